This is an optimization exercise on Yosys and OpenROAD, whose aim is small area, a short achievable clock period and few clock cycles per item, not a production implementation. Where RTL was checked, it was by simulation tests only, not by an equivalence proof against the original. Order is by start time. A run may have started before the one above it ended, and the first run may already hold edits. Some runs may be left out. An edit can pass the tests and still lose a function that they never use. Function not checked in runs 2 to 11, 14, 16, 18 to 22, 26 to 28 and 32 to 34: the RTL went through the layout flow alone. Power figures rest on the tool's default switching activity, not on a simulated workload.

`design/flow/run.sh`:
```
#!/bin/bash
# synth_recipe.tcl (not shown) runs the flow's synth.tcl, then flattens the netlist and writes it again
# the make line also repeats each setting of config.mk as NAME=value (left out here)
make -C /OpenROAD-flow-scripts/flow DESIGN_CONFIG=/design/flow/config.mk WORK_HOME=/design/flow/orfs CLKGATE_MAP_FILE= SYNTH_SCRIPT=/design/flow/synth_recipe.tcl finish
```
`design/flow/config.mk`:
```
export PLATFORM = sky130hd
export DESIGN_NAME = stream_reader_top
export DESIGN_NICKNAME = stream_reader_top
export VERILOG_FILES = /design/flow/design.v
export SDC_FILE = /design/flow/constraint.sdc
export NUM_CORES = 4
export LEC_CHECK = 0
export CAP_MARGIN = 20
export CORE_MARGIN = 2
export CORE_UTILIZATION = 40
export SLEW_MARGIN = 20
```
`design/flow/constraint.sdc`:
```
create_clock -name core_clock -period 5.5 [get_ports {clk_i}]
set_input_delay 1.1000 -clock core_clock [delete_from_list [all_inputs] [get_ports {clk_i}]]
set_output_delay 1.1000 -clock core_clock [all_outputs]
set_load 0.01 [all_outputs]
```
`design/flow/design.v`:
```
`timescale 1ns/1ps
`default_nettype none
package mem_bus_pkg;
    localparam int unsigned ADDR_W = 32;
    localparam int unsigned BEAT_W = 64;
    localparam int unsigned WORD_W = 32;
    localparam int unsigned WORDS_PER_BEAT = BEAT_W / WORD_W;
endpackage
`default_nettype wire
`timescale 1ns/1ps
`default_nettype none
package stream_pkg;
    localparam int unsigned NODE_NUM = 4;
    localparam int unsigned LANE_FIFO_DEPTH = 8;
    localparam int unsigned MAX_OUTSTANDING = 10;
    localparam int unsigned COUNT_W = 4;
    localparam int unsigned OFFS_W = 17;
    localparam int unsigned CFG_W = 64;
    localparam int unsigned TRANS_W = NODE_NUM + 1;
endpackage
`default_nettype wire
`timescale 1ns/1ps
`default_nettype none
module stream_fifo #(
    parameter int unsigned WIDTH = 32,
    parameter int unsigned DEPTH = 8
) (
    input  logic                       clk_i,
    input  logic                       rst_ni,
    input  logic                       push_i,
    input  logic [WIDTH-1:0]           data_i,
    input  logic                       pop_i,
    output logic [WIDTH-1:0]           data_o,
    output logic                       empty_o,
    output logic                       full_o,
    output logic [$clog2(DEPTH+1)-1:0] count_o
);
    logic [WIDTH-1:0]           mem_q [DEPTH];
    logic [$clog2(DEPTH)-1:0]   wr_ptr_q;
    logic [$clog2(DEPTH)-1:0]   rd_ptr_q;
    logic [$clog2(DEPTH+1)-1:0] count_q;
    logic                       push_ok;
    logic                       pop_ok;
    assign empty_o = (count_q == '0);
    assign full_o  = (32'(count_q) == DEPTH);
    assign count_o = count_q;
    assign data_o  = mem_q[rd_ptr_q];
    assign push_ok = push_i && (!full_o || pop_i);
    assign pop_ok  = pop_i && !empty_o;
    always_ff @(posedge clk_i) begin
        if (push_ok) begin
            mem_q[wr_ptr_q] <= data_i;
        end
    end
    always_ff @(posedge clk_i or negedge rst_ni) begin
        if (!rst_ni) begin
            wr_ptr_q <= '0;
            rd_ptr_q <= '0;
            count_q  <= '0;
        end else begin
            if (push_ok) begin
                wr_ptr_q <= (32'(wr_ptr_q) == DEPTH - 1) ? '0 : wr_ptr_q + 1'b1;
            end
            if (pop_ok) begin
                rd_ptr_q <= (32'(rd_ptr_q) == DEPTH - 1) ? '0 : rd_ptr_q + 1'b1;
            end
            if (push_ok && !pop_ok) begin
                count_q <= count_q + 1'b1;
            end else if (!push_ok && pop_ok) begin
                count_q <= count_q - 1'b1;
            end
        end
    end
endmodule
`default_nettype wire
`timescale 1ns/1ps
`default_nettype none
module node_stream_lane (
    input  logic        clk_i,
    input  logic        rst_ni,
    input  logic [63:0] cfg_i,
    input  logic        active_i,
    input  logic        restart_i,
    input  logic        grant_i,
    input  logic        push_i,
    input  logic [31:0] word_i,
    output logic        req_o,
    output logic [31:0] req_addr_o,
    output logic        end_o,
    output logic [31:0] data_o,
    output logic        valid_o,
    input  logic        ready_i
);
    localparam int unsigned OFFS_W          = stream_pkg::OFFS_W;
    localparam int unsigned COUNT_W         = stream_pkg::COUNT_W;
    localparam int unsigned LANE_FIFO_DEPTH = stream_pkg::LANE_FIFO_DEPTH;
    logic [31:0]        cfg_base;
    logic [15:0]        cfg_size;
    logic [15:0]        cfg_stride;
    logic [OFFS_W-1:0]  offset_q;
    logic [COUNT_W-1:0] pending_q;
    logic [COUNT_W-1:0] fifo_count;
    logic [COUNT_W:0]   fill;
    logic               fifo_empty;
    logic               pop;
    assign cfg_base   = cfg_i[63:32];
    assign cfg_size   = cfg_i[31:16];
    assign cfg_stride = cfg_i[15:0];
    always_ff @(posedge clk_i or negedge rst_ni) begin
        if (!rst_ni) begin
            offset_q <= '0;
        end else if (restart_i) begin
            offset_q <= '0;
        end else if (grant_i) begin
            offset_q <= offset_q + {1'b0, cfg_stride};
        end
    end
    always_ff @(posedge clk_i or negedge rst_ni) begin
        if (!rst_ni) begin
            pending_q <= '0;
        end else if (grant_i && !push_i) begin
            pending_q <= pending_q + 1'b1;
        end else if (!grant_i && push_i) begin
            pending_q <= pending_q - 1'b1;
        end
    end
    assign fill  = {1'b0, fifo_count} + {1'b0, pending_q};
    assign end_o = (offset_q >= {1'b0, cfg_size});
    assign req_o      = active_i && !end_o && (32'(fill) < LANE_FIFO_DEPTH);
    assign req_addr_o = cfg_base + {{(32-OFFS_W){1'b0}}, offset_q};
    assign valid_o = !fifo_empty;
    assign pop     = valid_o && ready_i;
    stream_fifo #(
        .WIDTH (32),
        .DEPTH (LANE_FIFO_DEPTH)
    ) u_data_fifo (
        .clk_i   (clk_i),
        .rst_ni  (rst_ni),
        .push_i  (push_i),
        .data_i  (word_i),
        .pop_i   (pop),
        .data_o  (data_o),
        .empty_o (fifo_empty),
        .full_o  (),
        .count_o (fifo_count)
    );
endmodule
`default_nettype wire
`timescale 1ns/1ps
`default_nettype none
module read_issue_ctrl #(
    parameter int unsigned NODE_NUM = 4
) (
    input  logic                   clk_i,
    input  logic                   rst_ni,
    input  logic                   start_i,
    input  logic [NODE_NUM-1:0]    lane_req_i,
    input  logic [32*NODE_NUM-1:0] lane_addr_i,
    input  logic [NODE_NUM-1:0]    lane_end_i,
    input  logic                   outst_empty_i,
    input  logic                   outst_full_i,
    output logic [NODE_NUM-1:0]    grant_o,
    output logic                   active_o,
    output logic                   restart_o,
    output logic [NODE_NUM:0]      trans_o,
    output logic                   trans_push_o,
    output logic                   done_o,
    output logic [31:0]            ar_addr_o,
    output logic                   ar_valid_o,
    input  logic                   ar_ready_i
);
    logic                  run_q;
    logic                  run_d;
    logic [NODE_NUM-1:0]   rot_prev_q;
    logic [NODE_NUM-1:0]   rot_prev_d;
    logic [2*NODE_NUM-1:0] double_req;
    logic [2*NODE_NUM-1:0] double_grant;
    logic                  ar_free;
    logic                  arb_enable;
    logic                  new_trans;
    logic                  wait_q;
    logic                  wait_d;
    logic [31:0]           sel_addr;
    logic [31:0]           addr_q;
    always_comb begin
        run_d = run_q;
        if (start_i) begin
            run_d = 1'b1;
        end else if (run_q && (&lane_end_i) && outst_empty_i) begin
            run_d = 1'b0;
        end
    end
    assign active_o  = run_q;
    assign restart_o = run_q && !run_d;
    assign done_o    = !run_q;
    assign ar_free    = !wait_q || ar_ready_i;
    assign arb_enable = ar_free && !outst_full_i;
    always_comb begin
        double_req   = {lane_req_i, lane_req_i};
        double_grant = double_req & ~(double_req - {{NODE_NUM{1'b0}}, rot_prev_q});
        if (arb_enable) begin
            grant_o = double_grant[NODE_NUM-1:0] | double_grant[2*NODE_NUM-1:NODE_NUM];
        end else begin
            grant_o = '0;
        end
    end
    assign new_trans = |grant_o;
    assign rot_prev_d = new_trans ? {grant_o[NODE_NUM-2:0], grant_o[NODE_NUM-1]} : rot_prev_q;
    always_comb begin
        sel_addr = '0;
        for (int i = 0; i < NODE_NUM; i++) begin
            if (grant_o[i]) begin
                sel_addr = sel_addr | lane_addr_i[32*i +: 32];
            end
        end
    end
    assign wait_d = ar_free ? new_trans : wait_q;
    assign trans_o      = {grant_o, sel_addr[2]};
    assign trans_push_o = new_trans;
    assign ar_valid_o = wait_q;
    assign ar_addr_o  = {addr_q[31:3], 3'b000};
    always_ff @(posedge clk_i or negedge rst_ni) begin
        if (!rst_ni) begin
            run_q      <= 1'b0;
            wait_q     <= 1'b0;
            rot_prev_q <= {{(NODE_NUM-1){1'b0}}, 1'b1};
        end else begin
            run_q      <= run_d;
            wait_q     <= wait_d;
            rot_prev_q <= rot_prev_d;
        end
    end
    always_ff @(posedge clk_i) begin
        if (new_trans) begin
            addr_q <= sel_addr;
        end
    end
endmodule
`default_nettype wire
`timescale 1ns/1ps
`default_nettype none
module read_return_steer #(
    parameter int unsigned NODE_NUM        = 4,
    parameter int unsigned MAX_OUTSTANDING = 10
) (
    input  logic                clk_i,
    input  logic                rst_ni,
    input  logic [NODE_NUM:0]   trans_i,
    input  logic                trans_push_i,
    input  logic [63:0]         r_data_i,
    input  logic                r_valid_i,
    output logic                r_ready_o,
    output logic [31:0]         word_o,
    output logic [NODE_NUM-1:0] lane_push_o,
    output logic                outst_empty_o,
    output logic                outst_full_o
);
    logic [NODE_NUM:0] head;
    assign r_ready_o = 1'b1;
    assign word_o = head[0] ? r_data_i[63:32] : r_data_i[31:0];
    assign lane_push_o = r_valid_i ? head[NODE_NUM:1] : '0;
    stream_fifo #(
        .WIDTH (NODE_NUM + 1),
        .DEPTH (MAX_OUTSTANDING)
    ) u_tracker (
        .clk_i   (clk_i),
        .rst_ni  (rst_ni),
        .push_i  (trans_push_i),
        .data_i  (trans_i),
        .pop_i   (r_valid_i),
        .data_o  (head),
        .empty_o (outst_empty_o),
        .full_o  (outst_full_o),
        .count_o ()
    );
endmodule
`default_nettype wire
`timescale 1ns/1ps
`default_nettype none
module stream_reader_top (
    input  logic          clk_i,
    input  logic          rst_ni,
    input  logic          start_i,
    input  logic [255:0]  lane_cfg_i,
    output logic          done_o,
    output logic [31:0]   ar_addr_o,
    output logic          ar_valid_o,
    input  logic          ar_ready_i,
    input  logic [63:0]   r_data_i,
    input  logic          r_valid_i,
    output logic          r_ready_o,
    output logic [127:0]  data_o,
    output logic [3:0]    valid_o,
    input  logic [3:0]    ready_i
);
    localparam int unsigned NODE_NUM = stream_pkg::NODE_NUM;
    logic [NODE_NUM-1:0]    lane_req;
    logic [32*NODE_NUM-1:0] lane_addr;
    logic [NODE_NUM-1:0]    lane_end;
    logic [NODE_NUM-1:0]    grant;
    logic                   active;
    logic                   restart;
    logic [NODE_NUM:0]      trans;
    logic                   trans_push;
    logic                   outst_empty;
    logic                   outst_full;
    logic [31:0]            ret_word;
    logic [NODE_NUM-1:0]    lane_push;
    read_issue_ctrl #(
        .NODE_NUM (NODE_NUM)
    ) u_issue (
        .clk_i         (clk_i),
        .rst_ni        (rst_ni),
        .start_i       (start_i),
        .lane_req_i    (lane_req),
        .lane_addr_i   (lane_addr),
        .lane_end_i    (lane_end),
        .outst_empty_i (outst_empty),
        .outst_full_i  (outst_full),
        .grant_o       (grant),
        .active_o      (active),
        .restart_o     (restart),
        .trans_o       (trans),
        .trans_push_o  (trans_push),
        .done_o        (done_o),
        .ar_addr_o     (ar_addr_o),
        .ar_valid_o    (ar_valid_o),
        .ar_ready_i    (ar_ready_i)
    );
    read_return_steer #(
        .NODE_NUM        (NODE_NUM),
        .MAX_OUTSTANDING (stream_pkg::MAX_OUTSTANDING)
    ) u_steer (
        .clk_i         (clk_i),
        .rst_ni        (rst_ni),
        .trans_i       (trans),
        .trans_push_i  (trans_push),
        .r_data_i      (r_data_i),
        .r_valid_i     (r_valid_i),
        .r_ready_o     (r_ready_o),
        .word_o        (ret_word),
        .lane_push_o   (lane_push),
        .outst_empty_o (outst_empty),
        .outst_full_o  (outst_full)
    );
    for (genvar i = 0; i < NODE_NUM; i++) begin : g_lane
        node_stream_lane u_lane (
            .clk_i      (clk_i),
            .rst_ni     (rst_ni),
            .cfg_i      (lane_cfg_i[64*i +: 64]),
            .active_i   (active),
            .restart_i  (restart),
            .grant_i    (grant[i]),
            .push_i     (lane_push[i]),
            .word_i     (ret_word),
            .req_o      (lane_req[i]),
            .req_addr_o (lane_addr[32*i +: 32]),
            .end_o      (lane_end[i]),
            .data_o     (data_o[32*i +: 32]),
            .valid_o    (valid_o[i]),
            .ready_i    (ready_i[i])
        );
    end
endmodule
`default_nettype wire
```
==> impl_metrics.json, run 1 <==
{
  "hold_viol": 0,
  "p_per_area_nw_per_um2": 614,
  "synth_area_um2": 57200,
  "crit_type": "primary input to register",
  "fin_worst_skew_ns": 0.0295,
  "wl_per_cell_um": 25.4,
  "period_needed_ns": 5.25,
  "maxCapViolCount": 0,
  "portBuffers": 491,
  "finalCritPeriodShare_pct": 95.4,
  "grt_pass1_wl_um": 228000,
  "cts_tree": "built",
  "relSlewSlack_pct": 30.5,
  "initial_core_util_pct": 40.4,
  "ys.flop_type": "edfxtp_1",
  "die_h_um": 382,
  "root_buffer": "clkbuf_16",
  "ys_ff_latch": 1245,
  "hpwl_um": 103000,
  "gp_congestion": 0.916,
  "cpPeakStageDelay_ns": 0.63,
  "clk_pin_slew_worst_paths_ns": 0.06,
  "core_area_um2": 142000,
  "rsz0062_at_grt": "false",
  "final_cells": 6136,
  "cpMaxStageDelayCell": "o311ai_1",
  "dieWidth_um": 382,
  "final-setup-viol-count": 0,
  "ioPinCount": 496,
  "synthArstFlopShare_pct": 11.4,
  "drtIter0Drc": 2508,
  "final_area_um2": 69500,
  "antenna_found_initial": 29,
  "rr_startpoint": "g_lane[1].u_lane.u_data_fifo.count_q[3]",
  "nFillCells": 11900,
  "critPathRequiredTime_ns": 6.13,
  "cts.sink_count": 1245,
  "worst_pin_slew_ns": 1.04,
  "totalWireLength_um": 156000,
  "vias": 33600,
  "yosysSeqAreaShare_pct": 64.1,
  "viasPerCell": 5.47,
  "num_rows": 138,
  "antenna_left": 0,
  "drtPass1Iterations": 5,
  "ff_latch_area_um2": 36700,
  "first_global_vias": 34200,
  "synth_cell_types": 95,
  "nNetsFinal": 4704,
  "cts_resized": 0,
  "leakagePower_nw": 24.5,
  "irDropWorstVdd_mv": 0.818,
  "setup_tns_ns": 0,
  "end_kind": "register",
  "multi_input_area_um2": 19700,
  "dieArea_um2": 146000,
  "numCtsBuffers": 135,
  "cts_max_level": 4,
  "synth_edf_count": 1103,
  "post_cts_buffers": 0,
  "holdCritPathClass": "primary input to async pin",
  "cts_buffer_depth": 3,
  "avgSynthCellArea_um2": 16.4,
  "place_area_um2": 65300,
  "drive_above_1_share_pct": 19.7,
  "holdBufCountCts": 0,
  "cp_max_fo": 5,
  "clock_latency_ns": 0.76,
  "postLayoutCoreUtil_pct": 49.0,
  "grt_max_degree": 86,
  "grt_overflow": 0,
  "crit_start": "lane_cfg_i[145]",
  "cp_data_arrival_time_ns": 5.88,
  "yosys_warnings": 4,
  "syn-instance-count": 3487,
  "drc": 0,
  "status": "no timing/DRC/antenna violations",
  "fmax_ghz": 0.191,
  "track_usage_pct": 21.3,
  "drv_slew": 0,
  "start_kind": "primary input",
  "syn2layout_area_growth_pct": 21.5,
  "dp.cells": 5864
}
[cell usage in the layout (no fill, tap or decap), types with 18 or more instances in the layout]
cell,instances
nor2_1,106
clkdlybuf4s50_1,490
mux4_2,266
a21oi_1,145
dfrtp_1,131
o21ai_0,66
a211oi_1,22
mux2_2,181
inv_1,132
nand2b_1,30
a31oi_1,23
a21o_1,56
xnor2_1,116
ha_1,250
clkinv_1,25
clkbuf_16,136
and3_1,29
nor3_1,56
edfxtp_1,1103
buf_4,114
nand4_1,33
o22ai_1,23
xor2_1,77
clkbuf_1,40
diode_2,31
nand3_1,61
nor3_2,18
nand2_1,133
[synth_stat cells, drive strengths merged (29+ instances only)]
master / count / area share, %
nand4: 34 / 0.38
clkbuf: 74 / 0.49
a21oi: 147 / 1.3
nor3: 74 / 0.66
mux2: 181 / 3.6
dfrtp: 141 / 6.2
inv: 135 / 0.89
nor2: 115 / 0.76
nand2: 133 / 0.87
xor2: 77 / 1.2
xnor2: 116 / 1.8
edfxtp: 1103 / 58
mux4: 266 / 10
nand3: 61 / 0.53
ha: 250 / 5.5
and3: 29 / 0.32
a21o: 56 / 0.73
buf: 57 / 0.47
o21ai: 70 / 0.61
nand2b: 30 / 0.33
[report_power, final]
group	internal [W]	total [W]	switching, W
Combinational	0.00859	0.0187	0.0102
Sequential	0.0137	0.0154	0.00170
Clock	0.00488	0.00856	0.00368
Total	0.0271	0.0427	0.0155
[cell families (layout without fill, tap and decap cells)]
family,Yosys count,after routing,share of synthesized area [%]
flip-flops,1245,1245,64.1
adder cells (fa/ha/maj),264,264,5.96
AO/OA/AOI/OAI,483,483,5.65
buffers and inverters,267,993,1.87
other,2,35,0.0131
AND/OR/NAND/NOR,569,569,5.11
multiplexers,464,464,14.3
XOR/XNOR,193,193,2.96
[layer usage]
metal  GRT usage [%]  part of all wire, %  up-vias
met5               0                0.035        -
met3            3.87                  5.8      223
met4            7.94                  3.3        8
li1                -                    -    15100
met1            28.8                   43    17200
met2            34.5                   48     1001
[through the flow]
step	setup WS (ns)	total power [W]	hold slack (ns)
final	0.253	0.0427	0.332
after global routing	0.0416	0.0452	0.345
after CTS	0.341	0.0432	0.312
after detailed placement	-0.463	0.0345	0.470
after global placement	-0.445	0.0343	0.462
after floorplan	0.00626	0.0264	0.446
[registers in the layout, indices dropped and copies added (netlist names)]
signal and flops:
g_lane.u_lane.offset_q 68, g_lane.u_lane.pending_q 16, g_lane.u_lane.u_data_fifo.count_q 16, g_lane.u_lane.u_data_fifo.mem_q 1024
g_lane.u_lane.u_data_fifo.rd_ptr_q 12, g_lane.u_lane.u_data_fifo.wr_ptr_q 12, u_issue.addr_q 29, u_issue.rot_prev_q 4
u_issue.run_q 1, u_issue.wait_q 1, u_steer.u_tracker.count_q 4, u_steer.u_tracker.mem_q 50
u_steer.u_tracker.rd_ptr_q 4, u_steer.u_tracker.wr_ptr_q 4
[critical path, delay by kind of cell]
| family | cells | cell delay (ns) |
|---|---|---|
| fa+ha+maj | 4 | 1.04 |
| simple gates | 4 | 0.46 |
| buf+inv | 7 | 1.04 |
| compound gates | 9 | 1.97 |
| xor+xnor | 2 | 0.28 |
[path summary, 6_finish.rpt]
kind                                                             to  slack (ns)  cells after the start
setup / recovery                       u_steer.u_tracker.count_q[3]        0.25                     26
hold / removal                        g_lane[0].u_lane.offset_q[16]        0.33                      1
hold reg to reg                       g_lane[0].u_lane.pending_q[3]        0.47                      1
max in group asynchronous  g_lane[3].u_lane.u_data_fifo.rd_ptr_q[0]        4.13                      2
setup reg to reg                       u_steer.u_tracker.count_q[3]        0.48                     24
min in group core_clock               g_lane[0].u_lane.pending_q[3]        0.47                      1
[area by class of cell]
class / instances / share of cell area [%]
Antenna cell: 31 / 0.112
Clock buffer: 183 / 5.25
Clock inverter: 58 / 0.761
Inverter: 136 / 0.752
Multi-Input combinational cell: 1977 / 28.3
Sequential cell: 1245 / 52.8
Tap cell: 1890 / 3.40
Timing Repair Buffer: 616 / 8.62
Testbench counts, summed over its fixed seeds: cycles 36,853, words 20,790.
==> run 2: changes to the inputs <==
--- a/design/flow/design.v
+++ b/design/flow/design.v
@@ -13,5 +13,5 @@
     localparam int unsigned NODE_NUM = 4;
     localparam int unsigned LANE_FIFO_DEPTH = 8;
-    localparam int unsigned MAX_OUTSTANDING = 10;
+    localparam int unsigned MAX_OUTSTANDING = 16;
     localparam int unsigned COUNT_W = 4;
     localparam int unsigned OFFS_W = 17;
@@ -294,71 +294,129 @@
     input  logic [3:0]    ready_i
 );
-    localparam int unsigned NODE_NUM = stream_pkg::NODE_NUM;
-    logic [NODE_NUM-1:0]    lane_req;
-    logic [32*NODE_NUM-1:0] lane_addr;
-    logic [NODE_NUM-1:0]    lane_end;
-    logic [NODE_NUM-1:0]    grant;
-    logic                   active;
-    logic                   restart;
-    logic [NODE_NUM:0]      trans;
-    logic                   trans_push;
-    logic                   outst_empty;
-    logic                   outst_full;
-    logic [31:0]            ret_word;
-    logic [NODE_NUM-1:0]    lane_push;
-    read_issue_ctrl #(
-        .NODE_NUM (NODE_NUM)
-    ) u_issue (
-        .clk_i         (clk_i),
-        .rst_ni        (rst_ni),
-        .start_i       (start_i),
-        .lane_req_i    (lane_req),
-        .lane_addr_i   (lane_addr),
-        .lane_end_i    (lane_end),
-        .outst_empty_i (outst_empty),
-        .outst_full_i  (outst_full),
-        .grant_o       (grant),
-        .active_o      (active),
-        .restart_o     (restart),
-        .trans_o       (trans),
-        .trans_push_o  (trans_push),
-        .done_o        (done_o),
-        .ar_addr_o     (ar_addr_o),
-        .ar_valid_o    (ar_valid_o),
-        .ar_ready_i    (ar_ready_i)
-    );
-    read_return_steer #(
-        .NODE_NUM        (NODE_NUM),
-        .MAX_OUTSTANDING (stream_pkg::MAX_OUTSTANDING)
-    ) u_steer (
-        .clk_i         (clk_i),
-        .rst_ni        (rst_ni),
-        .trans_i       (trans),
-        .trans_push_i  (trans_push),
-        .r_data_i      (r_data_i),
-        .r_valid_i     (r_valid_i),
-        .r_ready_o     (r_ready_o),
-        .word_o        (ret_word),
-        .lane_push_o   (lane_push),
-        .outst_empty_o (outst_empty),
-        .outst_full_o  (outst_full)
-    );
-    for (genvar i = 0; i < NODE_NUM; i++) begin : g_lane
-        node_stream_lane u_lane (
-            .clk_i      (clk_i),
-            .rst_ni     (rst_ni),
-            .cfg_i      (lane_cfg_i[64*i +: 64]),
-            .active_i   (active),
-            .restart_i  (restart),
-            .grant_i    (grant[i]),
-            .push_i     (lane_push[i]),
-            .word_i     (ret_word),
-            .req_o      (lane_req[i]),
-            .req_addr_o (lane_addr[32*i +: 32]),
-            .end_o      (lane_end[i]),
-            .data_o     (data_o[32*i +: 32]),
-            .valid_o    (valid_o[i]),
-            .ready_i    (ready_i[i])
-        );
+    localparam int unsigned NL    = stream_pkg::NODE_NUM;
+    localparam int unsigned TRK_D = stream_pkg::MAX_OUTSTANDING;
+    localparam int unsigned PTR_W = $clog2(TRK_D);
+    logic        run_q;
+    logic        issued_q;    
+    logic [1:0]  cur_q;       
+    logic [16:0] off_q;       
+    logic        ar_valid_q;
+    logic [31:3] ar_addr_q;
+    logic        trk_full;
+    logic        trk_empty;
+    logic [31:0] cur_base;
+    logic [16:0] cur_size;
+    logic [15:0] cur_stride;
+    logic [31:0] cur_addr;
+    logic        lane_end;
+    logic        s4;
+    logic        hi_owed;
+    logic        two;
+    logic [16:0] step;
+    logic        ar_free;
+    logic        issue;
+    logic        finish;
+    always_comb begin
+        cur_base   = lane_cfg_i[64*cur_q+32 +: 32];
+        cur_size   = {1'b0, lane_cfg_i[64*cur_q+16 +: 16]};
+        cur_stride = lane_cfg_i[64*cur_q +: 16];
+    end
+    assign cur_addr = cur_base + {15'b0, off_q};
+    assign lane_end = (off_q >= cur_size);
+    assign s4       = (cur_stride == 16'd4);
+    assign hi_owed  = ((off_q + 17'd4) < cur_size);
+    assign two      = s4 && !cur_addr[2] && hi_owed;
+    assign step     = (s4 && !cur_addr[2]) ? 17'd8 : {1'b0, cur_stride};
+    assign ar_free = !ar_valid_q || ar_ready_i;
+    assign issue   = run_q && !issued_q && !lane_end && !trk_full && ar_free;
+    assign finish  = run_q && issued_q && trk_empty && !ar_valid_q;
+    always_ff @(posedge clk_i or negedge rst_ni) begin
+        if (!rst_ni) begin
+            run_q      <= 1'b0;
+            issued_q   <= 1'b0;
+            cur_q      <= '0;
+            off_q      <= '0;
+            ar_valid_q <= 1'b0;
+        end else begin
+            if (start_i) begin
+                run_q <= 1'b1;
+            end else if (finish) begin
+                run_q <= 1'b0;
+            end
+            if (finish) begin
+                issued_q <= 1'b0;
+            end else if (run_q && lane_end && cur_q == 2'(NL - 1)) begin
+                issued_q <= 1'b1;
+            end
+            if (run_q && !issued_q && lane_end) begin
+                cur_q <= cur_q + 1'b1;
+                off_q <= '0;
+            end else if (issue) begin
+                off_q <= off_q + step;
+            end
+            if (ar_free) begin
+                ar_valid_q <= issue;
+            end
+        end
+    end
+    always_ff @(posedge clk_i) begin
+        if (issue) begin
+            ar_addr_q <= cur_addr[31:3];
+        end
+    end
+    assign done_o     = !run_q;
+    assign ar_valid_o = ar_valid_q;
+    assign ar_addr_o  = {ar_addr_q, 3'b000};
+    logic [3:0]       trk_q [TRK_D];
+    logic [PTR_W-1:0] wr_q;
+    logic [PTR_W-1:0] rd_q;
+    logic [PTR_W:0]   cnt_q;
+    logic             lo_done_q;
+    logic [3:0]       head;
+    logic [1:0]       hl;
+    logic             half;
+    logic             last;
+    logic             take;
+    logic             pop;
+    assign trk_full  = (32'(cnt_q) == TRK_D);
+    assign trk_empty = (cnt_q == '0);
+    assign head      = trk_q[rd_q];
+    assign hl        = head[3:2];
+    assign half = head[1] || lo_done_q;
+    assign last = !head[0] || lo_done_q;
+    assign take = r_valid_i && !trk_empty && ready_i[hl];
+    assign pop  = take && last;
+    always_ff @(posedge clk_i) begin
+        if (issue) begin
+            trk_q[wr_q] <= {cur_q, cur_addr[2], two};
+        end
+    end
+    always_ff @(posedge clk_i or negedge rst_ni) begin
+        if (!rst_ni) begin
+            wr_q      <= '0;
+            rd_q      <= '0;
+            cnt_q     <= '0;
+            lo_done_q <= 1'b0;
+        end else begin
+            if (issue) begin
+                wr_q <= wr_q + 1'b1;
+            end
+            if (pop) begin
+                rd_q <= rd_q + 1'b1;
+            end
+            if (issue && !pop) begin
+                cnt_q <= cnt_q + 1'b1;
+            end else if (!issue && pop) begin
+                cnt_q <= cnt_q - 1'b1;
+            end
+            if (take) begin
+                lo_done_q <= !last;
+            end
+        end
+    end
+    assign r_ready_o = pop;
+    for (genvar l = 0; l < NL; l++) begin : g_lane
+        assign valid_o[l]         = r_valid_i && !trk_empty && (hl == 2'(l));
+        assign data_o[32*l +: 32] = half ? r_data_i[63:32] : r_data_i[31:0];
     end
 endmodule
==> run 2 against run 1 <==
Compared with the run above:
- via count decreased by 75%
- non-clock buffer count decreased by 102
- setup slack improved by 0.21 ns
- highest routed layer is now met4
==> impl_metrics.json, run 2 <==
{
  "status": "no timing/DRC/antenna violations",
  "drv_slew": 0,
  "antenna_left": 0,
  "cts.sink_count": 129,
  "ys_ff_latch": 129,
  "cpMostUsedCell": "nand4_1",
  "holdCritPathClass": "register to register",
  "wl_per_cell_um": 22.8,
  "cp_data_arrival_time_ns": 5.09,
  "use_met2_pct": 44.4,
  "reg2reg_slack_ns": 0.67,
  "vias": 8553,
  "worstPathCellList": "clkdlybuf4s50_1 > mux4_2 > inv_1 > ha_1 > nand4_1 > nor3_1 > a41o_1 > a211oi_1 > nand4_1 > clkinv_1 > buf_4 > nand2_1 > nor3b_1",
  "reg_top3": "trk_q: 64 flops, ar_addr_q: 29 flops, off_q: 17 flops",
  "yosys-top-cells-count": "buf_4 (105), edfxtp_1 (93), mux4_2 (77)",
  "p_per_area_nw_per_um2": 608,
  "num_rows": 58,
  "hold_viol": 0,
  "clk_pin_slew_worst_paths_ns": 0.06,
  "grt_pass1_wl_um": 52300,
  "fmax_ghz": 0.198,
  "hpwl_um": 31000,
  "numCtsBuffers": 17,
  "first_global_vias": 8456,
  "totalWireLength_um": 36700,
  "period_needed_ns": 5.04,
  "start_kind": "primary input",
  "irDropWorstVdd_mv": 0.323,
  "final_cells": 1609,
  "min-delay-start": "issued_q",
  "regMostFlops": "trk_q",
  "holdBufCountCts": 0,
  "synth_top_cell_area_share_pct": 27.0,
  "whs_path_depth": 2,
  "drtPass1Iterations": 7,
  "critical_path.top_delay_family": "simple AND/OR/NAND/NOR gates",
  "portBuffers": 492,
  "grt_overflow": 0,
  "final_cell_mix": "clkdlybuf4s50_1 (491), edfxtp_1 (93), mux4_2 (77)",
  "clock_latency_ns": 0.43,
  "antenna_found_initial": 2,
  "avgSynthCellArea_um2": 12.1,
  "final-setup-viol-count": 0,
  "final_area_um2": 15600,
  "rr_startpoint": "cur_q[0]",
  "dp.cells": 1574,
  "track_usage_pct": 26.7,
  "cts_tree": "built",
  "initial_core_util_pct": 40.9,
  "cts_resized": 0,
  "synth_area_um2": 10400,
  "largest_reg_flops": 64,
  "nNetsFinal": 1667,
  "min_to": "issued_q",
  "viasPerCell": 5.32,
  "rsz0062_at_grt": "false",
  "multi_input_area_um2": 5630,
  "crit_buf_inv": 4,
  "crit_type": "primary input to register",
  "total_power_w": 0.00945,
  "cts_max_level": 4,
  "cts_buffer_depth": 2,
  "reg2regPathDepth": 13,
  "yosys_warnings": 1,
  "final_common_cell": "clkdlybuf4s50_1",
  "worst_pin_slew_ns": 0.916,
  "drtIter0Drc": 547,
  "holdWs_ns": 0.516,
  "syn2layout_area_growth_pct": 50.2,
  "grt_max_degree": 50,
  "leakagePower_nw": 5.98,
  "ys_top_cells_by_area": "edfxtp_1 (27%), mux4_2 (17%), ha_1 (8.8%)",
  "dieArea_um2": 27200,
  "crit_cells": 13,
  "synth_area_leader_cell": "edfxtp_1",
  "yosysSeqAreaShare_pct": 35.7,
  "maxCapViolCount": 0,
  "nFillCells": 2046,
  "core_area_um2": 25300,
  "synth_edf_count": 93,
  "synth.most_common_cell": "buf_4",
  "ioPinCount": 496,
  "ff_latch_area_um2": 3700,
  "synth_cell_types": 64,
  "drive_above_1_share_pct": 14.2,
  "use_met3_pct": 7.11,
  "critPathRequiredTime_ns": 5.55,
  "gp_congestion": 0.859,
  "cpPeakStageDelay_ns": 0.66,
  "busiest_layer": "met2",
  "relSlewSlack_pct": 38.9,
  "place_area_um2": 15000,
  "ys.flop_type": "edfxtp_1",
  "fin_worst_skew_ns": 0.0148,
  "r2r_end": "trk_q[5][2]",
  "grt.met1_usage_pct": 34.3,
  "root_buffer": "clkbuf_16",
  "cp_max_fo": 49,
  "cpMaxStageDelayCell": "nor3b_1",
  "finalCritPeriodShare_pct": 91.7,
  "end_kind": "register",
  "syn-instance-count": 858,
  "synthArstFlopShare_pct": 27.9,
  "die_h_um": 165,
  "post_cts_buffers": 0,
  "dieWidth_um": 165,
  "drc": 0
}
==> run 2: worst reg2reg max path: stages (launching register included) <==
cell	delay, ns
dfrtp_4	0.68
buf_4	0.28
mux4_2	0.53
inv_1	0.12
ha_1	0.25
nand4_1	0.09
nor2_1	0.07
a41o_1	0.22
a211oi_1	0.41
nand4_1	0.19
clkinv_1	0.15
buf_4	0.51
nand2_1	0.31
nor3b_1	0.66
==> run 2: cells by family after synthesis <==
kind of cell | after synthesis | share of synthesized area, %
AO/OA/AOI/OAI | 135 | 8.89
multiplexers | 125 | 22.2
adder cells (fa/ha/maj) | 75 | 9.21
AND/OR/NAND/NOR | 159 | 8.28
XOR/XNOR | 67 | 5.67
other | 1 | 0.0362
buffers and inverters | 167 | 10.1
flip-flops | 129 | 35.7
==> run 2: final cells by class <==
class	instances	area share, %
Tap cell	330	2.65
Antenna cell	3	0.0483
Multi-Input combinational cell	564	36.2
Timing Repair Buffer	514	32.8
Clock inverter	15	0.861
Sequential cell	129	23.8
Inverter	37	0.893
Clock buffer	17	2.73
==> run 2: worst max-delay path by stage <==
stage,start,endpoint,slack [ns]
3_5_place_dp,lane_cfg_i[216],trk_q[5][0],-0.005
2_1_floorplan,cur_q[0],cnt_q[4],0.003
5_1_grt,lane_cfg_i[216],trk_q[5][2],0.16
4_1_cts,rd_q[0],data_o[113],0.42
6_report,lane_cfg_i[216],trk_q[5][2],0.46
3_3_place_gp,lane_cfg_i[216],trk_q[5][1],0.14
==> run 2: per-layer routing <==
metal  vias to the layer above  part of all wire, %  wire length, µm
met4                         0                  2.0              731
met1                      4165                   40            14700
met2                       349                   50            18500
met3                        30                  7.8             2880
met5                         -                    0                0
li1                       4009                    -                -
==> run 2: where the power goes <==
group	total (W)	switching (W)	leakage (nW)	internal, W
Combinational	0.00638	0.00307	4.39	0.00331
Clock	0.00108	0.000482	0.281	0.000597
Sequential	0.00200	0.000449	1.31	0.00155
Total	0.00945	0.00400	5.98	0.00546
==> run 2: through the flow <==
| step | setup WS [ns] | util (%) | setup TNS (ns) |
|---|---|---|---|
| 2_1_floorplan | 0.00291 | - | 0 |
| 3_3_place_gp | 0.142 | 59.2 | 0 |
| 3_5_place_dp | -0.00542 | 59.2 | -0.0213 |
| 4_1_cts | 0.423 | 61.4 | 0 |
| 5_1_grt | 0.159 | 61.4 | 0 |
| 6_report | 0.458 | 61.4 | 0 |
==> run 3: changes to the inputs <==
--- a/design/flow/design.v
+++ b/design/flow/design.v
@@ -315,6 +315,7 @@
     logic [16:0] step;
     logic        ar_free;
+    logic        reading;
     logic        issue;
-    logic        finish;
+    logic        drained;
     always_comb begin
         cur_base   = lane_cfg_i[64*cur_q+32 +: 32];
@@ -328,7 +329,8 @@
     assign two      = s4 && !cur_addr[2] && hi_owed;
     assign step     = (s4 && !cur_addr[2]) ? 17'd8 : {1'b0, cur_stride};
+    assign reading = start_i || (run_q && !issued_q);
     assign ar_free = !ar_valid_q || ar_ready_i;
-    assign issue   = run_q && !issued_q && !lane_end && !trk_full && ar_free;
-    assign finish  = run_q && issued_q && trk_empty && !ar_valid_q;
+    assign issue   = reading && !lane_end && !trk_full && ar_free;
+    assign drained = issued_q && trk_empty && !ar_valid_q;
     always_ff @(posedge clk_i or negedge rst_ni) begin
         if (!rst_ni) begin
@@ -341,17 +343,18 @@
             if (start_i) begin
                 run_q <= 1'b1;
-            end else if (finish) begin
+            end else if (drained) begin
                 run_q <= 1'b0;
             end
-            if (finish) begin
-                issued_q <= 1'b0;
-            end else if (run_q && lane_end && cur_q == 2'(NL - 1)) begin
-                issued_q <= 1'b1;
-            end
-            if (run_q && !issued_q && lane_end) begin
-                cur_q <= cur_q + 1'b1;
-                off_q <= '0;
-            end else if (issue) begin
-                off_q <= off_q + step;
+            if (reading && lane_end) begin
+                cur_q    <= cur_q + 1'b1;
+                off_q    <= '0;
+                issued_q <= (cur_q == 2'(NL - 1));
+            end else begin
+                if (issue) begin
+                    off_q <= off_q + step;
+                end
+                if (start_i) begin
+                    issued_q <= 1'b0;
+                end
             end
             if (ar_free) begin
@@ -361,17 +364,18 @@
     end
     always_ff @(posedge clk_i) begin
-        if (issue) begin
+        if (ar_free) begin
             ar_addr_q <= cur_addr[31:3];
         end
     end
-    assign done_o     = !run_q;
+    assign done_o     = !run_q || drained;
     assign ar_valid_o = ar_valid_q;
     assign ar_addr_o  = {ar_addr_q, 3'b000};
-    logic [3:0]       trk_q [TRK_D];
+    logic [3:0]       ring_q [TRK_D];
     logic [PTR_W-1:0] wr_q;
     logic [PTR_W-1:0] rd_q;
     logic [PTR_W:0]   cnt_q;
+    logic [3:0]       head_q;
     logic             lo_done_q;
-    logic [3:0]       head;
+    logic [3:0]       entry;
     logic [1:0]       hl;
     logic             half;
@@ -379,15 +383,17 @@
     logic             take;
     logic             pop;
+    logic             to_head;
+    assign entry     = {cur_q, cur_addr[2], two};
     assign trk_full  = (32'(cnt_q) == TRK_D);
     assign trk_empty = (cnt_q == '0);
-    assign head      = trk_q[rd_q];
-    assign hl        = head[3:2];
-    assign half = head[1] || lo_done_q;
-    assign last = !head[0] || lo_done_q;
+    assign hl        = head_q[3:2];
+    assign half = head_q[1] || lo_done_q;
+    assign last = !head_q[0] || lo_done_q;
     assign take = r_valid_i && !trk_empty && ready_i[hl];
     assign pop  = take && last;
+    assign to_head = (cnt_q == '0) || ((cnt_q == 1) && pop);
     always_ff @(posedge clk_i) begin
-        if (issue) begin
-            trk_q[wr_q] <= {cur_q, cur_addr[2], two};
+        if (ar_free) begin
+            ring_q[wr_q] <= entry;
         end
     end
@@ -397,11 +403,15 @@
             rd_q      <= '0;
             cnt_q     <= '0;
+            head_q    <= '0;
             lo_done_q <= 1'b0;
         end else begin
-            if (issue) begin
+            if (issue && !to_head) begin
                 wr_q <= wr_q + 1'b1;
             end
-            if (pop) begin
-                rd_q <= rd_q + 1'b1;
+            if (issue && to_head) begin
+                head_q <= entry;
+            end else if (pop && cnt_q > 1) begin
+                head_q <= ring_q[rd_q];
+                rd_q   <= rd_q + 1'b1;
             end
             if (issue && !pop) begin
==> design/flow/flow/run.sh (new file) <==
#!/bin/bash
# Standard layout, with the smallest plain buffer on every port
set -o pipefail
export BUFFER_PORTS_ARGS="-buffer_cell sky130_fd_sc_hd__buf_1"
bash standard.sh > standard.log 2>&1
==> design/flow/standard.sh (new file) <==
#!/bin/bash
# synth_recipe.tcl (not shown) runs the flow's synth.tcl, then flattens the netlist and writes it again
# the make line also repeats each setting of config.mk as NAME=value (left out here)
make -C /OpenROAD-flow-scripts/flow DESIGN_CONFIG=/design/flow/config.mk WORK_HOME=/design/flow/orfs CLKGATE_MAP_FILE= SYNTH_SCRIPT=/design/flow/synth_recipe.tcl "${@:-finish}"
removed: design/flow/run.sh
==> run 3 against run 2 <==
Compared with the run above:
- worst hold slack improved by 0.0051 ns
- fmax rose by 9.8%
- area after synthesis grew 1.3%
- critical path type is now register to register
- largest cell class unchanged
- highest routed layer unchanged
==> impl_metrics.json, run 3 <==
{
  "status": "no timing/DRC/antenna violations",
  "worst_pin_slew_ns": 0.998,
  "drtPass1Iterations": 4,
  "irDropWorstVdd_mv": 0.291,
  "reg_top3": "ring_q: 64 flops, ar_addr_q: 29 flops, off_q: 17 flops",
  "relSlewSlack_pct": 33.2,
  "ys_ff_latch": 133,
  "post_cts_buffers": 0,
  "final_area_um2": 12500,
  "gp_congestion": 0.878,
  "first_global_vias": 8212,
  "regMostFlops": "ring_q",
  "drive_above_1_share_pct": 12.8,
  "fmax_ghz": 0.218,
  "cts_resized": 0,
  "use_met2_pct": 46.0,
  "drv_slew": 0,
  "cts_tree": "built",
  "grt_max_degree": 41,
  "core_area_um2": 25900,
  "worstPathCellList": "buf_4 > mux4_2 > ha_1 > xnor2_1 > nor2_1 > nor2b_1 > ha_1 > nor2b_1 > o21ai_0 > a211oi_1 > o31ai_1 > o2111ai_1 > a21oi_1 > xnor2_1 > a32o_1",
  "leakagePower_nw": 4.69,
  "wl_per_cell_um": 20.8,
  "period_needed_ns": 4.59,
  "hold_viol": 0,
  "crit_type": "register to register",
  "critPathRequiredTime_ns": 5.81,
  "busiest_layer": "met2",
  "clk_pin_slew_worst_paths_ns": 0.06,
  "drc": 0,
  "maxCapViolCount": 0,
  "setup_tns_ns": 0,
  "portBuffers": 492,
  "final_common_cell": "buf_1",
  "synth.most_common_cell": "buf_4",
  "drtIter0Drc": 537,
  "clock_latency_ns": 0.42,
  "antenna_left": 0,
  "holdCritPathClass": "register to register",
  "dieWidth_um": 166,
  "reg2reg_slack_ns": 0.91,
  "ioPinCount": 496,
  "die_h_um": 166,
  "synth_area_leader_cell": "edfxtp_1",
  "vias": 8560,
  "avgSynthCellArea_um2": 12.2,
  "cpMaxStageDelayCell": "dfrtp_4",
  "antenna_found_initial": 14,
  "synth_edf_count": 93,
  "end_kind": "register",
  "final_cells": 1608,
  "fin_worst_skew_ns": 0.00968,
  "initial_core_util_pct": 40.5,
  "yosysSeqAreaShare_pct": 36.2,
  "syn2layout_area_growth_pct": 19.5,
  "cts.sink_count": 133,
  "dieArea_um2": 27500,
  "place_area_um2": 12000,
  "syn-instance-count": 861,
  "grt_pass1_wl_um": 48700,
  "cts_buffer_depth": 2,
  "synth_area_um2": 10500,
  "start_kind": "register",
  "root_buffer": "clkbuf_16",
  "grt_overflow": 0,
  "rsz0062_at_grt": "false",
  "grt.met1_usage_pct": 25.2,
  "final_cell_mix": "buf_1 (491), edfxtp_1 (93), mux4_2 (76)",
  "dp.cells": 1573,
  "holdBufCountCts": 0,
  "synthArstFlopShare_pct": 30.1,
  "hpwl_um": 28200,
  "yosys_warnings": 1,
  "nNetsFinal": 1660,
  "ys_top_cells_by_area": "edfxtp_1 (27%), mux4_2 (16%), dfrtp_1 (9.5%)",
  "cp_max_fo": 24,
  "cpPeakStageDelay_ns": 0.69,
  "num_rows": 59,
  "final-setup-viol-count": 0,
  "finalCritPeriodShare_pct": 83.5,
  "cp_data_arrival_time_ns": 4.90,
  "numCtsBuffers": 17,
  "track_usage_pct": 23.8,
  "yosys-top-cells-count": "buf_4 (100), edfxtp_1 (93), mux4_2 (76)",
  "synth_cell_types": 70,
  "synth_top_cell_area_share_pct": 26.6,
  "ys.flop_type": "edfxtp_1",
  "viasPerCell": 5.32,
  "use_met3_pct": 3.24,
  "largest_reg_flops": 64,
  "p_per_area_nw_per_um2": 627,
  "cts_max_level": 4,
  "totalWireLength_um": 33400
}
run 3: cell types whose count changed in the layout (fill, tap and decap cells not counted), sizes merged, moves of 5 or more:
cell	before	now
mux4	79	85
a21oi	37	26
nor2	24	37
mux2i	6	1
mux2	40	33
o21ai	27	16
clkdlybuf4s50	491	0
buf	23	500
and3	6	14
run 3: path summary, 6_finish.rpt:
check	from	endpoint	cells after the start
worst max-delay path	cur_q[0]	off_q[14]	15
worst min-delay path	cnt_q[4]	cnt_q[4]	1
worst max register to register	cur_q[0]	off_q[14]	15
worst min register to register	cnt_q[4]	cnt_q[4]	1
max in group asynchronous	rst_ni	cur_q[1]	2
min in group asynchronous	rst_ni	run_q	2
run 3: kinds of logic after synthesis:
| family | synth area share (%) |
|---|---|
| buffers and inverters | 9.95 |
| AOI/OAI and AO/OA | 8.16 |
| muxes | 22.2 |
| other | 0.0358 |
| DFF | 36.2 |
| xor gates and xnor gates | 5.34 |
| and+or+nand+nor | 9.23 |
| adders and majority gates | 8.90 |
run 3: worst max-delay path, delay by kind of cell, from the launching register on:
family	cells	cell delay [ns]
multiplexers	1	0.53
adder cells (fa/ha/maj)	2	0.62
AO/OA/AOI/OAI	6	1.52
buffers and inverters	1	0.33
AND/OR/NAND/NOR	3	0.41
flip-flops	1	0.69
XOR/XNOR	2	0.37
run 3: where the power goes:
group / switching (W) / internal, W / leakage (nW)
Sequential: 0.000460 / 0.00160 / 1.37
Combinational: 0.00255 / 0.00219 / 3.07
Clock: 0.000447 / 0.000624 / 0.261
Total: 0.00345 / 0.00441 / 4.69
run 3: metal layers:
layer / share of wire, % / routed length, µm
met1: 35 / 11600
met2: 55 / 18500
met3: 5.0 / 1670
met4: 4.8 / 1620
met5: 0 / 0
run 3: layout make-up:
cell class,count,area [µm²]
Antenna cell,3,7.51
Clock buffer,18,429
Clock inverter,14,125
Inverter,45,169
Fill cell,2418,13400
Tap cell,335,419
Multi-Input combinational cell,559,5670
Sequential cell,133,3800
Timing Repair Buffer,501,1920
run 3: metrics by stage:
stage / worst slack, ns / hold WS (ns) / util [%] / power [W]
5_1_grt: 0.479 / 0.542 / 48.4 / 0.00847
3_5_place_dp: 0.675 / 0.511 / 46.2 / 0.00684
2_1_floorplan: 0.0758 / 0.471 / - / 0.00580
3_3_place_gp: 0.724 / 0.500 / 46.2 / 0.00677
4_1_cts: 0.866 / 0.523 / 48.4 / 0.00793
6_report: 0.909 / 0.521 / 48.4 / 0.00786
==> run 4: changes to the inputs <==
--- a/design/flow/config.mk
+++ b/design/flow/config.mk
@@ -6,6 +6,8 @@
 export NUM_CORES = 4
 export LEC_CHECK = 0
+export ABC_CLOCK_PERIOD_IN_PS = 2800
 export CAP_MARGIN = 20
 export CORE_MARGIN = 2
 export CORE_UTILIZATION = 40
+export SETUP_SLACK_MARGIN = 2.5
 export SLEW_MARGIN = 20
==> run 4 against run 3 <==
Compared with the run above:
- first-iteration DRC count grew 4.7%
- setup slack gained 0.74 ns
- clock power grew 6%
- utilization grew 6.0 points
- die area is the same
==> impl_metrics.json, run 4 <==
{
  "status": "no timing/DRC/antenna violations",
  "first_global_vias": 8543,
  "p_comb_share_pct": 66.9,
  "postLayoutCoreUtil_pct": 54.4,
  "gp_congestion": 0.861,
  "total_power_w": 0.00956,
  "multi_input_area_um2": 6270,
  "reg2regPathDepth": 17,
  "start_kind": "primary input",
  "holdCritPathClass": "register to register",
  "crit_buf_inv": 2,
  "p_per_area_nw_per_um2": 678,
  "crit_cells": 16,
  "root_buffer": "clkbuf_16",
  "ys_ff_latch": 133,
  "portBuffers": 492,
  "power_frac_clock_pct": 11.9,
  "synthArstFlopShare_pct": 30.1,
  "num_rows": 59,
  "power_frac_seq_pct": 21.2,
  "maxCapViolCount": 0,
  "clk_pin_slew_worst_paths_ns": 0.06,
  "irDropWorstVdd_mv": 0.341,
  "initial_core_util_pct": 40.5,
  "avgSynthCellArea_um2": 12.2,
  "grt_max_degree": 41,
  "track_usage_pct": 25.9,
  "fin_worst_skew_ns": 0.00903,
  "nFillCells": 2285,
  "ys_top_cells_by_area": "edfxtp_1 (27%), mux4_2 (16%), dfrtp_1 (9.5%)",
  "grt_pass1_wl_um": 52000,
  "syn-instance-count": 861,
  "fmax_ghz": 0.260,
  "clock_latency_ns": 0.43,
  "leakagePower_nw": 5.32,
  "period_needed_ns": 3.85,
  "regMostFlops": "ring_q",
  "cpMaxStageDelayCell": "mux4_2",
  "die_h_um": 166,
  "cpPeakStageDelay_ns": 0.51,
  "setup_tns_ns": 0,
  "final_cell_mix": "buf_1 (484), edfxtp_1 (93), mux4_2 (81)",
  "worstPathCellList": "buf_1 > mux4_2 > ha_4 > a31oi_4 > xnor2_4 > nor2_4 > or2_4 > ha_4 > o21ai_4 > a211oi_2 > o31ai_2 > buf_4 > o21bai_1 > a21oi_1 > xnor2_1 > a22o_1",
  "synth.most_common_cell": "buf_4",
  "end_kind": "register",
  "largest_reg_flops": 64,
  "critical_path.top_delay_family": "compound AO/OA/AOI/OAI gates",
  "numCtsBuffers": 17,
  "crit_type": "primary input to register",
  "synth_area_um2": 10500,
  "antenna_found_initial": 16,
  "yosysSeqAreaShare_pct": 36.2,
  "hpwl_um": 29100,
  "final_area_um2": 14100,
  "reg_top3": "ring_q: 64 flops, ar_addr_q: 29 flops, off_q: 17 flops",
  "nNetsFinal": 1736,
  "finalCritPeriodShare_pct": 70.0,
  "totalWireLength_um": 37800,
  "cts.sink_count": 133,
  "vias": 9147,
  "drtIter0Drc": 562,
  "synth_cell_types": 70,
  "grt_overflow": 0,
  "hold_viol": 0,
  "yosys_warnings": 1,
  "ioPinCount": 496,
  "worst_pin_slew_ns": 0.888,
  "antenna_left": 0,
  "syn2layout_area_growth_pct": 34.4,
  "synth_top_cell_area_share_pct": 26.6,
  "final-setup-viol-count": 0,
  "critPathRequiredTime_ns": 5.81,
  "cts_max_level": 4,
  "drv_slew": 0,
  "dieArea_um2": 27500,
  "core_area_um2": 25900,
  "cts_buffer_depth": 2,
  "yosys-top-cells-count": "buf_4 (100), edfxtp_1 (93), mux4_2 (76)",
  "place_area_um2": 12100,
  "cts_tree": "built",
  "wl_per_cell_um": 22.4,
  "cp_data_arrival_time_ns": 4.16,
  "viasPerCell": 5.42,
  "whs_path_depth": 1,
  "cp_max_fo": 3,
  "synth_area_leader_cell": "edfxtp_1",
  "ys.flop_type": "edfxtp_1",
  "drtPass1Iterations": 5,
  "rsz0062_at_grt": "true",
  "internal_power_w": 0.00544,
  "relSlewSlack_pct": 40.8,
  "synth_edf_count": 93,
  "swShare_pct": 43.1,
  "p_sw_w": 0.00412,
  "ff_latch_area_um2": 3810,
  "drive_above_1_share_pct": 25.5,
  "drc": 0,
  "dieWidth_um": 166,
  "final_common_cell": "buf_1",
  "cpMostUsedCell": "ha_4"
}
## run 4: logic make-up after synthesis
family,share of synthesized area (%)
other cells,0.0358
compound gates,8.16
simple gates,9.23
fa+ha+maj,8.90
flops,36.2
xor+xnor,5.34
mux,22.2
buf+inv,9.95
## run 4: timing repair
item                                    CTS  global route
cloned                                    2             2
pin swaps                                34            34
setup buffers                            39            32
hold buffers                              0             0
hold endpoints to repair                  0             0
endpoints found under the setup margin  208            90
gates resized for setup                  71            84
## run 4: layer usage
layer	routed length [µm]	share of wire [%]	GRT usage, %	up-vias
li1	-	-	-	4149
met1	12800	34	27.1	4466
met2	21700	57	51.0	459
met3	2080	5.5	3.91	73
met4	1200	3.2	10.7	0
met5	0	0	0	-
## run 4: worst reg2reg max path, delay by kind of cell (launching register included)
kind | cells | cell delay, ns
simple gates | 5 | 0.98
flops | 1 | 0.51
compound gates | 6 | 0.90
fa+ha+maj | 1 | 0.27
xor+xnor | 1 | 0.14
mux | 1 | 0.47
buf+inv | 3 | 0.45
## run 4: worst paths after layout
kind / start / to / slack, ns
min in group asynchronous: rst_ni / off_q[0] / 0.76
worst min-delay path: head_q[0] / head_q[0] / 0.53
worst max register to register: cur_q[0] / off_q[12] / 1.66
max in group asynchronous: rst_ni / cur_q[1] / 4.26
worst max-delay path: lane_cfg_i[225] / off_q[12] / 1.65
worst min register to register: head_q[0] / head_q[0] / 0.53
## run 4: area by class of cell
type	instances	share of cell area, %
Multi-Input combinational cell	560	44.5
Sequential cell	133	27.1
Timing Repair Buffer	576	20.0
Clock buffer	19	3.21
Tap cell	335	2.97
Inverter	45	1.20
Clock inverter	13	0.977
Antenna cell	6	0.107
## run 4: stage by stage
step	cells	hold WS, ns	setup WS [ns]
after floorplan	863	0.471	1.26
after global placement	1574	0.504	0.824
after detailed placement	1574	0.511	0.714
after CTS	1647	0.533	1.64
after global routing	1687	0.561	1.54
final	1687	0.531	1.65
## run 4: power by group through the flow
stage / clock, W / combinational, W / sequential [W]
after floorplan: 0 / 0.00408 / 0.00187
after global placement: 0 / 0.00481 / 0.00210
after detailed placement: 0 / 0.00488 / 0.00210
after CTS: 0.00115 / 0.00573 / 0.00202
after global routing: 0.00119 / 0.00688 / 0.00207
final: 0.00113 / 0.00639 / 0.00203
==> run 5: changes to the inputs <==
--- a/design/flow/config.mk
+++ b/design/flow/config.mk
@@ -10,4 +10,3 @@
 export CORE_MARGIN = 2
 export CORE_UTILIZATION = 40
-export SETUP_SLACK_MARGIN = 2.5
 export SLEW_MARGIN = 20
==> run 5 against run 4 <==
Compared with the run above:
- total power is 18% lower
- utilization is 6.0 points lower
- critical path depth is 1 lower
- fmax is 16% lower
- non-clock buffer count is 75 lower
- still clean on timing, DRC and antenna
- critical endpoint is now off_q[14]
- routed wire length is 11% lower
- setup slack worse by 0.74 ns
- first-iteration DRC count is 4.4% lower
- final cell count is 4.7% lower
- clock skew is 0.00065 ns higher
- area after synthesis stayed put
- global-route usage is 2.1 points lower
==> impl_metrics.json, run 5 <==
{
  "hold_viol": 0,
  "root_buffer": "clkbuf_16",
  "first_global_vias": 8212,
  "synthArstFlopShare_pct": 30.1,
  "min_to": "cnt_q[4]",
  "cts_max_level": 4,
  "cpPeakStageDelay_ns": 0.69,
  "final-setup-viol-count": 0,
  "synth_cell_types": 70,
  "worst_pin_slew_ns": 0.998,
  "whs_path_depth": 1,
  "fmax_ghz": 0.218,
  "largest_reg_flops": 64,
  "synth_area_um2": 10500,
  "cp_data_arrival_time_ns": 4.90,
  "ioPinCount": 496,
  "drv_slew": 0,
  "critical_path.top_delay_family": "compound AO/OA/AOI/OAI gates",
  "worstPathCellList": "buf_4 > mux4_2 > ha_1 > xnor2_1 > nor2_1 > nor2b_1 > ha_1 > nor2b_1 > o21ai_0 > a211oi_1 > o31ai_1 > o2111ai_1 > a21oi_1 > xnor2_1 > a32o_1",
  "totalWireLength_um": 33400,
  "clock_latency_ns": 0.42,
  "start_kind": "register",
  "maxCapViolCount": 0,
  "gp_congestion": 0.878,
  "grt_pass1_wl_um": 48700,
  "post_cts_buffers": 0,
  "numCtsBuffers": 17,
  "drtIter0Drc": 537,
  "rr_startpoint": "cur_q[0]",
  "synth_top_cell_area_share_pct": 26.6,
  "cts.sink_count": 133,
  "grt_max_degree": 41,
  "setup_tns_ns": 0,
  "dieWidth_um": 166,
  "synth_area_leader_cell": "edfxtp_1",
  "core_area_um2": 25900,
  "grt_overflow": 0,
  "cp_max_fo": 24,
  "r2r_end": "off_q[14]",
  "reg_top3": "ring_q: 64 flops, ar_addr_q: 29 flops, off_q: 17 flops",
  "holdBufCountCts": 0,
  "crit_buf_inv": 1,
  "period_needed_ns": 4.59,
  "yosys-top-cells-count": "buf_4 (100), edfxtp_1 (93), mux4_2 (76)",
  "avgSynthCellArea_um2": 12.2,
  "syn2layout_area_growth_pct": 19.5,
  "portBuffers": 492,
  "synth.most_common_cell": "buf_4",
  "final_common_cell": "buf_1",
  "vias": 8560,
  "hpwl_um": 28200,
  "ys_ff_latch": 133,
  "dieArea_um2": 27500,
  "initial_core_util_pct": 40.5,
  "die_h_um": 166,
  "clk_pin_slew_worst_paths_ns": 0.06,
  "cts_tree": "built",
  "cpMaxStageDelayCell": "dfrtp_4",
  "holdWs_ns": 0.521,
  "crit_type": "register to register",
  "wl_per_cell_um": 20.8,
  "dp.cells": 1573,
  "final_cell_mix": "buf_1 (491), edfxtp_1 (93), mux4_2 (76)",
  "leakagePower_nw": 4.69,
  "rsz0062_at_grt": "false",
  "reg2regPathDepth": 15,
  "yosysSeqAreaShare_pct": 36.2,
  "place_area_um2": 12000,
  "total_power_w": 0.00786,
  "min-delay-start": "cnt_q[4]",
  "relSlewSlack_pct": 33.2,
  "regMostFlops": "ring_q",
  "antenna_left": 0,
  "nNetsFinal": 1660,
  "drtPass1Iterations": 4,
  "end_kind": "register",
  "holdCritPathClass": "register to register",
  "syn-instance-count": 861,
  "final_cells": 1608,
  "track_usage_pct": 23.8,
  "antenna_found_initial": 14,
  "final_area_um2": 12500,
  "fin_worst_skew_ns": 0.00968,
  "viasPerCell": 5.32,
  "cts_resized": 0,
  "ys.flop_type": "edfxtp_1",
  "num_rows": 59,
  "critPathRequiredTime_ns": 5.81,
  "status": "no timing/DRC/antenna violations",
  "finalCritPeriodShare_pct": 83.5,
  "irDropWorstVdd_mv": 0.291,
  "cts_buffer_depth": 2,
  "p_per_area_nw_per_um2": 627,
  "reg2reg_slack_ns": 0.91,
  "drc": 0,
  "ys_top_cells_by_area": "edfxtp_1 (27%), mux4_2 (16%), dfrtp_1 (9.5%)",
  "synth_edf_count": 93,
  "yosys_warnings": 1,
  "drive_above_1_share_pct": 12.8
}
==> run 5: routing by layer <==
layer | part of all wire, % | routed length (µm) | vias to the layer above | track usage, %
met5 | 0 | 0 | - | 0
met4 | 4.8 | 1620 | 0 | 11.8
met3 | 5.0 | 1670 | 74 | 3.24
met2 | 55 | 18500 | 413 | 46.0
met1 | 35 | 11600 | 4079 | 25.2
li1 | - | - | 3994 | -
==> run 5: cells by family after synthesis <==
group / synth area share (%)
buffers and inverters: 9.95
adders and majority gates: 8.90
DFF: 36.2
xor gates and xnor gates: 5.34
and+or+nand+nor: 9.23
other: 0.0358
muxes: 22.2
AOI/OAI and AO/OA: 8.16
==> run 5: area by class of cell <==
type                    instances  area [µm²]
multi-input cells             559        5670
diodes                          3        7.51
inverters                      45         169
well taps                     335         419
fillers                      2418       13400
flip-flops and latches        133        3800
clock inverters                14         125
clock buffers                  18         429
repair buffers                501        1920
==> run 5: where the power goes <==
| part | total (W) | switching [W] | internal (W) |
|---|---|---|---|
| combinational | 0.00473 | 0.00255 | 0.00219 |
| sequential | 0.00206 | 0.000460 | 0.00160 |
| clock | 0.00107 | 0.000447 | 0.000624 |
| total | 0.00786 | 0.00345 | 0.00441 |
==> run 5: metrics by stage <==
step	setup WS [ns]	utilization [%]
finish	0.909	48.4
global route	0.479	48.4
CTS	0.866	48.4
detailed placement	0.675	46.2
global placement	0.724	46.2
floorplan	0.0758	-
==> run 5: worst max-delay path by stage <==
stage	from	end	slack, ns	cells past startpoint
floorplan	cur_q[1]	off_q[14]	0.08	19
CTS	cur_q[0]	off_q[14]	0.87	15
global route	cur_q[0]	off_q[14]	0.48	15
detailed placement	lane_cfg_i[97]	off_q[14]	0.67	16
finish	cur_q[0]	off_q[14]	0.91	15
global placement	lane_cfg_i[97]	off_q[14]	0.72	16
==> run 6: changes to the inputs <==
--- a/design/flow/design.v
+++ b/design/flow/design.v
@@ -313,5 +313,4 @@
     logic        hi_owed;
     logic        two;
-    logic [16:0] step;
     logic        ar_free;
     logic        reading;
@@ -328,5 +327,10 @@
     assign hi_owed  = ((off_q + 17'd4) < cur_size);
     assign two      = s4 && !cur_addr[2] && hi_owed;
-    assign step     = (s4 && !cur_addr[2]) ? 17'd8 : {1'b0, cur_stride};
+    logic [16:0] off_p8;
+    logic [16:0] off_ps;
+    logic [16:0] off_next;
+    assign off_p8   = off_q + 17'd8;
+    assign off_ps   = off_q + {1'b0, cur_stride};
+    assign off_next = (s4 && !cur_addr[2]) ? off_p8 : off_ps;
     assign reading = start_i || (run_q && !issued_q);
     assign ar_free = !ar_valid_q || ar_ready_i;
@@ -352,5 +356,5 @@
             end else begin
                 if (issue) begin
-                    off_q <= off_q + step;
+                    off_q <= off_next;
                 end
                 if (start_i) begin
@@ -390,6 +394,12 @@
     assign half = head_q[1] || lo_done_q;
     assign last = !head_q[0] || lo_done_q;
-    assign take = r_valid_i && !trk_empty && ready_i[hl];
-    assign pop  = take && last;
+    logic [NL-1:0] head_sel;
+    logic [NL-1:0] pop_sel;
+    for (genvar l = 0; l < NL; l++) begin : g_sel
+        assign head_sel[l] = !trk_empty && (hl == 2'(l));
+        assign pop_sel[l]  = head_sel[l] && last;
+    end
+    assign take = r_valid_i && |(ready_i & head_sel);
+    assign pop  = r_valid_i && |(ready_i & pop_sel);
     assign to_head = (cnt_q == '0) || ((cnt_q == 1) && pop);
     always_ff @(posedge clk_i) begin
@@ -427,5 +437,5 @@
     assign r_ready_o = pop;
     for (genvar l = 0; l < NL; l++) begin : g_lane
-        assign valid_o[l]         = r_valid_i && !trk_empty && (hl == 2'(l));
+        assign valid_o[l]         = r_valid_i && head_sel[l];
         assign data_o[32*l +: 32] = half ? r_data_i[63:32] : r_data_i[31:0];
     end
--- a/design/flow/config.mk
+++ b/design/flow/config.mk
@@ -6,7 +6,7 @@
 export NUM_CORES = 4
 export LEC_CHECK = 0
-export ABC_CLOCK_PERIOD_IN_PS = 2800
 export CAP_MARGIN = 20
 export CORE_MARGIN = 2
 export CORE_UTILIZATION = 40
+export SETUP_SLACK_MARGIN = 2.5
 export SLEW_MARGIN = 20
==> run 6 against run 5 <==
Compared with the run above:
- final cell count rose by 7.2%
- sequential cell count did not move
- count of clock-buffer cells in the layout fell by 1
- sequential share of layout area fell by 3.6 points
- setup slack improved by 0.57 ns
- synthesized cell count rose by 5.0%
- first-iteration DRC count rose by 31%
- largest power group unchanged
- critical path depth fell by 2
- combinational power rose by 43%
==> impl_metrics.json, run 6 <==
{
  "status": "no timing/DRC/antenna violations",
  "die_h_um": 166,
  "hold_viol": 0,
  "antenna_left": 0,
  "ioPinCount": 496,
  "regMostFlops": "ring_q",
  "ys_ff_latch": 133,
  "clock_latency_ns": 0.42,
  "finalCritPeriodShare_pct": 73.0,
  "root_buffer": "clkbuf_16",
  "final_common_cell": "buf_1",
  "cts_max_level": 4,
  "cts_buffer_depth": 2,
  "critPathRequiredTime_ns": 5.81,
  "final_area_um2": 14300,
  "ys_top_cells_by_area": "edfxtp_1 (27%), mux4_2 (18%), dfrtp_1 (9.5%)",
  "rsz0062_at_grt": "true",
  "gp_congestion": 0.894,
  "holdWs_ns": 0.526,
  "cp_max_fo": 4,
  "dieArea_um2": 27600,
  "drtPass1Iterations": 5,
  "totalWireLength_um": 37400,
  "wl_per_cell_um": 21.7,
  "cts.sink_count": 133,
  "synth_area_um2": 10500,
  "nFillCells": 2238,
  "place_ws_ns": 0.897,
  "relSlewSlack_pct": 28.6,
  "syn2layout_area_growth_pct": 35.6,
  "first_global_vias": 8828,
  "fmax_ghz": 0.249,
  "reg_top3": "ring_q: 64 flops, ar_addr_q: 29 flops, off_q: 17 flops",
  "cp_data_arrival_time_ns": 4.33,
  "final-setup-viol-count": 0,
  "leakagePower_nw": 5.31,
  "use_met3_pct": 2.79,
  "synth_cell_types": 59,
  "final_cell_mix": "buf_1 (487), edfxtp_1 (93), mux4_2 (85)",
  "synthArstFlopShare_pct": 30.1,
  "yosys-top-cells-count": "buf_4 (99), edfxtp_1 (93), mux4_2 (85)",
  "track_usage_pct": 25.7,
  "num_rows": 59,
  "antenna-diode-count": 0,
  "busiest_layer": "met2",
  "synth.most_common_cell": "buf_4",
  "syn-instance-count": 904,
  "grt_overflow": 0,
  "nNetsFinal": 1780,
  "largest_reg_flops": 64,
  "fin_worst_skew_ns": 0.0122,
  "period_needed_ns": 4.02,
  "setup_tns_ns": 0,
  "drc": 0,
  "grt_pass1_wl_um": 53500,
  "drv_slew": 0,
  "yosys_warnings": 1,
  "initial_core_util_pct": 40.6,
  "hpwl_um": 28800,
  "ys.flop_type": "edfxtp_1",
  "maxCapViolCount": 0,
  "dieWidth_um": 166,
  "avgSynthCellArea_um2": 11.6,
  "crit_type": "primary input to register",
  "drive_above_1_share_pct": 27.1,
  "start_kind": "primary input",
  "portBuffers": 492,
  "p_per_area_nw_per_um2": 692,
  "grt_max_degree": 46,
  "grt.met1_usage_pct": 35.8,
  "synth_area_leader_cell": "edfxtp_1",
  "numCtsBuffers": 17,
  "antenna_found_initial": 1,
  "holdBufCountCts": 0,
  "worst_pin_slew_ns": 1.06,
  "synth_top_cell_area_share_pct": 26.5,
  "vias": 9527,
  "drtIter0Drc": 704,
  "viasPerCell": 5.53,
  "yosysSeqAreaShare_pct": 36.1,
  "holdCritPathClass": "register to register",
  "irDropWorstVdd_mv": 0.330,
  "core_area_um2": 25900,
  "place_area_um2": 12100,
  "use_met2_pct": 43.0,
  "clk_pin_slew_worst_paths_ns": 0.06,
  "setup_ws_ns": 1.48,
  "end_kind": "register",
  "cts_tree": "built",
  "synth_edf_count": 93
}
## run 6: changes by cell type in the layout (fill, tap and decap cells not counted), moves of 10 or more
cell and change:
buf_4 +42, nor2_2 +10, buf_12 +12, o21ai_2 +14, and2_1 -10, dfrtp_2 +10, ha_1 -15, buf_6 +25
nor2_4 +11, ha_4 +16, dfrtp_1 -10, nand3_1 -13
## run 6: worst max-delay path, stage by stage
cell and delay, ns:
buf_6 0.10, mux4_2 0.48, inv_2 0.10, ha_4 0.21
a211oi_4 0.25, o2111ai_1 0.13, a221o_1 0.34, a221o_1 0.36
and2_4 0.16, or3_4 0.39, buf_6 0.15, or4_4 0.47
o311ai_1 0.09
## run 6: logic make-up (layout without fill, tap and decap cells)
group,Yosys count,after routing,share of synthesized area (%)
DFF,133,133,36.1
other,1,3,0.0356
and+or+nand+nor,202,204,9.37
AOI/OAI and AO/OA,129,129,7.97
adders and majority gates,75,75,8.99
muxes,121,121,22.0
xor gates and xnor gates,67,67,5.58
buffers and inverters,176,657,9.99
## run 6: final timing paths
path / from / to / slack, ns / depth (start not counted)
max: lane_cfg_i[212] / off_q[12] / 1.48 / 13
min: head_q[0] / head_q[0] / 0.53 / 1
max reg2reg: cur_q[0] / off_q[12] / 1.61 / 14
min reg2reg: head_q[0] / head_q[0] / 0.53 / 1
max in group asynchronous: rst_ni / cur_q[1] / 4.33 / 2
min in group asynchronous: rst_ni / cur_q[0] / 0.75 / 2
## run 6: timing repair
item	in CTS	in global routing
pin swaps	48	49
setup buffers	55	25
gates cloned	3	0
resized for setup	115	99
setup endpoints to repair	209	136
## run 6: power by group
group	switching [W]	leakage (nW)	internal [W]
combinational	0.00349	3.70	0.00327
sequential	0.000424	1.35	0.00162
clock	0.000456	0.265	0.000623
total	0.00437	5.31	0.00551
## run 6: final cells by class
type                       instances  area, µm²  area share (%)
clock buffer                      17        425            2.98
clock inverter                    15        126           0.886
inverter                          43        174            1.22
multi-input combinational        599       6480            45.4
sequential                       133       3810            26.7
tap                              335        419            2.94
timing repair buffer             582       2830            19.8
## run 6: layer usage
layer	wire, µm	part of all wire, %
met1	15400	41
met2	18500	49
met3	2500	6.7
met4	927	2.5
met5	13	0.035
## run 6: per-stage QoR
step / cells / util [%] / total power [W]
after floorplan: 906 / - / 0.00601
after global placement: 1609 / 46.7 / 0.00705
after detailed placement: 1609 / 46.7 / 0.00711
after CTS: 1699 / 52.7 / 0.00921
after global routing: 1724 / 55.1 / 0.0105
final: 1724 / 55.1 / 0.00988
==> run 7: changes to the inputs <==
--- a/design/flow/design.v
+++ b/design/flow/design.v
@@ -300,17 +300,22 @@
     logic        issued_q;    
     logic [1:0]  cur_q;       
-    logic [16:0] off_q;       
+    logic [14:0] ow_q;        
     logic        ar_valid_q;
     logic [31:3] ar_addr_q;
     logic        trk_full;
     logic        trk_empty;
-    logic [31:0] cur_base;
+    logic [31:2] cur_base;
     logic [16:0] cur_size;
-    logic [15:0] cur_stride;
-    logic [31:0] cur_addr;
+    logic [13:0] cur_stride;
+    logic [31:2] cur_addr;
+    logic        odd;
     logic        lane_end;
     logic        s4;
     logic        hi_owed;
     logic        two;
+    logic        pair;
+    logic [14:0] ow_p2;
+    logic [14:0] ow_ps;
+    logic [14:0] ow_next;
     logic        ar_free;
     logic        reading;
@@ -318,19 +323,18 @@
     logic        drained;
     always_comb begin
-        cur_base   = lane_cfg_i[64*cur_q+32 +: 32];
+        cur_base   = lane_cfg_i[64*cur_q+34 +: 30];
         cur_size   = {1'b0, lane_cfg_i[64*cur_q+16 +: 16]};
-        cur_stride = lane_cfg_i[64*cur_q +: 16];
+        cur_stride = lane_cfg_i[64*cur_q+2 +: 14];
     end
-    assign cur_addr = cur_base + {15'b0, off_q};
-    assign lane_end = (off_q >= cur_size);
-    assign s4       = (cur_stride == 16'd4);
-    assign hi_owed  = ((off_q + 17'd4) < cur_size);
-    assign two      = s4 && !cur_addr[2] && hi_owed;
-    logic [16:0] off_p8;
-    logic [16:0] off_ps;
-    logic [16:0] off_next;
-    assign off_p8   = off_q + 17'd8;
-    assign off_ps   = off_q + {1'b0, cur_stride};
-    assign off_next = (s4 && !cur_addr[2]) ? off_p8 : off_ps;
+    assign cur_addr = cur_base + {15'b0, ow_q};
+    assign odd      = cur_base[2] ^ ow_q[0];
+    assign lane_end = ({ow_q, 2'b00} >= cur_size);
+    assign s4       = (cur_stride == 14'd1);
+    assign hi_owed  = ({ow_q + 15'd1, 2'b00} < cur_size);
+    assign pair     = s4 && !odd;
+    assign two      = pair && hi_owed;
+    assign ow_p2   = ow_q + 15'd2;
+    assign ow_ps   = ow_q + {1'b0, cur_stride};
+    assign ow_next = pair ? ow_p2 : ow_ps;
     assign reading = start_i || (run_q && !issued_q);
     assign ar_free = !ar_valid_q || ar_ready_i;
@@ -342,5 +346,5 @@
             issued_q   <= 1'b0;
             cur_q      <= '0;
-            off_q      <= '0;
+            ow_q       <= '0;
             ar_valid_q <= 1'b0;
         end else begin
@@ -352,9 +356,9 @@
             if (reading && lane_end) begin
                 cur_q    <= cur_q + 1'b1;
-                off_q    <= '0;
+                ow_q     <= '0;
                 issued_q <= (cur_q == 2'(NL - 1));
             end else begin
                 if (issue) begin
-                    off_q <= off_next;
+                    ow_q <= ow_next;
                 end
                 if (start_i) begin
@@ -388,5 +392,5 @@
     logic             pop;
     logic             to_head;
-    assign entry     = {cur_q, cur_addr[2], two};
+    assign entry     = {cur_q, odd, two};
     assign trk_full  = (32'(cnt_q) == TRK_D);
     assign trk_empty = (cnt_q == '0);
==> run 7 against run 6 <==
Compared with the run above:
- combinational power up 1%
- critical path depth shrank 2
- routed wire length is 1.1% lower
- largest cell class unchanged
- final cell count barely moved
- sequential share of layout area down 0.62 points
- still clean
- sequential power decreased by 7%
- non-clock buffer count is 9 lower
==> impl_metrics.json, run 7 <==
{
  "dieArea_um2": 27700,
  "grt_max_degree": 39,
  "initial_core_util_pct": 40.6,
  "nNetsFinal": 1775,
  "clock_latency_ns": 0.43,
  "yosys-top-cells-count": "buf_4 (100), edfxtp_1 (93), mux4_2 (80)",
  "yosysSeqAreaShare_pct": 35.5,
  "hpwl_um": 27300,
  "drv_slew": 0,
  "syn2layout_area_growth_pct": 36.9,
  "relSlewSlack_pct": 32.2,
  "num_rows": 59,
  "start_kind": "primary input",
  "cts.sink_count": 131,
  "antenna-diode-count": 0,
  "viasPerCell": 5.57,
  "fin_worst_skew_ns": 0.0105,
  "die_h_um": 166,
  "final_area_um2": 14400,
  "ys_top_cells_by_area": "edfxtp_1 (26%), mux4_2 (17%), dfrtp_1 (9.0%)",
  "yosys_warnings": 1,
  "synth_edf_count": 93,
  "place_area_um2": 12300,
  "fmax_ghz": 0.283,
  "final_common_cell": "buf_1",
  "irDropWorstVdd_mv": 0.300,
  "maxCapViolCount": 0,
  "largest_reg_flops": 64,
  "final_cell_mix": "buf_1 (470), edfxtp_1 (93), mux4_2 (80)",
  "reg2reg_slack_ns": 2.02,
  "drc": 0,
  "vias": 9597,
  "total_power_w": 0.00993,
  "drive_above_1_share_pct": 29.7,
  "period_needed_ns": 3.54,
  "crit_type": "primary input to register",
  "drtIter0Drc": 666,
  "p_per_area_nw_per_um2": 687,
  "grt_pass1_wl_um": 53600,
  "regMostFlops": "ring_q",
  "cp_max_fo": 3,
  "syn-instance-count": 915,
  "cpPeakStageDelay_ns": 0.54,
  "grt_overflow": 0,
  "worst_pin_slew_ns": 1.01,
  "critPathRequiredTime_ns": 5.82,
  "holdBufCountCts": 0,
  "drtPass1Iterations": 5,
  "dieWidth_um": 166,
  "numCtsBuffers": 17,
  "root_buffer": "clkbuf_16",
  "reg_top3": "ring_q: 64 flops, ar_addr_q: 29 flops, ow_q: 15 flops",
  "first_global_vias": 9109,
  "rr_startpoint": "cur_q[0]",
  "ys_ff_latch": 131,
  "core_area_um2": 26000,
  "totalWireLength_um": 36900,
  "synth_cell_types": 68,
  "antenna_found_initial": 0,
  "synth_area_um2": 10500,
  "synth_top_cell_area_share_pct": 26.5,
  "gp_congestion": 0.872,
  "synth_area_leader_cell": "edfxtp_1",
  "min-delay-start": "cnt_q[4]",
  "status": "no timing/DRC/antenna violations",
  "crit_buf_inv": 1,
  "worstPathCellList": "buf_1 > mux4_2 > ha_4 > fa_2 > a211o_1 > a2111oi_4 > o21bai_2 > xor2_1 > nor2_1 > a41o_1 > a2111oi_2",
  "cts_tree": "built",
  "cts_max_level": 4,
  "ys.flop_type": "edfxtp_1",
  "hold_viol": 0,
  "crit_start": "lane_cfg_i[194]",
  "finalCritPeriodShare_pct": 64.3,
  "cpMaxStageDelayCell": "mux4_2",
  "end_kind": "register",
  "holdCritPathClass": "register to register",
  "synth.most_common_cell": "buf_4",
  "final-setup-viol-count": 0,
  "cp_data_arrival_time_ns": 3.86,
  "setup_tns_ns": 0,
  "critical_path.top_delay_family": "compound AO/OA/AOI/OAI gates",
  "synthArstFlopShare_pct": 29.0,
  "antenna_left": 0,
  "ioPinCount": 496,
  "clk_pin_slew_worst_paths_ns": 0.07,
  "rsz0062_at_grt": "true",
  "avgSynthCellArea_um2": 11.5,
  "cts_buffer_depth": 2,
  "portBuffers": 476,
  "track_usage_pct": 25.6,
  "wl_per_cell_um": 21.4,
  "leakagePower_nw": 5.32
}
run 7: cell count changes in the layout (fill, tap and decap cells not counted), sizes merged, moves of 5 or more:
| cell | before | now |
|---|---|---|
| a2111oi | 0 | 5 |
| a211oi | 3 | 9 |
| a221o | 5 | 0 |
| and3 | 20 | 10 |
| buf | 580 | 570 |
| ha | 74 | 69 |
| mux4 | 85 | 80 |
| nand3 | 13 | 22 |
| nand3b | 0 | 5 |
| nor2 | 63 | 43 |
| nor3 | 7 | 25 |
| o21ai | 39 | 27 |
| xnor2 | 47 | 39 |
run 7: logic make-up (layout without fill, tap and decap cells):
family | after synthesis | in the layout | share of synthesized area, %
flip-flops | 131 | 131 | 35.5
adder cells (fa/ha/maj) | 71 | 71 | 8.57
AND/OR/NAND/NOR | 214 | 217 | 10.5
other | 1 | 3 | 0.0356
buffers and inverters | 176 | 644 | 10.1
XOR/XNOR | 60 | 60 | 4.98
AO/OA/AOI/OAI | 147 | 147 | 9.54
multiplexers | 115 | 115 | 20.8
run 7: timing repair:
action,CTS,global route
setup endpoints to repair,205,87
gates resized for setup,123,60
pin swaps,60,42
cloned,3,0
setup buffers,68,22
run 7: layout make-up:
type	instances	area, µm²
inverters	39	154
flip-flops and latches	131	3770
fillers	2202	11500
clock inverters	15	183
repair buffers	573	2760
well taps	335	419
clock buffers	17	425
multi-input cells	613	6730
run 7: layer usage:
layer / share of wire, % / GRT usage, %
met5: 0 / 0
met4: 2.6 / 7.08
met3: 6.8 / 4.00
met2: 51 / 44.1
met1: 40 / 33.8
run 7: power breakdown:
group	internal (W)	switching, W
combinational	0.00325	0.00360
clock	0.000654	0.000519
sequential	0.00156	0.000347
total	0.00546	0.00446
run 7: final timing paths:
kind,to,depth (start not counted)
worst max-delay path,ow_q[10],11
worst min-delay path,cnt_q[4],1
worst max register to register,ow_q[10],11
worst min register to register,cnt_q[4],1
max in group asynchronous,ow_q[4],2
min in group asynchronous,rd_q[2],2
run 7: worst reg2reg max path: stages (launching register included):
cell and delay, ns:
dfrtp_4 0.47, buf_12 0.16, mux4_2 0.60, ha_4 0.21, fa_2 0.33, a211o_1 0.31
a2111oi_4 0.37, o21bai_2 0.13, xor2_1 0.19, nor2_1 0.06, a41o_1 0.22, a2111oi_2 0.33
run 7: per-stage QoR:
step	hold WS [ns]	setup WS (ns)	util (%)	std cells
floorplan	0.454	1.81	-	917
finish	0.520	1.96	55.6	1723
global placement	0.505	1.40	47.1	1598
detailed placement	0.505	1.38	47.1	1598
CTS	0.527	1.97	54.0	1701
global route	0.557	1.84	55.6	1723
==> run 8: changes to the inputs <==
--- a/design/flow/design.v
+++ b/design/flow/design.v
@@ -300,52 +300,45 @@
     logic        issued_q;    
     logic [1:0]  cur_q;       
-    logic [14:0] ow_q;        
-    logic        ar_valid_q;
-    logic [31:3] ar_addr_q;
+    logic [31:2] addr_q;      
+    logic [15:0] rem_q;       
+    logic [15:2] stride_q;
     logic        trk_full;
     logic        trk_empty;
-    logic [31:2] cur_base;
-    logic [16:0] cur_size;
-    logic [13:0] cur_stride;
-    logic [31:2] cur_addr;
-    logic        odd;
+    logic [1:0]  nxt;
+    logic [31:2] nxt_base;
+    logic [15:0] nxt_size;
+    logic [15:2] nxt_stride;
+    logic        reading;
     logic        lane_end;
-    logic        s4;
-    logic        hi_owed;
-    logic        two;
+    logic        lane_load;
     logic        pair;
-    logic [14:0] ow_p2;
-    logic [14:0] ow_ps;
-    logic [14:0] ow_next;
-    logic        ar_free;
-    logic        reading;
-    logic        issue;
+    logic        two;
+    logic [15:0] step;
+    logic [16:0] rem_diff;
+    logic        ar_take;
     logic        drained;
+    assign nxt = cur_q + 1'b1;
     always_comb begin
-        cur_base   = lane_cfg_i[64*cur_q+34 +: 30];
-        cur_size   = {1'b0, lane_cfg_i[64*cur_q+16 +: 16]};
-        cur_stride = lane_cfg_i[64*cur_q+2 +: 14];
+        nxt_base   = lane_cfg_i[64*nxt+34 +: 30];
+        nxt_size   = lane_cfg_i[64*nxt+16 +: 16];
+        nxt_stride = lane_cfg_i[64*nxt+2 +: 14];
     end
-    assign cur_addr = cur_base + {15'b0, ow_q};
-    assign odd      = cur_base[2] ^ ow_q[0];
-    assign lane_end = ({ow_q, 2'b00} >= cur_size);
-    assign s4       = (cur_stride == 14'd1);
-    assign hi_owed  = ({ow_q + 15'd1, 2'b00} < cur_size);
-    assign pair     = s4 && !odd;
-    assign two      = pair && hi_owed;
-    assign ow_p2   = ow_q + 15'd2;
-    assign ow_ps   = ow_q + {1'b0, cur_stride};
-    assign ow_next = pair ? ow_p2 : ow_ps;
-    assign reading = start_i || (run_q && !issued_q);
-    assign ar_free = !ar_valid_q || ar_ready_i;
-    assign issue   = reading && !lane_end && !trk_full && ar_free;
-    assign drained = issued_q && trk_empty && !ar_valid_q;
+    assign reading   = run_q && !issued_q;
+    assign lane_end  = (rem_q == '0);
+    assign lane_load = start_i || (reading && lane_end && cur_q != 2'(NL - 1));
+    assign pair     = (stride_q == 14'd1) && !addr_q[2];
+    assign two      = pair && (rem_q > 16'd4);
+    assign step     = pair ? 16'd8 : {stride_q, 2'b00};
+    assign rem_diff = {1'b0, rem_q} - {1'b0, step};
+    assign ar_valid_o = reading && !lane_end && !trk_full;
+    assign ar_addr_o  = {addr_q[31:3], 3'b000};
+    assign ar_take    = ar_valid_o && ar_ready_i;
+    assign drained    = issued_q && trk_empty;
+    assign done_o     = !run_q || drained;
     always_ff @(posedge clk_i or negedge rst_ni) begin
         if (!rst_ni) begin
-            run_q      <= 1'b0;
-            issued_q   <= 1'b0;
-            cur_q      <= '0;
-            ow_q       <= '0;
-            ar_valid_q <= 1'b0;
+            run_q    <= 1'b0;
+            issued_q <= 1'b0;
+            cur_q    <= 2'(NL - 1);
         end else begin
             if (start_i) begin
@@ -354,29 +347,22 @@
                 run_q <= 1'b0;
             end
-            if (reading && lane_end) begin
-                cur_q    <= cur_q + 1'b1;
-                ow_q     <= '0;
-                issued_q <= (cur_q == 2'(NL - 1));
-            end else begin
-                if (issue) begin
-                    ow_q <= ow_next;
-                end
-                if (start_i) begin
-                    issued_q <= 1'b0;
-                end
-            end
-            if (ar_free) begin
-                ar_valid_q <= issue;
+            if (lane_load) begin
+                cur_q    <= nxt;
+                issued_q <= 1'b0;
+            end else if (reading && lane_end) begin
+                issued_q <= 1'b1;
             end
         end
     end
     always_ff @(posedge clk_i) begin
-        if (ar_free) begin
-            ar_addr_q <= cur_addr[31:3];
+        if (lane_load) begin
+            addr_q   <= nxt_base;
+            rem_q    <= nxt_size;
+            stride_q <= nxt_stride;
+        end else if (ar_take) begin
+            addr_q <= addr_q + {16'b0, step[15:2]};
+            rem_q  <= rem_diff[16] ? '0 : rem_diff[15:0];
         end
     end
-    assign done_o     = !run_q || drained;
-    assign ar_valid_o = ar_valid_q;
-    assign ar_addr_o  = {ar_addr_q, 3'b000};
     logic [3:0]       ring_q [TRK_D];
     logic [PTR_W-1:0] wr_q;
@@ -389,8 +375,10 @@
     logic             half;
     logic             last;
+    logic [NL-1:0]    head_sel;
+    logic [NL-1:0]    pop_sel;
     logic             take;
     logic             pop;
     logic             to_head;
-    assign entry     = {cur_q, odd, two};
+    assign entry     = {cur_q, addr_q[2], two};
     assign trk_full  = (32'(cnt_q) == TRK_D);
     assign trk_empty = (cnt_q == '0);
@@ -398,6 +386,4 @@
     assign half = head_q[1] || lo_done_q;
     assign last = !head_q[0] || lo_done_q;
-    logic [NL-1:0] head_sel;
-    logic [NL-1:0] pop_sel;
     for (genvar l = 0; l < NL; l++) begin : g_sel
         assign head_sel[l] = !trk_empty && (hl == 2'(l));
@@ -408,6 +394,9 @@
     assign to_head = (cnt_q == '0) || ((cnt_q == 1) && pop);
     always_ff @(posedge clk_i) begin
-        if (ar_free) begin
-            ring_q[wr_q] <= entry;
+        ring_q[wr_q] <= entry;
+        if (ar_take && to_head) begin
+            head_q <= entry;
+        end else if (pop && cnt_q > 1) begin
+            head_q <= ring_q[rd_q];
         end
     end
@@ -417,19 +406,15 @@
             rd_q      <= '0;
             cnt_q     <= '0;
-            head_q    <= '0;
             lo_done_q <= 1'b0;
         end else begin
-            if (issue && !to_head) begin
+            if (ar_take && !to_head) begin
                 wr_q <= wr_q + 1'b1;
             end
-            if (issue && to_head) begin
-                head_q <= entry;
-            end else if (pop && cnt_q > 1) begin
-                head_q <= ring_q[rd_q];
-                rd_q   <= rd_q + 1'b1;
+            if (pop && cnt_q > 1) begin
+                rd_q <= rd_q + 1'b1;
             end
-            if (issue && !pop) begin
+            if (ar_take && !pop) begin
                 cnt_q <= cnt_q + 1'b1;
-            end else if (!issue && pop) begin
+            end else if (!ar_take && pop) begin
                 cnt_q <= cnt_q - 1'b1;
             end
==> run 8 against run 7 <==
Compared with the run above:
- sequential cell count increased by 15
- highest routed layer unchanged
- area after synthesis increased by 2.3%
- first-iteration DRC count decreased by 6.6%
- via count decreased by 5.1%
- cell area decreased by 6.1%
==> impl_metrics.json, run 8 <==
{
  "status": "no timing/DRC/antenna violations",
  "r2r_end": "rem_q[1]",
  "end_kind": "register",
  "track_usage_pct": 23.9,
  "synth_area_um2": 10800,
  "power_frac_seq_pct": 25.5,
  "cp_max_fo": 6,
  "period_needed_ns": 3.07,
  "yosys_warnings": 1,
  "hpwl_um": 26600,
  "p_comb_share_pct": 60.7,
  "dieArea_um2": 28300,
  "critical_path.top_delay_family": "simple AND/OR/NAND/NOR gates",
  "antenna-diode-count": 0,
  "cts_tree": "built",
  "relSlewSlack_pct": 41.7,
  "synthArstFlopShare_pct": 12.3,
  "vias": 9112,
  "dieWidth_um": 168,
  "syn-instance-count": 927,
  "first_global_vias": 8336,
  "numCtsBuffers": 17,
  "syn2layout_area_growth_pct": 25.8,
  "portBuffers": 476,
  "yosysSeqAreaShare_pct": 39.8,
  "grt_max_degree": 56,
  "drc": 0,
  "largest_reg_flops": 64,
  "reg2regPathDepth": 11,
  "antenna_left": 0,
  "final_common_cell": "buf_1",
  "synth_top_cell_area_share_pct": 35.6,
  "wl_per_cell_um": 21.4,
  "drv_slew": 0,
  "setup_ws_ns": 2.43,
  "cpMaxStageDelayCell": "edfxtp_1",
  "fmax_ghz": 0.326,
  "fin_worst_skew_ns": 0.0143,
  "nFillCells": 2410,
  "synth.most_common_cell": "buf_4",
  "synth_edf_count": 128,
  "drtIter0Drc": 622,
  "internal_power_w": 0.00500,
  "rr_startpoint": "stride_q[12]",
  "finalCritPeriodShare_pct": 55.7,
  "leakagePower_nw": 4.88,
  "crit_type": "register to register",
  "final_cell_mix": "buf_1 (459), edfxtp_1 (128), mux4_2 (77)",
  "nNetsFinal": 1677,
  "root_buffer": "clkbuf_16",
  "synth_cell_types": 66,
  "reg_top3": "ring_q: 64 flops, addr_q: 30 flops, rem_q: 16 flops",
  "hold_viol": 0,
  "swShare_pct": 43.8,
  "crit_buf_inv": 1,
  "holdCritPathClass": "register to register",
  "cp_data_arrival_time_ns": 3.20,
  "power_frac_clock_pct": 13.8,
  "critPathRequiredTime_ns": 5.63,
  "viasPerCell": 5.48,
  "totalWireLength_um": 35600,
  "avgSynthCellArea_um2": 11.6,
  "drtPass1Iterations": 5,
  "ioPinCount": 496,
  "whs_path_depth": 1,
  "ys.flop_type": "edfxtp_1",
  "core_area_um2": 26700,
  "min_to": "cnt_q[4]",
  "cpMostUsedCell": "a21o_1",
  "irDropWorstVdd_mv": 0.437,
  "maxCapViolCount": 0,
  "min-delay-start": "cnt_q[4]",
  "num_rows": 60,
  "rsz0062_at_grt": "true",
  "setup_tns_ns": 0,
  "final-setup-viol-count": 0,
  "regMostFlops": "ring_q",
  "total_power_w": 0.00890,
  "place_ws_ns": 1.69,
  "ys_top_cells_by_area": "edfxtp_1 (36%), mux4_2 (16%), buf_4 (9.1%)",
  "gp_congestion": 0.956,
  "die_h_um": 168,
  "clock_latency_ns": 0.43,
  "start_kind": "register",
  "cts_max_level": 4,
  "cts_buffer_depth": 2,
  "worstPathCellList": "nor4_2 > nand4_1 > nand2b_1 > inv_2 > fa_2 > a21o_1 > a221oi_4 > and3_4 > or2_4 > a21o_4 > a21o_1",
  "clk_pin_slew_worst_paths_ns": 0.07,
  "antenna_found_initial": 0,
  "grt_overflow": 0,
  "p_per_area_nw_per_um2": 656,
  "ys_ff_latch": 146,
  "drive_above_1_share_pct": 22.3,
  "cpPeakStageDelay_ns": 0.46,
  "yosys-top-cells-count": "buf_4 (130), edfxtp_1 (128), mux4_2 (77)",
  "synth_area_leader_cell": "edfxtp_1",
  "grt_pass1_wl_um": 50100,
  "reg2reg_slack_ns": 2.43,
  "cts.sink_count": 146,
  "initial_core_util_pct": 40.3,
  "p_sw_w": 0.00390,
  "worst_pin_slew_ns": 0.869
}
## run 8: logic make-up after synthesis
kind of cell	share of synthesized area (%)
adders and majority gates	4.66
and+or+nand+nor	10.3
muxes	20.4
DFF	39.8
xor gates and xnor gates	3.25
AOI/OAI and AO/OA	9.38
buffers and inverters	12.1
other	0.0348
## run 8: layout make-up
type,count,area [µm²],share of cell area [%]
inverter,31,119,0.876
timing repair buffer,540,2450,18.1
clock buffer,20,500,3.69
multi-input combinational,573,5630,41.5
clock inverter,12,129,0.950
sequential,146,4300,31.7
tap,341,427,3.15
## run 8: layer usage
layer	vias to the layer above	wire length, µm	track usage (%)
met4	0	805	7.23
met5	-	0	0
met1	4472	13400	28.3
met2	453	19700	45.6
li1	4135	-	-
met3	52	1810	2.33
## run 8: through the flow
step | std cells | utilization (%) | hold slack [ns] | area, µm²
detailed placement | 1573 | 44.6 | 0.526 | 11900
global placement | 1573 | 44.6 | 0.523 | 11900
finish | 1663 | 50.8 | 0.533 | 13600
floorplan | 929 | - | 0.461 | 10800
CTS | 1648 | 48.9 | 0.538 | 13100
global route | 1663 | 50.8 | 0.546 | 13600
## run 8: worst reg2reg max path, cell delays in order (launching register included)
cell and delay [ns]:
edfxtp_1 0.46, nor4_2 0.29, nand4_1 0.19, nand2b_1 0.16, inv_2 0.07, fa_2 0.36, a21o_1 0.23, a221oi_4 0.25
and3_4 0.23, or2_4 0.15, a21o_4 0.20, a21o_1 0.16
## run 8: power groups by stage
stage                     Clock, W  Sequential [W]  Combinational [W]
after global routing       0.00129         0.00232            0.00584
final                      0.00123         0.00227            0.00540
after CTS                  0.00124         0.00225            0.00499
after floorplan                  0         0.00202            0.00389
after global placement           0         0.00231            0.00446
after detailed placement         0         0.00232            0.00449
## run 8: how the worst max path moves through the flow
stage | from | endpoint | slack [ns] | cells past startpoint
after floorplan | addr_q[2] | rem_q[0] | 2.46 | 12
after global placement | addr_q[2] | rem_q[0] | 1.75 | 12
after detailed placement | addr_q[2] | rem_q[1] | 1.69 | 12
after CTS | stride_q[12] | head_q[0] | 2.36 | 14
after global routing | stride_q[7] | rem_q[1] | 2.28 | 11
final | stride_q[12] | rem_q[1] | 2.43 | 11
## run 8: what timing repair did
item	CTS	global route
cloned	2	2
pin swaps	26	32
hold endpoints to repair	0	0
hold buffers	0	0
gates resized for setup	35	95
setup buffers	41	13
setup endpoints to repair	191	123
==> run 9: changes to the inputs <==
--- a/design/flow/config.mk
+++ b/design/flow/config.mk
@@ -9,4 +9,4 @@
 export CORE_MARGIN = 2
 export CORE_UTILIZATION = 40
-export SETUP_SLACK_MARGIN = 2.5
+export SETUP_SLACK_MARGIN = 1.5
 export SLEW_MARGIN = 20
==> run 9 against run 8 <==
Compared with the run above:
- still clean on timing, DRC and antenna
- worst hold slack better by 0.017 ns
- global-route usage is 1.3 points lower
- combinational power is 17% lower
- utilization is 4.0 points lower
- setup slack worse by 0.57 ns
- count of clock-buffer cells in the layout is 2 higher
==> impl_metrics.json, run 9 <==
{
  "cpMostUsedCell": "a21o_1",
  "cp_max_fo": 12,
  "totalWireLength_um": 32800,
  "cpMaxStageDelayCell": "edfxtp_1",
  "gp_congestion": 0.906,
  "final_area_um2": 12500,
  "drive_above_1_share_pct": 13.4,
  "period_needed_ns": 3.63,
  "ioPinCount": 496,
  "synth_area_leader_cell": "edfxtp_1",
  "setup_ws_ns": 1.87,
  "cts_tree": "built",
  "setup_tns_ns": 0,
  "core_area_um2": 26700,
  "leakagePower_nw": 4.34,
  "worst_pin_slew_ns": 1.03,
  "synth_cell_types": 66,
  "clock_latency_ns": 0.42,
  "worstPathCellList": "nor4_1 > nand4_1 > nand2b_1 > inv_1 > fa_1 > a21o_1 > a221oi_1 > and3_1 > or2_4 > a21o_2 > a21o_1",
  "first_global_vias": 7942,
  "largest_reg_flops": 64,
  "yosys_warnings": 1,
  "dieArea_um2": 28300,
  "grt_max_degree": 59,
  "root_buffer": "clkbuf_16",
  "relSlewSlack_pct": 30.7,
  "hold_viol": 0,
  "reg_top3": "ring_q: 64 flops, addr_q: 30 flops, rem_q: 16 flops",
  "cpPeakStageDelay_ns": 0.47,
  "place_area_um2": 11900,
  "synth.most_common_cell": "buf_4",
  "regMostFlops": "ring_q",
  "ys.flop_type": "edfxtp_1",
  "clk_pin_slew_worst_paths_ns": 0.06,
  "vias": 8606,
  "place_ws_ns": 1.74,
  "antenna_left": 0,
  "portBuffers": 476,
  "cts_buffer_depth": 2,
  "ys_ff_latch": 146,
  "ys_top_cells_by_area": "edfxtp_1 (36%), mux4_2 (16%), buf_4 (9.1%)",
  "synth_edf_count": 128,
  "final_common_cell": "buf_1",
  "drc": 0,
  "final-setup-viol-count": 0,
  "end_kind": "register",
  "syn-instance-count": 927,
  "status": "no timing/DRC/antenna violations",
  "fin_worst_skew_ns": 0.00987,
  "crit_type": "register to register",
  "synth_top_cell_area_share_pct": 35.6,
  "antenna_found_initial": 1,
  "final_cell_mix": "buf_1 (476), edfxtp_1 (128), mux4_2 (77)",
  "viasPerCell": 5.36,
  "synthArstFlopShare_pct": 12.3,
  "yosys-top-cells-count": "buf_4 (130), edfxtp_1 (128), mux4_2 (77)",
  "yosysSeqAreaShare_pct": 39.8,
  "initial_core_util_pct": 40.3,
  "drtIter0Drc": 486,
  "holdCritPathClass": "register to register",
  "cts_max_level": 4,
  "synth_area_um2": 10800,
  "avgSynthCellArea_um2": 11.6,
  "dieWidth_um": 168,
  "finalCritPeriodShare_pct": 66.0,
  "holdBufCountCts": 0,
  "track_usage_pct": 22.6,
  "drv_slew": 0,
  "cts.sink_count": 146,
  "p_per_area_nw_per_um2": 633,
  "irDropWorstVdd_mv": 0.415,
  "num_rows": 60,
  "wl_per_cell_um": 20.4,
  "cp_data_arrival_time_ns": 3.76,
  "die_h_um": 168,
  "maxCapViolCount": 0,
  "rsz0062_at_grt": "false",
  "grt_overflow": 0,
  "grt_pass1_wl_um": 47200,
  "syn2layout_area_growth_pct": 15.9,
  "fmax_ghz": 0.275,
  "hpwl_um": 26700,
  "drtPass1Iterations": 5,
  "nNetsFinal": 1620,
  "critPathRequiredTime_ns": 5.63,
  "start_kind": "register",
  "numCtsBuffers": 17
}
[run 9: cell counts after synthesis]
Identical to the previous run, type by type.
[run 9: final timing paths]
kind	start	to	slack (ns)	cells past startpoint
min in group asynchronous	rst_ni	wr_q[3]	0.65	2
worst max register to register	stride_q[10]	rem_q[1]	1.87	11
worst min-delay path	cnt_q[4]	cnt_q[4]	0.55	1
max in group asynchronous	rst_ni	cur_q[0]	4.57	2
worst max-delay path	stride_q[10]	rem_q[1]	1.87	11
worst min register to register	cnt_q[4]	cnt_q[4]	0.55	1
[run 9: critical path, delay by kind of cell (launching register included)]
| family | cells | cell delay, ns |
|---|---|---|
| AO/OA/AOI/OAI | 4 | 1.17 |
| AND/OR/NAND/NOR | 5 | 1.13 |
| flip-flops | 1 | 0.47 |
| adder cells (fa/ha/maj) | 1 | 0.45 |
| buffers and inverters | 1 | 0.11 |
[run 9: through the flow]
| stage | utilization (%) | power [W] | hold slack [ns] | instances |
|---|---|---|---|---|
| after floorplan | - | 0.00589 | 0.461 | 929 |
| after CTS | 46.8 | 0.00796 | 0.542 | 1605 |
| after global placement | 44.5 | 0.00674 | 0.519 | 1573 |
| final | 46.8 | 0.00791 | 0.550 | 1606 |
| after global routing | 46.8 | 0.00848 | 0.578 | 1605 |
| after detailed placement | 44.6 | 0.00678 | 0.527 | 1574 |
[run 9: cell type report]
class | instances | area (µm²)
diodes | 1 | 2.50
multi-input cells | 571 | 5210
fillers | 2513 | 14200
clock buffers | 22 | 444
clock inverters | 9 | 134
repair buffers | 485 | 1870
flip-flops and latches | 146 | 4300
well taps | 341 | 427
inverters | 31 | 116
[run 9: what timing repair did]
| action | in CTS | in global routing |
|---|---|---|
| setup buffers | 0 | 0 |
| endpoints found under the setup margin | 0 | 2 |
| gates resized for setup | 0 | 1 |
[run 9: kinds of logic (layout without fill, tap and decap cells)]
family | after synthesis | count (layout) | synth area share, %
simple gates | 220 | 220 | 10.3
buf+inv | 212 | 547 | 12.1
compound gates | 150 | 150 | 9.38
flops | 146 | 146 | 39.8
mux | 119 | 119 | 20.4
xor+xnor | 40 | 40 | 3.25
fa+ha+maj | 39 | 39 | 4.66
other cells | 1 | 4 | 0.0348
[run 9: metal layers]
metal / global-route usage (%) / share of wire [%] / vias up
met5: 0 / 0 / -
met4: 10.0 / 3.7 / 0
met3: 3.50 / 6.5 / 60
met2: 40.7 / 52 / 441
met1: 26.7 / 37 / 4099
li1: - / - / 4006
[run 9: power by group]
| part | internal [W] | switching [W] | total [W] |
|---|---|---|---|
| logic | 0.00200 | 0.00250 | 0.00450 |
| clock network | 0.000710 | 0.000440 | 0.00115 |
| registers | 0.00180 | 0.000461 | 0.00226 |
| total | 0.00451 | 0.00340 | 0.00791 |
==> run 10: changes to the inputs <==
--- a/design/flow/design.v
+++ b/design/flow/design.v
@@ -301,6 +301,7 @@
     logic [1:0]  cur_q;       
     logic [31:2] addr_q;      
-    logic [15:0] rem_q;       
-    logic [15:2] stride_q;
+    logic [16:0] rem_q;       
+    logic [15:2] step_q;      
+    logic        s4_q;        
     logic        trk_full;
     logic        trk_empty;
@@ -309,11 +310,9 @@
     logic [15:0] nxt_size;
     logic [15:2] nxt_stride;
+    logic        nxt_s4;
     logic        reading;
     logic        lane_end;
     logic        lane_load;
-    logic        pair;
     logic        two;
-    logic [15:0] step;
-    logic [16:0] rem_diff;
     logic        ar_take;
     logic        drained;
@@ -324,11 +323,9 @@
         nxt_stride = lane_cfg_i[64*nxt+2 +: 14];
     end
+    assign nxt_s4 = (nxt_stride == 14'd1);
     assign reading   = run_q && !issued_q;
-    assign lane_end  = (rem_q == '0);
+    assign lane_end  = rem_q[16] || (rem_q == '0);
     assign lane_load = start_i || (reading && lane_end && cur_q != 2'(NL - 1));
-    assign pair     = (stride_q == 14'd1) && !addr_q[2];
-    assign two      = pair && (rem_q > 16'd4);
-    assign step     = pair ? 16'd8 : {stride_q, 2'b00};
-    assign rem_diff = {1'b0, rem_q} - {1'b0, step};
+    assign two = s4_q && !addr_q[2] && (rem_q > 17'sd4);
     assign ar_valid_o = reading && !lane_end && !trk_full;
     assign ar_addr_o  = {addr_q[31:3], 3'b000};
@@ -357,10 +354,14 @@
     always_ff @(posedge clk_i) begin
         if (lane_load) begin
-            addr_q   <= nxt_base;
-            rem_q    <= nxt_size;
-            stride_q <= nxt_stride;
+            addr_q <= nxt_base;
+            rem_q  <= {1'b0, nxt_size};
+            s4_q   <= nxt_s4;
+            step_q <= nxt_s4 ? (nxt_base[2] ? 14'd1 : 14'd2) : nxt_stride;
         end else if (ar_take) begin
-            addr_q <= addr_q + {16'b0, step[15:2]};
-            rem_q  <= rem_diff[16] ? '0 : rem_diff[15:0];
+            addr_q <= addr_q + {16'b0, step_q};
+            rem_q  <= rem_q - {1'b0, step_q, 2'b00};
+            if (s4_q) begin
+                step_q <= 14'd2;
+            end
         end
     end
==> run 10 against run 9 <==
Compared with the run above:
- via count shrank 2.8%
- area after synthesis shrank 0.27%
- combinational power is essentially flat
- first-iteration DRC count grew 9.3%
- largest cell class unchanged
==> impl_metrics.json, run 10 <==
{
  "synth_area_leader_cell": "edfxtp_1",
  "holdWs_ns": 0.501,
  "syn2layout_area_growth_pct": 16.2,
  "die_h_um": 168,
  "p_sw_w": 0.00350,
  "drive_above_1_share_pct": 14.0,
  "status": "no timing/DRC/antenna violations",
  "num_rows": 60,
  "antenna_found_initial": 1,
  "holdCritPathClass": "register to register",
  "end_kind": "register",
  "setup_tns_ns": 0,
  "cts_tree": "built",
  "grt_pass1_wl_um": 46100,
  "regMostFlops": "ring_q",
  "p_comb_share_pct": 55.8,
  "final_cell_mix": "buf_1 (476), edfxtp_1 (129), mux4_2 (81), nand2_1 (81), o21ai_0 (54)",
  "largest_reg_flops": 64,
  "internal_power_w": 0.00458,
  "cpMaxStageDelayCell": "dfstp_4",
  "syn-instance-count": 897,
  "holdBufCountCts": 0,
  "ys.flop_type": "edfxtp_1",
  "yosysSeqAreaShare_pct": 40.4,
  "reg_top3": "ring_q: 64 flops, addr_q: 30 flops, rem_q: 17 flops",
  "p_per_area_nw_per_um2": 647,
  "cpPeakStageDelay_ns": 1.03,
  "hold_viol": 0,
  "nNetsFinal": 1609,
  "worst_pin_slew_ns": 0.903,
  "cts.sink_count": 148,
  "crit_buf_inv": 1,
  "portBuffers": 476,
  "setup_ws_ns": 1.83,
  "gp_congestion": 0.869,
  "antenna_left": 0,
  "vias": 8369,
  "wl_per_cell_um": 19.7,
  "reg2reg_slack_ns": 1.83,
  "post_cts_buffers": 0,
  "ys_top_cells_by_area": "edfxtp_1 (36%), mux4_2 (17%), buf_4 (9.1%)",
  "viasPerCell": 5.25,
  "maxCapViolCount": 0,
  "initial_core_util_pct": 40.4,
  "irDropWorstVdd_mv": 0.250,
  "cts_max_level": 4,
  "avgSynthCellArea_um2": 12.0,
  "grt_overflow": 0,
  "synthArstFlopShare_pct": 12.2,
  "period_needed_ns": 3.67,
  "totalWireLength_um": 31400,
  "start_kind": "register",
  "final-setup-viol-count": 0,
  "track_usage_pct": 21.6,
  "hpwl_um": 25500,
  "root_buffer": "clkbuf_16",
  "synth_cell_types": 65,
  "grt_max_degree": 70,
  "swShare_pct": 43.4,
  "clock_latency_ns": 0.42,
  "crit_type": "register to register",
  "nFillCells": 2475,
  "first_global_vias": 8035,
  "cts_buffer_depth": 2,
  "place_ws_ns": 1.82,
  "clk_pin_slew_worst_paths_ns": 0.07,
  "fmax_ghz": 0.272,
  "final_common_cell": "buf_1",
  "cp_max_fo": 45,
  "numCtsBuffers": 17,
  "synth_area_um2": 10800,
  "cts_resized": 0,
  "total_power_w": 0.00808,
  "power_frac_seq_pct": 30.1,
  "leakagePower_nw": 4.37,
  "rsz0062_at_grt": "false",
  "core_area_um2": 26700,
  "synth_edf_count": 129,
  "ioPinCount": 496,
  "dp.cells": 1561,
  "worstPathCellList": "ha_2 > buf_4 > mux4_2 > nor4_1 > nand3b_1 > nor3_1 > nor2_1",
  "drtIter0Drc": 531,
  "relSlewSlack_pct": 39.6,
  "synth_top_cell_area_share_pct": 36.0,
  "ys_ff_latch": 148,
  "synth.most_common_cell": "buf_4",
  "cp_data_arrival_time_ns": 3.85,
  "critical_path.top_delay_family": "flip-flops",
  "final_cells": 1594,
  "yosys_warnings": 1,
  "drv_slew": 0,
  "multi_input_area_um2": 5170,
  "critPathRequiredTime_ns": 5.67,
  "dieArea_um2": 28200,
  "drtPass1Iterations": 5,
  "drc": 0,
  "power_frac_clock_pct": 14.1,
  "yosys-top-cells-count": "buf_4 (130), edfxtp_1 (129), mux4_2 (81), nand2_1 (81), o21ai_0 (54)",
  "ff_latch_area_um2": 4350,
  "dieWidth_um": 168,
  "fin_worst_skew_ns": 0.0107,
  "finalCritPeriodShare_pct": 66.8
}
## run 10: cell count changes in the layout (fill, tap and decap cells not counted), moves of 5 or more
| cell | delta |
|---|---|
| a21oi_1 | -5 |
| o211ai_1 | +10 |
| or3_1 | -6 |
| nor2b_1 | -7 |
| nor3_1 | -10 |
| nand2_1 | +7 |
| xnor2_1 | -10 |
| o31ai_1 | -6 |
| and2_1 | +14 |
| nor2_1 | -7 |
| xor2_1 | +17 |
| clkbuf_1 | -5 |
| o21ai_0 | +13 |
| a31oi_1 | -7 |
## run 10: per-layer routing
metal / vias up / share of wire [%] / GRT usage, %
met5: - / 0 / 0
met2: 387 / 51 / 38.1
met1: 4026 / 41 / 27.8
met4: 0 / 1.5 / 5.41
met3: 22 / 6.3 / 3.64
li1: 3934 / - / -
## run 10: cells by family (layout without fill, tap and decap cells)
group	after synthesis	after routing	share of synthesized area [%]
and+or+nand+nor	206	206	9.62
buffers and inverters	193	546	11.7
DFF	148	148	40.4
AOI/OAI and AO/OA	142	142	8.54
muxes	119	119	20.9
xor gates and xnor gates	47	47	3.83
adders and majority gates	41	41	4.91
other	1	4	0.0349
## run 10: worst register-to-register path, delay by kind of cell, from the launching register on
family        cells  cell delay, ns
mux               1            0.40
buf+inv           1            0.33
flops             1            1.03
simple gates      4            0.87
fa+ha+maj         1            0.80
## run 10: layout make-up
| type | count | share of cell area (%) |
|---|---|---|
| Antenna cell | 1 | 0.0200 |
| Timing Repair Buffer | 484 | 14.8 |
| Tap cell | 341 | 3.41 |
| Clock buffer | 18 | 3.51 |
| Inverter | 30 | 0.901 |
| Clock inverter | 14 | 1.15 |
| Multi-Input combinational cell | 558 | 41.4 |
| Sequential cell | 148 | 34.8 |
## run 10: worst paths after layout
kind | from | cells past startpoint | end
worst max-delay path | cur_q[0] | 7 | step_q[2]
worst min-delay path | cnt_q[4] | 1 | cnt_q[4]
worst max register to register | cur_q[0] | 7 | step_q[2]
worst min register to register | cnt_q[4] | 1 | cnt_q[4]
max in group asynchronous | rst_ni | 2 | cur_q[0]
min in group asynchronous | rst_ni | 2 | rd_q[1]
## run 10: power by group through the flow
stage                     combinational, W  clock [W]  sequential [W]
after floorplan                    0.00394          0         0.00211
after global placement             0.00445          0         0.00244
after detailed placement           0.00451          0         0.00246
after CTS                          0.00453    0.00116         0.00244
after global routing               0.00495    0.00121         0.00251
final                              0.00450    0.00114         0.00243
## run 10: metrics by stage
| stage | cell area (µm²) | util [%] |
|---|---|---|
| 2_1_floorplan | 10800 | - |
| 3_3_place_gp | 11900 | 44.7 |
| 3_5_place_dp | 11900 | 44.7 |
| 4_1_cts | 12500 | 46.9 |
| 5_1_grt | 12500 | 46.9 |
| 6_report | 12500 | 46.9 |
==> run 11: changes to the inputs <==
--- a/design/flow/design.v
+++ b/design/flow/design.v
@@ -370,47 +370,43 @@
     logic [PTR_W-1:0] rd_q;
     logic [PTR_W:0]   cnt_q;
-    logic [3:0]       head_q;
-    logic             lo_done_q;
+    logic [NL-1:0]    sel_q;
+    logic             half_q;
+    logic             last_q;
     logic [3:0]       entry;
-    logic [1:0]       hl;
-    logic             half;
-    logic             last;
-    logic [NL-1:0]    head_sel;
+    logic [3:0]       load;
+    logic [NL-1:0]    load_sel;
     logic [NL-1:0]    pop_sel;
     logic             take;
     logic             pop;
     logic             to_head;
+    logic             from_ring;
     assign entry     = {cur_q, addr_q[2], two};
     assign trk_full  = (32'(cnt_q) == TRK_D);
     assign trk_empty = (cnt_q == '0);
-    assign hl        = head_q[3:2];
-    assign half = head_q[1] || lo_done_q;
-    assign last = !head_q[0] || lo_done_q;
+    assign pop_sel = last_q ? sel_q : '0;
+    assign take    = r_valid_i && |(ready_i & sel_q);
+    assign pop     = r_valid_i && |(ready_i & pop_sel);
+    assign to_head   = ar_take && ((cnt_q == '0) || ((cnt_q == 1) && pop));
+    assign from_ring = pop && (cnt_q > 1);
+    assign load      = from_ring ? ring_q[rd_q] : entry;
     for (genvar l = 0; l < NL; l++) begin : g_sel
-        assign head_sel[l] = !trk_empty && (hl == 2'(l));
-        assign pop_sel[l]  = head_sel[l] && last;
+        assign load_sel[l] = (load[3:2] == 2'(l));
     end
-    assign take = r_valid_i && |(ready_i & head_sel);
-    assign pop  = r_valid_i && |(ready_i & pop_sel);
-    assign to_head = (cnt_q == '0) || ((cnt_q == 1) && pop);
     always_ff @(posedge clk_i) begin
         ring_q[wr_q] <= entry;
-        if (ar_take && to_head) begin
-            head_q <= entry;
-        end else if (pop && cnt_q > 1) begin
-            head_q <= ring_q[rd_q];
-        end
     end
     always_ff @(posedge clk_i or negedge rst_ni) begin
         if (!rst_ni) begin
-            wr_q      <= '0;
-            rd_q      <= '0;
-            cnt_q     <= '0;
-            lo_done_q <= 1'b0;
+            wr_q   <= '0;
+            rd_q   <= '0;
+            cnt_q  <= '0;
+            sel_q  <= '0;
+            half_q <= 1'b0;
+            last_q <= 1'b0;
         end else begin
             if (ar_take && !to_head) begin
                 wr_q <= wr_q + 1'b1;
             end
-            if (pop && cnt_q > 1) begin
+            if (from_ring) begin
                 rd_q <= rd_q + 1'b1;
             end
@@ -420,6 +416,13 @@
                 cnt_q <= cnt_q - 1'b1;
             end
-            if (take) begin
-                lo_done_q <= !last;
+            if (to_head || from_ring) begin
+                sel_q  <= load_sel;
+                half_q <= load[1];
+                last_q <= !load[0];
+            end else if (pop) begin
+                sel_q  <= '0;
+            end else if (take) begin
+                half_q <= 1'b1;
+                last_q <= 1'b1;
             end
         end
@@ -427,6 +430,6 @@
     assign r_ready_o = pop;
     for (genvar l = 0; l < NL; l++) begin : g_lane
-        assign valid_o[l]         = r_valid_i && head_sel[l];
-        assign data_o[32*l +: 32] = half ? r_data_i[63:32] : r_data_i[31:0];
+        assign valid_o[l]         = r_valid_i && sel_q[l];
+        assign data_o[32*l +: 32] = half_q ? r_data_i[63:32] : r_data_i[31:0];
     end
 endmodule
--- a/design/flow/config.mk
+++ b/design/flow/config.mk
@@ -9,4 +9,4 @@
 export CORE_MARGIN = 2
 export CORE_UTILIZATION = 40
-export SETUP_SLACK_MARGIN = 1.5
+export SETUP_SLACK_MARGIN = 2.5
 export SLEW_MARGIN = 20
==> run 11 against run 10 <==
Compared with the run above:
- non-clock buffer count is 10 higher
- register-to-register slack better by 0.81 ns
- final cell count grew 1.3%
- total power up 3.2%
- global-route usage is 0.66 points higher
- setup slack better by 0.52 ns
- area after synthesis barely moved
- critical endpoint is now ar_valid_o
- largest cell class unchanged
==> impl_metrics.json, run 11 <==
{
  "synth.most_common_cell": "buf_4",
  "ys_ff_latch": 149,
  "hpwl_um": 26100,
  "finalCritPeriodShare_pct": 57.2,
  "die_h_um": 168,
  "synth_area_um2": 10800,
  "status": "no timing/DRC/antenna violations",
  "cp_max_fo": 2,
  "holdCritPathClass": "register to register",
  "synth_top_cell_area_share_pct": 34.9,
  "final-setup-viol-count": 0,
  "cp_data_arrival_time_ns": 2.05,
  "drive_above_1_share_pct": 15.2,
  "vias": 8460,
  "end_kind": "output port",
  "cts.sink_count": 149,
  "clk_pin_slew_worst_paths_ns": 0.07,
  "antenna_left": 0,
  "first_global_vias": 8040,
  "crit_start": "rem_q[9]",
  "yosys_warnings": 1,
  "grt_max_degree": 68,
  "r2r_end": "addr_q[21]",
  "reg_top3": "ring_q: 64 flops, addr_q: 30 flops, rem_q: 17 flops",
  "root_buffer": "clkbuf_16",
  "synth_cell_types": 70,
  "synth_edf_count": 125,
  "num_rows": 60,
  "min-delay-start": "sel_q[0]",
  "dp.cells": 1574,
  "ioPinCount": 496,
  "drtPass1Iterations": 5,
  "core_area_um2": 26700,
  "irDropWorstVdd_mv": 0.273,
  "multi_input_area_um2": 5210,
  "yosys-top-cells-count": "buf_4 (136), edfxtp_1 (125), nand2_1 (94)",
  "period_needed_ns": 3.15,
  "drv_slew": 0,
  "start_kind": "register",
  "setup_tns_ns": 0,
  "relSlewSlack_pct": 43.4,
  "leakagePower_nw": 4.52,
  "final_cells": 1615,
  "ys.flop_type": "edfxtp_1",
  "fmax_ghz": 0.318,
  "drc": 0,
  "worst_pin_slew_ns": 0.849,
  "drtIter0Drc": 472,
  "holdBufCountCts": 0,
  "cts_tree": "built",
  "synth_area_leader_cell": "edfxtp_1",
  "wl_per_cell_um": 20.0,
  "p_per_area_nw_per_um2": 656,
  "regMostFlops": "ring_q",
  "reg2reg_slack_ns": 2.64,
  "critPathRequiredTime_ns": 4.40,
  "largest_reg_flops": 64,
  "antenna-diode-count": 0,
  "synthArstFlopShare_pct": 15.4,
  "fin_worst_skew_ns": 0.0170,
  "final_common_cell": "buf_1",
  "crit_type": "register to output port",
  "dieWidth_um": 168,
  "maxCapViolCount": 0,
  "ys_top_cells_by_area": "edfxtp_1 (35%), mux4_2 (16%), buf_4 (9.5%)",
  "final_cell_mix": "buf_1 (474), edfxtp_1 (125), nand2_1 (92)",
  "antenna_found_initial": 3,
  "syn-instance-count": 911,
  "reg2regPathDepth": 8,
  "viasPerCell": 5.24,
  "syn2layout_area_growth_pct": 18.2,
  "place_area_um2": 11900,
  "initial_core_util_pct": 40.3,
  "nNetsFinal": 1631,
  "cts_max_level": 4,
  "cts_buffer_depth": 2,
  "numCtsBuffers": 17,
  "nFillCells": 2490,
  "grt_overflow": 0,
  "whs_path_depth": 2,
  "avgSynthCellArea_um2": 11.8,
  "final_area_um2": 12700,
  "gp_congestion": 0.850,
  "grt_pass1_wl_um": 46700,
  "rr_startpoint": "rem_q[9]",
  "min_to": "sel_q[0]",
  "hold_viol": 0,
  "clock_latency_ns": 0.43,
  "portBuffers": 476,
  "dieArea_um2": 28200,
  "totalWireLength_um": 32400,
  "track_usage_pct": 22.3,
  "yosysSeqAreaShare_pct": 40.5,
  "ff_latch_area_um2": 4360,
  "rsz0062_at_grt": "true"
}
## run 11: cell count changes in the layout (fill, tap and decap cells not counted), sizes merged, moves of 5 or more
cell    change
buf         +9
o21ai       +5
and2        +5
nand3       -5
xor2       -14
nand2      +13
xnor2      +14
dfrtp       +5
o211ai     -14
## run 11: logic make-up (layout without fill, tap and decap cells)
logic type      count (synthesis)  in the layout  share of synthesized area, %
buf+inv                       194            555                          11.7
xor+xnor                       47             47                          3.83
fa+ha+maj                      41             41                          4.91
mux                           116            116                          20.3
flops                         149            149                          40.5
other cells                     1              3                        0.0349
simple gates                  225            225                          10.5
compound gates                138            138                          8.22
## run 11: final cells by class
class                   count  share of cell area (%)
clock buffers              17                    3.35
clock inverters            15                    1.63
inverters                  29                   0.955
repair buffers            494                    15.4
multi-input cells         570                    41.0
flip-flops and latches    149                    34.3
well taps                 341                    3.36
## run 11: worst max-delay path, cell delays in order (launching register included)
cell	delay (ns)
edfxtp_1	0.42
nor4_2	0.36
nand4_1	0.23
o41ai_4	0.36
nor2b_4	0.10
buf_6	0.14
## run 11: what timing repair did
item / 4_1_cts / 5_1_grt
gates resized for setup: 10 / 11
hold endpoints to repair: 0 / 0
setup buffers: 5 / 4
endpoints found under the setup margin: 66 / 75
pin swaps: 4 / 5
## run 11: per-stage QoR
step           util (%)  power, W  setup slack [ns]  hold slack, ns
6_report           47.7   0.00833              2.35           0.519
4_1_cts            47.4   0.00834              2.26           0.518
5_1_grt            47.7   0.00893              2.24           0.569
3_3_place_gp       44.6   0.00692              2.05           0.498
3_5_place_dp       44.6   0.00697              2.01           0.507
2_1_floorplan         -   0.00607              2.52           0.464
## run 11: routing by layer
metal	GRT usage, %	up-vias	routed length [µm]
li1	-	3962	-
met1	25.7	4055	12300
met2	41.4	392	17300
met3	3.95	49	1790
met4	7.67	2	943
met5	0	-	18
## run 11: worst max path at each step
stage	endpoint	slack [ns]	cells past startpoint
floorplan	addr_q[28]	2.52	9
global placement	rem_q[7]	2.05	8
detailed placement	rem_q[10]	2.01	8
CTS	ar_valid_o	2.26	5
global route	ar_valid_o	2.24	5
finish	ar_valid_o	2.35	5
## run 11: power by group
group / leakage, nW / switching [W] / total, W / internal [W]
clock: 0.311 / 0.000513 / 0.00125 / 0.000737
sequential: 1.50 / 0.000433 / 0.00231 / 0.00187
combinational: 2.71 / 0.00266 / 0.00478 / 0.00212
==> run 12: changes to the inputs <==
--- a/design/flow/design.v
+++ b/design/flow/design.v
@@ -301,8 +301,8 @@
     logic [1:0]  cur_q;       
     logic [31:2] addr_q;      
-    logic [16:0] rem_q;       
+    logic [15:0] rem_q;       
+    logic        end_q;       
     logic [15:2] step_q;      
     logic        s4_q;        
-    logic        trk_full;
     logic        trk_empty;
     logic [1:0]  nxt;
@@ -316,4 +316,6 @@
     logic        two;
     logic        ar_take;
+    logic        last_rd;
+    logic        trk_full_q;
     logic        drained;
     assign nxt = cur_q + 1'b1;
@@ -325,8 +327,9 @@
     assign nxt_s4 = (nxt_stride == 14'd1);
     assign reading   = run_q && !issued_q;
-    assign lane_end  = rem_q[16] || (rem_q == '0);
+    assign lane_end  = end_q;
     assign lane_load = start_i || (reading && lane_end && cur_q != 2'(NL - 1));
-    assign two = s4_q && !addr_q[2] && (rem_q > 17'sd4);
-    assign ar_valid_o = reading && !lane_end && !trk_full;
+    assign two = s4_q && !addr_q[2] && (rem_q > 16'd4);
+    assign last_rd = (rem_q <= {step_q, 2'b00});
+    assign ar_valid_o = reading && !lane_end && !trk_full_q;
     assign ar_addr_o  = {addr_q[31:3], 3'b000};
     assign ar_take    = ar_valid_o && ar_ready_i;
@@ -338,5 +341,11 @@
             issued_q <= 1'b0;
             cur_q    <= 2'(NL - 1);
+            end_q    <= 1'b1;
         end else begin
+            if (lane_load) begin
+                end_q <= (nxt_size == '0);
+            end else if (ar_take) begin
+                end_q <= last_rd;
+            end
             if (start_i) begin
                 run_q <= 1'b1;
@@ -355,10 +364,10 @@
         if (lane_load) begin
             addr_q <= nxt_base;
-            rem_q  <= {1'b0, nxt_size};
+            rem_q  <= nxt_size;
             s4_q   <= nxt_s4;
             step_q <= nxt_s4 ? (nxt_base[2] ? 14'd1 : 14'd2) : nxt_stride;
         end else if (ar_take) begin
             addr_q <= addr_q + {16'b0, step_q};
-            rem_q  <= rem_q - {1'b0, step_q, 2'b00};
+            rem_q  <= rem_q - {step_q, 2'b00};
             if (s4_q) begin
                 step_q <= 14'd2;
@@ -382,5 +391,4 @@
     logic             from_ring;
     assign entry     = {cur_q, addr_q[2], two};
-    assign trk_full  = (32'(cnt_q) == TRK_D);
     assign trk_empty = (cnt_q == '0);
     assign pop_sel = last_q ? sel_q : '0;
@@ -402,4 +410,5 @@
             cnt_q  <= '0;
             sel_q  <= '0;
+            trk_full_q <= 1'b0;
             half_q <= 1'b0;
             last_q <= 1'b0;
@@ -411,4 +420,5 @@
                 rd_q <= rd_q + 1'b1;
             end
+            trk_full_q <= !pop && (trk_full_q || (ar_take && 32'(cnt_q) == TRK_D - 1));
             if (ar_take && !pop) begin
                 cnt_q <= cnt_q + 1'b1;
--- a/design/flow/config.mk
+++ b/design/flow/config.mk
@@ -9,4 +9,4 @@
 export CORE_MARGIN = 2
 export CORE_UTILIZATION = 40
-export SETUP_SLACK_MARGIN = 2.5
+export SETUP_SLACK_MARGIN = 3.0
 export SLEW_MARGIN = 20
==> run 12 against run 11 <==
Compared with the run above:
- largest cell class unchanged
- synthesized cell count up 2.5%
- clock power about the same
- area after synthesis up 0.59%
- fmax up 11%
- cell area up 16%
- critical path type is now primary input to output port
- routed wire length up 8.1%
- highest routed layer unchanged
- count of clock-buffer cells in the layout up 2
- critical path depth up 1
- still clean on timing, DRC and antenna
==> impl_metrics.json, run 12 <==
{
  "grt_overflow": 0,
  "syn-instance-count": 934,
  "ys_top_cells_by_area": "edfxtp_1 (35%), mux4_2 (14%), buf_4 (9.1%)",
  "drtIter0Drc": 607,
  "avgSynthCellArea_um2": 11.6,
  "total_power_w": 0.00978,
  "drive_above_1_share_pct": 30.8,
  "worstPathCellList": "buf_1 > a22oi_2 > a21boi_4 > nand2_2 > inv_2 > buf_6",
  "nFillCells": 2240,
  "r2r_end": "addr_q[16]",
  "final-setup-viol-count": 0,
  "cpPeakStageDelay_ns": 0.18,
  "yosys-top-cells-count": "buf_4 (131), edfxtp_1 (125), nand2_1 (91)",
  "cp_data_arrival_time_ns": 1.73,
  "track_usage_pct": 23.0,
  "p_per_area_nw_per_um2": 662,
  "rr_startpoint": "addr_q[2]",
  "final_common_cell": "buf_1",
  "holdCritPathClass": "register to register",
  "dieArea_um2": 28400,
  "final_cell_mix": "buf_1 (335), buf_6 (146), edfxtp_1 (125)",
  "drc": 0,
  "ys.flop_type": "edfxtp_1",
  "crit_type": "primary input to output port",
  "crit_buf_inv": 3,
  "critical_path.top_delay_family": "buffers and inverters",
  "leakagePower_nw": 5.76,
  "crit_path_end": "r_ready_o",
  "hpwl_um": 25800,
  "irDropWorstVdd_mv": 0.292,
  "initial_core_util_pct": 40.5,
  "wl_per_cell_um": 20.8,
  "ioPinCount": 496,
  "worst_pin_slew_ns": 0.735,
  "num_rows": 60,
  "start_kind": "primary input",
  "dp.cells": 1588,
  "regMostFlops": "ring_q",
  "fin_worst_skew_ns": 0.0121,
  "yosys_warnings": 1,
  "place_area_um2": 12100,
  "first_global_vias": 8452,
  "cts_tree": "built",
  "synthArstFlopShare_pct": 16.7,
  "critPathRequiredTime_ns": 4.40,
  "vias": 9031,
  "synth_top_cell_area_share_pct": 34.7,
  "portBuffers": 476,
  "cts_buffer_depth": 2,
  "grt_pass1_wl_um": 48800,
  "antenna_left": 0,
  "numCtsBuffers": 17,
  "largest_reg_flops": 64,
  "relSlewSlack_pct": 50.9,
  "dieWidth_um": 168,
  "cts_max_level": 4,
  "synth_cell_types": 57,
  "clock_latency_ns": 0.42,
  "hold_viol": 0,
  "place_ws_ns": 1.75,
  "nNetsFinal": 1697,
  "maxCapViolCount": 0,
  "ys_ff_latch": 150,
  "synth_area_um2": 10800,
  "synth_edf_count": 125,
  "synth_area_leader_cell": "edfxtp_1",
  "cpMaxStageDelayCell": "a21boi_4",
  "syn2layout_area_growth_pct": 36.6,
  "cp_max_fo": 2,
  "crit_cells": 6,
  "grt_max_degree": 64,
  "cts.sink_count": 150,
  "final_area_um2": 14800,
  "setup_tns_ns": 0,
  "period_needed_ns": 2.83,
  "reg_top3": "ring_q: 64 flops, addr_q: 30 flops, rem_q: 16 flops",
  "end_kind": "output port",
  "reg2reg_slack_ns": 2.97,
  "final_cells": 1680,
  "fmax_ghz": 0.353,
  "viasPerCell": 5.38,
  "synth.most_common_cell": "buf_4",
  "crit_start": "ready_i[1]",
  "rsz0062_at_grt": "true",
  "drv_slew": 0,
  "totalWireLength_um": 35000,
  "drtPass1Iterations": 5,
  "die_h_um": 168,
  "yosysSeqAreaShare_pct": 40.5,
  "root_buffer": "clkbuf_16",
  "antenna_found_initial": 1,
  "gp_congestion": 0.892,
  "status": "no timing/DRC/antenna violations",
  "clk_pin_slew_worst_paths_ns": 0.06,
  "reg2regPathDepth": 9,
  "antenna-diode-count": 0,
  "setup_ws_ns": 2.67,
  "core_area_um2": 26700,
  "finalCritPeriodShare_pct": 51.4
}
-- run 12: changes by cell type in the layout (fill, tap and decap cells not counted), moves of 12 or more --
cell      previous run  this run
buf_6                6       146
buf_1              474       335
buf_4               12        50
mux2_4               0        33
mux2_2              33         1
o21ai_1             31        13
o211ai_1             0        12
-- run 12: worst min path at each step --
stage          depth (start not counted)        from    endpoint  slack [ns]
2_1_floorplan                          2  trk_full_q  trk_full_q        0.46
3_3_place_gp                           1    cnt_q[3]    cnt_q[3]        0.50
3_5_place_dp                           2  trk_full_q  trk_full_q        0.50
4_1_cts                                1    cnt_q[3]    cnt_q[3]        0.53
5_1_grt                                1    cnt_q[2]    cnt_q[2]        0.59
6_report                               1    cnt_q[2]    cnt_q[2]        0.56
-- run 12: logic make-up after synthesis --
family	synth area share, %
buffers and inverters	12.1
xor gates and xnor gates	3.97
AOI/OAI and AO/OA	7.58
other	0.0347
DFF	40.5
adders and majority gates	5.00
and+or+nand+nor	10.3
muxes	20.5
-- run 12: stage by stage --
stage | utilization [%] | hold WS [ns]
after global routing | 55.3 | 0.594
after detailed placement | 45.3 | 0.503
after CTS | 52.6 | 0.533
after global placement | 45.3 | 0.500
after floorplan | - | 0.464
final | 55.3 | 0.565
-- run 12: area by class of cell --
cell class,instances,area [µm²],area share [%]
clock inverters,13,205,1.39
well taps,341,427,2.89
repair buffers,542,3520,23.8
flip-flops and latches,150,4410,29.8
multi-input cells,575,5630,38.1
inverters,40,153,1.03
clock buffers,19,433,2.93
-- run 12: metal layers --
metal / wire [µm] / track usage (%) / share of wire, %
met5: 13 / 0 / 0.037
met3: 1890 / 2.99 / 5.4
met1: 13200 / 26.8 / 38
met4: 1650 / 11.4 / 4.7
met2: 18200 / 41.5 / 52
-- run 12: repair_timing --
item / 4_1_cts / 5_1_grt
hold buffers: 0 / 0
gates resized for setup: 284 / 124
pin swaps: 11 / 35
endpoints found under the setup margin: 268 / 176
gates cloned: 1 / 2
setup buffers: 27 / 30
-- run 12: report_power, final --
| group | switching (W) | leakage (nW) | total (W) | internal (W) |
|---|---|---|---|---|
| logic | 0.00308 | 3.95 | 0.00618 | 0.00310 |
| clock network | 0.000473 | 0.303 | 0.00128 | 0.000804 |
| registers | 0.000425 | 1.51 | 0.00233 | 0.00190 |
| total | 0.00397 | 5.76 | 0.00978 | 0.00581 |
Testbench counts for the RTL of run 12, summed over its fixed seeds: cycles 28,101, words 20,790.
==> run 13: changes to the inputs <==
--- a/design/flow/config.mk
+++ b/design/flow/config.mk
@@ -9,4 +9,4 @@
 export CORE_MARGIN = 2
 export CORE_UTILIZATION = 40
-export SETUP_SLACK_MARGIN = 3.0
+export SETUP_SLACK_MARGIN = 2.5
 export SLEW_MARGIN = 20
==> run 13 against run 12 <==
Compared with the run above:
- setup slack lost 0.11 ns
- register-to-register slack lost 0.27 ns
- non-clock buffer count is 54 lower
- sequential cell count unchanged
- sequential share of layout area is 4.8 points higher
- global-route usage decreased by 2.1 points
- still clean on timing, DRC and antenna
- first-iteration DRC count decreased by 28%
- die area unchanged
- critical path type unchanged
- utilization shrank 7.8 points
- routed wire length is 12% lower
- area after synthesis did not move
- clock power fell by 5%
- largest cell class unchanged
==> impl_metrics.json, run 13 <==
{
  "min-delay-start": "trk_full_q",
  "irDropWorstVdd_mv": 0.316,
  "reg2regPathDepth": 5,
  "hpwl_um": 24700,
  "drtPass1Iterations": 5,
  "ys_ff_latch": 150,
  "use_met2_pct": 37.1,
  "drv_slew": 0,
  "power_frac_clock_pct": 14.8,
  "rr_startpoint": "rd_q[1]",
  "viasPerCell": 5.25,
  "totalWireLength_um": 30900,
  "setup_tns_ns": 0,
  "internal_power_w": 0.00474,
  "ys_top_cells_by_area": "edfxtp_1 (35%), mux4_2 (14%), buf_4 (9.1%)",
  "grt_pass1_wl_um": 44700,
  "synth.most_common_cell": "buf_4",
  "synth_compound_area_share_pct": 7.58,
  "swShare_pct": 42.4,
  "fmax_ghz": 0.340,
  "core_area_um2": 26700,
  "reg2reg_slack_ns": 2.70,
  "synth_area_um2": 10800,
  "p_sw_w": 0.00349,
  "cp_data_arrival_time_ns": 1.84,
  "muxShareOfSynthArea_pct": 20.5,
  "portBuffers": 476,
  "period_needed_ns": 2.94,
  "numCtsBuffers": 17,
  "drive_above_1_share_pct": 12.7,
  "cts_tree": "built",
  "clk_pin_slew_worst_paths_ns": 0.06,
  "initial_core_util_pct": 40.5,
  "finalCritPeriodShare_pct": 53.4,
  "reg_top3": "ring_q: 64 flops, addr_q: 30 flops, rem_q: 16 flops",
  "yosys_warnings": 1,
  "nFillCells": 2503,
  "vias": 8538,
  "cpMaxStageDelayCell": "a21boi_4",
  "synth_xor_area_share_pct": 3.97,
  "place_area_um2": 11900,
  "holdCritPathClass": "register to register",
  "relSlewSlack_pct": 42.2,
  "cpPeakStageDelay_ns": 0.20,
  "clock_latency_ns": 0.42,
  "synth_cell_types": 57,
  "end_kind": "output port",
  "nNetsFinal": 1643,
  "antenna-diode-count": 0,
  "synthArstFlopShare_pct": 16.7,
  "gp_congestion": 0.911,
  "p_comb_share_pct": 56.8,
  "synth_edf_count": 125,
  "critPathRequiredTime_ns": 4.40,
  "wl_per_cell_um": 19.0,
  "crit_type": "primary input to output port",
  "largest_reg_flops": 64,
  "cts_buffer_depth": 2,
  "yosys-top-cells-count": "buf_4 (131), edfxtp_1 (125), nand2_1 (91)",
  "synth_area_leader_cell": "edfxtp_1",
  "worst_pin_slew_ns": 0.867,
  "ys.flop_type": "edfxtp_1",
  "min_to": "trk_full_q",
  "status": "no timing/DRC/antenna violations",
  "grt_max_degree": 65,
  "final-setup-viol-count": 0,
  "grt.met1_usage_pct": 25.3,
  "first_global_vias": 8097,
  "final_area_um2": 12700,
  "worstPathCellList": "buf_1 > a22oi_2 > a21boi_4 > nand2_2 > inv_2 > buf_2",
  "root_buffer": "clkbuf_16",
  "leakagePower_nw": 4.52,
  "syn2layout_area_growth_pct": 17.2,
  "p_per_area_nw_per_um2": 649,
  "antenna_found_initial": 0,
  "r2r_end": "sel_q[3]",
  "avgSynthCellArea_um2": 11.6,
  "drc": 0,
  "holdWs_ns": 0.515,
  "num_rows": 60,
  "maxCapViolCount": 0,
  "start_kind": "primary input",
  "synth-adder-area-share_pct": 5.00,
  "use_met3_pct": 2.47,
  "cts_max_level": 4,
  "final_cells": 1626,
  "regMostFlops": "ring_q",
  "yosysSeqAreaShare_pct": 40.5,
  "ioPinCount": 496,
  "dieArea_um2": 28400,
  "syn-instance-count": 934,
  "power_frac_seq_pct": 28.4,
  "dp.cells": 1590,
  "busiest_layer": "met2",
  "cts.sink_count": 150,
  "dieWidth_um": 168,
  "final_common_cell": "buf_1",
  "antenna_left": 0,
  "hold_viol": 0,
  "drtIter0Drc": 437,
  "whs_path_depth": 2,
  "die_h_um": 168,
  "rsz0062_at_grt": "false",
  "synth_comb_area_leader": "multiplexers",
  "track_usage_pct": 20.9,
  "final_cell_mix": "buf_1 (474), edfxtp_1 (125), nand2_1 (89)",
  "cp_max_fo": 4,
  "synth_top_cell_area_share_pct": 34.7,
  "grt_overflow": 0,
  "synth_simple_gate_area_share_pct": 10.3,
  "fin_worst_skew_ns": 0.0127
}
-- run 13: worst max-delay path: cells and delay by family --
kind	cells	cell delay [ns]
AOI/OAI and AO/OA	2	0.30
buffers and inverters	3	0.34
and+or+nand+nor	1	0.10
-- run 13: power by group through the flow --
stage          Sequential [W]  Combinational [W]  Clock, W
5_1_grt               0.00241            0.00512   0.00129
6_report              0.00234            0.00467   0.00122
3_3_place_gp          0.00240            0.00444         0
3_5_place_dp          0.00241            0.00449         0
4_1_cts               0.00237            0.00460   0.00124
2_1_floorplan         0.00211            0.00394         0
-- run 13: repair_timing --
action | 4_1_cts | 5_1_grt
gates cloned | 0 | 0
endpoints found under the setup margin | 35 | 41
setup buffers | 2 | 2
pin swaps | 1 | 1
endpoints found under the hold margin | 0 | 0
hold buffers | 0 | 0
gates resized for setup | 7 | 7
-- run 13: layout make-up --
type / instances / area (µm²) / share of cell area (%)
Clock buffer: 20 / 437 / 3.44
Clock inverter: 12 / 178 / 1.40
Inverter: 40 / 150 / 1.18
Multi-Input combinational cell: 575 / 5200 / 41.0
Sequential cell: 150 / 4390 / 34.6
Tap cell: 341 / 427 / 3.36
Timing Repair Buffer: 488 / 1900 / 15.0
-- run 13: worst max-delay path by stage --
stage	start	end	slack, ns	cells after the start
6_report	ready_i[2]	r_ready_o	2.56	6
5_1_grt	half_q	data_o[60]	2.50	3
4_1_cts	cnt_q[2]	done_o	2.51	4
3_5_place_dp	cur_q[0]	end_q	1.97	7
3_3_place_gp	cur_q[0]	end_q	1.97	7
2_1_floorplan	addr_q[2]	addr_q[24]	2.74	10
-- run 13: per-stage QoR --
stage	util [%]	setup WS, ns	power, W
global placement	44.7	1.97	0.00683
floorplan	-	2.74	0.00605
global route	47.4	2.50	0.00881
detailed placement	44.7	1.97	0.00691
CTS	47.2	2.51	0.00821
finish	47.4	2.56	0.00823
-- run 13: logic make-up after synthesis --
logic type | Yosys count
AND/OR/NAND/NOR | 229
buffers and inverters | 211
flip-flops | 150
AO/OA/AOI/OAI | 136
multiplexers | 116
XOR/XNOR | 49
adder cells (fa/ha/maj) | 42
other | 1
-- run 13: metal layers --
metal  vias to the layer above  routed length [µm]
met5                         -                   0
met4                         0                1340
met3                        46                1380
met2                       366               15800
met1                      4115               12400
li1                       4011                   -
==> run 14: changes to the inputs <==
--- a/design/flow/design.v
+++ b/design/flow/design.v
@@ -305,4 +305,5 @@
     logic [15:2] step_q;      
     logic        s4_q;        
+    logic        first_q;     
     logic        trk_empty;
     logic [1:0]  nxt;
@@ -363,10 +364,12 @@
     always_ff @(posedge clk_i) begin
         if (lane_load) begin
-            addr_q <= nxt_base;
-            rem_q  <= nxt_size;
+            addr_q  <= nxt_base;
+            rem_q   <= nxt_size;
+            first_q <= 1'b1;
             s4_q   <= nxt_s4;
             step_q <= nxt_s4 ? (nxt_base[2] ? 14'd1 : 14'd2) : nxt_stride;
         end else if (ar_take) begin
-            addr_q <= addr_q + {16'b0, step_q};
+            addr_q  <= addr_q + {16'b0, step_q};
+            first_q <= 1'b0;
             rem_q  <= rem_q - {step_q, 2'b00};
             if (s4_q) begin
@@ -375,14 +378,16 @@
         end
     end
-    logic [3:0]       ring_q [TRK_D];
+    logic [2:0]       ring_q [TRK_D];
     logic [PTR_W-1:0] wr_q;
     logic [PTR_W-1:0] rd_q;
     logic [PTR_W:0]   cnt_q;
+    logic [1:0]       rl_q;       
     logic [NL-1:0]    sel_q;
     logic             half_q;
     logic             last_q;
-    logic [3:0]       entry;
-    logic [3:0]       load;
-    logic [NL-1:0]    load_sel;
+    logic [2:0]       entry;
+    logic [2:0]       load;
+    logic [NL-1:0]    has_words;
+    logic [1:0]       load_lane;
     logic [NL-1:0]    pop_sel;
     logic             take;
@@ -390,5 +395,5 @@
     logic             to_head;
     logic             from_ring;
-    assign entry     = {cur_q, addr_q[2], two};
+    assign entry     = {first_q, addr_q[2], two};
     assign trk_empty = (cnt_q == '0);
     assign pop_sel = last_q ? sel_q : '0;
@@ -398,6 +403,18 @@
     assign from_ring = pop && (cnt_q > 1);
     assign load      = from_ring ? ring_q[rd_q] : entry;
-    for (genvar l = 0; l < NL; l++) begin : g_sel
-        assign load_sel[l] = (load[3:2] == 2'(l));
+    for (genvar l = 0; l < NL; l++) begin : g_has
+        assign has_words[l] = |lane_cfg_i[64*l+16 +: 16];
+    end
+    always_comb begin
+        load_lane = rl_q;
+        if (load[2]) begin
+            if (has_words[2'(rl_q + 2'd1)]) begin
+                load_lane = rl_q + 2'd1;
+            end else if (has_words[2'(rl_q + 2'd2)]) begin
+                load_lane = rl_q + 2'd2;
+            end else if (has_words[2'(rl_q + 2'd3)]) begin
+                load_lane = rl_q + 2'd3;
+            end
+        end
     end
     always_ff @(posedge clk_i) begin
@@ -406,11 +423,12 @@
     always_ff @(posedge clk_i or negedge rst_ni) begin
         if (!rst_ni) begin
-            wr_q   <= '0;
-            rd_q   <= '0;
-            cnt_q  <= '0;
-            sel_q  <= '0;
+            wr_q       <= '0;
+            rd_q       <= '0;
+            cnt_q      <= '0;
+            rl_q       <= 2'(NL - 1);
+            sel_q      <= '0;
             trk_full_q <= 1'b0;
-            half_q <= 1'b0;
-            last_q <= 1'b0;
+            half_q     <= 1'b0;
+            last_q     <= 1'b0;
         end else begin
             if (ar_take && !to_head) begin
@@ -426,6 +444,13 @@
                 cnt_q <= cnt_q - 1'b1;
             end
+            if (start_i) begin
+                rl_q <= 2'(NL - 1);
+            end else if (to_head || from_ring) begin
+                rl_q <= load_lane;
+            end
             if (to_head || from_ring) begin
-                sel_q  <= load_sel;
+                for (int l = 0; l < NL; l++) begin
+                    sel_q[l] <= (load_lane == 2'(l));
+                end
                 half_q <= load[1];
                 last_q <= !load[0];
==> run 14 against run 13 <==
Compared with the run above:
- critical path type is now register to register
- clock power is 7% lower
- area after synthesis is 2.3% lower
- setup slack worse by 0.035 ns
- combinational power is 3% higher
- first-iteration DRC count is 120% higher
- via count is 5.9% higher
- count of clock-buffer cells in the layout is 1 lower
==> impl_metrics.json, run 14 <==
{
  "rsz0062_at_grt": "true",
  "syn2layout_area_growth_pct": 18.1,
  "grt_pass1_wl_um": 50300,
  "wl_met3_um": 4030,
  "ioPinCount": 496,
  "holdCritPathClass": "register to register",
  "ys.flop_type": "edfxtp_1",
  "clock_latency_ns": 0.44,
  "drc": 0,
  "setup_ws_ns": 2.53,
  "synth_area_leader_cell": "edfxtp_1",
  "reg2regPathDepth": 11,
  "final_common_cell": "buf_1",
  "min_to": "cur_q[1]",
  "gp_congestion": 0.914,
  "drv_slew": 0,
  "antenna_found_initial": 11,
  "synth_edf_count": 109,
  "grt_overflow": 0,
  "nNetsFinal": 1664,
  "synth_area_um2": 10600,
  "min-delay-start": "cur_q[1]",
  "status": "no timing/DRC/antenna violations",
  "final_cell_mix": "buf_1 (474), edfxtp_1 (109), nand2_1 (75)",
  "cts.sink_count": 137,
  "multi_input_area_um2": 5370,
  "antenna_left": 0,
  "met1_length_um": 16300,
  "end_kind": "register",
  "yosysSeqAreaShare_pct": 37.6,
  "reg2reg_slack_ns": 2.53,
  "synth_top_cell_area_share_pct": 31.0,
  "worst_pin_slew_ns": 0.711,
  "ys_ff_latch": 137,
  "wl_per_cell_um": 21.3,
  "place_ws_ns": 1.86,
  "clk_pin_slew_worst_paths_ns": 0.06,
  "whs_path_depth": 2,
  "synth-adder-area-share_pct": 5.11,
  "setup_tns_ns": 0,
  "start_kind": "register",
  "reg_top3": "ring_q: 48 flops, addr_q: 30 flops, rem_q: 16 flops",
  "critPathRequiredTime_ns": 5.87,
  "totalWireLength_um": 35100,
  "numCtsBuffers": 17,
  "regMostFlops": "ring_q",
  "muxShareOfSynthArea_pct": 20.0,
  "r2r_end": "end_q",
  "ys_top_cells_by_area": "edfxtp_1 (31%), mux4_2 (15%), buf_4 (9.2%)",
  "core_area_um2": 26000,
  "syn-instance-count": 951,
  "viasPerCell": 5.48,
  "synth_simple_gate_area_share_pct": 11.9,
  "wl_met2_um": 14500,
  "portBuffers": 476,
  "fmax_ghz": 0.336,
  "dieArea_um2": 27700,
  "first_global_vias": 8093,
  "rr_startpoint": "rem_q[2]",
  "drtIter0Drc": 943,
  "synth_comb_area_leader": "multiplexers",
  "hpwl_um": 28400,
  "hold_viol": 0,
  "synth_cell_types": 70,
  "cts_max_level": 4,
  "crit_type": "register to register",
  "avgSynthCellArea_um2": 11.1,
  "synth_compound_area_share_pct": 9.86,
  "num_rows": 59,
  "track_usage_pct": 24.2,
  "grt_max_degree": 46,
  "cts_tree": "built",
  "initial_core_util_pct": 40.7,
  "top_layer": "met5",
  "p_per_area_nw_per_um2": 653,
  "maxCapViolCount": 0,
  "vias": 9038,
  "largest_reg_flops": 48,
  "drive_above_1_share_pct": 14.0,
  "postLayoutCoreUtil_pct": 48.0,
  "final-setup-viol-count": 0,
  "period_needed_ns": 2.97,
  "nFillCells": 2441,
  "yosys-top-cells-count": "buf_4 (129), edfxtp_1 (109), nand2_1 (76)",
  "synthArstFlopShare_pct": 19.7,
  "dieWidth_um": 167,
  "yosys_warnings": 1,
  "cts_buffer_depth": 2,
  "relSlewSlack_pct": 52.6,
  "root_buffer": "clkbuf_16",
  "finalCritPeriodShare_pct": 54.1,
  "fin_worst_skew_ns": 0.0198,
  "synth_xor_area_share_pct": 2.98,
  "cp_max_fo": 3,
  "cp_data_arrival_time_ns": 3.34,
  "irDropWorstVdd_mv": 0.329,
  "drtPass1Iterations": 5,
  "ff_latch_area_um2": 3980,
  "leakagePower_nw": 4.47,
  "synth.most_common_cell": "buf_4",
  "die_h_um": 167
}
run 14: cell types whose count changed after synthesis, moves of 8 or more:
cell	previous run	this run
edfxtp_1	125	109
nand2_1	91	76
nor4_1	13	26
a31oi_1	5	16
nor2_1	34	44
xnor2_1	29	20
inv_1	40	48
nor3_1	12	4
o211ai_1	12	4
o31ai_1	2	10
or3_1	0	8
run 14: final cells by class:
cell class              count  share of cell area (%)
diodes                      9                   0.181
clock buffers              19                    3.55
clock inverters            13                    1.07
inverters                  48                    1.44
multi-input cells         598                    43.0
flip-flops and latches    137                    31.9
well taps                 335                    3.36
repair buffers            491                    15.5
run 14: how the worst max path moves through the flow:
stage	cells past startpoint	end	start	slack [ns]
2_1_floorplan	4	end_q	start_i	2.52
3_3_place_gp	5	step_q[10]	cur_q[0]	1.94
3_5_place_dp	7	end_q	cur_q[0]	1.86
4_1_cts	7	end_q	cur_q[0]	2.49
5_1_grt	6	end_q	cur_q[0]	2.39
6_report	11	end_q	rem_q[2]	2.53
run 14: where the power goes:
group	total [W]	switching (W)	internal, W
Sequential	0.00219	0.000439	0.00175
Clock	0.00113	0.000486	0.000647
Combinational	0.00482	0.00271	0.00212
run 14: layer usage:
layer	track usage [%]	vias to the layer above
met4	4.57	6
li1	-	4134
met3	8.77	21
met5	0	-
met2	31.2	449
met1	38.5	4428
run 14: timing repair:
| action | in CTS | in global routing |
|---|---|---|
| setup buffers | 5 | 1 |
| resized for setup | 4 | 13 |
| endpoints found under the setup margin | 54 | 26 |
| pin swaps | 3 | 1 |
| hold buffers | 0 | 0 |
run 14: cells by family after synthesis:
family,Yosys count
XOR/XNOR,36
buffers and inverters,218
multiplexers,111
flip-flops,137
other,1
AND/OR/NAND/NOR,250
adder cells (fa/ha/maj),42
AO/OA/AOI/OAI,156
run 14: critical path, cell delays in order, from the launching register on:
cell,delay (ns)
edfxtp_1,0.37
inv_1,0.09
ha_1,0.18
inv_1,0.06
fa_1,0.40
a21o_1,0.19
a21o_1,0.21
a21oi_1,0.27
o21ai_0,0.23
o31a_1,0.30
o41ai_1,0.41
o22a_1,0.22
run 14: per-stage QoR:
stage | power [W] | cells | hold WS (ns) | area (µm²)
after CTS | 0.00806 | 1640 | 0.490 | 12400
after detailed placement | 0.00685 | 1603 | 0.463 | 11700
after global routing | 0.00871 | 1641 | 0.495 | 12500
after global placement | 0.00678 | 1603 | 0.449 | 11700
final | 0.00815 | 1650 | 0.489 | 12500
after floorplan | 0.00593 | 953 | 0.437 | 10600
==> run 15: changes to the inputs <==
--- a/design/flow/design.v
+++ b/design/flow/design.v
@@ -378,5 +378,5 @@
         end
     end
-    logic [2:0]       ring_q [TRK_D];
+    logic [1:0]       ring_q [TRK_D];
     logic [PTR_W-1:0] wr_q;
     logic [PTR_W-1:0] rd_q;
@@ -386,6 +386,8 @@
     logic             half_q;
     logic             last_q;
-    logic [2:0]       entry;
-    logic [2:0]       load;
+    logic [1:0]       entry;
+    logic [1:0]       load;
+    logic [NL-1:0]    lane_s4;
+    logic [NL-1:0]    lane_odd;
     logic [NL-1:0]    has_words;
     logic [1:0]       load_lane;
@@ -395,5 +397,5 @@
     logic             to_head;
     logic             from_ring;
-    assign entry     = {first_q, addr_q[2], two};
+    assign entry     = {first_q, s4_q ? two : addr_q[2]};
     assign trk_empty = (cnt_q == '0);
     assign pop_sel = last_q ? sel_q : '0;
@@ -405,8 +407,10 @@
     for (genvar l = 0; l < NL; l++) begin : g_has
         assign has_words[l] = |lane_cfg_i[64*l+16 +: 16];
+        assign lane_s4[l]   = (lane_cfg_i[64*l+2 +: 14] == 14'd1);
+        assign lane_odd[l]  = lane_cfg_i[64*l+34];
     end
     always_comb begin
         load_lane = rl_q;
-        if (load[2]) begin
+        if (load[1]) begin
             if (has_words[2'(rl_q + 2'd1)]) begin
                 load_lane = rl_q + 2'd1;
@@ -453,6 +457,11 @@
                     sel_q[l] <= (load_lane == 2'(l));
                 end
-                half_q <= load[1];
-                last_q <= !load[0];
+                if (lane_s4[load_lane]) begin
+                    half_q <= load[1] && lane_odd[load_lane];
+                    last_q <= !load[0];
+                end else begin
+                    half_q <= load[0];
+                    last_q <= 1'b1;
+                end
             end else if (pop) begin
                 sel_q  <= '0;
==> run 15 against run 14 <==
Compared with the run above:
- routed wire length is 6.9% higher
- clock power hardly changed
- die area is 3.5% lower
- sequential cell count is 16 lower
- via count is 2.8% higher
- final cell count is 1.6% higher
- critical path depth is 5 lower
- sequential power is 9.1% lower
- largest power group unchanged
==> impl_metrics.json, run 15 <==
{
  "status": "no timing/DRC/antenna violations",
  "reg2reg_slack_ns": 2.63,
  "whs_path_depth": 2,
  "syn-instance-count": 961,
  "rsz0062_at_grt": "true",
  "crit_start": "ready_i[2]",
  "ys.flop_type": "edfxtp_1",
  "maxCapViolCount": 0,
  "yosys_warnings": 1,
  "regMostFlops": "ring_q",
  "crit_type": "primary input to output port",
  "first_global_vias": 8620,
  "leakagePower_nw": 4.41,
  "track_usage_pct": 26.5,
  "final_common_cell": "buf_1",
  "synth_area_leader_cell": "edfxtp_1",
  "grt_max_degree": 55,
  "irDropWorstVdd_mv": 0.254,
  "fin_worst_skew_ns": 0.00928,
  "initial_core_util_pct": 40.6,
  "synth_edf_count": 93,
  "dp.cells": 1610,
  "synth_area_um2": 10200,
  "cpMaxStageDelayCell": "a22oi_2",
  "drtIter0Drc": 761,
  "holdBufCountCts": 0,
  "start_kind": "primary input",
  "drtPass1Iterations": 5,
  "end_kind": "output port",
  "reg_top3": "ring_q: 32 flops, addr_q: 30 flops, rem_q: 16 flops",
  "vias": 9288,
  "finalCritPeriodShare_pct": 53.9,
  "crit_buf_inv": 3,
  "numCtsBuffers": 17,
  "gp_congestion": 0.948,
  "avgSynthCellArea_um2": 10.6,
  "ioPinCount": 496,
  "p_per_area_nw_per_um2": 663,
  "cts_tree": "built",
  "critPathRequiredTime_ns": 4.40,
  "synthArstFlopShare_pct": 22.3,
  "cts_buffer_depth": 2,
  "nNetsFinal": 1695,
  "relSlewSlack_pct": 30.9,
  "hold_viol": 0,
  "cts.sink_count": 121,
  "largest_reg_flops": 32,
  "grt_overflow": 0,
  "root_buffer": "clkbuf_16",
  "syn2layout_area_growth_pct": 21.2,
  "final_cell_mix": "buf_1 (474), edfxtp_1 (93), nand2_1 (80)",
  "critical_path.top_delay_family": "compound AO/OA/AOI/OAI gates",
  "worst_pin_slew_ns": 1.02,
  "setup_tns_ns": 0,
  "fmax_ghz": 0.337,
  "cpPeakStageDelay_ns": 0.25,
  "grt_pass1_wl_um": 51500,
  "antenna_left": 0,
  "yosysSeqAreaShare_pct": 34.3,
  "clk_pin_slew_worst_paths_ns": 0.05,
  "min-delay-start": "cur_q[1]",
  "totalWireLength_um": 37500,
  "yosys-top-cells-count": "buf_4 (129), edfxtp_1 (93), nand2_1 (82)",
  "synth_top_cell_area_share_pct": 27.4,
  "cp_data_arrival_time_ns": 1.87,
  "postLayoutCoreUtil_pct": 49.2,
  "setup_ws_ns": 2.53,
  "r2r_end": "addr_q[28]",
  "clock_latency_ns": 0.42,
  "drv_slew": 0,
  "worstPathCellList": "buf_1 > a22oi_2 > a21boi_4 > nand2_2 > clkinv_4 > buf_2",
  "die_h_um": 164,
  "synth_cell_types": 71,
  "viasPerCell": 5.54,
  "final-setup-viol-count": 0,
  "period_needed_ns": 2.97,
  "reg2regPathDepth": 12,
  "portBuffers": 476,
  "holdCritPathClass": "register to register",
  "drc": 0,
  "min_to": "cur_q[1]",
  "wl_per_cell_um": 22.4,
  "dieWidth_um": 164,
  "cts_max_level": 4,
  "final_cells": 1676,
  "ys_ff_latch": 121,
  "drive_above_1_share_pct": 15.4,
  "core_area_um2": 25100,
  "dieArea_um2": 26800,
  "crit_cells": 6,
  "antenna_found_initial": 17,
  "place_ws_ns": 1.98,
  "cp_max_fo": 7,
  "synth.most_common_cell": "buf_4",
  "num_rows": 58,
  "rr_startpoint": "step_q[3]",
  "hpwl_um": 30200,
  "ys_top_cells_by_area": "edfxtp_1 (27%), mux4_2 (15%), buf_4 (9.5%)"
}
[run 15: area by class of cell]
class / count / area, µm²
Clock inverter: 8 / 52.6
Timing Repair Buffer: 508 / 2110
Antenna cell: 9 / 22.5
Multi-Input combinational cell: 638 / 5560
Fill cell: 2370 / 12800
Clock buffer: 24 / 546
Inverter: 38 / 150
Tap cell: 330 / 413
Sequential cell: 121 / 3500
[run 15: worst max-delay path by stage]
| stage | slack, ns | endpoint |
|---|---|---|
| floorplan | 2.47 | half_q |
| global placement | 2.04 | step_q[2] |
| detailed placement | 1.98 | half_q |
| CTS | 2.50 | addr_q[16] |
| global route | 2.48 | addr_q[18] |
| finish | 2.53 | r_ready_o |
[run 15: power by group]
group | internal [W] | switching (W) | total (W)
clock | 0.000693 | 0.000429 | 0.00112
sequential | 0.00157 | 0.000416 | 0.00199
combinational | 0.00231 | 0.00277 | 0.00508
total | 0.00458 | 0.00362 | 0.00819
[run 15: worst reg2reg max path, stage by stage, from the launching register on]
cell and delay, ns:
edfxtp_1 0.50, buf_4 0.19, fa_1 0.42, a21o_1 0.18, a21o_1 0.20, a21oi_1 0.19
o21ai_1 0.12, and2_4 0.17, a211oi_1 0.21, buf_4 0.21, buf_12 0.12, o211ai_1 0.10
nand3_1 0.13
[run 15: timing repair]
action | 4_1_cts | 5_1_grt
cloned | 0 | 1
setup buffers | 4 | 20
endpoints found under the setup margin | 169 | 40
pin swaps | 4 | 5
gates resized for setup | 14 | 18
[run 15: cell families after synthesis]
group / share of synthesized area (%)
other cells: 0.0368
xor+xnor: 3.35
buf+inv: 12.5
compound gates: 10.1
mux: 19.9
simple gates: 14.5
flops: 34.3
fa+ha+maj: 5.30
[run 15: through the flow]
stage          instance area, µm²  hold slack (ns)  power, W
2_1_floorplan               10200            0.437   0.00569
3_3_place_gp                11300            0.451   0.00658
3_5_place_dp                11300            0.452   0.00664
4_1_cts                     12000            0.477   0.00788
5_1_grt                     12300            0.516   0.00874
6_report                    12400            0.475   0.00819
[run 15: layer usage]
metal | up-vias | track usage [%] | share of wire (%) | wire length, µm
met2 | 473 | 46.3 | 51 | 18900
met1 | 4501 | 31.5 | 38 | 14100
met3 | 77 | 5.71 | 8.2 | 3070
li1 | 4237 | - | - | -
met4 | 0 | 11.5 | 3.6 | 1340
met5 | - | 0 | 0 | 0
Testbench counts for the RTL of run 15, summed over its fixed seeds: cycles 28,101, words 20,790.
==> run 16: changes to the inputs <==
--- a/design/flow/design.v
+++ b/design/flow/design.v
@@ -378,5 +378,5 @@
         end
     end
-    logic [1:0]       ring_q [TRK_D];
+    logic [2:0]       ring_q [TRK_D];
     logic [PTR_W-1:0] wr_q;
     logic [PTR_W-1:0] rd_q;
@@ -386,8 +386,6 @@
     logic             half_q;
     logic             last_q;
-    logic [1:0]       entry;
-    logic [1:0]       load;
-    logic [NL-1:0]    lane_s4;
-    logic [NL-1:0]    lane_odd;
+    logic [2:0]       entry;
+    logic [2:0]       load;
     logic [NL-1:0]    has_words;
     logic [1:0]       load_lane;
@@ -397,5 +395,5 @@
     logic             to_head;
     logic             from_ring;
-    assign entry     = {first_q, s4_q ? two : addr_q[2]};
+    assign entry     = {first_q, addr_q[2], two};
     assign trk_empty = (cnt_q == '0);
     assign pop_sel = last_q ? sel_q : '0;
@@ -407,10 +405,8 @@
     for (genvar l = 0; l < NL; l++) begin : g_has
         assign has_words[l] = |lane_cfg_i[64*l+16 +: 16];
-        assign lane_s4[l]   = (lane_cfg_i[64*l+2 +: 14] == 14'd1);
-        assign lane_odd[l]  = lane_cfg_i[64*l+34];
     end
     always_comb begin
         load_lane = rl_q;
-        if (load[1]) begin
+        if (load[2]) begin
             if (has_words[2'(rl_q + 2'd1)]) begin
                 load_lane = rl_q + 2'd1;
@@ -457,11 +453,6 @@
                     sel_q[l] <= (load_lane == 2'(l));
                 end
-                if (lane_s4[load_lane]) begin
-                    half_q <= load[1] && lane_odd[load_lane];
-                    last_q <= !load[0];
-                end else begin
-                    half_q <= load[0];
-                    last_q <= 1'b1;
-                end
+                half_q <= load[1];
+                last_q <= !load[0];
             end else if (pop) begin
                 sel_q  <= '0;
==> design/flow/flow/run.sh (replaced) <==
#!/bin/bash
# Standard layout, with the smallest plain buffer on every port and a
# clock tree of mid-size buffers without dummy loads
set -o pipefail
export BUFFER_PORTS_ARGS="-buffer_cell sky130_fd_sc_hd__buf_1"
export CTS_ARGS="-sink_clustering_enable -repair_clock_nets -dont_use_dummy_load -buf_list {sky130_fd_sc_hd__clkbuf_4 sky130_fd_sc_hd__clkbuf_8}"
bash standard.sh > standard.log 2>&1
==> run 16 against run 15 <==
Compared with the run above:
- still clean
- count of clock-buffer cells in the layout down 7
- fmax decreased by 0.11%
- setup slack worse by 0.0031 ns
- synthesized cell count decreased by 1.0%
- largest cell class unchanged
- largest power group unchanged
==> impl_metrics.json, run 16 <==
{
  "dieArea_um2": 27700,
  "drc": 0,
  "crit_type": "register to register",
  "crit_buf_inv": 2,
  "drive_above_1_share_pct": 13.1,
  "avgSynthCellArea_um2": 11.1,
  "initial_core_util_pct": 40.7,
  "grt_max_degree": 46,
  "drtIter0Drc": 920,
  "cp_data_arrival_time_ns": 3.34,
  "crit_cells": 11,
  "totalWireLength_um": 34900,
  "ys.flop_type": "edfxtp_1",
  "synthArstFlopShare_pct": 19.7,
  "worst_pin_slew_ns": 0.722,
  "viasPerCell": 5.51,
  "final_cells": 1635,
  "leakagePower_nw": 4.32,
  "numCtsBuffers": 17,
  "ys_ff_latch": 137,
  "final-setup-viol-count": 0,
  "antenna_found_initial": 10,
  "core_area_um2": 26000,
  "yosysSeqAreaShare_pct": 37.6,
  "fin_worst_skew_ns": 0.0453,
  "hold_viol": 0,
  "wl_per_cell_um": 21.4,
  "final_cell_mix": "buf_1 (474), edfxtp_1 (109), nand2_1 (75)",
  "portBuffers": 476,
  "gp_congestion": 0.914,
  "relSlewSlack_pct": 51.8,
  "track_usage_pct": 24.0,
  "end_kind": "register",
  "synth_area_leader_cell": "edfxtp_1",
  "cts_max_level": 4,
  "hpwl_um": 28400,
  "nNetsFinal": 1664,
  "die_h_um": 167,
  "cpMaxStageDelayCell": "o41ai_1",
  "setup_tns_ns": 0,
  "cts_buffer_depth": 2,
  "cts_tree": "built",
  "num_rows": 59,
  "syn-instance-count": 951,
  "clock_latency_ns": 0.45,
  "yosys_warnings": 1,
  "holdCritPathClass": "register to register",
  "grt_pass1_wl_um": 49900,
  "worstPathCellList": "inv_1 > ha_1 > inv_1 > fa_1 > a21o_1 > a21o_1 > a21oi_1 > o21ai_0 > o31a_1 > o41ai_1 > o22a_1",
  "critical_path.top_delay_family": "compound AO/OA/AOI/OAI gates",
  "maxCapViolCount": 0,
  "synth.most_common_cell": "buf_4",
  "synth_cell_types": 70,
  "dieWidth_um": 167,
  "synth_edf_count": 109,
  "synth_top_cell_area_share_pct": 31.0,
  "status": "no timing/DRC/antenna violations",
  "period_needed_ns": 2.97,
  "reg_top3": "ring_q: 48 flops, addr_q: 30 flops, rem_q: 16 flops",
  "cp_max_fo": 3,
  "holdBufCountCts": 0,
  "cpPeakStageDelay_ns": 0.41,
  "cts.sink_count": 137,
  "reg2regPathDepth": 11,
  "irDropWorstVdd_mv": 0.317,
  "final_common_cell": "buf_1",
  "p_per_area_nw_per_um2": 629,
  "drtPass1Iterations": 5,
  "ys_top_cells_by_area": "edfxtp_1 (31%), mux4_2 (15%), buf_4 (9.2%)",
  "drv_slew": 0,
  "synth_area_um2": 10600,
  "vias": 9010,
  "dp.cells": 1603,
  "finalCritPeriodShare_pct": 54.0,
  "syn2layout_area_growth_pct": 14.9,
  "root_buffer": "clkbuf_8",
  "rsz0062_at_grt": "true",
  "first_global_vias": 8067,
  "largest_reg_flops": 48,
  "ioPinCount": 496,
  "antenna_left": 0,
  "clk_pin_slew_worst_paths_ns": 0.07,
  "yosys-top-cells-count": "buf_4 (129), edfxtp_1 (109), nand2_1 (76)",
  "regMostFlops": "ring_q",
  "start_kind": "register",
  "whs_path_depth": 2,
  "critPathRequiredTime_ns": 5.87,
  "grt_overflow": 0,
  "fmax_ghz": 0.337
}
-- run 16: cell count changes after synthesis, moves of 7 or more --
cell      delta
nor2_1      +10
o21ai_0     -11
a21oi_1      +7
nor3_1      -13
edfxtp_1    +16
nor4_1       -7
a31oi_1      +9
inv_1       +12
-- run 16: stage by stage --
| stage | setup WS [ns] | power (W) | util [%] | area [µm²] | hold slack (ns) |
|---|---|---|---|---|---|
| global route | 2.38 | 0.00819 | 46.6 | 12100 | 0.499 |
| CTS | 2.46 | 0.00755 | 46.3 | 12000 | 0.489 |
| detailed placement | 1.86 | 0.00685 | 45.2 | 11700 | 0.463 |
| global placement | 1.94 | 0.00678 | 45.2 | 11700 | 0.449 |
| finish | 2.53 | 0.00763 | 46.7 | 12100 | 0.494 |
| floorplan | 2.52 | 0.00593 | - | 10600 | 0.437 |
-- run 16: worst min-delay path: stages, from the launching register on --
cell and delay [ns]:
dfstp_2 0.39, nand2_1 0.05, nand2_1 0.05
-- run 16: cell type report --
cell class                 count  area (µm²)
antenna                        9        22.5
clock buffer                  17         234
fill                        2473       13800
inverter                      48         180
multi-input combinational    598        5370
sequential                   137        3980
tap                          335         419
timing repair buffer         491        1940
-- run 16: power breakdown --
part	switching (W)	internal [W]	total (W)
sequential	0.000437	0.00175	0.00219
combinational	0.00271	0.00212	0.00483
clock	0.000342	0.000272	0.000614
total	0.00349	0.00414	0.00763
-- run 16: per-layer routing --
metal  vias up  global-route usage [%]  share of wire (%)
li1       4120                       -                  -
met1      4384                    38.1                 46
met2       476                    30.8                 41
met3        26                    9.03                 12
met4         4                    4.35               0.92
met5         -                       0              0.057
-- run 16: logic make-up (layout without fill, tap and decap cells) --
logic type                 count (synthesis)  in the layout  share of synthesized area [%]
DFF                                      137            137                           37.6
muxes                                    111            111                           20.0
adders and majority gates                 42             42                           5.11
AOI/OAI and AO/OA                        156            156                           9.86
other                                      1             12                         0.0355
xor gates and xnor gates                  36             36                           2.98
and+or+nand+nor                          250            250                           11.9
buffers and inverters                    218            556                           12.5
-- run 16: path summary, 6_finish.rpt --
check | start | end | slack (ns)
max | rem_q[2] | end_q | 2.53
min | cur_q[1] | cur_q[1] | 0.49
max reg2reg | rem_q[2] | end_q | 2.53
min reg2reg | cur_q[1] | cur_q[1] | 0.49
max in group asynchronous | rst_ni | rl_q[0] | 4.48
min in group asynchronous | rst_ni | rd_q[3] | 0.66
-- run 16: what timing repair did --
action                                  4_1_cts  5_1_grt
endpoints found under the setup margin       54       21
setup buffers                                 4        2
gates resized for setup                       5       12
pin swaps                                     1        3
==> run 17: changes to the inputs <==
--- a/design/flow/design.v
+++ b/design/flow/design.v
@@ -378,5 +378,5 @@
         end
     end
-    logic [2:0]       ring_q [TRK_D];
+    logic [1:0]       ring_q [TRK_D];
     logic [PTR_W-1:0] wr_q;
     logic [PTR_W-1:0] rd_q;
@@ -386,6 +386,8 @@
     logic             half_q;
     logic             last_q;
-    logic [2:0]       entry;
-    logic [2:0]       load;
+    logic [1:0]       entry;
+    logic [1:0]       load;
+    logic [NL-1:0]    lane_s4;
+    logic [NL-1:0]    lane_odd;
     logic [NL-1:0]    has_words;
     logic [1:0]       load_lane;
@@ -395,5 +397,5 @@
     logic             to_head;
     logic             from_ring;
-    assign entry     = {first_q, addr_q[2], two};
+    assign entry     = {first_q, s4_q ? two : addr_q[2]};
     assign trk_empty = (cnt_q == '0);
     assign pop_sel = last_q ? sel_q : '0;
@@ -405,8 +407,10 @@
     for (genvar l = 0; l < NL; l++) begin : g_has
         assign has_words[l] = |lane_cfg_i[64*l+16 +: 16];
+        assign lane_s4[l]   = (lane_cfg_i[64*l+2 +: 14] == 14'd1);
+        assign lane_odd[l]  = lane_cfg_i[64*l+34];
     end
     always_comb begin
         load_lane = rl_q;
-        if (load[2]) begin
+        if (load[1]) begin
             if (has_words[2'(rl_q + 2'd1)]) begin
                 load_lane = rl_q + 2'd1;
@@ -453,6 +457,11 @@
                     sel_q[l] <= (load_lane == 2'(l));
                 end
-                half_q <= load[1];
-                last_q <= !load[0];
+                if (lane_s4[load_lane]) begin
+                    half_q <= load[1] && lane_odd[load_lane];
+                    last_q <= !load[0];
+                end else begin
+                    half_q <= load[0];
+                    last_q <= 1'b1;
+                end
             end else if (pop) begin
                 sel_q  <= '0;
--- a/design/flow/config.mk
+++ b/design/flow/config.mk
@@ -8,5 +8,5 @@
 export CAP_MARGIN = 20
 export CORE_MARGIN = 2
-export CORE_UTILIZATION = 40
+export CORE_UTILIZATION = 60
 export SETUP_SLACK_MARGIN = 2.5
 export SLEW_MARGIN = 20
==> run 17 against run 16 <==
Compared with the run above:
- the flow now stops in I/O pin placement
- area after synthesis down 3.6%
- synthesized cell count up 1.1%
==> impl_metrics.json, run 17 <==
{
  "yosysSeqAreaShare_pct": 34.3,
  "ys_ff_latch": 121,
  "dieWidth_um": 134,
  "ys_top_cells_by_area": "edfxtp_1 (27%), mux4_2 (15%), buf_4 (9.5%)",
  "stop_error": "[ERROR PPL-0024] Number of IO pins (496) exceeds maximum number of available positions (478). Increase the die perimeter from 537.34um to 674.56um.",
  "synth_top_cell_area_share_pct": 27.4,
  "synth_area_um2": 10200,
  "num_rows": 47,
  "synthArstFlopShare_pct": 22.3,
  "synth_cell_types": 71,
  "syn-instance-count": 961,
  "synth_edf_count": 93,
  "status": "did not finish",
  "die_h_um": 134,
  "yosys-top-cells-count": "buf_4 (129), edfxtp_1 (93), nand2_1 (82)",
  "flow.stopped_at": "I/O pin placement",
  "synth_area_leader_cell": "edfxtp_1",
  "initial_core_util_pct": 61.5,
  "synth.most_common_cell": "buf_4",
  "yosys_warnings": 1,
  "ys.flop_type": "edfxtp_1",
  "avgSynthCellArea_um2": 10.6
}
==> run 17: cell count changes after synthesis, sizes merged, moves of 8 or more <==
cell    delta
a21oi      -8
a31oi      -9
edfxtp    -16
inv       -11
nor2      -10
nor3      +13
o21ai     +11
==> run 17: kinds of logic after synthesis <==
| kind of cell | share of synthesized area [%] |
|---|---|
| AOI/OAI and AO/OA | 10.1 |
| xor gates and xnor gates | 3.35 |
| adders and majority gates | 5.30 |
| buffers and inverters | 12.5 |
| DFF | 34.3 |
| muxes | 19.9 |
| other | 0.0368 |
| and+or+nand+nor | 14.5 |
Testbench counts for the RTL of run 17, summed over its fixed seeds: cycles 28,101, words 20,790.
==> run 18: changes to the inputs <==
--- a/design/flow/design.v
+++ b/design/flow/design.v
@@ -301,6 +301,5 @@
     logic [1:0]  cur_q;       
     logic [31:2] addr_q;      
-    logic [15:0] rem_q;       
-    logic        end_q;       
+    logic [16:0] rem_q;       
     logic [15:2] step_q;      
     logic        s4_q;        
@@ -317,5 +316,4 @@
     logic        two;
     logic        ar_take;
-    logic        last_rd;
     logic        trk_full_q;
     logic        drained;
@@ -328,8 +326,7 @@
     assign nxt_s4 = (nxt_stride == 14'd1);
     assign reading   = run_q && !issued_q;
-    assign lane_end  = end_q;
+    assign lane_end  = rem_q[16];
     assign lane_load = start_i || (reading && lane_end && cur_q != 2'(NL - 1));
-    assign two = s4_q && !addr_q[2] && (rem_q > 16'd4);
-    assign last_rd = (rem_q <= {step_q, 2'b00});
+    assign two = s4_q && !addr_q[2] && (rem_q[15:2] != '0);
     assign ar_valid_o = reading && !lane_end && !trk_full_q;
     assign ar_addr_o  = {addr_q[31:3], 3'b000};
@@ -342,11 +339,5 @@
             issued_q <= 1'b0;
             cur_q    <= 2'(NL - 1);
-            end_q    <= 1'b1;
         end else begin
-            if (lane_load) begin
-                end_q <= (nxt_size == '0);
-            end else if (ar_take) begin
-                end_q <= last_rd;
-            end
             if (start_i) begin
                 run_q <= 1'b1;
@@ -365,5 +356,5 @@
         if (lane_load) begin
             addr_q  <= nxt_base;
-            rem_q   <= nxt_size;
+            rem_q   <= {1'b0, nxt_size} - 17'd1;
             first_q <= 1'b1;
             s4_q   <= nxt_s4;
@@ -372,5 +363,5 @@
             addr_q  <= addr_q + {16'b0, step_q};
             first_q <= 1'b0;
-            rem_q  <= rem_q - {step_q, 2'b00};
+            rem_q  <= rem_q - {1'b0, step_q, 2'b00};
             if (s4_q) begin
                 step_q <= 14'd2;
--- a/design/flow/config.mk
+++ b/design/flow/config.mk
@@ -8,5 +8,5 @@
 export CAP_MARGIN = 20
 export CORE_MARGIN = 2
-export CORE_UTILIZATION = 60
+export CORE_UTILIZATION = 40
 export SETUP_SLACK_MARGIN = 2.5
 export SLEW_MARGIN = 20
==> run 18 against run 17 <==
Compared with the run above:
- area after synthesis is 2.8% higher
- synthesized cell count is 6.9% higher
- the run now finishes clean
==> impl_metrics.json, run 18 <==
{
  "drtPass1Iterations": 5,
  "synth_area_um2": 10500,
  "reg_top3": "ring_q: 32 flops, addr_q: 30 flops, rem_q: 15 flops",
  "ys.flop_type": "edfxtp_1",
  "cp_max_fo": 2,
  "cts_tree": "built",
  "ff_latch_area_um2": 3450,
  "synthArstFlopShare_pct": 21.8,
  "viasPerCell": 5.57,
  "start_kind": "primary input",
  "initial_core_util_pct": 40.4,
  "numCtsBuffers": 17,
  "grt_max_degree": 54,
  "cts.sink_count": 119,
  "num_rows": 59,
  "yosysSeqAreaShare_pct": 32.8,
  "drive_above_1_share_pct": 14.7,
  "ioPinCount": 496,
  "antenna_left": 0,
  "rsz0062_at_grt": "true",
  "fmax_ghz": 0.333,
  "root_buffer": "clkbuf_8",
  "relSlewSlack_pct": 48.2,
  "fin_worst_skew_ns": 0.0349,
  "yosys_warnings": 1,
  "period_needed_ns": 3.00,
  "cpPeakStageDelay_ns": 0.23,
  "setup_tns_ns": 0,
  "critPathRequiredTime_ns": 4.40,
  "dieArea_um2": 27500,
  "avgSynthCellArea_um2": 10.2,
  "portBuffers": 476,
  "nFillCells": 2475,
  "holdCritPathClass": "register to register",
  "dieWidth_um": 166,
  "crit_buf_inv": 2,
  "first_global_vias": 9017,
  "regMostFlops": "ring_q",
  "synth_edf_count": 92,
  "totalWireLength_um": 36600,
  "clk_pin_slew_worst_paths_ns": 0.07,
  "gp_congestion": 0.957,
  "ys_top_cells_by_area": "edfxtp_1 (26%), mux4_2 (14%), buf_4 (9.2%)",
  "synth.most_common_cell": "buf_4",
  "worst_pin_slew_ns": 0.769,
  "cpMaxStageDelayCell": "o21a_2",
  "multi_input_area_um2": 6090,
  "grt_pass1_wl_um": 53200,
  "cts_max_level": 4,
  "p_per_area_nw_per_um2": 629,
  "largest_reg_flops": 32,
  "worstPathCellList": "buf_1 > a22o_1 > o21a_2 > and2_4 > buf_6",
  "hpwl_um": 29600,
  "yosys-top-cells-count": "buf_4 (128), nand2_1 (101), edfxtp_1 (92)",
  "nNetsFinal": 1755,
  "synth_cell_types": 72,
  "final_cell_mix": "buf_1 (475), nand2_1 (100), edfxtp_1 (92)",
  "die_h_um": 166,
  "vias": 9613,
  "wl_per_cell_um": 21.2,
  "leakagePower_nw": 4.35,
  "maxCapViolCount": 0,
  "end_kind": "output port",
  "finalCritPeriodShare_pct": 54.6,
  "syn2layout_area_growth_pct": 18.4,
  "final_common_cell": "buf_1",
  "drtIter0Drc": 741,
  "status": "no timing/DRC/antenna violations",
  "synth_top_cell_area_share_pct": 26.4,
  "core_area_um2": 25900,
  "cts_buffer_depth": 2,
  "antenna_found_initial": 18,
  "crit_type": "primary input to output port",
  "postLayoutCoreUtil_pct": 47.9,
  "cp_data_arrival_time_ns": 1.90,
  "track_usage_pct": 25.3,
  "hold_viol": 0,
  "drc": 0,
  "critical_path.top_delay_family": "compound AO/OA/AOI/OAI gates",
  "synth_area_leader_cell": "edfxtp_1",
  "syn-instance-count": 1027,
  "final-setup-viol-count": 0,
  "grt_overflow": 0,
  "drv_slew": 0,
  "clock_latency_ns": 0.46,
  "irDropWorstVdd_mv": 0.286,
  "ys_ff_latch": 119
}
[run 18: cell count changes after synthesis, moves of 6 or more]
cell,previous run,this run
xnor2_1,26,35
o2111ai_1,1,8
nor2b_1,5,11
nor3_1,17,10
nand3_1,19,26
nor2_1,34,54
nand2_1,82,101
o21ai_0,57,63
nand4_1,18,8
[run 18: area by class of cell]
cell class,instances,share of cell area [%]
well taps,335,3.38
flip-flops and latches,119,27.8
repair buffers,505,16.5
multi-input cells,704,49.1
diodes,10,0.202
clock buffers,17,1.89
inverters,37,1.14
[run 18: routing by layer]
layer | share of wire, % | wire [µm] | track usage (%)
met2 | 51 | 18600 | 44.9
met4 | 2.6 | 959 | 6.96
met5 | 0.10 | 38 | 0
met1 | 40 | 14700 | 31.2
met3 | 6.4 | 2330 | 5.39
[run 18: final timing paths]
path	cells after the start	slack, ns	start	endpoint
max	5	2.50	ready_i[0]	r_ready_o
min	2	0.48	cur_q[1]	cur_q[1]
max reg2reg	8	2.59	cur_q[0]	rem_q[14]
min reg2reg	2	0.48	cur_q[1]	cur_q[1]
max in group asynchronous	2	4.52	rst_ni	rd_q[0]
min in group asynchronous	2	0.63	rst_ni	cnt_q[3]
[run 18: tightest hold or removal path, cell delays in order (launching register included)]
cell	delay (ns)
dfstp_2	0.39
nand2_1	0.05
nand2_1	0.04
[run 18: logic make-up after synthesis]
family	synth area share, %
xor gates and xnor gates	4.01
adders and majority gates	5.16
DFF	32.8
muxes	19.4
and+or+nand+nor	16.3
AOI/OAI and AO/OA	10.1
buffers and inverters	12.2
other	0.0358
[run 18: what timing repair did]
action | 4_1_cts | 5_1_grt
pin swaps | 5 | 13
gates resized for setup | 26 | 38
cloned | 0 | 0
endpoints found under the setup margin | 38 | 27
hold buffers | 0 | 0
setup buffers | 11 | 11
[run 18: through the flow]
| step | cells | worst slack (ns) | hold slack [ns] | cell area (µm²) | total power, W |
|---|---|---|---|---|---|
| after floorplan | 1029 | 2.38 | 0.437 | 10500 | 0.00587 |
| after global placement | 1678 | 1.90 | 0.449 | 11600 | 0.00676 |
| after detailed placement | 1678 | 1.84 | 0.455 | 11600 | 0.00680 |
| after CTS | 1706 | 2.50 | 0.480 | 12100 | 0.00760 |
| after global routing | 1718 | 2.46 | 0.516 | 12400 | 0.00837 |
| final | 1727 | 2.50 | 0.478 | 12400 | 0.00779 |
[run 18: power breakdown]
group | switching, W | internal, W | leakage (nW) | total (W)
clock network | 0.000326 | 0.000271 | 0.122 | 0.000598
registers | 0.000397 | 0.00158 | 1.22 | 0.00197
logic | 0.00291 | 0.00232 | 3.01 | 0.00522
total | 0.00363 | 0.00416 | 4.35 | 0.00779
==> run 19: changes to the inputs <==
--- a/design/flow/config.mk
+++ b/design/flow/config.mk
@@ -6,4 +6,5 @@
 export NUM_CORES = 4
 export LEC_CHECK = 0
+export ABC_AREA = 1
 export CAP_MARGIN = 20
 export CORE_MARGIN = 2
==> run 19 against run 18 <==
Compared with the run above:
- still clean
- routed wire length decreased by 2.3%
- sequential cell count unchanged
- clock power shrank 3.5%
- count of clock-buffer cells in the layout stayed put
- clock skew down 0.0052 ns
- global-route usage fell by 1.5 points
- critical path type is now register to output port
- critical endpoint is now data_o[75]
- largest power group unchanged
==> impl_metrics.json, run 19 <==
{
  "status": "no timing/DRC/antenna violations",
  "end_kind": "output port",
  "antenna_found_initial": 0,
  "cts_buffer_depth": 2,
  "dieArea_um2": 28600,
  "rsz0062_at_grt": "true",
  "largest_reg_flops": 32,
  "synth_area_leader_cell": "edfxtp_1",
  "num_rows": 60,
  "initial_core_util_pct": 40.6,
  "rr_startpoint": "cur_q[0]",
  "synth_area_um2": 10900,
  "core_area_um2": 26900,
  "final_common_cell": "buf_1",
  "root_buffer": "clkbuf_8",
  "drc": 0,
  "antenna_left": 0,
  "cp_max_fo": 33,
  "synth_cell_types": 61,
  "final-setup-viol-count": 0,
  "numCtsBuffers": 17,
  "cp_data_arrival_time_ns": 1.81,
  "grt_max_degree": 76,
  "synth_top_cell_area_share_pct": 25.3,
  "gp_congestion": 0.901,
  "leakagePower_nw": 4.97,
  "r2r_end": "step_q[7]",
  "min_to": "trk_full_q",
  "track_usage_pct": 23.8,
  "portBuffers": 476,
  "ys_top_cells_by_area": "edfxtp_1 (25%), nand2_1 (10%), buf_4 (9.0%)",
  "fin_worst_skew_ns": 0.0297,
  "clock_latency_ns": 0.44,
  "viasPerCell": 5.19,
  "p_per_area_nw_per_um2": 670,
  "maxCapViolCount": 0,
  "vias": 11100,
  "start_kind": "register",
  "reg_top3": "ring_q: 32 flops, addr_q: 30 flops, rem_q: 15 flops",
  "setup_tns_ns": 0,
  "multi_input_area_um2": 5860,
  "reg2reg_slack_ns": 2.65,
  "regMostFlops": "ring_q",
  "final_cells": 2145,
  "hold_viol": 0,
  "worst_pin_slew_ns": 0.810,
  "holdCritPathClass": "register to register",
  "drv_slew": 0,
  "drtPass1Iterations": 5,
  "yosys-top-cells-count": "nand2_1 (300), nor2_1 (197), buf_4 (131), o21ai_0 (131), inv_1 (109)",
  "totalWireLength_um": 35800,
  "cts_tree": "built",
  "ys_ff_latch": 119,
  "wl_per_cell_um": 16.7,
  "critPathRequiredTime_ns": 4.40,
  "finalCritPeriodShare_pct": 52.9,
  "antenna-diode-count": 0,
  "nFillCells": 2803,
  "final_cell_mix": "buf_1 (475), nand2_1 (298), nor2_1 (197)",
  "drive_above_1_share_pct": 7.48,
  "period_needed_ns": 2.91,
  "cts.sink_count": 119,
  "hpwl_um": 28500,
  "dp.cells": 2121,
  "dieWidth_um": 169,
  "ff_latch_area_um2": 3440,
  "synth_edf_count": 92,
  "whs_path_depth": 2,
  "yosysSeqAreaShare_pct": 31.5,
  "die_h_um": 169,
  "reg2regPathDepth": 9,
  "yosys_warnings": 1,
  "irDropWorstVdd_mv": 0.395,
  "grt_pass1_wl_um": 53200,
  "relSlewSlack_pct": 46.0,
  "crit_type": "register to output port",
  "postLayoutCoreUtil_pct": 46.1,
  "avgSynthCellArea_um2": 7.39,
  "drtIter0Drc": 794,
  "ioPinCount": 496,
  "syn2layout_area_growth_pct": 13.4,
  "synth.most_common_cell": "nand2_1",
  "cts_max_level": 4,
  "grt_overflow": 0,
  "ys.flop_type": "edfxtp_1",
  "first_global_vias": 9903,
  "clk_pin_slew_worst_paths_ns": 0.07,
  "min-delay-start": "trk_full_q",
  "syn-instance-count": 1478,
  "nNetsFinal": 2177,
  "fmax_ghz": 0.344,
  "synthArstFlopShare_pct": 21.8
}
## run 19: cell count changes in the layout (fill, tap and decap cells not counted), moves of 16 or more
| cell | before | now |
|---|---|---|
| and2_1 | 30 | 0 |
| o22ai_1 | 1 | 30 |
| o21ai_0 | 62 | 128 |
| mux4_2 | 64 | 0 |
| nor2_1 | 53 | 197 |
| xnor2_1 | 35 | 10 |
| nand3_1 | 25 | 47 |
| inv_1 | 36 | 107 |
| o21ai_1 | 1 | 17 |
| nand2_1 | 100 | 298 |
| a21oi_1 | 25 | 77 |
## run 19: what timing repair did
item	CTS	global route
setup endpoints to repair	31	27
setup buffers	4	3
gates resized for setup	10	15
pin swaps	1	1
hold buffers	0	0
cloned	0	0
## run 19: final cells by class
class	instances	share of cell area, %
multi-input combinational	1056	47.3
sequential	119	27.8
timing repair buffer	493	15.8
inverter	119	3.77
tap	341	3.44
clock buffer	17	1.89
## run 19: worst max path at each step
stage | startpoint | endpoint | slack, ns | cells after the start
6_report | half_q | data_o[75] | 2.59 | 3
5_1_grt | step_q[2] | rem_q[14] | 2.47 | 13
4_1_cts | cur_q[0] | rem_q[13] | 2.48 | 10
3_5_place_dp | cur_q[0] | rem_q[13] | 1.88 | 11
3_3_place_gp | cur_q[0] | rem_q[13] | 1.88 | 9
2_1_floorplan | r_data_i[36] | data_o[100] | 2.85 | 2
## run 19: per-layer routing
metal	wire (µm)	GRT usage [%]	vias up
met4	630	6.43	0
met5	0	0	-
met3	2270	3.73	43
met1	16300	33.9	5140
li1	-	-	5521
met2	16600	37.7	430
## run 19: where the power goes
part,internal [W],switching [W],leakage [nW]
Clock,0.000271,0.000306,0.122
Sequential,0.00160,0.000419,1.21
Combinational,0.00201,0.00370,3.64
## run 19: stage by stage
stage | area (µm²) | hold slack, ns | power (W) | setup WS (ns)
after CTS | 12300 | 0.509 | 0.00825 | 2.48
after floorplan | 10900 | 0.466 | 0.00640 | 2.85
after detailed placement | 12000 | 0.492 | 0.00754 | 1.88
after global routing | 12400 | 0.535 | 0.00911 | 2.47
after global placement | 12000 | 0.492 | 0.00747 | 1.88
final | 12400 | 0.507 | 0.00830 | 2.59
## run 19: logic make-up (layout without fill, tap and decap cells)
kind of cell | after synthesis | count (layout) | share of synthesized area [%]
AOI/OAI and AO/OA | 308 | 308 | 16.4
xor gates and xnor gates | 37 | 37 | 2.97
adders and majority gates | 42 | 42 | 4.95
buffers and inverters | 305 | 629 | 15.5
DFF | 119 | 119 | 31.5
muxes | 35 | 35 | 3.57
other | 1 | 3 | 0.0343
and+or+nand+nor | 631 | 631 | 25.1
## run 19: critical path, cell delays in order, from the launching register on
cell,delay (ns)
dfrtp_1,0.33
buf_4,0.36
mux2_2,0.45
buf_1,0.20
==> run 20: changes to the inputs <==
--- a/design/flow/design.v
+++ b/design/flow/design.v
@@ -396,8 +396,14 @@
     assign from_ring = pop && (cnt_q > 1);
     assign load      = from_ring ? ring_q[rd_q] : entry;
-    for (genvar l = 0; l < NL; l++) begin : g_has
-        assign has_words[l] = |lane_cfg_i[64*l+16 +: 16];
-        assign lane_s4[l]   = (lane_cfg_i[64*l+2 +: 14] == 14'd1);
-        assign lane_odd[l]  = lane_cfg_i[64*l+34];
+    always_ff @(posedge clk_i) begin
+        for (int l = 0; l < NL; l++) begin
+            if (lane_load && nxt == 2'(l)) begin
+                has_words[l] <= (nxt_size != '0);
+                lane_s4[l]   <= nxt_s4;
+            end
+        end
+    end
+    for (genvar l = 0; l < NL; l++) begin : g_odd
+        assign lane_odd[l] = lane_cfg_i[64*l+34];
     end
     always_comb begin
--- a/design/flow/config.mk
+++ b/design/flow/config.mk
@@ -6,5 +6,4 @@
 export NUM_CORES = 4
 export LEC_CHECK = 0
-export ABC_AREA = 1
 export CAP_MARGIN = 20
 export CORE_MARGIN = 2
==> run 20 against run 19 <==
Compared with the run above:
- still clean
- area after synthesis is 3.8% lower
- synthesized cell count down 34%
- global-route usage shrank 1.2 points
- clock skew rose by 0.014 ns
- worst hold slack better by 0.016 ns
==> impl_metrics.json, run 20 <==
{
  "status": "no timing/DRC/antenna violations",
  "totalWireLength_um": 32800,
  "dieArea_um2": 27600,
  "numCtsBuffers": 17,
  "synthArstFlopShare_pct": 20.5,
  "final_cell_mix": "buf_1 (476), edfxtp_1 (100), nand2_1 (83)",
  "holdBufCountCts": 0,
  "drtPass1Iterations": 5,
  "worst_pin_slew_ns": 0.751,
  "drv_slew": 0,
  "maxCapViolCount": 0,
  "wl_per_cell_um": 19.6,
  "total_power_w": 0.00790,
  "regMostFlops": "ring_q",
  "grt_overflow": 0,
  "setup_tns_ns": 0,
  "portBuffers": 476,
  "viasPerCell": 5.18,
  "finalCritPeriodShare_pct": 54.3,
  "clock_latency_ns": 0.44,
  "synth_edf_count": 100,
  "die_h_um": 166,
  "cts_max_level": 4,
  "whs_path_depth": 2,
  "core_area_um2": 25900,
  "synth_cell_types": 77,
  "ioPinCount": 496,
  "synth_area_um2": 10500,
  "grt_max_degree": 54,
  "yosysSeqAreaShare_pct": 35.0,
  "internal_power_w": 0.00434,
  "nNetsFinal": 1714,
  "first_global_vias": 8148,
  "holdWs_ns": 0.523,
  "vias": 8665,
  "place_area_um2": 11600,
  "crit_type": "register to register",
  "ys_ff_latch": 127,
  "syn2layout_area_growth_pct": 16.3,
  "cp_data_arrival_time_ns": 3.25,
  "relSlewSlack_pct": 49.9,
  "ff_latch_area_um2": 3680,
  "fin_worst_skew_ns": 0.0439,
  "cts_buffer_depth": 2,
  "grt_pass1_wl_um": 46700,
  "p_sw_w": 0.00356,
  "yosys-top-cells-count": "buf_4 (128), edfxtp_1 (100), nand2_1 (83)",
  "final-setup-viol-count": 0,
  "antenna_left": 0,
  "gp_congestion": 0.856,
  "final_area_um2": 12200,
  "hold_viol": 0,
  "cp_max_fo": 7,
  "syn-instance-count": 974,
  "synth_top_cell_area_share_pct": 28.6,
  "num_rows": 59,
  "leakagePower_nw": 4.43,
  "end_kind": "register",
  "multi_input_area_um2": 5570,
  "p_comb_share_pct": 66.8,
  "power_frac_clock_pct": 7.3,
  "critPathRequiredTime_ns": 5.76,
  "period_needed_ns": 2.99,
  "avgSynthCellArea_um2": 10.8,
  "power_frac_seq_pct": 25.8,
  "ys.flop_type": "edfxtp_1",
  "track_usage_pct": 22.7,
  "drc": 0,
  "clk_pin_slew_worst_paths_ns": 0.07,
  "cts_tree": "built",
  "final_common_cell": "buf_1",
  "holdCritPathClass": "register to register",
  "cts.sink_count": 127,
  "start_kind": "register",
  "ys_top_cells_by_area": "edfxtp_1 (29%), mux4_2 (14%), buf_4 (9.1%)",
  "hpwl_um": 26700,
  "reg2regPathDepth": 10,
  "initial_core_util_pct": 40.5,
  "nFillCells": 2502,
  "rsz0062_at_grt": "true",
  "root_buffer": "clkbuf_8",
  "antenna_found_initial": 9,
  "p_per_area_nw_per_um2": 647,
  "reg_top3": "ring_q: 32 flops, addr_q: 30 flops, rem_q: 15 flops",
  "drtIter0Drc": 534,
  "synth.most_common_cell": "buf_4",
  "irDropWorstVdd_mv": 0.327,
  "fmax_ghz": 0.335,
  "dieWidth_um": 166,
  "drive_above_1_share_pct": 13.8,
  "yosys_warnings": 1,
  "largest_reg_flops": 32,
  "synth_area_leader_cell": "edfxtp_1",
  "swShare_pct": 45.0
}
## run 20: changes by cell type in the layout (fill, tap and decap cells not counted), sizes merged, moves of 44 or more
cell   previous run  this run
a21oi            82        21
inv             117        41
mux4              0        68
nand2           315        84
nand3            54        10
nor2            205        59
o21ai           148        68
## run 20: cell type report
class / count / area share (%)
inverter: 41 / 1.28
multi-input combinational: 642 / 45.6
clock buffer: 17 / 1.91
tap: 335 / 3.43
timing repair buffer: 510 / 17.6
antenna: 2 / 0.0410
sequential: 127 / 30.1
## run 20: cells by family after synthesis
logic type	Yosys count	share of synthesized area, %
buffers and inverters	207	12.8
other	1	0.0357
adder cells (fa/ha/maj)	46	5.62
multiplexers	111	19.3
AO/OA/AOI/OAI	154	9.41
XOR/XNOR	55	4.76
AND/OR/NAND/NOR	273	13.0
flip-flops	127	35.0
## run 20: metal layers
layer	GRT usage, %	share of wire, %	vias up
li1	-	-	4159
met2	44.5	56	379
met3	3.15	4.8	60
met4	9.11	3.4	0
met5	0	0	-
met1	24.2	36	4067
## run 20: path summary, 6_finish.rpt
| check | slack [ns] | startpoint | to |
|---|---|---|---|
| worst max-delay path | 2.51 | cur_q[0] | rem_q[16] |
| worst min-delay path | 0.52 | trk_full_q | trk_full_q |
| worst max register to register | 2.51 | cur_q[0] | rem_q[16] |
| worst min register to register | 0.52 | trk_full_q | trk_full_q |
| max in group asynchronous | 4.54 | rst_ni | cur_q[1] |
| min in group asynchronous | 0.65 | rst_ni | issued_q |
## run 20: through the flow
stage          cells  setup slack (ns)  utilization (%)
4_1_cts         1652              2.47             46.2
5_1_grt         1674              2.38             47.2
3_5_place_dp    1629              1.83             44.8
2_1_floorplan    976              2.51                -
3_3_place_gp    1629              1.90             44.8
6_report        1674              2.51             47.2
## run 20: critical path: stages (launching register included)
cell	delay [ns]
dfstp_4	0.68
inv_4	0.06
ha_4	0.31
mux4_2	0.35
nor4b_4	0.38
and4bb_2	0.33
nand3b_4	0.11
nor3_4	0.26
buf_6	0.13
nand2b_4	0.07
mux2i_1	0.13
## run 20: timing repair
item	4_1_cts	5_1_grt
pin swaps	4	9
hold endpoints to repair	0	0
resized for setup	13	9
setup buffers	5	18
cloned	1	2
endpoints found under the setup margin	37	66
## run 20: power by group through the flow
stage	Sequential, W	Combinational (W)	Clock [W]
final	0.00204	0.00528	0.000580
after global routing	0.00210	0.00580	0.000633
after CTS	0.00205	0.00507	0.000598
after detailed placement	0.00207	0.00482	0
after global placement	0.00206	0.00477	0
after floorplan	0.00185	0.00421	0
==> run 21: changes to the inputs <==
--- a/design/flow/config.mk
+++ b/design/flow/config.mk
@@ -6,4 +6,5 @@
 export NUM_CORES = 4
 export LEC_CHECK = 0
+export ABC_AREA = 1
 export CAP_MARGIN = 20
 export CORE_MARGIN = 2
==> run 21 against run 20 <==
Compared with the run above:
- sequential power about the same
- first-iteration DRC count is 48% higher
- area after synthesis increased by 4.1%
- critical endpoint is now r_ready_o
==> impl_metrics.json, run 21 <==
{
  "gp_congestion": 0.908,
  "holdWs_ns": 0.517,
  "final_common_cell": "buf_1",
  "drive_above_1_share_pct": 7.30,
  "syn2layout_area_growth_pct": 13.8,
  "syn-instance-count": 1445,
  "nFillCells": 2775,
  "core_area_um2": 26900,
  "whs_path_depth": 2,
  "reg2regPathDepth": 8,
  "final_area_um2": 12400,
  "irDropWorstVdd_mv": 0.358,
  "ioPinCount": 496,
  "portBuffers": 476,
  "fin_worst_skew_ns": 0.0316,
  "largest_reg_flops": 32,
  "root_buffer": "clkbuf_8",
  "cts_tree": "built",
  "final_cell_mix": "buf_1 (475), nand2_1 (329), nor2_1 (150)",
  "viasPerCell": 5.15,
  "drtPass1Iterations": 5,
  "worst_pin_slew_ns": 0.742,
  "start_kind": "primary input",
  "grt_pass1_wl_um": 52100,
  "drtIter0Drc": 791,
  "finalCritPeriodShare_pct": 53.0,
  "holdBufCountCts": 0,
  "maxCapViolCount": 0,
  "critPathRequiredTime_ns": 4.40,
  "reg_top3": "ring_q: 32 flops, addr_q: 30 flops, rem_q: 15 flops",
  "hold_viol": 0,
  "final-setup-viol-count": 0,
  "place_area_um2": 12000,
  "yosys-top-cells-count": "nand2_1 (330), nor2_1 (150), buf_4 (131)",
  "p_per_area_nw_per_um2": 698,
  "drc": 0,
  "dieWidth_um": 169,
  "numCtsBuffers": 17,
  "yosys_warnings": 1,
  "cp_max_fo": 9,
  "synth_cell_types": 56,
  "synth_edf_count": 100,
  "place_ws_ns": 1.22,
  "first_global_vias": 9606,
  "clk_pin_slew_worst_paths_ns": 0.07,
  "clock_latency_ns": 0.44,
  "rsz0062_at_grt": "true",
  "cts_buffer_depth": 2,
  "hpwl_um": 26900,
  "totalWireLength_um": 34800,
  "setup_ws_ns": 2.59,
  "vias": 10900,
  "fmax_ghz": 0.343,
  "ff_latch_area_um2": 3690,
  "holdCritPathClass": "register to register",
  "crit_type": "primary input to output port",
  "drv_slew": 0,
  "synthArstFlopShare_pct": 20.5,
  "initial_core_util_pct": 40.7,
  "dieArea_um2": 28700,
  "wl_per_cell_um": 16.5,
  "grt_overflow": 0,
  "end_kind": "output port",
  "antenna_found_initial": 0,
  "antenna_left": 0,
  "antenna-diode-count": 0,
  "ys_ff_latch": 127,
  "num_rows": 60,
  "synth_area_um2": 10900,
  "cp_data_arrival_time_ns": 1.81,
  "synth.most_common_cell": "nand2_1",
  "nNetsFinal": 2144,
  "status": "no timing/DRC/antenna violations",
  "synth_area_leader_cell": "edfxtp_1",
  "setup_tns_ns": 0,
  "grt_max_degree": 94,
  "relSlewSlack_pct": 50.5,
  "track_usage_pct": 23.4,
  "cts.sink_count": 127,
  "period_needed_ns": 2.91,
  "synth_top_cell_area_share_pct": 27.5,
  "die_h_um": 169,
  "ys_top_cells_by_area": "edfxtp_1 (27%), nand2_1 (11%), buf_4 (9.0%)",
  "leakagePower_nw": 5.12,
  "multi_input_area_um2": 5630,
  "yosysSeqAreaShare_pct": 33.6,
  "ys.flop_type": "edfxtp_1",
  "total_power_w": 0.00869,
  "avgSynthCellArea_um2": 7.57,
  "cts_max_level": 4,
  "regMostFlops": "ring_q"
}
[run 21: changes by cell type in the layout (fill, tap and decap cells not counted), moves of 50 or more]
cell     before  now
nor2_1       59  150
o21ai_0      50  109
nand3_1      10   60
a21oi_1      20   76
mux4_2       63    0
inv_1        39  110
nand2_1      83  329
[run 21: logic make-up after synthesis]
logic type / count (synthesis) / synth area share (%)
adder cells (fa/ha/maj): 46 / 5.40
flip-flops: 127 / 33.6
AO/OA/AOI/OAI: 300 / 16.3
buffers and inverters: 311 / 15.9
AND/OR/NAND/NOR: 591 / 22.4
XOR/XNOR: 33 / 2.64
other: 1 / 0.0343
multiplexers: 36 / 3.66
[run 21: final timing paths]
kind | to | slack (ns) | from
hold reg to reg | trk_full_q | 0.52 | trk_full_q
setup reg to reg | rem_q[5] | 2.59 | cur_q[0]
min in group asynchronous | cnt_q[2] | 0.68 | rst_ni
max in group asynchronous | rl_q[1] | 4.50 | rst_ni
setup / recovery | r_ready_o | 2.59 | ready_i[1]
hold / removal | trk_full_q | 0.52 | trk_full_q
[run 21: layout make-up]
type	count	area share [%]
well taps	341	3.43
inverters	120	3.81
flip-flops and latches	127	29.6
clock buffers	17	1.88
multi-input cells	1010	45.2
repair buffers	493	16.1
[run 21: where the power goes]
part           switching, W  internal (W)  total [W]
Clock              0.000316      0.000271   0.000588
Combinational       0.00386       0.00217    0.00603
Sequential         0.000403       0.00167    0.00207
Total               0.00458       0.00411    0.00869
[run 21: routing by layer]
metal,up-vias,share of wire [%],GRT usage (%),routed length [µm]
met3,31,6.1,3.54,2130
met2,418,47,37.7,16300
li1,5376,-,-,-
met5,-,0,0,0
met4,0,2.0,6.43,699
met1,5031,45,32.9,15600
[run 21: metrics by stage]
step	instances	util, %
floorplan	1447	-
finish	2108	46.3
detailed placement	2081	44.6
CTS	2106	46.1
global route	2108	46.3
global placement	2081	44.6
[run 21: what timing repair did]
item / CTS / global route
cloned: 1 / 0
setup buffers: 7 / 2
endpoints found under the setup margin: 126 / 38
gates resized for setup: 12 / 12
pin swaps: 2 / 5
[run 21: worst max-delay path, cell delays in order]
cell and delay, ns:
buf_1 0.10, nand3_1 0.09, nand2_1 0.08, inv_1 0.03
nand2_1 0.10, nand2_4 0.11, inv_1 0.07, clkbuf_2 0.12
==> run 22: changes to the inputs <==
--- a/design/flow/design.v
+++ b/design/flow/design.v
@@ -299,5 +299,5 @@
     logic        run_q;
     logic        issued_q;    
-    logic [1:0]  cur_q;       
+    logic [1:0]  nxt_q;       
     logic [31:2] addr_q;      
     logic [16:0] rem_q;       
@@ -306,5 +306,4 @@
     logic        first_q;     
     logic        trk_empty;
-    logic [1:0]  nxt;
     logic [31:2] nxt_base;
     logic [15:0] nxt_size;
@@ -318,14 +317,13 @@
     logic        trk_full_q;
     logic        drained;
-    assign nxt = cur_q + 1'b1;
     always_comb begin
-        nxt_base   = lane_cfg_i[64*nxt+34 +: 30];
-        nxt_size   = lane_cfg_i[64*nxt+16 +: 16];
-        nxt_stride = lane_cfg_i[64*nxt+2 +: 14];
+        nxt_base   = lane_cfg_i[64*nxt_q+34 +: 30];
+        nxt_size   = lane_cfg_i[64*nxt_q+16 +: 16];
+        nxt_stride = lane_cfg_i[64*nxt_q+2 +: 14];
     end
     assign nxt_s4 = (nxt_stride == 14'd1);
     assign reading   = run_q && !issued_q;
     assign lane_end  = rem_q[16];
-    assign lane_load = start_i || (reading && lane_end && cur_q != 2'(NL - 1));
+    assign lane_load = start_i || (reading && lane_end && nxt_q != '0);
     assign two = s4_q && !addr_q[2] && (rem_q[15:2] != '0);
     assign ar_valid_o = reading && !lane_end && !trk_full_q;
@@ -338,5 +336,5 @@
             run_q    <= 1'b0;
             issued_q <= 1'b0;
-            cur_q    <= 2'(NL - 1);
+            nxt_q    <= '0;
         end else begin
             if (start_i) begin
@@ -346,5 +344,5 @@
             end
             if (lane_load) begin
-                cur_q    <= nxt;
+                nxt_q    <= nxt_q + 1'b1;
                 issued_q <= 1'b0;
             end else if (reading && lane_end) begin
@@ -398,5 +396,5 @@
     always_ff @(posedge clk_i) begin
         for (int l = 0; l < NL; l++) begin
-            if (lane_load && nxt == 2'(l)) begin
+            if (lane_load && nxt_q == 2'(l)) begin
                 has_words[l] <= (nxt_size != '0);
                 lane_s4[l]   <= nxt_s4;
--- a/design/flow/config.mk
+++ b/design/flow/config.mk
@@ -6,5 +6,4 @@
 export NUM_CORES = 4
 export LEC_CHECK = 0
-export ABC_AREA = 1
 export CAP_MARGIN = 20
 export CORE_MARGIN = 2
==> run 22 against run 21 <==
Compared with the run above:
- sequential cell count stayed put
- area after synthesis shrank 5.0%
- utilization is 0.69 points higher
- via count is 21% lower
- setup slack got worse by 0.069 ns
- non-clock buffer count grew 10
- critical path depth grew 2
- count of clock-buffer cells in the layout unchanged
- global-route usage is 2.4 points lower
- largest cell class unchanged
- worst hold slack improved by 0.0099 ns
- sequential share of layout area is 0.79 points higher
==> impl_metrics.json, run 22 <==
{
  "status": "no timing/DRC/antenna violations",
  "finalCritPeriodShare_pct": 54.2,
  "synthArstFlopShare_pct": 20.5,
  "vias": 8551,
  "ioPinCount": 496,
  "die_h_um": 165,
  "yosysSeqAreaShare_pct": 35.4,
  "avgSynthCellArea_um2": 10.8,
  "dieWidth_um": 165,
  "synth_top_cell_area_share_pct": 28.9,
  "fin_worst_skew_ns": 0.0298,
  "synth_compound_area_share_pct": 9.56,
  "end_kind": "register",
  "num_rows": 59,
  "track_usage_pct": 21.0,
  "hold_viol": 0,
  "synth_comb_area_leader": "multiplexers",
  "antenna-diode-count": 0,
  "core_area_um2": 25800,
  "use_met3_pct": 3.97,
  "drv_slew": 0,
  "ys.flop_type": "edfxtp_1",
  "worst_pin_slew_ns": 0.945,
  "synth_simple_gate_area_share_pct": 12.8,
  "dp.cells": 1612,
  "power_frac_clock_pct": 8.0,
  "cts.sink_count": 127,
  "total_power_w": 0.00744,
  "critPathRequiredTime_ns": 5.69,
  "cts_buffer_depth": 2,
  "gp_congestion": 0.869,
  "synth_edf_count": 100,
  "p_per_area_nw_per_um2": 615,
  "power_frac_seq_pct": 27.4,
  "cp_data_arrival_time_ns": 3.17,
  "antenna_found_initial": 2,
  "final_common_cell": "buf_1",
  "grt_overflow": 0,
  "clk_pin_slew_worst_paths_ns": 0.08,
  "p_sw_w": 0.00337,
  "synth_xor_area_share_pct": 4.96,
  "viasPerCell": 5.19,
  "busiest_layer": "met2",
  "start_kind": "register",
  "syn-instance-count": 959,
  "holdBufCountCts": 0,
  "muxShareOfSynthArea_pct": 19.5,
  "regMostFlops": "ring_q",
  "initial_core_util_pct": 40.4,
  "use_met2_pct": 38.1,
  "drive_above_1_share_pct": 14.8,
  "portBuffers": 476,
  "totalWireLength_um": 29900,
  "cts_tree": "built",
  "grt_pass1_wl_um": 42700,
  "leakagePower_nw": 4.33,
  "root_buffer": "clkbuf_8",
  "period_needed_ns": 2.98,
  "final_cells": 1649,
  "synth_cell_types": 70,
  "setup_tns_ns": 0,
  "internal_power_w": 0.00407,
  "drc": 0,
  "holdWs_ns": 0.527,
  "reg_top3": "ring_q: 32 flops, addr_q: 30 flops, rem_q: 15 flops",
  "antenna_left": 0,
  "crit_type": "register to register",
  "largest_reg_flops": 32,
  "synth-adder-area-share_pct": 5.56,
  "yosys_warnings": 1,
  "numCtsBuffers": 17,
  "irDropWorstVdd_mv": 0.391,
  "ys_ff_latch": 127,
  "swShare_pct": 45.3,
  "drtPass1Iterations": 5,
  "grt.met1_usage_pct": 25.1,
  "syn2layout_area_growth_pct": 16.5,
  "clock_latency_ns": 0.44,
  "ys_top_cells_by_area": "edfxtp_1 (29%), mux4_2 (14%), buf_4 (9.2%)",
  "yosys-top-cells-count": "buf_4 (128), edfxtp_1 (100), nand2_1 (82)",
  "grt_max_degree": 56,
  "synth_area_um2": 10400,
  "maxCapViolCount": 0,
  "relSlewSlack_pct": 37.0,
  "synth.most_common_cell": "buf_4",
  "cp_max_fo": 8,
  "synth_area_leader_cell": "edfxtp_1",
  "final_cell_mix": "buf_1 (476), edfxtp_1 (100), nand2_1 (79)",
  "postLayoutCoreUtil_pct": 47.0,
  "p_comb_share_pct": 64.6,
  "dieArea_um2": 27300,
  "nNetsFinal": 1690,
  "fmax_ghz": 0.335,
  "first_global_vias": 7964,
  "holdCritPathClass": "register to register",
  "wl_per_cell_um": 18.2,
  "cts_max_level": 4,
  "rsz0062_at_grt": "true",
  "drtIter0Drc": 428,
  "hpwl_um": 24300,
  "final-setup-viol-count": 0
}
## run 22: worst max-delay path, stage by stage, from the launching register on
cell,delay (ns)
edfxtp_1,0.43
ha_1,0.30
a21o_1,0.16
a21o_1,0.24
a2111oi_4,0.44
o211ai_1,0.26
a2111oi_4,0.37
buf_6,0.20
nor3_1,0.07
xnor2_1,0.20
o21ai_1,0.07
## run 22: stage by stage
stage,instance area (µm²),setup slack (ns)
after CTS,11900,2.50
after floorplan,10400,2.40
after global placement,11500,2.06
after global routing,12100,2.35
after detailed placement,11500,2.02
final,12100,2.52
## run 22: kinds of logic after synthesis
family,Yosys count
xor gates and xnor gates,58
AOI/OAI and AO/OA,157
adders and majority gates,45
DFF,127
other,1
buffers and inverters,204
muxes,112
and+or+nand+nor,255
## run 22: path summary, 6_finish.rpt
path | start | endpoint | slack (ns) | cells after the start
setup / recovery | step_q[3] | addr_q[23] | 2.52 | 10
hold / removal | sel_q[1] | sel_q[1] | 0.53 | 2
setup reg to reg | step_q[3] | addr_q[23] | 2.52 | 10
hold reg to reg | sel_q[1] | sel_q[1] | 0.53 | 2
max in group asynchronous | rst_ni | nxt_q[0] | 4.54 | 2
min in group asynchronous | rst_ni | run_q | 0.65 | 2
## run 22: repair_timing
| item | 4_1_cts | 5_1_grt |
|---|---|---|
| cloned | 0 | 0 |
| gates resized for setup | 14 | 32 |
| pin swaps | 4 | 18 |
| setup buffers | 3 | 17 |
| setup endpoints to repair | 59 | 40 |
## run 22: layout make-up
class | count | area, µm²
sequential | 127 | 3680
inverter | 37 | 146
fill | 2483 | 13700
clock buffer | 17 | 234
timing repair buffer | 503 | 2030
tap | 335 | 419
multi-input combinational | 630 | 5600
## run 22: layer usage
layer	wire length [µm]	vias to the layer above
li1	-	4114
met1	11800	4047
met2	15700	351
met3	1760	37
met4	659	2
met5	13	-
## run 22: power by group through the flow
stage	registers, W	clock network (W)	logic, W
6_report	0.00204	0.000593	0.00481
5_1_grt	0.00211	0.000646	0.00535
4_1_cts	0.00207	0.000610	0.00457
3_5_place_dp	0.00209	0	0.00445
3_3_place_gp	0.00208	0	0.00439
2_1_floorplan	0.00183	0	0.00389
==> run 23: changes to the inputs <==
==> design/flow/design.v: back to that of run 15 <==
==> run 23 against run 22 <==
Compared with the run above:
- register-to-register slack better by 0.10 ns
- still clean
- largest cell class unchanged
- sequential share of layout area is 1.2 points lower
- total power is 2.7% higher
==> impl_metrics.json, run 23 <==
{
  "reg2regPathDepth": 12,
  "relSlewSlack_pct": 32.3,
  "critical_path.top_delay_family": "compound AO/OA/AOI/OAI gates",
  "cp_max_fo": 7,
  "fmax_ghz": 0.336,
  "fin_worst_skew_ns": 0.0308,
  "finalCritPeriodShare_pct": 54.1,
  "status": "no timing/DRC/antenna violations",
  "clk_pin_slew_worst_paths_ns": 0.05,
  "reg_top3": "ring_q: 32 flops, addr_q: 30 flops, rem_q: 16 flops",
  "rr_startpoint": "step_q[3]",
  "final-setup-viol-count": 0,
  "grt_max_degree": 55,
  "ys_top_cells_by_area": "edfxtp_1 (27%), mux4_2 (15%), buf_4 (9.5%)",
  "totalWireLength_um": 37400,
  "worst_pin_slew_ns": 1.00,
  "min-delay-start": "cur_q[1]",
  "ys_ff_latch": 121,
  "cpPeakStageDelay_ns": 0.25,
  "nNetsFinal": 1695,
  "synthArstFlopShare_pct": 22.3,
  "irDropWorstVdd_mv": 0.222,
  "drive_above_1_share_pct": 14.4,
  "place_ws_ns": 1.98,
  "ioPinCount": 496,
  "crit_start": "ready_i[2]",
  "drtIter0Drc": 742,
  "grt_overflow": 0,
  "maxCapViolCount": 0,
  "initial_core_util_pct": 40.6,
  "rsz0062_at_grt": "false",
  "gp_congestion": 0.948,
  "vias": 9266,
  "synth_edf_count": 93,
  "dieArea_um2": 26800,
  "place_area_um2": 11300,
  "r2r_end": "addr_q[26]",
  "crit_type": "primary input to output port",
  "regMostFlops": "ring_q",
  "final_area_um2": 12000,
  "hpwl_um": 30200,
  "start_kind": "primary input",
  "cts.sink_count": 121,
  "synth_top_cell_area_share_pct": 27.4,
  "crit_path_end": "r_ready_o",
  "holdCritPathClass": "register to register",
  "clock_latency_ns": 0.45,
  "yosys-top-cells-count": "buf_4 (129), edfxtp_1 (93), nand2_1 (82)",
  "leakagePower_nw": 4.24,
  "drtPass1Iterations": 6,
  "num_rows": 58,
  "wl_per_cell_um": 22.5,
  "core_area_um2": 25100,
  "final_common_cell": "buf_1",
  "viasPerCell": 5.58,
  "avgSynthCellArea_um2": 10.6,
  "setup_tns_ns": 0,
  "synth_area_leader_cell": "edfxtp_1",
  "cpMaxStageDelayCell": "a22oi_2",
  "cts_buffer_depth": 2,
  "drv_slew": 0,
  "grt_pass1_wl_um": 51500,
  "yosysSeqAreaShare_pct": 34.3,
  "cts_tree": "built",
  "p_per_area_nw_per_um2": 639,
  "final_cell_mix": "buf_1 (474), edfxtp_1 (93), nand2_1 (80)",
  "hold_viol": 0,
  "synth.most_common_cell": "buf_4",
  "critPathRequiredTime_ns": 4.40,
  "synth_area_um2": 10200,
  "syn2layout_area_growth_pct": 17.5,
  "period_needed_ns": 2.98,
  "dieWidth_um": 164,
  "yosys_warnings": 1,
  "numCtsBuffers": 17,
  "portBuffers": 476,
  "crit_cells": 6,
  "worstPathCellList": "buf_1 > a22oi_2 > a21boi_4 > nand2_2 > clkinv_4 > buf_2",
  "ys.flop_type": "edfxtp_1",
  "end_kind": "output port",
  "antenna_found_initial": 15,
  "first_global_vias": 8590,
  "antenna_left": 0,
  "total_power_w": 0.00765,
  "syn-instance-count": 961,
  "crit_buf_inv": 3,
  "root_buffer": "clkbuf_8",
  "drc": 0,
  "setup_ws_ns": 2.52,
  "track_usage_pct": 26.5,
  "largest_reg_flops": 32,
  "synth_cell_types": 71,
  "die_h_um": 164,
  "cts_max_level": 4,
  "cp_data_arrival_time_ns": 1.88,
  "reg2reg_slack_ns": 2.62
}
==> run 23: cell types whose count changed in the layout (fill, tap and decap cells not counted), sizes merged, moves of 5 or more <==
cell and change:
nor4 +22, xnor2 -14, nand4 +11, diode +9, nand3 +8, edfxtp -7, o21ai -7, nor2b -6
o31ai +6, a21boi +5, a21oi -5, o211ai +5, xor2 -5
==> run 23: cell families (layout without fill, tap and decap cells) <==
logic type,Yosys count,in the layout,share of synthesized area (%)
muxes,110,110,19.9
adders and majority gates,42,42,5.30
buffers and inverters,204,563,12.5
xor gates and xnor gates,39,39,3.35
AOI/OAI and AO/OA,158,158,10.1
DFF,121,121,34.3
and+or+nand+nor,286,286,14.5
other,1,12,0.0368
==> run 23: timing repair <==
item,in CTS,in global routing
hold buffers,0,0
setup endpoints to repair,169,26
cloned,0,1
setup buffers,7,17
pin swaps,4,5
gates resized for setup,12,16
==> run 23: worst min-delay path by stage <==
stage	to	slack, ns	depth (start not counted)
6_report	cur_q[1]	0.47	2
5_1_grt	cur_q[1]	0.52	2
4_1_cts	cur_q[1]	0.48	2
3_5_place_dp	cur_q[1]	0.45	2
3_3_place_gp	cur_q[1]	0.45	2
2_1_floorplan	cur_q[1]	0.44	2
==> run 23: tightest hold or removal path, cell delays in order, from the launching register on <==
cell     delay, ns
dfstp_2       0.38
nand2_1       0.05
nand2_1       0.04
==> run 23: per-layer routing <==
| metal | share of wire (%) | GRT usage, % | up-vias | routed length, µm |
|---|---|---|---|---|
| met2 | 51 | 46.7 | 473 | 19000 |
| met4 | 3.0 | 10.4 | 0 | 1120 |
| li1 | - | - | 4218 | - |
| met5 | 0 | 0 | - | 0 |
| met3 | 7.7 | 6.09 | 59 | 2860 |
| met1 | 38 | 31.3 | 4516 | 14400 |
==> run 23: area by class of cell <==
type | count | area [µm²]
Clock buffer | 17 | 234
Inverter | 38 | 150
Fill cell | 2418 | 13100
Timing Repair Buffer | 508 | 2120
Multi-Input combinational cell | 638 | 5530
Sequential cell | 121 | 3500
Antenna cell | 9 | 22.5
Tap cell | 330 | 413
==> run 23: through the flow <==
step / hold WS (ns) / util, % / cells
6_report: 0.475 / 47.7 / 1661
2_1_floorplan: 0.437 / - / 963
5_1_grt: 0.516 / 47.7 / 1658
3_3_place_gp: 0.451 / 45.2 / 1610
3_5_place_dp: 0.452 / 45.2 / 1610
4_1_cts: 0.477 / 46.7 / 1634
==> run 23: where the power goes <==
part | switching [W] | total, W | leakage [nW] | internal (W)
Sequential | 0.000397 | 0.00197 | 1.24 | 0.00157
Clock | 0.000314 | 0.000585 | 0.122 | 0.000271
Combinational | 0.00279 | 0.00509 | 2.88 | 0.00230
Total | 0.00350 | 0.00765 | 4.24 | 0.00415
Testbench counts for the RTL of run 23, summed over its fixed seeds: cycles 28,101, words 20,790.
==> run 24: changes to the inputs <==
--- a/design/flow/design.v
+++ b/design/flow/design.v
@@ -299,13 +299,11 @@
     logic        run_q;
     logic        issued_q;    
-    logic [1:0]  cur_q;       
+    logic [1:0]  nxt_q;       
     logic [31:2] addr_q;      
-    logic [15:0] rem_q;       
-    logic        end_q;       
+    logic [16:0] rem_q;       
     logic [15:2] step_q;      
     logic        s4_q;        
     logic        first_q;     
     logic        trk_empty;
-    logic [1:0]  nxt;
     logic [31:2] nxt_base;
     logic [15:0] nxt_size;
@@ -317,19 +315,22 @@
     logic        two;
     logic        ar_take;
-    logic        last_rd;
     logic        trk_full_q;
     logic        drained;
-    assign nxt = cur_q + 1'b1;
     always_comb begin
-        nxt_base   = lane_cfg_i[64*nxt+34 +: 30];
-        nxt_size   = lane_cfg_i[64*nxt+16 +: 16];
-        nxt_stride = lane_cfg_i[64*nxt+2 +: 14];
+        nxt_base   = lane_cfg_i[64*nxt_q+34 +: 30];
+        nxt_size   = lane_cfg_i[64*nxt_q+16 +: 16];
+        nxt_stride = lane_cfg_i[64*nxt_q+2 +: 14];
     end
     assign nxt_s4 = (nxt_stride == 14'd1);
     assign reading   = run_q && !issued_q;
-    assign lane_end  = end_q;
-    assign lane_load = start_i || (reading && lane_end && cur_q != 2'(NL - 1));
-    assign two = s4_q && !addr_q[2] && (rem_q > 16'd4);
-    assign last_rd = (rem_q <= {step_q, 2'b00});
+    assign lane_end  = rem_q[16];
+    assign lane_load = start_i || (reading && lane_end && nxt_q != '0);
+    assign two = s4_q && !addr_q[2] && (rem_q[15:2] != '0);
+    logic [14:0] addr_lo_sum;
+    logic [31:16] addr_hi_inc;
+    logic [31:2] addr_step;
+    assign addr_lo_sum = {1'b0, addr_q[15:2]} + {1'b0, step_q};
+    assign addr_hi_inc = addr_q[31:16] + 1'b1;
+    assign addr_step   = {addr_lo_sum[14] ? addr_hi_inc : addr_q[31:16], addr_lo_sum[13:0]};
     assign ar_valid_o = reading && !lane_end && !trk_full_q;
     assign ar_addr_o  = {addr_q[31:3], 3'b000};
@@ -341,12 +342,6 @@
             run_q    <= 1'b0;
             issued_q <= 1'b0;
-            cur_q    <= 2'(NL - 1);
-            end_q    <= 1'b1;
+            nxt_q    <= '0;
         end else begin
-            if (lane_load) begin
-                end_q <= (nxt_size == '0);
-            end else if (ar_take) begin
-                end_q <= last_rd;
-            end
             if (start_i) begin
                 run_q <= 1'b1;
@@ -355,5 +350,5 @@
             end
             if (lane_load) begin
-                cur_q    <= nxt;
+                nxt_q    <= nxt_q + 1'b1;
                 issued_q <= 1'b0;
             end else if (reading && lane_end) begin
@@ -365,12 +360,12 @@
         if (lane_load) begin
             addr_q  <= nxt_base;
-            rem_q   <= nxt_size;
+            rem_q   <= {1'b0, nxt_size} - 17'd1;
             first_q <= 1'b1;
             s4_q   <= nxt_s4;
             step_q <= nxt_s4 ? (nxt_base[2] ? 14'd1 : 14'd2) : nxt_stride;
         end else if (ar_take) begin
-            addr_q  <= addr_q + {16'b0, step_q};
+            addr_q  <= addr_step;
             first_q <= 1'b0;
-            rem_q  <= rem_q - {step_q, 2'b00};
+            rem_q  <= rem_q - {1'b0, step_q, 2'b00};
             if (s4_q) begin
                 step_q <= 14'd2;
@@ -405,8 +400,14 @@
     assign from_ring = pop && (cnt_q > 1);
     assign load      = from_ring ? ring_q[rd_q] : entry;
-    for (genvar l = 0; l < NL; l++) begin : g_has
-        assign has_words[l] = |lane_cfg_i[64*l+16 +: 16];
-        assign lane_s4[l]   = (lane_cfg_i[64*l+2 +: 14] == 14'd1);
-        assign lane_odd[l]  = lane_cfg_i[64*l+34];
+    always_ff @(posedge clk_i) begin
+        for (int l = 0; l < NL; l++) begin
+            if (lane_load && nxt_q == 2'(l)) begin
+                has_words[l] <= (nxt_size != '0);
+                lane_s4[l]   <= nxt_s4;
+            end
+        end
+    end
+    for (genvar l = 0; l < NL; l++) begin : g_odd
+        assign lane_odd[l] = lane_cfg_i[64*l+34];
     end
     always_comb begin
==> run 24 against run 23 <==
Compared with the run above:
- still clean
- fmax is 1.9% higher
- sequential share of layout area increased by 2.0 points
- count of clock-buffer cells in the layout unchanged
- global-route usage down 5.9 points
- combinational power is 13% lower
- area after synthesis shrank 0.69%
- via count down 10%
- first-iteration DRC count shrank 48%
- synthesized cell count shrank 3.7%
- worst hold slack better by 0.048 ns
- critical path depth grew 7
- sequential power up 3%
- largest cell class unchanged
- largest power group unchanged
==> impl_metrics.json, run 24 <==
{
  "die_h_um": 163,
  "clk_pin_slew_worst_paths_ns": 0.07,
  "power_frac_clock_pct": 8.3,
  "grt_pass1_wl_um": 41400,
  "hold_viol": 0,
  "whs_path_depth": 2,
  "crit_type": "register to register",
  "drive_above_1_share_pct": 13.5,
  "fin_worst_skew_ns": 0.0210,
  "end_kind": "register",
  "portBuffers": 476,
  "syn-instance-count": 925,
  "r2r_end": "addr_q[22]",
  "fmax_ghz": 0.342,
  "power_frac_seq_pct": 28.8,
  "final-setup-viol-count": 0,
  "rsz0062_at_grt": "true",
  "avgSynthCellArea_um2": 10.9,
  "totalWireLength_um": 28600,
  "hpwl_um": 23500,
  "status": "no timing/DRC/antenna violations",
  "min_to": "sel_q[0]",
  "worst_pin_slew_ns": 0.596,
  "reg2regPathDepth": 13,
  "setup_tns_ns": 0,
  "vias": 8313,
  "swShare_pct": 43.8,
  "nNetsFinal": 1658,
  "core_area_um2": 25000,
  "reg_top3": "ring_q: 32 flops, addr_q: 30 flops, rem_q: 15 flops",
  "p_comb_share_pct": 62.9,
  "synth_edf_count": 100,
  "wl_per_cell_um": 17.8,
  "clock_latency_ns": 0.44,
  "maxCapViolCount": 0,
  "cts_max_level": 4,
  "critical_path.top_delay_family": "compound AO/OA/AOI/OAI gates",
  "synth_area_leader_cell": "edfxtp_1",
  "ys_top_cells_by_area": "edfxtp_1 (30%), mux4_2 (14%), buf_4 (9.6%)",
  "start_kind": "register",
  "grt_max_degree": 91,
  "num_rows": 58,
  "synth_top_cell_area_share_pct": 29.7,
  "synth_area_um2": 10100,
  "dieWidth_um": 163,
  "ys.flop_type": "edfxtp_1",
  "cts.sink_count": 127,
  "initial_core_util_pct": 40.4,
  "first_global_vias": 7708,
  "cpPeakStageDelay_ns": 0.40,
  "syn2layout_area_growth_pct": 16.6,
  "yosys_warnings": 1,
  "viasPerCell": 5.16,
  "synth_cell_types": 64,
  "final_area_um2": 11800,
  "worstPathCellList": "ha_2 > inv_2 > fa_2 > nor2b_1 > o21ai_1 > a21boi_1 > o211ai_1 > a21boi_2 > nor3b_2 > or3b_4 > a22oi_2 > buf_6 > clkbuf_16",
  "drtPass1Iterations": 5,
  "postLayoutCoreUtil_pct": 47.1,
  "final_common_cell": "buf_1",
  "leakagePower_nw": 4.29,
  "root_buffer": "clkbuf_8",
  "internal_power_w": 0.00395,
  "cpMaxStageDelayCell": "or3b_4",
  "antenna-diode-count": 0,
  "dp.cells": 1575,
  "numCtsBuffers": 17,
  "p_per_area_nw_per_um2": 596,
  "synthArstFlopShare_pct": 20.5,
  "cts_buffer_depth": 2,
  "synth.most_common_cell": "buf_4",
  "largest_reg_flops": 32,
  "crit_buf_inv": 3,
  "yosys-top-cells-count": "buf_4 (129), edfxtp_1 (100), nand2_1 (84)",
  "holdCritPathClass": "register to register",
  "period_needed_ns": 2.92,
  "grt_overflow": 0,
  "critPathRequiredTime_ns": 5.66,
  "place_area_um2": 11300,
  "drtIter0Drc": 385,
  "finalCritPeriodShare_pct": 53.1,
  "reg2reg_slack_ns": 2.58,
  "cts_tree": "built",
  "regMostFlops": "ring_q",
  "relSlewSlack_pct": 60.2,
  "yosysSeqAreaShare_pct": 36.3,
  "irDropWorstVdd_mv": 0.219,
  "drv_slew": 0,
  "gp_congestion": 0.841,
  "antenna_found_initial": 1,
  "antenna_left": 0,
  "track_usage_pct": 20.7,
  "final_cell_mix": "buf_1 (476), edfxtp_1 (100), nand2_1 (83)",
  "total_power_w": 0.00704,
  "drc": 0,
  "dieArea_um2": 26600,
  "p_sw_w": 0.00309,
  "final_cells": 1611,
  "min-delay-start": "sel_q[0]",
  "cp_max_fo": 8,
  "cp_data_arrival_time_ns": 3.08,
  "ys_ff_latch": 127,
  "rr_startpoint": "addr_q[2]",
  "ioPinCount": 496
}
run 24: cell types whose count changed after synthesis, moves of 5 or more:
cell and delta:
nand4_1 -13, mux4_2 -8, o211ai_1 -6, edfxtp_1 +7, nor2_1 +17, xor2_1 +14, nor4_1 -27, or2_2 -5
mux4_1 +7
run 24: through the flow:
stage          hold slack [ns]  setup WS, ns
2_1_floorplan            0.464          2.45
3_3_place_gp             0.502          2.05
3_5_place_dp             0.505          1.99
4_1_cts                  0.527          2.49
5_1_grt                  0.549          2.47
6_report                 0.522          2.58
run 24: logic make-up after synthesis:
kind of cell	synth area share (%)
XOR/XNOR	4.76
flip-flops	36.3
other	0.0370
buffers and inverters	12.4
AND/OR/NAND/NOR	12.2
AO/OA/AOI/OAI	7.87
multiplexers	20.6
adder cells (fa/ha/maj)	5.83
run 24: tightest hold or removal path, stage by stage (launching register included):
cell and delay [ns]:
dfrtp_1 0.37, nand2_1 0.06, nand2_1 0.06
run 24: worst max path at each step:
stage / end / from / depth (start not counted) / slack [ns]
after CTS: addr_q[29] / step_q[2] / 12 / 2.49
after global routing: addr_q[21] / step_q[2] / 13 / 2.47
after floorplan: half_q / ready_i[0] / 8 / 2.45
final: addr_q[22] / addr_q[2] / 13 / 2.58
after detailed placement: addr_q[25] / addr_q[2] / 11 / 1.99
after global placement: addr_q[26] / addr_q[2] / 11 / 2.05
run 24: what timing repair did:
action | 4_1_cts | 5_1_grt
hold buffers | 0 | 0
endpoints found under the setup margin | 114 | 29
setup buffers | 4 | 14
pin swaps | 4 | 6
gates resized for setup | 8 | 13
cloned | 0 | 1
run 24: cell type report:
cell class | instances | area, µm²
repair buffers | 502 | 2070
flip-flops and latches | 127 | 3690
well taps | 330 | 413
clock buffers | 17 | 234
fillers | 2439 | 13200
multi-input cells | 599 | 5270
inverters | 36 | 135
run 24: per-layer routing:
metal  up-vias  track usage [%]  wire length, µm
met4         2             8.25              944
met1      3946             24.2            11200
li1       3955                -                -
met2       368             37.4            14800
met3        42             3.86             1700
met5         -                0               11
run 24: power groups by stage:
stage | clock [W] | sequential (W) | combinational (W)
final | 0.000581 | 0.00203 | 0.00443
after global routing | 0.000629 | 0.00209 | 0.00494
after CTS | 0.000601 | 0.00205 | 0.00430
after detailed placement | 0 | 0.00208 | 0.00420
after global placement | 0 | 0.00207 | 0.00416
after floorplan | 0 | 0.00185 | 0.00367
Testbench counts for the RTL of run 24, summed over its fixed seeds: cycles 28,101, words 20,790.
==> run 25: changes to the inputs <==
==> design/flow/flow/run.sh (replaced) <==
#!/bin/bash
# Standard layout, with the smallest plain buffer on every port and a
# clock tree of mid-size buffers without dummy loads
set -o pipefail
export BUFFER_PORTS_ARGS="-buffer_cell sky130_fd_sc_hd__buf_1"
export CTS_ARGS="-sink_clustering_enable -repair_clock_nets -dont_use_dummy_load -sink_clustering_size 30 -sink_clustering_max_diameter 100 -buf_list {sky130_fd_sc_hd__clkbuf_4 sky130_fd_sc_hd__clkbuf_8}"
bash standard.sh > standard.log 2>&1
==> run 25 against run 24 <==
Compared with the run above:
- count of clock-buffer cells in the layout unchanged
- register-to-register slack about the same
- clock power about the same
- final cell count unchanged
- combinational power about the same
- clock skew unchanged
- die area unchanged
- highest routed layer unchanged
- sequential cell count unchanged
- critical path type unchanged
- area after synthesis unchanged
- fmax unchanged
- synthesized cell count unchanged
- routed wire length unchanged
==> impl_metrics.json, run 25 <==
{
  "use_met2_pct": 37.4,
  "syn-instance-count": 925,
  "clk_pin_slew_worst_paths_ns": 0.07,
  "wl_per_cell_um": 17.8,
  "crit_type": "register to register",
  "status": "no timing/DRC/antenna violations",
  "r2r_end": "addr_q[22]",
  "synth_top_cell_area_share_pct": 29.7,
  "crit_start": "addr_q[2]",
  "period_needed_ns": 2.92,
  "yosys_warnings": 1,
  "final_cell_mix": "buf_1 (476), edfxtp_1 (100), nand2_1 (83)",
  "synth.most_common_cell": "buf_4",
  "avgSynthCellArea_um2": 10.9,
  "cts.sink_count": 127,
  "reg2regPathDepth": 13,
  "worst_pin_slew_ns": 0.596,
  "cp_max_fo": 8,
  "end_kind": "register",
  "viasPerCell": 5.16,
  "relSlewSlack_pct": 60.2,
  "drive_above_1_share_pct": 13.5,
  "holdBufCountCts": 0,
  "p_per_area_nw_per_um2": 596,
  "root_buffer": "clkbuf_8",
  "holdCritPathClass": "register to register",
  "irDropWorstVdd_mv": 0.219,
  "hpwl_um": 23500,
  "grt_max_degree": 91,
  "vias": 8313,
  "rr_startpoint": "addr_q[2]",
  "totalWireLength_um": 28600,
  "track_usage_pct": 20.7,
  "dieArea_um2": 26600,
  "use_met3_pct": 3.86,
  "synth_cell_types": 64,
  "grt.met1_usage_pct": 24.2,
  "maxCapViolCount": 0,
  "drtPass1Iterations": 5,
  "finalCritPeriodShare_pct": 53.1,
  "ys.flop_type": "edfxtp_1",
  "holdWs_ns": 0.522,
  "core_area_um2": 25000,
  "ioPinCount": 496,
  "syn2layout_area_growth_pct": 16.6,
  "grt_overflow": 0,
  "cts_buffer_depth": 2,
  "antenna_left": 0,
  "grt_pass1_wl_um": 41400,
  "num_rows": 58,
  "nNetsFinal": 1658,
  "largest_reg_flops": 32,
  "yosysSeqAreaShare_pct": 36.3,
  "synth_edf_count": 100,
  "first_global_vias": 7708,
  "drc": 0,
  "antenna-diode-count": 0,
  "initial_core_util_pct": 40.4,
  "final_common_cell": "buf_1",
  "ys_top_cells_by_area": "edfxtp_1 (30%), mux4_2 (14%), buf_4 (9.6%)",
  "hold_viol": 0,
  "cts_max_level": 4,
  "rsz0062_at_grt": "true",
  "synth_area_leader_cell": "edfxtp_1",
  "dieWidth_um": 163,
  "setup_tns_ns": 0,
  "ys_ff_latch": 127,
  "crit_path_end": "addr_q[22]",
  "die_h_um": 163,
  "critPathRequiredTime_ns": 5.66,
  "start_kind": "register",
  "drtIter0Drc": 385,
  "synthArstFlopShare_pct": 20.5,
  "leakagePower_nw": 4.29,
  "reg2reg_slack_ns": 2.58,
  "fin_worst_skew_ns": 0.0210,
  "drv_slew": 0,
  "regMostFlops": "ring_q",
  "busiest_layer": "met2",
  "clock_latency_ns": 0.44,
  "fmax_ghz": 0.342,
  "synth_area_um2": 10100,
  "cp_data_arrival_time_ns": 3.08,
  "yosys-top-cells-count": "buf_4 (129), edfxtp_1 (100), nand2_1 (84)",
  "portBuffers": 476,
  "cts_tree": "built",
  "antenna_found_initial": 1,
  "final-setup-viol-count": 0,
  "reg_top3": "ring_q: 32 flops, addr_q: 30 flops, rem_q: 15 flops",
  "gp_congestion": 0.841,
  "numCtsBuffers": 17
}
run 25: cell counts in the layout (fill, tap and decap cells not counted):
Identical to the previous run, type by type.
run 25: power by group:
| part | internal (W) | switching [W] | total [W] |
|---|---|---|---|
| registers | 0.00164 | 0.000390 | 0.00203 |
| logic | 0.00204 | 0.00239 | 0.00443 |
| clock network | 0.000271 | 0.000310 | 0.000581 |
run 25: layout make-up:
class,instances,area (µm²)
fillers,2439,13200
multi-input cells,599,5270
clock buffers,17,234
well taps,330,413
repair buffers,502,2070
flip-flops and latches,127,3690
inverters,36,135
run 25: worst min-delay path by stage:
stage | from | endpoint | cells after the start
2_1_floorplan | trk_full_q | trk_full_q | 2
6_report | sel_q[0] | sel_q[0] | 2
3_3_place_gp | trk_full_q | trk_full_q | 2
5_1_grt | trk_full_q | trk_full_q | 2
4_1_cts | last_q | last_q | 1
3_5_place_dp | trk_full_q | trk_full_q | 2
run 25: worst max-delay path: stages (launching register included):
cell	delay [ns]
edfxtp_1	0.37
ha_2	0.21
inv_2	0.04
fa_2	0.35
nor2b_1	0.13
o21ai_1	0.09
a21boi_1	0.19
o211ai_1	0.16
a21boi_2	0.23
nor3b_2	0.07
or3b_4	0.40
a22oi_2	0.14
buf_6	0.14
clkbuf_16	0.15
run 25: layer usage:
layer,vias to the layer above,wire length (µm)
met4,2,944
met2,368,14800
met5,-,11
li1,3955,-
met1,3946,11200
met3,42,1700
run 25: timing repair:
action                                  in CTS  in global routing
endpoints found under the hold margin        0                  0
pin swaps                                    4                  6
endpoints found under the setup margin     114                 29
resized for setup                            8                 13
gates cloned                                 0                  1
setup buffers                                4                 14
run 25: logic make-up (layout without fill, tap and decap cells):
kind of cell / after synthesis / after routing / share of synthesized area [%]
AOI/OAI and AO/OA: 130 / 130 / 7.87
xor gates and xnor gates: 55 / 55 / 4.76
adders and majority gates: 46 / 46 / 5.83
buffers and inverters: 201 / 555 / 12.4
DFF: 127 / 127 / 36.3
muxes: 113 / 113 / 20.6
other: 1 / 3 / 0.0370
and+or+nand+nor: 252 / 252 / 12.2
run 25: metrics by stage:
step / setup slack (ns) / area (µm²) / instances / utilization (%) / power (W)
CTS: 2.49 / 11600 / 1596 / 46.4 / 0.00695
finish: 2.58 / 11800 / 1611 / 47.1 / 0.00704
detailed placement: 1.99 / 11300 / 1575 / 45.2 / 0.00628
floorplan: 2.45 / 10200 / 927 / - / 0.00552
global route: 2.47 / 11800 / 1611 / 47.1 / 0.00766
global placement: 2.05 / 11300 / 1575 / 45.2 / 0.00624
==> run 26: changes to the inputs <==
--- a/design/flow/design.v
+++ b/design/flow/design.v
@@ -376,5 +376,7 @@
     logic [PTR_W-1:0] wr_q;
     logic [PTR_W-1:0] rd_q;
-    logic [PTR_W:0]   cnt_q;
+    logic             head_v;
+    logic             ring_empty;
+    logic [PTR_W-1:0] ring_cnt;
     logic [1:0]       rl_q;       
     logic [NL-1:0]    sel_q;
@@ -393,10 +395,13 @@
     logic             from_ring;
     assign entry     = {first_q, s4_q ? two : addr_q[2]};
-    assign trk_empty = (cnt_q == '0);
+    assign head_v     = |sel_q;
+    assign trk_empty  = !head_v;
+    assign ring_cnt   = wr_q - rd_q;
+    assign ring_empty = (ring_cnt == '0);
     assign pop_sel = last_q ? sel_q : '0;
     assign take    = r_valid_i && |(ready_i & sel_q);
     assign pop     = r_valid_i && |(ready_i & pop_sel);
-    assign to_head   = ar_take && ((cnt_q == '0) || ((cnt_q == 1) && pop));
-    assign from_ring = pop && (cnt_q > 1);
+    assign to_head   = ar_take && (!head_v || (ring_empty && pop));
+    assign from_ring = pop && !ring_empty;
     assign load      = from_ring ? ring_q[rd_q] : entry;
     always_ff @(posedge clk_i) begin
@@ -430,5 +435,4 @@
             wr_q       <= '0;
             rd_q       <= '0;
-            cnt_q      <= '0;
             rl_q       <= 2'(NL - 1);
             sel_q      <= '0;
@@ -443,10 +447,5 @@
                 rd_q <= rd_q + 1'b1;
             end
-            trk_full_q <= !pop && (trk_full_q || (ar_take && 32'(cnt_q) == TRK_D - 1));
-            if (ar_take && !pop) begin
-                cnt_q <= cnt_q + 1'b1;
-            end else if (!ar_take && pop) begin
-                cnt_q <= cnt_q - 1'b1;
-            end
+            trk_full_q <= !pop && (trk_full_q || (ar_take && head_v && 32'(ring_cnt) == TRK_D - 2));
             if (start_i) begin
                 rl_q <= 2'(NL - 1);
==> design/flow/flow/run.sh (replaced) <==
#!/bin/bash
# Standard layout, with the smallest plain buffer on every port and a
# clock tree of mid-size buffers without dummy loads
set -o pipefail
export BUFFER_PORTS_ARGS="-buffer_cell sky130_fd_sc_hd__buf_1"
export CTS_ARGS="-sink_clustering_enable -repair_clock_nets -dont_use_dummy_load -buf_list {sky130_fd_sc_hd__clkbuf_4 sky130_fd_sc_hd__clkbuf_8}"
bash standard.sh > standard.log 2>&1
==> run 26 against run 25 <==
Compared with the run above:
- worst hold slack better by 0.0046 ns
- largest power group unchanged
- critical path depth decreased by 5
- highest routed layer is now met4
- largest cell class unchanged
- final cell count grew 0.68%
==> impl_metrics.json, run 26 <==
{
  "status": "no timing/DRC/antenna violations",
  "power_frac_seq_pct": 26.6,
  "postLayoutCoreUtil_pct": 48.9,
  "ys_ff_latch": 122,
  "antenna_found_initial": 5,
  "relSlewSlack_pct": 52.0,
  "largest_reg_flops": 32,
  "cts.sink_count": 122,
  "grt_overflow": 0,
  "worst_pin_slew_ns": 0.718,
  "synth_top_cell_area_share_pct": 30.0,
  "drtIter0Drc": 429,
  "critPathRequiredTime_ns": 5.68,
  "ys_top_cells_by_area": "edfxtp_1 (30%), mux4_2 (13%), buf_4 (9.6%)",
  "vias": 8493,
  "whs_path_depth": 2,
  "leakagePower_nw": 4.26,
  "hold_viol": 0,
  "cts_max_level": 4,
  "final_common_cell": "buf_1",
  "synthArstFlopShare_pct": 17.2,
  "yosysSeqAreaShare_pct": 35.4,
  "dp.cells": 1567,
  "setup_ws_ns": 2.34,
  "nNetsFinal": 1669,
  "clk_pin_slew_worst_paths_ns": 0.06,
  "cts_tree": "built",
  "dieArea_um2": 26300,
  "dieWidth_um": 162,
  "portBuffers": 476,
  "internal_power_w": 0.00414,
  "wl_per_cell_um": 19.6,
  "fin_worst_skew_ns": 0.0282,
  "grt_pass1_wl_um": 46000,
  "final_cells": 1622,
  "yosys-top-cells-count": "buf_4 (128), edfxtp_1 (100), nand2_1 (82)",
  "clock_latency_ns": 0.45,
  "syn-instance-count": 926,
  "total_power_w": 0.00756,
  "r2r_end": "rem_q[15]",
  "synth_cell_types": 71,
  "initial_core_util_pct": 41.0,
  "holdCritPathClass": "register to register",
  "end_kind": "register",
  "irDropWorstVdd_mv": 0.254,
  "reg2reg_slack_ns": 2.38,
  "regMostFlops": "ring_q",
  "core_area_um2": 24500,
  "antenna_left": 0,
  "swShare_pct": 45.3,
  "cp_max_fo": 5,
  "synth_area_um2": 10000,
  "start_kind": "primary input",
  "final-setup-viol-count": 0,
  "power_frac_clock_pct": 7.7,
  "grt_max_degree": 60,
  "ioPinCount": 496,
  "crit_type": "primary input to register",
  "drtPass1Iterations": 4,
  "drc": 0,
  "drive_above_1_share_pct": 16.4,
  "track_usage_pct": 23.3,
  "cts_buffer_depth": 2,
  "final_cell_mix": "buf_1 (474), edfxtp_1 (100), nand2_1 (80)",
  "gp_congestion": 0.824,
  "first_global_vias": 8157,
  "synth.most_common_cell": "buf_4",
  "fmax_ghz": 0.316,
  "finalCritPeriodShare_pct": 57.5,
  "place_ws_ns": 1.71,
  "p_sw_w": 0.00342,
  "synth_area_leader_cell": "edfxtp_1",
  "totalWireLength_um": 31800,
  "reg2regPathDepth": 7,
  "hpwl_um": 25400,
  "syn2layout_area_growth_pct": 19.5,
  "cp_data_arrival_time_ns": 3.34,
  "num_rows": 57,
  "drv_slew": 0,
  "p_per_area_nw_per_um2": 631,
  "reg_top3": "ring_q: 32 flops, addr_q: 30 flops, rem_q: 15 flops",
  "rsz0062_at_grt": "true",
  "viasPerCell": 5.24,
  "setup_tns_ns": 0,
  "min_to": "trk_full_q",
  "yosys_warnings": 1,
  "synth_edf_count": 100,
  "maxCapViolCount": 0,
  "rr_startpoint": "nxt_q[0]",
  "numCtsBuffers": 17,
  "period_needed_ns": 3.16,
  "die_h_um": 162,
  "min-delay-start": "trk_full_q",
  "p_comb_share_pct": 65.7,
  "root_buffer": "clkbuf_8",
  "ys.flop_type": "edfxtp_1",
  "avgSynthCellArea_um2": 10.8
}
run 26: cell count changes after synthesis, sizes merged, moves of 6 or more:
| cell | before | now |
|---|---|---|
| nor2 | 51 | 37 |
| nor2b | 9 | 17 |
| xor2 | 27 | 19 |
| nor3 | 16 | 9 |
| a31oi | 9 | 15 |
| a21oi | 21 | 27 |
run 26: stage by stage:
step,hold WS [ns],instance area (µm²)
floorplan,0.464,10100
global placement,0.499,11200
detailed placement,0.506,11200
CTS,0.523,11700
global route,0.568,12000
finish,0.527,12000
run 26: logic make-up after synthesis:
family                   Yosys count  synth area share, %
adder cells (fa/ha/maj)           43                 5.52
XOR/XNOR                          47                 4.25
AND/OR/NAND/NOR                  250                 12.8
flip-flops                       122                 35.4
multiplexers                     110                 19.8
other                              1               0.0374
AO/OA/AOI/OAI                    148                 9.47
buffers and inverters            205                 12.7
run 26: power groups by stage:
| stage | Sequential [W] | Combinational (W) | Clock (W) |
|---|---|---|---|
| after global routing | 0.00206 | 0.00547 | 0.000632 |
| after floorplan | 0.00180 | 0.00379 | 0 |
| after detailed placement | 0.00214 | 0.00430 | 0 |
| after CTS | 0.00203 | 0.00466 | 0.000601 |
| after global placement | 0.00213 | 0.00425 | 0 |
| final | 0.00201 | 0.00497 | 0.000582 |
run 26: layout make-up:
class	count	area [µm²]
antenna	3	7.51
clock buffer	17	234
fill	2350	12500
inverter	38	148
multi-input combinational	601	5420
sequential	122	3570
tap	324	405
timing repair buffer	517	2190
run 26: worst max-delay path, cell delays in order:
cell	delay, ns
buf_1	0.08
mux4_1	0.57
or4_1	0.44
or4b_4	0.56
nor4_4	0.23
xnor2_1	0.15
nand2_1	0.06
and3_1	0.15
run 26: worst max path at each step:
stage                         start   endpoint  slack (ns)
finish               lane_cfg_i[87]  rem_q[15]        2.34
global route        lane_cfg_i[218]  rem_q[15]        2.25
CTS                 lane_cfg_i[218]  rem_q[15]        2.35
detailed placement  lane_cfg_i[218]  rem_q[15]        1.71
global placement     lane_cfg_i[87]  rem_q[15]        1.70
floorplan           lane_cfg_i[218]  rem_q[15]        2.05
run 26: timing repair:
action / CTS / global route
setup endpoints to repair: 141 / 64
pin swaps: 8 / 12
endpoints found under the hold margin: 0 / 0
setup buffers: 18 / 16
hold buffers: 0 / 0
cloned: 0 / 1
gates resized for setup: 29 / 27
run 26: layer usage:
| layer | share of wire, % | up-vias | track usage, % |
|---|---|---|---|
| li1 | - | 4033 | - |
| met1 | 38 | 4095 | 26.9 |
| met2 | 56 | 332 | 44.9 |
| met3 | 4.2 | 33 | 2.83 |
| met4 | 1.8 | 0 | 6.92 |
| met5 | 0 | - | 0 |
==> run 27: changes to the inputs <==
--- a/design/flow/design.v
+++ b/design/flow/design.v
@@ -302,4 +302,5 @@
     logic [31:2] addr_q;      
     logic [16:0] rem_q;       
+    logic        zero_q;      
     logic [15:2] step_q;      
     logic        s4_q;        
@@ -310,4 +311,7 @@
     logic [15:2] nxt_stride;
     logic        nxt_s4;
+    logic        nxt_zero;
+    logic [NL-1:0] has_words;
+    logic [NL-1:0] lane_s4;
     logic        reading;
     logic        lane_end;
@@ -322,9 +326,18 @@
         nxt_stride = lane_cfg_i[64*nxt_q+2 +: 14];
     end
-    assign nxt_s4 = (nxt_stride == 14'd1);
+    always_ff @(posedge clk_i) begin
+        if (start_i) begin
+            for (int l = 0; l < NL; l++) begin
+                has_words[l] <= |lane_cfg_i[64*l+16 +: 16];
+                lane_s4[l]   <= (lane_cfg_i[64*l+2 +: 14] == 14'd1);
+            end
+        end
+    end
+    assign nxt_s4   = start_i ? (lane_cfg_i[2 +: 14] == 14'd1) : lane_s4[nxt_q];
+    assign nxt_zero = start_i ? (lane_cfg_i[16 +: 16] == '0) : !has_words[nxt_q];
     assign reading   = run_q && !issued_q;
-    assign lane_end  = rem_q[16];
+    assign lane_end  = first_q ? zero_q : rem_q[16];
     assign lane_load = start_i || (reading && lane_end && nxt_q != '0);
-    assign two = s4_q && !addr_q[2] && (rem_q[15:2] != '0);
+    assign two = s4_q && !addr_q[2] && (first_q ? (rem_q > 17'd4) : (rem_q[15:2] != '0));
     logic [14:0] addr_lo_sum;
     logic [31:16] addr_hi_inc;
@@ -360,5 +373,6 @@
         if (lane_load) begin
             addr_q  <= nxt_base;
-            rem_q   <= {1'b0, nxt_size} - 17'd1;
+            rem_q   <= {1'b0, nxt_size};
+            zero_q  <= nxt_zero;
             first_q <= 1'b1;
             s4_q   <= nxt_s4;
@@ -367,5 +381,5 @@
             addr_q  <= addr_step;
             first_q <= 1'b0;
-            rem_q  <= rem_q - {1'b0, step_q, 2'b00};
+            rem_q  <= rem_q + ~{1'b0, step_q, 2'b00} + {16'b0, !first_q};
             if (s4_q) begin
                 step_q <= 14'd2;
@@ -385,7 +399,5 @@
     logic [1:0]       entry;
     logic [1:0]       load;
-    logic [NL-1:0]    lane_s4;
     logic [NL-1:0]    lane_odd;
-    logic [NL-1:0]    has_words;
     logic [1:0]       load_lane;
     logic [NL-1:0]    pop_sel;
@@ -405,12 +417,4 @@
     assign from_ring = pop && !ring_empty;
     assign load      = from_ring ? ring_q[rd_q] : entry;
-    always_ff @(posedge clk_i) begin
-        for (int l = 0; l < NL; l++) begin
-            if (lane_load && nxt_q == 2'(l)) begin
-                has_words[l] <= (nxt_size != '0);
-                lane_s4[l]   <= nxt_s4;
-            end
-        end
-    end
     for (genvar l = 0; l < NL; l++) begin : g_odd
         assign lane_odd[l] = lane_cfg_i[64*l+34];
==> run 27 against run 26 <==
Compared with the run above:
- area after synthesis grew 1.8%
- final cell count up 0.74%
- fmax grew 6.8%
==> impl_metrics.json, run 27 <==
{
  "status": "no timing/DRC/antenna violations",
  "cts.sink_count": 125,
  "synth_area_leader_cell": "edfxtp_1",
  "cp_data_arrival_time_ns": 3.12,
  "drc": 0,
  "fin_worst_skew_ns": 0.0298,
  "wl_per_cell_um": 22.0,
  "ioPinCount": 496,
  "reg2reg_slack_ns": 2.54,
  "setup_tns_ns": 0,
  "rr_startpoint": "step_q[2]",
  "holdCritPathClass": "register to register",
  "power_frac_clock_pct": 8.1,
  "yosys-top-cells-count": "buf_4 (128), edfxtp_1 (102), nand2_1 (93)",
  "finalCritPeriodShare_pct": 53.9,
  "drtIter0Drc": 733,
  "relSlewSlack_pct": 41.6,
  "leakagePower_nw": 4.24,
  "p_per_area_nw_per_um2": 618,
  "avgSynthCellArea_um2": 10.8,
  "grt_overflow": 0,
  "grt_pass1_wl_um": 50100,
  "nFillCells": 2420,
  "worst_pin_slew_ns": 0.876,
  "regMostFlops": "ring_q",
  "irDropWorstVdd_mv": 0.218,
  "cts_buffer_depth": 2,
  "ys_top_cells_by_area": "edfxtp_1 (30%), mux4_2 (15%), buf_4 (9.4%)",
  "vias": 8992,
  "synth_area_um2": 10200,
  "die_h_um": 164,
  "track_usage_pct": 25.6,
  "rsz0062_at_grt": "true",
  "use_met2_pct": 46.4,
  "min-delay-start": "rl_q[0]",
  "core_area_um2": 25100,
  "antenna_left": 0,
  "total_power_w": 0.00740,
  "clk_pin_slew_worst_paths_ns": 0.07,
  "end_kind": "register",
  "fmax_ghz": 0.337,
  "initial_core_util_pct": 40.6,
  "reg_top3": "ring_q: 32 flops, addr_q: 30 flops, rem_q: 17 flops",
  "place_ws_ns": 1.85,
  "cpMostUsedCell": "o21ai_2",
  "synth_edf_count": 102,
  "cpMaxStageDelayCell": "edfxtp_1",
  "clock_latency_ns": 0.45,
  "syn2layout_area_growth_pct": 17.6,
  "yosysSeqAreaShare_pct": 35.6,
  "busiest_layer": "met2",
  "synth.most_common_cell": "buf_4",
  "power_frac_seq_pct": 27.0,
  "crit_buf_inv": 2,
  "crit_type": "register to register",
  "grt.met1_usage_pct": 30.9,
  "grt_max_degree": 67,
  "worstPathCellList": "ha_2 > inv_2 > fa_2 > nor2b_2 > o21ai_2 > a21boi_2 > o21ai_2 > a211o_1 > a311oi_2 > o21ai_2 > a21boi_4 > clkbuf_16",
  "whs_path_depth": 2,
  "syn-instance-count": 943,
  "critical_path.top_delay_family": "compound AO/OA/AOI/OAI gates",
  "gp_congestion": 0.892,
  "totalWireLength_um": 35900,
  "internal_power_w": 0.00407,
  "cp_max_fo": 8,
  "cpPeakStageDelay_ns": 0.38,
  "final-setup-viol-count": 0,
  "drtPass1Iterations": 5,
  "drive_above_1_share_pct": 15.9,
  "synth_cell_types": 75,
  "final_cell_mix": "buf_1 (475), edfxtp_1 (102), nand2_1 (91)",
  "ys.flop_type": "edfxtp_1",
  "ys_ff_latch": 125,
  "numCtsBuffers": 17,
  "r2r_end": "addr_q[17]",
  "cts_tree": "built",
  "cts_max_level": 4,
  "maxCapViolCount": 0,
  "viasPerCell": 5.50,
  "synth_top_cell_area_share_pct": 30.0,
  "first_global_vias": 8378,
  "p_comb_share_pct": 64.9,
  "use_met3_pct": 4.47,
  "portBuffers": 476,
  "min_to": "rl_q[0]",
  "period_needed_ns": 2.96,
  "setup_ws_ns": 2.54,
  "dieArea_um2": 26800,
  "final_common_cell": "buf_1",
  "p_sw_w": 0.00334,
  "root_buffer": "clkbuf_8",
  "drv_slew": 0,
  "yosys_warnings": 1,
  "swShare_pct": 45.1,
  "antenna_found_initial": 3,
  "start_kind": "register",
  "reg2regPathDepth": 12,
  "hpwl_um": 28900,
  "nNetsFinal": 1675,
  "critPathRequiredTime_ns": 5.66,
  "num_rows": 58,
  "dieWidth_um": 164,
  "largest_reg_flops": 32,
  "hold_viol": 0,
  "synthArstFlopShare_pct": 16.8
}
==> run 27: how the worst max path moves through the flow <==
stage / start / endpoint / slack [ns] / depth (start not counted)
after global routing: step_q[2] / addr_q[21] / 2.43 / 12
after floorplan: rd_q[1] / half_q / 2.50 / 12
final: step_q[2] / addr_q[17] / 2.54 / 12
after detailed placement: first_q / addr_q[27] / 1.85 / 5
after CTS: step_q[2] / addr_q[25] / 2.51 / 12
after global placement: first_q / addr_q[15] / 1.96 / 9
==> run 27: worst min-delay path, cell delays in order, from the launching register on <==
cell and delay (ns):
dfstp_2 0.38, inv_1 0.07, o211ai_1 0.09
==> run 27: routing by layer <==
metal / vias to the layer above / share of wire, %
met1: 4421 / 38
met3: 44 / 6.7
met2: 400 / 53
met5: - / 0.089
li1: 4123 / -
met4: 4 / 2.1
==> run 27: what timing repair did <==
item	in CTS	in global routing
hold buffers	0	0
setup buffers	9	13
pin swaps	3	14
endpoints found under the setup margin	100	23
resized for setup	22	28
cloned	0	1
==> run 27: kinds of logic (layout without fill, tap and decap cells) <==
family / after synthesis / count (layout) / synth area share, %
muxes: 110 / 110 / 20.1
other: 1 / 4 / 0.0368
buffers and inverters: 211 / 569 / 12.6
adders and majority gates: 41 / 41 / 5.10
AOI/OAI and AO/OA: 145 / 145 / 9.19
xor gates and xnor gates: 41 / 41 / 3.66
DFF: 125 / 125 / 35.6
and+or+nand+nor: 269 / 269 / 13.7
==> run 27: final cells by class <==
| class | count | area, µm² | area share (%) |
|---|---|---|---|
| flip-flops and latches | 125 | 3650 | 30.5 |
| well taps | 330 | 413 | 3.44 |
| multi-input cells | 609 | 5430 | 45.3 |
| repair buffers | 507 | 2080 | 17.3 |
| clock buffers | 17 | 234 | 1.95 |
| diodes | 1 | 2.50 | 0.0209 |
| inverters | 45 | 176 | 1.47 |
==> run 27: through the flow <==
step	utilization (%)	hold slack [ns]	std cells	instance area, µm²
finish	47.7	0.554	1634	12000
global route	47.7	0.576	1633	12000
CTS	46.9	0.529	1619	11800
detailed placement	45.3	0.501	1593	11400
global placement	45.3	0.492	1593	11400
floorplan	-	0.464	945	10200
==> run 27: power groups by stage <==
stage	Clock [W]	Combinational, W	Sequential (W)
2_1_floorplan	0	0.00375	0.00182
3_3_place_gp	0	0.00432	0.00205
3_5_place_dp	0	0.00437	0.00207
4_1_cts	0.000616	0.00462	0.00199
5_1_grt	0.000651	0.00525	0.00205
6_report	0.000601	0.00481	0.00200
==> run 28: changes to the inputs <==
--- a/design/flow/design.v
+++ b/design/flow/design.v
@@ -302,5 +302,4 @@
     logic [31:2] addr_q;      
     logic [16:0] rem_q;       
-    logic        zero_q;      
     logic [15:2] step_q;      
     logic        s4_q;        
@@ -311,7 +310,4 @@
     logic [15:2] nxt_stride;
     logic        nxt_s4;
-    logic        nxt_zero;
-    logic [NL-1:0] has_words;
-    logic [NL-1:0] lane_s4;
     logic        reading;
     logic        lane_end;
@@ -326,25 +322,13 @@
         nxt_stride = lane_cfg_i[64*nxt_q+2 +: 14];
     end
-    always_ff @(posedge clk_i) begin
-        if (start_i) begin
-            for (int l = 0; l < NL; l++) begin
-                has_words[l] <= |lane_cfg_i[64*l+16 +: 16];
-                lane_s4[l]   <= (lane_cfg_i[64*l+2 +: 14] == 14'd1);
-            end
-        end
-    end
-    assign nxt_s4   = start_i ? (lane_cfg_i[2 +: 14] == 14'd1) : lane_s4[nxt_q];
-    assign nxt_zero = start_i ? (lane_cfg_i[16 +: 16] == '0) : !has_words[nxt_q];
+    assign nxt_s4 = (nxt_stride == 14'd1);
     assign reading   = run_q && !issued_q;
-    assign lane_end  = first_q ? zero_q : rem_q[16];
+    assign lane_end  = rem_q[16];
     assign lane_load = start_i || (reading && lane_end && nxt_q != '0);
-    assign two = s4_q && !addr_q[2] && (first_q ? (rem_q > 17'd4) : (rem_q[15:2] != '0));
+    assign two = s4_q && !addr_q[2] && (rem_q[15:2] != '0);
     logic [14:0] addr_lo_sum;
-    logic [31:16] addr_hi_inc;
-    logic [31:2] addr_step;
+    logic        carry_q;
     assign addr_lo_sum = {1'b0, addr_q[15:2]} + {1'b0, step_q};
-    assign addr_hi_inc = addr_q[31:16] + 1'b1;
-    assign addr_step   = {addr_lo_sum[14] ? addr_hi_inc : addr_q[31:16], addr_lo_sum[13:0]};
-    assign ar_valid_o = reading && !lane_end && !trk_full_q;
+    assign ar_valid_o = reading && !lane_end && !trk_full_q && !carry_q;
     assign ar_addr_o  = {addr_q[31:3], 3'b000};
     assign ar_take    = ar_valid_o && ar_ready_i;
@@ -371,18 +355,21 @@
     end
     always_ff @(posedge clk_i) begin
+        carry_q <= 1'b0;
         if (lane_load) begin
             addr_q  <= nxt_base;
-            rem_q   <= {1'b0, nxt_size};
-            zero_q  <= nxt_zero;
+            rem_q   <= {1'b0, nxt_size} - 17'd1;
             first_q <= 1'b1;
             s4_q   <= nxt_s4;
             step_q <= nxt_s4 ? (nxt_base[2] ? 14'd1 : 14'd2) : nxt_stride;
         end else if (ar_take) begin
-            addr_q  <= addr_step;
+            addr_q[15:2] <= addr_lo_sum[13:0];
+            carry_q      <= addr_lo_sum[14];
             first_q <= 1'b0;
-            rem_q  <= rem_q + ~{1'b0, step_q, 2'b00} + {16'b0, !first_q};
+            rem_q  <= rem_q - {1'b0, step_q, 2'b00};
             if (s4_q) begin
                 step_q <= 14'd2;
             end
+        end else if (carry_q) begin
+            addr_q[31:16] <= addr_q[31:16] + 1'b1;
         end
     end
@@ -390,7 +377,5 @@
     logic [PTR_W-1:0] wr_q;
     logic [PTR_W-1:0] rd_q;
-    logic             head_v;
-    logic             ring_empty;
-    logic [PTR_W-1:0] ring_cnt;
+    logic [PTR_W:0]   cnt_q;
     logic [1:0]       rl_q;       
     logic [NL-1:0]    sel_q;
@@ -399,5 +384,7 @@
     logic [1:0]       entry;
     logic [1:0]       load;
+    logic [NL-1:0]    lane_s4;
     logic [NL-1:0]    lane_odd;
+    logic [NL-1:0]    has_words;
     logic [1:0]       load_lane;
     logic [NL-1:0]    pop_sel;
@@ -407,14 +394,19 @@
     logic             from_ring;
     assign entry     = {first_q, s4_q ? two : addr_q[2]};
-    assign head_v     = |sel_q;
-    assign trk_empty  = !head_v;
-    assign ring_cnt   = wr_q - rd_q;
-    assign ring_empty = (ring_cnt == '0);
+    assign trk_empty = (cnt_q == '0);
     assign pop_sel = last_q ? sel_q : '0;
     assign take    = r_valid_i && |(ready_i & sel_q);
     assign pop     = r_valid_i && |(ready_i & pop_sel);
-    assign to_head   = ar_take && (!head_v || (ring_empty && pop));
-    assign from_ring = pop && !ring_empty;
+    assign to_head   = ar_take && ((cnt_q == '0) || ((cnt_q == 1) && pop));
+    assign from_ring = pop && (cnt_q > 1);
     assign load      = from_ring ? ring_q[rd_q] : entry;
+    always_ff @(posedge clk_i) begin
+        for (int l = 0; l < NL; l++) begin
+            if (lane_load && nxt_q == 2'(l)) begin
+                has_words[l] <= (nxt_size != '0);
+                lane_s4[l]   <= nxt_s4;
+            end
+        end
+    end
     for (genvar l = 0; l < NL; l++) begin : g_odd
         assign lane_odd[l] = lane_cfg_i[64*l+34];
@@ -439,4 +431,5 @@
             wr_q       <= '0;
             rd_q       <= '0;
+            cnt_q      <= '0;
             rl_q       <= 2'(NL - 1);
             sel_q      <= '0;
@@ -451,5 +444,10 @@
                 rd_q <= rd_q + 1'b1;
             end
-            trk_full_q <= !pop && (trk_full_q || (ar_take && head_v && 32'(ring_cnt) == TRK_D - 2));
+            trk_full_q <= !pop && (trk_full_q || (ar_take && 32'(cnt_q) == TRK_D - 1));
+            if (ar_take && !pop) begin
+                cnt_q <= cnt_q + 1'b1;
+            end else if (!ar_take && pop) begin
+                cnt_q <= cnt_q - 1'b1;
+            end
             if (start_i) begin
                 rl_q <= 2'(NL - 1);
--- a/design/flow/config.mk
+++ b/design/flow/config.mk
@@ -9,4 +9,4 @@
 export CORE_MARGIN = 2
 export CORE_UTILIZATION = 40
-export SETUP_SLACK_MARGIN = 2.5
+export SETUP_SLACK_MARGIN = 2.7
 export SLEW_MARGIN = 20
==> run 28 against run 27 <==
Compared with the run above:
- area after synthesis grew 1.5%
- synthesized cell count grew 0.85%
- die area grew 1.4%
- sequential power grew 3%
- utilization grew 0.74 points
==> impl_metrics.json, run 28 <==
{
  "rsz0062_at_grt": "true",
  "final_area_um2": 12200,
  "ys.flop_type": "edfxtp_1",
  "wl_per_cell_um": 17.8,
  "fmax_ghz": 0.350,
  "r2r_end": "rem_q[11]",
  "ys_top_cells_by_area": "edfxtp_1 (29%), mux4_2 (15%), buf_4 (9.3%)",
  "synth.most_common_cell": "buf_4",
  "cts_tree": "built",
  "die_h_um": 165,
  "leakagePower_nw": 4.44,
  "critical_path.top_delay_family": "compound AO/OA/AOI/OAI gates",
  "portBuffers": 476,
  "syn-instance-count": 951,
  "synthArstFlopShare_pct": 20.3,
  "dieArea_um2": 27200,
  "crit_cells": 5,
  "avgSynthCellArea_um2": 10.9,
  "ioPinCount": 496,
  "drv_slew": 0,
  "yosys_warnings": 1,
  "place_area_um2": 11500,
  "maxCapViolCount": 0,
  "grt_overflow": 0,
  "drc": 0,
  "cts.sink_count": 128,
  "crit_type": "primary input to output port",
  "core_area_um2": 25300,
  "status": "no timing/DRC/antenna violations",
  "clock_latency_ns": 0.45,
  "first_global_vias": 7922,
  "start_kind": "primary input",
  "drtIter0Drc": 492,
  "nNetsFinal": 1703,
  "grt_pass1_wl_um": 42400,
  "p_per_area_nw_per_um2": 608,
  "drive_above_1_share_pct": 16.4,
  "yosysSeqAreaShare_pct": 35.7,
  "reg_top3": "ring_q: 32 flops, addr_q: 30 flops, rem_q: 15 flops",
  "met1_length_um": 11600,
  "antenna_left": 0,
  "final_cells": 1656,
  "ff_latch_area_um2": 3700,
  "wl_met2_um": 15400,
  "final-setup-viol-count": 0,
  "ys_ff_latch": 128,
  "finalCritPeriodShare_pct": 51.9,
  "total_power_w": 0.00744,
  "reg2regPathDepth": 10,
  "hpwl_um": 23500,
  "synth_area_leader_cell": "edfxtp_1",
  "reg2reg_slack_ns": 2.78,
  "holdWs_ns": 0.532,
  "regMostFlops": "ring_q",
  "synth_edf_count": 100,
  "num_rows": 58,
  "holdCritPathClass": "register to register",
  "cts_max_level": 4,
  "antenna_found_initial": 0,
  "gp_congestion": 0.806,
  "worst_pin_slew_ns": 0.810,
  "fin_worst_skew_ns": 0.0292,
  "track_usage_pct": 20.6,
  "relSlewSlack_pct": 45.9,
  "clk_pin_slew_worst_paths_ns": 0.06,
  "end_kind": "output port",
  "multi_input_area_um2": 5490,
  "final_cell_mix": "buf_1 (473), edfxtp_1 (100), nand2_1 (79)",
  "vias": 8588,
  "totalWireLength_um": 29500,
  "period_needed_ns": 2.86,
  "root_buffer": "clkbuf_8",
  "synth_area_um2": 10300,
  "drtPass1Iterations": 5,
  "crit_path_end": "r_ready_o",
  "critPathRequiredTime_ns": 4.40,
  "initial_core_util_pct": 41.0,
  "synth_top_cell_area_share_pct": 29.0,
  "viasPerCell": 5.19,
  "cp_data_arrival_time_ns": 1.76,
  "grt_max_degree": 61,
  "synth_cell_types": 71,
  "cp_max_fo": 2,
  "hold_viol": 0,
  "dp.cells": 1598,
  "cts_buffer_depth": 2,
  "top_layer": "met4",
  "final_common_cell": "buf_1",
  "largest_reg_flops": 32,
  "holdBufCountCts": 0,
  "cpMaxStageDelayCell": "a22oi_2",
  "cpPeakStageDelay_ns": 0.20,
  "worstPathCellList": "buf_1 > a22oi_2 > a21boi_4 > and2_4 > buf_6",
  "crit_start": "ready_i[2]",
  "syn2layout_area_growth_pct": 18.3,
  "setup_tns_ns": 0,
  "rr_startpoint": "nxt_q[0]",
  "dieWidth_um": 165,
  "numCtsBuffers": 17,
  "crit_buf_inv": 2,
  "wl_met3_um": 1560,
  "antenna-diode-count": 0,
  "nFillCells": 2385,
  "yosys-top-cells-count": "buf_4 (128), edfxtp_1 (100), nand2_1 (80)",
  "irDropWorstVdd_mv": 0.245
}
## run 28: cell count changes in the layout (fill, tap and decap cells not counted), moves of 8 or more
cell,delta
nand2_1,-12
and2_1,+9
buf_4,+11
xnor2_1,+13
dfrtp_1,+10
nor2b_1,-8
nor4_1,-20
nor2_1,+22
## run 28: how the worst min path moves through the flow
stage	from	end	depth (start not counted)
floorplan	trk_full_q	trk_full_q	2
global placement	sel_q[1]	sel_q[1]	2
detailed placement	sel_q[0]	sel_q[0]	2
CTS	trk_full_q	trk_full_q	2
global route	sel_q[0]	sel_q[0]	2
finish	sel_q[0]	sel_q[0]	2
## run 28: stage by stage
| step | util, % | setup WS (ns) |
|---|---|---|
| after floorplan | - | 2.53 |
| after global placement | 45.5 | 1.99 |
| after detailed placement | 45.5 | 1.97 |
| after CTS | 47.3 | 2.62 |
| after global routing | 48.5 | 2.59 |
| final | 48.5 | 2.64 |
## run 28: timing repair
action	in CTS	in global routing
pin swaps	6	11
cloned	0	1
endpoints found under the setup margin	216	56
setup buffers	17	23
gates resized for setup	23	28
## run 28: tightest hold or removal path, delay by kind of cell, from the launching register on
family,cells,cell delay (ns)
compound gates,1,0.06
flops,1,0.38
simple gates,1,0.05
## run 28: area by class of cell
type / instances / area share, %
clock buffer: 17 / 1.91
inverter: 37 / 1.15
multi-input combinational: 620 / 44.9
sequential: 128 / 30.3
tap: 330 / 3.37
timing repair buffer: 524 / 18.4
## run 28: cells by family (layout without fill, tap and decap cells)
family	after synthesis	after routing	share of synthesized area, %
flops	128	128	35.7
mux	117	117	20.3
compound gates	143	143	8.57
other cells	1	3	0.0362
xor+xnor	60	60	5.08
buf+inv	205	578	12.4
simple gates	251	251	12.2
fa+ha+maj	46	46	5.71
## run 28: layer usage
layer	GRT usage, %	vias to the layer above
li1	-	4083
met1	25.2	4087
met2	36.4	376
met3	3.39	42
met4	7.87	0
met5	0	-
## run 28: where the power goes
part	total, W	switching, W	leakage [nW]	internal (W)
clock	0.000581	0.000310	0.122	0.000271
combinational	0.00481	0.00256	3.01	0.00225
sequential	0.00205	0.000404	1.30	0.00164
==> run 29: changes to the inputs <==
--- a/design/flow/design.v
+++ b/design/flow/design.v
@@ -328,7 +328,10 @@
     assign two = s4_q && !addr_q[2] && (rem_q[15:2] != '0);
     logic [14:0] addr_lo_sum;
-    logic        carry_q;
+    logic [31:16] addr_hi_inc;
+    logic [31:2] addr_step;
     assign addr_lo_sum = {1'b0, addr_q[15:2]} + {1'b0, step_q};
-    assign ar_valid_o = reading && !lane_end && !trk_full_q && !carry_q;
+    assign addr_hi_inc = addr_q[31:16] + 1'b1;
+    assign addr_step   = {addr_lo_sum[14] ? addr_hi_inc : addr_q[31:16], addr_lo_sum[13:0]};
+    assign ar_valid_o = reading && !lane_end && !trk_full_q;
     assign ar_addr_o  = {addr_q[31:3], 3'b000};
     assign ar_take    = ar_valid_o && ar_ready_i;
@@ -355,5 +358,4 @@
     end
     always_ff @(posedge clk_i) begin
-        carry_q <= 1'b0;
         if (lane_load) begin
             addr_q  <= nxt_base;
@@ -363,6 +365,5 @@
             step_q <= nxt_s4 ? (nxt_base[2] ? 14'd1 : 14'd2) : nxt_stride;
         end else if (ar_take) begin
-            addr_q[15:2] <= addr_lo_sum[13:0];
-            carry_q      <= addr_lo_sum[14];
+            addr_q  <= addr_step;
             first_q <= 1'b0;
             rem_q  <= rem_q - {1'b0, step_q, 2'b00};
@@ -370,6 +371,4 @@
                 step_q <= 14'd2;
             end
-        end else if (carry_q) begin
-            addr_q[31:16] <= addr_q[31:16] + 1'b1;
         end
     end
--- a/design/flow/config.mk
+++ b/design/flow/config.mk
@@ -9,4 +9,4 @@
 export CORE_MARGIN = 2
 export CORE_UTILIZATION = 40
-export SETUP_SLACK_MARGIN = 2.7
+export SETUP_SLACK_MARGIN = 2.85
 export SLEW_MARGIN = 20
==> run 29 against run 28 <==
Compared with the run above:
- die area decreased by 2.1%
- utilization increased by 5.1 points
- cell area increased by 9.5%
- first-iteration DRC count decreased by 18%
- synthesized cell count decreased by 2.7%
- setup slack got worse by 0.014 ns
- critical path type is now register to register
- largest cell class unchanged
==> impl_metrics.json, run 29 <==
{
  "status": "no timing/DRC/antenna violations",
  "drtIter0Drc": 403,
  "p_per_area_nw_per_um2": 603,
  "portBuffers": 476,
  "grt_pass1_wl_um": 43200,
  "num_rows": 58,
  "dieArea_um2": 26600,
  "holdCritPathClass": "register to register",
  "final_common_cell": "buf_1",
  "cts_tree": "built",
  "drtPass1Iterations": 5,
  "hold_viol": 0,
  "cts.sink_count": 127,
  "core_area_um2": 25000,
  "die_h_um": 163,
  "totalWireLength_um": 30600,
  "clock_latency_ns": 0.45,
  "cts_max_level": 4,
  "leakagePower_nw": 5.31,
  "ff_latch_area_um2": 3690,
  "ys_ff_latch": 127,
  "fmax_ghz": 0.348,
  "syn2layout_area_growth_pct": 32.4,
  "power_frac_seq_pct": 25.3,
  "syn-instance-count": 925,
  "root_buffer": "clkbuf_8",
  "reg_top3": "ring_q: 32 flops, addr_q: 30 flops, rem_q: 15 flops",
  "wl_per_cell_um": 18.6,
  "synth_cell_types": 64,
  "rsz0062_at_grt": "true",
  "yosys_warnings": 1,
  "final-setup-viol-count": 0,
  "yosysSeqAreaShare_pct": 36.3,
  "drc": 0,
  "ys_top_cells_by_area": "edfxtp_1 (30%), mux4_2 (14%), buf_4 (9.6%)",
  "synth_edf_count": 100,
  "synth_area_um2": 10100,
  "period_needed_ns": 2.87,
  "internal_power_w": 0.00471,
  "reg2regPathDepth": 13,
  "finalCritPeriodShare_pct": 52.2,
  "nFillCells": 2185,
  "synth.most_common_cell": "buf_4",
  "postLayoutCoreUtil_pct": 53.5,
  "maxCapViolCount": 0,
  "numCtsBuffers": 17,
  "place_area_um2": 11500,
  "crit_path_end": "addr_q[17]",
  "drive_above_1_share_pct": 28.4,
  "synth_top_cell_area_share_pct": 29.7,
  "regMostFlops": "ring_q",
  "drv_slew": 0,
  "crit_start": "step_q[2]",
  "initial_core_util_pct": 40.4,
  "nNetsFinal": 1689,
  "multi_input_area_um2": 5510,
  "viasPerCell": 5.19,
  "track_usage_pct": 21.5,
  "gp_congestion": 0.830,
  "antenna_found_initial": 0,
  "grt_overflow": 0,
  "hpwl_um": 22800,
  "final_cells": 1642,
  "critPathRequiredTime_ns": 5.68,
  "avgSynthCellArea_um2": 10.9,
  "swShare_pct": 41.7,
  "antenna_left": 0,
  "start_kind": "register",
  "dp.cells": 1573,
  "synth_area_leader_cell": "edfxtp_1",
  "dieWidth_um": 163,
  "p_comb_share_pct": 67.5,
  "cp_data_arrival_time_ns": 3.05,
  "synthArstFlopShare_pct": 20.5,
  "reg2reg_slack_ns": 2.63,
  "grt_max_degree": 61,
  "largest_reg_flops": 32,
  "end_kind": "register",
  "antenna-diode-count": 0,
  "crit_type": "register to register",
  "cp_max_fo": 8,
  "rr_startpoint": "step_q[2]",
  "relSlewSlack_pct": 46.3,
  "vias": 8521,
  "ys.flop_type": "edfxtp_1",
  "irDropWorstVdd_mv": 0.251,
  "r2r_end": "addr_q[17]",
  "first_global_vias": 8047,
  "worst_pin_slew_ns": 0.803,
  "clk_pin_slew_worst_paths_ns": 0.08,
  "final_cell_mix": "buf_1 (339), buf_6 (136), edfxtp_1 (100)",
  "p_sw_w": 0.00337,
  "cts_buffer_depth": 2,
  "final_area_um2": 13400,
  "fin_worst_skew_ns": 0.0239,
  "ioPinCount": 496,
  "power_frac_clock_pct": 7.3,
  "setup_tns_ns": 0,
  "yosys-top-cells-count": "buf_4 (129), edfxtp_1 (100), nand2_1 (84)"
}
run 29: cell count changes in the layout (fill, tap and decap cells not counted), moves of 4 or more:
cell | previous run | this run
buf_2 | 0 | 5
xnor2_1 | 35 | 27
buf_1 | 473 | 339
mux2_2 | 37 | 2
mux2_4 | 2 | 33
mux4_2 | 69 | 65
o21ai_0 | 54 | 46
mux4_1 | 0 | 4
buf_6 | 5 | 136
nand2b_1 | 10 | 4
run 29: timing repair:
item,CTS,global route
setup buffers,29,18
cloned,3,2
pin swaps,9,23
gates resized for setup,214,165
hold buffers,0,0
setup endpoints to repair,205,169
run 29: through the flow:
stage	total power, W	setup WS [ns]	hold slack, ns
3_3_place_gp	0.00629	1.98	0.505
4_1_cts	0.00767	2.64	0.525
3_5_place_dp	0.00634	1.93	0.509
2_1_floorplan	0.00561	2.45	0.464
6_report	0.00808	2.63	0.530
5_1_grt	0.00869	2.43	0.538
run 29: worst max-delay path, stage by stage (launching register included):
cell,delay [ns]
edfxtp_1,0.37
ha_2,0.21
inv_2,0.04
fa_2,0.34
nor2b_2,0.13
o21ai_2,0.07
a21boi_2,0.16
o211ai_1,0.15
a21boi_2,0.22
nor3b_2,0.07
or3b_4,0.40
a22oi_2,0.15
buf_6,0.15
clkbuf_16,0.15
run 29: area by class of cell:
cell class / instances / share of cell area, %
sequential: 127 / 27.5
tap: 330 / 3.08
timing repair buffer: 533 / 25.5
multi-input combinational: 599 / 41.1
inverter: 36 / 1.06
clock buffer: 17 / 1.75
run 29: power groups by stage:
stage / Combinational [W] / Clock, W / Sequential [W]
3_5_place_dp: 0.00424 / 0 / 0.00210
5_1_grt: 0.00595 / 0.000642 / 0.00210
6_report: 0.00545 / 0.000589 / 0.00204
3_3_place_gp: 0.00420 / 0 / 0.00209
2_1_floorplan: 0.00377 / 0 / 0.00184
4_1_cts: 0.00503 / 0.000603 / 0.00204
run 29: worst min-delay path by stage:
stage,startpoint,endpoint,slack (ns),cells past startpoint
2_1_floorplan,trk_full_q,trk_full_q,0.46,2
3_3_place_gp,last_q,last_q,0.50,1
3_5_place_dp,last_q,last_q,0.51,1
4_1_cts,last_q,last_q,0.53,1
5_1_grt,last_q,last_q,0.54,1
6_report,last_q,last_q,0.53,1
run 29: cell families (layout without fill, tap and decap cells):
logic type	count (synthesis)	count (layout)	share of synthesized area, %
compound gates	130	130	7.87
xor+xnor	55	55	4.76
fa+ha+maj	46	46	5.83
buf+inv	201	586	12.4
flops	127	127	36.3
mux	113	113	20.6
other cells	1	3	0.0370
simple gates	252	252	12.2
run 29: layer usage:
metal  global-route usage, %  up-vias  share of wire (%)
met2                    40.3      335                 54
met3                    3.83       50                5.2
met1                    24.2     4115                 38
li1                        -     4021                  -
met4                    7.84        0                3.0
met5                       0        -                  0
Testbench counts for the RTL of run 29, summed over its fixed seeds: cycles 28,101, words 20,790.
==> run 30: changes to the inputs <==
--- a/design/flow/config.mk
+++ b/design/flow/config.mk
@@ -9,4 +9,4 @@
 export CORE_MARGIN = 2
 export CORE_UTILIZATION = 40
-export SETUP_SLACK_MARGIN = 2.85
+export SETUP_SLACK_MARGIN = 2.7
 export SLEW_MARGIN = 20
==> run 30 against run 29 <==
Compared with the run above:
- still clean
- via count shrank 1.2%
- die area is the same
- clock skew grew 0.0015 ns
- synthesized cell count is the same
- largest cell class unchanged
- largest power group unchanged
==> impl_metrics.json, run 30 <==
{
  "yosys_warnings": 1,
  "cts_buffer_depth": 2,
  "setup_tns_ns": 0,
  "crit_path_end": "addr_q[28]",
  "cpMaxStageDelayCell": "or3b_4",
  "min-delay-start": "last_q",
  "synthArstFlopShare_pct": 20.5,
  "nNetsFinal": 1669,
  "fin_worst_skew_ns": 0.0254,
  "r2r_end": "addr_q[28]",
  "start_kind": "register",
  "cts.sink_count": 127,
  "yosys-top-cells-count": "buf_4 (129), edfxtp_1 (100), nand2_1 (84)",
  "numCtsBuffers": 17,
  "grt_overflow": 0,
  "relSlewSlack_pct": 57.8,
  "synth_cell_types": 64,
  "wl_per_cell_um": 17.9,
  "rr_startpoint": "addr_q[2]",
  "place_ws_ns": 2.06,
  "initial_core_util_pct": 40.4,
  "p_per_area_nw_per_um2": 600,
  "setup_ws_ns": 2.65,
  "clk_pin_slew_worst_paths_ns": 0.07,
  "leakagePower_nw": 4.38,
  "end_kind": "register",
  "worstPathCellList": "ha_2 > inv_1 > fa_2 > nor2b_1 > o21ai_1 > a21boi_1 > o211ai_1 > a21boi_2 > nor3b_2 > or3b_4 > a22oi_2 > buf_12",
  "num_rows": 58,
  "viasPerCell": 5.19,
  "root_buffer": "clkbuf_8",
  "totalWireLength_um": 29000,
  "ioPinCount": 496,
  "clock_latency_ns": 0.45,
  "regMostFlops": "ring_q",
  "final_cell_mix": "buf_1 (472), edfxtp_1 (100), nand2_1 (82)",
  "fmax_ghz": 0.351,
  "dieArea_um2": 26600,
  "ys_top_cells_by_area": "edfxtp_1 (30%), mux4_2 (14%), buf_4 (9.6%)",
  "reg2regPathDepth": 12,
  "syn2layout_area_growth_pct": 18.3,
  "hpwl_um": 23300,
  "vias": 8421,
  "crit_cells": 12,
  "maxCapViolCount": 0,
  "cpPeakStageDelay_ns": 0.40,
  "holdBufCountCts": 0,
  "ys_ff_latch": 127,
  "cts_tree": "built",
  "drtPass1Iterations": 5,
  "core_area_um2": 25000,
  "antenna_left": 0,
  "drc": 0,
  "status": "no timing/DRC/antenna violations",
  "largest_reg_flops": 32,
  "cts_max_level": 4,
  "critical_path.top_delay_family": "compound AO/OA/AOI/OAI gates",
  "irDropWorstVdd_mv": 0.250,
  "finalCritPeriodShare_pct": 51.8,
  "syn-instance-count": 925,
  "track_usage_pct": 21.0,
  "synth_area_leader_cell": "edfxtp_1",
  "critPathRequiredTime_ns": 5.66,
  "portBuffers": 476,
  "synth_edf_count": 100,
  "rsz0062_at_grt": "true",
  "drive_above_1_share_pct": 15.8,
  "final-setup-viol-count": 0,
  "ys.flop_type": "edfxtp_1",
  "period_needed_ns": 2.85,
  "antenna_found_initial": 2,
  "hold_viol": 0,
  "crit_type": "register to register",
  "reg2reg_slack_ns": 2.65,
  "synth.most_common_cell": "buf_4",
  "grt_max_degree": 91,
  "first_global_vias": 7647,
  "crit_start": "addr_q[2]",
  "grt_pass1_wl_um": 42000,
  "dieWidth_um": 163,
  "nFillCells": 2421,
  "cp_data_arrival_time_ns": 3.01,
  "crit_buf_inv": 2,
  "worst_pin_slew_ns": 0.632,
  "cp_max_fo": 16,
  "yosysSeqAreaShare_pct": 36.3,
  "holdCritPathClass": "register to register",
  "avgSynthCellArea_um2": 10.9,
  "drtIter0Drc": 490,
  "die_h_um": 163,
  "reg_top3": "ring_q: 32 flops, addr_q: 30 flops, rem_q: 15 flops",
  "synth_area_um2": 10100,
  "final_common_cell": "buf_1",
  "synth_top_cell_area_share_pct": 29.7,
  "gp_congestion": 0.864,
  "drv_slew": 0
}
-- run 30: cell counts after synthesis --
No cell type changed its count.
-- run 30: final cells by class --
| cell class | count | area [µm²] | area share (%) |
|---|---|---|---|
| clock buffer | 17 | 234 | 1.95 |
| multi-input combinational | 599 | 5350 | 44.6 |
| antenna | 1 | 2.50 | 0.0209 |
| timing repair buffer | 513 | 2160 | 18.1 |
| tap | 330 | 413 | 3.45 |
| sequential | 127 | 3680 | 30.7 |
| inverter | 36 | 135 | 1.13 |
-- run 30: how the worst min path moves through the flow --
| stage | endpoint | depth (start not counted) |
|---|---|---|
| after global routing | last_q | 1 |
| after global placement | trk_full_q | 2 |
| after floorplan | trk_full_q | 2 |
| after detailed placement | trk_full_q | 2 |
| after CTS | last_q | 1 |
| final | last_q | 1 |
-- run 30: power breakdown --
part | leakage [nW] | internal [W] | switching (W)
registers | 1.29 | 0.00164 | 0.000387
logic | 2.97 | 0.00212 | 0.00245
clock network | 0.122 | 0.000271 | 0.000315
total | 4.38 | 0.00403 | 0.00316
-- run 30: layer usage --
layer  routed length, µm  vias up  track usage (%)
li1                    -     3979                -
met1               11600     4036             25.8
met2               15400      372             38.3
met3                1590       32             3.61
met4                 456        2             5.35
met5                  12        -                0
-- run 30: what timing repair did --
| action | in CTS | in global routing |
|---|---|---|
| gates cloned | 0 | 1 |
| gates resized for setup | 21 | 20 |
| pin swaps | 8 | 9 |
| endpoints found under the setup margin | 179 | 36 |
| setup buffers | 15 | 14 |
-- run 30: through the flow --
| stage | cell area (µm²) | total power, W | hold slack [ns] | utilization (%) | instances |
|---|---|---|---|---|---|
| final | 12000 | 0.00718 | 0.521 | 47.8 | 1623 |
| after global routing | 12000 | 0.00780 | 0.533 | 47.8 | 1622 |
| after CTS | 11800 | 0.00705 | 0.522 | 47.0 | 1607 |
| after detailed placement | 11300 | 0.00628 | 0.507 | 45.3 | 1575 |
| after global placement | 11300 | 0.00622 | 0.497 | 45.3 | 1575 |
| after floorplan | 10200 | 0.00554 | 0.464 | - | 927 |
-- run 30: cell families after synthesis --
kind of cell | synth area share (%)
adder cells (fa/ha/maj) | 5.83
buffers and inverters | 12.4
multiplexers | 20.6
other | 0.0370
AO/OA/AOI/OAI | 7.87
flip-flops | 36.3
AND/OR/NAND/NOR | 12.2
XOR/XNOR | 4.76
==> run 31: changes to the inputs <==
--- a/design/flow/design.v
+++ b/design/flow/design.v
@@ -299,5 +299,5 @@
     logic        run_q;
     logic        issued_q;    
-    logic [1:0]  nxt_q;       
+    logic [NL-1:0] nxt_q;     
     logic [31:2] addr_q;      
     logic [16:0] rem_q;       
@@ -318,12 +318,19 @@
     logic        drained;
     always_comb begin
-        nxt_base   = lane_cfg_i[64*nxt_q+34 +: 30];
-        nxt_size   = lane_cfg_i[64*nxt_q+16 +: 16];
-        nxt_stride = lane_cfg_i[64*nxt_q+2 +: 14];
+        nxt_base   = '0;
+        nxt_size   = '0;
+        nxt_stride = '0;
+        for (int l = 0; l < NL; l++) begin
+            if (nxt_q[l]) begin
+                nxt_base   = nxt_base   | lane_cfg_i[64*l+34 +: 30];
+                nxt_size   = nxt_size   | lane_cfg_i[64*l+16 +: 16];
+                nxt_stride = nxt_stride | lane_cfg_i[64*l+2 +: 14];
+            end
+        end
     end
     assign nxt_s4 = (nxt_stride == 14'd1);
     assign reading   = run_q && !issued_q;
     assign lane_end  = rem_q[16];
-    assign lane_load = start_i || (reading && lane_end && nxt_q != '0);
+    assign lane_load = start_i || (reading && lane_end && !nxt_q[0]);
     assign two = s4_q && !addr_q[2] && (rem_q[15:2] != '0);
     logic [14:0] addr_lo_sum;
@@ -342,5 +349,5 @@
             run_q    <= 1'b0;
             issued_q <= 1'b0;
-            nxt_q    <= '0;
+            nxt_q    <= {{(NL-1){1'b0}}, 1'b1};
         end else begin
             if (start_i) begin
@@ -350,5 +357,5 @@
             end
             if (lane_load) begin
-                nxt_q    <= nxt_q + 1'b1;
+                nxt_q    <= {nxt_q[NL-2:0], nxt_q[NL-1]};
                 issued_q <= 1'b0;
             end else if (reading && lane_end) begin
@@ -402,5 +409,5 @@
     always_ff @(posedge clk_i) begin
         for (int l = 0; l < NL; l++) begin
-            if (lane_load && nxt_q == 2'(l)) begin
+            if (lane_load && nxt_q[l]) begin
                 has_words[l] <= (nxt_size != '0);
                 lane_s4[l]   <= nxt_s4;
==> run 31 against run 30 <==
Compared with the run above:
- setup slack better by 0.025 ns
- die area down 3.0%
- sequential cell count increased by 2
- clock skew increased by 0.010 ns
- non-clock buffer count is 9 lower
- routed wire length rose by 36%
- final cell count up 3.9%
- first-iteration DRC count rose by 72%
- critical path depth is 9 lower
- utilization is 0.57 points higher
- worst hold slack gained 0.0031 ns
- global-route usage rose by 8.2 points
- largest power group unchanged
==> impl_metrics.json, run 31 <==
{
  "initial_core_util_pct": 40.6,
  "root_buffer": "clkbuf_8",
  "nNetsFinal": 1717,
  "setup_tns_ns": 0,
  "portBuffers": 476,
  "wl_per_cell_um": 23.5,
  "final_common_cell": "buf_1",
  "start_kind": "register",
  "clk_pin_slew_worst_paths_ns": 0.07,
  "grt_overflow": 0,
  "cp_max_fo": 7,
  "status": "no timing/DRC/antenna violations",
  "grt_pass1_wl_um": 54500,
  "ff_latch_area_um2": 3740,
  "synth.most_common_cell": "buf_4",
  "synth_edf_count": 100,
  "grt_max_degree": 43,
  "synth_top_cell_area_share_pct": 30.6,
  "finalCritPeriodShare_pct": 51.4,
  "yosys_warnings": 1,
  "syn2layout_area_growth_pct": 19.3,
  "p_per_area_nw_per_um2": 388,
  "cp_data_arrival_time_ns": 1.73,
  "worst_pin_slew_ns": 0.839,
  "antenna_found_initial": 22,
  "multi_input_area_um2": 4980,
  "period_needed_ns": 2.83,
  "synth_area_leader_cell": "edfxtp_1",
  "totalWireLength_um": 39600,
  "die_h_um": 161,
  "synth_area_um2": 9810,
  "vias": 9278,
  "drc": 0,
  "hold_viol": 0,
  "end_kind": "output port",
  "critPathRequiredTime_ns": 4.40,
  "worstPathCellList": "buf_4 > mux2_2 > buf_1",
  "total_power_w": 0.00454,
  "fmax_ghz": 0.354,
  "cts_buffer_depth": 2,
  "drtPass1Iterations": 5,
  "numCtsBuffers": 17,
  "holdBufCountCts": 0,
  "regMostFlops": "ring_q",
  "ys_top_cells_by_area": "edfxtp_1 (31%), buf_4 (9.9%), a22oi_1 (7.1%)",
  "dieWidth_um": 161,
  "leakagePower_nw": 4.33,
  "num_rows": 57,
  "reg_top3": "ring_q: 32 flops, addr_q: 30 flops, rem_q: 15 flops",
  "cts_max_level": 4,
  "crit_type": "register to output port",
  "final-setup-viol-count": 0,
  "gp_congestion": 0.919,
  "rsz0062_at_grt": "true",
  "nFillCells": 2372,
  "core_area_um2": 24200,
  "relSlewSlack_pct": 44.1,
  "final_cell_mix": "buf_1 (467), edfxtp_1 (100), a22oi_1 (90)",
  "cts_tree": "built",
  "cpMaxStageDelayCell": "mux2_2",
  "drive_above_1_share_pct": 10.3,
  "yosys-top-cells-count": "buf_4 (129), edfxtp_1 (100), a22oi_1 (93)",
  "synthArstFlopShare_pct": 21.7,
  "yosysSeqAreaShare_pct": 38.0,
  "largest_reg_flops": 32,
  "irDropWorstVdd_mv": 0.180,
  "synth_cell_types": 63,
  "hpwl_um": 31600,
  "drtIter0Drc": 844,
  "cts.sink_count": 129,
  "dieArea_um2": 25800,
  "viasPerCell": 5.50,
  "drv_slew": 0,
  "clock_latency_ns": 0.45,
  "holdCritPathClass": "register to register",
  "fin_worst_skew_ns": 0.0357,
  "avgSynthCellArea_um2": 9.81,
  "track_usage_pct": 29.2,
  "ys_ff_latch": 129,
  "maxCapViolCount": 0,
  "first_global_vias": 8519,
  "antenna_left": 0,
  "ys.flop_type": "edfxtp_1",
  "cpPeakStageDelay_ns": 0.45,
  "ioPinCount": 496,
  "syn-instance-count": 1000
}
run 31: power breakdown:
group          switching, W  internal (W)
Clock              0.000329      0.000271
Sequential         0.000292       0.00140
Combinational       0.00132      0.000926
Total               0.00194       0.00260
run 31: cells by family (layout without fill, tap and decap cells):
kind of cell,count (synthesis),count (layout),share of synthesized area (%)
multiplexers,54,54,7.45
adder cells (fa/ha/maj),42,42,5.51
flip-flops,129,129,38.0
XOR/XNOR,58,58,5.18
AO/OA/AOI/OAI,262,262,18.6
buffers and inverters,216,558,13.3
other,1,21,0.0382
AND/OR/NAND/NOR,238,238,12.0
run 31: repair_timing:
item                                   in CTS  in global routing
endpoints found under the hold margin       0                  0
setup buffers                               9                  9
gates cloned                                0                  1
resized for setup                          37                 30
setup endpoints to repair                 203                 86
pin swaps                                   4                  7
run 31: cell type report:
cell class,instances,share of cell area [%]
Clock buffer,17,2.00
Tap cell,324,3.46
Inverter,37,1.21
Sequential cell,129,32.0
Timing Repair Buffer,504,18.4
Multi-Input combinational cell,657,42.6
Antenna cell,18,0.385
run 31: critical path: cells and delay by family (launching register included):
| kind | cells | cell delay, ns |
|---|---|---|
| multiplexers | 1 | 0.45 |
| flip-flops | 1 | 0.41 |
| buffers and inverters | 2 | 0.41 |
run 31: layer usage:
metal,track usage (%),up-vias,wire length [µm]
met5,0,-,0
met4,22.1,0,2750
met3,4.65,80,2760
met2,45.2,448,18600
met1,36.9,4471,15500
li1,-,4279,-
run 31: stage by stage:
stage	hold slack [ns]	area (µm²)	setup slack [ns]	utilization, %	cells
CTS	0.504	11400	2.68	47.2	1658
global route	0.553	11700	2.65	48.4	1685
finish	0.524	11700	2.67	48.4	1686
floorplan	0.464	9870	2.69	-	1002
detailed placement	0.487	11000	1.60	45.4	1632
global placement	0.491	11000	1.69	45.4	1632
run 31: worst paths after layout:
path | start | endpoint | slack [ns] | cells past startpoint
setup reg to reg | nxt_q[1] | step_q[10] | 2.76 | 6
hold / removal | trk_full_q | trk_full_q | 0.52 | 2
max in group asynchronous | rst_ni | rd_q[2] | 4.49 | 2
hold reg to reg | trk_full_q | trk_full_q | 0.52 | 2
setup / recovery | half_q | data_o[104] | 2.67 | 3
min in group asynchronous | rst_ni | cnt_q[2] | 0.65 | 2
Testbench counts for the RTL of run 31, summed over its fixed seeds: cycles 28,101, words 20,790.
==> run 32: changes to the inputs <==
--- a/design/flow/design.v
+++ b/design/flow/design.v
@@ -383,8 +383,11 @@
     logic [PTR_W-1:0] wr_q;
     logic [PTR_W-1:0] rd_q;
-    logic [PTR_W:0]   cnt_q;
+    logic             head_v;
+    logic             ring_empty;
+    logic [PTR_W-1:0] ring_cnt;
     logic [1:0]       rl_q;       
     logic [NL-1:0]    sel_q;
     logic             half_q;
+    logic             even_q;     
     logic             last_q;
     logic [1:0]       entry;
@@ -400,10 +403,13 @@
     logic             from_ring;
     assign entry     = {first_q, s4_q ? two : addr_q[2]};
-    assign trk_empty = (cnt_q == '0);
+    assign head_v     = |sel_q;
+    assign trk_empty  = !head_v;
+    assign ring_cnt   = wr_q - rd_q;
+    assign ring_empty = (ring_cnt == '0);
     assign pop_sel = last_q ? sel_q : '0;
     assign take    = r_valid_i && |(ready_i & sel_q);
     assign pop     = r_valid_i && |(ready_i & pop_sel);
-    assign to_head   = ar_take && ((cnt_q == '0) || ((cnt_q == 1) && pop));
-    assign from_ring = pop && (cnt_q > 1);
+    assign to_head   = ar_take && (!head_v || (ring_empty && pop));
+    assign from_ring = pop && !ring_empty;
     assign load      = from_ring ? ring_q[rd_q] : entry;
     always_ff @(posedge clk_i) begin
@@ -437,9 +443,9 @@
             wr_q       <= '0;
             rd_q       <= '0;
-            cnt_q      <= '0;
             rl_q       <= 2'(NL - 1);
             sel_q      <= '0;
             trk_full_q <= 1'b0;
             half_q     <= 1'b0;
+            even_q     <= 1'b1;
             last_q     <= 1'b0;
         end else begin
@@ -450,10 +456,5 @@
                 rd_q <= rd_q + 1'b1;
             end
-            trk_full_q <= !pop && (trk_full_q || (ar_take && 32'(cnt_q) == TRK_D - 1));
-            if (ar_take && !pop) begin
-                cnt_q <= cnt_q + 1'b1;
-            end else if (!ar_take && pop) begin
-                cnt_q <= cnt_q - 1'b1;
-            end
+            trk_full_q <= !pop && (trk_full_q || (ar_take && head_v && 32'(ring_cnt) == TRK_D - 2));
             if (start_i) begin
                 rl_q <= 2'(NL - 1);
@@ -467,7 +468,9 @@
                 if (lane_s4[load_lane]) begin
                     half_q <= load[1] && lane_odd[load_lane];
+                    even_q <= !(load[1] && lane_odd[load_lane]);
                     last_q <= !load[0];
                 end else begin
                     half_q <= load[0];
+                    even_q <= !load[0];
                     last_q <= 1'b1;
                 end
@@ -476,4 +479,5 @@
             end else if (take) begin
                 half_q <= 1'b1;
+                even_q <= 1'b0;
                 last_q <= 1'b1;
             end
@@ -483,5 +487,5 @@
     for (genvar l = 0; l < NL; l++) begin : g_lane
         assign valid_o[l]         = r_valid_i && sel_q[l];
-        assign data_o[32*l +: 32] = half_q ? r_data_i[63:32] : r_data_i[31:0];
+        assign data_o[32*l +: 32] = ({32{half_q}} & r_data_i[63:32]) | ({32{even_q}} & r_data_i[31:0]);
     end
 endmodule
==> run 32 against run 31 <==
Compared with the run above:
- cell area is 0.98% higher
- combinational power is about 30% lower
- die area is 1.3% lower
- count of clock-buffer cells in the layout stayed put
==> impl_metrics.json, run 32 <==
{
  "track_usage_pct": 26.9,
  "p_per_area_nw_per_um2": 283,
  "reg_top3": "ring_q: 32 flops, addr_q: 30 flops, rem_q: 15 flops",
  "grt_pass1_wl_um": 51000,
  "worst_pin_slew_ns": 0.723,
  "synth_area_um2": 9680,
  "wl_per_cell_um": 21.2,
  "holdWs_ns": 0.540,
  "fin_worst_skew_ns": 0.0498,
  "viasPerCell": 5.50,
  "rsz0062_at_grt": "true",
  "ys_top_cells_by_area": "edfxtp_1 (31%), buf_4 (9.9%), a22oi_1 (6.8%)",
  "final_cell_mix": "buf_1 (458), edfxtp_1 (100), a22oi_1 (80)",
  "numCtsBuffers": 17,
  "status": "no timing/DRC/antenna violations",
  "final-setup-viol-count": 0,
  "start_kind": "register",
  "cpMaxStageDelayCell": "dfrtp_1",
  "finalCritPeriodShare_pct": 56.8,
  "ioPinCount": 496,
  "vias": 9262,
  "cp_data_arrival_time_ns": 3.43,
  "nNetsFinal": 1730,
  "setup_ws_ns": 2.37,
  "nFillCells": 2288,
  "worstPathCellList": "ha_1 > and2b_1 > o211a_4 > o31a_4 > or3b_4 > and3_4 > a311o_1 > a211o_1 > a21oi_2 > a21oi_1",
  "core_area_um2": 23600,
  "postLayoutCoreUtil_pct": 50.1,
  "maxCapViolCount": 0,
  "grt_max_degree": 48,
  "drc": 0,
  "final_common_cell": "buf_1",
  "antenna_found_initial": 10,
  "ys.flop_type": "edfxtp_1",
  "syn2layout_area_growth_pct": 22.1,
  "ys_ff_latch": 125,
  "initial_core_util_pct": 41.0,
  "relSlewSlack_pct": 51.8,
  "synth_top_cell_area_share_pct": 31.0,
  "drtPass1Iterations": 5,
  "portBuffers": 476,
  "synth.most_common_cell": "buf_4",
  "drive_above_1_share_pct": 14.5,
  "clock_latency_ns": 0.46,
  "synth_edf_count": 100,
  "hpwl_um": 27500,
  "totalWireLength_um": 35800,
  "synthArstFlopShare_pct": 19.2,
  "cpPeakStageDelay_ns": 0.41,
  "antenna_left": 0,
  "drtIter0Drc": 650,
  "first_global_vias": 8404,
  "drv_slew": 0,
  "gp_congestion": 0.911,
  "holdCritPathClass": "register to register",
  "clk_pin_slew_worst_paths_ns": 0.10,
  "end_kind": "register",
  "cp_max_fo": 5,
  "avgSynthCellArea_um2": 9.80,
  "largest_reg_flops": 32,
  "yosys_warnings": 1,
  "irDropWorstVdd_mv": 0.187,
  "cts.sink_count": 125,
  "syn-instance-count": 988,
  "crit_type": "register to register",
  "synth_area_leader_cell": "edfxtp_1",
  "setup_tns_ns": 0,
  "hold_viol": 0,
  "synth_cell_types": 76,
  "cts_max_level": 4,
  "root_buffer": "clkbuf_8",
  "dieArea_um2": 25500,
  "place_ws_ns": 1.71,
  "dieWidth_um": 160,
  "yosys-top-cells-count": "buf_4 (128), edfxtp_1 (100), a22oi_1 (88)",
  "regMostFlops": "ring_q",
  "num_rows": 56,
  "yosysSeqAreaShare_pct": 37.5,
  "grt_overflow": 0,
  "period_needed_ns": 3.13,
  "die_h_um": 160,
  "cts_buffer_depth": 2,
  "leakagePower_nw": 4.54,
  "critPathRequiredTime_ns": 5.81,
  "fmax_ghz": 0.320,
  "cts_tree": "built"
}
## run 32: worst paths after layout
kind	from	to	slack, ns	cells past startpoint
max reg2reg	wr_q[1]	half_q	2.37	10
max in group asynchronous	rst_ni	rl_q[0]	4.54	2
min in group asynchronous	rst_ni	sel_q[3]	0.61	2
min reg2reg	trk_full_q	trk_full_q	0.54	2
max	wr_q[1]	half_q	2.37	10
min	trk_full_q	trk_full_q	0.54	2
## run 32: through the flow
stage / cell area, µm² / std cells / total power, W
2_1_floorplan: 9800 / 990 / 0.00242
3_3_place_gp: 10800 / 1612 / 0.00253
3_5_place_dp: 10800 / 1612 / 0.00253
4_1_cts: 11600 / 1669 / 0.00328
5_1_grt: 11800 / 1681 / 0.00350
6_report: 11800 / 1684 / 0.00335
## run 32: final cells by class
| class | instances | area [µm²] | share of cell area (%) |
|---|---|---|---|
| Sequential cell | 125 | 3650 | 30.9 |
| Inverter | 37 | 146 | 1.24 |
| Timing Repair Buffer | 534 | 2350 | 19.9 |
| Antenna cell | 5 | 12.5 | 0.106 |
| Tap cell | 319 | 399 | 3.38 |
| Multi-Input combinational cell | 647 | 5020 | 42.5 |
| Clock buffer | 17 | 234 | 1.98 |
## run 32: where the power goes
| group | switching [W] | internal, W |
|---|---|---|
| sequential | 0.000114 | 0.00108 |
| combinational | 0.000893 | 0.000664 |
| clock | 0.000321 | 0.000271 |
## run 32: logic make-up (layout without fill, tap and decap cells)
logic type	after synthesis	count (layout)	share of synthesized area, %
XOR/XNOR	53	53	4.95
other	1	8	0.0387
adder cells (fa/ha/maj)	39	39	5.20
buffers and inverters	219	588	14.0
flip-flops	125	125	37.5
AO/OA/AOI/OAI	295	296	22.3
multiplexers	15	15	3.13
AND/OR/NAND/NOR	241	241	12.9
## run 32: per-layer routing
metal,global-route usage (%),routed length [µm]
met5,0,80
met4,6.40,605
met3,10.3,3660
met2,42.8,16600
met1,34.6,14900
## run 32: critical path, delay by kind of cell, from the launching register on
| family | cells | cell delay (ns) |
|---|---|---|
| fa+ha+maj | 1 | 0.36 |
| flops | 1 | 0.41 |
| compound gates | 6 | 1.37 |
| simple gates | 3 | 0.84 |
## run 32: what timing repair did
action / CTS / global route
hold buffers: 0 / 0
gates resized for setup: 62 / 43
cloned: 2 / 0
pin swaps: 20 / 24
setup buffers: 38 / 10
setup endpoints to repair: 220 / 138
==> run 33: changes to the inputs <==
--- a/design/flow/design.v
+++ b/design/flow/design.v
@@ -406,5 +406,5 @@
     assign trk_empty  = !head_v;
     assign ring_cnt   = wr_q - rd_q;
-    assign ring_empty = (ring_cnt == '0);
+    assign ring_empty = (wr_q == rd_q);
     assign pop_sel = last_q ? sel_q : '0;
     assign take    = r_valid_i && |(ready_i & sel_q);
==> run 33 against run 32 <==
Compared with the run above:
- area after synthesis down 0.44%
- die area down 0.43%
- via count down 1.1%
- sequential share of layout area down 0.64 points
- critical path depth down 2
- count of clock-buffer cells in the layout unchanged
- final cell count down 0.36%
- clock power about the same
- routed wire length down 7.0%
- clock skew down 0.020 ns
- synthesized cell count up 1.1%
- first-iteration DRC count down 21%
- critical path type unchanged
- largest cell class unchanged
==> impl_metrics.json, run 33 <==
{
  "final_cell_mix": "buf_1 (409), edfxtp_1 (100), a22oi_1 (81)",
  "rsz0062_at_grt": "true",
  "internal_power_w": 0.00328,
  "drc": 0,
  "portBuffers": 476,
  "clk_pin_slew_worst_paths_ns": 0.07,
  "postLayoutCoreUtil_pct": 51.2,
  "cts.sink_count": 125,
  "synthArstFlopShare_pct": 19.2,
  "drtPass1Iterations": 5,
  "viasPerCell": 5.46,
  "dieArea_um2": 25400,
  "synth_cell_types": 64,
  "root_buffer": "clkbuf_8",
  "cts_max_level": 4,
  "hpwl_um": 25100,
  "crit_type": "register to register",
  "cp_max_fo": 7,
  "antenna_found_initial": 6,
  "start_kind": "register",
  "final_common_cell": "buf_1",
  "power_frac_seq_pct": 30.2,
  "synth_edf_count": 100,
  "period_needed_ns": 2.88,
  "antenna_left": 0,
  "ys_top_cells_by_area": "edfxtp_1 (31%), buf_4 (10%), a22oi_1 (6.9%)",
  "relSlewSlack_pct": 47.8,
  "totalWireLength_um": 33300,
  "power_frac_clock_pct": 10.0,
  "maxCapViolCount": 0,
  "cts_tree": "built",
  "swShare_pct": 44.5,
  "grt_overflow": 0,
  "drive_above_1_share_pct": 17.2,
  "synth_area_leader_cell": "edfxtp_1",
  "ys.flop_type": "edfxtp_1",
  "ys_ff_latch": 125,
  "finalCritPeriodShare_pct": 52.4,
  "yosys-top-cells-count": "buf_4 (129), edfxtp_1 (100), a22oi_1 (88)",
  "grt.met1_usage_pct": 28.6,
  "use_met2_pct": 48.8,
  "drtIter0Drc": 516,
  "synth_area_um2": 9640,
  "worst_pin_slew_ns": 0.777,
  "synth_top_cell_area_share_pct": 31.2,
  "largest_reg_flops": 32,
  "grt_pass1_wl_um": 49600,
  "hold_viol": 0,
  "initial_core_util_pct": 40.9,
  "drv_slew": 0,
  "yosys_warnings": 1,
  "critPathRequiredTime_ns": 5.88,
  "yosysSeqAreaShare_pct": 37.6,
  "die_h_um": 159,
  "vias": 9156,
  "regMostFlops": "ring_q",
  "syn-instance-count": 999,
  "track_usage_pct": 25.2,
  "clock_latency_ns": 0.45,
  "wl_per_cell_um": 19.8,
  "p_per_area_nw_per_um2": 490,
  "fmax_ghz": 0.347,
  "dieWidth_um": 159,
  "reg_top3": "ring_q: 32 flops, addr_q: 30 flops, rem_q: 15 flops",
  "core_area_um2": 23500,
  "irDropWorstVdd_mv": 0.203,
  "holdCritPathClass": "register to register",
  "num_rows": 56,
  "setup_tns_ns": 0,
  "cp_data_arrival_time_ns": 3.26,
  "gp_congestion": 0.918,
  "leakagePower_nw": 4.62,
  "nNetsFinal": 1727,
  "busiest_layer": "met2",
  "first_global_vias": 8821,
  "holdBufCountCts": 0,
  "cts_buffer_depth": 2,
  "status": "no timing/DRC/antenna violations",
  "use_met3_pct": 3.39,
  "syn2layout_area_growth_pct": 25.0,
  "reg2reg_slack_ns": 2.62,
  "final-setup-viol-count": 0,
  "grt_max_degree": 62,
  "ioPinCount": 496,
  "avgSynthCellArea_um2": 9.65,
  "fin_worst_skew_ns": 0.0299,
  "p_comb_share_pct": 59.9,
  "end_kind": "register",
  "p_sw_w": 0.00262,
  "synth.most_common_cell": "buf_4",
  "numCtsBuffers": 17
}
-- run 33: cell count changes after synthesis, moves of 4 or more --
| cell | change |
|---|---|
| nor2_1 | +5 |
| a21boi_0 | -4 |
| a221oi_1 | +4 |
| o21ai_0 | -9 |
| nand2_1 | +12 |
| a21oi_1 | +5 |
| buf_6 | -4 |
-- run 33: what timing repair did --
item / in CTS / in global routing
gates cloned: 1 / 1
gates resized for setup: 79 / 99
setup buffers: 26 / 7
pin swaps: 15 / 9
setup endpoints to repair: 163 / 120
-- run 33: final timing paths --
| kind | startpoint | to | depth (start not counted) |
|---|---|---|---|
| worst max-delay path | rd_q[0] | even_q | 8 |
| worst min-delay path | rl_q[0] | rl_q[0] | 2 |
| worst max register to register | rd_q[0] | even_q | 8 |
| worst min register to register | rl_q[0] | rl_q[0] | 2 |
| max in group asynchronous | rst_ni | nxt_q[0] | 2 |
| min in group asynchronous | rst_ni | trk_full_q | 2 |
-- run 33: area by class of cell --
cell class,count,area [µm²]
antenna,2,5.00
sequential,125,3640
tap,319,399
multi-input combinational,662,5310
timing repair buffer,519,2330
fill,2288,11500
inverter,34,128
clock buffer,17,234
-- run 33: metal layers --
metal,routed length (µm),vias to the layer above
li1,-,4329
met1,12800,4376
met2,18000,401
met3,1650,48
met4,775,2
met5,13,-
-- run 33: worst max-delay path, cell delays in order (launching register included) --
cell     delay [ns]
dfrtp_2        0.50
mux4_2         0.54
mux2_4         0.31
mux2_4         0.31
a21oi_4        0.19
o32a_4         0.20
mux2i_4        0.23
mux2_4         0.32
a22o_1         0.21
-- run 33: power groups by stage --
stage / registers (W) / logic (W) / clock network (W)
after floorplan: 0.00162 / 0.00251 / 0
after global placement: 0.00182 / 0.00279 / 0
after detailed placement: 0.00183 / 0.00282 / 0
after CTS: 0.00177 / 0.00329 / 0.000602
after global routing: 0.00182 / 0.00385 / 0.000632
final: 0.00178 / 0.00353 / 0.000589
-- run 33: logic make-up (layout without fill, tap and decap cells) --
family	after synthesis	after routing	share of synthesized area (%)
adders and majority gates	39	39	5.22
other	1	5	0.0389
and+or+nand+nor	250	250	12.4
DFF	125	125	37.6
xor gates and xnor gates	52	52	4.72
muxes	20	20	3.69
buffers and inverters	214	570	13.5
AOI/OAI and AO/OA	298	298	22.7
-- run 33: stage by stage --
step / area (µm²) / hold slack [ns] / cells / total power (W) / setup WS, ns
after floorplan: 9750 / 0.464 / 1001 / 0.00413 / 2.52
after CTS: 11600 / 0.544 / 1668 / 0.00566 / 2.59
after global placement: 10800 / 0.521 / 1624 / 0.00462 / 2.05
final: 12000 / 0.538 / 1678 / 0.00590 / 2.62
after global routing: 12000 / 0.567 / 1677 / 0.00630 / 2.53
after detailed placement: 10800 / 0.534 / 1624 / 0.00465 / 2.03
==> run 34: changes to the inputs <==
--- a/design/flow/design.v
+++ b/design/flow/design.v
@@ -383,7 +383,5 @@
     logic [PTR_W-1:0] wr_q;
     logic [PTR_W-1:0] rd_q;
-    logic             head_v;
-    logic             ring_empty;
-    logic [PTR_W-1:0] ring_cnt;
+    logic [PTR_W:0]   cnt_q;
     logic [1:0]       rl_q;       
     logic [NL-1:0]    sel_q;
@@ -403,13 +401,10 @@
     logic             from_ring;
     assign entry     = {first_q, s4_q ? two : addr_q[2]};
-    assign head_v     = |sel_q;
-    assign trk_empty  = !head_v;
-    assign ring_cnt   = wr_q - rd_q;
-    assign ring_empty = (wr_q == rd_q);
+    assign trk_empty = (cnt_q == '0);
     assign pop_sel = last_q ? sel_q : '0;
     assign take    = r_valid_i && |(ready_i & sel_q);
     assign pop     = r_valid_i && |(ready_i & pop_sel);
-    assign to_head   = ar_take && (!head_v || (ring_empty && pop));
-    assign from_ring = pop && !ring_empty;
+    assign to_head   = ar_take && ((cnt_q == '0) || ((cnt_q == 1) && pop));
+    assign from_ring = pop && (cnt_q > 1);
     assign load      = from_ring ? ring_q[rd_q] : entry;
     always_ff @(posedge clk_i) begin
@@ -443,4 +438,5 @@
             wr_q       <= '0;
             rd_q       <= '0;
+            cnt_q      <= '0;
             rl_q       <= 2'(NL - 1);
             sel_q      <= '0;
@@ -456,5 +452,10 @@
                 rd_q <= rd_q + 1'b1;
             end
-            trk_full_q <= !pop && (trk_full_q || (ar_take && head_v && 32'(ring_cnt) == TRK_D - 2));
+            trk_full_q <= !pop && (trk_full_q || (ar_take && 32'(cnt_q) == TRK_D - 1));
+            if (ar_take && !pop) begin
+                cnt_q <= cnt_q + 1'b1;
+            end else if (!ar_take && pop) begin
+                cnt_q <= cnt_q - 1'b1;
+            end
             if (start_i) begin
                 rl_q <= 2'(NL - 1);
==> run 34 against run 33 <==
Compared with the run above:
- highest routed layer is now met4
- routed wire length rose by 4.3%
- sequential cell count increased by 5
- combinational power is about 60% lower
==> impl_metrics.json, run 34 <==
{
  "status": "no timing/DRC/antenna violations",
  "yosysSeqAreaShare_pct": 38.3,
  "drtIter0Drc": 514,
  "setup_tns_ns": 0,
  "die_h_um": 160,
  "yosys-top-cells-count": "buf_4 (128), edfxtp_1 (100), a22oi_1 (93)",
  "start_kind": "primary input",
  "leakagePower_nw": 4.58,
  "synth_area_leader_cell": "edfxtp_1",
  "ioPinCount": 496,
  "clock_latency_ns": 0.45,
  "worst_pin_slew_ns": 0.681,
  "yosys_warnings": 1,
  "numCtsBuffers": 17,
  "syn2layout_area_growth_pct": 21.4,
  "maxCapViolCount": 0,
  "antenna_found_initial": 3,
  "dieArea_um2": 25700,
  "grt_max_degree": 62,
  "core_area_um2": 24200,
  "drc": 0,
  "regMostFlops": "ring_q",
  "grt_pass1_wl_um": 50400,
  "root_buffer": "clkbuf_8",
  "synth_edf_count": 100,
  "worstPathCellList": "buf_1 > a22oi_2 > a21boi_4 > nand2_2 > inv_2 > buf_6",
  "wl_per_cell_um": 20.7,
  "synth.most_common_cell": "buf_4",
  "holdCritPathClass": "register to register",
  "cts_buffer_depth": 2,
  "drtPass1Iterations": 5,
  "totalWireLength_um": 34700,
  "reg2reg_slack_ns": 2.77,
  "cts.sink_count": 130,
  "num_rows": 57,
  "synth_top_cell_area_share_pct": 30.7,
  "fmax_ghz": 0.356,
  "largest_reg_flops": 32,
  "antenna_left": 0,
  "synth_cell_types": 67,
  "final_cells": 1678,
  "irDropWorstVdd_mv": 0.140,
  "cp_max_fo": 2,
  "track_usage_pct": 25.9,
  "synth_area_um2": 9790,
  "relSlewSlack_pct": 54.6,
  "hold_viol": 0,
  "first_global_vias": 8693,
  "rsz0062_at_grt": "true",
  "avgSynthCellArea_um2": 9.71,
  "clk_pin_slew_worst_paths_ns": 0.06,
  "drive_above_1_share_pct": 12.0,
  "gp_congestion": 0.865,
  "viasPerCell": 5.50,
  "fin_worst_skew_ns": 0.0296,
  "final_cell_mix": "buf_1 (451), edfxtp_1 (100), a22oi_1 (91)",
  "end_kind": "output port",
  "hpwl_um": 27400,
  "crit_type": "primary input to output port",
  "period_needed_ns": 2.81,
  "finalCritPeriodShare_pct": 51.0,
  "final_common_cell": "buf_1",
  "ys_top_cells_by_area": "edfxtp_1 (31%), buf_4 (9.8%), a22oi_1 (7.1%)",
  "critPathRequiredTime_ns": 4.40,
  "cts_tree": "built",
  "cp_data_arrival_time_ns": 1.71,
  "ys_ff_latch": 130,
  "portBuffers": 476,
  "ys.flop_type": "edfxtp_1",
  "synthArstFlopShare_pct": 22.3,
  "grt_overflow": 0,
  "reg_top3": "ring_q: 32 flops, addr_q: 30 flops, rem_q: 15 flops",
  "vias": 9236,
  "initial_core_util_pct": 40.5,
  "dieWidth_um": 160,
  "syn-instance-count": 1008,
  "p_per_area_nw_per_um2": 274,
  "final-setup-viol-count": 0,
  "cpPeakStageDelay_ns": 0.20,
  "nNetsFinal": 1723,
  "dp.cells": 1633,
  "drv_slew": 0,
  "cpMaxStageDelayCell": "a22oi_2",
  "cts_max_level": 4
}
run 34: changes by cell type after synthesis, sizes merged, moves of 5 or more:
cell    delta
a22oi      +5
nand2     -15
dfrtp      +5
a31oi      +5
a221oi     -6
nor2       +5
a21o       -6
o21ai      +5
run 34: worst paths after layout:
kind	from	end	cells after the start
hold reg to reg	trk_full_q	trk_full_q	2
max in group asynchronous	rst_ni	half_q	2
hold / removal	trk_full_q	trk_full_q	2
min in group asynchronous	rst_ni	cnt_q[4]	2
setup reg to reg	step_q[2]	addr_q[23]	12
setup / recovery	ready_i[2]	r_ready_o	6
run 34: critical path: cells and delay by family:
family | cells | cell delay (ns)
buffers and inverters | 3 | 0.23
and+or+nand+nor | 1 | 0.07
AOI/OAI and AO/OA | 2 | 0.29
run 34: routing by layer:
metal	GRT usage [%]	up-vias	share of wire (%)	wire (µm)
li1	-	4307	-	-
met1	28.4	4405	37	12700
met2	49.8	459	54	18700
met3	3.46	65	5.4	1890
met4	10.9	0	4.2	1470
met5	0	-	0	0
run 34: where the power goes:
part           total (W)  switching, W  internal (W)
registers        0.00125      0.000110       0.00114
clock network   0.000586      0.000315      0.000271
logic            0.00142      0.000789      0.000635
run 34: cells by family (layout without fill, tap and decap cells):
family	Yosys count	after routing	share of synthesized area [%]
AO/OA/AOI/OAI	293	293	21.5
XOR/XNOR	56	56	5.01
adder cells (fa/ha/maj)	42	42	5.52
buffers and inverters	218	558	13.4
flip-flops	130	130	38.3
multiplexers	23	23	3.86
other	1	7	0.0383
AND/OR/NAND/NOR	245	245	12.3
run 34: layout make-up:
| cell class | count | area, µm² |
|---|---|---|
| Clock buffer | 17 | 234 |
| Multi-Input combinational cell | 662 | 5170 |
| Fill cell | 2354 | 12300 |
| Timing Repair Buffer | 506 | 2160 |
| Antenna cell | 4 | 10.0 |
| Sequential cell | 130 | 3770 |
| Tap cell | 324 | 405 |
| Inverter | 35 | 134 |
run 34: through the flow:
| stage | power, W | hold WS [ns] | cell area [µm²] | worst slack [ns] | utilization (%) |
|---|---|---|---|---|---|
| final | 0.00326 | 0.510 | 11900 | 2.69 | 49.2 |
| after global routing | 0.00343 | 0.554 | 11900 | 2.61 | 49.2 |
| after CTS | 0.00324 | 0.525 | 11600 | 2.68 | 48.1 |
| after detailed placement | 0.00245 | 0.513 | 10900 | 2.01 | 45.2 |
| after global placement | 0.00243 | 0.493 | 10900 | 2.03 | 45.2 |
| after floorplan | 0.00227 | 0.464 | 9860 | 2.65 | - |
run 34: timing repair:
action                                  CTS  global route
gates cloned                              0             1
endpoints found under the setup margin  172            50
hold buffers                              0             0
setup buffers                            12            11
hold endpoints to repair                  0             0
resized for setup                        81            30
pin swaps                                12             8
==> run 35: changes to the inputs <==
--- a/design/flow/design.v
+++ b/design/flow/design.v
@@ -387,5 +387,4 @@
     logic [NL-1:0]    sel_q;
     logic             half_q;
-    logic             even_q;     
     logic             last_q;
     logic [1:0]       entry;
@@ -443,5 +442,4 @@
             trk_full_q <= 1'b0;
             half_q     <= 1'b0;
-            even_q     <= 1'b1;
             last_q     <= 1'b0;
         end else begin
@@ -469,9 +467,7 @@
                 if (lane_s4[load_lane]) begin
                     half_q <= load[1] && lane_odd[load_lane];
-                    even_q <= !(load[1] && lane_odd[load_lane]);
                     last_q <= !load[0];
                 end else begin
                     half_q <= load[0];
-                    even_q <= !load[0];
                     last_q <= 1'b1;
                 end
@@ -480,5 +476,4 @@
             end else if (take) begin
                 half_q <= 1'b1;
-                even_q <= 1'b0;
                 last_q <= 1'b1;
             end
@@ -488,5 +483,5 @@
     for (genvar l = 0; l < NL; l++) begin : g_lane
         assign valid_o[l]         = r_valid_i && sel_q[l];
-        assign data_o[32*l +: 32] = ({32{half_q}} & r_data_i[63:32]) | ({32{even_q}} & r_data_i[31:0]);
+        assign data_o[32*l +: 32] = half_q ? r_data_i[63:32] : r_data_i[31:0];
     end
 endmodule
--- a/design/flow/config.mk
+++ b/design/flow/config.mk
@@ -9,4 +9,4 @@
 export CORE_MARGIN = 2
 export CORE_UTILIZATION = 40
-export SETUP_SLACK_MARGIN = 2.7
+export SETUP_SLACK_MARGIN = 2.8
 export SLEW_MARGIN = 20
==> run 35 against run 34 <==
Compared with the run above:
- die area rose by 0.22%
- register-to-register slack got worse by 0.07 ns
- final cell count rose by 1.5%
- worst hold slack improved by 0.052 ns
- clock skew fell by 0.00094 ns
- first-iteration DRC count rose by 35%
- via count rose by 1.2%
- utilization rose by 3.3 points
- clock power rose by 3%
- sequential cell count fell by 1
==> impl_metrics.json, run 35 <==
{
  "cpPeakStageDelay_ns": 0.50,
  "drv_slew": 0,
  "drtIter0Drc": 694,
  "worst_pin_slew_ns": 0.865,
  "ys_ff_latch": 129,
  "synth_area_leader_cell": "edfxtp_1",
  "cp_max_fo": 9,
  "drc": 0,
  "p_per_area_nw_per_um2": 399,
  "start_kind": "register",
  "fin_worst_skew_ns": 0.0286,
  "final-setup-viol-count": 0,
  "muxShareOfSynthArea_pct": 7.45,
  "final_cells": 1703,
  "antenna_left": 0,
  "dieArea_um2": 25800,
  "critical_path.top_delay_family": "flip-flops",
  "first_global_vias": 8545,
  "yosys_warnings": 1,
  "cts_max_level": 4,
  "p_sw_w": 0.00208,
  "synth_compound_area_share_pct": 18.6,
  "status": "no timing/DRC/antenna violations",
  "cts_tree": "built",
  "viasPerCell": 5.49,
  "track_usage_pct": 29.7,
  "power_frac_clock_pct": 11.9,
  "cpMaxStageDelayCell": "dfrtp_2",
  "synth_edf_count": 100,
  "nFillCells": 2273,
  "final_cell_mix": "buf_1 (377), edfxtp_1 (100), buf_6 (94)",
  "irDropWorstVdd_mv": 0.197,
  "crit_type": "register to output port",
  "holdWs_ns": 0.562,
  "synth_area_um2": 9810,
  "synth_top_cell_area_share_pct": 30.6,
  "nNetsFinal": 1736,
  "drive_above_1_share_pct": 19.1,
  "final_area_um2": 12700,
  "setup_tns_ns": 0,
  "crit_buf_inv": 2,
  "internal_power_w": 0.00298,
  "ys_top_cells_by_area": "edfxtp_1 (31%), buf_4 (9.9%), a22oi_1 (7.1%)",
  "holdCritPathClass": "register to register",
  "period_needed_ns": 2.82,
  "core_area_um2": 24200,
  "regMostFlops": "ring_q",
  "maxCapViolCount": 0,
  "ioPinCount": 496,
  "p_comb_share_pct": 54.6,
  "synth_comb_area_leader": "compound AO/OA/AOI/OAI gates",
  "rsz0062_at_grt": "true",
  "holdBufCountCts": 0,
  "syn2layout_area_growth_pct": 29.2,
  "synth_xor_area_share_pct": 5.18,
  "largest_reg_flops": 32,
  "synthArstFlopShare_pct": 21.7,
  "postLayoutCoreUtil_pct": 52.5,
  "initial_core_util_pct": 40.6,
  "drtPass1Iterations": 5,
  "reg_top3": "ring_q: 32 flops, addr_q: 30 flops, rem_q: 15 flops",
  "fmax_ghz": 0.355,
  "num_rows": 57,
  "portBuffers": 476,
  "cts.sink_count": 129,
  "finalCritPeriodShare_pct": 51.3,
  "yosysSeqAreaShare_pct": 38.0,
  "numCtsBuffers": 17,
  "final_common_cell": "buf_1",
  "hpwl_um": 31400,
  "synth_simple_gate_area_share_pct": 12.0,
  "clock_latency_ns": 0.44,
  "totalWireLength_um": 41200,
  "grt_overflow": 0,
  "swShare_pct": 41.1,
  "clk_pin_slew_worst_paths_ns": 0.08,
  "cts_buffer_depth": 2,
  "cp_data_arrival_time_ns": 1.72,
  "hold_viol": 0,
  "critPathRequiredTime_ns": 4.40,
  "antenna_found_initial": 20,
  "dieWidth_um": 161,
  "yosys-top-cells-count": "buf_4 (129), edfxtp_1 (100), a22oi_1 (93)",
  "place_area_um2": 11000,
  "worstPathCellList": "buf_12 > mux2_2 > clkbuf_2",
  "wl_per_cell_um": 24.2,
  "vias": 9345,
  "gp_congestion": 0.962,
  "ff_latch_area_um2": 3750,
  "syn-instance-count": 1000,
  "end_kind": "output port",
  "multi_input_area_um2": 5150,
  "synth_cell_types": 63,
  "power_frac_seq_pct": 33.5,
  "root_buffer": "clkbuf_8",
  "ys.flop_type": "edfxtp_1",
  "synth.most_common_cell": "buf_4",
  "synth-adder-area-share_pct": 5.51,
  "grt_max_degree": 42,
  "relSlewSlack_pct": 42.4,
  "die_h_um": 161,
  "leakagePower_nw": 4.96,
  "grt_pass1_wl_um": 55500,
  "avgSynthCellArea_um2": 9.81,
  "dp.cells": 1631
}
-- run 35: cell count changes in the layout (fill, tap and decap cells not counted), sizes merged, moves of 4 or more --
cell	delta
a22o	-32
mux2	+30
buf	+13
diode	+12
nor2	-7
nor3	-5
a31oi	+4
clkbuf	+4
-- run 35: cell type report --
class                      count  share of cell area (%)
multi-input combinational    657                    40.6
sequential                   129                    29.6
timing repair buffer         523                    23.4
tap                          324                    3.20
clock buffer                  17                    1.85
inverter                      37                    1.11
antenna                       16                   0.316
-- run 35: path summary, 6_finish.rpt --
check	cells past startpoint	to	start	slack, ns
hold / removal	1	cnt_q[3]	cnt_q[3]	0.56
min in group asynchronous	2	cnt_q[2]	rst_ni	0.66
hold reg to reg	1	cnt_q[3]	cnt_q[3]	0.56
setup reg to reg	15	addr_q[14]	step_q[2]	2.70
setup / recovery	3	data_o[0]	half_q	2.68
max in group asynchronous	2	rl_q[0]	rst_ni	4.49
-- run 35: metal layers --
layer  track usage, %  part of all wire (%)  wire length (µm)  up-vias
li1                 -                     -                 -     4308
met1             36.9                    39             15900     4462
met2             49.0                    48             19800      494
met3             4.88                   6.5              2690       81
met4             17.3                   6.8              2800        0
met5                0                     0                 0        -
-- run 35: worst register-to-register path: stages (launching register included) --
cell and delay [ns]:
edfxtp_1 0.42, ha_4 0.19, inv_2 0.04, fa_2 0.36, nor2b_4 0.14, o21ai_2 0.08, a21boi_2 0.20, o211ai_1 0.15
a31oi_1 0.28, buf_4 0.16, buf_6 0.08, buf_6 0.08, buf_6 0.09, xor2_2 0.15, nor2_1 0.05, a31oi_1 0.18
-- run 35: kinds of logic (layout without fill, tap and decap cells) --
| logic type | after synthesis | after routing |
|---|---|---|
| XOR/XNOR | 58 | 58 |
| AO/OA/AOI/OAI | 262 | 262 |
| flip-flops | 129 | 129 |
| adder cells (fa/ha/maj) | 42 | 42 |
| AND/OR/NAND/NOR | 238 | 238 |
| other | 1 | 19 |
| multiplexers | 54 | 54 |
| buffers and inverters | 216 | 577 |
-- run 35: repair_timing --
item                       4_1_cts  5_1_grt
resized for setup              136      200
cloned                           1        3
setup buffers                   15       20
pin swaps                        9       14
setup endpoints to repair      220      200
-- run 35: stage by stage --
stage / total power (W) / setup WS [ns]
floorplan: 0.00347 / 2.69
global placement: 0.00379 / 1.71
detailed placement: 0.00381 / 1.66
CTS: 0.00466 / 2.70
global route: 0.00536 / 2.60
finish: 0.00506 / 2.68
-- run 35: power by group through the flow --
| stage | combinational (W) | clock (W) | sequential, W |
|---|---|---|---|
| 2_1_floorplan | 0.00191 | 0 | 0.00156 |
| 3_3_place_gp | 0.00209 | 0 | 0.00169 |
| 3_5_place_dp | 0.00211 | 0 | 0.00170 |
| 4_1_cts | 0.00237 | 0.000615 | 0.00168 |
| 5_1_grt | 0.00296 | 0.000659 | 0.00174 |
| 6_report | 0.00276 | 0.000603 | 0.00170 |
Testbench counts for the RTL of run 35, summed over its fixed seeds: cycles 28,101, words 20,790.
==> run 36: changes to the inputs <==
--- a/design/flow/config.mk
+++ b/design/flow/config.mk
@@ -9,4 +9,5 @@
 export CORE_MARGIN = 2
 export CORE_UTILIZATION = 40
-export SETUP_SLACK_MARGIN = 2.8
+export PLACE_DENSITY = 0.85
+export SETUP_SLACK_MARGIN = 2.7
 export SLEW_MARGIN = 20
==> run 36 against run 35 <==
Compared with the run above:
- routed wire length shrank 21%
- largest cell class unchanged
- first-iteration DRC count grew 63%
- critical path depth grew 9
- final cell count shrank 2.1%
- combinational power shrank 19%
==> impl_metrics.json, run 36 <==
{
  "status": "no timing/DRC/antenna violations",
  "irDropWorstVdd_mv": 0.162,
  "p_comb_share_pct": 49.1,
  "synthArstFlopShare_pct": 21.7,
  "busiest_layer": "met2",
  "use_met3_pct": 4.73,
  "place_area_um2": 11000,
  "dieArea_um2": 25800,
  "grt_pass1_wl_um": 47300,
  "rsz0062_at_grt": "true",
  "p_per_area_nw_per_um2": 396,
  "synth_top_cell_area_share_pct": 30.6,
  "grt_overflow": 0,
  "totalWireLength_um": 32700,
  "maxCapViolCount": 0,
  "clk_pin_slew_worst_paths_ns": 0.07,
  "num_rows": 57,
  "root_buffer": "clkbuf_8",
  "dp.cells": 1632,
  "synth_area_um2": 9810,
  "cts.sink_count": 129,
  "critPathRequiredTime_ns": 5.66,
  "largest_reg_flops": 32,
  "final_area_um2": 11500,
  "period_needed_ns": 2.84,
  "p_sw_w": 0.00197,
  "synth.most_common_cell": "buf_4",
  "final-setup-viol-count": 0,
  "yosys_warnings": 1,
  "power_frac_clock_pct": 13.1,
  "drive_above_1_share_pct": 9.75,
  "syn-instance-count": 1000,
  "drc": 0,
  "ys_ff_latch": 129,
  "drv_slew": 0,
  "use_met2_pct": 37.6,
  "ys.flop_type": "edfxtp_1",
  "cp_max_fo": 8,
  "synth_edf_count": 100,
  "holdCritPathClass": "register to register",
  "gp_congestion": 0.927,
  "synth_area_leader_cell": "edfxtp_1",
  "start_kind": "register",
  "relSlewSlack_pct": 44.0,
  "nNetsFinal": 1716,
  "viasPerCell": 5.64,
  "final_common_cell": "buf_1",
  "grt_max_degree": 59,
  "clock_latency_ns": 0.44,
  "avgSynthCellArea_um2": 9.81,
  "antenna_left": 0,
  "worst_pin_slew_ns": 0.841,
  "final_cells": 1667,
  "hpwl_um": 25800,
  "portBuffers": 476,
  "internal_power_w": 0.00260,
  "drtPass1Iterations": 8,
  "power_frac_seq_pct": 37.9,
  "postLayoutCoreUtil_pct": 47.7,
  "swShare_pct": 43.1,
  "first_global_vias": 8523,
  "fin_worst_skew_ns": 0.0288,
  "hold_viol": 0,
  "antenna-diode-count": 0,
  "cts_max_level": 4,
  "dieWidth_um": 161,
  "ioPinCount": 496,
  "cts_buffer_depth": 2,
  "core_area_um2": 24200,
  "cp_data_arrival_time_ns": 3.00,
  "synth_cell_types": 63,
  "setup_tns_ns": 0,
  "yosys-top-cells-count": "buf_4 (129), edfxtp_1 (100), a22oi_1 (93)",
  "crit_type": "register to register",
  "yosysSeqAreaShare_pct": 38.0,
  "syn2layout_area_growth_pct": 17.6,
  "cts_tree": "built",
  "vias": 9409,
  "track_usage_pct": 23.8,
  "grt.met1_usage_pct": 34.0,
  "die_h_um": 161,
  "end_kind": "register",
  "wl_per_cell_um": 19.6,
  "antenna_found_initial": 0,
  "leakagePower_nw": 4.27,
  "numCtsBuffers": 17,
  "initial_core_util_pct": 40.6,
  "reg_top3": "ring_q: 32 flops, addr_q: 30 flops, rem_q: 15 flops",
  "drtIter0Drc": 1131,
  "regMostFlops": "ring_q",
  "finalCritPeriodShare_pct": 51.7,
  "ys_top_cells_by_area": "edfxtp_1 (31%), buf_4 (9.9%), a22oi_1 (7.1%)",
  "final_cell_mix": "buf_1 (471), edfxtp_1 (100), a22oi_1 (90)",
  "fmax_ghz": 0.352
}
run 36: what timing repair did:
item / CTS / global route
gates resized for setup: 13 / 35
hold endpoints to repair: 0 / 0
setup buffers: 7 / 10
endpoints found under the setup margin: 183 / 86
gates cloned: 0 / 1
pin swaps: 7 / 14
hold buffers: 0 / 0
run 36: layout make-up:
type | count | area (µm²)
Fill cell | 2255 | 12600
Multi-Input combinational cell | 657 | 4960
Timing Repair Buffer | 503 | 2060
Sequential cell | 129 | 3740
Clock buffer | 17 | 234
Inverter | 37 | 139
Tap cell | 324 | 405
run 36: logic make-up (layout without fill, tap and decap cells):
logic type,Yosys count,after routing,synth area share (%)
other,1,3,0.0382
xor gates and xnor gates,58,58,5.18
and+or+nand+nor,238,238,12.0
AOI/OAI and AO/OA,262,262,18.6
DFF,129,129,38.0
adders and majority gates,42,42,5.51
buffers and inverters,216,557,13.3
muxes,54,54,7.45
run 36: critical path: stages, from the launching register on:
cell and delay [ns]:
edfxtp_1 0.43, ha_4 0.18, inv_2 0.04, fa_2 0.37
nor2b_2 0.14, o21ai_2 0.07, a21boi_2 0.19, o211ai_1 0.16
a31oi_1 0.28, a21o_1 0.18, a21oi_2 0.08, o21ai_4 0.24
clkbuf_16 0.22
run 36: routing by layer:
metal	up-vias	part of all wire (%)
met5	-	0
met4	0	1.4
met3	57	11
met2	607	47
met1	4489	41
li1	4256	-
run 36: metrics by stage:
stage          power (W)  setup WS [ns]  hold slack (ns)
6_report         0.00457           2.66            0.535
5_1_grt          0.00482           2.58            0.550
4_1_cts          0.00446           2.68            0.526
3_5_place_dp     0.00383           2.15            0.511
3_3_place_gp     0.00374           2.23            0.495
2_1_floorplan    0.00347           2.69            0.464
run 36: power by group through the flow:
| stage | combinational [W] | sequential, W | clock, W |
|---|---|---|---|
| after floorplan | 0.00191 | 0.00156 | 0 |
| after global placement | 0.00203 | 0.00171 | 0 |
| after detailed placement | 0.00210 | 0.00173 | 0 |
| after CTS | 0.00215 | 0.00171 | 0.000602 |
| after global routing | 0.00243 | 0.00176 | 0.000638 |
| final | 0.00224 | 0.00173 | 0.000597 |
run 36: final timing paths:
kind / from / endpoint / slack (ns) / cells past startpoint
max: step_q[2] / addr_q[20] / 2.66 / 12
min: nxt_q[1] / nxt_q[1] / 0.53 / 1
max reg2reg: step_q[2] / addr_q[20] / 2.66 / 12
min reg2reg: nxt_q[1] / nxt_q[1] / 0.53 / 1
max in group asynchronous: rst_ni / rl_q[0] / 4.52 / 2
min in group asynchronous: rst_ni / cnt_q[3] / 0.66 / 2

==> re-timing with driven ports <==
Ports are ideal in the flow. The routed layouts listed here were re-timed in OpenROAD.
Step 1 (the two cells are an assumption about what drives the block):
set clk [get_ports {clk_i}]
set_driving_cell -lib_cell sky130_fd_sc_hd__clkbuf_16 $clk
set_driving_cell -lib_cell sky130_fd_sc_hd__buf_2 [delete_from_list [all_inputs] $clk]
Step 2, shift: input delay + t, output delay - t, t = (earliest + latest rising clock arrival at the registers) / 2. This alone moves slack from input paths to output paths.
Three values: no drivers, after step 1, after step 2; two values: the first two.
run | t, ns | slack for setup (ns) | latest minus earliest clock arrival (ns)
run 1 | 0.819 | 0.253 / 0.302 / -0.517 | 0.031 / 0.031
run 2 | 0.463 | 0.458 / 0.435 / 0.016 | 0.015 / 0.015
run 3 | 0.468 | 0.909 / 0.909 / 0.609 | 0.010 / 0.010
run 4 | 0.470 | 1.649 / 1.665 / 1.204 | 0.010 / 0.010
run 5 | 0.468 | 0.909 / 0.909 / 0.609 | 0.010 / 0.010
run 6 | 0.465 | 1.482 / 1.490 / 1.025 | 0.012 / 0.012
run 7 | 0.478 | 1.964 / 1.989 / 1.511 | 0.011 / 0.010
run 8 | 0.468 | 2.434 / 2.419 / 2.419 | 0.014 / 0.014
run 9 | 0.462 | 1.869 / 1.869 / 1.869 | 0.010 / 0.009
run 10 | 0.465 | 1.829 / 1.829 / 1.829 | 0.011 / 0.011
run 11 | 0.464 | 2.353 / 2.307 / 2.549 | 0.017 / 0.017
run 12 | 0.461 | 2.670 / 2.625 / 2.625 | 0.014 / 0.014
run 13 | 0.456 | 2.560 / 2.522 / 2.393 | 0.013 / 0.013
run 14 | 0.477 | 2.526 / 2.520 / 2.114 | 0.020 / 0.019
run 15 | 0.471 | 2.533 / 2.512 / 2.144 | 0.010 / 0.009
run 16 | 0.478 | 2.530 / 2.530 / 2.148 | 0.045 / 0.046
run 18 | 0.487 | 2.497 / 2.476 / 2.156 | 0.035 / 0.035
run 19 | 0.469 | 2.591 / 2.548 / 2.434 | 0.030 / 0.030
run 20 | 0.467 | 2.512 / 2.512 / 2.230 | 0.044 / 0.044
run 21 | 0.471 | 2.586 / 2.553 / 2.300 | 0.033 / 0.032
run 22 | 0.473 | 2.517 / 2.517 / 2.075 | 0.035 / 0.036
run 23 | 0.485 | 2.524 / 2.503 / 2.075 | 0.033 / 0.033
run 24 | 0.475 | 2.580 / 2.559 / 2.179 | 0.021 / 0.021
run 25 | 0.475 | 2.580 / 2.559 / 2.179 | 0.021 / 0.021
run 26 | 0.473 | 2.337 / 2.352 / 1.880 | 0.040 / 0.039
run 27 | 0.479 | 2.537 / 2.537 / 2.279 | 0.030 / 0.030
run 28 | 0.466 | 2.643 / 2.614 / 2.316 | 0.034 / 0.034
run 29 | 0.481 | 2.629 / 2.629 / 2.188 | 0.024 / 0.024
run 30 | 0.485 | 2.649 / 2.629 / 2.245 | 0.027 / 0.027
run 31 | 0.478 | 2.674 / 2.628 / 2.282 | 0.038 / 0.038
run 32 | 0.478 | 2.374 / 2.374 / 2.184 | 0.050 / 0.050
run 33 | 0.476 | 2.619 / 2.619 / 2.315 | 0.030 / 0.030
run 34 | 0.480 | 2.692 / 2.655 / 2.349 | 0.030 / 0.029
run 35 | 0.474 | 2.680 / 2.633 / 2.401 | 0.029 / 0.029
run 36 | 0.468 | 2.658 / 2.619 / 2.309 | 0.029 / 0.029
With both steps, setup timing fails in run 1, where it was met with ideal ports. The setup slack of run 1, which loses most, moves by +0.049 ns with the drivers and by -0.770 ns with both steps.
